Source: an optimization exercise on an open RTL-to-GDS flow (aim: small area). Production flows keep margins and buffers that such runs may drop. RTL that was checked went through simulation tests only; none was proved equivalent to the original. The runs stand in the order in which they began. Some may have run side by side, so a run need not build on the results above it, and the first need not be the original design. Some runs may be left out. An edit can pass the tests and still lose a function that they never use. For runs 2 to 5 and 17, only the layout was checked, not whether the RTL still works. Power is estimated from default activity; no workload was simulated.

`flow/config.mk`:
```
export PLATFORM = sky130hd
export DESIGN_NAME = spectrum_peak_finder
export DESIGN_NICKNAME = spectrum_peak_finder
export VERILOG_FILES = /design/flow/design.v
export SDC_FILE = /design/flow/constraint.sdc
export NUM_CORES = 4
export LEC_CHECK = 0
export CAP_MARGIN = 20
export CORE_MARGIN = 2
export CORE_UTILIZATION = 40
export SLEW_MARGIN = 20
```
`flow/constraint.sdc`:
```
create_clock -name core_clock -period 7.5 [get_ports {clk}]
set_input_delay 1.5000 -clock core_clock [delete_from_list [all_inputs] [get_ports {clk}]]
set_output_delay 1.5000 -clock core_clock [all_outputs]
set_load 0.01 [all_outputs]
```
`flow/design.v`:
```
package spectrum_peak_finder_pkg;
  localparam int NFFT_MIN     = 7;
  localparam int NFFT_MAX     = 10;
  localparam int NFFT_DEFAULT = 10;
  localparam int FS_HZ        = 48000;
  typedef enum logic [1:0] {
    IDLE    = 2'd0,
    RUN     = 2'd1,
    DRAIN   = 2'd2,
    PUBLISH = 2'd3
  } state_t;
  function automatic [3:0] effective_nfft(input [4:0] nfft);
    if ((nfft >= 5'(NFFT_MIN)) && (nfft <= 5'(NFFT_MAX)))
      effective_nfft = nfft[3:0];
    else
      effective_nfft = 4'(NFFT_DEFAULT);
  endfunction
endpackage
module mag_sq_pipe #(
  parameter int DATA_W = 16,
  parameter int IDX_W  = 10
) (
  input  logic                     clk,
  input  logic                     rst,
  input  logic                     in_valid,
  input  logic [IDX_W-1:0]         in_index,
  input  logic signed [DATA_W-1:0] re,
  input  logic signed [DATA_W-1:0] im,
  output logic                     out_valid,
  output logic [IDX_W-1:0]         out_index,
  output logic [2*DATA_W-1:0]      out_mag
);
  logic signed [2*DATA_W-1:0] re_ext;
  logic signed [2*DATA_W-1:0] im_ext;
  logic signed [2*DATA_W-1:0] re_sq_q;
  logic signed [2*DATA_W-1:0] im_sq_q;
  logic [IDX_W-1:0]           idx1_q;
  logic                       valid1_q;
  assign re_ext = {{DATA_W{re[DATA_W-1]}}, re};
  assign im_ext = {{DATA_W{im[DATA_W-1]}}, im};
  always_ff @(posedge clk) begin
    if (rst) begin
      valid1_q  <= 1'b0;
      out_valid <= 1'b0;
    end else begin
      valid1_q  <= in_valid;
      out_valid <= valid1_q;
    end
  end
  always_ff @(posedge clk) begin
    re_sq_q   <= re_ext * re_ext;
    im_sq_q   <= im_ext * im_ext;
    idx1_q    <= in_index;
    out_mag   <= $unsigned(re_sq_q) + $unsigned(im_sq_q);
    out_index <= idx1_q;
  end
endmodule
module spectrum_peak_finder #(
  parameter int DATA_W  = 16,
  parameter int IDX_W   = 10,
  parameter int MIN_BIN = 1
) (
  input  logic                     clk,
  input  logic                     rst,
  input  logic [4:0]               curr_nfft,
  input  logic signed [DATA_W-1:0] s_re,
  input  logic signed [DATA_W-1:0] s_im,
  input  logic                     s_valid,
  input  logic                     s_last,
  output logic                     s_ready,
  output logic [IDX_W-1:0]         max_index,
  output logic [2*DATA_W-1:0]      max_mag,
  output logic                     max_valid,
  output logic                     frame_err
);
  spectrum_peak_finder_pkg::state_t state;
  spectrum_peak_finder_pkg::state_t next_state;
  logic [3:0]          nfft_q;
  logic [3:0]          nfft_cur;
  logic [IDX_W-1:0]    next_bin;
  logic [IDX_W-1:0]    bin_k;
  logic [IDX_W-1:0]    last_bin;
  logic [IDX_W-1:0]    half_last;
  logic [1:0]          drain_cnt;
  logic                err_q;
  logic [2*DATA_W-1:0] best_mag;
  logic [IDX_W-1:0]    best_idx;
  logic accept_ok;
  logic beat;
  logic first_beat;
  logic is_last_bin;
  logic frame_end;
  logic in_window;
  logic publish_load;
  logic                pipe_valid;
  logic [IDX_W-1:0]    pipe_index;
  logic [2*DATA_W-1:0] pipe_mag;
  assign accept_ok  = ((state == spectrum_peak_finder_pkg::IDLE) || (state == spectrum_peak_finder_pkg::RUN)) && !rst;
  assign s_ready    = accept_ok;
  assign beat       = s_valid && accept_ok;
  assign first_beat = beat && (state == spectrum_peak_finder_pkg::IDLE);
  assign nfft_cur  = (state == spectrum_peak_finder_pkg::IDLE) ? spectrum_peak_finder_pkg::effective_nfft(curr_nfft) : nfft_q;
  assign bin_k     = (state == spectrum_peak_finder_pkg::IDLE) ? '0 : next_bin;
  assign last_bin  = IDX_W'((32'd1 << nfft_cur) - 32'd1);
  assign half_last = last_bin >> 1;
  assign is_last_bin = (bin_k == last_bin);
  assign frame_end   = beat && (s_last || is_last_bin);
  assign in_window   = (bin_k >= IDX_W'(MIN_BIN)) && (bin_k <= half_last);
  assign publish_load = (state == spectrum_peak_finder_pkg::DRAIN) && (drain_cnt == 2'd2);
  mag_sq_pipe #(
    .DATA_W (DATA_W),
    .IDX_W  (IDX_W)
  ) u_mag_sq_pipe (
    .clk       (clk),
    .rst       (rst),
    .in_valid  (beat && in_window),
    .in_index  (bin_k),
    .re        (s_re),
    .im        (s_im),
    .out_valid (pipe_valid),
    .out_index (pipe_index),
    .out_mag   (pipe_mag)
  );
  always_ff @(posedge clk) begin
    if (rst) begin
      state <= spectrum_peak_finder_pkg::IDLE;
    end else begin
      state <= next_state;
    end
  end
  always_comb begin
    next_state = state;
    max_valid  = 1'b0;
    case (state)
      spectrum_peak_finder_pkg::IDLE, spectrum_peak_finder_pkg::RUN: begin
        if (beat) begin
          next_state = frame_end ? spectrum_peak_finder_pkg::DRAIN : spectrum_peak_finder_pkg::RUN;
        end
      end
      spectrum_peak_finder_pkg::DRAIN: begin
        if (drain_cnt == 2'd2) begin
          next_state = spectrum_peak_finder_pkg::PUBLISH;
        end
      end
      spectrum_peak_finder_pkg::PUBLISH: begin
        max_valid  = 1'b1;
        next_state = spectrum_peak_finder_pkg::IDLE;
      end
      default: next_state = spectrum_peak_finder_pkg::IDLE;
    endcase
  end
  always_ff @(posedge clk) begin
    if (rst) begin
      nfft_q    <= 4'(spectrum_peak_finder_pkg::NFFT_DEFAULT);
      next_bin  <= '0;
      drain_cnt <= 2'd0;
      err_q     <= 1'b0;
      best_mag  <= '0;
      best_idx  <= IDX_W'(MIN_BIN);
      max_index <= '0;
      max_mag   <= '0;
      frame_err <= 1'b0;
    end else begin
      if (beat) begin
        next_bin <= bin_k + 1'b1;
      end
      if (first_beat) begin
        nfft_q <= nfft_cur;
      end
      if (frame_end) begin
        err_q <= (s_last != is_last_bin);
      end else if (first_beat) begin
        err_q <= 1'b0;
      end
      drain_cnt <= (state == spectrum_peak_finder_pkg::DRAIN) ? drain_cnt + 2'd1 : 2'd0;
      if (first_beat) begin
        best_mag <= '0;
        best_idx <= IDX_W'(MIN_BIN);
      end else if (pipe_valid && (pipe_mag > best_mag)) begin
        best_mag <= pipe_mag;
        best_idx <= pipe_index;
      end
      if (publish_load) begin
        max_index <= best_idx;
        max_mag   <= best_mag;
        frame_err <= err_q;
      end
    end
  end
endmodule
```
`flow/run.sh`:
```
#!/bin/bash
# synth_recipe.tcl (not shown) runs the flow's synth.tcl, then flattens the netlist and writes it again
# the make line also repeats each setting of config.mk as NAME=value (left out here)
make -C /OpenROAD-flow-scripts/flow DESIGN_CONFIG=/design/flow/config.mk WORK_HOME=/design/flow/orfs CLKGATE_MAP_FILE= SYNTH_SCRIPT=/design/flow/synth_recipe.tcl finish
```
==> results of run 1 <==
==> layer usage <==
metal	routed length [um]	vias up	part of all wire (%)
li1	-	9567	-
met1	26100	9583	45
met5	0	-	0
met3	1630	74	2.8
met2	29500	257	50
met4	1310	0	2.2
==> sequential cells by signal (all words and copies together), names as in the netlist, 31 cells and up <==
register and cells:
best_mag 32, max_mag 32, u_mag_sq_pipe.out_mag 32, u_mag_sq_pipe.im_sq_q 31, u_mag_sq_pipe.re_sq_q 31
==> through the flow <==
step / setup TNS (ns) / instances / area, um2 / hold WS (ns) / setup WS, ns
final: 0 / 4084 / 31100 / 0.321 / 0.303
after CTS: 0 / 4084 / 31100 / 0.326 / 0.323
after detailed placement: -1.21 / 4039 / 30200 / 0.312 / -0.221
after floorplan: 0 / 2947 / 26800 / 0.310 / 0.183
after global placement: -0.563 / 4039 / 30200 / 0.312 / -0.141
after global routing: 0 / 4084 / 31100 / 0.329 / 0.0174
==> worst reg2reg max path, cell delays in order, from the launching register on <==
cell and delay [ns]:
dfxtp_1 0.54, or2_1 0.65, nand2_2 0.18, o31ai_4 0.13, nor2_2 0.13, nand2_1 0.11
ha_1 0.22, nand2_1 0.18, or2_1 0.27, a21oi_1 0.14, a41oi_1 0.10, xnor2_1 0.18
or4_1 0.53, ha_1 0.22, inv_1 0.08, o21ai_0 0.07, a32oi_1 0.18, nor2_1 0.05
==> cells in the final DEF, fill, tap and decap left out, drive strengths merged, types with 10 or more instances in the layout <==
master,instances
o21ai,96
buf,237
nand4,19
inv,700
dfxtp,220
xnor2,89
and2,69
nand2,288
nand3,66
clkbuf,32
a21boi,46
a21o,44
a21oi,123
xor2,30
o21a,20
nor2b,11
fa,467
nor2,149
nor3,18
clkdlybuf4s50,84
a31o,13
and3,14
ha,261
a31oi,10
o21bai,11
==> what timing repair did <==
item	4_1_cts	5_1_grt
endpoints found under the hold margin	0	0
hold buffers	0	0
endpoints found under the setup margin	0	1
resized for setup	0	1
==> final timing paths <==
check        slack [ns]                         end                     from  cells past startpoint
min reg2reg        0.32  u_mag_sq_pipe.out_index[5]  u_mag_sq_pipe.idx1_q[5]                      0
max reg2reg        3.40                       err_q                 state[1]                     17
max                0.30   u_mag_sq_pipe.im_sq_q[30]                  s_im[8]                     22
min                0.32  u_mag_sq_pipe.out_index[5]  u_mag_sq_pipe.idx1_q[5]                      0
==> cell type report <==
type | count | area, um2 | area share (%)
timing repair buffer | 321 | 2660 | 8.53
multi-input combinational | 1934 | 19500 | 62.5
sequential | 220 | 4400 | 14.1
inverter | 700 | 2630 | 8.44
clock buffer | 32 | 692 | 2.22
tap | 864 | 1080 | 3.47
clock inverter | 13 | 220 | 0.707
==> logic make-up (layout without fill, tap and decap cells) <==
logic type	Yosys count	in the layout
DFF	220	220
xor gates and xnor gates	119	119
muxes	9	9
adders and majority gates	728	728
AOI/OAI and AO/OA	410	410
and+or+nand+nor	668	668
buffers and inverters	793	1066
==> summary.md, run 1 <==
| Metric | Value |
|---|---|
| Status | timing/DRC/antenna clean |
| Mux share of post-synthesis cell area | less than 1% |
| Post-synthesis xor/xnor area fraction | under 10% |
| Net count, final | around 4000 |
| Average wire per standard cell | between 10 and 15 um |
| CP Max Fanout | 4 |
| Worst path cell trace | clkdlybuf4s50_1 -> nand2_1 -> inv_1 -> fa_1 -> inv_1 -> fa_1 -> fa_1 -> inv_1 -> fa_1 -> fa_1 -> inv_1 -> fa_1 -> inv_1 -> ha_1 -> and3_1 -> a221o_1 -> a21oi_1 -> o32ai_2 -> a21o_1 -> a31oi_1 -> o21ai_1 -> a311o_1 |
| Final wirelength | 58.5 mm |
| Largest delay contributor family on the critical path | adder cells |
| Die area | 69100 um2 |
| Worst-Margin Slew | 0.895 ns |
| Max Transition Viols Final | 0 |
| Crit path required time | ~7.9 ns |
| Initial antenna violation count | 0 |
| First-pass GRT wire length | between 100 and 150 mm |
| Final Critical Period | between 7 and 8 ns |
| Crit path top cell by count | fa_1 |
| CP max stage delay | around 0.55 ns |
| CTS Buf Count | 25 |
| Share of the synthesized area in the top cell type | a little over a third |
| Root Driver | clkbuf_16 |
| Worst setup SP type | input port |
| Top cells by area, synth | fa_1 (35%), dfxtp_1 (16%), ha_1 (12%), inv_1 (9.8%), nand2_1 (4.0%) |
| Die W | between 200 and 300 um |
| Post-Syn Instances | 2947 |
| Post-synth top cells | inv_1 (697), fa_1 (467), nand2_1 (287) |
| YS warnings | 2 |
| Clk buf depth | 3 |
| Core Footprint | around 66000 um2 |
| Met3 global-route usage | under 10% |
| Gr ovfl total | 0 |
| # rows | 94 |
| EDFF count, synth | 0 |
| Ant. Diodes | 0 |
| Vias in the first global route | around 21000 |
| Post-CTS Setup Repair Bufs | 0 |
| Io pins | 86 |
| Post-Syn Area per Cell | 9.10 um2 |
| Final HPWL DP | roughly 50 mm |
| DRC | 0 |
| Critical path class | in2reg |
| Number of max-cap violations | 0 |
| Register area share after synthesis | 16.4% |
| Worst skew pair latency | 0.55 ns |
| Drt pass-1 iters | 6 |
| Compound-Gate Fraction of Synth Area | ~9.8% |
| GRT busiest layer | met2 |
| CTS clock-pin slew for the worst setup and hold paths | roughly 0.06 ns |
| Setup crit end kind | flop |
| Met1 usage | between 20% and 30% |
| Clk sink count | 220 |
| Main synth FF type | dfxtp_1 |
| Layout area overhead | 16.2% |
| Vias/cell | about 4.8 |
| Max transition margin | between 40% and 50% |
| Die Y | between 200 and 300 um |
| Mapped Area | between 20000 and 30000 um2 |
| CTS H-tree depth | 1 |
| CP max-delay cell | fa_1 |
| Skew final | approximately 0.024 ns |
| TritonCTS clock tree | done |
| Yosys top cell by area | fa_1 |
| Final Util | a little under half |
| Via Count | 19481 |
| Share of post-route cells with drive strength above 1 | 9.78% |
| Simple-gate area share of the yosys netlist | around 11% |
| Fmax | ~140 MHz |
| Period utilization | 96.0% |
| Port Buffer Count | 85 |
| Worst Path Buf+Inv | 6 |
| M2 GR Usage | between 30% and 40% |
| Final Hold Fails | 0 |
| Final Setup Violations | 0 |
| Gr usage total | 17.7% |
| HP Class | reg2reg |
| Main combinational cell family by area after synthesis | adder cells |
| Largest net degree at the start of global routing | ~70 |
| Top-count cell post-synth | inv_1 |
| GPL Wtd Cong | ~0.87 |
| FFs w/ async S/R, synth | 0% |
| DR iter-0 viols | approximately 760 |
| CP arrival | ~7.6 ns |
| Unrepaired setup endpoints after global routing | no |
| Antenna Nets Post-Route | 0 |
| Netlist cell types | just under 80 |
| Starting density of the core | 40.6% |
| Adder and majority cell fraction of the synthesized area | 47.1% |
| Flops & latches, synth | between 200 and 250 |
| Filler cells | 6427 |
Power of run 1 is left out: the tool's default activity adds up to more than one toggle a clock period on the data nets, which glitch-free logic cannot reach.
==> run 2, diff against run 1 <==
==> flow/design.v (replaced) <==
package spectrum_peak_finder_pkg;
  localparam int NFFT_DEFAULT = 10;
endpackage
module spectrum_peak_finder (
  input  logic        clk,
  input  logic        rst,
  input  logic [4:0]  curr_nfft,
  input  logic [15:0] s_re,
  input  logic [15:0] s_im,
  input  logic        s_valid,
  input  logic        s_last,
  output logic        s_ready,
  output logic [9:0]  max_index,
  output logic [31:0] max_mag,
  output logic        max_valid,
  output logic        frame_err
);
  logic        run_q;       
  logic [3:0]  dr_q;        
  logic [2:0]  nm_q;        
  logic [9:0]  cnt_q;       
  logic        err_q;       
  logic        v_q;         
  logic [31:0] mag_q;
  logic [31:0] best_mag;
  logic [8:0]  best_idx;
  logic [8:0]  max_idx_q;
  logic        beat, first_beat, is_last, frame_end, in_win, upd, busy;
  logic [9:0]  bin_k;
  logic [2:0]  nm_new;
  logic [31:0] mag_an, mag_bn, mag;
  assign busy       = |dr_q;
  assign s_ready    = !busy && !rst;
  assign beat       = s_valid && s_ready;
  assign first_beat = beat && !run_q;
  assign bin_k      = run_q ? cnt_q + 10'd1 : 10'd0;
  assign is_last = run_q && (cnt_q == {nm_q, 7'b1111110});
  assign in_win  = run_q && (cnt_q[9] == 1'b0) && !(cnt_q[8] && !nm_q[2]) &&
                   !(cnt_q[7] && !nm_q[1]) && !(cnt_q[6] && !nm_q[0]) &&
                   (cnt_q[8:0] != {nm_q, 6'b111111});
  assign frame_end = beat && (s_last || is_last);
  always_comb begin
    case (curr_nfft)
      5'd7:    nm_new = 3'b000;
      5'd8:    nm_new = 3'b001;
      5'd9:    nm_new = 3'b011;
      default: nm_new = 3'b111;
    endcase
  end
  logic ren1;
  logic ren2;
  logic ren3;
  logic ren4;
  logic ren5;
  logic ren6;
  logic ren7;
  logic ren8;
  logic ren9;
  logic ren10;
  logic ren11;
  logic ren12;
  logic ren13;
  logic ren14;
  logic ren15;
  logic resn16;
  logic pp17;
  logic pp18;
  logic pp19;
  logic pp20;
  logic pp21;
  logic pp22;
  logic pp23;
  logic pp24;
  logic pp25;
  logic pp26;
  logic pp27;
  logic pp28;
  logic pp29;
  logic pp30;
  logic pp31;
  logic pp32;
  logic pp33;
  logic pp34;
  logic pp35;
  logic pp36;
  logic pp37;
  logic pp38;
  logic pp39;
  logic pp40;
  logic pp41;
  logic pp42;
  logic pp43;
  logic pp44;
  logic pp45;
  logic pp46;
  logic pp47;
  logic pp48;
  logic pp49;
  logic pp50;
  logic pp51;
  logic pp52;
  logic pp53;
  logic pp54;
  logic pp55;
  logic pp56;
  logic pp57;
  logic pp58;
  logic pp59;
  logic pp60;
  logic pp61;
  logic pp62;
  logic pp63;
  logic pp64;
  logic pp65;
  logic pp66;
  logic pp67;
  logic pp68;
  logic pp69;
  logic pp70;
  logic pp71;
  logic pp72;
  logic pp73;
  logic pp74;
  logic pp75;
  logic pp76;
  logic pp77;
  logic pp78;
  logic pp79;
  logic pp80;
  logic pp81;
  logic pp82;
  logic pp83;
  logic pp84;
  logic pp85;
  logic pp86;
  logic pp87;
  logic pp88;
  logic pp89;
  logic pp90;
  logic pp91;
  logic pp92;
  logic pp93;
  logic pp94;
  logic pp95;
  logic pp96;
  logic pp97;
  logic pp98;
  logic pp99;
  logic pp100;
  logic pp101;
  logic pp102;
  logic pp103;
  logic pp104;
  logic pp105;
  logic pp106;
  logic pp107;
  logic pp108;
  logic pp109;
  logic pp110;
  logic pp111;
  logic pp112;
  logic pp113;
  logic pp114;
  logic pp115;
  logic pp116;
  logic pp117;
  logic pp118;
  logic pp119;
  logic pp120;
  logic pp121;
  logic pp122;
  logic pp123;
  logic pp124;
  logic pp125;
  logic pp126;
  logic pp127;
  logic pp128;
  logic pp129;
  logic pp130;
  logic pp131;
  logic pp132;
  logic pp133;
  logic pp134;
  logic pp135;
  logic pp136;
  logic imn137;
  logic imn138;
  logic imn139;
  logic imn140;
  logic imn141;
  logic imn142;
  logic imn143;
  logic imn144;
  logic imn145;
  logic imn146;
  logic imn147;
  logic imn148;
  logic imn149;
  logic imn150;
  logic imn151;
  logic imsn152;
  logic pp153;
  logic pp154;
  logic pp155;
  logic pp156;
  logic pp157;
  logic pp158;
  logic pp159;
  logic pp160;
  logic pp161;
  logic pp162;
  logic pp163;
  logic pp164;
  logic pp165;
  logic pp166;
  logic pp167;
  logic pp168;
  logic pp169;
  logic pp170;
  logic pp171;
  logic pp172;
  logic pp173;
  logic pp174;
  logic pp175;
  logic pp176;
  logic pp177;
  logic pp178;
  logic pp179;
  logic pp180;
  logic pp181;
  logic pp182;
  logic pp183;
  logic pp184;
  logic pp185;
  logic pp186;
  logic pp187;
  logic pp188;
  logic pp189;
  logic pp190;
  logic pp191;
  logic pp192;
  logic pp193;
  logic pp194;
  logic pp195;
  logic pp196;
  logic pp197;
  logic pp198;
  logic pp199;
  logic pp200;
  logic pp201;
  logic pp202;
  logic pp203;
  logic pp204;
  logic pp205;
  logic pp206;
  logic pp207;
  logic pp208;
  logic pp209;
  logic pp210;
  logic pp211;
  logic pp212;
  logic pp213;
  logic pp214;
  logic pp215;
  logic pp216;
  logic pp217;
  logic pp218;
  logic pp219;
  logic pp220;
  logic pp221;
  logic pp222;
  logic pp223;
  logic pp224;
  logic pp225;
  logic pp226;
  logic pp227;
  logic pp228;
  logic pp229;
  logic pp230;
  logic pp231;
  logic pp232;
  logic pp233;
  logic pp234;
  logic pp235;
  logic pp236;
  logic pp237;
  logic pp238;
  logic pp239;
  logic pp240;
  logic pp241;
  logic pp242;
  logic pp243;
  logic pp244;
  logic pp245;
  logic pp246;
  logic pp247;
  logic pp248;
  logic pp249;
  logic pp250;
  logic pp251;
  logic pp252;
  logic pp253;
  logic pp254;
  logic pp255;
  logic pp256;
  logic pp257;
  logic pp258;
  logic pp259;
  logic pp260;
  logic pp261;
  logic pp262;
  logic pp263;
  logic pp264;
  logic pp265;
  logic pp266;
  logic pp267;
  logic pp268;
  logic pp269;
  logic pp270;
  logic pp271;
  logic pp272;
  logic fs273;
  logic fc274;
  logic fs275;
  logic fc276;
  logic fs277;
  logic fc278;
  logic fs279;
  logic fc280;
  logic fs281;
  logic fc282;
  logic fs283;
  logic fc284;
  logic fs285;
  logic fc286;
  logic fs287;
  logic fc288;
  logic fs289;
  logic fc290;
  logic fs291;
  logic fc292;
  logic fs293;
  logic fc294;
  logic fs295;
  logic fc296;
  logic fs297;
  logic fc298;
  logic fs299;
  logic fc300;
  logic fs301;
  logic fc302;
  logic fs303;
  logic fc304;
  logic fs305;
  logic fc306;
  logic fs307;
  logic fc308;
  logic fs309;
  logic fc310;
  logic fs311;
  logic fc312;
  logic fs313;
  logic fc314;
  logic fs315;
  logic fc316;
  logic fs317;
  logic fc318;
  logic fs319;
  logic fc320;
  logic fs321;
  logic fc322;
  logic fs323;
  logic fc324;
  logic fs325;
  logic fc326;
  logic fs327;
  logic fc328;
  logic fs329;
  logic fc330;
  logic fs331;
  logic fc332;
  logic fs333;
  logic fc334;
  logic fs335;
  logic fc336;
  logic fs337;
  logic fc338;
  logic fs339;
  logic fc340;
  logic fs341;
  logic fc342;
  logic fs343;
  logic fc344;
  logic fs345;
  logic fc346;
  logic fs347;
  logic fc348;
  logic fs349;
  logic fc350;
  logic fs351;
  logic fc352;
  logic fs353;
  logic fc354;
  logic fs355;
  logic fc356;
  logic fs357;
  logic fc358;
  logic fs359;
  logic fc360;
  logic fs361;
  logic fc362;
  logic fs363;
  logic fc364;
  logic fs365;
  logic fc366;
  logic fs367;
  logic fc368;
  logic fs369;
  logic fc370;
  logic fs371;
  logic fc372;
  logic fs373;
  logic fc374;
  logic fs375;
  logic fc376;
  logic fs377;
  logic fc378;
  logic fs379;
  logic fc380;
  logic fs381;
  logic fc382;
  logic fs383;
  logic fc384;
  logic fs385;
  logic fc386;
  logic fs387;
  logic fc388;
  logic fs389;
  logic fc390;
  logic fs391;
  logic fc392;
  logic fs393;
  logic fc394;
  logic fs395;
  logic fc396;
  logic fs397;
  logic fc398;
  logic fs399;
  logic fc400;
  logic fs401;
  logic fc402;
  logic fs403;
  logic fc404;
  logic fs405;
  logic fc406;
  logic fs407;
  logic fc408;
  logic fs409;
  logic fc410;
  logic fs411;
  logic fc412;
  logic fs413;
  logic fc414;
  logic fs415;
  logic fc416;
  logic fs417;
  logic fc418;
  logic fs419;
  logic fc420;
  logic fs421;
  logic fc422;
  logic hs423;
  logic hc424;
  logic fs425;
  logic fc426;
  logic fs427;
  logic fc428;
  logic hs429;
  logic hc430;
  logic fs431;
  logic fc432;
  logic fs433;
  logic fc434;
  logic hs435;
  logic hc436;
  logic fs437;
  logic fc438;
  logic fs439;
  logic fc440;
  logic hs441;
  logic hc442;
  logic fs443;
  logic fc444;
  logic fs445;
  logic fc446;
  logic hs447;
  logic hc448;
  logic fs449;
  logic fc450;
  logic fs451;
  logic fc452;
  logic hs453;
  logic hc454;
  logic fs455;
  logic fc456;
  logic fs457;
  logic fc458;
  logic hs459;
  logic hc460;
  logic fs461;
  logic fc462;
  logic fs463;
  logic fc464;
  logic fs465;
  logic fc466;
  logic fs467;
  logic fc468;
  logic fs469;
  logic fc470;
  logic fs471;
  logic fc472;
  logic fs473;
  logic fc474;
  logic fs475;
  logic fc476;
  logic fs477;
  logic fc478;
  logic fs479;
  logic fc480;
  logic fs481;
  logic fc482;
  logic fs483;
  logic fc484;
  logic fs485;
  logic fc486;
  logic fs487;
  logic fc488;
  logic fs489;
  logic fc490;
  logic fs491;
  logic fc492;
  logic fs493;
  logic fc494;
  logic fs495;
  logic fc496;
  logic fs497;
  logic fc498;
  logic fs499;
  logic fc500;
  logic fs501;
  logic fc502;
  logic fs503;
  logic fc504;
  logic fs505;
  logic fc506;
  logic fs507;
  logic fc508;
  logic fs509;
  logic fc510;
  logic fs511;
  logic fc512;
  logic fs513;
  logic fc514;
  logic fs515;
  logic fc516;
  logic fs517;
  logic fc518;
  logic fs519;
  logic fc520;
  logic fs521;
  logic fc522;
  logic fs523;
  logic fc524;
  logic fs525;
  logic fc526;
  logic hs527;
  logic hc528;
  logic fs529;
  logic fc530;
  logic hs531;
  logic hc532;
  logic fs533;
  logic fc534;
  logic hs535;
  logic hc536;
  logic fs537;
  logic fc538;
  logic fs539;
  logic fc540;
  logic fs541;
  logic fc542;
  logic fs543;
  logic fc544;
  logic fs545;
  logic fc546;
  logic fs547;
  logic fc548;
  logic fs549;
  logic fc550;
  logic fs551;
  logic fc552;
  logic fs553;
  logic fc554;
  logic fs555;
  logic fc556;
  logic fs557;
  logic fc558;
  logic fs559;
  logic fc560;
  logic fs561;
  logic fc562;
  logic fs563;
  logic fc564;
  logic fs565;
  logic fc566;
  logic fs567;
  logic fc568;
  logic fs569;
  logic fc570;
  logic fs571;
  logic fc572;
  logic fs573;
  logic fc574;
  logic fs575;
  logic fc576;
  logic fs577;
  logic fc578;
  logic fs579;
  logic fc580;
  logic fs581;
  logic fc582;
  logic fs583;
  logic fc584;
  logic fs585;
  logic fc586;
  logic fs587;
  logic fc588;
  logic fs589;
  logic fc590;
  logic fs591;
  logic fc592;
  logic fs593;
  logic fc594;
  logic fs595;
  logic fc596;
  logic fs597;
  logic fc598;
  logic fs599;
  logic fc600;
  logic fs601;
  logic fc602;
  logic fs603;
  logic fc604;
  logic fs605;
  logic fc606;
  logic fs607;
  logic fc608;
  logic fs609;
  logic fc610;
  logic fs611;
  logic fc612;
  logic fs613;
  logic fc614;
  logic fs615;
  logic fc616;
  logic fs617;
  logic fc618;
  logic fs619;
  logic fc620;
  logic fs621;
  logic fc622;
  logic fs623;
  logic fc624;
  logic fs625;
  logic fc626;
  logic fs627;
  logic fc628;
  logic fs629;
  logic fc630;
  logic fs631;
  logic fc632;
  logic fs633;
  logic fc634;
  logic fs635;
  logic fc636;
  logic fs637;
  logic fc638;
  logic fs639;
  logic fc640;
  logic fs641;
  logic fc642;
  logic fs643;
  logic fc644;
  logic fs645;
  logic fc646;
  logic fs647;
  logic fc648;
  logic fs649;
  logic fc650;
  logic fs651;
  logic fc652;
  logic fs653;
  logic fc654;
  logic fs655;
  logic fc656;
  logic fs657;
  logic fc658;
  logic fs659;
  logic fc660;
  logic fs661;
  logic fc662;
  logic fs663;
  logic fc664;
  logic fs665;
  logic fc666;
  logic fs667;
  logic fc668;
  logic fs669;
  logic fc670;
  logic hs671;
  logic hc672;
  logic hs673;
  logic hc674;
  logic hs675;
  logic hc676;
  logic fs677;
  logic fc678;
  logic fs679;
  logic fc680;
  logic fs681;
  logic fc682;
  logic fs683;
  logic fc684;
  logic fs685;
  logic fc686;
  logic fs687;
  logic fc688;
  logic fs689;
  logic fc690;
  logic fs691;
  logic fc692;
  logic fs693;
  logic fc694;
  logic fs695;
  logic fc696;
  logic fs697;
  logic fc698;
  logic fs699;
  logic fc700;
  logic fs701;
  logic fc702;
  logic fs703;
  logic fc704;
  logic fs705;
  logic fc706;
  logic fs707;
  logic fc708;
  logic fs709;
  logic fc710;
  logic fs711;
  logic fc712;
  logic fs713;
  logic fc714;
  logic fs715;
  logic fc716;
  logic fs717;
  logic fc718;
  logic fs719;
  logic fc720;
  logic fs721;
  logic fc722;
  logic fs723;
  logic fc724;
  logic fs725;
  logic fc726;
  assign ren1 = ~s_re[0];
  assign ren2 = ~s_re[1];
  assign ren3 = ~s_re[2];
  assign ren4 = ~s_re[3];
  assign ren5 = ~s_re[4];
  assign ren6 = ~s_re[5];
  assign ren7 = ~s_re[6];
  assign ren8 = ~s_re[7];
  assign ren9 = ~s_re[8];
  assign ren10 = ~s_re[9];
  assign ren11 = ~s_re[10];
  assign ren12 = ~s_re[11];
  assign ren13 = ~s_re[12];
  assign ren14 = ~s_re[13];
  assign ren15 = ~s_re[14];
  assign resn16 = ~s_re[15];
  assign pp17 = ~(s_re[0] & s_re[1]);
  assign pp18 = ~(s_re[0] & s_re[2]);
  assign pp19 = ~(s_re[0] & s_re[3]);
  assign pp20 = ~(s_re[0] & s_re[4]);
  assign pp21 = ~(s_re[0] & s_re[5]);
  assign pp22 = ~(s_re[0] & s_re[6]);
  assign pp23 = ~(s_re[0] & s_re[7]);
  assign pp24 = ~(s_re[0] & s_re[8]);
  assign pp25 = ~(s_re[0] & s_re[9]);
  assign pp26 = ~(s_re[0] & s_re[10]);
  assign pp27 = ~(s_re[0] & s_re[11]);
  assign pp28 = ~(s_re[0] & s_re[12]);
  assign pp29 = ~(s_re[0] & s_re[13]);
  assign pp30 = ~(s_re[0] & s_re[14]);
  assign pp31 = ~(s_re[1] & s_re[2]);
  assign pp32 = ~(s_re[1] & s_re[3]);
  assign pp33 = ~(s_re[1] & s_re[4]);
  assign pp34 = ~(s_re[1] & s_re[5]);
  assign pp35 = ~(s_re[1] & s_re[6]);
  assign pp36 = ~(s_re[1] & s_re[7]);
  assign pp37 = ~(s_re[1] & s_re[8]);
  assign pp38 = ~(s_re[1] & s_re[9]);
  assign pp39 = ~(s_re[1] & s_re[10]);
  assign pp40 = ~(s_re[1] & s_re[11]);
  assign pp41 = ~(s_re[1] & s_re[12]);
  assign pp42 = ~(s_re[1] & s_re[13]);
  assign pp43 = ~(s_re[1] & s_re[14]);
  assign pp44 = ~(s_re[2] & s_re[3]);
  assign pp45 = ~(s_re[2] & s_re[4]);
  assign pp46 = ~(s_re[2] & s_re[5]);
  assign pp47 = ~(s_re[2] & s_re[6]);
  assign pp48 = ~(s_re[2] & s_re[7]);
  assign pp49 = ~(s_re[2] & s_re[8]);
  assign pp50 = ~(s_re[2] & s_re[9]);
  assign pp51 = ~(s_re[2] & s_re[10]);
  assign pp52 = ~(s_re[2] & s_re[11]);
  assign pp53 = ~(s_re[2] & s_re[12]);
  assign pp54 = ~(s_re[2] & s_re[13]);
  assign pp55 = ~(s_re[2] & s_re[14]);
  assign pp56 = ~(s_re[3] & s_re[4]);
  assign pp57 = ~(s_re[3] & s_re[5]);
  assign pp58 = ~(s_re[3] & s_re[6]);
  assign pp59 = ~(s_re[3] & s_re[7]);
  assign pp60 = ~(s_re[3] & s_re[8]);
  assign pp61 = ~(s_re[3] & s_re[9]);
  assign pp62 = ~(s_re[3] & s_re[10]);
  assign pp63 = ~(s_re[3] & s_re[11]);
  assign pp64 = ~(s_re[3] & s_re[12]);
  assign pp65 = ~(s_re[3] & s_re[13]);
  assign pp66 = ~(s_re[3] & s_re[14]);
  assign pp67 = ~(s_re[4] & s_re[5]);
  assign pp68 = ~(s_re[4] & s_re[6]);
  assign pp69 = ~(s_re[4] & s_re[7]);
  assign pp70 = ~(s_re[4] & s_re[8]);
  assign pp71 = ~(s_re[4] & s_re[9]);
  assign pp72 = ~(s_re[4] & s_re[10]);
  assign pp73 = ~(s_re[4] & s_re[11]);
  assign pp74 = ~(s_re[4] & s_re[12]);
  assign pp75 = ~(s_re[4] & s_re[13]);
  assign pp76 = ~(s_re[4] & s_re[14]);
  assign pp77 = ~(s_re[5] & s_re[6]);
  assign pp78 = ~(s_re[5] & s_re[7]);
  assign pp79 = ~(s_re[5] & s_re[8]);
  assign pp80 = ~(s_re[5] & s_re[9]);
  assign pp81 = ~(s_re[5] & s_re[10]);
  assign pp82 = ~(s_re[5] & s_re[11]);
  assign pp83 = ~(s_re[5] & s_re[12]);
  assign pp84 = ~(s_re[5] & s_re[13]);
  assign pp85 = ~(s_re[5] & s_re[14]);
  assign pp86 = ~(s_re[6] & s_re[7]);
  assign pp87 = ~(s_re[6] & s_re[8]);
  assign pp88 = ~(s_re[6] & s_re[9]);
  assign pp89 = ~(s_re[6] & s_re[10]);
  assign pp90 = ~(s_re[6] & s_re[11]);
  assign pp91 = ~(s_re[6] & s_re[12]);
  assign pp92 = ~(s_re[6] & s_re[13]);
  assign pp93 = ~(s_re[6] & s_re[14]);
  assign pp94 = ~(s_re[7] & s_re[8]);
  assign pp95 = ~(s_re[7] & s_re[9]);
  assign pp96 = ~(s_re[7] & s_re[10]);
  assign pp97 = ~(s_re[7] & s_re[11]);
  assign pp98 = ~(s_re[7] & s_re[12]);
  assign pp99 = ~(s_re[7] & s_re[13]);
  assign pp100 = ~(s_re[7] & s_re[14]);
  assign pp101 = ~(s_re[8] & s_re[9]);
  assign pp102 = ~(s_re[8] & s_re[10]);
  assign pp103 = ~(s_re[8] & s_re[11]);
  assign pp104 = ~(s_re[8] & s_re[12]);
  assign pp105 = ~(s_re[8] & s_re[13]);
  assign pp106 = ~(s_re[8] & s_re[14]);
  assign pp107 = ~(s_re[9] & s_re[10]);
  assign pp108 = ~(s_re[9] & s_re[11]);
  assign pp109 = ~(s_re[9] & s_re[12]);
  assign pp110 = ~(s_re[9] & s_re[13]);
  assign pp111 = ~(s_re[9] & s_re[14]);
  assign pp112 = ~(s_re[10] & s_re[11]);
  assign pp113 = ~(s_re[10] & s_re[12]);
  assign pp114 = ~(s_re[10] & s_re[13]);
  assign pp115 = ~(s_re[10] & s_re[14]);
  assign pp116 = ~(s_re[11] & s_re[12]);
  assign pp117 = ~(s_re[11] & s_re[13]);
  assign pp118 = ~(s_re[11] & s_re[14]);
  assign pp119 = ~(s_re[12] & s_re[13]);
  assign pp120 = ~(s_re[12] & s_re[14]);
  assign pp121 = ~(s_re[13] & s_re[14]);
  assign pp122 = ~(s_re[15] & ren1);
  assign pp123 = ~(s_re[15] & ren2);
  assign pp124 = ~(s_re[15] & ren3);
  assign pp125 = ~(s_re[15] & ren4);
  assign pp126 = ~(s_re[15] & ren5);
  assign pp127 = ~(s_re[15] & ren6);
  assign pp128 = ~(s_re[15] & ren7);
  assign pp129 = ~(s_re[15] & ren8);
  assign pp130 = ~(s_re[15] & ren9);
  assign pp131 = ~(s_re[15] & ren10);
  assign pp132 = ~(s_re[15] & ren11);
  assign pp133 = ~(s_re[15] & ren12);
  assign pp134 = ~(s_re[15] & ren13);
  assign pp135 = ~(s_re[15] & ren14);
  assign pp136 = ~(s_re[15] & ren15);
  assign imn137 = ~s_im[0];
  assign imn138 = ~s_im[1];
  assign imn139 = ~s_im[2];
  assign imn140 = ~s_im[3];
  assign imn141 = ~s_im[4];
  assign imn142 = ~s_im[5];
  assign imn143 = ~s_im[6];
  assign imn144 = ~s_im[7];
  assign imn145 = ~s_im[8];
  assign imn146 = ~s_im[9];
  assign imn147 = ~s_im[10];
  assign imn148 = ~s_im[11];
  assign imn149 = ~s_im[12];
  assign imn150 = ~s_im[13];
  assign imn151 = ~s_im[14];
  assign imsn152 = ~s_im[15];
  assign pp153 = ~(s_im[0] & s_im[1]);
  assign pp154 = ~(s_im[0] & s_im[2]);
  assign pp155 = ~(s_im[0] & s_im[3]);
  assign pp156 = ~(s_im[0] & s_im[4]);
  assign pp157 = ~(s_im[0] & s_im[5]);
  assign pp158 = ~(s_im[0] & s_im[6]);
  assign pp159 = ~(s_im[0] & s_im[7]);
  assign pp160 = ~(s_im[0] & s_im[8]);
  assign pp161 = ~(s_im[0] & s_im[9]);
  assign pp162 = ~(s_im[0] & s_im[10]);
  assign pp163 = ~(s_im[0] & s_im[11]);
  assign pp164 = ~(s_im[0] & s_im[12]);
  assign pp165 = ~(s_im[0] & s_im[13]);
  assign pp166 = ~(s_im[0] & s_im[14]);
  assign pp167 = ~(s_im[1] & s_im[2]);
  assign pp168 = ~(s_im[1] & s_im[3]);
  assign pp169 = ~(s_im[1] & s_im[4]);
  assign pp170 = ~(s_im[1] & s_im[5]);
  assign pp171 = ~(s_im[1] & s_im[6]);
  assign pp172 = ~(s_im[1] & s_im[7]);
  assign pp173 = ~(s_im[1] & s_im[8]);
  assign pp174 = ~(s_im[1] & s_im[9]);
  assign pp175 = ~(s_im[1] & s_im[10]);
  assign pp176 = ~(s_im[1] & s_im[11]);
  assign pp177 = ~(s_im[1] & s_im[12]);
  assign pp178 = ~(s_im[1] & s_im[13]);
  assign pp179 = ~(s_im[1] & s_im[14]);
  assign pp180 = ~(s_im[2] & s_im[3]);
  assign pp181 = ~(s_im[2] & s_im[4]);
  assign pp182 = ~(s_im[2] & s_im[5]);
  assign pp183 = ~(s_im[2] & s_im[6]);
  assign pp184 = ~(s_im[2] & s_im[7]);
  assign pp185 = ~(s_im[2] & s_im[8]);
  assign pp186 = ~(s_im[2] & s_im[9]);
  assign pp187 = ~(s_im[2] & s_im[10]);
  assign pp188 = ~(s_im[2] & s_im[11]);
  assign pp189 = ~(s_im[2] & s_im[12]);
  assign pp190 = ~(s_im[2] & s_im[13]);
  assign pp191 = ~(s_im[2] & s_im[14]);
  assign pp192 = ~(s_im[3] & s_im[4]);
  assign pp193 = ~(s_im[3] & s_im[5]);
  assign pp194 = ~(s_im[3] & s_im[6]);
  assign pp195 = ~(s_im[3] & s_im[7]);
  assign pp196 = ~(s_im[3] & s_im[8]);
  assign pp197 = ~(s_im[3] & s_im[9]);
  assign pp198 = ~(s_im[3] & s_im[10]);
  assign pp199 = ~(s_im[3] & s_im[11]);
  assign pp200 = ~(s_im[3] & s_im[12]);
  assign pp201 = ~(s_im[3] & s_im[13]);
  assign pp202 = ~(s_im[3] & s_im[14]);
  assign pp203 = ~(s_im[4] & s_im[5]);
  assign pp204 = ~(s_im[4] & s_im[6]);
  assign pp205 = ~(s_im[4] & s_im[7]);
  assign pp206 = ~(s_im[4] & s_im[8]);
  assign pp207 = ~(s_im[4] & s_im[9]);
  assign pp208 = ~(s_im[4] & s_im[10]);
  assign pp209 = ~(s_im[4] & s_im[11]);
  assign pp210 = ~(s_im[4] & s_im[12]);
  assign pp211 = ~(s_im[4] & s_im[13]);
  assign pp212 = ~(s_im[4] & s_im[14]);
  assign pp213 = ~(s_im[5] & s_im[6]);
  assign pp214 = ~(s_im[5] & s_im[7]);
  assign pp215 = ~(s_im[5] & s_im[8]);
  assign pp216 = ~(s_im[5] & s_im[9]);
  assign pp217 = ~(s_im[5] & s_im[10]);
  assign pp218 = ~(s_im[5] & s_im[11]);
  assign pp219 = ~(s_im[5] & s_im[12]);
  assign pp220 = ~(s_im[5] & s_im[13]);
  assign pp221 = ~(s_im[5] & s_im[14]);
  assign pp222 = ~(s_im[6] & s_im[7]);
  assign pp223 = ~(s_im[6] & s_im[8]);
  assign pp224 = ~(s_im[6] & s_im[9]);
  assign pp225 = ~(s_im[6] & s_im[10]);
  assign pp226 = ~(s_im[6] & s_im[11]);
  assign pp227 = ~(s_im[6] & s_im[12]);
  assign pp228 = ~(s_im[6] & s_im[13]);
  assign pp229 = ~(s_im[6] & s_im[14]);
  assign pp230 = ~(s_im[7] & s_im[8]);
  assign pp231 = ~(s_im[7] & s_im[9]);
  assign pp232 = ~(s_im[7] & s_im[10]);
  assign pp233 = ~(s_im[7] & s_im[11]);
  assign pp234 = ~(s_im[7] & s_im[12]);
  assign pp235 = ~(s_im[7] & s_im[13]);
  assign pp236 = ~(s_im[7] & s_im[14]);
  assign pp237 = ~(s_im[8] & s_im[9]);
  assign pp238 = ~(s_im[8] & s_im[10]);
  assign pp239 = ~(s_im[8] & s_im[11]);
  assign pp240 = ~(s_im[8] & s_im[12]);
  assign pp241 = ~(s_im[8] & s_im[13]);
  assign pp242 = ~(s_im[8] & s_im[14]);
  assign pp243 = ~(s_im[9] & s_im[10]);
  assign pp244 = ~(s_im[9] & s_im[11]);
  assign pp245 = ~(s_im[9] & s_im[12]);
  assign pp246 = ~(s_im[9] & s_im[13]);
  assign pp247 = ~(s_im[9] & s_im[14]);
  assign pp248 = ~(s_im[10] & s_im[11]);
  assign pp249 = ~(s_im[10] & s_im[12]);
  assign pp250 = ~(s_im[10] & s_im[13]);
  assign pp251 = ~(s_im[10] & s_im[14]);
  assign pp252 = ~(s_im[11] & s_im[12]);
  assign pp253 = ~(s_im[11] & s_im[13]);
  assign pp254 = ~(s_im[11] & s_im[14]);
  assign pp255 = ~(s_im[12] & s_im[13]);
  assign pp256 = ~(s_im[12] & s_im[14]);
  assign pp257 = ~(s_im[13] & s_im[14]);
  assign pp258 = ~(s_im[15] & imn137);
  assign pp259 = ~(s_im[15] & imn138);
  assign pp260 = ~(s_im[15] & imn139);
  assign pp261 = ~(s_im[15] & imn140);
  assign pp262 = ~(s_im[15] & imn141);
  assign pp263 = ~(s_im[15] & imn142);
  assign pp264 = ~(s_im[15] & imn143);
  assign pp265 = ~(s_im[15] & imn144);
  assign pp266 = ~(s_im[15] & imn145);
  assign pp267 = ~(s_im[15] & imn146);
  assign pp268 = ~(s_im[15] & imn147);
  assign pp269 = ~(s_im[15] & imn148);
  assign pp270 = ~(s_im[15] & imn149);
  assign pp271 = ~(s_im[15] & imn150);
  assign pp272 = ~(s_im[15] & imn151);
  spf_fa u_fs273 (.a(ren9), .b(resn16), .c(imn145), .s(fs273), .co(fc274));
  spf_fa u_fs275 (.a(ren7), .b(imn143), .c(pp27), .s(fs275), .co(fc276));
  spf_fa u_fs277 (.a(ren8), .b(imn144), .c(pp29), .s(fs277), .co(fc278));
  spf_fa u_fs279 (.a(pp41), .b(pp52), .c(pp62), .s(fs279), .co(fc280));
  spf_fa u_fs281 (.a(pp30), .b(pp42), .c(pp53), .s(fs281), .co(fc282));
  spf_fa u_fs283 (.a(pp63), .b(pp72), .c(pp80), .s(fs283), .co(fc284));
  spf_fa u_fs285 (.a(imsn152), .b(pp43), .c(pp54), .s(fs285), .co(fc286));
  spf_fa u_fs287 (.a(pp64), .b(pp73), .c(pp81), .s(fs287), .co(fc288));
  spf_fa u_fs289 (.a(pp88), .b(pp94), .c(pp179), .s(fs289), .co(fc290));
  spf_fa u_fs291 (.a(pp190), .b(pp200), .c(pp209), .s(fs291), .co(fc292));
  spf_fa u_fs293 (.a(pp55), .b(pp65), .c(pp74), .s(fs293), .co(fc294));
  spf_fa u_fs295 (.a(pp82), .b(pp89), .c(pp95), .s(fs295), .co(fc296));
  spf_fa u_fs297 (.a(pp191), .b(pp201), .c(pp210), .s(fs297), .co(fc298));
  spf_fa u_fs299 (.a(ren10), .b(imn146), .c(pp66), .s(fs299), .co(fc300));
  spf_fa u_fs301 (.a(pp75), .b(pp83), .c(pp90), .s(fs301), .co(fc302));
  spf_fa u_fs303 (.a(pp96), .b(pp101), .c(pp202), .s(fs303), .co(fc304));
  spf_fa u_fs305 (.a(pp76), .b(pp84), .c(pp91), .s(fs305), .co(fc306));
  spf_fa u_fs307 (.a(ren11), .b(imn147), .c(pp85), .s(fs307), .co(fc308));
  spf_fa u_fs309 (.a(ren5), .b(imn141), .c(pp23), .s(fs309), .co(fc310));
  spf_fa u_fs311 (.a(ren6), .b(imn142), .c(pp25), .s(fs311), .co(fc312));
  spf_fa u_fs313 (.a(pp37), .b(pp48), .c(pp58), .s(fs313), .co(fc314));
  spf_fa u_fs315 (.a(pp26), .b(pp38), .c(pp49), .s(fs315), .co(fc316));
  spf_fa u_fs317 (.a(pp59), .b(pp68), .c(pp162), .s(fs317), .co(fc318));
  spf_fa u_fs319 (.a(pp39), .b(pp50), .c(pp60), .s(fs319), .co(fc320));
  spf_fa u_fs321 (.a(pp69), .b(pp77), .c(pp163), .s(fs321), .co(fc322));
  spf_fa u_fs323 (.a(pp175), .b(pp186), .c(pp196), .s(fs323), .co(fc324));
  spf_fa u_fs325 (.a(pp28), .b(pp40), .c(pp51), .s(fs325), .co(fc326));
  spf_fa u_fs327 (.a(pp61), .b(pp70), .c(pp78), .s(fs327), .co(fc328));
  spf_fa u_fs329 (.a(pp164), .b(pp176), .c(pp187), .s(fs329), .co(fc330));
  spf_fa u_fs331 (.a(pp197), .b(pp206), .c(pp214), .s(fs331), .co(fc332));
  spf_fa u_fs333 (.a(pp71), .b(pp79), .c(pp86), .s(fs333), .co(fc334));
  spf_fa u_fs335 (.a(pp165), .b(pp177), .c(pp188), .s(fs335), .co(fc336));
  spf_fa u_fs337 (.a(pp198), .b(pp207), .c(pp215), .s(fs337), .co(fc338));
  spf_fa u_fs339 (.a(pp222), .b(fs277), .c(fs279), .s(fs339), .co(fc340));
  spf_fa u_fs341 (.a(pp87), .b(pp166), .c(pp178), .s(fs341), .co(fc342));
  spf_fa u_fs343 (.a(pp189), .b(pp199), .c(pp208), .s(fs343), .co(fc344));
  spf_fa u_fs345 (.a(pp216), .b(pp223), .c(fc278), .s(fs345), .co(fc346));
  spf_fa u_fs347 (.a(fc280), .b(fs281), .c(fs283), .s(fs347), .co(fc348));
  spf_fa u_fs349 (.a(pp217), .b(pp224), .c(pp230), .s(fs349), .co(fc350));
  spf_fa u_fs351 (.a(pp122), .b(pp258), .c(fc282), .s(fs351), .co(fc352));
  spf_fa u_fs353 (.a(fc284), .b(fs273), .c(fs285), .s(fs353), .co(fc354));
  spf_fa u_fs355 (.a(fs287), .b(fs289), .c(fs291), .s(fs355), .co(fc356));
  spf_fa u_fs357 (.a(pp218), .b(pp225), .c(pp231), .s(fs357), .co(fc358));
  spf_fa u_fs359 (.a(pp123), .b(pp259), .c(fc274), .s(fs359), .co(fc360));
  spf_fa u_fs361 (.a(fc286), .b(fc288), .c(fc290), .s(fs361), .co(fc362));
  spf_fa u_fs363 (.a(fc292), .b(fs293), .c(fs295), .s(fs363), .co(fc364));
  spf_fa u_fs365 (.a(pp211), .b(pp219), .c(pp226), .s(fs365), .co(fc366));
  spf_fa u_fs367 (.a(pp232), .b(pp237), .c(pp124), .s(fs367), .co(fc368));
  spf_fa u_fs369 (.a(pp260), .b(fc294), .c(fc296), .s(fs369), .co(fc370));
  spf_fa u_fs371 (.a(fc298), .b(fs299), .c(fs301), .s(fs371), .co(fc372));
  spf_fa u_fs373 (.a(pp97), .b(pp102), .c(pp212), .s(fs373), .co(fc374));
  spf_fa u_fs375 (.a(pp220), .b(pp227), .c(pp233), .s(fs375), .co(fc376));
  spf_fa u_fs377 (.a(pp238), .b(pp125), .c(pp261), .s(fs377), .co(fc378));
  spf_fa u_fs379 (.a(fc300), .b(fc302), .c(fc304), .s(fs379), .co(fc380));
  spf_fa u_fs381 (.a(pp92), .b(pp98), .c(pp103), .s(fs381), .co(fc382));
  spf_fa u_fs383 (.a(pp107), .b(pp221), .c(pp228), .s(fs383), .co(fc384));
  spf_fa u_fs385 (.a(pp234), .b(pp239), .c(pp243), .s(fs385), .co(fc386));
  spf_fa u_fs387 (.a(pp126), .b(pp262), .c(fc306), .s(fs387), .co(fc388));
  spf_fa u_fs389 (.a(pp93), .b(pp99), .c(pp104), .s(fs389), .co(fc390));
  spf_fa u_fs391 (.a(pp108), .b(pp229), .c(pp235), .s(fs391), .co(fc392));
  spf_fa u_fs393 (.a(pp240), .b(pp244), .c(pp127), .s(fs393), .co(fc394));
  spf_fa u_fs395 (.a(ren12), .b(imn148), .c(pp100), .s(fs395), .co(fc396));
  spf_fa u_fs397 (.a(pp105), .b(pp109), .c(pp112), .s(fs397), .co(fc398));
  spf_fa u_fs399 (.a(pp236), .b(pp241), .c(pp245), .s(fs399), .co(fc400));
  spf_fa u_fs401 (.a(pp106), .b(pp110), .c(pp113), .s(fs401), .co(fc402));
  spf_fa u_fs403 (.a(ren13), .b(imn149), .c(pp111), .s(fs403), .co(fc404));
  spf_fa u_fs405 (.a(ren4), .b(imn140), .c(pp21), .s(fs405), .co(fc406));
  spf_fa u_fs407 (.a(pp22), .b(pp34), .c(pp45), .s(fs407), .co(fc408));
  spf_fa u_fs409 (.a(pp35), .b(pp46), .c(pp56), .s(fs409), .co(fc410));
  spf_fa u_fs411 (.a(pp159), .b(pp171), .c(pp182), .s(fs411), .co(fc412));
  spf_fa u_fs413 (.a(pp24), .b(pp36), .c(pp47), .s(fs413), .co(fc414));
  spf_fa u_fs415 (.a(pp57), .b(pp160), .c(pp172), .s(fs415), .co(fc416));
  spf_fa u_fs417 (.a(pp183), .b(pp193), .c(fc310), .s(fs417), .co(fc418));
  spf_fa u_fs419 (.a(pp67), .b(pp161), .c(pp173), .s(fs419), .co(fc420));
  spf_fa u_fs421 (.a(pp184), .b(pp194), .c(pp203), .s(fs421), .co(fc422));
  spf_fa u_hs423 (.a(fs311), .b(fs313), .c(1'b1), .s(hs423), .co(hc424));
  spf_fa u_fs425 (.a(pp174), .b(pp185), .c(pp195), .s(fs425), .co(fc426));
  spf_fa u_fs427 (.a(pp204), .b(fc312), .c(fc314), .s(fs427), .co(fc428));
  spf_fa u_hs429 (.a(fs315), .b(fs317), .c(1'b1), .s(hs429), .co(hc430));
  spf_fa u_fs431 (.a(pp205), .b(pp213), .c(fc316), .s(fs431), .co(fc432));
  spf_fa u_fs433 (.a(fc318), .b(fs319), .c(fs321), .s(fs433), .co(fc434));
  spf_fa u_hs435 (.a(fs323), .b(fs275), .c(1'b1), .s(hs435), .co(hc436));
  spf_fa u_fs437 (.a(fc320), .b(fc322), .c(fc324), .s(fs437), .co(fc438));
  spf_fa u_fs439 (.a(fc276), .b(fs325), .c(fs327), .s(fs439), .co(fc440));
  spf_fa u_hs441 (.a(fs329), .b(fs331), .c(1'b1), .s(hs441), .co(hc442));
  spf_fa u_fs443 (.a(fc326), .b(fc328), .c(fc330), .s(fs443), .co(fc444));
  spf_fa u_fs445 (.a(fc332), .b(fs333), .c(fs335), .s(fs445), .co(fc446));
  spf_fa u_hs447 (.a(fs337), .b(fs339), .c(1'b1), .s(hs447), .co(hc448));
  spf_fa u_fs449 (.a(fc334), .b(fc336), .c(fc338), .s(fs449), .co(fc450));
  spf_fa u_fs451 (.a(fs341), .b(fs343), .c(fs345), .s(fs451), .co(fc452));
  spf_fa u_hs453 (.a(fc340), .b(fs347), .c(1'b1), .s(hs453), .co(hc454));
  spf_fa u_fs455 (.a(fc342), .b(fc344), .c(fs349), .s(fs455), .co(fc456));
  spf_fa u_fs457 (.a(fc346), .b(fs351), .c(fc348), .s(fs457), .co(fc458));
  spf_fa u_hs459 (.a(fs353), .b(fs355), .c(1'b1), .s(hs459), .co(hc460));
  spf_fa u_fs461 (.a(fc350), .b(fs357), .c(fs297), .s(fs461), .co(fc462));
  spf_fa u_fs463 (.a(fc352), .b(fs359), .c(fs361), .s(fs463), .co(fc464));
  spf_fa u_fs465 (.a(fc354), .b(fc356), .c(fs363), .s(fs465), .co(fc466));
  spf_fa u_fs467 (.a(fc358), .b(fs365), .c(fs303), .s(fs467), .co(fc468));
  spf_fa u_fs469 (.a(fs367), .b(fc360), .c(fc362), .s(fs469), .co(fc470));
  spf_fa u_fs471 (.a(fs369), .b(fc364), .c(fs371), .s(fs471), .co(fc472));
  spf_fa u_fs473 (.a(fc366), .b(fc368), .c(fs373), .s(fs473), .co(fc474));
  spf_fa u_fs475 (.a(fs375), .b(fs305), .c(fs377), .s(fs475), .co(fc476));
  spf_fa u_fs477 (.a(fc370), .b(fs379), .c(fc372), .s(fs477), .co(fc478));
  spf_fa u_fs479 (.a(fc374), .b(fc376), .c(fc378), .s(fs479), .co(fc480));
  spf_fa u_fs481 (.a(fs381), .b(fs383), .c(fs385), .s(fs481), .co(fc482));
  spf_fa u_fs483 (.a(fs307), .b(fc380), .c(fs387), .s(fs483), .co(fc484));
  spf_fa u_fs485 (.a(pp263), .b(fc382), .c(fc384), .s(fs485), .co(fc486));
  spf_fa u_fs487 (.a(fc386), .b(fc308), .c(fs389), .s(fs487), .co(fc488));
  spf_fa u_fs489 (.a(fs391), .b(fs393), .c(fc388), .s(fs489), .co(fc490));
  spf_fa u_fs491 (.a(pp248), .b(pp128), .c(pp264), .s(fs491), .co(fc492));
  spf_fa u_fs493 (.a(fc390), .b(fc392), .c(fc394), .s(fs493), .co(fc494));
  spf_fa u_fs495 (.a(fs395), .b(fs397), .c(fs399), .s(fs495), .co(fc496));
  spf_fa u_fs497 (.a(pp242), .b(pp246), .c(pp249), .s(fs497), .co(fc498));
  spf_fa u_fs499 (.a(pp129), .b(pp265), .c(fc396), .s(fs499), .co(fc500));
  spf_fa u_fs501 (.a(fc398), .b(fc400), .c(fs401), .s(fs501), .co(fc502));
  spf_fa u_fs503 (.a(pp114), .b(pp116), .c(pp247), .s(fs503), .co(fc504));
  spf_fa u_fs505 (.a(pp250), .b(pp252), .c(pp130), .s(fs505), .co(fc506));
  spf_fa u_fs507 (.a(pp266), .b(fc402), .c(fs403), .s(fs507), .co(fc508));
  spf_fa u_fs509 (.a(pp115), .b(pp117), .c(pp251), .s(fs509), .co(fc510));
  spf_fa u_fs511 (.a(pp253), .b(pp131), .c(pp267), .s(fs511), .co(fc512));
  spf_fa u_fs513 (.a(ren14), .b(imn150), .c(pp118), .s(fs513), .co(fc514));
  spf_fa u_fs515 (.a(pp119), .b(pp254), .c(pp255), .s(fs515), .co(fc516));
  spf_fa u_fs517 (.a(ren3), .b(imn139), .c(pp19), .s(fs517), .co(fc518));
  spf_fa u_fs519 (.a(pp20), .b(pp32), .c(pp156), .s(fs519), .co(fc520));
  spf_fa u_fs521 (.a(pp33), .b(pp44), .c(pp157), .s(fs521), .co(fc522));
  spf_fa u_fs523 (.a(pp169), .b(pp180), .c(fs405), .s(fs523), .co(fc524));
  spf_fa u_fs525 (.a(pp158), .b(pp170), .c(pp181), .s(fs525), .co(fc526));
  spf_fa u_hs527 (.a(fc406), .b(fs407), .c(1'b1), .s(hs527), .co(hc528));
  spf_fa u_fs529 (.a(pp192), .b(fc408), .c(fs409), .s(fs529), .co(fc530));
  spf_fa u_hs531 (.a(fs411), .b(fs309), .c(1'b1), .s(hs531), .co(hc532));
  spf_fa u_fs533 (.a(fc410), .b(fc412), .c(fs413), .s(fs533), .co(fc534));
  spf_fa u_hs535 (.a(fs415), .b(fs417), .c(1'b1), .s(hs535), .co(hc536));
  spf_fa u_fs537 (.a(fc414), .b(fc416), .c(fs419), .s(fs537), .co(fc538));
  spf_fa u_fs539 (.a(fs421), .b(fc418), .c(hs423), .s(fs539), .co(fc540));
  spf_fa u_fs541 (.a(fc420), .b(fc422), .c(fs425), .s(fs541), .co(fc542));
  spf_fa u_fs543 (.a(hc424), .b(hs429), .c(fs427), .s(fs543), .co(fc544));
  spf_fa u_fs545 (.a(fc426), .b(fc428), .c(hc430), .s(fs545), .co(fc546));
  spf_fa u_fs547 (.a(hs435), .b(fs431), .c(fs433), .s(fs547), .co(fc548));
  spf_fa u_fs549 (.a(fc432), .b(hc436), .c(hs441), .s(fs549), .co(fc550));
  spf_fa u_fs551 (.a(fs437), .b(fc434), .c(fs439), .s(fs551), .co(fc552));
  spf_fa u_fs553 (.a(fc438), .b(hc442), .c(fs443), .s(fs553), .co(fc554));
  spf_fa u_fs555 (.a(fc440), .b(fs445), .c(hs447), .s(fs555), .co(fc556));
  spf_fa u_fs557 (.a(fc444), .b(fs449), .c(fc446), .s(fs557), .co(fc558));
  spf_fa u_fs559 (.a(hc448), .b(hs453), .c(fs451), .s(fs559), .co(fc560));
  spf_fa u_fs561 (.a(fc450), .b(fs455), .c(fc452), .s(fs561), .co(fc562));
  spf_fa u_fs563 (.a(hc454), .b(hs459), .c(fs457), .s(fs563), .co(fc564));
  spf_fa u_fs565 (.a(fc456), .b(fs461), .c(fc458), .s(fs565), .co(fc566));
  spf_fa u_fs567 (.a(hc460), .b(fs463), .c(fs465), .s(fs567), .co(fc568));
  spf_fa u_fs569 (.a(fc462), .b(fs467), .c(fc464), .s(fs569), .co(fc570));
  spf_fa u_fs571 (.a(fs469), .b(fc466), .c(fs471), .s(fs571), .co(fc572));
  spf_fa u_fs573 (.a(fc468), .b(fs473), .c(fs475), .s(fs573), .co(fc574));
  spf_fa u_fs575 (.a(fc470), .b(fc472), .c(fs477), .s(fs575), .co(fc576));
  spf_fa u_fs577 (.a(fc474), .b(fc476), .c(fs479), .s(fs577), .co(fc578));
  spf_fa u_fs579 (.a(fs481), .b(fc478), .c(fs483), .s(fs579), .co(fc580));
  spf_fa u_fs581 (.a(fc480), .b(fs485), .c(fc482), .s(fs581), .co(fc582));
  spf_fa u_fs583 (.a(fs487), .b(fc484), .c(fs489), .s(fs583), .co(fc584));
  spf_fa u_fs585 (.a(fs491), .b(fc486), .c(fc488), .s(fs585), .co(fc586));
  spf_fa u_fs587 (.a(fs493), .b(fs495), .c(fc490), .s(fs587), .co(fc588));
  spf_fa u_fs589 (.a(fc492), .b(fs497), .c(fc494), .s(fs589), .co(fc590));
  spf_fa u_fs591 (.a(fs499), .b(fc496), .c(fs501), .s(fs591), .co(fc592));
  spf_fa u_fs593 (.a(fc498), .b(fs503), .c(fs505), .s(fs593), .co(fc594));
  spf_fa u_fs595 (.a(fc500), .b(fc502), .c(fs507), .s(fs595), .co(fc596));
  spf_fa u_fs597 (.a(fc504), .b(fc404), .c(fc506), .s(fs597), .co(fc598));
  spf_fa u_fs599 (.a(fs509), .b(fs511), .c(fc508), .s(fs599), .co(fc600));
  spf_fa u_fs601 (.a(pp132), .b(pp268), .c(fc510), .s(fs601), .co(fc602));
  spf_fa u_fs603 (.a(fc512), .b(fs513), .c(fs515), .s(fs603), .co(fc604));
  spf_fa u_fs605 (.a(pp120), .b(pp256), .c(pp133), .s(fs605), .co(fc606));
  spf_fa u_fs607 (.a(pp269), .b(fc514), .c(fc516), .s(fs607), .co(fc608));
  spf_fa u_fs609 (.a(ren15), .b(imn151), .c(pp121), .s(fs609), .co(fc610));
  spf_fa u_fs611 (.a(pp257), .b(pp134), .c(pp270), .s(fs611), .co(fc612));
  spf_fa u_fs613 (.a(ren2), .b(imn138), .c(pp17), .s(fs613), .co(fc614));
  spf_fa u_fs615 (.a(pp31), .b(pp155), .c(pp167), .s(fs615), .co(fc616));
  spf_fa u_fs617 (.a(pp168), .b(fc518), .c(fs519), .s(fs617), .co(fc618));
  spf_fa u_fs619 (.a(fc520), .b(fs521), .c(fs523), .s(fs619), .co(fc620));
  spf_fa u_fs621 (.a(fc522), .b(fs525), .c(hs527), .s(fs621), .co(fc622));
  spf_fa u_fs623 (.a(fc526), .b(hc528), .c(hs531), .s(fs623), .co(fc624));
  spf_fa u_fs625 (.a(hc532), .b(fc530), .c(fs533), .s(fs625), .co(fc626));
  spf_fa u_fs627 (.a(fc534), .b(fs537), .c(hc536), .s(fs627), .co(fc628));
  spf_fa u_fs629 (.a(fc538), .b(fs541), .c(fc540), .s(fs629), .co(fc630));
  spf_fa u_fs631 (.a(fc542), .b(fc544), .c(fs545), .s(fs631), .co(fc632));
  spf_fa u_fs633 (.a(fc546), .b(fs549), .c(fc548), .s(fs633), .co(fc634));
  spf_fa u_fs635 (.a(fc550), .b(fs553), .c(fc552), .s(fs635), .co(fc636));
  spf_fa u_fs637 (.a(fc554), .b(fs557), .c(fc556), .s(fs637), .co(fc638));
  spf_fa u_fs639 (.a(fc558), .b(fc560), .c(fs561), .s(fs639), .co(fc640));
  spf_fa u_fs641 (.a(fc562), .b(fs565), .c(fc564), .s(fs641), .co(fc642));
  spf_fa u_fs643 (.a(fc566), .b(fs569), .c(fc568), .s(fs643), .co(fc644));
  spf_fa u_fs645 (.a(fs573), .b(fc570), .c(fc572), .s(fs645), .co(fc646));
  spf_fa u_fs647 (.a(fc574), .b(fs577), .c(fc576), .s(fs647), .co(fc648));
  spf_fa u_fs649 (.a(fc578), .b(fs581), .c(fc580), .s(fs649), .co(fc650));
  spf_fa u_fs651 (.a(fc582), .b(fs585), .c(fs587), .s(fs651), .co(fc652));
  spf_fa u_fs653 (.a(fc586), .b(fs589), .c(fs591), .s(fs653), .co(fc654));
  spf_fa u_fs655 (.a(fs593), .b(fc590), .c(fc592), .s(fs655), .co(fc656));
  spf_fa u_fs657 (.a(fc594), .b(fs597), .c(fc596), .s(fs657), .co(fc658));
  spf_fa u_fs659 (.a(fc598), .b(fs601), .c(fs603), .s(fs659), .co(fc660));
  spf_fa u_fs661 (.a(fs605), .b(fc602), .c(fs607), .s(fs661), .co(fc662));
  spf_fa u_fs663 (.a(fc606), .b(fs609), .c(fs611), .s(fs663), .co(fc664));
  spf_fa u_fs665 (.a(pp135), .b(pp271), .c(fc610), .s(fs665), .co(fc666));
  spf_fa u_fs667 (.a(resn16), .b(imsn152), .c(pp136), .s(fs667), .co(fc668));
  spf_fa u_fs669 (.a(pp18), .b(pp154), .c(fc614), .s(fs669), .co(fc670));
  spf_fa u_hs671 (.a(fs615), .b(fs517), .c(1'b1), .s(hs671), .co(hc672));
  spf_fa u_hs673 (.a(fc616), .b(fs617), .c(1'b1), .s(hs673), .co(hc674));
  spf_fa u_hs675 (.a(fc618), .b(fs619), .c(1'b1), .s(hs675), .co(hc676));
  spf_fa u_fs677 (.a(fc524), .b(fs621), .c(fc620), .s(fs677), .co(fc678));
  spf_fa u_fs679 (.a(fs529), .b(fc622), .c(fs623), .s(fs679), .co(fc680));
  spf_fa u_fs681 (.a(hs535), .b(fc624), .c(fs625), .s(fs681), .co(fc682));
  spf_fa u_fs683 (.a(fs539), .b(fc626), .c(fs627), .s(fs683), .co(fc684));
  spf_fa u_fs685 (.a(fs543), .b(fc628), .c(fs629), .s(fs685), .co(fc686));
  spf_fa u_fs687 (.a(fs547), .b(fc630), .c(fs631), .s(fs687), .co(fc688));
  spf_fa u_fs689 (.a(fs551), .b(fc632), .c(fs633), .s(fs689), .co(fc690));
  spf_fa u_fs691 (.a(fc634), .b(fs555), .c(fs635), .s(fs691), .co(fc692));
  spf_fa u_fs693 (.a(fc636), .b(fs559), .c(fs637), .s(fs693), .co(fc694));
  spf_fa u_fs695 (.a(fs563), .b(fc638), .c(fs639), .s(fs695), .co(fc696));
  spf_fa u_fs697 (.a(fs567), .b(fc640), .c(fs641), .s(fs697), .co(fc698));
  spf_fa u_fs699 (.a(fs571), .b(fc642), .c(fs643), .s(fs699), .co(fc700));
  spf_fa u_fs701 (.a(fs575), .b(fc644), .c(fs645), .s(fs701), .co(fc702));
  spf_fa u_fs703 (.a(fs579), .b(fc646), .c(fs647), .s(fs703), .co(fc704));
  spf_fa u_fs705 (.a(fs583), .b(fc648), .c(fs649), .s(fs705), .co(fc706));
  spf_fa u_fs707 (.a(fc584), .b(fc650), .c(fs651), .s(fs707), .co(fc708));
  spf_fa u_fs709 (.a(fc588), .b(fs653), .c(fc652), .s(fs709), .co(fc710));
  spf_fa u_fs711 (.a(fs595), .b(fc654), .c(fs655), .s(fs711), .co(fc712));
  spf_fa u_fs713 (.a(fs599), .b(fc656), .c(fs657), .s(fs713), .co(fc714));
  spf_fa u_fs715 (.a(fc600), .b(fs659), .c(fc658), .s(fs715), .co(fc716));
  spf_fa u_fs717 (.a(fc604), .b(fs661), .c(fc660), .s(fs717), .co(fc718));
  spf_fa u_fs719 (.a(fc608), .b(fs663), .c(fc662), .s(fs719), .co(fc720));
  spf_fa u_fs721 (.a(fc612), .b(fs665), .c(fc664), .s(fs721), .co(fc722));
  spf_fa u_fs723 (.a(pp272), .b(fs667), .c(fc666), .s(fs723), .co(fc724));
  spf_fa u_fs725 (.a(resn16), .b(imsn152), .c(fc668), .s(fs725), .co(fc726));
  assign mag_an = {fc724, fc722, fc720, fc718, fc716, fc714, fc712, fc710, fc708, fc706, fc704, fc702, fc700, fc698, fc696, fc694, fc692, fc690, fc688, fc686, fc684, fc682, fc680, fc678, hc676, hc674, hc672, fc670, fs669, pp153, 1'b1, ren1};
  assign mag_bn = {fs725, fs723, fs721, fs719, fs717, fs715, fs713, fs711, fs709, fs707, fs705, fs703, fs701, fs699, fs697, fs695, fs693, fs691, fs689, fs687, fs685, fs683, fs681, fs679, fs677, hs675, hs673, hs671, 1'b1, fs613, 1'b1, imn137};
  assign mag = ~(mag_an + mag_bn + 32'd1);
  logic [32:0] gtc;
  assign gtc[0] = 1'b0;
  for (genvar i = 0; i < 32; i++) begin : g_cmp
    assign gtc[i+1] = (mag_q[i] & ~best_mag[i]) | ((mag_q[i] | ~best_mag[i]) & gtc[i]);
  end
  assign upd = v_q && gtc[32];
  always_ff @(posedge clk) begin
    if (rst) begin
      run_q <= 1'b0;
      dr_q  <= 4'd0;
    end else begin
      if (beat) run_q <= !frame_end;
      dr_q <= {dr_q[2:0], frame_end};
    end
  end
  always_ff @(posedge clk) begin
    if (beat) begin
      cnt_q <= bin_k;
      err_q <= s_last ^ is_last;
    end
    if (first_beat) nm_q <= nm_new;
    v_q   <= beat && in_win;
    mag_q <= mag;
    if (first_beat) begin
      best_mag <= 32'd0;
      best_idx <= 9'd1;
    end else if (upd) begin
      best_mag <= mag_q;
      best_idx <= cnt_q[8:0];
    end
  end
  always_ff @(posedge clk) begin
    if (rst) begin
      max_idx_q <= 9'd0;
      max_mag   <= 32'd0;
      frame_err <= 1'b0;
    end else if (dr_q[2]) begin
      max_idx_q <= best_idx;
      max_mag   <= best_mag;
      frame_err <= err_q;
    end
  end
  assign max_index = {1'b0, max_idx_q};
  assign max_valid = dr_q[3];
endmodule
module spf_fa (
  input  logic a,
  input  logic b,
  input  logic c,
  output logic s,
  output logic co
);
  assign s  = a ^ b ^ c;
  assign co = (a & b) | (c & (a ^ b));
endmodule
module spf_han (
  input  logic a,
  input  logic b,
  output logic s,
  output logic co
);
  assign s  = ~(a ^ b);
  assign co = a | b;
endmodule
--- a/flow/config.mk
+++ b/flow/config.mk
@@ -9,3 +9,5 @@
 export CORE_MARGIN = 2
 export CORE_UTILIZATION = 40
 export SLEW_MARGIN = 20
+export SYNTH_HIERARCHICAL = 1
+export SYNTH_MINIMUM_KEEP_SIZE = 0
==> run 2 against run 1 <==
Hold slack better by 0.13 ns. Cell area down 54%. Clock skew down 0.0092 ns. Setup slack better by 0.22 ns. Count of clock-buffer cells in the layout down 13. Synthesized area down 54%. Wire length down 45%. Largest cell class unchanged.
==> summary.md, run 2 <==
| Metric | Value |
|---|---|
| DRC | 0 (unchanged) |
| Register area share after synthesis | 23.1% (+6.7 points) |
| WHS Endpoint | dr_q[2] |
| Final Critical Period | 6.98 ns (-0.216 ns) |
| CTS Buf Count | 17 (-32%) |
| Clk buf depth | 2 (-1) |
| Initial antenna violation count | 0 (unchanged) |
| EDFF count, synth | 14 (+14) |
| Net count, final | 1658 (-58%) |
| Post-route setup TNS | 0 ns (unchanged) |
| Core Footprint | 30400 um2 (-54%) |
| CTS H-tree depth | 4 (+3) |
| Most frequent cells in the layout | nand2_1 (259), fa_1 (227), dfxtp_1 (120), clkdlybuf4s50_1 (84), inv_1 (70) |
| Io pins | 86 (unchanged) |
| Max transition margin | 50.1% (+9.8 points) |
| Crit path required time | 7.84 ns (-0.07 ns) |
| Gr usage total | 20.7% (+3.0 points) |
| Share of post-route cells with drive strength above 1 | 7.17% (-2.6 points) |
| Max Transition Viols Final | 0 (unchanged) |
| PD cells | roughly 460 nW/um2 |
| Largest net degree at the start of global routing | 48 (-29%) |
| Largest regs | best_mag x32, mag_q x32, max_mag x32 |
| Final HPWL DP | 25.4 mm (-49%) |
| Resize count post-CTS | 0 (unchanged) |
| Main synth FF type | dfxtp_1 |
| Hold Startpoint | dr_q[1] |
| Hold Path Depth | 1 (+1) |
| Worst vdd ir | around 500 uV |
| CTS clock-pin slew for the worst setup and hold paths | 0.06 ns (about the same) |
| Final Util | 47.3% (+0.21 points) |
| GPL Wtd Cong | 0.927 (+6.9%) |
| Fmax | 143 MHz (+3.1%) |
| Status | timing/DRC/antenna clean |
| Placed cell areas | 13800 um2 (-54%) |
| Number of max-cap violations | 0 (unchanged) |
| Vias in the first global route | 9524 (-54%) |
| Storage cell area | 2840 um2 (-35%) |
| Port Buffer Count | 84 (-1.2%) |
| Total Power | ~6600 uW |
| Starting density of the core | 40.4% (-0.16 points) |
| FFs w/ async S/R, synth | 0% (unchanged) |
| Commonest non-fill, non-tap cell in the layout | nand2_1 |
| Clk sink count | 135 (-39%) |
| Vias/cell | 5.27 (+10%) |
| Share of the synthesized area in the top cell type | 37.0% (+2.1 points) |
| Setup crit end kind | flop |
| Via Count | 9292 (-52%) |
| Filler cells | 2898 (-55%) |
| Cell area after layout | 14400 um2 (-54%) |
| Post-CTS Setup Repair Bufs | 0 (unchanged) |
| Final wirelength | 32.0 mm (-45%) |
| Antenna Nets Post-Route | 0 (unchanged) |
| LEAKAGE | approximately 0.0053 uW |
| Die area | 32100 um2 (-53%) |
| YS warnings | 7 (+5) |
| HP Class | reg2reg |
| Netlist cell types | 67 (-13%) |
| R2R setup slack | 4.41 ns (+1.01 ns) |
| Mapped Area | 12300 um2 (-54%) |
| Period utilization | 93.1% (-2.9 points) |
| DR iter-0 viols | 629 (-18%) |
| Average wire per standard cell | 18.1 um (+27%) |
| Worst skew pair latency | 0.42 ns (-0.13 ns) |
| Ant. Diodes | 0 (unchanged) |
| Top-count cell post-synth | nand2_1 |
| Final Setup Violations | 0 (unchanged) |
| Die W | 179 um (-32%) |
| Unrepaired setup endpoints after global routing | no |
| Drt pass-1 iters | 5 (-1) |
| Post-Syn Area per Cell | 9.86 um2 (+8.4%) |
| First-pass GRT wire length | 51.3 mm (-49%) |
| Root Driver | clkbuf_16 |
| Flops & latches, synth | 135 (-39%) |
| CP Max Fanout | 6 (+2) |
| R2r endpoint | best_mag[1] |
| Gr ovfl total | 0 (unchanged) |
| Post-synth top cells | nand2_1 (259), fa_1 (227), dfxtp_1 (121) |
| Critical path class | in2reg |
| Final Hold Fails | 0 (unchanged) |
| Worst R2R Start | best_mag[10] |
| Hold_buf cts | 0 (unchanged) |
| Worst-Margin Slew | 0.749 ns (-0.146 ns) |
| Yosys top cell by area | fa_1 |
| Worst setup SP type | input port |
| Post-Syn Instances | 1247 (-58%) |
| TritonCTS clock tree | done |
| Skew final | 0.0144 ns (-0.00920 ns) |
| CP arrival | 7.32 ns (-0.29 ns) |
| # rows | 64 (-32%) |
| Top cells by area, synth | fa_1 (37%), dfxtp_1 (20%), nand2_1 (7.9%), ha_1 (3.7%), edfxtp_1 (3.4%) |
| Layout area overhead | 17.1% |
| Die Y | 179 um (-32%) |
| Multi-input logic area | 8960 um2 (-54%) |
| R2R cell count | 10 (-7) |
-- run 2: cell count changes in the layout (fill, tap and decap cells not counted), moves of 86 or more --
cell,before,now
inv_1,697,70
fa_1,467,227
ha_1,261,36
buf_4,233,56
dfxtp_1,220,120
nor2_1,145,59
-- run 2: per-module statistics from Yosys, one instance, submodules excluded --
module,cells,area [um2],times used
spf_fa,1,20.0,227
spectrum_peak_finder,1020,7740,1
-- run 2: layout make-up --
cell class,count,share of cell area [%]
Tap cell,396,3.44
Sequential cell,135,19.8
Clock inverter,13,0.834
Multi-Input combinational cell,990,62.2
Timing Repair Buffer,140,8.76
Clock buffer,19,3.15
Inverter,70,1.83
-- run 2: per-layer routing --
metal	share of wire [%]	track usage (%)
met2	47	33.9
met5	0	0
met4	1.5	4.50
met3	5.8	3.88
met1	46	28.6
-- run 2: stage by stage --
stage | instances | setup slack (ns) | hold WS, ns
2_1_floorplan | 1259 | 0.748 | 0.429
3_3_place_gp | 1731 | 0.0742 | 0.444
3_5_place_dp | 1731 | 0.115 | 0.446
4_1_cts | 1763 | 0.536 | 0.456
5_1_grt | 1763 | 0.196 | 0.486
6_report | 1763 | 0.519 | 0.455
-- run 2: where the power goes --
part	internal (uW)	switching (uW)	leakage, uW
Clock	478	318	0.000275
Combinational	2190	2590	0.00396
Sequential	926	78.6	0.00112
Total	3600	2990	0.00535
-- run 2: cells by family (layout without fill, tap and decap cells) --
| family | Yosys count | count (layout) | share of synthesized area, % |
|---|---|---|---|
| other cells | 2 | 14 | 0.0611 |
| flops | 135 | 135 | 23.1 |
| buf+inv | 134 | 242 | 4.41 |
| simple gates | 439 | 439 | 15.4 |
| fa+ha+maj | 269 | 269 | 41.1 |
| compound gates | 189 | 189 | 9.80 |
| mux | 42 | 42 | 3.42 |
| xor+xnor | 37 | 37 | 2.64 |
-- run 2: worst max-delay path: stages --
cell and delay (ns):
clkdlybuf4s50_1 0.68, inv_1 0.14, fa_1 0.61, fa_1 0.47, fa_1 0.53, fa_1 0.40
fa_1 0.53, fa_1 0.42, ha_1 0.36, nand2_1 0.07, o21ai_0 0.10, o41ai_1 0.38
o21ai_0 0.15, a21o_1 0.19, o2bb2ai_1 0.18, a211o_1 0.28, a21oi_1 0.17, xor2_1 0.17
-- run 2: how the worst max path moves through the flow --
stage,end,start,depth (start not counted),slack (ns)
after floorplan,mag_q[31],s_im[15],18,0.75
after global placement,mag_q[26],s_re[12],18,0.07
after detailed placement,mag_q[26],s_re[12],18,0.12
after CTS,mag_q[26],s_re[12],18,0.54
after global routing,mag_q[26],s_re[12],18,0.20
final,mag_q[26],s_re[7],18,0.52
==> run 3, diff against run 2 <==
--- a/flow/config.mk
+++ b/flow/config.mk
@@ -8,6 +8,7 @@
 export CAP_MARGIN = 20
 export CORE_MARGIN = 2
 export CORE_UTILIZATION = 40
+export CTS_BUF_LIST = sky130_fd_sc_hd__clkbuf_8
 export SLEW_MARGIN = 20
 export SYNTH_HIERARCHICAL = 1
 export SYNTH_MINIMUM_KEEP_SIZE = 0
==> run 3 against run 2 <==
Still clean. Die area did not move. Register-to-register slack got worse by 0.02 ns. Non-clock buffer count did not move. Via count fell by 0.51%. Sequential power barely moved. Power fell by 3.3%. Flip-flop and latch count did not move. Cell area fell by 1.3%. Largest power group unchanged.
==> summary.md, run 3 <==
| Metric | Value |
|---|---|
| Max transition margin | 50.4% (+0.33 points) |
| Top-count cell post-synth | nand2_1 |
| Met3 WL post-DR | 1.95 mm (+4.8%) |
| Status | timing/DRC/antenna clean |
| Layout area overhead | 15.6% |
| Filler cells | 2930 (+1.1%) |
| Combinational Power Share | 75.1% (+2.4 points) |
| CTS H-tree depth | 4 (unchanged) |
| Pint | 3410 uW (-5.1%) |
| Post-route setup TNS | 0 ns (unchanged) |
| Die area | 32100 um2 (unchanged) |
| Final wirelength | 31.9 mm (-0.30%) |
| Worst-Margin Slew | 0.744 ns (-0.00488 ns) |
| Worst setup SP type | input port |
| Post-Syn Instances | 1247 (unchanged) |
| Top cells by area, synth | fa_1 (37%), dfxtp_1 (20%), nand2_1 (7.9%), ha_1 (3.7%), edfxtp_1 (3.4%) |
| Initial antenna violation count | 0 (unchanged) |
| Share of the synthesized area in the top cell type | 37.0% (unchanged) |
| Gr usage total | 20.7% (-0.049 points) |
| Post-synth top cells | nand2_1 (259), fa_1 (227), dfxtp_1 (121) |
| Starting density of the core | 40.4% (unchanged) |
| LEAKAGE | 0.00527 uW (-1.5%) |
| Crit path required time | 7.87 ns (+0.03 ns) |
| Worst vdd ir | 495 uV (-0.13%) |
| Mapped Area | 12300 um2 (unchanged) |
| GPL Wtd Cong | 0.927 (unchanged) |
| Flops & latches, synth | 135 (unchanged) |
| Die Y | 179 um (unchanged) |
| Net count, final | 1658 (unchanged) |
| Max Transition Viols Final | 0 (unchanged) |
| DRC | 0 (unchanged) |
| Fmax | 144 MHz (+0.57%) |
| Io pins | 86 (unchanged) |
| Setup crit end kind | flop |
| Drt pass-1 iters | 6 (+1) |
| Commonest non-fill, non-tap cell in the layout | nand2_1 |
| Final HPWL DP | 25.4 mm (unchanged) |
| CTS Buf Count | 17 (unchanged) |
| Vias/cell | 5.24 (-0.51%) |
| Sequential Power Share | 15.7% (+0.5 points) |
| Net Sw Frac | 46.4% (+1.0 points) |
| Critical path class | in2reg |
| TritonCTS clock tree | done |
| Main synth FF type | dfxtp_1 |
| Clk buf depth | 2 (unchanged) |
| Yosys top cell by area | fa_1 |
| Unrepaired setup endpoints after global routing | no |
| Post-CTS Setup Repair Bufs | 0 (unchanged) |
| Post-Syn Area per Cell | 9.86 um2 (unchanged) |
| P_sw | 2960 uW (-1.2%) |
| Vias in the first global route | 9503 (-0.22%) |
| HP Class | reg2reg |
| CP arrival | 7.31 ns (about the same) |
| Clock power frac | 9.1% (-3.0 points) |
| # rows | 64 (unchanged) |
| Register area share after synthesis | 23.1% (unchanged) |
| Gr ovfl total | 0 (unchanged) |
| Largest net degree at the start of global routing | 48 (unchanged) |
| Netlist cell types | 67 (unchanged) |
| Antenna Nets Post-Route | 0 (unchanged) |
| Most frequent cells in the layout | nand2_1 (259), fa_1 (227), dfxtp_1 (120), clkdlybuf4s50_1 (84), inv_1 (71) |
| Final Util | 46.7% (-0.61 points) |
| Die W | 179 um (unchanged) |
| Average wire per standard cell | 18.1 um (-0.30%) |
| CP Max Fanout | 6 (unchanged) |
| PD cells | 448 nW/um2 (-2.0%) |
| CTS clock-pin slew for the worst setup and hold paths | 0.08 ns (+0.02 ns) |
| Final Hold Fails | 0 (unchanged) |
| EDFF count, synth | 14 (unchanged) |
| DR iter-0 viols | 627 (-0.32%) |
| Hold_buf cts | 0 (unchanged) |
| Worst skew pair latency | 0.44 ns (+0.02 ns) |
| Root Driver | clkbuf_8 |
| Largest regs | best_mag x32, mag_q x32, max_mag x32 |
| Core Footprint | 30400 um2 (unchanged) |
| Skew final | 0.0173 ns (+0.00295 ns) |
| Ant. Diodes | 0 (unchanged) |
| Top sig layer | met4 |
| Number of max-cap violations | 0 (unchanged) |
| YS warnings | 7 (unchanged) |
| Share of post-route cells with drive strength above 1 | 7.17% (unchanged) |
| Port Buffer Count | 84 (unchanged) |
| Clk sink count | 135 (unchanged) |
| Final Critical Period | 6.94 ns (-0.0394 ns) |
| Final Setup Violations | 0 (unchanged) |
| FFs w/ async S/R, synth | 0% (unchanged) |
| Via Count | 9245 (-0.51%) |
| Metal2 WL | 14.9 mm (-0.26%) |
| Resize count post-CTS | 0 (unchanged) |
| Wl on met1 | 14.6 mm (-1.1%) |
| First-pass GRT wire length | 51.2 mm (-0.19%) |
| Period utilization | 92.6% (-0.53 points) |
run 3: cells by family after synthesis:
| logic type | Yosys count | synth area share, % |
|---|---|---|
| buffers and inverters | 134 | 4.41 |
| AOI/OAI and AO/OA | 189 | 9.80 |
| other | 2 | 0.0611 |
| muxes | 42 | 3.42 |
| DFF | 135 | 23.1 |
| adders and majority gates | 269 | 41.1 |
| and+or+nand+nor | 439 | 15.4 |
| xor gates and xnor gates | 37 | 2.64 |
run 3: final timing paths:
check | from | endpoint | slack, ns | cells after the start
worst max-delay path | s_re[7] | mag_q[26] | 0.56 | 18
worst min-delay path | dr_q[1] | dr_q[2] | 0.46 | 1
worst max register to register | best_mag[10] | best_mag[23] | 4.39 | 10
worst min register to register | dr_q[1] | dr_q[2] | 0.46 | 1
run 3: cell type report:
class	instances	area [um2]	area share (%)
clock buffer	17	234	1.65
clock inverter	15	154	1.08
inverter	70	263	1.85
multi-input combinational	990	8960	63.0
sequential	135	2840	20.0
tap	396	495	3.49
timing repair buffer	140	1260	8.88
run 3: power groups by stage:
stage	sequential [uW]	combinational [uW]	clock, uW
finish	1000	4780	583
global route	1020	5420	638
CTS	1000	4800	604
detailed placement	1020	4780	0
global placement	1010	4710	0
floorplan	990	3610	0
run 3: critical path: stages:
cell and delay, ns:
clkdlybuf4s50_1 0.68, inv_1 0.14, fa_1 0.61, fa_1 0.47, fa_1 0.53, fa_1 0.40, fa_1 0.53, fa_1 0.42
ha_1 0.36, nand2_1 0.08, o21ai_0 0.10, o41ai_1 0.37, o21ai_0 0.14, a21o_1 0.19, o2bb2ai_1 0.18, a211o_1 0.28
a21oi_1 0.17, xor2_1 0.17
run 3: per-module statistics from Yosys, one instance, submodules excluded:
module	flip-flops and latches	cells	copies in the design	cell area [um2]
spf_fa	0	1	227	20.0
spectrum_peak_finder	135	1020	1	7740
run 3: per-layer routing:
metal	vias to the layer above	GRT usage (%)
met3	37	3.56
met1	4600	28.8
met5	-	0
met4	0	4.70
met2	313	33.7
li1	4295	-
run 3: through the flow:
step                setup slack (ns)  total power, uW  hold slack [ns]  cell area [um2]  cells
global placement              0.0742             5730            0.444            13800   1731
CTS                            0.580             6400            0.459            14200   1763
floorplan                      0.748             4600            0.429            12300   1259
detailed placement             0.115             5790            0.446            13800   1731
global route                   0.234             7080            0.489            14200   1763
finish                         0.558             6370            0.460            14200   1763
==> run 4, diff against run 3 <==
--- a/flow/config.mk
+++ b/flow/config.mk
@@ -7,8 +7,9 @@
 export LEC_CHECK = 0
 export CAP_MARGIN = 20
 export CORE_MARGIN = 2
-export CORE_UTILIZATION = 40
-export CTS_BUF_LIST = sky130_fd_sc_hd__clkbuf_8
+export CORE_UTILIZATION = 60
+export CTS_BUF_LIST = sky130_fd_sc_hd__clkbuf_4
+export CTS_CLUSTER_SIZE = 10
 export SLEW_MARGIN = 20
 export SYNTH_HIERARCHICAL = 1
 export SYNTH_MINIMUM_KEEP_SIZE = 0
==> run 4 against run 3 <==
Global-route usage rose by 8.8 points. Power fell by 2.9%. Sequential share of layout area rose by 0.48 points. Final cell count fell by 7.5%. Still clean. Combinational power fell by 1%.
==> summary.md, run 4 <==
| Metric | Value |
|---|---|
| Worst skew pair latency | 0.51 ns (+0.07 ns) |
| Fin worst setup slack | 0.583 ns (+0.0248 ns) |
| # rows | 52 (-19%) |
| Io pins | 86 (unchanged) |
| Skew final | 0.0105 ns (-0.00679 ns) |
| Vias in the first global route | 9514 (+0.12%) |
| Worst vdd ir | 510 uV (+3.1%) |
| Combinational Power Share | 76.5% (+1.4 points) |
| Worst Path Buf+Inv | 2 (unchanged) |
| Pre-CTS WS | 0.0989 ns (-0.0162 ns) |
| Top-count cell post-synth | nand2_1 |
| Period utilization | 92.2% (-0.33 points) |
| Commonest non-fill, non-tap cell in the layout | nand2_1 |
| CTS H-tree depth | 4 (unchanged) |
| Share of post-route cells with drive strength above 1 | 6.47% (-0.70 points) |
| Post-route setup TNS | 0 ns (unchanged) |
| Final Hold Fails | 0 (unchanged) |
| CP Max Fanout | 10 (+4) |
| Max transition margin | 49.8% (-0.57 points) |
| Setup crit end kind | flop |
| Pint | 3260 uW (-4.5%) |
| R2r endpoint | best_idx[8] |
| Largest delay contributor family on the critical path | adder cells |
| Final Setup Violations | 0 (unchanged) |
| Worst setup SP type | input port |
| CTS clock-pin slew for the worst setup and hold paths | 0.10 ns (+0.02 ns) |
| WHS Endpoint | dr_q[2] |
| Core Footprint | 20200 um2 (-34%) |
| R2R setup slack | 4.35 ns (-0.04 ns) |
| GPL Wtd Cong | 0.938 (+1.3%) |
| Sequential Power Share | 16.3% (+0.6 points) |
| CP max stage delay | 0.71 ns (+0.03 ns) |
| Crit path required time | 7.95 ns (+0.08 ns) |
| Top cells by area, synth | fa_1 (37%), dfxtp_1 (20%), nand2_1 (7.9%), ha_1 (3.7%), edfxtp_1 (3.4%) |
| Hold_buf cts | 0 (unchanged) |
| P_sw | 2920 uW (-1.1%) |
| Hold Startpoint | dr_q[1] |
| Fmax | 145 MHz (+0.36%) |
| Final wirelength | 30.3 mm (-4.9%) |
| Average wire per standard cell | 18.6 um (+2.8%) |
| Gr usage total | 29.4% (+8.8 points) |
| Mapped Area | 12300 um2 (unchanged) |
| Post-Syn Instances | 1247 (unchanged) |
| Initial antenna violation count | 1 (+1) |
| EDFF count, synth | 14 (unchanged) |
| Via Count | 9295 (+0.54%) |
| Number of max-cap violations | 0 (unchanged) |
| Antenna Nets Post-Route | 0 (unchanged) |
| Filler cells | 1640 (-44%) |
| Vias/cell | 5.70 (+8.7%) |
| Post-CTS Setup Repair Bufs | 0 (unchanged) |
| CP arrival | 7.37 ns (+0.06 ns) |
| Crit path top cell by count | fa_1 |
| Largest regs | best_mag x32, mag_q x32, max_mag x32 |
| Main synth FF type | dfxtp_1 |
| Post-synth top cells | nand2_1 (259), fa_1 (227), dfxtp_1 (121) |
| Drt pass-1 iters | 5 (-1) |
| Cell area after layout | 13900 um2 (-2.4%) |
| Unrepaired setup endpoints after global routing | no |
| Layout area overhead | 12.9% |
| Share of the synthesized area in the top cell type | 37.0% (unchanged) |
| Port Buffer Count | 84 (unchanged) |
| Netlist cell types | 67 (unchanged) |
| TritonCTS clock tree | done |
| Worst path cell trace | clkdlybuf4s50_1 -> buf_4 -> nand2_1 -> fa_1 -> fa_1 -> fa_1 -> fa_1 -> fa_1 -> fa_1 -> ha_1 -> a21o_1 -> a21o_1 -> a21oi_1 -> nand2_1 -> a21o_1 -> a31oi_1 -> o31ai_1 -> or4_1 -> nand3_1 |
| Most frequent cells in the layout | nand2_1 (259), fa_1 (227), dfxtp_1 (120), clkdlybuf4s50_1 (84), inv_1 (70) |
| Status | timing/DRC/antenna clean |
| Hold Path Depth | 1 (unchanged) |
| DR iter-0 viols | 728 (+16%) |
| CP max-delay cell | clkdlybuf4s50_1 |
| Final HPWL DP | 23.7 mm (-6.4%) |
| Register area share after synthesis | 23.1% (unchanged) |
| Placed cell areas | 13600 um2 (-1.5%) |
| Final Critical Period | 6.92 ns (-0.0248 ns) |
| Largest net degree at the start of global routing | 48 (unchanged) |
| Worst R2R Start | best_mag[10] |
| Die area | 21600 um2 (-33%) |
| Die Y | 147 um (-18%) |
| Starting density of the core | 60.9% (+21 points) |
| Clk buf depth | 2 (unchanged) |
| Clock power frac | 7.2% (-1.9 points) |
| Gr ovfl total | 0 (unchanged) |
| CTS Buf Count | 17 (unchanged) |
| First-pass GRT wire length | 49.8 mm (-2.7%) |
| HP Class | reg2reg |
| Die W | 147 um (-18%) |
| Resize count post-CTS | 0 (unchanged) |
| FFs w/ async S/R, synth | 0% (unchanged) |
| LEAKAGE | 0.00518 uW (-1.6%) |
| Max Transition Viols Final | 0 (unchanged) |
| DRC | 0 (unchanged) |
| Yosys top cell by area | fa_1 |
| Critical path class | in2reg |
| Net Sw Frac | 47.3% (+0.89 points) |
| PD cells | 446 nW/um2 (-0.59%) |
| Worst-Margin Slew | 0.752 ns (+0.00854 ns) |
| Flops & latches, synth | 135 (unchanged) |
| Root Driver | clkbuf_4 |
| Clk sink count | 135 (unchanged) |
| Post-Syn Area per Cell | 9.86 um2 (unchanged) |
| YS warnings | 7 (unchanged) |
| Hold WS | 0.457 ns (-0.00254 ns) |
| R2R cell count | 10 (unchanged) |
| Net count, final | 1651 (-0.42%) |
## run 4: changes by cell type in the layout (fill, tap and decap cells not counted), moves of 3 or more
| cell | before | now |
|---|---|---|
| clkinv_4 | 3 | 0 |
| clkinv_1 | 0 | 4 |
| buf_4 | 56 | 49 |
| inv_6 | 3 | 0 |
| clkbuf_8 | 17 | 0 |
| clkbuf_4 | 0 | 20 |
## run 4: worst max-delay path by stage
| stage | from | end | slack [ns] | cells past startpoint |
|---|---|---|---|---|
| after floorplan | s_im[15] | mag_q[31] | 0.75 | 18 |
| final | s_re[9] | mag_q[31] | 0.58 | 19 |
| after global routing | s_re[9] | mag_q[29] | 0.42 | 18 |
| after CTS | s_re[9] | mag_q[31] | 0.66 | 19 |
| after global placement | s_re[9] | mag_q[31] | 0.21 | 18 |
| after detailed placement | s_re[9] | mag_q[31] | 0.1 | 19 |
## run 4: Yosys stat by module (local to each module, per instance)
module                flip-flops and latches  cell area (um2)
spectrum_peak_finder                     135             7740
spf_fa                                     0             20.0
## run 4: power groups by stage
stage | sequential, uW | combinational [uW] | clock, uW
after floorplan | 990 | 3610 | 0
after global placement | 1020 | 4580 | 0
after detailed placement | 1020 | 4680 | 0
after CTS | 1000 | 4710 | 460
after global routing | 1020 | 5350 | 490
final | 1010 | 4730 | 446
## run 4: cell families (layout without fill, tap and decap cells)
family	Yosys count	in the layout	synth area share [%]
mux	42	42	3.42
simple gates	439	439	15.4
compound gates	189	189	9.80
fa+ha+maj	269	269	41.1
buf+inv	134	235	4.41
flops	135	135	23.1
xor+xnor	37	37	2.64
other cells	2	15	0.0611
## run 4: through the flow
step,util [%],power (uW),std cells
4_1_cts,68.8,6170,1630
2_1_floorplan,-,4600,1259
5_1_grt,68.8,6850,1631
3_3_place_gp,67.5,5600,1598
6_report,68.8,6180,1631
3_5_place_dp,67.5,5700,1598
## run 4: layer usage
metal	GRT usage, %	vias to the layer above	part of all wire [%]
met5	0	-	0
met4	8.85	0	2.7
met3	5.65	44	7.3
met2	47.5	386	47
met1	41.0	4579	43
li1	-	4286	-
## run 4: final cells by class
class | instances | area [um2] | share of cell area, %
clock inverter | 12 | 110 | 0.794
antenna | 1 | 2.50 | 0.0180
sequential | 135 | 2840 | 20.5
inverter | 70 | 263 | 1.89
clock buffer | 20 | 150 | 1.08
multi-input combinational | 990 | 8960 | 64.6
timing repair buffer | 133 | 1210 | 8.71
tap | 270 | 338 | 2.43
## run 4: worst register-to-register path, delay by kind of cell (launching register included)
kind | cells | cell delay, ns
AO/OA/AOI/OAI | 7 | 1.87
flip-flops | 1 | 0.35
adder cells (fa/ha/maj) | 1 | 0.33
buffers and inverters | 1 | 0.41
AND/OR/NAND/NOR | 1 | 0.14
==> run 5, diff against run 4 <==
--- a/flow/design.v
+++ b/flow/design.v
@@ -769,10 +769,10 @@
   logic fc720;
   logic fs721;
   logic fc722;
-  logic fs723;
-  logic fc724;
-  logic fs725;
-  logic fc726;
+  logic hs723;
+  logic hc724;
+  logic hs725;
+  logic hc726;
   assign ren1 = ~s_re[0];
   assign ren2 = ~s_re[1];
   assign ren3 = ~s_re[2];
@@ -1045,6 +1045,9 @@
   assign pp270 = ~(s_im[15] & imn149);
   assign pp271 = ~(s_im[15] & imn150);
   assign pp272 = ~(s_im[15] & imn151);
+  logic sgn30n, sgn31n;
+  assign sgn30n = ~(s_re[15] ^ s_im[15]);
+  assign sgn31n = ~(s_re[15] | s_im[15]);
   spf_fa u_fs273 (.a(ren9), .b(resn16), .c(imn145), .s(fs273), .co(fc274));
   spf_fa u_fs275 (.a(ren7), .b(imn143), .c(pp27), .s(fs275), .co(fc276));
   spf_fa u_fs277 (.a(ren8), .b(imn144), .c(pp29), .s(fs277), .co(fc278));
@@ -1242,7 +1245,7 @@
   spf_fa u_fs661 (.a(fs605), .b(fc602), .c(fs607), .s(fs661), .co(fc662));
   spf_fa u_fs663 (.a(fc606), .b(fs609), .c(fs611), .s(fs663), .co(fc664));
   spf_fa u_fs665 (.a(pp135), .b(pp271), .c(fc610), .s(fs665), .co(fc666));
-  spf_fa u_fs667 (.a(resn16), .b(imsn152), .c(pp136), .s(fs667), .co(fc668));
+  spf_fa u_fs667 (.a(sgn30n), .b(pp136), .c(pp272), .s(fs667), .co(fc668));
   spf_fa u_fs669 (.a(pp18), .b(pp154), .c(fc614), .s(fs669), .co(fc670));
   spf_fa u_hs671 (.a(fs615), .b(fs517), .c(1'b1), .s(hs671), .co(hc672));
   spf_fa u_hs673 (.a(fc616), .b(fs617), .c(1'b1), .s(hs673), .co(hc674));
@@ -1270,17 +1273,19 @@
   spf_fa u_fs717 (.a(fc604), .b(fs661), .c(fc660), .s(fs717), .co(fc718));
   spf_fa u_fs719 (.a(fc608), .b(fs663), .c(fc662), .s(fs719), .co(fc720));
   spf_fa u_fs721 (.a(fc612), .b(fs665), .c(fc664), .s(fs721), .co(fc722));
-  spf_fa u_fs723 (.a(pp272), .b(fs667), .c(fc666), .s(fs723), .co(fc724));
-  spf_fa u_fs725 (.a(resn16), .b(imsn152), .c(fc668), .s(fs725), .co(fc726));
-  assign mag_an = {fc724, fc722, fc720, fc718, fc716, fc714, fc712, fc710, fc708, fc706, fc704, fc702, fc700, fc698, fc696, fc694, fc692, fc690, fc688, fc686, fc684, fc682, fc680, fc678, hc676, hc674, hc672, fc670, fs669, pp153, 1'b1, ren1};
-  assign mag_bn = {fs725, fs723, fs721, fs719, fs717, fs715, fs713, fs711, fs709, fs707, fs705, fs703, fs701, fs699, fs697, fs695, fs693, fs691, fs689, fs687, fs685, fs683, fs681, fs679, fs677, hs675, hs673, hs671, 1'b1, fs613, 1'b1, imn137};
-  assign mag = ~(mag_an + mag_bn + 32'd1);
-  logic [32:0] gtc;
-  assign gtc[0] = 1'b0;
-  for (genvar i = 0; i < 32; i++) begin : g_cmp
-    assign gtc[i+1] = (mag_q[i] & ~best_mag[i]) | ((mag_q[i] | ~best_mag[i]) & gtc[i]);
-  end
-  assign upd = v_q && gtc[32];
+  spf_fa u_hs723 (.a(fs667), .b(fc666), .c(1'b1), .s(hs723), .co(hc724));
+  spf_fa u_hs725 (.a(sgn31n), .b(fc668), .c(1'b1), .s(hs725), .co(hc726));
+  assign mag_an = {hc724, fc722, fc720, fc718, fc716, fc714, fc712, fc710, fc708, fc706, fc704, fc702, fc700, fc698, fc696, fc694, fc692, fc690, fc688, fc686, fc684, fc682, fc680, fc678, hc676, hc674, hc672, fc670, fs669, pp153, 1'b1, ren1};
+  assign mag_bn = {hs725, hs723, fs721, fs719, fs717, fs715, fs713, fs711, fs709, fs707, fs705, fs703, fs701, fs699, fs697, fs695, fs693, fs691, fs689, fs687, fs685, fs683, fs681, fs679, fs677, hs675, hs673, hs671, 1'b1, fs613, 1'b1, imn137};
+  spf_cpa u_cpa (.a(mag_an), .b(mag_bn), .y(mag));
+  logic gt;
+  spf_cmp u_cmp (.a(mag_q), .b(best_mag), .gt(gt));
+  assign upd = v_q && gt;
+  logic best_ld, best_keep, pub_ld, pub_keep;
+  assign best_ld   = upd && !first_beat;
+  assign best_keep = !upd && !first_beat;
+  assign pub_ld    = dr_q[2] && !rst;
+  assign pub_keep  = !dr_q[2] && !rst;
   always_ff @(posedge clk) begin
     if (rst) begin
       run_q <= 1'b0;
@@ -1298,25 +1303,27 @@
     if (first_beat) nm_q <= nm_new;
     v_q   <= beat && in_win;
     mag_q <= mag;
-    if (first_beat) begin
-      best_mag <= 32'd0;
-      best_idx <= 9'd1;
-    end else if (upd) begin
-      best_mag <= mag_q;
-      best_idx <= cnt_q[8:0];
-    end
+    best_mag  <= best_mag_d;
+    best_idx  <= best_idx_d;
+    max_mag   <= max_mag_d;
+    max_idx_q <= max_idx_d;
+    frame_err <= frame_err_d;
   end
-  always_ff @(posedge clk) begin
-    if (rst) begin
-      max_idx_q <= 9'd0;
-      max_mag   <= 32'd0;
-      frame_err <= 1'b0;
-    end else if (dr_q[2]) begin
-      max_idx_q <= best_idx;
-      max_mag   <= best_mag;
-      frame_err <= err_q;
-    end
+  logic [31:0] best_mag_d, max_mag_d;
+  logic [8:0]  best_idx_d, max_idx_d;
+  logic        frame_err_d;
+  for (genvar i = 0; i < 32; i++) begin : g_mag
+    spf_ao22 u_b (.a1(best_ld), .a2(mag_q[i]), .b1(best_keep), .b2(best_mag[i]), .y(best_mag_d[i]));
+    spf_ao22 u_m (.a1(pub_ld), .a2(best_mag[i]), .b1(pub_keep), .b2(max_mag[i]), .y(max_mag_d[i]));
   end
+  for (genvar i = 1; i < 9; i++) begin : g_idx
+    spf_ao22 u_b (.a1(best_ld), .a2(cnt_q[i]), .b1(best_keep), .b2(best_idx[i]), .y(best_idx_d[i]));
+  end
+  assign best_idx_d[0] = (best_ld & cnt_q[0]) | (best_keep & best_idx[0]) | first_beat;
+  for (genvar i = 0; i < 9; i++) begin : g_midx
+    spf_ao22 u_m (.a1(pub_ld), .a2(best_idx[i]), .b1(pub_keep), .b2(max_idx_q[i]), .y(max_idx_d[i]));
+  end
+  spf_ao22 u_ferr (.a1(pub_ld), .a2(err_q), .b1(pub_keep), .b2(frame_err), .y(frame_err_d));
   assign max_index = {1'b0, max_idx_q};
   assign max_valid = dr_q[3];
 endmodule
@@ -1330,12 +1337,252 @@
   assign s  = a ^ b ^ c;
   assign co = (a & b) | (c & (a ^ b));
 endmodule
-module spf_han (
-  input  logic a,
-  input  logic b,
-  output logic s,
-  output logic co
+module spf_ao22 (
+  input  logic a1,
+  input  logic a2,
+  input  logic b1,
+  input  logic b2,
+  output logic y
 );
-  assign s  = ~(a ^ b);
-  assign co = a | b;
+  assign y = (a1 & a2) | (b1 & b2);
+endmodule
+module spf_cpa (input logic [31:0] a, input logic [31:0] b, output logic [31:0] y);
+  logic [31:0] g, p;
+  logic [32:0] c;
+  spf_pg u_pg0 (.a(a[0]), .b(b[0]), .g(g[0]), .p(p[0]));
+  spf_pg u_pg1 (.a(a[1]), .b(b[1]), .g(g[1]), .p(p[1]));
+  spf_pg u_pg2 (.a(a[2]), .b(b[2]), .g(g[2]), .p(p[2]));
+  spf_pg u_pg3 (.a(a[3]), .b(b[3]), .g(g[3]), .p(p[3]));
+  spf_pg u_pg4 (.a(a[4]), .b(b[4]), .g(g[4]), .p(p[4]));
+  spf_pg u_pg5 (.a(a[5]), .b(b[5]), .g(g[5]), .p(p[5]));
+  spf_pg u_pg6 (.a(a[6]), .b(b[6]), .g(g[6]), .p(p[6]));
+  spf_pg u_pg7 (.a(a[7]), .b(b[7]), .g(g[7]), .p(p[7]));
+  spf_pg u_pg8 (.a(a[8]), .b(b[8]), .g(g[8]), .p(p[8]));
+  spf_pg u_pg9 (.a(a[9]), .b(b[9]), .g(g[9]), .p(p[9]));
+  spf_pg u_pg10 (.a(a[10]), .b(b[10]), .g(g[10]), .p(p[10]));
+  spf_pg u_pg11 (.a(a[11]), .b(b[11]), .g(g[11]), .p(p[11]));
+  spf_pg u_pg12 (.a(a[12]), .b(b[12]), .g(g[12]), .p(p[12]));
+  spf_pg u_pg13 (.a(a[13]), .b(b[13]), .g(g[13]), .p(p[13]));
+  spf_pg u_pg14 (.a(a[14]), .b(b[14]), .g(g[14]), .p(p[14]));
+  spf_pg u_pg15 (.a(a[15]), .b(b[15]), .g(g[15]), .p(p[15]));
+  spf_pg u_pg16 (.a(a[16]), .b(b[16]), .g(g[16]), .p(p[16]));
+  spf_pg u_pg17 (.a(a[17]), .b(b[17]), .g(g[17]), .p(p[17]));
+  spf_pg u_pg18 (.a(a[18]), .b(b[18]), .g(g[18]), .p(p[18]));
+  spf_pg u_pg19 (.a(a[19]), .b(b[19]), .g(g[19]), .p(p[19]));
+  spf_pg u_pg20 (.a(a[20]), .b(b[20]), .g(g[20]), .p(p[20]));
+  spf_pg u_pg21 (.a(a[21]), .b(b[21]), .g(g[21]), .p(p[21]));
+  spf_pg u_pg22 (.a(a[22]), .b(b[22]), .g(g[22]), .p(p[22]));
+  spf_pg u_pg23 (.a(a[23]), .b(b[23]), .g(g[23]), .p(p[23]));
+  spf_pg u_pg24 (.a(a[24]), .b(b[24]), .g(g[24]), .p(p[24]));
+  spf_pg u_pg25 (.a(a[25]), .b(b[25]), .g(g[25]), .p(p[25]));
+  spf_pg u_pg26 (.a(a[26]), .b(b[26]), .g(g[26]), .p(p[26]));
+  spf_pg u_pg27 (.a(a[27]), .b(b[27]), .g(g[27]), .p(p[27]));
+  spf_pg u_pg28 (.a(a[28]), .b(b[28]), .g(g[28]), .p(p[28]));
+  spf_pg u_pg29 (.a(a[29]), .b(b[29]), .g(g[29]), .p(p[29]));
+  spf_pg u_pg30 (.a(a[30]), .b(b[30]), .g(g[30]), .p(p[30]));
+  spf_pg u_pg31 (.a(a[31]), .b(b[31]), .g(g[31]), .p(p[31]));
+  logic dg1;
+  spf_dotg u_d1 (.g1(g[0]), .p1(p[0]), .g0(1'b1), .g(dg1));
+  logic dg2;
+  logic dp2;
+  spf_dot u_d2 (.g1(g[2]), .p1(p[2]), .g0(g[1]), .p0(p[1]), .g(dg2), .p(dp2));
+  logic dg3;
+  logic dp3;
+  spf_dot u_d3 (.g1(g[4]), .p1(p[4]), .g0(g[3]), .p0(p[3]), .g(dg3), .p(dp3));
+  logic dg4;
+  logic dp4;
+  spf_dot u_d4 (.g1(g[6]), .p1(p[6]), .g0(g[5]), .p0(p[5]), .g(dg4), .p(dp4));
+  logic dg5;
+  logic dp5;
+  spf_dot u_d5 (.g1(g[8]), .p1(p[8]), .g0(g[7]), .p0(p[7]), .g(dg5), .p(dp5));
+  logic dg6;
+  logic dp6;
+  spf_dot u_d6 (.g1(g[10]), .p1(p[10]), .g0(g[9]), .p0(p[9]), .g(dg6), .p(dp6));
+  logic dg7;
+  logic dp7;
+  spf_dot u_d7 (.g1(g[12]), .p1(p[12]), .g0(g[11]), .p0(p[11]), .g(dg7), .p(dp7));
+  logic dg8;
+  logic dp8;
+  spf_dot u_d8 (.g1(g[14]), .p1(p[14]), .g0(g[13]), .p0(p[13]), .g(dg8), .p(dp8));
+  logic dg9;
+  logic dp9;
+  spf_dot u_d9 (.g1(g[16]), .p1(p[16]), .g0(g[15]), .p0(p[15]), .g(dg9), .p(dp9));
+  logic dg10;
+  logic dp10;
+  spf_dot u_d10 (.g1(g[18]), .p1(p[18]), .g0(g[17]), .p0(p[17]), .g(dg10), .p(dp10));
+  logic dg11;
+  logic dp11;
+  spf_dot u_d11 (.g1(g[20]), .p1(p[20]), .g0(g[19]), .p0(p[19]), .g(dg11), .p(dp11));
+  logic dg12;
+  logic dp12;
+  spf_dot u_d12 (.g1(g[22]), .p1(p[22]), .g0(g[21]), .p0(p[21]), .g(dg12), .p(dp12));
+  logic dg13;
+  logic dp13;
+  spf_dot u_d13 (.g1(g[24]), .p1(p[24]), .g0(g[23]), .p0(p[23]), .g(dg13), .p(dp13));
+  logic dg14;
+  logic dp14;
+  spf_dot u_d14 (.g1(g[26]), .p1(p[26]), .g0(g[25]), .p0(p[25]), .g(dg14), .p(dp14));
+  logic dg15;
+  logic dp15;
+  spf_dot u_d15 (.g1(g[28]), .p1(p[28]), .g0(g[27]), .p0(p[27]), .g(dg15), .p(dp15));
+  logic dg16;
+  logic dp16;
+  spf_dot u_d16 (.g1(g[30]), .p1(p[30]), .g0(g[29]), .p0(p[29]), .g(dg16), .p(dp16));
+  logic dg17;
+  spf_dotg u_d17 (.g1(dg2), .p1(dp2), .g0(dg1), .g(dg17));
+  logic dg18;
+  logic dp18;
+  spf_dot u_d18 (.g1(dg4), .p1(dp4), .g0(dg3), .p0(dp3), .g(dg18), .p(dp18));
+  logic dg19;
+  logic dp19;
+  spf_dot u_d19 (.g1(dg6), .p1(dp6), .g0(dg5), .p0(dp5), .g(dg19), .p(dp19));
+  logic dg20;
+  logic dp20;
+  spf_dot u_d20 (.g1(dg8), .p1(dp8), .g0(dg7), .p0(dp7), .g(dg20), .p(dp20));
+  logic dg21;
+  logic dp21;
+  spf_dot u_d21 (.g1(dg10), .p1(dp10), .g0(dg9), .p0(dp9), .g(dg21), .p(dp21));
+  logic dg22;
+  logic dp22;
+  spf_dot u_d22 (.g1(dg12), .p1(dp12), .g0(dg11), .p0(dp11), .g(dg22), .p(dp22));
+  logic dg23;
+  logic dp23;
+  spf_dot u_d23 (.g1(dg14), .p1(dp14), .g0(dg13), .p0(dp13), .g(dg23), .p(dp23));
+  logic dg24;
+  logic dp24;
+  spf_dot u_d24 (.g1(dg16), .p1(dp16), .g0(dg15), .p0(dp15), .g(dg24), .p(dp24));
+  logic dg25;
+  spf_dotg u_d25 (.g1(dg18), .p1(dp18), .g0(dg17), .g(dg25));
+  logic dg26;
+  logic dp26;
+  spf_dot u_d26 (.g1(dg20), .p1(dp20), .g0(dg19), .p0(dp19), .g(dg26), .p(dp26));
+  logic dg27;
+  logic dp27;
+  spf_dot u_d27 (.g1(dg22), .p1(dp22), .g0(dg21), .p0(dp21), .g(dg27), .p(dp27));
+  logic dg28;
+  logic dp28;
+  spf_dot u_d28 (.g1(dg24), .p1(dp24), .g0(dg23), .p0(dp23), .g(dg28), .p(dp28));
+  logic dg29;
+  spf_dotg u_d29 (.g1(dg26), .p1(dp26), .g0(dg25), .g(dg29));
+  logic dg30;
+  logic dp30;
+  spf_dot u_d30 (.g1(dg28), .p1(dp28), .g0(dg27), .p0(dp27), .g(dg30), .p(dp30));
+  logic dg31;
+  spf_dotg u_d31 (.g1(dg30), .p1(dp30), .g0(dg29), .g(dg31));
+  logic dg32;
+  spf_dotg u_d32 (.g1(dg27), .p1(dp27), .g0(dg29), .g(dg32));
+  logic dg33;
+  spf_dotg u_d33 (.g1(dg19), .p1(dp19), .g0(dg25), .g(dg33));
+  logic dg34;
+  spf_dotg u_d34 (.g1(dg21), .p1(dp21), .g0(dg29), .g(dg34));
+  logic dg35;
+  spf_dotg u_d35 (.g1(dg23), .p1(dp23), .g0(dg32), .g(dg35));
+  logic dg36;
+  spf_dotg u_d36 (.g1(dg3), .p1(dp3), .g0(dg17), .g(dg36));
+  logic dg37;
+  spf_dotg u_d37 (.g1(dg5), .p1(dp5), .g0(dg25), .g(dg37));
+  logic dg38;
+  spf_dotg u_d38 (.g1(dg7), .p1(dp7), .g0(dg33), .g(dg38));
+  logic dg39;
+  spf_dotg u_d39 (.g1(dg9), .p1(dp9), .g0(dg29), .g(dg39));
+  logic dg40;
+  spf_dotg u_d40 (.g1(dg11), .p1(dp11), .g0(dg34), .g(dg40));
+  logic dg41;
+  spf_dotg u_d41 (.g1(dg13), .p1(dp13), .g0(dg32), .g(dg41));
+  logic dg42;
+  spf_dotg u_d42 (.g1(dg15), .p1(dp15), .g0(dg35), .g(dg42));
+  logic dg43;
+  spf_dotg u_d43 (.g1(g[1]), .p1(p[1]), .g0(dg1), .g(dg43));
+  logic dg44;
+  spf_dotg u_d44 (.g1(g[3]), .p1(p[3]), .g0(dg17), .g(dg44));
+  logic dg45;
+  spf_dotg u_d45 (.g1(g[5]), .p1(p[5]), .g0(dg36), .g(dg45));
+  logic dg46;
+  spf_dotg u_d46 (.g1(g[7]), .p1(p[7]), .g0(dg25), .g(dg46));
+  logic dg47;
+  spf_dotg u_d47 (.g1(g[9]), .p1(p[9]), .g0(dg37), .g(dg47));
+  logic dg48;
+  spf_dotg u_d48 (.g1(g[11]), .p1(p[11]), .g0(dg33), .g(dg48));
+  logic dg49;
+  spf_dotg u_d49 (.g1(g[13]), .p1(p[13]), .g0(dg38), .g(dg49));
+  logic dg50;
+  spf_dotg u_d50 (.g1(g[15]), .p1(p[15]), .g0(dg29), .g(dg50));
+  logic dg51;
+  spf_dotg u_d51 (.g1(g[17]), .p1(p[17]), .g0(dg39), .g(dg51));
+  logic dg52;
+  spf_dotg u_d52 (.g1(g[19]), .p1(p[19]), .g0(dg34), .g(dg52));
+  logic dg53;
+  spf_dotg u_d53 (.g1(g[21]), .p1(p[21]), .g0(dg40), .g(dg53));
+  logic dg54;
+  spf_dotg u_d54 (.g1(g[23]), .p1(p[23]), .g0(dg32), .g(dg54));
+  logic dg55;
+  spf_dotg u_d55 (.g1(g[25]), .p1(p[25]), .g0(dg41), .g(dg55));
+  logic dg56;
+  spf_dotg u_d56 (.g1(g[27]), .p1(p[27]), .g0(dg35), .g(dg56));
+  logic dg57;
+  spf_dotg u_d57 (.g1(g[29]), .p1(p[29]), .g0(dg42), .g(dg57));
+  logic dg58;
+  spf_dotg u_d58 (.g1(g[31]), .p1(p[31]), .g0(dg31), .g(dg58));
+  assign c[0] = 1'b1;
+  assign c[1] = dg1;
+  assign c[2] = dg43;
+  assign c[3] = dg17;
+  assign c[4] = dg44;
+  assign c[5] = dg36;
+  assign c[6] = dg45;
+  assign c[7] = dg25;
+  assign c[8] = dg46;
+  assign c[9] = dg37;
+  assign c[10] = dg47;
+  assign c[11] = dg33;
+  assign c[12] = dg48;
+  assign c[13] = dg38;
+  assign c[14] = dg49;
+  assign c[15] = dg29;
+  assign c[16] = dg50;
+  assign c[17] = dg39;
+  assign c[18] = dg51;
+  assign c[19] = dg34;
+  assign c[20] = dg52;
+  assign c[21] = dg40;
+  assign c[22] = dg53;
+  assign c[23] = dg32;
+  assign c[24] = dg54;
+  assign c[25] = dg41;
+  assign c[26] = dg55;
+  assign c[27] = dg35;
+  assign c[28] = dg56;
+  assign c[29] = dg42;
+  assign c[30] = dg57;
+  assign c[31] = dg31;
+  assign c[32] = dg58;
+  assign y = ~(p ^ c[31:0]);
+endmodule
+module spf_pg (input logic a, input logic b, output logic g, output logic p);
+  assign g = a & b;
+  assign p = a ^ b;
+endmodule
+module spf_dot (input logic g1, input logic p1, input logic g0, input logic p0, output logic g, output logic p);
+  assign g = g1 | (p1 & g0);
+  assign p = p1 & p0;
+endmodule
+module spf_dotg (input logic g1, input logic p1, input logic g0, output logic g);
+  assign g = g1 | (p1 & g0);
+endmodule
+module spf_cmp (input logic [31:0] a, input logic [31:0] b, output logic gt);
+  logic [4:0] cc;
+  assign cc[0] = 1'b0;
+  spf_cmpk u_c0 (.a(a[7:0]), .b(b[7:0]), .ci(cc[0]), .co(cc[1]));
+  spf_cmpk u_c1 (.a(a[15:8]), .b(b[15:8]), .ci(cc[1]), .co(cc[2]));
+  spf_cmpk u_c2 (.a(a[23:16]), .b(b[23:16]), .ci(cc[2]), .co(cc[3]));
+  spf_cmpk u_c3 (.a(a[31:24]), .b(b[31:24]), .ci(cc[3]), .co(cc[4]));
+  assign gt = cc[4];
+endmodule
+module spf_cmpk (input logic [7:0] a, input logic [7:0] b, input logic ci, output logic co);
+  logic [8:0] c;
+  assign c[0] = ci;
+  for (genvar i = 0; i < 8; i++) begin : g_b
+    assign c[i+1] = (a[i] & ~b[i]) | ((a[i] | ~b[i]) & c[i]);
+  end
+  assign co = c[8];
 endmodule
==> run 5 against run 4 <==
Still clean on timing, DRC and antenna. Via count decreased by 11%. Final cell count decreased by 9.5%. Power down 9.1%. Global-route usage is 0.72 points lower. Count of clock-buffer cells in the layout decreased by 3. Sequential share of layout area grew 0.78 points. Maximum frequency grew 4.2%. Synthesized cell count decreased by 14%. Sequential power hardly changed. Setup slack better by 0.28 ns. Flip-flop and latch count stayed put. Largest power group unchanged.
==> summary.md, run 5 <==
| Metric | Value |
|---|---|
| Status | timing/DRC/antenna clean |
| LEAKAGE | 0.00538 uW (+3.9%) |
| Post-route setup TNS | 0 ns (unchanged) |
| # rows | 50 (-3.8%) |
| Post-CTS Setup Repair Bufs | 0 (unchanged) |
| Antenna Nets Post-Route | 0 (unchanged) |
| Mapped Area | 11600 um2 (-5.6%) |
| Worst setup SP type | input port |
| Largest regs | best_mag x32, mag_q x32, max_mag x32 |
| Setup crit end kind | flop |
| Most frequent cells in the layout | nand2_1 (260), fa_1 (227), dfxtp_1 (121), clkdlybuf4s50_1 (84), a22o_1 (82) |
| Yosys top cell by area | fa_1 |
| Netlist cell types | 49 (-27%) |
| Vias/cell | 5.62 (-1.4%) |
| Max transition margin | 44.2% (-5.6 points) |
| Die Y | 143 um (-2.8%) |
| Crit path required time | 7.96 ns (about the same) |
| DR iter-0 viols | 434 (-40%) |
| Max Transition Viols Final | 0 (unchanged) |
| Clk buf depth | 2 (unchanged) |
| YS warnings | 7 (unchanged) |
| Die W | 143 um (-2.8%) |
| TritonCTS clock tree | done |
| Simple-gate area share of the yosys netlist | 12.1% (-3.3 points) |
| Top cells by area, synth | fa_1 (39%), dfxtp_1 (21%), nand2_1 (8.4%), a22o_1 (6.2%), ha_1 (4.2%) |
| Vias in the first global route | 8753 (-8.0%) |
| First-pass GRT wire length | 44.9 mm (-9.9%) |
| Final HPWL DP | 21.9 mm (-7.8%) |
| FFs w/ async S/R, synth | 0% (unchanged) |
| Initial antenna violation count | 1 (unchanged) |
| Final wirelength | 27.3 mm (-10%) |
| CP Max Fanout | 8 (-2) |
| Main combinational cell family by area after synthesis | adder cells |
| Commonest non-fill, non-tap cell in the layout | nand2_1 |
| Period utilization | 88.5% (-3.7 points) |
| Worst vdd ir | 332 uV (-35%) |
| Gr usage total | 28.7% (-0.72 points) |
| Average wire per standard cell | 18.5 um (-0.62%) |
| Adder and majority cell fraction of the synthesized area | 43.4% (+2.2 points) |
| Share of the synthesized area in the top cell type | 39.2% (+2.2 points) |
| Final Setup Violations | 0 (unchanged) |
| Resize count post-CTS | 0 (unchanged) |
| Clk sink count | 135 (unchanged) |
| Gr ovfl total | 0 (unchanged) |
| Net count, final | 1509 (-8.6%) |
| PD cells | 420 nW/um2 (-5.6%) |
| Die area | 20500 um2 (-5.5%) |
| Starting density of the core | 61.6% (+0.66 points) |
| Flops & latches, synth | 135 (unchanged) |
| Via Count | 8295 (-11%) |
| GPL Wtd Cong | 0.961 (+2.4%) |
| Port Buffer Count | 84 (unchanged) |
| CTS Buf Count | 17 (unchanged) |
| Root Driver | clkbuf_4 |
| Worst-Margin Slew | 0.830 ns (+0.0775 ns) |
| Hold_buf cts | 0 (unchanged) |
| CTS H-tree depth | 4 (unchanged) |
| Core Footprint | 18800 um2 (-6.6%) |
| Unrepaired setup endpoints after global routing | no |
| Share of post-route cells with drive strength above 1 | 7.65% (+1.2 points) |
| Post-Syn Instances | 1074 (-14%) |
| Post-synthesis xor/xnor area fraction | 2.79% (+0.16 points) |
| Main synth FF type | dfxtp_1 |
| Drt pass-1 iters | 5 (unchanged) |
| EDFF count, synth | 14 (unchanged) |
| Worst skew pair latency | 0.53 ns (+0.02 ns) |
| Mux share of post-synthesis cell area | 0.302% (-3.1 points) |
| Largest net degree at the start of global routing | 43 (-10%) |
| Skew final | 0.0150 ns (+0.00446 ns) |
| Post-synth top cells | nand2_1 (260), fa_1 (227), dfxtp_1 (121) |
| Register area share after synthesis | 24.5% (+1.4 points) |
| Critical path class | in2reg |
| Layout area overhead | 15.2% |
| Final Critical Period | 6.64 ns (-0.280 ns) |
| CTS clock-pin slew for the worst setup and hold paths | 0.12 ns (+0.02 ns) |
| CP arrival | 7.10 ns (-0.27 ns) |
| Final Hold Fails | 0 (unchanged) |
| Io pins | 86 (unchanged) |
| Top-count cell post-synth | nand2_1 |
| Number of max-cap violations | 0 (unchanged) |
| Post-Syn Area per Cell | 10.8 um2 (+9.6%) |
| Hold WS | 0.462 ns (+0.00433 ns) |
| HP Class | reg2reg |
| Compound-Gate Fraction of Synth Area | 13.0% (+3.2 points) |
| Fmax | 151 MHz (+4.2%) |
| DRC | 0 (unchanged) |
==> run 5: final timing paths <==
kind	slack [ns]	endpoint	from	cells after the start
setup / recovery	0.86	mag_q[30]	s_im[2]	17
hold / removal	0.46	dr_q[2]	dr_q[1]	1
setup reg to reg	2.75	best_idx[8]	best_mag[2]	21
hold reg to reg	0.46	dr_q[2]	dr_q[1]	1
==> run 5: area by class of cell <==
class,count,area [um2]
Antenna cell,1,2.50
Clock buffer,17,128
Clock inverter,15,165
Fill cell,1477,5470
Inverter,75,282
Multi-Input combinational cell,843,8400
Sequential cell,135,2840
Tap cell,260,325
Timing Repair Buffer,130,1220
==> run 5: worst max-delay path: stages <==
cell and delay (ns):
clkdlybuf4s50_1 0.76, nand2_1 0.17, fa_1 0.58, fa_1 0.44, fa_1 0.45, fa_1 0.46
fa_1 0.52, fa_1 0.42, ha_1 0.33, and2_1 0.18, a21o_1 0.17, a21o_1 0.19
a21o_1 0.22, a21o_1 0.21, a21o_1 0.18, a21o_1 0.16, xnor2_1 0.17
==> run 5: logic make-up after synthesis <==
kind of cell,Yosys count
AND/OR/NAND/NOR,330
XOR/XNOR,37
flip-flops,135
AO/OA/AOI/OAI,186
buffers and inverters,113
multiplexers,3
other,4
adder cells (fa/ha/maj),266
==> run 5: power breakdown <==
| group | leakage [uW] | switching [uW] | internal (uW) | total, uW |
|---|---|---|---|---|
| registers | 0.00112 | 88.6 | 929 | 1020 |
| clock network | 0.000155 | 279 | 205 | 484 |
| logic | 0.00411 | 2000 | 2120 | 4120 |
| total | 0.00538 | 2370 | 3250 | 5620 |
==> run 5: per-module statistics from Yosys (local to each module, per instance) <==
module / area, um2 / times used / flops+latches / cells inside
spectrum_peak_finder: 4560 / 1 / 135 / 528
spf_cpa: 283 / 1 / 0 / 33
spf_cmpk: 125 / 4 / 0 / 22
spf_fa: 20.0 / 227 / 0 / 1
spf_dot: 13.8 / 26 / 0 / 2
spf_pg: 12.5 / 32 / 0 / 1
spf_ao22: 8.76 / 82 / 0 / 1
spf_dotg: 7.51 / 31 / 0 / 1
spf_cmp: 3.75 / 1 / 0 / 1
==> run 5: per-stage QoR <==
| step | power (uW) | area, um2 | worst slack, ns | instances | utilization [%] |
|---|---|---|---|---|---|
| 2_1_floorplan | 4270 | 11700 | 0.876 | 1091 | - |
| 3_3_place_gp | 5070 | 13000 | 0.414 | 1442 | 69.2 |
| 3_5_place_dp | 5160 | 13000 | 0.318 | 1442 | 69.2 |
| 4_1_cts | 5670 | 13300 | 0.903 | 1474 | 70.8 |
| 5_1_grt | 6220 | 13400 | 0.712 | 1476 | 71.0 |
| 6_report | 5620 | 13400 | 0.863 | 1476 | 71.0 |
==> run 5: metal layers <==
layer	GRT usage [%]	up-vias	part of all wire (%)
met5	0	-	0
met4	8.96	0	2.4
met3	5.67	47	6.5
met2	47.8	320	49
met1	38.3	4147	42
li1	-	3781	-
==> run 6, diff against run 5 <==
--- a/flow/design.v
+++ b/flow/design.v
@@ -1123,25 +1123,32 @@
   spf_fa u_fs417 (.a(pp183), .b(pp193), .c(fc310), .s(fs417), .co(fc418));
   spf_fa u_fs419 (.a(pp67), .b(pp161), .c(pp173), .s(fs419), .co(fc420));
   spf_fa u_fs421 (.a(pp184), .b(pp194), .c(pp203), .s(fs421), .co(fc422));
-  spf_fa u_hs423 (.a(fs311), .b(fs313), .c(1'b1), .s(hs423), .co(hc424));
+  spf_xnor2 u_hs423 (.a(fs311), .b(fs313), .y(hs423));
+  spf_or2 u_hc424 (.a(fs311), .b(fs313), .y(hc424));
   spf_fa u_fs425 (.a(pp174), .b(pp185), .c(pp195), .s(fs425), .co(fc426));
   spf_fa u_fs427 (.a(pp204), .b(fc312), .c(fc314), .s(fs427), .co(fc428));
-  spf_fa u_hs429 (.a(fs315), .b(fs317), .c(1'b1), .s(hs429), .co(hc430));
+  spf_xnor2 u_hs429 (.a(fs315), .b(fs317), .y(hs429));
+  spf_or2 u_hc430 (.a(fs315), .b(fs317), .y(hc430));
   spf_fa u_fs431 (.a(pp205), .b(pp213), .c(fc316), .s(fs431), .co(fc432));
   spf_fa u_fs433 (.a(fc318), .b(fs319), .c(fs321), .s(fs433), .co(fc434));
-  spf_fa u_hs435 (.a(fs323), .b(fs275), .c(1'b1), .s(hs435), .co(hc436));
+  spf_xnor2 u_hs435 (.a(fs323), .b(fs275), .y(hs435));
+  spf_or2 u_hc436 (.a(fs323), .b(fs275), .y(hc436));
   spf_fa u_fs437 (.a(fc320), .b(fc322), .c(fc324), .s(fs437), .co(fc438));
   spf_fa u_fs439 (.a(fc276), .b(fs325), .c(fs327), .s(fs439), .co(fc440));
-  spf_fa u_hs441 (.a(fs329), .b(fs331), .c(1'b1), .s(hs441), .co(hc442));
+  spf_xnor2 u_hs441 (.a(fs329), .b(fs331), .y(hs441));
+  spf_or2 u_hc442 (.a(fs329), .b(fs331), .y(hc442));
   spf_fa u_fs443 (.a(fc326), .b(fc328), .c(fc330), .s(fs443), .co(fc444));
   spf_fa u_fs445 (.a(fc332), .b(fs333), .c(fs335), .s(fs445), .co(fc446));
-  spf_fa u_hs447 (.a(fs337), .b(fs339), .c(1'b1), .s(hs447), .co(hc448));
+  spf_xnor2 u_hs447 (.a(fs337), .b(fs339), .y(hs447));
+  spf_or2 u_hc448 (.a(fs337), .b(fs339), .y(hc448));
   spf_fa u_fs449 (.a(fc334), .b(fc336), .c(fc338), .s(fs449), .co(fc450));
   spf_fa u_fs451 (.a(fs341), .b(fs343), .c(fs345), .s(fs451), .co(fc452));
-  spf_fa u_hs453 (.a(fc340), .b(fs347), .c(1'b1), .s(hs453), .co(hc454));
+  spf_xnor2 u_hs453 (.a(fc340), .b(fs347), .y(hs453));
+  spf_or2 u_hc454 (.a(fc340), .b(fs347), .y(hc454));
   spf_fa u_fs455 (.a(fc342), .b(fc344), .c(fs349), .s(fs455), .co(fc456));
   spf_fa u_fs457 (.a(fc346), .b(fs351), .c(fc348), .s(fs457), .co(fc458));
-  spf_fa u_hs459 (.a(fs353), .b(fs355), .c(1'b1), .s(hs459), .co(hc460));
+  spf_xnor2 u_hs459 (.a(fs353), .b(fs355), .y(hs459));
+  spf_or2 u_hc460 (.a(fs353), .b(fs355), .y(hc460));
   spf_fa u_fs461 (.a(fc350), .b(fs357), .c(fs297), .s(fs461), .co(fc462));
   spf_fa u_fs463 (.a(fc352), .b(fs359), .c(fs361), .s(fs463), .co(fc464));
   spf_fa u_fs465 (.a(fc354), .b(fc356), .c(fs363), .s(fs465), .co(fc466));
@@ -1175,11 +1182,14 @@
   spf_fa u_fs521 (.a(pp33), .b(pp44), .c(pp157), .s(fs521), .co(fc522));
   spf_fa u_fs523 (.a(pp169), .b(pp180), .c(fs405), .s(fs523), .co(fc524));
   spf_fa u_fs525 (.a(pp158), .b(pp170), .c(pp181), .s(fs525), .co(fc526));
-  spf_fa u_hs527 (.a(fc406), .b(fs407), .c(1'b1), .s(hs527), .co(hc528));
+  spf_xnor2 u_hs527 (.a(fc406), .b(fs407), .y(hs527));
+  spf_or2 u_hc528 (.a(fc406), .b(fs407), .y(hc528));
   spf_fa u_fs529 (.a(pp192), .b(fc408), .c(fs409), .s(fs529), .co(fc530));
-  spf_fa u_hs531 (.a(fs411), .b(fs309), .c(1'b1), .s(hs531), .co(hc532));
+  spf_xnor2 u_hs531 (.a(fs411), .b(fs309), .y(hs531));
+  spf_or2 u_hc532 (.a(fs411), .b(fs309), .y(hc532));
   spf_fa u_fs533 (.a(fc410), .b(fc412), .c(fs413), .s(fs533), .co(fc534));
-  spf_fa u_hs535 (.a(fs415), .b(fs417), .c(1'b1), .s(hs535), .co(hc536));
+  spf_xnor2 u_hs535 (.a(fs415), .b(fs417), .y(hs535));
+  spf_or2 u_hc536 (.a(fs415), .b(fs417), .y(hc536));
   spf_fa u_fs537 (.a(fc414), .b(fc416), .c(fs419), .s(fs537), .co(fc538));
   spf_fa u_fs539 (.a(fs421), .b(fc418), .c(hs423), .s(fs539), .co(fc540));
   spf_fa u_fs541 (.a(fc420), .b(fc422), .c(fs425), .s(fs541), .co(fc542));
@@ -1247,9 +1257,12 @@
   spf_fa u_fs665 (.a(pp135), .b(pp271), .c(fc610), .s(fs665), .co(fc666));
   spf_fa u_fs667 (.a(sgn30n), .b(pp136), .c(pp272), .s(fs667), .co(fc668));
   spf_fa u_fs669 (.a(pp18), .b(pp154), .c(fc614), .s(fs669), .co(fc670));
-  spf_fa u_hs671 (.a(fs615), .b(fs517), .c(1'b1), .s(hs671), .co(hc672));
-  spf_fa u_hs673 (.a(fc616), .b(fs617), .c(1'b1), .s(hs673), .co(hc674));
-  spf_fa u_hs675 (.a(fc618), .b(fs619), .c(1'b1), .s(hs675), .co(hc676));
+  spf_xnor2 u_hs671 (.a(fs615), .b(fs517), .y(hs671));
+  spf_or2 u_hc672 (.a(fs615), .b(fs517), .y(hc672));
+  spf_xnor2 u_hs673 (.a(fc616), .b(fs617), .y(hs673));
+  spf_or2 u_hc674 (.a(fc616), .b(fs617), .y(hc674));
+  spf_xnor2 u_hs675 (.a(fc618), .b(fs619), .y(hs675));
+  spf_or2 u_hc676 (.a(fc618), .b(fs619), .y(hc676));
   spf_fa u_fs677 (.a(fc524), .b(fs621), .c(fc620), .s(fs677), .co(fc678));
   spf_fa u_fs679 (.a(fs529), .b(fc622), .c(fs623), .s(fs679), .co(fc680));
   spf_fa u_fs681 (.a(hs535), .b(fc624), .c(fs625), .s(fs681), .co(fc682));
@@ -1273,8 +1286,10 @@
   spf_fa u_fs717 (.a(fc604), .b(fs661), .c(fc660), .s(fs717), .co(fc718));
   spf_fa u_fs719 (.a(fc608), .b(fs663), .c(fc662), .s(fs719), .co(fc720));
   spf_fa u_fs721 (.a(fc612), .b(fs665), .c(fc664), .s(fs721), .co(fc722));
-  spf_fa u_hs723 (.a(fs667), .b(fc666), .c(1'b1), .s(hs723), .co(hc724));
-  spf_fa u_hs725 (.a(sgn31n), .b(fc668), .c(1'b1), .s(hs725), .co(hc726));
+  spf_xnor2 u_hs723 (.a(fs667), .b(fc666), .y(hs723));
+  spf_or2 u_hc724 (.a(fs667), .b(fc666), .y(hc724));
+  spf_xnor2 u_hs725 (.a(sgn31n), .b(fc668), .y(hs725));
+  spf_or2 u_hc726 (.a(sgn31n), .b(fc668), .y(hc726));
   assign mag_an = {hc724, fc722, fc720, fc718, fc716, fc714, fc712, fc710, fc708, fc706, fc704, fc702, fc700, fc698, fc696, fc694, fc692, fc690, fc688, fc686, fc684, fc682, fc680, fc678, hc676, hc674, hc672, fc670, fs669, pp153, 1'b1, ren1};
   assign mag_bn = {hs725, hs723, fs721, fs719, fs717, fs715, fs713, fs711, fs709, fs707, fs705, fs703, fs701, fs699, fs697, fs695, fs693, fs691, fs689, fs687, fs685, fs683, fs681, fs679, fs677, hs675, hs673, hs671, 1'b1, fs613, 1'b1, imn137};
   spf_cpa u_cpa (.a(mag_an), .b(mag_bn), .y(mag));
@@ -1348,7 +1363,6 @@
 endmodule
 module spf_cpa (input logic [31:0] a, input logic [31:0] b, output logic [31:0] y);
   logic [31:0] g, p;
-  logic [32:0] c;
   spf_pg u_pg0 (.a(a[0]), .b(b[0]), .g(g[0]), .p(p[0]));
   spf_pg u_pg1 (.a(a[1]), .b(b[1]), .g(g[1]), .p(p[1]));
   spf_pg u_pg2 (.a(a[2]), .b(b[2]), .g(g[2]), .p(p[2]));
@@ -1381,193 +1395,224 @@
   spf_pg u_pg29 (.a(a[29]), .b(b[29]), .g(g[29]), .p(p[29]));
   spf_pg u_pg30 (.a(a[30]), .b(b[30]), .g(g[30]), .p(p[30]));
   spf_pg u_pg31 (.a(a[31]), .b(b[31]), .g(g[31]), .p(p[31]));
-  logic dg1;
-  spf_dotg u_d1 (.g1(g[0]), .p1(p[0]), .g0(1'b1), .g(dg1));
-  logic dg2;
-  logic dp2;
-  spf_dot u_d2 (.g1(g[2]), .p1(p[2]), .g0(g[1]), .p0(p[1]), .g(dg2), .p(dp2));
-  logic dg3;
-  logic dp3;
-  spf_dot u_d3 (.g1(g[4]), .p1(p[4]), .g0(g[3]), .p0(p[3]), .g(dg3), .p(dp3));
-  logic dg4;
-  logic dp4;
-  spf_dot u_d4 (.g1(g[6]), .p1(p[6]), .g0(g[5]), .p0(p[5]), .g(dg4), .p(dp4));
-  logic dg5;
-  logic dp5;
-  spf_dot u_d5 (.g1(g[8]), .p1(p[8]), .g0(g[7]), .p0(p[7]), .g(dg5), .p(dp5));
-  logic dg6;
-  logic dp6;
-  spf_dot u_d6 (.g1(g[10]), .p1(p[10]), .g0(g[9]), .p0(p[9]), .g(dg6), .p(dp6));
-  logic dg7;
-  logic dp7;
-  spf_dot u_d7 (.g1(g[12]), .p1(p[12]), .g0(g[11]), .p0(p[11]), .g(dg7), .p(dp7));
-  logic dg8;
-  logic dp8;
-  spf_dot u_d8 (.g1(g[14]), .p1(p[14]), .g0(g[13]), .p0(p[13]), .g(dg8), .p(dp8));
-  logic dg9;
-  logic dp9;
-  spf_dot u_d9 (.g1(g[16]), .p1(p[16]), .g0(g[15]), .p0(p[15]), .g(dg9), .p(dp9));
-  logic dg10;
-  logic dp10;
-  spf_dot u_d10 (.g1(g[18]), .p1(p[18]), .g0(g[17]), .p0(p[17]), .g(dg10), .p(dp10));
-  logic dg11;
-  logic dp11;
-  spf_dot u_d11 (.g1(g[20]), .p1(p[20]), .g0(g[19]), .p0(p[19]), .g(dg11), .p(dp11));
-  logic dg12;
-  logic dp12;
-  spf_dot u_d12 (.g1(g[22]), .p1(p[22]), .g0(g[21]), .p0(p[21]), .g(dg12), .p(dp12));
-  logic dg13;
-  logic dp13;
-  spf_dot u_d13 (.g1(g[24]), .p1(p[24]), .g0(g[23]), .p0(p[23]), .g(dg13), .p(dp13));
-  logic dg14;
-  logic dp14;
-  spf_dot u_d14 (.g1(g[26]), .p1(p[26]), .g0(g[25]), .p0(p[25]), .g(dg14), .p(dp14));
-  logic dg15;
-  logic dp15;
-  spf_dot u_d15 (.g1(g[28]), .p1(p[28]), .g0(g[27]), .p0(p[27]), .g(dg15), .p(dp15));
-  logic dg16;
-  logic dp16;
-  spf_dot u_d16 (.g1(g[30]), .p1(p[30]), .g0(g[29]), .p0(p[29]), .g(dg16), .p(dp16));
-  logic dg17;
-  spf_dotg u_d17 (.g1(dg2), .p1(dp2), .g0(dg1), .g(dg17));
-  logic dg18;
-  logic dp18;
-  spf_dot u_d18 (.g1(dg4), .p1(dp4), .g0(dg3), .p0(dp3), .g(dg18), .p(dp18));
-  logic dg19;
-  logic dp19;
-  spf_dot u_d19 (.g1(dg6), .p1(dp6), .g0(dg5), .p0(dp5), .g(dg19), .p(dp19));
-  logic dg20;
-  logic dp20;
-  spf_dot u_d20 (.g1(dg8), .p1(dp8), .g0(dg7), .p0(dp7), .g(dg20), .p(dp20));
-  logic dg21;
-  logic dp21;
-  spf_dot u_d21 (.g1(dg10), .p1(dp10), .g0(dg9), .p0(dp9), .g(dg21), .p(dp21));
-  logic dg22;
-  logic dp22;
-  spf_dot u_d22 (.g1(dg12), .p1(dp12), .g0(dg11), .p0(dp11), .g(dg22), .p(dp22));
-  logic dg23;
-  logic dp23;
-  spf_dot u_d23 (.g1(dg14), .p1(dp14), .g0(dg13), .p0(dp13), .g(dg23), .p(dp23));
-  logic dg24;
-  logic dp24;
-  spf_dot u_d24 (.g1(dg16), .p1(dp16), .g0(dg15), .p0(dp15), .g(dg24), .p(dp24));
-  logic dg25;
-  spf_dotg u_d25 (.g1(dg18), .p1(dp18), .g0(dg17), .g(dg25));
-  logic dg26;
-  logic dp26;
-  spf_dot u_d26 (.g1(dg20), .p1(dp20), .g0(dg19), .p0(dp19), .g(dg26), .p(dp26));
-  logic dg27;
-  logic dp27;
-  spf_dot u_d27 (.g1(dg22), .p1(dp22), .g0(dg21), .p0(dp21), .g(dg27), .p(dp27));
-  logic dg28;
-  logic dp28;
-  spf_dot u_d28 (.g1(dg24), .p1(dp24), .g0(dg23), .p0(dp23), .g(dg28), .p(dp28));
-  logic dg29;
-  spf_dotg u_d29 (.g1(dg26), .p1(dp26), .g0(dg25), .g(dg29));
-  logic dg30;
-  logic dp30;
-  spf_dot u_d30 (.g1(dg28), .p1(dp28), .g0(dg27), .p0(dp27), .g(dg30), .p(dp30));
-  logic dg31;
-  spf_dotg u_d31 (.g1(dg30), .p1(dp30), .g0(dg29), .g(dg31));
-  logic dg32;
-  spf_dotg u_d32 (.g1(dg27), .p1(dp27), .g0(dg29), .g(dg32));
-  logic dg33;
-  spf_dotg u_d33 (.g1(dg19), .p1(dp19), .g0(dg25), .g(dg33));
-  logic dg34;
-  spf_dotg u_d34 (.g1(dg21), .p1(dp21), .g0(dg29), .g(dg34));
-  logic dg35;
-  spf_dotg u_d35 (.g1(dg23), .p1(dp23), .g0(dg32), .g(dg35));
-  logic dg36;
-  spf_dotg u_d36 (.g1(dg3), .p1(dp3), .g0(dg17), .g(dg36));
-  logic dg37;
-  spf_dotg u_d37 (.g1(dg5), .p1(dp5), .g0(dg25), .g(dg37));
-  logic dg38;
-  spf_dotg u_d38 (.g1(dg7), .p1(dp7), .g0(dg33), .g(dg38));
-  logic dg39;
-  spf_dotg u_d39 (.g1(dg9), .p1(dp9), .g0(dg29), .g(dg39));
-  logic dg40;
-  spf_dotg u_d40 (.g1(dg11), .p1(dp11), .g0(dg34), .g(dg40));
-  logic dg41;
-  spf_dotg u_d41 (.g1(dg13), .p1(dp13), .g0(dg32), .g(dg41));
-  logic dg42;
-  spf_dotg u_d42 (.g1(dg15), .p1(dp15), .g0(dg35), .g(dg42));
-  logic dg43;
-  spf_dotg u_d43 (.g1(g[1]), .p1(p[1]), .g0(dg1), .g(dg43));
-  logic dg44;
-  spf_dotg u_d44 (.g1(g[3]), .p1(p[3]), .g0(dg17), .g(dg44));
-  logic dg45;
-  spf_dotg u_d45 (.g1(g[5]), .p1(p[5]), .g0(dg36), .g(dg45));
-  logic dg46;
-  spf_dotg u_d46 (.g1(g[7]), .p1(p[7]), .g0(dg25), .g(dg46));
-  logic dg47;
-  spf_dotg u_d47 (.g1(g[9]), .p1(p[9]), .g0(dg37), .g(dg47));
-  logic dg48;
-  spf_dotg u_d48 (.g1(g[11]), .p1(p[11]), .g0(dg33), .g(dg48));
-  logic dg49;
-  spf_dotg u_d49 (.g1(g[13]), .p1(p[13]), .g0(dg38), .g(dg49));
-  logic dg50;
-  spf_dotg u_d50 (.g1(g[15]), .p1(p[15]), .g0(dg29), .g(dg50));
-  logic dg51;
-  spf_dotg u_d51 (.g1(g[17]), .p1(p[17]), .g0(dg39), .g(dg51));
-  logic dg52;
-  spf_dotg u_d52 (.g1(g[19]), .p1(p[19]), .g0(dg34), .g(dg52));
-  logic dg53;
-  spf_dotg u_d53 (.g1(g[21]), .p1(p[21]), .g0(dg40), .g(dg53));
-  logic dg54;
-  spf_dotg u_d54 (.g1(g[23]), .p1(p[23]), .g0(dg32), .g(dg54));
-  logic dg55;
-  spf_dotg u_d55 (.g1(g[25]), .p1(p[25]), .g0(dg41), .g(dg55));
-  logic dg56;
-  spf_dotg u_d56 (.g1(g[27]), .p1(p[27]), .g0(dg35), .g(dg56));
-  logic dg57;
-  spf_dotg u_d57 (.g1(g[29]), .p1(p[29]), .g0(dg42), .g(dg57));
-  logic dg58;
-  spf_dotg u_d58 (.g1(g[31]), .p1(p[31]), .g0(dg31), .g(dg58));
-  assign c[0] = 1'b1;
-  assign c[1] = dg1;
-  assign c[2] = dg43;
-  assign c[3] = dg17;
-  assign c[4] = dg44;
-  assign c[5] = dg36;
-  assign c[6] = dg45;
-  assign c[7] = dg25;
-  assign c[8] = dg46;
-  assign c[9] = dg37;
-  assign c[10] = dg47;
-  assign c[11] = dg33;
-  assign c[12] = dg48;
-  assign c[13] = dg38;
-  assign c[14] = dg49;
-  assign c[15] = dg29;
-  assign c[16] = dg50;
-  assign c[17] = dg39;
-  assign c[18] = dg51;
-  assign c[19] = dg34;
-  assign c[20] = dg52;
-  assign c[21] = dg40;
-  assign c[22] = dg53;
-  assign c[23] = dg32;
-  assign c[24] = dg54;
-  assign c[25] = dg41;
-  assign c[26] = dg55;
-  assign c[27] = dg35;
-  assign c[28] = dg56;
-  assign c[29] = dg42;
-  assign c[30] = dg57;
-  assign c[31] = dg31;
-  assign c[32] = dg58;
-  assign y = ~(p ^ c[31:0]);
+  logic w1;
+  spf_nor2 u_w1 (.a(g[0]), .b(p[0]), .y(w1));
+  logic w2;
+  spf_inv u_w2 (.a(w1), .y(w2));
+  logic w3;
+  spf_aoi21 u_w3 (.a1(p[1]), .a2(w2), .b1(g[1]), .y(w3));
+  logic w4;
+  spf_inv u_w4 (.a(w3), .y(w4));
+  logic w5;
+  spf_aoi21 u_w5 (.a1(p[2]), .a2(w4), .b1(g[2]), .y(w5));
+  logic w6;
+  spf_inv u_w6 (.a(w5), .y(w6));
+  logic w7;
+  spf_aoi21 u_w7 (.a1(p[3]), .a2(w6), .b1(g[3]), .y(w7));
+  logic w8;
+  spf_inv u_w8 (.a(w7), .y(w8));
+  logic w9;
+  spf_aoi21 u_w9 (.a1(p[4]), .a2(w8), .b1(g[4]), .y(w9));
+  logic w10;
+  spf_inv u_w10 (.a(w9), .y(w10));
+  logic w11;
+  spf_aoi21 u_w11 (.a1(p[5]), .a2(w10), .b1(g[5]), .y(w11));
+  logic w12;
+  spf_inv u_w12 (.a(w11), .y(w12));
+  logic w13;
+  spf_aoi21 u_w13 (.a1(p[6]), .a2(w12), .b1(g[6]), .y(w13));
+  logic w14;
+  spf_inv u_w14 (.a(w13), .y(w14));
+  logic w15;
+  spf_aoi21 u_w15 (.a1(p[7]), .a2(w14), .b1(g[7]), .y(w15));
+  logic w16;
+  spf_inv u_w16 (.a(w15), .y(w16));
+  logic w17;
+  spf_aoi21 u_w17 (.a1(p[8]), .a2(w16), .b1(g[8]), .y(w17));
+  logic w18;
+  spf_inv u_w18 (.a(w17), .y(w18));
+  logic w19;
+  spf_aoi21 u_w19 (.a1(p[9]), .a2(w18), .b1(g[9]), .y(w19));
+  logic w20;
+  spf_inv u_w20 (.a(w19), .y(w20));
+  logic w21;
+  spf_aoi21 u_w21 (.a1(p[10]), .a2(w20), .b1(g[10]), .y(w21));
+  logic w22;
+  spf_inv u_w22 (.a(w21), .y(w22));
+  logic w23;
+  spf_aoi21 u_w23 (.a1(p[11]), .a2(w22), .b1(g[11]), .y(w23));
+  logic w24;
+  spf_inv u_w24 (.a(w23), .y(w24));
+  logic w25;
+  spf_aoi21 u_w25 (.a1(p[12]), .a2(w24), .b1(g[12]), .y(w25));
+  logic w26;
+  spf_aoi21 u_w26 (.a1(p[14]), .a2(g[13]), .b1(g[14]), .y(w26));
+  logic w27;
+  spf_nand2 u_w27 (.a(p[14]), .b(p[13]), .y(w27));
+  logic w28;
+  spf_aoi21 u_w28 (.a1(p[16]), .a2(g[15]), .b1(g[16]), .y(w28));
+  logic w29;
+  spf_nand2 u_w29 (.a(p[16]), .b(p[15]), .y(w29));
+  logic w30;
+  spf_aoi21 u_w30 (.a1(p[18]), .a2(g[17]), .b1(g[18]), .y(w30));
+  logic w31;
+  spf_nand2 u_w31 (.a(p[18]), .b(p[17]), .y(w31));
+  logic w32;
+  spf_aoi21 u_w32 (.a1(p[20]), .a2(g[19]), .b1(g[20]), .y(w32));
+  logic w33;
+  spf_nand2 u_w33 (.a(p[20]), .b(p[19]), .y(w33));
+  logic w34;
+  spf_aoi21 u_w34 (.a1(p[22]), .a2(g[21]), .b1(g[22]), .y(w34));
+  logic w35;
+  spf_nand2 u_w35 (.a(p[22]), .b(p[21]), .y(w35));
+  logic w36;
+  spf_aoi21 u_w36 (.a1(p[24]), .a2(g[23]), .b1(g[24]), .y(w36));
+  logic w37;
+  spf_nand2 u_w37 (.a(p[24]), .b(p[23]), .y(w37));
+  logic w38;
+  spf_aoi21 u_w38 (.a1(p[26]), .a2(g[25]), .b1(g[26]), .y(w38));
+  logic w39;
+  spf_nand2 u_w39 (.a(p[26]), .b(p[25]), .y(w39));
+  logic w40;
+  spf_aoi21 u_w40 (.a1(p[28]), .a2(g[27]), .b1(g[28]), .y(w40));
+  logic w41;
+  spf_nand2 u_w41 (.a(p[28]), .b(p[27]), .y(w41));
+  logic w42;
+  spf_aoi21 u_w42 (.a1(p[30]), .a2(g[29]), .b1(g[30]), .y(w42));
+  logic w43;
+  spf_nand2 u_w43 (.a(p[30]), .b(p[29]), .y(w43));
+  logic w44;
+  spf_oai21 u_w44 (.a1(w27), .a2(w25), .b1(w26), .y(w44));
+  logic w45;
+  spf_oai21 u_w45 (.a1(w31), .a2(w28), .b1(w30), .y(w45));
+  logic w46;
+  spf_nor2 u_w46 (.a(w31), .b(w29), .y(w46));
+  logic w47;
+  spf_oai21 u_w47 (.a1(w35), .a2(w32), .b1(w34), .y(w47));
+  logic w48;
+  spf_nor2 u_w48 (.a(w35), .b(w33), .y(w48));
+  logic w49;
+  spf_oai21 u_w49 (.a1(w39), .a2(w36), .b1(w38), .y(w49));
+  logic w50;
+  spf_nor2 u_w50 (.a(w39), .b(w37), .y(w50));
+  logic w51;
+  spf_oai21 u_w51 (.a1(w43), .a2(w40), .b1(w42), .y(w51));
+  logic w52;
+  spf_nor2 u_w52 (.a(w43), .b(w41), .y(w52));
+  logic w53;
+  spf_aoi21 u_w53 (.a1(w46), .a2(w44), .b1(w45), .y(w53));
+  logic w54;
+  spf_aoi21 u_w54 (.a1(w50), .a2(w47), .b1(w49), .y(w54));
+  logic w55;
+  spf_nand2 u_w55 (.a(w50), .b(w48), .y(w55));
+  logic w56;
+  spf_oai21 u_w56 (.a1(w55), .a2(w53), .b1(w54), .y(w56));
+  logic w57;
+  spf_inv u_w57 (.a(w53), .y(w57));
+  logic w58;
+  spf_aoi21 u_w58 (.a1(w48), .a2(w57), .b1(w47), .y(w58));
+  logic w59;
+  spf_aoi21 u_w59 (.a1(w52), .a2(w56), .b1(w51), .y(w59));
+  logic w60;
+  spf_inv u_w60 (.a(w44), .y(w60));
+  logic w61;
+  spf_oai21 u_w61 (.a1(w29), .a2(w60), .b1(w28), .y(w61));
+  logic w62;
+  spf_oai21 u_w62 (.a1(w33), .a2(w53), .b1(w32), .y(w62));
+  logic w63;
+  spf_oai21 u_w63 (.a1(w37), .a2(w58), .b1(w36), .y(w63));
+  logic w64;
+  spf_inv u_w64 (.a(w56), .y(w64));
+  logic w65;
+  spf_oai21 u_w65 (.a1(w41), .a2(w64), .b1(w40), .y(w65));
+  logic w66;
+  spf_inv u_w66 (.a(w25), .y(w66));
+  logic w67;
+  spf_aoi21 u_w67 (.a1(p[13]), .a2(w66), .b1(g[13]), .y(w67));
+  logic w68;
+  spf_aoi21 u_w68 (.a1(p[15]), .a2(w44), .b1(g[15]), .y(w68));
+  logic w69;
+  spf_aoi21 u_w69 (.a1(p[17]), .a2(w61), .b1(g[17]), .y(w69));
+  logic w70;
+  spf_inv u_w70 (.a(w53), .y(w70));
+  logic w71;
+  spf_aoi21 u_w71 (.a1(p[19]), .a2(w70), .b1(g[19]), .y(w71));
+  logic w72;
+  spf_aoi21 u_w72 (.a1(p[21]), .a2(w62), .b1(g[21]), .y(w72));
+  logic w73;
+  spf_inv u_w73 (.a(w58), .y(w73));
+  logic w74;
+  spf_aoi21 u_w74 (.a1(p[23]), .a2(w73), .b1(g[23]), .y(w74));
+  logic w75;
+  spf_aoi21 u_w75 (.a1(p[25]), .a2(w63), .b1(g[25]), .y(w75));
+  logic w76;
+  spf_aoi21 u_w76 (.a1(p[27]), .a2(w56), .b1(g[27]), .y(w76));
+  logic w77;
+  spf_aoi21 u_w77 (.a1(p[29]), .a2(w65), .b1(g[29]), .y(w77));
+  logic w78;
+  spf_inv u_w78 (.a(w59), .y(w78));
+  logic w79;
+  spf_aoi21 u_w79 (.a1(p[31]), .a2(w78), .b1(g[31]), .y(w79));
+  assign y[0] = p[0];
+  spf_xor2 u_s1 (.a(p[1]), .b(w1), .y(y[1]));
+  spf_xor2 u_s2 (.a(p[2]), .b(w3), .y(y[2]));
+  spf_xor2 u_s3 (.a(p[3]), .b(w5), .y(y[3]));
+  spf_xor2 u_s4 (.a(p[4]), .b(w7), .y(y[4]));
+  spf_xor2 u_s5 (.a(p[5]), .b(w9), .y(y[5]));
+  spf_xor2 u_s6 (.a(p[6]), .b(w11), .y(y[6]));
+  spf_xor2 u_s7 (.a(p[7]), .b(w13), .y(y[7]));
+  spf_xor2 u_s8 (.a(p[8]), .b(w15), .y(y[8]));
+  spf_xor2 u_s9 (.a(p[9]), .b(w17), .y(y[9]));
+  spf_xor2 u_s10 (.a(p[10]), .b(w19), .y(y[10]));
+  spf_xor2 u_s11 (.a(p[11]), .b(w21), .y(y[11]));
+  spf_xor2 u_s12 (.a(p[12]), .b(w23), .y(y[12]));
+  spf_xor2 u_s13 (.a(p[13]), .b(w25), .y(y[13]));
+  spf_xor2 u_s14 (.a(p[14]), .b(w67), .y(y[14]));
+  spf_xnor2 u_s15 (.a(p[15]), .b(w44), .y(y[15]));
+  spf_xor2 u_s16 (.a(p[16]), .b(w68), .y(y[16]));
+  spf_xnor2 u_s17 (.a(p[17]), .b(w61), .y(y[17]));
+  spf_xor2 u_s18 (.a(p[18]), .b(w69), .y(y[18]));
+  spf_xor2 u_s19 (.a(p[19]), .b(w53), .y(y[19]));
+  spf_xor2 u_s20 (.a(p[20]), .b(w71), .y(y[20]));
+  spf_xnor2 u_s21 (.a(p[21]), .b(w62), .y(y[21]));
+  spf_xor2 u_s22 (.a(p[22]), .b(w72), .y(y[22]));
+  spf_xor2 u_s23 (.a(p[23]), .b(w58), .y(y[23]));
+  spf_xor2 u_s24 (.a(p[24]), .b(w74), .y(y[24]));
+  spf_xnor2 u_s25 (.a(p[25]), .b(w63), .y(y[25]));
+  spf_xor2 u_s26 (.a(p[26]), .b(w75), .y(y[26]));
+  spf_xnor2 u_s27 (.a(p[27]), .b(w56), .y(y[27]));
+  spf_xor2 u_s28 (.a(p[28]), .b(w76), .y(y[28]));
+  spf_xnor2 u_s29 (.a(p[29]), .b(w65), .y(y[29]));
+  spf_xor2 u_s30 (.a(p[30]), .b(w77), .y(y[30]));
+  spf_xor2 u_s31 (.a(p[31]), .b(w59), .y(y[31]));
 endmodule
 module spf_pg (input logic a, input logic b, output logic g, output logic p);
   assign g = a & b;
   assign p = a ^ b;
 endmodule
-module spf_dot (input logic g1, input logic p1, input logic g0, input logic p0, output logic g, output logic p);
-  assign g = g1 | (p1 & g0);
-  assign p = p1 & p0;
+module spf_aoi21 (input logic a1, input logic a2, input logic b1, output logic y);
+  assign y = ~((a1 & a2) | b1);
 endmodule
-module spf_dotg (input logic g1, input logic p1, input logic g0, output logic g);
-  assign g = g1 | (p1 & g0);
+module spf_oai21 (input logic a1, input logic a2, input logic b1, output logic y);
+  assign y = ~((a1 | a2) & b1);
+endmodule
+module spf_nand2 (input logic a, input logic b, output logic y);
+  assign y = ~(a & b);
+endmodule
+module spf_nor2 (input logic a, input logic b, output logic y);
+  assign y = ~(a | b);
+endmodule
+module spf_or2 (input logic a, input logic b, output logic y);
+  assign y = a | b;
+endmodule
+module spf_inv (input logic a, output logic y);
+  assign y = ~a;
+endmodule
+module spf_xor2 (input logic a, input logic b, output logic y);
+  assign y = a ^ b;
+endmodule
+module spf_xnor2 (input logic a, input logic b, output logic y);
+  assign y = ~(a ^ b);
 endmodule
 module spf_cmp (input logic [31:0] a, input logic [31:0] b, output logic gt);
   logic [4:0] cc;
--- a/flow/config.mk
+++ b/flow/config.mk
@@ -8,7 +8,7 @@
 export CAP_MARGIN = 20
 export CORE_MARGIN = 2
 export CORE_UTILIZATION = 60
-export CTS_BUF_LIST = sky130_fd_sc_hd__clkbuf_4
+export CTS_BUF_LIST = sky130_fd_sc_hd__clkbuf_4 sky130_fd_sc_hd__clkbuf_8
 export CTS_CLUSTER_SIZE = 10
 export SLEW_MARGIN = 20
 export SYNTH_HIERARCHICAL = 1
==> run 6 against run 5 <==
Still clean. Utilization is 0.64 points lower. Non-clock buffer count down 3. Via count down 1.1%. Register-to-register slack better by 0.02 ns. Cell area decreased by 1.9%. Final cell count down 2.6%. First-iteration DRC count increased by 28%. Sequential share of layout area rose by 0.41 points. Synthesized cell count is 0.65% higher. Flip-flop and latch count stayed put. Largest cell class unchanged.
==> summary.md, run 6 <==
| Metric | Value |
|---|---|
| FFs w/ async S/R, synth | 0% (unchanged) |
| WP depth | 32 (+15) |
| EDFF count, synth | 14 (unchanged) |
| CP max stage delay | 0.64 ns (-0.12 ns) |
| CTS Buf Count | 17 (unchanged) |
| Worst R2R Start | best_mag[2] |
| Largest net degree at the start of global routing | 43 (unchanged) |
| Main synth FF type | dfxtp_1 |
| CP Max Fanout | 9 (+1) |
| Clock power frac | 10.4% (+1.8 points) |
| HP Class | reg2reg |
| Fmax | 148 MHz (-1.6%) |
| Clk buf depth | 2 (unchanged) |
| Post-route setup TNS | 0 ns (unchanged) |
| CTS H-tree depth | 4 (unchanged) |
| PD cells | 406 nW/um2 (-3.5%) |
| Number of max-cap violations | 0 (unchanged) |
| Pint | 2890 uW (-11%) |
| Via Count | 8200 (-1.1%) |
| Worst setup SP type | input port |
| Final Util | 70.3% (-0.64 points) |
| Ant. Diodes | 0 (-1) |
| Vias in the first global route | 8466 (-3.3%) |
| Share of post-route cells with drive strength above 1 | 10.3% (+2.6 points) |
| Root Driver | clkbuf_8 |
| DR iter-0 viols | 555 (+28%) |
| Die area | 20100 um2 (-1.7%) |
| Critical path class | in2reg |
| Mapped Area | 11400 um2 (-1.8%) |
| YS warnings | 7 (unchanged) |
| Worst vdd ir | 353 uV (+6.5%) |
| Top cells by area, synth | fa_1 (37%), dfxtp_1 (21%), nand2_1 (8.9%), a22o_1 (6.3%), ha_1 (4.3%) |
| Final Hold Fails | 0 (unchanged) |
| Net Sw Frac | 45.7% (+3.6 points) |
| Hold_buf cts | 0 (unchanged) |
| Clk sink count | 135 (unchanged) |
| Io pins | 86 (unchanged) |
| First-pass GRT wire length | 43.7 mm (-2.6%) |
| Largest delay contributor family on the critical path | compound AO/OA/AOI/OAI gates |
| Most frequent cells in the layout | nand2_1 (270), fa_1 (212), dfxtp_1 (121), clkdlybuf4s50_1 (84), a22o_1 (82) |
| Hold Path Depth | 1 (unchanged) |
| P_sw | 2430 uW (+2.8%) |
| Post-CTS Setup Repair Bufs | 0 (unchanged) |
| Antenna Nets Post-Route | 0 (unchanged) |
| Worst setup path start | s_re[0] |
| Max transition margin | 40.7% (-3.5 points) |
| Port Buffer Count | 84 (unchanged) |
| Resize count post-CTS | 0 (unchanged) |
| Post-synth top cells | nand2_1 (270), fa_1 (212), dfxtp_1 (121) |
| Final wirelength | 27.2 mm (-0.44%) |
| R2R setup slack | 2.77 ns (+0.02 ns) |
| Yosys top cell by area | fa_1 |
| Setup crit end kind | flop |
| Largest regs | best_mag x32, mag_q x32, max_mag x32 |
| Worst skew pair latency | 0.43 ns (-0.10 ns) |
| CP arrival | 7.10 ns (about the same) |
| R2R cell count | 21 (unchanged) |
| Status | timing/DRC/antenna clean |
| Netlist cell types | 48 (-2.0%) |
| Unrepaired setup endpoints after global routing | no |
| Top-count cell post-synth | nand2_1 |
| Post-Syn Instances | 1081 (+0.65%) |
| Register area share after synthesis | 24.9% (+0.44 points) |
| Average wire per standard cell | 18.9 um (+2.2%) |
| Starting density of the core | 61.1% (-0.47 points) |
| Skew final | 0.00739 ns (-0.00758 ns) |
| DRC | 0 (unchanged) |
| Net count, final | 1483 (-1.7%) |
| CP max-delay cell | clkdlybuf4s50_1 |
| Crit path top cell by count | a21oi_2 |
| Die Y | 142 um (-0.86%) |
| Commonest non-fill, non-tap cell in the layout | nand2_1 |
| # rows | 50 (unchanged) |
| Hold Startpoint | dr_q[1] |
| Flops & latches, synth | 135 (unchanged) |
| Post-Syn Area per Cell | 10.5 um2 (-2.4%) |
| Final Setup Violations | 0 (unchanged) |
| Sequential Power Share | 19.0% (+0.9 points) |
| Layout area overhead | 15.0% |
| Core Footprint | 18600 um2 (-1.0%) |
| Gr usage total | 28.5% (-0.24 points) |
| Gr ovfl total | 0 (unchanged) |
| Worst Path Buf+Inv | 12 (+11) |
| Drt pass-1 iters | 6 (+1) |
| CTS clock-pin slew for the worst setup and hold paths | 0.07 ns (-0.05 ns) |
| Max Transition Viols Final | 0 (unchanged) |
| Initial antenna violation count | 0 (-1) |
| GPL Wtd Cong | 0.949 (-1.3%) |
| Share of the synthesized area in the top cell type | 37.2% (-1.9 points) |
| Crit path required time | 7.85 ns (-0.11 ns) |
| Combinational Power Share | 70.6% (-2.7 points) |
| TritonCTS clock tree | done |
| Period utilization | 90.0% (+1.5 points) |
| Worst-Margin Slew | 0.883 ns (+0.0528 ns) |
| LEAKAGE | 0.00504 uW (-6.4%) |
| Final Critical Period | 6.75 ns (+0.110 ns) |
| Final HPWL DP | 21.3 mm (-2.5%) |
| Die W | 142 um (-0.86%) |
| Vias/cell | 5.70 (+1.5%) |
-- run 6: cell families after synthesis --
group | synth area share, %
multiplexers | 0.307
AO/OA/AOI/OAI | 12.5
flip-flops | 24.9
AND/OR/NAND/NOR | 12.1
other | 0.0988
adder cells (fa/ha/maj) | 41.5
buffers and inverters | 4.45
XOR/XNOR | 4.00
-- run 6: routing by layer --
metal | share of wire, % | vias to the layer above | wire [um] | GRT usage [%]
met5 | 0 | - | 0 | 0
met4 | 2.8 | 0 | 765 | 8.89
met3 | 7.0 | 52 | 1900 | 5.33
met2 | 48 | 340 | 13000 | 47.0
met1 | 42 | 4069 | 11500 | 38.6
li1 | - | 3739 | - | -
-- run 6: cell type report --
class | count | area (um2)
clock buffer | 18 | 248
inverter | 93 | 349
timing repair buffer | 127 | 1180
sequential | 135 | 2840
clock inverter | 14 | 123
fill | 1470 | 5540
multi-input combinational | 817 | 8070
tap | 234 | 293
-- run 6: metrics by stage --
stage | std cells | worst slack, ns | instance area, um2 | power, uW | hold WS [ns]
after floorplan | 1083 | 1.08 | 11400 | 4020 | 0.425
after global placement | 1405 | 0.518 | 12700 | 4710 | 0.429
after detailed placement | 1405 | 0.310 | 12700 | 4780 | 0.440
after CTS | 1437 | 0.764 | 13100 | 5350 | 0.459
after global routing | 1438 | 0.359 | 13100 | 5850 | 0.478
final | 1438 | 0.753 | 13100 | 5320 | 0.452
-- run 6: power groups by stage --
stage / Sequential [uW] / Clock, uW / Combinational (uW)
after global routing: 1030 / 601 / 4220
final: 1010 / 553 / 3750
after CTS: 1010 / 569 / 3780
after global placement: 1020 / 0 / 3690
after detailed placement: 1030 / 0 / 3760
after floorplan: 1000 / 0 / 3020
-- run 6: Yosys stat by module, one instance, submodules excluded --
module	flip-flops and latches	cell area, um2	times used
spf_pg	0	12.5	32
spf_ao22	0	8.76	82
spf_fa	0	20.0	212
spf_or2	0	6.26	14
spf_inv	0	3.75	18
spf_nor2	0	3.75	5
spf_oai21	0	5.00	10
spf_cmpk	0	125	4
spf_xor2	0	8.76	25
spf_xnor2	0	8.76	21
spectrum_peak_finder	135	4560	1
spf_cmp	0	3.75	1
spf_cpa	0	7.51	1
spf_aoi21	0	8.76	34
spf_nand2	0	3.75	10
-- run 6: path summary, 6_finish.rpt --
kind,to
max,mag_q[30]
min,dr_q[2]
min reg2reg,dr_q[2]
max reg2reg,best_mag[19]
==> run 7, diff against run 6 <==
--- a/flow/config.mk
+++ b/flow/config.mk
@@ -8,7 +8,7 @@
 export CAP_MARGIN = 20
 export CORE_MARGIN = 2
 export CORE_UTILIZATION = 60
-export CTS_BUF_LIST = sky130_fd_sc_hd__clkbuf_4 sky130_fd_sc_hd__clkbuf_8
+export CTS_BUF_LIST = sky130_fd_sc_hd__clkbuf_4
 export CTS_CLUSTER_SIZE = 10
 export SLEW_MARGIN = 20
 export SYNTH_HIERARCHICAL = 1
==> run 7 against run 6 <==
Register-to-register slack worse by 0.03 ns. Maximum frequency is 1.1% higher. Combinational power hardly changed. Synthesized area stayed put. Flip-flop and latch count stayed put. Critical path depth stayed put. Global-route usage hardly changed. Sequential share of layout area is 0.19 points higher. Critical path type unchanged. Wire length hardly changed. Via count is 0.38% higher. First-iteration DRC count is 0.72% higher.
==> summary.md, run 7 <==
| Metric | Value |
|---|---|
| Worst R2R Start | best_mag[2] |
| GPL Wtd Cong | 0.949 (unchanged) |
| Gr usage total | 28.5% (about the same) |
| PD cells | 400 nW/um2 (-1.5%) |
| Drt pass-1 iters | 6 (unchanged) |
| Period utilization | 89.0% (-1.0 points) |
| EDFF count, synth | 14 (unchanged) |
| Max Transition Viols Final | 0 (unchanged) |
| Core Footprint | 18600 um2 (unchanged) |
| CTS H-tree depth | 4 (unchanged) |
| Yosys top cell by area | fa_1 |
| CP max stage delay | 0.64 ns (about the same) |
| Starting density of the core | 61.1% (unchanged) |
| Largest net degree at the start of global routing | 43 (unchanged) |
| HP Class | reg2reg |
| First-pass GRT wire length | 43.8 mm (+0.14%) |
| Final Setup Violations | 0 (unchanged) |
| # rows | 50 (unchanged) |
| Hold_buf cts | 0 (unchanged) |
| Most frequent cells in the layout | nand2_1 (270), fa_1 (212), dfxtp_1 (121), clkdlybuf4s50_1 (84), a22o_1 (82) |
| Port Buffer Count | 84 (unchanged) |
| FFs w/ async S/R, synth | 0% (unchanged) |
| Mapped Area | 11400 um2 (unchanged) |
| Post-CTS Setup Repair Bufs | 0 (unchanged) |
| CP max-delay cell | clkdlybuf4s50_1 |
| R2R setup slack | 2.74 ns (-0.03 ns) |
| DRC | 0 (unchanged) |
| Final Critical Period | 6.67 ns (-0.0753 ns) |
| Share of post-route cells with drive strength above 1 | 10.2% (-0.083 points) |
| Gr ovfl total | 0 (unchanged) |
| LEAKAGE | 0.00499 uW (-0.99%) |
| DR iter-0 viols | 559 (+0.72%) |
| CTS Buf Count | 17 (unchanged) |
| CP Max Fanout | 9 (unchanged) |
| Total Power | 5190 uW (-2.3%) |
| Resize count post-CTS | 0 (unchanged) |
| Post-Syn Area per Cell | 10.5 um2 (unchanged) |
| Critical path class | in2reg |
| R2R cell count | 21 (unchanged) |
| Register area share after synthesis | 24.9% (unchanged) |
| Die Y | 142 um (unchanged) |
| Top-count cell post-synth | nand2_1 |
| Main synth FF type | dfxtp_1 |
| Post-route setup TNS | 0 ns (unchanged) |
| Skew final | 0.0123 ns (+0.00487 ns) |
| Top cells by area, synth | fa_1 (37%), dfxtp_1 (21%), nand2_1 (8.9%), a22o_1 (6.3%), ha_1 (4.3%) |
| Placed cell count | 1405 (unchanged) |
| Via Count | 8231 (+0.38%) |
| WHS Endpoint | dr_q[2] |
| Antenna Nets Post-Route | 0 (unchanged) |
| Crit path required time | 7.93 ns (+0.08 ns) |
| YS warnings | 7 (unchanged) |
| Worst skew pair latency | 0.50 ns (+0.07 ns) |
| Max transition margin | 42.0% (+1.3 points) |
| Net count, final | 1483 (unchanged) |
| Worst setup SP type | input port |
| Flops & latches, synth | 135 (unchanged) |
| Crit path top cell by count | a21oi_2 |
| CTS clock-pin slew for the worst setup and hold paths | 0.12 ns (+0.05 ns) |
| R2r endpoint | best_mag[26] |
| Vias in the first global route | 8473 (+0.083%) |
| Vias/cell | 5.72 (+0.31%) |
| Worst vdd ir | 351 uV (-0.55%) |
| Clk sink count | 135 (unchanged) |
| Final HPWL DP | 21.3 mm (unchanged) |
| Worst-Margin Slew | 0.863 ns (-0.0196 ns) |
| Largest regs | best_mag x32, mag_q x32, max_mag x32 |
| Layout area overhead | 14.0% |
| Post-route insts no fill | 1439 (+0.070%) |
| Netlist cell types | 48 (unchanged) |
| Hold Path Depth | 1 (unchanged) |
| Share of the synthesized area in the top cell type | 37.2% (unchanged) |
| TritonCTS clock tree | done |
| Final wirelength | 27.2 mm (about the same) |
| Post-Syn Instances | 1081 (unchanged) |
| Initial antenna violation count | 1 (+1) |
| Die W | 142 um (unchanged) |
| Fmax | 150 MHz (+1.1%) |
| Setup crit end kind | flop |
| Status | timing/DRC/antenna clean |
| Clk buf depth | 2 (unchanged) |
| Number of max-cap violations | 0 (unchanged) |
| Io pins | 86 (unchanged) |
| Average wire per standard cell | 18.9 um (-0.11%) |
| Final Hold Fails | 0 (unchanged) |
| Root Driver | clkbuf_4 |
| Commonest non-fill, non-tap cell in the layout | nand2_1 |
| Post-synth top cells | nand2_1 (270), fa_1 (212), dfxtp_1 (121) |
| CP arrival | 7.10 ns (about the same) |
| Die area | 20100 um2 (unchanged) |
| Unrepaired setup endpoints after global routing | no |
| Hold Startpoint | dr_q[1] |
-- run 7: cell types whose count changed in the layout (fill, tap and decap cells not counted) --
cell,before,now
clkinv_1,8,9
diode_2,0,1
clkbuf_8,18,0
clkbuf_4,0,17
-- run 7: area by class of cell --
type / count / area, um2
Inverter: 93 / 349
Clock buffer: 17 / 128
Multi-Input combinational cell: 817 / 8070
Fill cell: 1488 / 5650
Antenna cell: 1 / 2.50
Clock inverter: 15 / 126
Timing Repair Buffer: 127 / 1180
Sequential cell: 135 / 2840
Tap cell: 234 / 293
-- run 7: how the worst max path moves through the flow --
| stage | start | end | slack (ns) |
|---|---|---|---|
| 4_1_cts | s_re[0] | mag_q[30] | 0.83 |
| 6_report | s_re[0] | mag_q[30] | 0.83 |
| 5_1_grt | s_re[0] | mag_q[30] | 0.44 |
| 3_5_place_dp | s_re[1] | mag_q[30] | 0.31 |
| 2_1_floorplan | s_im[15] | mag_q[30] | 1.08 |
| 3_3_place_gp | s_re[10] | mag_q[30] | 0.52 |
-- run 7: layer usage --
| layer | wire, um | GRT usage (%) | up-vias |
|---|---|---|---|
| met1 | 11500 | 38.6 | 4109 |
| li1 | - | - | 3754 |
| met3 | 1770 | 5.13 | 52 |
| met4 | 795 | 8.79 | 0 |
| met2 | 13000 | 47.3 | 316 |
| met5 | 0 | 0 | - |
-- run 7: stage by stage --
step           utilization, %  setup WS [ns]  hold slack [ns]  instance area (um2)
2_1_floorplan               -           1.08            0.425                11400
3_3_place_gp             68.2          0.518            0.429                12700
3_5_place_dp             68.2          0.310            0.440                12700
4_1_cts                  69.5          0.826            0.469                13000
5_1_grt                  69.7          0.439            0.490                13000
6_report                 69.7          0.828            0.462                13000
-- run 7: per-module statistics from Yosys (local to each module, per instance), excerpt --
module	area (um2)	copies in the design	cells	flip-flops and latches
spf_aoi21	8.76	34	1	0
spf_cmpk	125	4	22	0
spf_cpa	7.51	1	1	0
spf_inv	3.75	18	1	0
spectrum_peak_finder	4560	1	528	135
spf_cmp	3.75	1	1	0
spf_nor2	3.75	5	1	0
spf_nand2	3.75	10	1	0
spf_or2	6.26	14	1	0
-- run 7: cell families (layout without fill, tap and decap cells) --
logic type                 after synthesis  in the layout  synth area share [%]
and+or+nand+nor                        333            333                  12.1
adders and majority gates              251            251                  41.5
AOI/OAI and AO/OA                      173            173                  12.5
DFF                                    135            135                  24.9
buffers and inverters                  131            252                  4.45
xor gates and xnor gates                52             52                  4.00
other                                    3              6                0.0988
muxes                                    3              3                 0.307
-- run 7: worst max-delay path: cells and delay by family --
kind                       cells  cell delay, ns
adders and majority gates      3            1.16
AOI/OAI and AO/OA             15            2.57
and+or+nand+nor                1            0.08
xor gates and xnor gates       1            0.18
buffers and inverters         12            1.64
-- run 7: where the power goes --
| part | leakage [uW] | internal, uW | switching, uW |
|---|---|---|---|
| registers | 0.00112 | 923 | 88.4 |
| logic | 0.00373 | 1690 | 2060 |
| clock network | 0.000137 | 165 | 266 |
==> run 8, diff against run 7 <==
==> flow/flow/run.sh (new file) <==
#!/bin/bash
# Own layout flow: the standard layout (standard.sh, which also runs the
# standard synthesis) with two changes passed to ORFS through its variables:
#  - the port buffers that buffer_ports inserts are sky130_fd_sc_hd__buf_1
#    (every input and output port still gets its own buffer);
#  - clock tree synthesis builds the tree from clkbuf_4 without dummy loads.
# The ORFS output of the whole run goes to standard_flow.log in this folder;
# each ORFS step also keeps its own log under orfs/logs/.
set -euo pipefail
export BUFFER_PORTS_ARGS="-buffer_cell sky130_fd_sc_hd__buf_1"
export CTS_ARGS="-sink_clustering_enable -repair_clock_nets -dont_use_dummy_load -buf_list sky130_fd_sc_hd__clkbuf_4 -sink_clustering_size 10"
bash standard.sh > standard_flow.log 2>&1
==> flow/standard.sh (new file) <==
#!/bin/bash
# synth_recipe.tcl (not shown) runs the flow's synth.tcl, then flattens the netlist and writes it again
# the make line also repeats each setting of config.mk as NAME=value (left out here)
make -C /OpenROAD-flow-scripts/flow DESIGN_CONFIG=/design/flow/config.mk WORK_HOME=/design/flow/orfs CLKGATE_MAP_FILE= SYNTH_SCRIPT=/design/flow/synth_recipe.tcl "${@:-finish}"
removed: flow/run.sh
==> run 8 against run 7 <==
Count of clock-buffer cells in the layout is the same. Clock power shrank 28%. Still clean on timing, DRC and antenna. Sequential power is essentially flat. Critical path depth shrank 15. Hold slack lost 0.0011 ns. Clock skew grew 0.027 ns. Largest power group unchanged. Combinational power is essentially flat. Register-to-register slack lost 0.13 ns.
==> summary.md, run 8 <==
| Metric | Value |
|---|---|
| Final Critical Period | 6.44 ns (-0.232 ns) |
| Worst-Margin Slew | 0.857 ns (-0.00591 ns) |
| FFs w/ async S/R, synth | 0% (unchanged) |
| Clock power frac | 6.1% (-2.2 points) |
| Unrepaired setup endpoints after global routing | no |
| Net count, final | 1476 (-0.47%) |
| Sequential Power Share | 19.9% (+0.4 points) |
| Fmax | 155 MHz (+3.6%) |
| Post-Syn Area per Cell | 10.5 um2 (unchanged) |
| GPL Wtd Cong | 0.954 (+0.60%) |
| Filler cells | 1544 (+3.8%) |
| CTS Buf Count | 17 (unchanged) |
| HP Class | reg2reg |
| # rows | 50 (unchanged) |
| Worst skew pair latency | 0.51 ns (about the same) |
| Net Sw Frac | 47.2% (+0.66 points) |
| Root Driver | clkbuf_4 |
| P_sw | 2400 uW (-0.72%) |
| Die area | 20100 um2 (unchanged) |
| Commonest non-fill, non-tap cell in the layout | nand2_1 |
| Initial antenna violation count | 1 (unchanged) |
| Vias in the first global route | 8441 (-0.38%) |
| YS warnings | 7 (unchanged) |
| Top cells by area, synth | fa_1 (37%), dfxtp_1 (21%), nand2_1 (8.9%), a22o_1 (6.3%), ha_1 (4.3%) |
| Main synth FF type | dfxtp_1 |
| Average wire per standard cell | 19.2 um (+1.6%) |
| Post-Syn Instances | 1081 (unchanged) |
| CP Max Fanout | 15 (+6) |
| Core Footprint | 18600 um2 (unchanged) |
| Worst path cell trace | buf_1 -> nand2_1 -> fa_1 -> fa_1 -> fa_1 -> fa_1 -> fa_1 -> fa_1 -> ha_1 -> nand2_1 -> nor2_1 -> a21oi_2 -> o21ai_1 -> inv_1 -> o21ai_1 -> a21oi_2 -> xor2_1 |
| Flops & latches, synth | 135 (unchanged) |
| Post-CTS Setup Repair Bufs | 0 (unchanged) |
| LEAKAGE | 0.00469 uW (-6.0%) |
| Worst setup SP type | input port |
| Final wirelength | 27.2 mm (about the same) |
| Mapped Area | 11400 um2 (unchanged) |
| Period utilization | 85.9% (-3.1 points) |
| Final Hold Fails | 0 (unchanged) |
| Post-route setup TNS | 0 ns (unchanged) |
| CTS clock-pin slew for the worst setup and hold paths | 0.11 ns (about the same) |
| Pint | 2690 uW (-3.3%) |
| Yosys top cell by area | fa_1 |
| Layout area overhead | 7.85% |
| Clk sink count | 135 (unchanged) |
| Die Y | 142 um (unchanged) |
| Gr ovfl total | 0 (unchanged) |
| Critical path class | in2reg |
| Io pins | 86 (unchanged) |
| DR iter-0 viols | 573 (+2.5%) |
| Share of post-route cells with drive strength above 1 | 8.63% (-1.6 points) |
| Multi-input logic area | 8070 um2 (unchanged) |
| Resize count post-CTS | 0 (unchanged) |
| Gr usage total | 28.7% (+0.21 points) |
| TritonCTS clock tree | done |
| Cell area after layout | 12300 um2 (-5.4%) |
| Most frequent cells in the layout | nand2_1 (270), fa_1 (212), dfxtp_1 (121), buf_1 (84), a22o_1 (82) |
| Drt pass-1 iters | 5 (-1) |
| DRC | 0 (unchanged) |
| Die W | 142 um (unchanged) |
| Placed cell areas | 12100 um2 (-4.5%) |
| CP max-delay cell | buf_1 |
| Skew final | 0.0396 ns (+0.0274 ns) |
| Antenna Nets Post-Route | 0 (unchanged) |
| Combinational Power Share | 74.0% (+1.8 points) |
| Final HPWL DP | 21.6 mm (+1.2%) |
| Status | timing/DRC/antenna clean |
| Post-synth top cells | nand2_1 (270), fa_1 (212), dfxtp_1 (121) |
| Storage cell area | 2840 um2 (unchanged) |
| Netlist cell types | 48 (unchanged) |
| Number of max-cap violations | 0 (unchanged) |
| Largest regs | best_mag x32, mag_q x32, max_mag x32 |
| Starting density of the core | 61.1% (unchanged) |
| CP arrival | 6.85 ns (-0.25 ns) |
| Worst vdd ir | 364 uV (+3.6%) |
| Register area share after synthesis | 24.9% (unchanged) |
| Max Transition Viols Final | 0 (unchanged) |
| Max transition margin | 42.4% (+0.40 points) |
| Final Setup Violations | 0 (unchanged) |
| Via Count | 8116 (-1.4%) |
| PD cells | 414 nW/um2 (+3.5%) |
| Largest net degree at the start of global routing | 43 (unchanged) |
| CP max stage delay | 0.62 ns (-0.02 ns) |
| Port Buffer Count | 84 (unchanged) |
| Crit path required time | 7.91 ns (-0.02 ns) |
| Hold_buf cts | 0 (unchanged) |
| Clk buf depth | 2 (unchanged) |
| Share of the synthesized area in the top cell type | 37.2% (unchanged) |
| EDFF count, synth | 14 (unchanged) |
| Top-count cell post-synth | nand2_1 |
| Setup crit end kind | flop |
| First-pass GRT wire length | 44.2 mm (+0.99%) |
| Vias/cell | 5.73 (+0.13%) |
| Hold WS | 0.461 ns (-0.00112 ns) |
| Crit path top cell by count | fa_1 |
| CTS H-tree depth | 4 (unchanged) |
run 8: cell counts after synthesis:
Identical to the previous run, type by type.
run 8: modules after synthesis, one instance, submodules excluded:
module                cell area, um2  flops+latches  times used  cells inside
spectrum_peak_finder            4560            135           1           528
spf_ao22                        8.76              0          82             1
spf_aoi21                       8.76              0          34             1
spf_cmp                         3.75              0           1             1
spf_cmpk                         125              0           4            22
spf_cpa                         7.51              0           1             1
spf_fa                          20.0              0         212             1
spf_inv                         3.75              0          18             1
spf_nand2                       3.75              0          10             1
spf_nor2                        3.75              0           5             1
spf_oai21                       5.00              0          10             1
spf_or2                         6.26              0          14             1
spf_pg                          12.5              0          32             1
spf_xnor2                       8.76              0          21             1
spf_xor2                        8.76              0          25             1
run 8: cell type report:
type	count	area share, %
diodes	1	0.0204
clock buffers	17	1.04
inverters	93	2.84
multi-input cells	817	65.7
flip-flops and latches	135	23.1
well taps	234	2.38
repair buffers	120	4.93
run 8: routing by layer:
layer / up-vias / track usage (%) / part of all wire [%]
met3: 51 / 4.42 / 6.8
met4: 0 / 10.0 / 2.9
met1: 4008 / 39.8 / 43
met5: - / 0 / 0
li1: 3723 / - / -
met2: 334 / 46.6 / 48
run 8: path summary, 6_finish.rpt:
kind               start      endpoint  slack, ns  cells after the start
max              s_re[2]     mag_q[30]       1.06                     17
min              dr_q[0]       dr_q[1]       0.46                      1
max reg2reg  best_mag[4]  best_mag[21]       2.61                     21
min reg2reg      dr_q[0]       dr_q[1]       0.46                      1
run 8: cell families after synthesis:
| family | count (synthesis) | synth area share, % |
|---|---|---|
| simple gates | 333 | 12.1 |
| fa+ha+maj | 251 | 41.5 |
| compound gates | 173 | 12.5 |
| flops | 135 | 24.9 |
| buf+inv | 131 | 4.45 |
| xor+xnor | 52 | 4.00 |
| other cells | 3 | 0.0988 |
| mux | 3 | 0.307 |
run 8: critical path: cells and delay by family:
family	cells	cell delay (ns)
fa+ha+maj	7	3.21
compound gates	4	0.86
buf+inv	2	0.70
simple gates	3	0.40
xor+xnor	1	0.16
run 8: metrics by stage:
step	worst slack [ns]	instances	utilization (%)	total power, uW
after floorplan	1.08	1083	-	4020
after global placement	0.755	1398	65.1	4700
after detailed placement	0.622	1398	65.1	4780
after CTS	1.20	1415	65.8	5110
after global routing	0.668	1417	65.9	5650
final	1.06	1417	65.9	5080
run 8: power by group through the flow:
| stage | Sequential [uW] | Combinational (uW) | Clock [uW] |
|---|---|---|---|
| 6_report | 1010 | 3760 | 310 |
| 5_1_grt | 1030 | 4270 | 356 |
| 4_1_cts | 1010 | 3780 | 323 |
| 3_5_place_dp | 1030 | 3760 | 0 |
| 3_3_place_gp | 1020 | 3670 | 0 |
| 2_1_floorplan | 1000 | 3020 | 0 |
==> run 9, diff against run 8 <==
--- a/flow/config.mk
+++ b/flow/config.mk
@@ -8,8 +8,7 @@
 export CAP_MARGIN = 20
 export CORE_MARGIN = 2
 export CORE_UTILIZATION = 60
-export CTS_BUF_LIST = sky130_fd_sc_hd__clkbuf_4
-export CTS_CLUSTER_SIZE = 10
+export GPL_TIMING_DRIVEN = 0
 export SLEW_MARGIN = 20
 export SYNTH_HIERARCHICAL = 1
 export SYNTH_MINIMUM_KEEP_SIZE = 0
==> run 9 against run 8 <==
Critical endpoint unchanged. Utilization is 0.26 points lower. Clock power about the same. Global-route usage is 0.47 points lower. Critical path depth up 9. Synthesized area is the same. Largest cell class unchanged. Sequential share of layout area increased by 0.090 points. Count of clock-buffer cells in the layout unchanged. Setup slack got worse by 0.36 ns.
==> summary.md, run 9 <==
| Metric | Value |
|---|---|
| CTS clock-pin slew for the worst setup and hold paths | 0.12 ns (about the same) |
| Max Transition Viols Final | 0 (unchanged) |
| Setup crit end kind | flop |
| Die Y | 142 um (unchanged) |
| Hold Path Depth | 1 (unchanged) |
| Pre-CTS WS | 0.195 ns (-0.427 ns) |
| Share of the synthesized area in the top cell type | 37.2% (unchanged) |
| Worst Path Buf+Inv | 8 (+6) |
| Final Hold Fails | 0 (unchanged) |
| YS warnings | 7 (unchanged) |
| Hold_buf cts | 0 (unchanged) |
| CP max-delay cell | fa_1 |
| Gr usage total | 28.2% (-0.47 points) |
| Via Count | 8129 (+0.16%) |
| Max transition margin | 36.4% (-6.0 points) |
| Worst vdd ir | 714 uV (+96%) |
| Initial antenna violation count | 1 (unchanged) |
| Post-CTS Setup Repair Bufs | 0 (unchanged) |
| DRC | 0 (unchanged) |
| Filler cells | 1550 (+0.39%) |
| Top cells by area, synth | fa_1 (37%), dfxtp_1 (21%), nand2_1 (8.9%), a22o_1 (6.3%), ha_1 (4.3%) |
| PD cells | 419 nW/um2 (+1.2%) |
| Gr ovfl total | 0 (unchanged) |
| Final Setup Violations | 0 (unchanged) |
| Starting density of the core | 61.1% (unchanged) |
| Drt pass-1 iters | 6 (+1) |
| Fmax | 147 MHz (-5.2%) |
| GPL Wtd Cong | 0.938 (-1.7%) |
| Root Driver | clkbuf_4 |
| Die W | 142 um (unchanged) |
| Post-synth top cells | nand2_1 (270), fa_1 (212), dfxtp_1 (121) |
| Critical path class | in2reg |
| Post-Syn Area per Cell | 10.5 um2 (unchanged) |
| Crit path top cell by count | a21oi_2 |
| Die area | 20100 um2 (unchanged) |
| Worst-Margin Slew | 0.946 ns (+0.0890 ns) |
| Vias in the first global route | 8536 (+1.1%) |
| Fin worst setup slack | 0.704 ns (-0.356 ns) |
| Unrepaired setup endpoints after global routing | no |
| Layout area overhead | 7.43% |
| CP arrival | 7.25 ns (+0.40 ns) |
| Final Util | 65.7% (-0.26 points) |
| Resize count post-CTS | 0 (unchanged) |
| # rows | 50 (unchanged) |
| HP Class | reg2reg |
| FFs w/ async S/R, synth | 0% (unchanged) |
| Commonest non-fill, non-tap cell in the layout | nand2_1 |
| Yosys top cell by area | fa_1 |
| Largest net degree at the start of global routing | 43 (unchanged) |
| CP Max Fanout | 10 (-5) |
| CP max stage delay | 0.53 ns (-0.09 ns) |
| Main synth FF type | dfxtp_1 |
| CTS Buf Count | 17 (unchanged) |
| Port Buffer Count | 82 (-2.4%) |
| Average wire per standard cell | 18.8 um (-2.2%) |
| Antenna Nets Post-Route | 0 (unchanged) |
| TritonCTS clock tree | done |
| Post-Syn Instances | 1081 (unchanged) |
| First-pass GRT wire length | 43.6 mm (-1.3%) |
| Net count, final | 1479 (+0.20%) |
| Worst setup SP type | input port |
| Worst skew pair latency | 0.51 ns (about the same) |
| WP depth | 26 (+9) |
| Register area share after synthesis | 24.9% (unchanged) |
| Clk sink count | 135 (unchanged) |
| Final wirelength | 26.6 mm (-2.0%) |
| Skew final | 0.0395 ns (-0.000133 ns) |
| Post-route setup TNS | 0 ns (unchanged) |
| Number of max-cap violations | 0 (unchanged) |
| Period utilization | 90.6% (+4.7 points) |
| Crit path required time | 7.95 ns (+0.04 ns) |
| DR iter-0 viols | 590 (+3.0%) |
| Most frequent cells in the layout | nand2_1 (270), fa_1 (212), dfxtp_1 (121), a22o_1 (82), buf_1 (82) |
| LEAKAGE | 0.00460 uW (-1.9%) |
| CTS H-tree depth | 4 (unchanged) |
| Mapped Area | 11400 um2 (unchanged) |
| Final HPWL DP | 21.5 mm (-0.58%) |
| Share of post-route cells with drive strength above 1 | 6.08% (-2.6 points) |
| Core Footprint | 18600 um2 (unchanged) |
| Top-count cell post-synth | nand2_1 |
| Status | timing/DRC/antenna clean |
| Io pins | 86 (unchanged) |
| Final Critical Period | 6.80 ns (+0.356 ns) |
| Clk buf depth | 2 (unchanged) |
| Largest regs | best_mag x32, mag_q x32, max_mag x32 |
| Vias/cell | 5.72 (about the same) |
| R2R cell count | 21 (unchanged) |
| Flops & latches, synth | 135 (unchanged) |
| Largest delay contributor family on the critical path | compound AO/OA/AOI/OAI gates |
| Netlist cell types | 48 (unchanged) |
| EDFF count, synth | 14 (unchanged) |
[run 9: cell families after synthesis]
group                      Yosys count  synth area share (%)
DFF                                135                  24.9
adders and majority gates          251                  41.5
and+or+nand+nor                    333                  12.1
xor gates and xnor gates            52                  4.00
other                                3                0.0988
muxes                                3                 0.307
AOI/OAI and AO/OA                  173                  12.5
buffers and inverters              131                  4.45
[run 9: power breakdown]
group	total, uW	leakage, uW	switching, uW	internal [uW]
logic	3800	0.00340	2160	1640
clock network	311	0.0000782	207	104
registers	1010	0.00112	88.1	923
total	5120	0.00460	2460	2670
[run 9: cell type report]
type / instances / area (um2) / share of cell area, %
Antenna cell: 1 / 2.50 / 0.0204
Inverter: 93 / 349 / 2.85
Multi-Input combinational cell: 817 / 8080 / 66.0
Sequential cell: 135 / 2840 / 23.2
Timing Repair Buffer: 85 / 390 / 3.19
Tap cell: 234 / 293 / 2.39
Clock buffer: 17 / 128 / 1.04
Buffer: 38 / 158 / 1.29
[run 9: path summary, 6_finish.rpt]
kind          startpoint            to  slack, ns
max              s_re[5]     mag_q[30]       0.70
min              dr_q[0]       dr_q[1]       0.47
max reg2reg  best_mag[2]  best_mag[17]       3.11
min reg2reg      dr_q[0]       dr_q[1]       0.47
[run 9: through the flow]
stage / hold WS (ns) / std cells / cell area (um2) / power [uW]
4_1_cts: 0.474 / 1419 / 12200 / 5170
3_3_place_gp: 0.431 / 1399 / 12000 / 4730
2_1_floorplan: 0.425 / 1083 / 11400 / 4020
3_5_place_dp: 0.449 / 1402 / 12100 / 4840
5_1_grt: 0.493 / 1420 / 12200 / 5690
6_report: 0.470 / 1420 / 12200 / 5120
[run 9: per-layer routing]
| metal | part of all wire (%) | track usage, % |
|---|---|---|
| met3 | 6.7 | 4.52 |
| met2 | 49 | 47.3 |
| met4 | 2.2 | 8.05 |
| met5 | 0 | 0 |
| met1 | 43 | 38.4 |
[run 9: modules after synthesis, one instance, submodules excluded, excerpt]
module                flip-flops and latches  times used  cell area [um2]
spf_fa                                     0         212             20.0
spectrum_peak_finder                     135           1             4560
spf_inv                                    0          18             3.75
spf_nand2                                  0          10             3.75
spf_aoi21                                  0          34             8.76
spf_cmp                                    0           1             3.75
spf_cmpk                                   0           4              125
spf_xor2                                   0          25             8.76
==> run 10, diff against run 9 <==
==> flow/flow/run.sh (replaced) <==
#!/bin/bash
# Own layout flow: the standard layout (standard.sh, which also runs the
# standard synthesis) with these changes:
#  - after synthesis, flow/downsize.tcl swaps each combinational cell to the
#    smallest drive strength of its family (repair steps upsize as needed);
#  - the port buffers that buffer_ports inserts are sky130_fd_sc_hd__buf_1
#    (every input and output port still gets its own buffer);
#  - clock tree synthesis builds the tree from clkbuf_4 without dummy loads.
# Each tool's output goes to a log of its own in this folder (standard_synth.log,
# downsize.log, standard_flow.log); ORFS also keeps per-step logs in orfs/logs/.
set -euo pipefail
export BUFFER_PORTS_ARGS="-buffer_cell sky130_fd_sc_hd__buf_1"
export CTS_ARGS="-sink_clustering_enable -repair_clock_nets -dont_use_dummy_load -buf_list sky130_fd_sc_hd__clkbuf_4 -sink_clustering_size 10"
bash standard.sh synth > standard_synth.log 2>&1
R=orfs/results/$FLOW_PLATFORM/spectrum_peak_finder/base
cat > downsize_run.tcl <<EOT
read_db $R/1_synth.odb
source flow/downsize.tcl
write_db $R/1_synth.odb
EOT
openroad -no_init -exit downsize_run.tcl > downsize.log 2>&1
bash standard.sh > standard_flow.log 2>&1
==> flow/flow/downsize.tcl (new file) <==
# Swap every combinational cell of the synthesized netlist to the smallest
# cell of the same function family (same pins); the later repair steps
# upsize again wherever timing, slew or capacitance need it.
set db [ord::get_db]
set block [[$db getChip] getBlock]
set masters [dict create]
foreach lib [$db getLibs] {
  foreach m [$lib getMasters] {
    dict set masters [$m getName] $m
  }
}
set swapped 0
set saved 0
foreach inst [$block getInsts] {
  set m [$inst getMaster]
  set name [$m getName]
  if {![regexp {^(sky130_fd_sc_hd__[a-z0-9]+)_([0-9]+)$} $name -> base drive]} { continue }
  if {[regexp {df|dl|sdf|edf|conb|tap|fill|decap|clk} $base]} { continue }
  set best $m
  set best_area [expr {[$m getWidth] * [$m getHeight]}]
  foreach d {0 1 2 4} {
    set cand "${base}_$d"
    if {![dict exists $masters $cand]} { continue }
    set cm [dict get $masters $cand]
    set a [expr {[$cm getWidth] * [$cm getHeight]}]
    if {$a < $best_area} { set best $cm; set best_area $a }
  }
  if {$best ne $m} {
    set saved [expr {$saved + [$m getWidth] * [$m getHeight] - $best_area}]
    $inst swapMaster $best
    incr swapped
  }
}
puts "downsize: swapped $swapped cells, saved [expr {$saved / 1e6}] um^2"
==> run 10 against run 9 <==
Maximum frequency fell by 1.8%. Sequential power hardly changed. Via count decreased by 0.89%. Flip-flop and latch count stayed put. Power decreased by 5.8%. Critical path depth is the same. Highest routed layer unchanged. Sequential share of layout area up 0.23 points. Critical endpoint is now mag_q[26]. First-iteration DRC count fell by 11%. Combinational power decreased by 7.4%. Setup slack worse by 0.13 ns. Synthesized cell count is the same. Non-clock buffer count increased by 2.
==> summary.md, run 10 <==
| Metric | Value |
|---|---|
| CTS H-tree depth | 4 (unchanged) |
| Vias in the first global route | 8336 (-2.3%) |
| Combinational Power Share | 72.9% (-1.3 points) |
| Die area | 19800 um2 (-1.5%) |
| Most frequent cells in the layout | nand2_1 (270), fa_1 (212), dfxtp_1 (121), buf_1 (84), a22o_1 (82) |
| Unrepaired setup endpoints after global routing | no |
| Final Setup Violations | 0 (unchanged) |
| Period utilization | 92.3% (+1.7 points) |
| Clock power frac | 6.3% (+0.2 points) |
| PD cells | 398 nW/um2 (-4.8%) |
| Die Y | 141 um (-0.75%) |
| TritonCTS clock tree | done |
| First-pass GRT wire length | 43.2 mm (-0.95%) |
| Fmax | 144 MHz (-1.8%) |
| Total Power | 4830 uW (-5.8%) |
| Die W | 141 um (-0.75%) |
| CTS Buf Count | 17 (unchanged) |
| Crit path required time | 7.91 ns (-0.04 ns) |
| Net count, final | 1481 (+0.14%) |
| Net Sw Frac | 47.0% (-0.95 points) |
| Cell area after layout | 12100 um2 (-1.0%) |
| Final Hold Fails | 0 (unchanged) |
| Pre-CTS WS | -0.337 ns (-0.532 ns) |
| DR iter-0 viols | 525 (-11%) |
| Final Critical Period | 6.92 ns (+0.127 ns) |
| Antenna Nets Post-Route | 0 (unchanged) |
| Max transition margin | 35.2% (-1.2 points) |
| Core Footprint | 18500 um2 (-0.67%) |
| Critical path class | in2reg |
| Largest net degree at the start of global routing | 24 (-44%) |
| Commonest non-fill, non-tap cell in the layout | nand2_1 |
| Largest regs | best_mag x32, mag_q x32, max_mag x32 |
| Skew final | 0.0446 ns (+0.00515 ns) |
| Post-route setup TNS | 0 ns (unchanged) |
| Port Buffer Count | 82 (unchanged) |
| Layout area overhead | 8.01% |
| # rows | 50 (unchanged) |
| Via Count | 8057 (-0.89%) |
| Gr usage total | 28.1% (-0.078 points) |
| Pint | 2560 uW (-4.0%) |
| Share of post-route cells with drive strength above 1 | 3.12% (-3.0 points) |
| Worst vdd ir | 692 uV (-3.1%) |
| Sequential Power Share | 20.8% (+1.1 points) |
| Starting density of the core | 60.6% (-0.53 points) |
| Vias/cell | 5.67 (-1.0%) |
| Worst skew pair latency | 0.49 ns (-0.02 ns) |
| YS warnings | 7 (unchanged) |
| P_sw | 2270 uW (-7.6%) |
| CTS clock-pin slew for the worst setup and hold paths | 0.12 ns (about the same) |
| Placed cell areas | 12000 um2 (-1.2%) |
| CP Max Fanout | 10 (unchanged) |
| Final wirelength | 26.5 mm (-0.39%) |
| Setup crit end kind | flop |
| Clk sink count | 135 (unchanged) |
| Mapped Area | 11200 um2 (-1.5%) |
| Io pins | 86 (unchanged) |
| Post-Syn Instances | 1081 (unchanged) |
| Final HPWL DP | 21.5 mm (about the same) |
| Worst setup SP type | input port |
| Root Driver | clkbuf_4 |
| HP Class | reg2reg |
| Initial antenna violation count | 1 (unchanged) |
| Number of max-cap violations | 0 (unchanged) |
| LEAKAGE | 0.00460 uW (about the same) |
| Final Util | 65.4% (-0.22 points) |
| Average wire per standard cell | 18.7 um (-0.53%) |
| Fin worst setup slack | 0.577 ns (-0.127 ns) |
| DRC | 0 (unchanged) |
| Gr ovfl total | 0 (unchanged) |
| Drt pass-1 iters | 5 (-1) |
| Status | timing/DRC/antenna clean |
| Post-Syn Area per Cell | 10.4 um2 (-1.5%) |
| Max Transition Viols Final | 0 (unchanged) |
| CP arrival | 7.34 ns (+0.09 ns) |
| Worst-Margin Slew | 0.964 ns (+0.0183 ns) |
| GPL Wtd Cong | 0.929 (-0.97%) |
| Clk buf depth | 2 (unchanged) |
[run 10: power by group through the flow]
| stage | clock (uW) | combinational (uW) | sequential [uW] |
|---|---|---|---|
| floorplan | 0 | 2630 | 997 |
| global placement | 0 | 3330 | 1020 |
| detailed placement | 0 | 3420 | 1020 |
| CTS | 322 | 3440 | 1000 |
| global route | 352 | 4000 | 1020 |
| finish | 305 | 3520 | 1010 |
[run 10: layer usage]
metal	share of wire (%)	wire length (um)	global-route usage [%]
met1	43	11300	38.8
met2	48	12800	46.5
met3	6.8	1790	4.86
met4	2.4	649	8.26
met5	0	0	0
[run 10: layout make-up]
cell class | count | area (um2)
antenna | 1 | 2.50
buffer | 38 | 145
clock buffer | 17 | 128
fill | 1543 | 6400
inverter | 93 | 349
multi-input combinational | 817 | 7930
sequential | 135 | 2840
tap | 234 | 293
timing repair buffer | 87 | 427
[run 10: worst paths after layout]
| check | cells past startpoint | slack, ns | start | end |
|---|---|---|---|---|
| max | 26 | 0.58 | s_re[6] | mag_q[26] |
| min | 1 | 0.46 | mag_q[3] | best_mag[3] |
| max reg2reg | 21 | 2.97 | best_mag[4] | best_mag[18] |
| min reg2reg | 1 | 0.46 | mag_q[3] | best_mag[3] |
[run 10: critical path, cell delays in order]
cell and delay [ns]:
buf_1 0.22, clkbuf_1 0.49, nand2_1 0.18, fa_1 0.53
xnor2_1 0.22, fa_1 0.47, fa_1 0.47, ha_1 0.32
a21oi_1 0.23, inv_1 0.06, a21oi_1 0.19, inv_1 0.06
a21oi_1 0.19, inv_1 0.06, a21oi_1 0.19, inv_1 0.06
a21oi_1 0.25, inv_1 0.09, a21oi_2 0.21, o21ai_2 0.18
a21oi_2 0.33, inv_1 0.07, a21oi_1 0.25, o21ai_1 0.15
a21oi_1 0.19, xor2_1 0.15
[run 10: timing repair]
| action | in CTS | in global routing |
|---|---|---|
| hold buffers | 0 | 0 |
| setup endpoints to repair | 0 | 12 |
| resized for setup | 0 | 8 |
| setup buffers | 0 | 1 |
[run 10: through the flow]
step           instances  hold WS [ns]
2_1_floorplan       1083         0.425
3_3_place_gp        1399         0.431
3_5_place_dp        1403         0.453
4_1_cts             1420         0.466
5_1_grt             1422         0.486
6_report            1422         0.460
==> run 11, diff against run 10 <==
--- a/flow/flow/run.sh
+++ b/flow/flow/run.sh
@@ -1,7 +1,7 @@
 #!/bin/bash
 # Own layout flow: the standard layout (standard.sh, which also runs the
 # standard synthesis) with these changes:
-#  - after synthesis, flow/downsize.tcl swaps each combinational cell to the
+#  - after synthesis, the synthesis buffers are removed and flow/downsize.tcl swaps each combinational cell to the
 #    smallest drive strength of its family (repair steps upsize as needed);
 #  - the port buffers that buffer_ports inserts are sky130_fd_sc_hd__buf_1
 #    (every input and output port still gets its own buffer);
@@ -14,7 +14,9 @@
 bash standard.sh synth > standard_synth.log 2>&1
 R=orfs/results/$FLOW_PLATFORM/spectrum_peak_finder/base
 cat > downsize_run.tcl <<EOT
+read_liberty $FLOW_HOME/platforms/$FLOW_PLATFORM/lib/sky130_fd_sc_hd__tt_025C_1v80.lib
 read_db $R/1_synth.odb
+remove_buffers
 source flow/downsize.tcl
 write_db $R/1_synth.odb
 EOT
--- a/flow/config.mk
+++ b/flow/config.mk
@@ -8,7 +8,6 @@
 export CAP_MARGIN = 20
 export CORE_MARGIN = 2
 export CORE_UTILIZATION = 60
-export GPL_TIMING_DRIVEN = 0
 export SLEW_MARGIN = 20
 export SYNTH_HIERARCHICAL = 1
 export SYNTH_MINIMUM_KEEP_SIZE = 0
==> run 11 against run 10 <==
Highest routed layer unchanged. Still clean on timing, DRC and antenna. Power decreased by 3.1%. Setup slack better by 0.41 ns. Synthesized area is 1.3% lower. Synthesized cell count is 3.5% lower. Largest power group unchanged. Register-to-register slack improved by 0.07 ns.
==> summary.md, run 11 <==
| Metric | Value |
|---|---|
| GPL Wtd Cong | 0.929 (about the same) |
| Final Critical Period | 6.51 ns (-0.408 ns) |
| CP max stage delay | 0.50 ns (-0.03 ns) |
| Fmax | 153 MHz (+6.3%) |
| DRC | 0 (unchanged) |
| CTS Buf Count | 17 (unchanged) |
| Largest regs | best_mag x32, mag_q x32, max_mag x32 |
| HP Class | reg2reg |
| Port Buffer Count | 84 (+2.4%) |
| Net count, final | 1480 (-0.068%) |
| Worst-Margin Slew | 0.893 ns (-0.0716 ns) |
| Worst R2R Start | best_mag[4] |
| Drt pass-1 iters | 5 (unchanged) |
| Setup crit end kind | flop |
| Hold Path Depth | 1 (unchanged) |
| Placed cell areas | 12000 um2 (+0.25%) |
| R2r endpoint | best_mag[19] |
| Starting density of the core | 61.5% (+0.87 points) |
| Worst skew pair latency | 0.49 ns (about the same) |
| TritonCTS clock tree | done |
| Gr usage total | 28.4% (+0.23 points) |
| CP max-delay cell | fa_1 |
| Status | timing/DRC/antenna clean |
| Number of max-cap violations | 0 (unchanged) |
| Io pins | 86 (unchanged) |
| YS warnings | 7 (unchanged) |
| Skew final | 0.0395 ns (-0.00511 ns) |
| Antenna Nets Post-Route | 0 (unchanged) |
| Hold_buf cts | 0 (unchanged) |
| Unrepaired setup endpoints after global routing | no |
| Clk buf depth | 2 (unchanged) |
| Initial antenna violation count | 1 (unchanged) |
| CTS clock-pin slew for the worst setup and hold paths | 0.12 ns (about the same) |
| Commonest non-fill, non-tap cell in the layout | nand2_1 |
| Final HPWL DP | 21.1 mm (-1.6%) |
| Die W | 140 um (-0.62%) |
| LEAKAGE | 0.00469 uW (+2.0%) |
| Gr ovfl total | 0 (unchanged) |
| Most frequent cells in the layout | nand2_1 (270), fa_1 (212), dfxtp_1 (121), buf_1 (84), a22o_1 (82) |
| R2R setup slack | 3.04 ns (+0.07 ns) |
| Layout area overhead | 9.71% |
| Final wirelength | 26.7 mm (+0.59%) |
| Total Power | 4680 uW (-3.1%) |
| Final Hold Fails | 0 (unchanged) |
| Via Count | 8095 (+0.47%) |
| Max Transition Viols Final | 0 (unchanged) |
| CP Max Fanout | 5 (-5) |
| Final Setup Violations | 0 (unchanged) |
| Vias in the first global route | 8308 (-0.34%) |
| Storage cell area | 2840 um2 (unchanged) |
| Multi-input logic area | 7910 um2 (-0.28%) |
| Placed cell count | 1397 (-0.43%) |
| Post-Syn Area per Cell | 10.6 um2 (+2.3%) |
| Largest net degree at the start of global routing | 43 (+79%) |
| Average wire per standard cell | 18.8 um (+1.0%) |
| PD cells | 385 nW/um2 (-3.4%) |
| Vias/cell | 5.72 (+0.90%) |
| Pre-CTS WS | 0.482 ns (+0.819 ns) |
| DR iter-0 viols | 545 (+3.8%) |
| Filler cells | 1523 (-1.3%) |
| WHS Endpoint | frame_err |
| Fin worst setup slack | 0.985 ns (+0.408 ns) |
| # rows | 49 (-2.0%) |
| Die area | 19600 um2 (-1.2%) |
| Cell area after layout | 12200 um2 (+0.29%) |
| Hold Startpoint | err_q |
| First-pass GRT wire length | 43.2 mm (about the same) |
| Post-CTS Setup Repair Bufs | 0 (unchanged) |
| Post-route setup TNS | 0 ns (unchanged) |
| Period utilization | 86.9% (-5.4 points) |
| Mapped Area | 11100 um2 (-1.3%) |
| Post-Syn Instances | 1043 (-3.5%) |
| CP arrival | 6.95 ns (-0.39 ns) |
| Critical path class | in2reg |
| Worst vdd ir | 250 uV (-64%) |
| Max transition margin | 40.0% (+4.8 points) |
| Resize count post-CTS | 0 (unchanged) |
| Worst setup path start | s_re[1] |
| Post-route insts no fill | 1416 (-0.42%) |
| Crit path top cell by count | a21oi_1 |
| Worst setup SP type | input port |
| Die Y | 140 um (-0.62%) |
| Crit path required time | 7.94 ns (+0.03 ns) |
| CTS H-tree depth | 4 (unchanged) |
| Core Footprint | 18000 um2 (-2.7%) |
| R2R cell count | 21 (unchanged) |
| Root Driver | clkbuf_4 |
| Share of post-route cells with drive strength above 1 | 5.48% (+2.4 points) |
| Clk sink count | 135 (unchanged) |
## run 11: worst max path at each step
stage,slack [ns],endpoint
floorplan,1.23,mag_q[26]
global placement,0.64,mag_q[26]
detailed placement,0.48,mag_q[26]
CTS,1.03,mag_q[26]
global route,0.41,mag_q[26]
finish,0.99,mag_q[26]
## run 11: layout make-up
cell class                 instances  share of cell area [%]
multi-input combinational        817                    65.1
inverter                          93                    2.87
tap                              229                    2.36
timing repair buffer             124                    5.23
clock buffer                      17                    1.05
antenna                            1                  0.0206
sequential                       135                    23.4
## run 11: layer usage
layer  routed length, um  up-vias  global-route usage [%]
met5                   0        -                       0
met4                 530        0                    7.47
met3                2150       37                    6.19
met2               12300      353                    45.2
met1               11700     3978                    40.1
li1                    -     3727                       -
## run 11: through the flow
step,hold WS [ns],utilization [%]
after global routing,0.471,67.4
after floorplan,0.425,-
final,0.453,67.4
after global placement,0.434,66.6
after CTS,0.446,67.3
after detailed placement,0.440,66.6
## run 11: where the power goes
part,internal [uW],switching (uW)
Clock,104,201
Combinational,1510,1850
Sequential,923,83.7
Total,2540,2140
## run 11: critical path, delay by kind of cell
| family | cells | cell delay, ns |
|---|---|---|
| xor gates and xnor gates | 1 | 0.14 |
| AOI/OAI and AO/OA | 15 | 3.12 |
| adders and majority gates | 3 | 1.20 |
| buffers and inverters | 13 | 1.01 |
==> run 12, diff against run 11 <==
--- a/flow/config.mk
+++ b/flow/config.mk
@@ -8,6 +8,7 @@
 export CAP_MARGIN = 20
 export CORE_MARGIN = 2
 export CORE_UTILIZATION = 60
+export GPL_TIMING_DRIVEN = 0
 export SLEW_MARGIN = 20
 export SYNTH_HIERARCHICAL = 1
 export SYNTH_MINIMUM_KEEP_SIZE = 0
==> run 12 against run 11 <==
Largest cell class unchanged. Synthesized area stayed put. Flip-flop and latch count stayed put. Maximum frequency is 6.8% lower. Largest power group unchanged. Still clean on timing, DRC and antenna. Combinational power hardly changed. Non-clock buffer count is 36 lower. Count of clock-buffer cells in the layout stayed put.
==> summary.md, run 12 <==
| Metric | Value |
|---|---|
| CP arrival | 7.44 ns (+0.49 ns) |
| Share of post-route cells with drive strength above 1 | 3.48% (-2.0 points) |
| Storage cell area | 2840 um2 (unchanged) |
| Worst setup SP type | input port |
| Max Transition Viols Final | 0 (unchanged) |
| Die W | 140 um (unchanged) |
| Gr ovfl total | 0 (unchanged) |
| Layout area overhead | 8.05% |
| LEAKAGE | 0.00457 uW (-2.7%) |
| Mapped Area | 11100 um2 (unchanged) |
| Drt pass-1 iters | 5 (unchanged) |
| Placed cell areas | 11800 um2 (-1.4%) |
| Net Sw Frac | 46.7% (+1.0 points) |
| Worst vdd ir | 355 uV (+42%) |
| Unrepaired setup endpoints after global routing | no |
| Worst-Margin Slew | 1.01 ns (+0.119 ns) |
| P_sw | 2200 uW (+2.8%) |
| Clk sink count | 135 (unchanged) |
| Combinational Power Share | 72.0% (about the same) |
| Final wirelength | 25.4 mm (-4.7%) |
| Number of max-cap violations | 0 (unchanged) |
| Die Y | 140 um (unchanged) |
| Cell area after layout | 12000 um2 (-1.5%) |
| Final Setup Violations | 0 (unchanged) |
| CTS H-tree depth | 4 (unchanged) |
| Filler cells | 1481 (-2.8%) |
| Clk buf depth | 2 (unchanged) |
| Net count, final | 1444 (-2.4%) |
| Max transition margin | 32.5% (-7.5 points) |
| YS warnings | 7 (unchanged) |
| Vias in the first global route | 8318 (+0.12%) |
| Average wire per standard cell | 18.4 um (-2.2%) |
| CTS Buf Count | 17 (unchanged) |
| Multi-input logic area | 7930 um2 (+0.19%) |
| Post-Syn Area per Cell | 10.6 um2 (unchanged) |
| Hold WS | 0.459 ns (+0.00608 ns) |
| Placed cell count | 1362 (-2.5%) |
| Final HPWL DP | 19.3 mm (-8.7%) |
| GPL Wtd Cong | 0.898 (-3.3%) |
| Final Util | 66.4% (-1.0 points) |
| Core Footprint | 18000 um2 (unchanged) |
| Post-route insts no fill | 1380 (-2.5%) |
| Io pins | 86 (unchanged) |
| CP Max Fanout | 15 (+10) |
| Vias/cell | 5.80 (+1.5%) |
| Largest regs | best_mag x32, mag_q x32, max_mag x32 |
| Sequential Power Share | 21.4% (about the same) |
| CTS clock-pin slew for the worst setup and hold paths | 0.11 ns (about the same) |
| Root Driver | clkbuf_4 |
| HP Class | reg2reg |
| Fmax | 143 MHz (-6.8%) |
| Antenna Nets Post-Route | 0 (unchanged) |
| Pint | 2510 uW (-1.3%) |
| Period utilization | 93.2% (+6.4 points) |
| Crit path required time | 7.95 ns (about the same) |
| Starting density of the core | 61.5% (unchanged) |
| Die area | 19600 um2 (unchanged) |
| Skew final | 0.0376 ns (-0.00190 ns) |
| Post-CTS Setup Repair Bufs | 0 (unchanged) |
| Gr usage total | 27.6% (-0.75 points) |
| Final Critical Period | 6.99 ns (+0.477 ns) |
| Setup crit end kind | flop |
| Via Count | 8007 (-1.1%) |
| Worst skew pair latency | 0.51 ns (+0.02 ns) |
| PD cells | 393 nW/um2 (+2.1%) |
| Port Buffer Count | 84 (unchanged) |
| Initial antenna violation count | 1 (unchanged) |
| Commonest non-fill, non-tap cell in the layout | nand2_1 |
| Post-Syn Instances | 1043 (unchanged) |
| First-pass GRT wire length | 42.4 mm (-1.7%) |
| Status | timing/DRC/antenna clean |
| Most frequent cells in the layout | nand2_1 (270), fa_1 (212), dfxtp_1 (121), a22o_1 (82), inv_1 (81) |
| DRC | 0 (unchanged) |
| CP max stage delay | 0.67 ns (+0.17 ns) |
| Final Hold Fails | 0 (unchanged) |
| Clock power frac | 6.5% (about the same) |
| Critical path class | in2reg |
| CP max-delay cell | buf_1 |
| Post-route setup TNS | 0 ns (unchanged) |
| DR iter-0 viols | 451 (-17%) |
| TritonCTS clock tree | done |
| Crit path top cell by count | a21oi_1 |
| Largest net degree at the start of global routing | 30 (-30%) |
| # rows | 49 (unchanged) |
-- run 12: per-stage QoR --
step	power, uW	setup WS [ns]
2_1_floorplan	3610	1.23
3_3_place_gp	4280	-0.341
3_5_place_dp	4390	-0.409
4_1_cts	4700	0.138
5_1_grt	5250	0.0106
6_report	4700	0.508
-- run 12: what timing repair did --
item                       in CTS  in global routing
setup endpoints to repair       0                 12
hold buffers                    0                  0
resized for setup               0                 19
-- run 12: routing by layer --
| layer | up-vias | wire length [um] | GRT usage, % | share of wire, % |
|---|---|---|---|---|
| li1 | 3660 | - | - | - |
| met1 | 3959 | 11100 | 38.5 | 44 |
| met2 | 342 | 12000 | 44.5 | 47 |
| met3 | 46 | 1880 | 5.23 | 7.4 |
| met4 | 0 | 506 | 8.58 | 2.0 |
| met5 | - | 0 | 0 | 0 |
-- run 12: power by group through the flow --
stage	Combinational (uW)	Sequential (uW)	Clock, uW
2_1_floorplan	2610	998	0
3_3_place_gp	3260	1020	0
3_5_place_dp	3370	1020	0
4_1_cts	3370	1010	320
5_1_grt	3880	1020	346
6_report	3390	1010	308
-- run 12: cell type report --
class	instances	share of cell area, %
well taps	229	2.39
clock buffers	17	1.07
repair buffers	88	3.65
flip-flops and latches	135	23.7
inverters	93	2.92
diodes	1	0.0209
multi-input cells	817	66.2
-- run 12: worst max-delay path, delay by kind of cell --
kind                       cells  cell delay, ns
and+or+nand+nor                1            0.18
xor gates and xnor gates       2            0.36
adders and majority gates      4            1.77
AOI/OAI and AO/OA             11            2.53
buffers and inverters          7            1.05
-- run 12: path summary, 6_finish.rpt --
kind,start,slack [ns],end,depth (start not counted)
worst max-delay path,s_re[6],0.51,mag_q[26],25
worst min-delay path,dr_q[0],0.46,dr_q[1],1
worst max register to register,best_mag[4],3.00,best_mag[9],21
worst min register to register,dr_q[0],0.46,dr_q[1],1
==> run 13, diff against run 12 <==
--- a/flow/design.v
+++ b/flow/design.v
@@ -21,14 +21,14 @@
   logic [9:0]  cnt_q;       
   logic        err_q;       
   logic        v_q;         
-  logic [31:0] mag_q;
+  logic [31:0] mag_qn;      
   logic [31:0] best_mag;
   logic [8:0]  best_idx;
   logic [8:0]  max_idx_q;
   logic        beat, first_beat, is_last, frame_end, in_win, upd, busy;
   logic [9:0]  bin_k;
   logic [2:0]  nm_new;
-  logic [31:0] mag_an, mag_bn, mag;
+  logic [31:0] mag_an, mag_bn, mag_n;
   assign busy       = |dr_q;
   assign s_ready    = !busy && !rst;
   assign beat       = s_valid && s_ready;
@@ -1292,12 +1292,13 @@
   spf_or2 u_hc726 (.a(sgn31n), .b(fc668), .y(hc726));
   assign mag_an = {hc724, fc722, fc720, fc718, fc716, fc714, fc712, fc710, fc708, fc706, fc704, fc702, fc700, fc698, fc696, fc694, fc692, fc690, fc688, fc686, fc684, fc682, fc680, fc678, hc676, hc674, hc672, fc670, fs669, pp153, 1'b1, ren1};
   assign mag_bn = {hs725, hs723, fs721, fs719, fs717, fs715, fs713, fs711, fs709, fs707, fs705, fs703, fs701, fs699, fs697, fs695, fs693, fs691, fs689, fs687, fs685, fs683, fs681, fs679, fs677, hs675, hs673, hs671, 1'b1, fs613, 1'b1, imn137};
-  spf_cpa u_cpa (.a(mag_an), .b(mag_bn), .y(mag));
+  spf_cpa u_cpa (.a(mag_an), .b(mag_bn), .y(mag_n));
   logic gt;
-  spf_cmp u_cmp (.a(mag_q), .b(best_mag), .gt(gt));
+  spf_cmp u_cmp (.an(mag_qn), .b(best_mag), .gt(gt));
   assign upd = v_q && gt;
-  logic best_ld, best_keep, pub_ld, pub_keep;
+  logic best_ld, best_ldn, best_keep, pub_ld, pub_keep;
   assign best_ld   = upd && !first_beat;
+  assign best_ldn  = !best_ld;
   assign best_keep = !upd && !first_beat;
   assign pub_ld    = dr_q[2] && !rst;
   assign pub_keep  = !dr_q[2] && !rst;
@@ -1317,7 +1318,7 @@
     end
     if (first_beat) nm_q <= nm_new;
     v_q   <= beat && in_win;
-    mag_q <= mag;
+    mag_qn <= mag_n;
     best_mag  <= best_mag_d;
     best_idx  <= best_idx_d;
     max_mag   <= max_mag_d;
@@ -1328,7 +1329,7 @@
   logic [8:0]  best_idx_d, max_idx_d;
   logic        frame_err_d;
   for (genvar i = 0; i < 32; i++) begin : g_mag
-    spf_ao22 u_b (.a1(best_ld), .a2(mag_q[i]), .b1(best_keep), .b2(best_mag[i]), .y(best_mag_d[i]));
+    spf_ao22n u_b (.a1n(best_ldn), .a2n(mag_qn[i]), .b1(best_keep), .b2(best_mag[i]), .y(best_mag_d[i]));
     spf_ao22 u_m (.a1(pub_ld), .a2(best_mag[i]), .b1(pub_keep), .b2(max_mag[i]), .y(max_mag_d[i]));
   end
   for (genvar i = 1; i < 9; i++) begin : g_idx
@@ -1352,6 +1353,15 @@
   assign s  = a ^ b ^ c;
   assign co = (a & b) | (c & (a ^ b));
 endmodule
+module spf_ao22n (
+  input  logic a1n,
+  input  logic a2n,
+  input  logic b1,
+  input  logic b2,
+  output logic y
+);
+  assign y = (~a1n & ~a2n) | (b1 & b2);
+endmodule
 module spf_ao22 (
   input  logic a1,
   input  logic a2,
@@ -1363,14 +1373,6 @@
 endmodule
 module spf_cpa (input logic [31:0] a, input logic [31:0] b, output logic [31:0] y);
   logic [31:0] g, p;
-  spf_pg u_pg0 (.a(a[0]), .b(b[0]), .g(g[0]), .p(p[0]));
-  spf_pg u_pg1 (.a(a[1]), .b(b[1]), .g(g[1]), .p(p[1]));
-  spf_pg u_pg2 (.a(a[2]), .b(b[2]), .g(g[2]), .p(p[2]));
-  spf_pg u_pg3 (.a(a[3]), .b(b[3]), .g(g[3]), .p(p[3]));
-  spf_pg u_pg4 (.a(a[4]), .b(b[4]), .g(g[4]), .p(p[4]));
-  spf_pg u_pg5 (.a(a[5]), .b(b[5]), .g(g[5]), .p(p[5]));
-  spf_pg u_pg6 (.a(a[6]), .b(b[6]), .g(g[6]), .p(p[6]));
-  spf_pg u_pg7 (.a(a[7]), .b(b[7]), .g(g[7]), .p(p[7]));
   spf_pg u_pg8 (.a(a[8]), .b(b[8]), .g(g[8]), .p(p[8]));
   spf_pg u_pg9 (.a(a[9]), .b(b[9]), .g(g[9]), .p(p[9]));
   spf_pg u_pg10 (.a(a[10]), .b(b[10]), .g(g[10]), .p(p[10]));
@@ -1395,196 +1397,166 @@
   spf_pg u_pg29 (.a(a[29]), .b(b[29]), .g(g[29]), .p(p[29]));
   spf_pg u_pg30 (.a(a[30]), .b(b[30]), .g(g[30]), .p(p[30]));
   spf_pg u_pg31 (.a(a[31]), .b(b[31]), .g(g[31]), .p(p[31]));
+  logic [8:1] fc;
+  spf_xnor2 u_s0 (.a(a[0]), .b(b[0]), .y(y[0]));
+  spf_or2 u_c0 (.a(a[0]), .b(b[0]), .y(fc[1]));
+  spf_fa u_rf1 (.a(a[1]), .b(b[1]), .c(fc[1]), .s(y[1]), .co(fc[2]));
+  spf_fa u_rf2 (.a(a[2]), .b(b[2]), .c(fc[2]), .s(y[2]), .co(fc[3]));
+  spf_fa u_rf3 (.a(a[3]), .b(b[3]), .c(fc[3]), .s(y[3]), .co(fc[4]));
+  spf_fa u_rf4 (.a(a[4]), .b(b[4]), .c(fc[4]), .s(y[4]), .co(fc[5]));
+  spf_fa u_rf5 (.a(a[5]), .b(b[5]), .c(fc[5]), .s(y[5]), .co(fc[6]));
+  spf_fa u_rf6 (.a(a[6]), .b(b[6]), .c(fc[6]), .s(y[6]), .co(fc[7]));
+  spf_fa u_rf7 (.a(a[7]), .b(b[7]), .c(fc[7]), .s(y[7]), .co(fc[8]));
   logic w1;
-  spf_nor2 u_w1 (.a(g[0]), .b(p[0]), .y(w1));
+  spf_aoi21 u_w1 (.a1(p[8]), .a2(fc[8]), .b1(g[8]), .y(w1));
   logic w2;
   spf_inv u_w2 (.a(w1), .y(w2));
   logic w3;
-  spf_aoi21 u_w3 (.a1(p[1]), .a2(w2), .b1(g[1]), .y(w3));
+  spf_aoi21 u_w3 (.a1(p[9]), .a2(w2), .b1(g[9]), .y(w3));
   logic w4;
   spf_inv u_w4 (.a(w3), .y(w4));
   logic w5;
-  spf_aoi21 u_w5 (.a1(p[2]), .a2(w4), .b1(g[2]), .y(w5));
+  spf_aoi21 u_w5 (.a1(p[10]), .a2(w4), .b1(g[10]), .y(w5));
   logic w6;
   spf_inv u_w6 (.a(w5), .y(w6));
   logic w7;
-  spf_aoi21 u_w7 (.a1(p[3]), .a2(w6), .b1(g[3]), .y(w7));
+  spf_aoi21 u_w7 (.a1(p[11]), .a2(w6), .b1(g[11]), .y(w7));
   logic w8;
   spf_inv u_w8 (.a(w7), .y(w8));
   logic w9;
-  spf_aoi21 u_w9 (.a1(p[4]), .a2(w8), .b1(g[4]), .y(w9));
+  spf_aoi21 u_w9 (.a1(p[12]), .a2(w8), .b1(g[12]), .y(w9));
   logic w10;
-  spf_inv u_w10 (.a(w9), .y(w10));
+  spf_aoi21 u_w10 (.a1(p[14]), .a2(g[13]), .b1(g[14]), .y(w10));
   logic w11;
-  spf_aoi21 u_w11 (.a1(p[5]), .a2(w10), .b1(g[5]), .y(w11));
+  spf_nand2 u_w11 (.a(p[14]), .b(p[13]), .y(w11));
   logic w12;
-  spf_inv u_w12 (.a(w11), .y(w12));
+  spf_aoi21 u_w12 (.a1(p[16]), .a2(g[15]), .b1(g[16]), .y(w12));
   logic w13;
-  spf_aoi21 u_w13 (.a1(p[6]), .a2(w12), .b1(g[6]), .y(w13));
+  spf_nand2 u_w13 (.a(p[16]), .b(p[15]), .y(w13));
   logic w14;
-  spf_inv u_w14 (.a(w13), .y(w14));
+  spf_aoi21 u_w14 (.a1(p[18]), .a2(g[17]), .b1(g[18]), .y(w14));
   logic w15;
-  spf_aoi21 u_w15 (.a1(p[7]), .a2(w14), .b1(g[7]), .y(w15));
+  spf_nand2 u_w15 (.a(p[18]), .b(p[17]), .y(w15));
   logic w16;
-  spf_inv u_w16 (.a(w15), .y(w16));
+  spf_aoi21 u_w16 (.a1(p[20]), .a2(g[19]), .b1(g[20]), .y(w16));
   logic w17;
-  spf_aoi21 u_w17 (.a1(p[8]), .a2(w16), .b1(g[8]), .y(w17));
+  spf_nand2 u_w17 (.a(p[20]), .b(p[19]), .y(w17));
   logic w18;
-  spf_inv u_w18 (.a(w17), .y(w18));
+  spf_aoi21 u_w18 (.a1(p[22]), .a2(g[21]), .b1(g[22]), .y(w18));
   logic w19;
-  spf_aoi21 u_w19 (.a1(p[9]), .a2(w18), .b1(g[9]), .y(w19));
+  spf_nand2 u_w19 (.a(p[22]), .b(p[21]), .y(w19));
   logic w20;
-  spf_inv u_w20 (.a(w19), .y(w20));
+  spf_aoi21 u_w20 (.a1(p[24]), .a2(g[23]), .b1(g[24]), .y(w20));
   logic w21;
-  spf_aoi21 u_w21 (.a1(p[10]), .a2(w20), .b1(g[10]), .y(w21));
+  spf_nand2 u_w21 (.a(p[24]), .b(p[23]), .y(w21));
   logic w22;
-  spf_inv u_w22 (.a(w21), .y(w22));
+  spf_aoi21 u_w22 (.a1(p[26]), .a2(g[25]), .b1(g[26]), .y(w22));
   logic w23;
-  spf_aoi21 u_w23 (.a1(p[11]), .a2(w22), .b1(g[11]), .y(w23));
+  spf_nand2 u_w23 (.a(p[26]), .b(p[25]), .y(w23));
   logic w24;
-  spf_inv u_w24 (.a(w23), .y(w24));
+  spf_aoi21 u_w24 (.a1(p[28]), .a2(g[27]), .b1(g[28]), .y(w24));
   logic w25;
-  spf_aoi21 u_w25 (.a1(p[12]), .a2(w24), .b1(g[12]), .y(w25));
+  spf_nand2 u_w25 (.a(p[28]), .b(p[27]), .y(w25));
   logic w26;
-  spf_aoi21 u_w26 (.a1(p[14]), .a2(g[13]), .b1(g[14]), .y(w26));
+  spf_aoi21 u_w26 (.a1(p[30]), .a2(g[29]), .b1(g[30]), .y(w26));
   logic w27;
-  spf_nand2 u_w27 (.a(p[14]), .b(p[13]), .y(w27));
+  spf_nand2 u_w27 (.a(p[30]), .b(p[29]), .y(w27));
   logic w28;
-  spf_aoi21 u_w28 (.a1(p[16]), .a2(g[15]), .b1(g[16]), .y(w28));
+  spf_oai21 u_w28 (.a1(w11), .a2(w9), .b1(w10), .y(w28));
   logic w29;
-  spf_nand2 u_w29 (.a(p[16]), .b(p[15]), .y(w29));
+  spf_oai21 u_w29 (.a1(w15), .a2(w12), .b1(w14), .y(w29));
   logic w30;
-  spf_aoi21 u_w30 (.a1(p[18]), .a2(g[17]), .b1(g[18]), .y(w30));
+  spf_nor2 u_w30 (.a(w15), .b(w13), .y(w30));
   logic w31;
-  spf_nand2 u_w31 (.a(p[18]), .b(p[17]), .y(w31));
+  spf_oai21 u_w31 (.a1(w19), .a2(w16), .b1(w18), .y(w31));
   logic w32;
-  spf_aoi21 u_w32 (.a1(p[20]), .a2(g[19]), .b1(g[20]), .y(w32));
+  spf_nor2 u_w32 (.a(w19), .b(w17), .y(w32));
   logic w33;
-  spf_nand2 u_w33 (.a(p[20]), .b(p[19]), .y(w33));
+  spf_oai21 u_w33 (.a1(w23), .a2(w20), .b1(w22), .y(w33));
   logic w34;
-  spf_aoi21 u_w34 (.a1(p[22]), .a2(g[21]), .b1(g[22]), .y(w34));
+  spf_nor2 u_w34 (.a(w23), .b(w21), .y(w34));
   logic w35;
-  spf_nand2 u_w35 (.a(p[22]), .b(p[21]), .y(w35));
+  spf_oai21 u_w35 (.a1(w27), .a2(w24), .b1(w26), .y(w35));
   logic w36;
-  spf_aoi21 u_w36 (.a1(p[24]), .a2(g[23]), .b1(g[24]), .y(w36));
+  spf_nor2 u_w36 (.a(w27), .b(w25), .y(w36));
   logic w37;
-  spf_nand2 u_w37 (.a(p[24]), .b(p[23]), .y(w37));
+  spf_aoi21 u_w37 (.a1(w30), .a2(w28), .b1(w29), .y(w37));
   logic w38;
-  spf_aoi21 u_w38 (.a1(p[26]), .a2(g[25]), .b1(g[26]), .y(w38));
+  spf_aoi21 u_w38 (.a1(w34), .a2(w31), .b1(w33), .y(w38));
   logic w39;
-  spf_nand2 u_w39 (.a(p[26]), .b(p[25]), .y(w39));
+  spf_nand2 u_w39 (.a(w34), .b(w32), .y(w39));
   logic w40;
-  spf_aoi21 u_w40 (.a1(p[28]), .a2(g[27]), .b1(g[28]), .y(w40));
+  spf_oai21 u_w40 (.a1(w39), .a2(w37), .b1(w38), .y(w40));
   logic w41;
-  spf_nand2 u_w41 (.a(p[28]), .b(p[27]), .y(w41));
+  spf_inv u_w41 (.a(w37), .y(w41));
   logic w42;
-  spf_aoi21 u_w42 (.a1(p[30]), .a2(g[29]), .b1(g[30]), .y(w42));
+  spf_aoi21 u_w42 (.a1(w32), .a2(w41), .b1(w31), .y(w42));
   logic w43;
-  spf_nand2 u_w43 (.a(p[30]), .b(p[29]), .y(w43));
+  spf_aoi21 u_w43 (.a1(w36), .a2(w40), .b1(w35), .y(w43));
   logic w44;
-  spf_oai21 u_w44 (.a1(w27), .a2(w25), .b1(w26), .y(w44));
+  spf_inv u_w44 (.a(w28), .y(w44));
   logic w45;
-  spf_oai21 u_w45 (.a1(w31), .a2(w28), .b1(w30), .y(w45));
+  spf_oai21 u_w45 (.a1(w13), .a2(w44), .b1(w12), .y(w45));
   logic w46;
-  spf_nor2 u_w46 (.a(w31), .b(w29), .y(w46));
+  spf_oai21 u_w46 (.a1(w17), .a2(w37), .b1(w16), .y(w46));
   logic w47;
-  spf_oai21 u_w47 (.a1(w35), .a2(w32), .b1(w34), .y(w47));
+  spf_oai21 u_w47 (.a1(w21), .a2(w42), .b1(w20), .y(w47));
   logic w48;
-  spf_nor2 u_w48 (.a(w35), .b(w33), .y(w48));
+  spf_inv u_w48 (.a(w40), .y(w48));
   logic w49;
-  spf_oai21 u_w49 (.a1(w39), .a2(w36), .b1(w38), .y(w49));
+  spf_oai21 u_w49 (.a1(w25), .a2(w48), .b1(w24), .y(w49));
   logic w50;
-  spf_nor2 u_w50 (.a(w39), .b(w37), .y(w50));
+  spf_inv u_w50 (.a(w9), .y(w50));
   logic w51;
-  spf_oai21 u_w51 (.a1(w43), .a2(w40), .b1(w42), .y(w51));
+  spf_aoi21 u_w51 (.a1(p[13]), .a2(w50), .b1(g[13]), .y(w51));
   logic w52;
-  spf_nor2 u_w52 (.a(w43), .b(w41), .y(w52));
+  spf_aoi21 u_w52 (.a1(p[15]), .a2(w28), .b1(g[15]), .y(w52));
   logic w53;
-  spf_aoi21 u_w53 (.a1(w46), .a2(w44), .b1(w45), .y(w53));
+  spf_aoi21 u_w53 (.a1(p[17]), .a2(w45), .b1(g[17]), .y(w53));
   logic w54;
-  spf_aoi21 u_w54 (.a1(w50), .a2(w47), .b1(w49), .y(w54));
+  spf_inv u_w54 (.a(w37), .y(w54));
   logic w55;
-  spf_nand2 u_w55 (.a(w50), .b(w48), .y(w55));
+  spf_aoi21 u_w55 (.a1(p[19]), .a2(w54), .b1(g[19]), .y(w55));
   logic w56;
-  spf_oai21 u_w56 (.a1(w55), .a2(w53), .b1(w54), .y(w56));
+  spf_aoi21 u_w56 (.a1(p[21]), .a2(w46), .b1(g[21]), .y(w56));
   logic w57;
-  spf_inv u_w57 (.a(w53), .y(w57));
+  spf_inv u_w57 (.a(w42), .y(w57));
   logic w58;
-  spf_aoi21 u_w58 (.a1(w48), .a2(w57), .b1(w47), .y(w58));
+  spf_aoi21 u_w58 (.a1(p[23]), .a2(w57), .b1(g[23]), .y(w58));
   logic w59;
-  spf_aoi21 u_w59 (.a1(w52), .a2(w56), .b1(w51), .y(w59));
+  spf_aoi21 u_w59 (.a1(p[25]), .a2(w47), .b1(g[25]), .y(w59));
   logic w60;
-  spf_inv u_w60 (.a(w44), .y(w60));
+  spf_aoi21 u_w60 (.a1(p[27]), .a2(w40), .b1(g[27]), .y(w60));
   logic w61;
-  spf_oai21 u_w61 (.a1(w29), .a2(w60), .b1(w28), .y(w61));
+  spf_aoi21 u_w61 (.a1(p[29]), .a2(w49), .b1(g[29]), .y(w61));
   logic w62;
-  spf_oai21 u_w62 (.a1(w33), .a2(w53), .b1(w32), .y(w62));
+  spf_inv u_w62 (.a(w43), .y(w62));
   logic w63;
-  spf_oai21 u_w63 (.a1(w37), .a2(w58), .b1(w36), .y(w63));
-  logic w64;
-  spf_inv u_w64 (.a(w56), .y(w64));
-  logic w65;
-  spf_oai21 u_w65 (.a1(w41), .a2(w64), .b1(w40), .y(w65));
-  logic w66;
-  spf_inv u_w66 (.a(w25), .y(w66));
-  logic w67;
-  spf_aoi21 u_w67 (.a1(p[13]), .a2(w66), .b1(g[13]), .y(w67));
-  logic w68;
-  spf_aoi21 u_w68 (.a1(p[15]), .a2(w44), .b1(g[15]), .y(w68));
-  logic w69;
-  spf_aoi21 u_w69 (.a1(p[17]), .a2(w61), .b1(g[17]), .y(w69));
-  logic w70;
-  spf_inv u_w70 (.a(w53), .y(w70));
-  logic w71;
-  spf_aoi21 u_w71 (.a1(p[19]), .a2(w70), .b1(g[19]), .y(w71));
-  logic w72;
-  spf_aoi21 u_w72 (.a1(p[21]), .a2(w62), .b1(g[21]), .y(w72));
-  logic w73;
-  spf_inv u_w73 (.a(w58), .y(w73));
-  logic w74;
-  spf_aoi21 u_w74 (.a1(p[23]), .a2(w73), .b1(g[23]), .y(w74));
-  logic w75;
-  spf_aoi21 u_w75 (.a1(p[25]), .a2(w63), .b1(g[25]), .y(w75));
-  logic w76;
-  spf_aoi21 u_w76 (.a1(p[27]), .a2(w56), .b1(g[27]), .y(w76));
-  logic w77;
-  spf_aoi21 u_w77 (.a1(p[29]), .a2(w65), .b1(g[29]), .y(w77));
-  logic w78;
-  spf_inv u_w78 (.a(w59), .y(w78));
-  logic w79;
-  spf_aoi21 u_w79 (.a1(p[31]), .a2(w78), .b1(g[31]), .y(w79));
-  assign y[0] = p[0];
-  spf_xor2 u_s1 (.a(p[1]), .b(w1), .y(y[1]));
-  spf_xor2 u_s2 (.a(p[2]), .b(w3), .y(y[2]));
-  spf_xor2 u_s3 (.a(p[3]), .b(w5), .y(y[3]));
-  spf_xor2 u_s4 (.a(p[4]), .b(w7), .y(y[4]));
-  spf_xor2 u_s5 (.a(p[5]), .b(w9), .y(y[5]));
-  spf_xor2 u_s6 (.a(p[6]), .b(w11), .y(y[6]));
-  spf_xor2 u_s7 (.a(p[7]), .b(w13), .y(y[7]));
-  spf_xor2 u_s8 (.a(p[8]), .b(w15), .y(y[8]));
-  spf_xor2 u_s9 (.a(p[9]), .b(w17), .y(y[9]));
-  spf_xor2 u_s10 (.a(p[10]), .b(w19), .y(y[10]));
-  spf_xor2 u_s11 (.a(p[11]), .b(w21), .y(y[11]));
-  spf_xor2 u_s12 (.a(p[12]), .b(w23), .y(y[12]));
-  spf_xor2 u_s13 (.a(p[13]), .b(w25), .y(y[13]));
-  spf_xor2 u_s14 (.a(p[14]), .b(w67), .y(y[14]));
-  spf_xnor2 u_s15 (.a(p[15]), .b(w44), .y(y[15]));
-  spf_xor2 u_s16 (.a(p[16]), .b(w68), .y(y[16]));
-  spf_xnor2 u_s17 (.a(p[17]), .b(w61), .y(y[17]));
-  spf_xor2 u_s18 (.a(p[18]), .b(w69), .y(y[18]));
-  spf_xor2 u_s19 (.a(p[19]), .b(w53), .y(y[19]));
-  spf_xor2 u_s20 (.a(p[20]), .b(w71), .y(y[20]));
-  spf_xnor2 u_s21 (.a(p[21]), .b(w62), .y(y[21]));
-  spf_xor2 u_s22 (.a(p[22]), .b(w72), .y(y[22]));
-  spf_xor2 u_s23 (.a(p[23]), .b(w58), .y(y[23]));
-  spf_xor2 u_s24 (.a(p[24]), .b(w74), .y(y[24]));
-  spf_xnor2 u_s25 (.a(p[25]), .b(w63), .y(y[25]));
-  spf_xor2 u_s26 (.a(p[26]), .b(w75), .y(y[26]));
-  spf_xnor2 u_s27 (.a(p[27]), .b(w56), .y(y[27]));
-  spf_xor2 u_s28 (.a(p[28]), .b(w76), .y(y[28]));
-  spf_xnor2 u_s29 (.a(p[29]), .b(w65), .y(y[29]));
-  spf_xor2 u_s30 (.a(p[30]), .b(w77), .y(y[30]));
-  spf_xor2 u_s31 (.a(p[31]), .b(w59), .y(y[31]));
+  spf_aoi21 u_w63 (.a1(p[31]), .a2(w62), .b1(g[31]), .y(w63));
+  spf_xor2 u_s8 (.a(p[8]), .b(fc[8]), .y(y[8]));
+  spf_xnor2 u_s9 (.a(p[9]), .b(w1), .y(y[9]));
+  spf_xnor2 u_s10 (.a(p[10]), .b(w3), .y(y[10]));
+  spf_xnor2 u_s11 (.a(p[11]), .b(w5), .y(y[11]));
+  spf_xnor2 u_s12 (.a(p[12]), .b(w7), .y(y[12]));
+  spf_xnor2 u_s13 (.a(p[13]), .b(w9), .y(y[13]));
+  spf_xnor2 u_s14 (.a(p[14]), .b(w51), .y(y[14]));
+  spf_xor2 u_s15 (.a(p[15]), .b(w28), .y(y[15]));
+  spf_xnor2 u_s16 (.a(p[16]), .b(w52), .y(y[16]));
+  spf_xor2 u_s17 (.a(p[17]), .b(w45), .y(y[17]));
+  spf_xnor2 u_s18 (.a(p[18]), .b(w53), .y(y[18]));
+  spf_xnor2 u_s19 (.a(p[19]), .b(w37), .y(y[19]));
+  spf_xnor2 u_s20 (.a(p[20]), .b(w55), .y(y[20]));
+  spf_xor2 u_s21 (.a(p[21]), .b(w46), .y(y[21]));
+  spf_xnor2 u_s22 (.a(p[22]), .b(w56), .y(y[22]));
+  spf_xnor2 u_s23 (.a(p[23]), .b(w42), .y(y[23]));
+  spf_xnor2 u_s24 (.a(p[24]), .b(w58), .y(y[24]));
+  spf_xor2 u_s25 (.a(p[25]), .b(w47), .y(y[25]));
+  spf_xnor2 u_s26 (.a(p[26]), .b(w59), .y(y[26]));
+  spf_xor2 u_s27 (.a(p[27]), .b(w40), .y(y[27]));
+  spf_xnor2 u_s28 (.a(p[28]), .b(w60), .y(y[28]));
+  spf_xor2 u_s29 (.a(p[29]), .b(w49), .y(y[29]));
+  spf_xnor2 u_s30 (.a(p[30]), .b(w61), .y(y[30]));
+  spf_xnor2 u_s31 (.a(p[31]), .b(w43), .y(y[31]));
 endmodule
 module spf_pg (input logic a, input logic b, output logic g, output logic p);
   assign g = a & b;
@@ -1614,20 +1586,20 @@
 module spf_xnor2 (input logic a, input logic b, output logic y);
   assign y = ~(a ^ b);
 endmodule
-module spf_cmp (input logic [31:0] a, input logic [31:0] b, output logic gt);
+module spf_cmp (input logic [31:0] an, input logic [31:0] b, output logic gt);
   logic [4:0] cc;
   assign cc[0] = 1'b0;
-  spf_cmpk u_c0 (.a(a[7:0]), .b(b[7:0]), .ci(cc[0]), .co(cc[1]));
-  spf_cmpk u_c1 (.a(a[15:8]), .b(b[15:8]), .ci(cc[1]), .co(cc[2]));
-  spf_cmpk u_c2 (.a(a[23:16]), .b(b[23:16]), .ci(cc[2]), .co(cc[3]));
-  spf_cmpk u_c3 (.a(a[31:24]), .b(b[31:24]), .ci(cc[3]), .co(cc[4]));
+  spf_cmpk u_c0 (.an(an[7:0]), .b(b[7:0]), .ci(cc[0]), .co(cc[1]));
+  spf_cmpk u_c1 (.an(an[15:8]), .b(b[15:8]), .ci(cc[1]), .co(cc[2]));
+  spf_cmpk u_c2 (.an(an[23:16]), .b(b[23:16]), .ci(cc[2]), .co(cc[3]));
+  spf_cmpk u_c3 (.an(an[31:24]), .b(b[31:24]), .ci(cc[3]), .co(cc[4]));
   assign gt = cc[4];
 endmodule
-module spf_cmpk (input logic [7:0] a, input logic [7:0] b, input logic ci, output logic co);
+module spf_cmpk (input logic [7:0] an, input logic [7:0] b, input logic ci, output logic co);
   logic [8:0] c;
   assign c[0] = ci;
   for (genvar i = 0; i < 8; i++) begin : g_b
-    assign c[i+1] = (a[i] & ~b[i]) | ((a[i] | ~b[i]) & c[i]);
+    assign c[i+1] = (~an[i] & ~b[i]) | ((~an[i] | ~b[i]) & c[i]);
   end
   assign co = c[8];
 endmodule
==> run 13 against run 12 <==
Maximum frequency down 0.74%. Hold slack worse by 0.0030 ns. Sequential share of layout area up 0.38 points. Global-route usage down 0.30 points. Clock skew about the same. Count of clock-buffer cells in the layout unchanged. Final cell count down 3.6%. Combinational power up 1%. Critical path depth down 1. Clock power about the same. Highest routed layer unchanged.
==> summary.md, run 13 <==
| Metric | Value |
|---|---|
| Multi-input logic area | 7920 um2 (about the same) |
| Worst vdd ir | 373 uV (+5.3%) |
| HP Class | reg2reg |
| DR iter-0 viols | 343 (-24%) |
| Skew final | 0.0376 ns (-0.0000436 ns) |
| Net count, final | 1393 (-3.5%) |
| Final wirelength | 24.9 mm (-1.9%) |
| TritonCTS clock tree | done |
| Core Footprint | 17900 um2 (-0.68%) |
| Io pins | 86 (unchanged) |
| Post-route setup TNS | 0 ns (unchanged) |
| Die Y | 139 um (-0.65%) |
| Max Transition Viols Final | 0 (unchanged) |
| DRC | 0 (unchanged) |
| Hold Path Depth | 1 (unchanged) |
| Fmax | 142 MHz (-0.74%) |
| Via Count | 7759 (-3.1%) |
| Gr ovfl total | 0 (unchanged) |
| Average wire per standard cell | 18.8 um (+1.7%) |
| YS warnings | 7 (unchanged) |
| PD cells | 405 nW/um2 (+2.9%) |
| Hold WS | 0.456 ns (-0.00296 ns) |
| First-pass GRT wire length | 41.5 mm (-2.1%) |
| Period utilization | 93.9% (+0.70 points) |
| GPL Wtd Cong | 0.880 (-2.0%) |
| Final Hold Fails | 0 (unchanged) |
| Final Setup Violations | 0 (unchanged) |
| Crit path required time | 7.94 ns (about the same) |
| Hold Startpoint | mag_qn[3] |
| WHS Endpoint | best_mag[3] |
| Most frequent cells in the layout | nand2_1 (258), fa_1 (219), dfxtp_1 (121), buf_1 (76), inv_1 (53) |
| Commonest non-fill, non-tap cell in the layout | nand2_1 |
| Port Buffer Count | 84 (unchanged) |
| Largest regs | best_mag x32, mag_qn x32, max_mag x32 |
| LEAKAGE | 0.00432 uW (-5.4%) |
| Starting density of the core | 61.0% (-0.41 points) |
| Worst-Margin Slew | 1.04 ns (+0.0309 ns) |
| Hold_buf cts | 0 (unchanged) |
| Root Driver | clkbuf_4 |
| Storage cell area | 2840 um2 (unchanged) |
| Clk sink count | 135 (unchanged) |
| Filler cells | 1502 (+1.4%) |
| Layout area overhead | 7.82% |
| Post-Syn Area per Cell | 11.0 um2 (+3.5%) |
| Post-route insts no fill | 1330 (-3.6%) |
| CTS H-tree depth | 4 (unchanged) |
| CTS Buf Count | 17 (unchanged) |
| Worst R2R Start | best_mag[3] |
| Worst setup SP type | input port |
| CP arrival | 7.48 ns (+0.04 ns) |
| Final Critical Period | 7.04 ns (+0.0521 ns) |
| Clk buf depth | 2 (unchanged) |
| # rows | 49 (unchanged) |
| Vias/cell | 5.83 (+0.55%) |
| CTS clock-pin slew for the worst setup and hold paths | 0.11 ns (about the same) |
| Largest net degree at the start of global routing | 43 (+43%) |
| R2R cell count | 19 (-9.5%) |
| Max transition margin | 30.5% (-2.1 points) |
| Critical path class | in2reg |
| Die W | 139 um (-0.65%) |
| Setup crit end kind | flop |
| Final HPWL DP | 18.8 mm (-2.7%) |
| Drt pass-1 iters | 5 (unchanged) |
| R2r endpoint | best_mag[12] |
| Mapped Area | 10900 um2 (-1.3%) |
| Initial antenna violation count | 1 (unchanged) |
| Unrepaired setup endpoints after global routing | no |
| Status | timing/DRC/antenna clean |
| Antenna Nets Post-Route | 0 (unchanged) |
| Share of post-route cells with drive strength above 1 | 3.36% (-0.11 points) |
| CP Max Fanout | 15 (unchanged) |
| Gr usage total | 27.3% (-0.30 points) |
| Post-Syn Instances | 994 (-4.7%) |
| Worst skew pair latency | 0.51 ns (about the same) |
| Number of max-cap violations | 0 (unchanged) |
| Die area | 19300 um2 (-1.3%) |
| Placed cell count | 1311 (-3.7%) |
| R2R setup slack | 2.32 ns (-0.68 ns) |
| Vias in the first global route | 8187 (-1.6%) |
==> run 13: metal layers <==
metal  track usage (%)  wire length (um)  vias up  part of all wire, %
met1              38.7             11000     3876                   44
met2              44.5             11900      296                   48
met4              8.51               441        0                  1.8
met5                 0                 0        -                    0
li1                  -                 -     3544                    -
met3              3.80              1590       43                  6.4
==> run 13: final cells by class <==
class	count	area share, %
diodes	1	0.0212
clock buffers	17	1.08
inverters	53	1.69
multi-input cells	808	67.2
flip-flops and latches	135	24.1
well taps	229	2.43
repair buffers	87	3.42
==> run 13: report_power, final <==
group	switching, uW	internal (uW)
Clock	204	104
Sequential	95.3	922
Combinational	1860	1580
==> run 13: timing repair <==
item / in CTS / in global routing
resized for setup: 4 / 14
endpoints found under the setup margin: 8 / 11
setup buffers: 0 / 1
pin swaps: 0 / 1
==> run 13: stage by stage <==
| step | util, % | area [um2] | power (uW) | worst slack [ns] |
|---|---|---|---|---|
| detailed placement | 64.9 | 11600 | 4390 | -0.837 |
| CTS | 65.6 | 11800 | 4700 | 0.0140 |
| global route | 65.8 | 11800 | 5330 | 0.0892 |
| global placement | 64.5 | 11500 | 4320 | -0.704 |
| finish | 65.8 | 11800 | 4770 | 0.456 |
| floorplan | - | 10900 | 3660 | 0.683 |
==> run 13: worst max path at each step <==
stage	slack (ns)	startpoint	endpoint
final	0.46	s_im[3]	mag_qn[26]
after global routing	0.09	s_re[1]	mag_qn[26]
after CTS	0.01	s_re[1]	mag_qn[26]
after detailed placement	-0.84	s_re[1]	mag_qn[26]
after global placement	-0.70	s_re[1]	mag_qn[26]
after floorplan	0.68	s_re[1]	mag_qn[26]
==> run 13: worst max-delay path: stages <==
cell and delay, ns:
clkdlybuf4s15_1 0.65, inv_1 0.22, fa_1 0.58, fa_1 0.43
fa_1 0.47, xnor2_1 0.16, fa_1 0.41, fa_1 0.41
a21oi_1 0.21, inv_1 0.06, a21oi_1 0.20, inv_1 0.06
a21oi_1 0.20, inv_1 0.06, a21oi_1 0.20, inv_1 0.07
a21oi_1 0.24, o21ai_1 0.26, a21oi_2 0.35, inv_1 0.09
a21oi_2 0.20, o21ai_1 0.13, a21oi_1 0.17, xnor2_1 0.13
==> run 14, diff against run 13 <==
--- a/flow/design.v
+++ b/flow/design.v
@@ -1296,12 +1296,18 @@
   logic gt;
   spf_cmp u_cmp (.an(mag_qn), .b(best_mag), .gt(gt));
   assign upd = v_q && gt;
-  logic best_ld, best_ldn, best_keep, pub_ld, pub_keep;
-  assign best_ld   = upd && !first_beat;
-  assign best_ldn  = !best_ld;
-  assign best_keep = !upd && !first_beat;
-  assign pub_ld    = dr_q[2] && !rst;
-  assign pub_keep  = !dr_q[2] && !rst;
+  logic upd_n, first_n, dr2_n;
+  logic [4:0] best_ld, best_ldn, best_keep, pub_ld, pub_keep;
+  assign upd_n   = !upd;
+  assign first_n = !first_beat;
+  assign dr2_n   = !dr_q[2];
+  for (genvar k = 0; k < 5; k++) begin : g_sel
+    spf_nand2 u_bldn (.a(upd), .b(first_n), .y(best_ldn[k]));
+    spf_nor2  u_bld  (.a(upd_n), .b(first_beat), .y(best_ld[k]));
+    spf_nor2  u_bkp  (.a(upd), .b(first_beat), .y(best_keep[k]));
+    spf_nor2  u_pld  (.a(dr2_n), .b(rst), .y(pub_ld[k]));
+    spf_nor2  u_pkp  (.a(dr_q[2]), .b(rst), .y(pub_keep[k]));
+  end
   always_ff @(posedge clk) begin
     if (rst) begin
       run_q <= 1'b0;
@@ -1329,17 +1335,17 @@
   logic [8:0]  best_idx_d, max_idx_d;
   logic        frame_err_d;
   for (genvar i = 0; i < 32; i++) begin : g_mag
-    spf_ao22n u_b (.a1n(best_ldn), .a2n(mag_qn[i]), .b1(best_keep), .b2(best_mag[i]), .y(best_mag_d[i]));
-    spf_ao22 u_m (.a1(pub_ld), .a2(best_mag[i]), .b1(pub_keep), .b2(max_mag[i]), .y(max_mag_d[i]));
+    spf_ao22n u_b (.a1n(best_ldn[i/8]), .a2n(mag_qn[i]), .b1(best_keep[i/8]), .b2(best_mag[i]), .y(best_mag_d[i]));
+    spf_ao22 u_m (.a1(pub_ld[i/8]), .a2(best_mag[i]), .b1(pub_keep[i/8]), .b2(max_mag[i]), .y(max_mag_d[i]));
   end
   for (genvar i = 1; i < 9; i++) begin : g_idx
-    spf_ao22 u_b (.a1(best_ld), .a2(cnt_q[i]), .b1(best_keep), .b2(best_idx[i]), .y(best_idx_d[i]));
+    spf_ao22 u_b (.a1(best_ld[4]), .a2(cnt_q[i]), .b1(best_keep[4]), .b2(best_idx[i]), .y(best_idx_d[i]));
   end
-  assign best_idx_d[0] = (best_ld & cnt_q[0]) | (best_keep & best_idx[0]) | first_beat;
+  assign best_idx_d[0] = (best_ld[4] & cnt_q[0]) | (best_keep[4] & best_idx[0]) | first_beat;
   for (genvar i = 0; i < 9; i++) begin : g_midx
-    spf_ao22 u_m (.a1(pub_ld), .a2(best_idx[i]), .b1(pub_keep), .b2(max_idx_q[i]), .y(max_idx_d[i]));
+    spf_ao22 u_m (.a1(pub_ld[4]), .a2(best_idx[i]), .b1(pub_keep[4]), .b2(max_idx_q[i]), .y(max_idx_d[i]));
   end
-  spf_ao22 u_ferr (.a1(pub_ld), .a2(err_q), .b1(pub_keep), .b2(frame_err), .y(frame_err_d));
+  spf_ao22 u_ferr (.a1(pub_ld[4]), .a2(err_q), .b1(pub_keep[4]), .b2(frame_err), .y(frame_err_d));
   assign max_index = {1'b0, max_idx_q};
   assign max_valid = dr_q[3];
 endmodule
==> run 14 against run 13 <==
Power grew 0.74%. Clock skew grew 0.0084 ns. Via count grew 0.86%. Maximum frequency grew 0.30%. Hold slack lost 0.016 ns. Wire length grew 1.4%. Cell area shrank 0.29%. Sequential share of layout area grew 0.069 points. Critical endpoint unchanged. Highest routed layer unchanged.
==> summary.md, run 14 <==
| Metric | Value |
|---|---|
| Worst vdd ir | 327 uV (-12%) |
| Net count, final | 1409 (+1.1%) |
| Die area | 19400 um2 (+0.43%) |
| PD cells | 409 nW/um2 (+1.0%) |
| Max transition margin | 30.6% (+0.18 points) |
| Fmax | 142 MHz (+0.30%) |
| Post-route setup TNS | 0 ns (unchanged) |
| Max Transition Viols Final | 0 (unchanged) |
| CTS Buf Count | 17 (unchanged) |
| Core Footprint | 18000 um2 (+0.34%) |
| Drt pass-1 iters | 8 (+3) |
| Final wirelength | 25.3 mm (+1.4%) |
| Most frequent cells in the layout | nand2_1 (263), fa_1 (219), dfxtp_1 (121), buf_1 (76), inv_1 (55) |
| Post-Syn Area per Cell | 10.8 um2 (-1.3%) |
| Setup crit end kind | flop |
| Hold_buf cts | 0 (unchanged) |
| HP Class | reg2reg |
| Crit path required time | 7.93 ns (about the same) |
| Final Critical Period | 7.02 ns (-0.0208 ns) |
| Skew final | 0.0460 ns (+0.00842 ns) |
| Post-route insts no fill | 1346 (+1.2%) |
| Final HPWL DP | 19.3 mm (+2.9%) |
| CTS H-tree depth | 4 (unchanged) |
| Die W | 139 um (+0.22%) |
| Status | timing/DRC/antenna clean |
| First-pass GRT wire length | 41.4 mm (-0.40%) |
| Initial antenna violation count | 1 (unchanged) |
| Worst-Margin Slew | 1.04 ns (-0.00268 ns) |
| Commonest non-fill, non-tap cell in the layout | nand2_1 |
| DR iter-0 viols | 383 (+12%) |
| Clk sink count | 135 (unchanged) |
| Largest regs | best_mag x32, mag_qn x32, max_mag x32 |
| Vias in the first global route | 7988 (-2.4%) |
| YS warnings | 7 (unchanged) |
| Vias/cell | 5.81 (-0.34%) |
| DRC | 0 (unchanged) |
| Largest net degree at the start of global routing | 17 (-60%) |
| Die Y | 139 um (+0.22%) |
| Share of post-route cells with drive strength above 1 | 2.96% (-0.41 points) |
| Number of max-cap violations | 0 (unchanged) |
| Mapped Area | 11000 um2 (+0.45%) |
| LEAKAGE | 0.00430 uW (-0.46%) |
| Port Buffer Count | 84 (unchanged) |
| Worst skew pair latency | 0.50 ns (about the same) |
| Root Driver | clkbuf_4 |
| CP Max Fanout | 15 (unchanged) |
| Fin worst setup slack | 0.477 ns (+0.0208 ns) |
| Unrepaired setup endpoints after global routing | no |
| Critical path class | in2reg |
| GPL Wtd Cong | 0.861 (-2.2%) |
| CTS clock-pin slew for the worst setup and hold paths | 0.09 ns (-0.02 ns) |
| Pre-CTS WS | -0.747 ns (+0.0893 ns) |
| TritonCTS clock tree | done |
| Final Util | 65.4% (-0.41 points) |
| Clk buf depth | 2 (unchanged) |
| Starting density of the core | 61.1% (+0.063 points) |
| Io pins | 86 (unchanged) |
| Antenna Nets Post-Route | 0 (unchanged) |
| Final Hold Fails | 0 (unchanged) |
| Post-Syn Instances | 1012 (+1.8%) |
| # rows | 49 (unchanged) |
| Layout area overhead | 7.03% |
| Worst setup SP type | input port |
| Total Power | 4800 uW (+0.74%) |
| Gr ovfl total | 0 (unchanged) |
| Via Count | 7826 (+0.86%) |
| Average wire per standard cell | 18.8 um (+0.20%) |
| Gr usage total | 27.2% (-0.088 points) |
| CP arrival | 7.45 ns (-0.03 ns) |
| Filler cells | 1518 (+1.1%) |
| Final Setup Violations | 0 (unchanged) |
| Placed cell count | 1327 (+1.2%) |
| Period utilization | 93.6% (-0.28 points) |
run 14: power breakdown:
part | total [uW] | internal [uW] | switching (uW)
Clock | 307 | 104 | 203
Combinational | 3480 | 1580 | 1900
Sequential | 1020 | 920 | 94.8
Total | 4800 | 2600 | 2200
run 14: routing by layer:
metal	vias to the layer above	global-route usage, %	share of wire (%)
met5	-	0	0
li1	3588	-	-
met3	30	4.09	7.0
met1	3904	38.7	43
met2	304	44.7	48
met4	0	6.91	1.8
run 14: area by class of cell:
class | instances | area, um2 | area share [%]
inverters | 56 | 210 | 1.79
well taps | 229 | 287 | 2.44
flip-flops and latches | 135 | 2840 | 24.2
repair buffers | 85 | 340 | 2.90
multi-input cells | 823 | 7940 | 67.6
clock buffers | 17 | 128 | 1.09
diodes | 1 | 2.50 | 0.0213
run 14: through the flow:
stage	cell area, um2	hold slack (ns)
after CTS	11700	0.438
after floorplan	11000	0.439
after global placement	11600	0.442
after detailed placement	11600	0.451
final	11800	0.441
after global routing	11800	0.449
run 14: critical path, stage by stage:
cell      delay (ns)
clkbuf_4        0.25
inv_1           0.12
fa_1            0.45
fa_1            0.47
fa_1            0.46
fa_1            0.40
fa_1            0.39
fa_1            0.39
fa_1            0.41
a21oi_1         0.22
inv_1           0.06
a21oi_1         0.19
inv_1           0.06
a21oi_1         0.19
inv_1           0.06
a21oi_1         0.20
inv_1           0.06
a21oi_1         0.28
o21ai_2         0.18
a21oi_2         0.31
inv_1           0.07
a21oi_1         0.25
o21ai_1         0.15
a21oi_1         0.17
xnor2_1         0.13
run 14: what timing repair did:
action | CTS | global route
endpoints found under the setup margin | 7 | 10
pin swaps | 0 | 1
setup buffers | 0 | 1
resized for setup | 3 | 14
run 14: final timing paths:
check / slack (ns) / from / depth (start not counted) / end
worst min-delay path: 0.44 / mag_qn[2] / 1 / best_mag[2]
worst max register to register: 2.72 / best_mag[3] / 21 / best_idx[0]
worst min register to register: 0.44 / mag_qn[2] / 1 / best_mag[2]
worst max-delay path: 0.48 / s_re[1] / 25 / mag_qn[26]
==> run 15, diff against run 14 <==
--- a/flow/flow/run.sh
+++ b/flow/flow/run.sh
@@ -10,7 +10,7 @@
 # downsize.log, standard_flow.log); ORFS also keeps per-step logs in orfs/logs/.
 set -euo pipefail
 export BUFFER_PORTS_ARGS="-buffer_cell sky130_fd_sc_hd__buf_1"
-export CTS_ARGS="-sink_clustering_enable -repair_clock_nets -dont_use_dummy_load -buf_list sky130_fd_sc_hd__clkbuf_4 -sink_clustering_size 10"
+export CTS_ARGS="-sink_clustering_enable -repair_clock_nets -dont_use_dummy_load -buf_list sky130_fd_sc_hd__clkbuf_4 -sink_clustering_size 16"
 bash standard.sh synth > standard_synth.log 2>&1
 R=orfs/results/$FLOW_PLATFORM/spectrum_peak_finder/base
 cat > downsize_run.tcl <<EOT
==> run 15 against run 14 <==
Still clean on timing, DRC and antenna. Utilization unchanged. Die area stayed put. Synthesized cell count unchanged. Flip-flop and latch count did not move. Combinational power about the same. Wire length unchanged. Power is the same. Largest cell class unchanged. Highest routed layer unchanged.
==> summary.md, run 15 <==
| Metric | Value |
|---|---|
| Die Y | 139 um (unchanged) |
| Fin worst setup slack | 0.477 ns (unchanged) |
| Commonest non-fill, non-tap cell in the layout | nand2_1 |
| Worst-Margin Slew | 1.04 ns (unchanged) |
| Worst vdd ir | 327 uV (unchanged) |
| Max transition margin | 30.6% (unchanged) |
| Vias/cell | 5.81 (unchanged) |
| Via Count | 7826 (unchanged) |
| Period utilization | 93.6% (unchanged) |
| Sequential Power Share | 21.1% (about the same) |
| Final Hold Fails | 0 (unchanged) |
| Mapped Area | 11000 um2 (unchanged) |
| Worst setup SP type | input port |
| Critical path class | in2reg |
| Placed cell areas | 11600 um2 (unchanged) |
| DR iter-0 viols | 383 (unchanged) |
| Average wire per standard cell | 18.8 um (unchanged) |
| Starting density of the core | 61.1% (unchanged) |
| Share of post-route cells with drive strength above 1 | 2.96% (unchanged) |
| Core Footprint | 18000 um2 (unchanged) |
| YS warnings | 7 (unchanged) |
| Cell area after layout | 11800 um2 (unchanged) |
| HP Class | reg2reg |
| CTS Buf Count | 17 (unchanged) |
| Final Util | 65.4% (unchanged) |
| Final Critical Period | 7.02 ns (unchanged) |
| Worst skew pair latency | 0.50 ns (about the same) |
| Largest delay contributor family on the critical path | adder cells |
| Combinational Power Share | 72.5% (about the same) |
| Max Transition Viols Final | 0 (unchanged) |
| GPL Wtd Cong | 0.861 (unchanged) |
| Die area | 19400 um2 (unchanged) |
| Net count, final | 1409 (unchanged) |
| TritonCTS clock tree | done |
| Setup crit end kind | flop |
| Skew final | 0.0460 ns (unchanged) |
| Antenna Nets Post-Route | 0 (unchanged) |
| Status | timing/DRC/antenna clean |
| PD cells | 409 nW/um2 (unchanged) |
| Most frequent cells in the layout | nand2_1 (263), fa_1 (219), dfxtp_1 (121), buf_1 (76), inv_1 (55) |
| Root Driver | clkbuf_4 |
| Storage cell area | 2840 um2 (unchanged) |
| Gr ovfl total | 0 (unchanged) |
| First-pass GRT wire length | 41.4 mm (unchanged) |
| Die W | 139 um (unchanged) |
| Port Buffer Count | 84 (unchanged) |
| CTS H-tree depth | 4 (unchanged) |
| CP max stage delay | 0.47 ns (about the same) |
| Unrepaired setup endpoints after global routing | no |
| Final HPWL DP | 19.3 mm (unchanged) |
| CP max-delay cell | fa_1 |
| Drt pass-1 iters | 8 (unchanged) |
| CP Max Fanout | 15 (unchanged) |
| Clk buf depth | 2 (unchanged) |
| P_sw | 2200 uW (unchanged) |
| Pint | 2600 uW (unchanged) |
| Clk sink count | 135 (unchanged) |
| Largest net degree at the start of global routing | 17 (unchanged) |
| Filler cells | 1518 (unchanged) |
| Io pins | 86 (unchanged) |
| Multi-input logic area | 7940 um2 (unchanged) |
| # rows | 49 (unchanged) |
| Fmax | 142 MHz (unchanged) |
| Crit path required time | 7.93 ns (about the same) |
| LEAKAGE | 0.00430 uW (unchanged) |
| Hold WS | 0.441 ns (unchanged) |
| Vias in the first global route | 7988 (unchanged) |
| Total Power | 4800 uW (unchanged) |
| Hold_buf cts | 0 (unchanged) |
| Number of max-cap violations | 0 (unchanged) |
| Largest regs | best_mag x32, mag_qn x32, max_mag x32 |
| Clock power frac | 6.4% (about the same) |
| CTS clock-pin slew for the worst setup and hold paths | 0.09 ns (about the same) |
| Initial antenna violation count | 1 (unchanged) |
| Net Sw Frac | 45.8% (unchanged) |
| Layout area overhead | 7.03% (unchanged) |
| Worst Path Buf+Inv | 7 (unchanged) |
| Gr usage total | 27.2% (unchanged) |
| Final Setup Violations | 0 (unchanged) |
| Post-Syn Instances | 1012 (unchanged) |
| DRC | 0 (unchanged) |
| Final wirelength | 25.3 mm (unchanged) |
| Pre-CTS WS | -0.747 ns (unchanged) |
| CP arrival | 7.45 ns (about the same) |
| Post-Syn Area per Cell | 10.8 um2 (unchanged) |
[run 15: cell type report]
type,count,area share [%]
clock buffers,17,1.09
repair buffers,85,2.90
inverters,56,1.79
diodes,1,0.0213
flip-flops and latches,135,24.2
multi-input cells,823,67.6
well taps,229,2.44
[run 15: timing repair]
item	in CTS	in global routing
pin swaps	0	1
gates resized for setup	3	14
setup endpoints to repair	7	10
setup buffers	0	1
[run 15: final timing paths]
path	start	endpoint	slack [ns]	cells after the start
max	s_re[1]	mag_qn[26]	0.48	25
min	mag_qn[2]	best_mag[2]	0.44	1
max reg2reg	best_mag[3]	best_idx[0]	2.72	21
min reg2reg	mag_qn[2]	best_mag[2]	0.44	1
[run 15: layer usage]
metal	GRT usage [%]	wire (um)
met1	38.7	11000
met2	44.7	12100
met3	4.09	1780
met4	6.91	455
met5	0	0
[run 15: through the flow]
step,TNS [ns],std cells
final,0,1346
after global routing,0,1346
after CTS,0,1344
after detailed placement,-6.78,1327
after global placement,-5.98,1327
after floorplan,0,1014
[run 15: power groups by stage]
stage	Combinational, uW	Sequential (uW)	Clock [uW]
floorplan	2650	1000	0
global placement	3310	1030	0
detailed placement	3400	1030	0
CTS	3410	1010	320
global route	3970	1030	347
finish	3480	1020	307
==> run 16, diff against run 15 <==
--- a/flow/design.v
+++ b/flow/design.v
@@ -15,8 +15,8 @@
   output logic        max_valid,
   output logic        frame_err
 );
-  logic        run_q;       
-  logic [3:0]  dr_q;        
+  logic [2:0]  st_q;
+  logic        run_q, pub_now;
   logic [2:0]  nm_q;        
   logic [9:0]  cnt_q;       
   logic        err_q;       
@@ -29,7 +29,9 @@
   logic [9:0]  bin_k;
   logic [2:0]  nm_new;
   logic [31:0] mag_an, mag_bn, mag_n;
-  assign busy       = |dr_q;
+  assign busy       = st_q[2];
+  assign run_q      = st_q[0];
+  assign pub_now    = st_q[2] && st_q[1] && !st_q[0];    
   assign s_ready    = !busy && !rst;
   assign beat       = s_valid && s_ready;
   assign first_beat = beat && !run_q;
@@ -1300,21 +1302,21 @@
   logic [4:0] best_ld, best_ldn, best_keep, pub_ld, pub_keep;
   assign upd_n   = !upd;
   assign first_n = !first_beat;
-  assign dr2_n   = !dr_q[2];
+  assign dr2_n   = !pub_now;
   for (genvar k = 0; k < 5; k++) begin : g_sel
     spf_nand2 u_bldn (.a(upd), .b(first_n), .y(best_ldn[k]));
     spf_nor2  u_bld  (.a(upd_n), .b(first_beat), .y(best_ld[k]));
     spf_nor2  u_bkp  (.a(upd), .b(first_beat), .y(best_keep[k]));
     spf_nor2  u_pld  (.a(dr2_n), .b(rst), .y(pub_ld[k]));
-    spf_nor2  u_pkp  (.a(dr_q[2]), .b(rst), .y(pub_keep[k]));
+    spf_nor2  u_pkp  (.a(pub_now), .b(rst), .y(pub_keep[k]));
   end
   always_ff @(posedge clk) begin
     if (rst) begin
-      run_q <= 1'b0;
-      dr_q  <= 4'd0;
+      st_q <= 3'b000;
     end else begin
-      if (beat) run_q <= !frame_end;
-      dr_q <= {dr_q[2:0], frame_end};
+      st_q[2] <= st_q[2] ? !(st_q[1] && st_q[0]) : frame_end;
+      st_q[1] <= st_q[2] && (st_q[1] ^ st_q[0]);
+      st_q[0] <= st_q[2] ? !st_q[0] : (beat ? !frame_end : st_q[0]);
     end
   end
   always_ff @(posedge clk) begin
@@ -1347,7 +1349,7 @@
   end
   spf_ao22 u_ferr (.a1(pub_ld[4]), .a2(err_q), .b1(pub_keep[4]), .b2(frame_err), .y(frame_err_d));
   assign max_index = {1'b0, max_idx_q};
-  assign max_valid = dr_q[3];
+  assign max_valid = &st_q;
 endmodule
 module spf_fa (
   input  logic a,
@@ -1424,51 +1426,51 @@
   logic w5;
   spf_aoi21 u_w5 (.a1(p[10]), .a2(w4), .b1(g[10]), .y(w5));
   logic w6;
-  spf_inv u_w6 (.a(w5), .y(w6));
+  spf_aoi21 u_w6 (.a1(p[12]), .a2(g[11]), .b1(g[12]), .y(w6));
   logic w7;
-  spf_aoi21 u_w7 (.a1(p[11]), .a2(w6), .b1(g[11]), .y(w7));
+  spf_nand2 u_w7 (.a(p[12]), .b(p[11]), .y(w7));
   logic w8;
-  spf_inv u_w8 (.a(w7), .y(w8));
+  spf_aoi21 u_w8 (.a1(p[14]), .a2(g[13]), .b1(g[14]), .y(w8));
   logic w9;
-  spf_aoi21 u_w9 (.a1(p[12]), .a2(w8), .b1(g[12]), .y(w9));
+  spf_nand2 u_w9 (.a(p[14]), .b(p[13]), .y(w9));
   logic w10;
-  spf_aoi21 u_w10 (.a1(p[14]), .a2(g[13]), .b1(g[14]), .y(w10));
+  spf_aoi21 u_w10 (.a1(p[16]), .a2(g[15]), .b1(g[16]), .y(w10));
   logic w11;
-  spf_nand2 u_w11 (.a(p[14]), .b(p[13]), .y(w11));
+  spf_nand2 u_w11 (.a(p[16]), .b(p[15]), .y(w11));
   logic w12;
-  spf_aoi21 u_w12 (.a1(p[16]), .a2(g[15]), .b1(g[16]), .y(w12));
+  spf_aoi21 u_w12 (.a1(p[18]), .a2(g[17]), .b1(g[18]), .y(w12));
   logic w13;
-  spf_nand2 u_w13 (.a(p[16]), .b(p[15]), .y(w13));
+  spf_nand2 u_w13 (.a(p[18]), .b(p[17]), .y(w13));
   logic w14;
-  spf_aoi21 u_w14 (.a1(p[18]), .a2(g[17]), .b1(g[18]), .y(w14));
+  spf_aoi21 u_w14 (.a1(p[20]), .a2(g[19]), .b1(g[20]), .y(w14));
   logic w15;
-  spf_nand2 u_w15 (.a(p[18]), .b(p[17]), .y(w15));
+  spf_nand2 u_w15 (.a(p[20]), .b(p[19]), .y(w15));
   logic w16;
-  spf_aoi21 u_w16 (.a1(p[20]), .a2(g[19]), .b1(g[20]), .y(w16));
+  spf_aoi21 u_w16 (.a1(p[22]), .a2(g[21]), .b1(g[22]), .y(w16));
   logic w17;
-  spf_nand2 u_w17 (.a(p[20]), .b(p[19]), .y(w17));
+  spf_nand2 u_w17 (.a(p[22]), .b(p[21]), .y(w17));
   logic w18;
-  spf_aoi21 u_w18 (.a1(p[22]), .a2(g[21]), .b1(g[22]), .y(w18));
+  spf_aoi21 u_w18 (.a1(p[24]), .a2(g[23]), .b1(g[24]), .y(w18));
   logic w19;
-  spf_nand2 u_w19 (.a(p[22]), .b(p[21]), .y(w19));
+  spf_nand2 u_w19 (.a(p[24]), .b(p[23]), .y(w19));
   logic w20;
-  spf_aoi21 u_w20 (.a1(p[24]), .a2(g[23]), .b1(g[24]), .y(w20));
+  spf_aoi21 u_w20 (.a1(p[26]), .a2(g[25]), .b1(g[26]), .y(w20));
   logic w21;
-  spf_nand2 u_w21 (.a(p[24]), .b(p[23]), .y(w21));
+  spf_nand2 u_w21 (.a(p[26]), .b(p[25]), .y(w21));
   logic w22;
-  spf_aoi21 u_w22 (.a1(p[26]), .a2(g[25]), .b1(g[26]), .y(w22));
+  spf_aoi21 u_w22 (.a1(p[28]), .a2(g[27]), .b1(g[28]), .y(w22));
   logic w23;
-  spf_nand2 u_w23 (.a(p[26]), .b(p[25]), .y(w23));
+  spf_nand2 u_w23 (.a(p[28]), .b(p[27]), .y(w23));
   logic w24;
-  spf_aoi21 u_w24 (.a1(p[28]), .a2(g[27]), .b1(g[28]), .y(w24));
+  spf_aoi21 u_w24 (.a1(p[30]), .a2(g[29]), .b1(g[30]), .y(w24));
   logic w25;
-  spf_nand2 u_w25 (.a(p[28]), .b(p[27]), .y(w25));
+  spf_nand2 u_w25 (.a(p[30]), .b(p[29]), .y(w25));
   logic w26;
-  spf_aoi21 u_w26 (.a1(p[30]), .a2(g[29]), .b1(g[30]), .y(w26));
+  spf_oai21 u_w26 (.a1(w7), .a2(w5), .b1(w6), .y(w26));
   logic w27;
-  spf_nand2 u_w27 (.a(p[30]), .b(p[29]), .y(w27));
+  spf_oai21 u_w27 (.a1(w11), .a2(w8), .b1(w10), .y(w27));
   logic w28;
-  spf_oai21 u_w28 (.a1(w11), .a2(w9), .b1(w10), .y(w28));
+  spf_nor2 u_w28 (.a(w11), .b(w9), .y(w28));
   logic w29;
   spf_oai21 u_w29 (.a1(w15), .a2(w12), .b1(w14), .y(w29));
   logic w30;
@@ -1482,87 +1484,87 @@
   logic w34;
   spf_nor2 u_w34 (.a(w23), .b(w21), .y(w34));
   logic w35;
-  spf_oai21 u_w35 (.a1(w27), .a2(w24), .b1(w26), .y(w35));
+  spf_aoi21 u_w35 (.a1(w28), .a2(w26), .b1(w27), .y(w35));
   logic w36;
-  spf_nor2 u_w36 (.a(w27), .b(w25), .y(w36));
+  spf_aoi21 u_w36 (.a1(w32), .a2(w29), .b1(w31), .y(w36));
   logic w37;
-  spf_aoi21 u_w37 (.a1(w30), .a2(w28), .b1(w29), .y(w37));
+  spf_nand2 u_w37 (.a(w32), .b(w30), .y(w37));
   logic w38;
-  spf_aoi21 u_w38 (.a1(w34), .a2(w31), .b1(w33), .y(w38));
+  spf_oai21 u_w38 (.a1(w37), .a2(w35), .b1(w36), .y(w38));
   logic w39;
-  spf_nand2 u_w39 (.a(w34), .b(w32), .y(w39));
+  spf_inv u_w39 (.a(w35), .y(w39));
   logic w40;
-  spf_oai21 u_w40 (.a1(w39), .a2(w37), .b1(w38), .y(w40));
+  spf_aoi21 u_w40 (.a1(w30), .a2(w39), .b1(w29), .y(w40));
   logic w41;
-  spf_inv u_w41 (.a(w37), .y(w41));
+  spf_aoi21 u_w41 (.a1(w34), .a2(w38), .b1(w33), .y(w41));
   logic w42;
-  spf_aoi21 u_w42 (.a1(w32), .a2(w41), .b1(w31), .y(w42));
+  spf_inv u_w42 (.a(w26), .y(w42));
   logic w43;
-  spf_aoi21 u_w43 (.a1(w36), .a2(w40), .b1(w35), .y(w43));
+  spf_oai21 u_w43 (.a1(w9), .a2(w42), .b1(w8), .y(w43));
   logic w44;
-  spf_inv u_w44 (.a(w28), .y(w44));
+  spf_oai21 u_w44 (.a1(w13), .a2(w35), .b1(w12), .y(w44));
   logic w45;
-  spf_oai21 u_w45 (.a1(w13), .a2(w44), .b1(w12), .y(w45));
+  spf_oai21 u_w45 (.a1(w17), .a2(w40), .b1(w16), .y(w45));
   logic w46;
-  spf_oai21 u_w46 (.a1(w17), .a2(w37), .b1(w16), .y(w46));
+  spf_inv u_w46 (.a(w38), .y(w46));
   logic w47;
-  spf_oai21 u_w47 (.a1(w21), .a2(w42), .b1(w20), .y(w47));
+  spf_oai21 u_w47 (.a1(w21), .a2(w46), .b1(w20), .y(w47));
   logic w48;
-  spf_inv u_w48 (.a(w40), .y(w48));
+  spf_oai21 u_w48 (.a1(w25), .a2(w41), .b1(w24), .y(w48));
   logic w49;
-  spf_oai21 u_w49 (.a1(w25), .a2(w48), .b1(w24), .y(w49));
+  spf_inv u_w49 (.a(w5), .y(w49));
   logic w50;
-  spf_inv u_w50 (.a(w9), .y(w50));
+  spf_aoi21 u_w50 (.a1(p[11]), .a2(w49), .b1(g[11]), .y(w50));
   logic w51;
-  spf_aoi21 u_w51 (.a1(p[13]), .a2(w50), .b1(g[13]), .y(w51));
+  spf_aoi21 u_w51 (.a1(p[13]), .a2(w26), .b1(g[13]), .y(w51));
   logic w52;
-  spf_aoi21 u_w52 (.a1(p[15]), .a2(w28), .b1(g[15]), .y(w52));
+  spf_aoi21 u_w52 (.a1(p[15]), .a2(w43), .b1(g[15]), .y(w52));
   logic w53;
-  spf_aoi21 u_w53 (.a1(p[17]), .a2(w45), .b1(g[17]), .y(w53));
+  spf_inv u_w53 (.a(w35), .y(w53));
   logic w54;
-  spf_inv u_w54 (.a(w37), .y(w54));
+  spf_aoi21 u_w54 (.a1(p[17]), .a2(w53), .b1(g[17]), .y(w54));
   logic w55;
-  spf_aoi21 u_w55 (.a1(p[19]), .a2(w54), .b1(g[19]), .y(w55));
+  spf_aoi21 u_w55 (.a1(p[19]), .a2(w44), .b1(g[19]), .y(w55));
   logic w56;
-  spf_aoi21 u_w56 (.a1(p[21]), .a2(w46), .b1(g[21]), .y(w56));
+  spf_inv u_w56 (.a(w40), .y(w56));
   logic w57;
-  spf_inv u_w57 (.a(w42), .y(w57));
+  spf_aoi21 u_w57 (.a1(p[21]), .a2(w56), .b1(g[21]), .y(w57));
   logic w58;
-  spf_aoi21 u_w58 (.a1(p[23]), .a2(w57), .b1(g[23]), .y(w58));
+  spf_aoi21 u_w58 (.a1(p[23]), .a2(w45), .b1(g[23]), .y(w58));
   logic w59;
-  spf_aoi21 u_w59 (.a1(p[25]), .a2(w47), .b1(g[25]), .y(w59));
+  spf_aoi21 u_w59 (.a1(p[25]), .a2(w38), .b1(g[25]), .y(w59));
   logic w60;
-  spf_aoi21 u_w60 (.a1(p[27]), .a2(w40), .b1(g[27]), .y(w60));
+  spf_aoi21 u_w60 (.a1(p[27]), .a2(w47), .b1(g[27]), .y(w60));
   logic w61;
-  spf_aoi21 u_w61 (.a1(p[29]), .a2(w49), .b1(g[29]), .y(w61));
+  spf_inv u_w61 (.a(w41), .y(w61));
   logic w62;
-  spf_inv u_w62 (.a(w43), .y(w62));
+  spf_aoi21 u_w62 (.a1(p[29]), .a2(w61), .b1(g[29]), .y(w62));
   logic w63;
-  spf_aoi21 u_w63 (.a1(p[31]), .a2(w62), .b1(g[31]), .y(w63));
+  spf_aoi21 u_w63 (.a1(p[31]), .a2(w48), .b1(g[31]), .y(w63));
   spf_xor2 u_s8 (.a(p[8]), .b(fc[8]), .y(y[8]));
   spf_xnor2 u_s9 (.a(p[9]), .b(w1), .y(y[9]));
   spf_xnor2 u_s10 (.a(p[10]), .b(w3), .y(y[10]));
   spf_xnor2 u_s11 (.a(p[11]), .b(w5), .y(y[11]));
-  spf_xnor2 u_s12 (.a(p[12]), .b(w7), .y(y[12]));
-  spf_xnor2 u_s13 (.a(p[13]), .b(w9), .y(y[13]));
+  spf_xnor2 u_s12 (.a(p[12]), .b(w50), .y(y[12]));
+  spf_xor2 u_s13 (.a(p[13]), .b(w26), .y(y[13]));
   spf_xnor2 u_s14 (.a(p[14]), .b(w51), .y(y[14]));
-  spf_xor2 u_s15 (.a(p[15]), .b(w28), .y(y[15]));
+  spf_xor2 u_s15 (.a(p[15]), .b(w43), .y(y[15]));
   spf_xnor2 u_s16 (.a(p[16]), .b(w52), .y(y[16]));
-  spf_xor2 u_s17 (.a(p[17]), .b(w45), .y(y[17]));
-  spf_xnor2 u_s18 (.a(p[18]), .b(w53), .y(y[18]));
-  spf_xnor2 u_s19 (.a(p[19]), .b(w37), .y(y[19]));
+  spf_xnor2 u_s17 (.a(p[17]), .b(w35), .y(y[17]));
+  spf_xnor2 u_s18 (.a(p[18]), .b(w54), .y(y[18]));
+  spf_xor2 u_s19 (.a(p[19]), .b(w44), .y(y[19]));
   spf_xnor2 u_s20 (.a(p[20]), .b(w55), .y(y[20]));
-  spf_xor2 u_s21 (.a(p[21]), .b(w46), .y(y[21]));
-  spf_xnor2 u_s22 (.a(p[22]), .b(w56), .y(y[22]));
-  spf_xnor2 u_s23 (.a(p[23]), .b(w42), .y(y[23]));
+  spf_xnor2 u_s21 (.a(p[21]), .b(w40), .y(y[21]));
+  spf_xnor2 u_s22 (.a(p[22]), .b(w57), .y(y[22]));
+  spf_xor2 u_s23 (.a(p[23]), .b(w45), .y(y[23]));
   spf_xnor2 u_s24 (.a(p[24]), .b(w58), .y(y[24]));
-  spf_xor2 u_s25 (.a(p[25]), .b(w47), .y(y[25]));
+  spf_xor2 u_s25 (.a(p[25]), .b(w38), .y(y[25]));
   spf_xnor2 u_s26 (.a(p[26]), .b(w59), .y(y[26]));
-  spf_xor2 u_s27 (.a(p[27]), .b(w40), .y(y[27]));
+  spf_xor2 u_s27 (.a(p[27]), .b(w47), .y(y[27]));
   spf_xnor2 u_s28 (.a(p[28]), .b(w60), .y(y[28]));
-  spf_xor2 u_s29 (.a(p[29]), .b(w49), .y(y[29]));
-  spf_xnor2 u_s30 (.a(p[30]), .b(w61), .y(y[30]));
-  spf_xnor2 u_s31 (.a(p[31]), .b(w43), .y(y[31]));
+  spf_xnor2 u_s29 (.a(p[29]), .b(w41), .y(y[29]));
+  spf_xnor2 u_s30 (.a(p[30]), .b(w62), .y(y[30]));
+  spf_xor2 u_s31 (.a(p[31]), .b(w48), .y(y[31]));
 endmodule
 module spf_pg (input logic a, input logic b, output logic g, output logic p);
   assign g = a & b;
--- a/flow/flow/run.sh
+++ b/flow/flow/run.sh
@@ -10,7 +10,7 @@
 # downsize.log, standard_flow.log); ORFS also keeps per-step logs in orfs/logs/.
 set -euo pipefail
 export BUFFER_PORTS_ARGS="-buffer_cell sky130_fd_sc_hd__buf_1"
-export CTS_ARGS="-sink_clustering_enable -repair_clock_nets -dont_use_dummy_load -buf_list sky130_fd_sc_hd__clkbuf_4 -sink_clustering_size 16"
+export CTS_ARGS="-sink_clustering_enable -repair_clock_nets -dont_use_dummy_load -buf_list sky130_fd_sc_hd__clkbuf_4 -sink_clustering_size 10"
 bash standard.sh synth > standard_synth.log 2>&1
 R=orfs/results/$FLOW_PLATFORM/spectrum_peak_finder/base
 cat > downsize_run.tcl <<EOT
==> run 16 against run 15 <==
Still clean on timing, DRC and antenna. Synthesized area shrank 0.18%. Critical path depth shrank 5. Hold slack gained 0.0098 ns. Sequential share of layout area shrank 0.27 points. Setup slack lost 0.0083 ns. Cell area shrank 0.28%. Largest cell class unchanged.
==> summary.md, run 16 <==
| Metric | Value |
|---|---|
| Crit path to | mag_qn[30] |
| Vias/cell | 5.80 (-0.23%) |
| Root Driver | clkbuf_4 |
| Share of post-route cells with drive strength above 1 | 2.42% (-0.54 points) |
| Largest net degree at the start of global routing | 17 (unchanged) |
| Worst-Margin Slew | 1.04 ns (+0.00226 ns) |
| Io pins | 86 (unchanged) |
| Final wirelength | 25.3 mm (+0.13%) |
| Worst setup SP type | input port |
| Average wire per standard cell | 18.8 um (about the same) |
| Final Setup Violations | 0 (unchanged) |
| Largest regs | best_mag x32, mag_qn x32, max_mag x32 |
| Port Buffer Count | 84 (unchanged) |
| Gr usage total | 27.5% (+0.29 points) |
| Hold_buf cts | 0 (unchanged) |
| Max transition margin | 30.5% (-0.15 points) |
| Skew final | 0.0501 ns (+0.00407 ns) |
| CTS Buf Count | 17 (unchanged) |
| TritonCTS clock tree | done |
| Starting density of the core | 61.0% (-0.11 points) |
| Setup crit end kind | flop |
| Worst skew pair latency | 0.51 ns (about the same) |
| Most frequent cells in the layout | nand2_1 (263), fa_1 (219), dfxtp_1 (119), buf_1 (81), inv_1 (54) |
| LEAKAGE | 0.00427 uW (-0.71%) |
| GPL Wtd Cong | 0.862 (+0.15%) |
| Layout area overhead | 6.93% (about the same) |
| Vias in the first global route | 8166 (+2.2%) |
| Net count, final | 1411 (+0.14%) |
| PD cells | 402 nW/um2 (-1.6%) |
| CTS clock-pin slew for the worst setup and hold paths | 0.12 ns (+0.03 ns) |
| First-pass GRT wire length | 42.0 mm (+1.6%) |
| Pre-CTS WS | -0.361 ns (+0.386 ns) |
| Period utilization | 93.8% (+0.11 points) |
| Core Footprint | 18000 um2 (unchanged) |
| Final HPWL DP | 19.4 mm (+0.67%) |
| Post-Syn Area per Cell | 10.8 um2 (-0.28%) |
| CP arrival | 7.48 ns (+0.03 ns) |
| Post-CTS Setup Repair Bufs | 0 (unchanged) |
| Max Transition Viols Final | 0 (unchanged) |
| Clk buf depth | 2 (unchanged) |
| Final Critical Period | 7.03 ns (+0.00835 ns) |
| R2R cell count | 20 (-4.8%) |
| DRC | 0 (unchanged) |
| Fin worst setup slack | 0.469 ns (-0.00835 ns) |
| Worst R2R Start | best_mag[3] |
| Mapped Area | 11000 um2 (-0.18%) |
| Crit path required time | 7.95 ns (+0.02 ns) |
| Final Hold Fails | 0 (unchanged) |
| Filler cells | 1529 (+0.72%) |
| R2R setup slack | 2.69 ns (-0.03 ns) |
| Die W | 139 um (about the same) |
| Via Count | 7814 (-0.15%) |
| Antenna Nets Post-Route | 0 (unchanged) |
| Final Util | 65.2% (-0.18 points) |
| Worst setup path start | s_re[3] |
| YS warnings | 7 (unchanged) |
| Initial antenna violation count | 1 (unchanged) |
| Clk sink count | 133 (-1.5%) |
| Die Y | 139 um (about the same) |
| Commonest non-fill, non-tap cell in the layout | nand2_1 |
| Fmax | 142 MHz (-0.12%) |
| Die area | 19400 um2 (-0.18%) |
| Worst vdd ir | 357 uV (+9.2%) |
| Drt pass-1 iters | 5 (-3) |
| CTS H-tree depth | 4 (unchanged) |
| Gr ovfl total | 0 (unchanged) |
| Status | timing/DRC/antenna clean |
| Number of max-cap violations | 0 (unchanged) |
| CP Max Fanout | 15 (unchanged) |
| Post-Syn Instances | 1013 (+0.099%) |
| R2r endpoint | best_idx[0] |
| # rows | 49 (unchanged) |
| HP Class | reg2reg |
| Unrepaired setup endpoints after global routing | no |
| DR iter-0 viols | 396 (+3.4%) |
| Critical path class | in2reg |
## run 16: where the power goes
group | internal (uW) | switching (uW)
clock network | 104 | 202
logic | 1540 | 1860
registers | 915 | 98.8
total | 2550 | 2160
## run 16: repair_timing
action,4_1_cts,5_1_grt
resized for setup,0,5
endpoints found under the hold margin,0,0
setup endpoints to repair,0,4
## run 16: worst min-delay path by stage
stage | from | end | slack [ns] | cells past startpoint
4_1_cts | mag_qn[7] | best_mag[7] | 0.45 | 1
3_3_place_gp | max_idx_q[3] | max_idx_q[3] | 0.45 | 1
6_report | mag_qn[7] | best_mag[7] | 0.45 | 1
3_5_place_dp | max_idx_q[2] | max_idx_q[2] | 0.45 | 1
2_1_floorplan | mag_qn[10] | best_mag[10] | 0.44 | 1
5_1_grt | mag_qn[7] | best_mag[7] | 0.48 | 1
## run 16: critical path, cell delays in order
cell and delay (ns):
buf_1 0.70, inv_1 0.29, fa_1 0.64, fa_1 0.43, fa_1 0.47, xnor2_1 0.16
fa_1 0.41, fa_1 0.41, a21oi_1 0.21, inv_1 0.07, a21oi_1 0.19, inv_1 0.07
a21oi_1 0.24, o21ai_1 0.21, a21oi_1 0.51, o21ai_1 0.26, a21oi_1 0.32, inv_1 0.07
a21oi_1 0.16, xnor2_1 0.13
## run 16: area by class of cell
cell class                      count  area (um2)  share of cell area, %
Multi-Input combinational cell    828        7970                   68.0
Timing Repair Buffer               85         330                   2.82
Sequential cell                   133        2800                   23.9
Antenna cell                        1        2.50                 0.0214
Clock buffer                       17         128                   1.09
Inverter                           54         203                   1.73
Tap cell                          229         287                   2.45
## run 16: through the flow
step	total power [uW]	hold WS, ns	instances	TNS (ns)	instance area, um2
finish	4710	0.451	1347	0	11700
global route	5280	0.480	1347	0	11700
CTS	4750	0.449	1346	0	11700
detailed placement	4430	0.454	1329	-1.58	11600
global placement	4340	0.450	1328	-1.56	11600
floorplan	3680	0.440	1015	0	11000
## run 16: layer usage
layer  wire [um]  up-vias  track usage (%)
met3        1520       34             4.73
met2       12100      281             45.2
met1       11200     3892             38.5
li1            -     3607                -
met4         453        0             7.55
met5           0        -                0
==> run 17, diff against run 16 <==
--- a/flow/design.v
+++ b/flow/design.v
@@ -1406,11 +1406,13 @@
   spf_pg u_pg30 (.a(a[30]), .b(b[30]), .g(g[30]), .p(p[30]));
   spf_pg u_pg31 (.a(a[31]), .b(b[31]), .g(g[31]), .p(p[31]));
   logic [8:1] fc;
-  spf_xnor2 u_s0 (.a(a[0]), .b(b[0]), .y(y[0]));
-  spf_or2 u_c0 (.a(a[0]), .b(b[0]), .y(fc[1]));
-  spf_fa u_rf1 (.a(a[1]), .b(b[1]), .c(fc[1]), .s(y[1]), .co(fc[2]));
-  spf_fa u_rf2 (.a(a[2]), .b(b[2]), .c(fc[2]), .s(y[2]), .co(fc[3]));
-  spf_fa u_rf3 (.a(a[3]), .b(b[3]), .c(fc[3]), .s(y[3]), .co(fc[4]));
+  spf_xnor2 u_rs0 (.a(a[0]), .b(b[0]), .y(y[0]));
+  spf_or2 u_rc0 (.a(a[0]), .b(b[0]), .y(fc[1]));
+  assign y[1] = fc[1];
+  spf_xnor2 u_rs2 (.a(a[2]), .b(b[2]), .y(y[2]));
+  spf_or2 u_rc2 (.a(a[2]), .b(b[2]), .y(fc[3]));
+  spf_xnor2 u_rs3 (.a(a[3]), .b(fc[3]), .y(y[3]));
+  spf_or2 u_rc3 (.a(a[3]), .b(fc[3]), .y(fc[4]));
   spf_fa u_rf4 (.a(a[4]), .b(b[4]), .c(fc[4]), .s(y[4]), .co(fc[5]));
   spf_fa u_rf5 (.a(a[5]), .b(b[5]), .c(fc[5]), .s(y[5]), .co(fc[6]));
   spf_fa u_rf6 (.a(a[6]), .b(b[6]), .c(fc[6]), .s(y[6]), .co(fc[7]));
==> run 17 against run 16 <==
Still clean on timing, DRC and antenna. Non-clock buffer count is the same. Utilization is essentially flat. Maximum frequency grew 1.9%. Clock skew grew 0.0038 ns. Wire length shrank 0.24%. Die area shrank 0.29%. Sequential power is essentially flat. Register-to-register slack lost 0.04 ns. Synthesized cell count is the same.
==> summary.md, run 17 <==
| Metric | Value |
|---|---|
| Status | timing/DRC/antenna clean |
| Final Critical Period | 6.90 ns (-0.131 ns) |
| Worst path cell trace | buf_1 -> inv_1 -> fa_1 -> fa_1 -> fa_1 -> xnor2_1 -> fa_1 -> fa_1 -> a21oi_1 -> inv_1 -> a21oi_1 -> inv_1 -> a21oi_1 -> o21ai_1 -> a21oi_2 -> o21ai_1 -> a21oi_1 -> inv_1 -> a21oi_1 -> xnor2_1 |
| Setup crit end kind | flop |
| Placed cell areas | 11500 um2 (-0.39%) |
| Worst Path Buf+Inv | 5 (unchanged) |
| Antenna Nets Post-Route | 0 (unchanged) |
| Starting density of the core | 61.0% (about the same) |
| YS warnings | 7 (unchanged) |
| Most frequent cells in the layout | nand2_1 (263), fa_1 (216), dfxtp_1 (119), buf_1 (82), inv_1 (54) |
| Layout area overhead | 6.92% (about the same) |
| Storage cell area | 2800 um2 (unchanged) |
| DRC | 0 (unchanged) |
| Clock power frac | 6.5% (about the same) |
| Crit path required time | 7.96 ns (about the same) |
| Fmax | 145 MHz (+1.9%) |
| GPL Wtd Cong | 0.839 (-2.7%) |
| Worst vdd ir | 330 uV (-7.6%) |
| Core Footprint | 17900 um2 (-0.34%) |
| CTS H-tree depth | 4 (unchanged) |
| CP max stage delay | 0.77 ns (+0.07 ns) |
| Die Y | 139 um (-0.15%) |
| Final Hold Fails | 0 (unchanged) |
| Cell area after layout | 11700 um2 (-0.32%) |
| CP max-delay cell | buf_1 |
| Commonest non-fill, non-tap cell in the layout | nand2_1 |
| Largest net degree at the start of global routing | 17 (unchanged) |
| Mapped Area | 10900 um2 (-0.31%) |
| Worst-Margin Slew | 1.07 ns (+0.0231 ns) |
| CP Max Fanout | 15 (unchanged) |
| Unrepaired setup endpoints after global routing | no |
| Pre-CTS WS | -0.129 ns (+0.232 ns) |
| Clk buf depth | 2 (unchanged) |
| P_sw | 2180 uW (+1.1%) |
| Largest regs | best_mag x32, mag_qn x32, max_mag x32 |
| Filler cells | 1513 (-1.0%) |
| Net Sw Frac | 46.1% (+0.29 points) |
| Fin worst setup slack | 0.599 ns (+0.131 ns) |
| Die area | 19300 um2 (-0.29%) |
| Critical path class | in2reg |
| Share of post-route cells with drive strength above 1 | 2.33% (-0.085 points) |
| Worst setup path start | s_re[3] |
| Worst setup SP type | input port |
| Root Driver | clkbuf_4 |
| PD cells | 405 nW/um2 (+0.80%) |
| CP arrival | 7.36 ns (-0.12 ns) |
| Hold Startpoint | mag_qn[2] |
| CTS clock-pin slew for the worst setup and hold paths | 0.12 ns (about the same) |
| Worst skew pair latency | 0.52 ns (about the same) |
| Sequential Power Share | 21.3% (-0.2 points) |
| Max Transition Viols Final | 0 (unchanged) |
| Skew final | 0.0539 ns (+0.00378 ns) |
| CTS Buf Count | 17 (unchanged) |
| Pint | 2550 uW (about the same) |
| Worst R2R Start | best_mag[3] |
| Final Setup Violations | 0 (unchanged) |
| TritonCTS clock tree | done |
| Gr ovfl total | 0 (unchanged) |
| DR iter-0 viols | 434 (+9.6%) |
| Multi-input logic area | 7930 um2 (-0.47%) |
| Io pins | 86 (unchanged) |
| Net count, final | 1406 (-0.35%) |
| Period utilization | 92.0% (-1.7 points) |
| Via Count | 7837 (+0.29%) |
| Hold_buf cts | 0 (unchanged) |
| Post-Syn Instances | 1013 (unchanged) |
| Final wirelength | 25.3 mm (-0.24%) |
| Vias in the first global route | 8276 (+1.3%) |
| Port Buffer Count | 84 (unchanged) |
| HP Class | reg2reg |
| Vias/cell | 5.83 (+0.44%) |
| # rows | 49 (unchanged) |
| Average wire per standard cell | 18.8 um (about the same) |
| Post-Syn Area per Cell | 10.8 um2 (-0.31%) |
| Number of max-cap violations | 0 (unchanged) |
| LEAKAGE | 0.00424 uW (-0.65%) |
| First-pass GRT wire length | 42.8 mm (+1.9%) |
| Die W | 139 um (-0.15%) |
| Final HPWL DP | 19.4 mm (-0.45%) |
| Initial antenna violation count | 1 (unchanged) |
| Drt pass-1 iters | 8 (+3) |
| Combinational Power Share | 72.2% (+0.2 points) |
| Max transition margin | 28.9% (-1.5 points) |
| Clk sink count | 133 (unchanged) |
| Largest delay contributor family on the critical path | adder cells |
| Gr usage total | 28.0% (+0.47 points) |
-- run 17: area by class of cell --
class | count | area share [%]
multi-input combinational | 826 | 67.9
sequential | 133 | 24.0
timing repair buffer | 85 | 2.83
tap | 229 | 2.45
inverter | 54 | 1.74
clock buffer | 17 | 1.09
antenna | 1 | 0.0214
-- run 17: power groups by stage --
stage | clock, uW | sequential, uW | combinational (uW)
6_report | 307 | 1010 | 3420
5_1_grt | 344 | 1030 | 3890
4_1_cts | 322 | 1010 | 3410
3_5_place_dp | 0 | 1020 | 3400
3_3_place_gp | 0 | 1020 | 3320
2_1_floorplan | 0 | 998 | 2670
-- run 17: path summary, 6_finish.rpt --
| path | endpoint | slack, ns | depth (start not counted) |
|---|---|---|---|
| max | mag_qn[30] | 0.60 | 20 |
| min | best_mag[2] | 0.45 | 1 |
| max reg2reg | best_idx[0] | 2.65 | 20 |
| min reg2reg | best_mag[2] | 0.45 | 1 |
-- run 17: timing repair --
action | in CTS | in global routing
setup buffers | 0 | 0
gates resized for setup | 0 | 4
setup endpoints to repair | 0 | 2
-- run 17: per-stage QoR --
| step | setup TNS [ns] | std cells | total power [uW] | hold WS (ns) | util (%) |
|---|---|---|---|---|---|
| after floorplan | 0 | 1013 | 3670 | 0.440 | - |
| after global placement | -0.234 | 1326 | 4340 | 0.450 | 64.4 |
| after detailed placement | -0.249 | 1327 | 4420 | 0.455 | 64.5 |
| after CTS | 0 | 1344 | 4740 | 0.459 | 65.2 |
| after global routing | 0 | 1345 | 5260 | 0.476 | 65.2 |
| final | 0 | 1345 | 4740 | 0.452 | 65.2 |
-- run 17: per-layer routing --
| layer | part of all wire (%) | track usage [%] | up-vias |
|---|---|---|---|
| met3 | 6.4 | 3.66 | 31 |
| met5 | 0 | 0 | - |
| met4 | 1.7 | 7.71 | 0 |
| met2 | 48 | 46.3 | 307 |
| met1 | 44 | 39.6 | 3906 |
| li1 | - | - | 3593 |
-- run 17: worst register-to-register path, stage by stage (launching register included) --
cell and delay, ns:
dfxtp_1 0.36, o211a_1 0.23, a221oi_1 0.20, o31ai_1 0.13, a221oi_1 0.24, o21ba_2 0.19
a221oi_1 0.22, o31ai_1 0.10, a221oi_1 0.40, o21ba_2 0.22, a221oi_1 0.24, o31ai_1 0.13
a221oi_1 0.24, o21ba_2 0.19, a221oi_1 0.23, o31ai_1 0.10, a221oi_1 0.35, nand2_1 0.12
inv_1 0.27, nor2_1 0.23, a221o_1 0.37
==> run 18, diff against run 17 <==
--- a/flow/design.v
+++ b/flow/design.v
@@ -1597,13 +1597,25 @@
   assign y = ~(a ^ b);
 endmodule
 module spf_cmp (input logic [31:0] an, input logic [31:0] b, output logic gt);
-  logic [4:0] cc;
-  assign cc[0] = 1'b0;
-  spf_cmpk u_c0 (.an(an[7:0]), .b(b[7:0]), .ci(cc[0]), .co(cc[1]));
-  spf_cmpk u_c1 (.an(an[15:8]), .b(b[15:8]), .ci(cc[1]), .co(cc[2]));
-  spf_cmpk u_c2 (.an(an[23:16]), .b(b[23:16]), .ci(cc[2]), .co(cc[3]));
-  spf_cmpk u_c3 (.an(an[31:24]), .b(b[31:24]), .ci(cc[3]), .co(cc[4]));
-  assign gt = cc[4];
+  logic [8:0] cn;
+  assign cn[0] = 1'b1;
+  spf_or2 u_m0 (.a(an[0]), .b(b[0]), .y(cn[1]));
+  spf_maj3 u_m1 (.a(an[1]), .b(b[1]), .c(cn[1]), .y(cn[2]));
+  spf_maj3 u_m2 (.a(an[2]), .b(b[2]), .c(cn[2]), .y(cn[3]));
+  spf_maj3 u_m3 (.a(an[3]), .b(b[3]), .c(cn[3]), .y(cn[4]));
+  spf_maj3 u_m4 (.a(an[4]), .b(b[4]), .c(cn[4]), .y(cn[5]));
+  spf_maj3 u_m5 (.a(an[5]), .b(b[5]), .c(cn[5]), .y(cn[6]));
+  spf_maj3 u_m6 (.a(an[6]), .b(b[6]), .c(cn[6]), .y(cn[7]));
+  spf_maj3 u_m7 (.a(an[7]), .b(b[7]), .c(cn[7]), .y(cn[8]));
+  logic [3:0] cc;
+  spf_inv u_ci (.a(cn[8]), .y(cc[0]));
+  spf_cmpk u_c0 (.an(an[15:8]), .b(b[15:8]), .ci(cc[0]), .co(cc[1]));
+  spf_cmpk u_c1 (.an(an[23:16]), .b(b[23:16]), .ci(cc[1]), .co(cc[2]));
+  spf_cmpk u_c2 (.an(an[31:24]), .b(b[31:24]), .ci(cc[2]), .co(cc[3]));
+  assign gt = cc[3];
+endmodule
+module spf_maj3 (input logic a, input logic b, input logic c, output logic y);
+  assign y = (a & b) | (c & (a | b));
 endmodule
 module spf_cmpk (input logic [7:0] an, input logic [7:0] b, input logic ci, output logic co);
   logic [8:0] c;
--- a/flow/flow/run.sh
+++ b/flow/flow/run.sh
@@ -10,7 +10,7 @@
 # downsize.log, standard_flow.log); ORFS also keeps per-step logs in orfs/logs/.
 set -euo pipefail
 export BUFFER_PORTS_ARGS="-buffer_cell sky130_fd_sc_hd__buf_1"
-export CTS_ARGS="-sink_clustering_enable -repair_clock_nets -dont_use_dummy_load -buf_list sky130_fd_sc_hd__clkbuf_4 -sink_clustering_size 10"
+export CTS_ARGS="-sink_clustering_enable -repair_clock_nets -dont_use_dummy_load -buf_list {sky130_fd_sc_hd__clkbuf_2 sky130_fd_sc_hd__clkbuf_4} -sink_clustering_size 8"
 bash standard.sh synth > standard_synth.log 2>&1
 R=orfs/results/$FLOW_PLATFORM/spectrum_peak_finder/base
 cat > downsize_run.tcl <<EOT
==> run 18 against run 17 <==
Synthesized cell count fell by 0.69%. First-iteration DRC count fell by 4.6%. Non-clock buffer count did not move. Final cell count fell by 0.52%. Sequential share of layout area barely moved. Clock skew rose by 0.0023 ns. Register-to-register slack got worse by 2.0 ns. Synthesized area fell by 0.21%. Critical path depth rose by 1. Global-route usage rose by 0.23 points. Critical path type unchanged. Highest routed layer unchanged.
==> summary.md, run 18 <==
| Metric | Value |
|---|---|
| Status | timing/DRC/antenna clean |
| Most frequent cells in the layout | nand2_1 (263), fa_1 (216), dfxtp_1 (119), buf_1 (82), inv_1 (55) |
| Combinational Power Share | 72.2% (about the same) |
| Final Setup Violations | 0 (unchanged) |
| First-pass GRT wire length | 43.0 mm (+0.37%) |
| Setup crit end kind | flop |
| Placed cell count | 1320 (-0.53%) |
| Starting density of the core | 60.9% (-0.13 points) |
| Share of post-route cells with drive strength above 1 | 2.08% (-0.26 points) |
| # rows | 49 (unchanged) |
| Crit path required time | 7.94 ns (-0.02 ns) |
| Largest regs | best_mag x32, mag_qn x32, max_mag x32 |
| Gr usage total | 28.2% (+0.23 points) |
| Antenna Nets Post-Route | 0 (unchanged) |
| GPL Wtd Cong | 0.871 (+3.8%) |
| Number of max-cap violations | 0 (unchanged) |
| Worst-Margin Slew | 1.08 ns (+0.0116 ns) |
| CTS clock-pin slew for the worst setup and hold paths | 0.12 ns (about the same) |
| TritonCTS clock tree | done |
| Root Driver | clkbuf_4 |
| Worst R2R Start | best_mag[0] |
| Period utilization | 95.3% (+3.3 points) |
| Filler cells | 1517 (+0.26%) |
| WHS Endpoint | best_mag[17] |
| Pint | 2540 uW (-0.51%) |
| Post-route insts no fill | 1338 (-0.52%) |
| YS warnings | 7 (unchanged) |
| Final HPWL DP | 19.4 mm (+0.21%) |
| CTS Buf Count | 17 (unchanged) |
| Die area | 19300 um2 (-0.20%) |
| Hold_buf cts | 0 (unchanged) |
| Drt pass-1 iters | 7 (-1) |
| Final Hold Fails | 0 (unchanged) |
| Hold Path Depth | 1 (unchanged) |
| Pre-CTS WS | -0.206 ns (-0.0774 ns) |
| Die W | 139 um (-0.10%) |
| Net Sw Frac | 46.1% (about the same) |
| Worst path cell trace | clkdlybuf4s15_1 -> inv_1 -> fa_1 -> fa_1 -> or2_1 -> fa_1 -> fa_1 -> fa_1 -> fa_1 -> a21oi_1 -> inv_1 -> a21oi_1 -> inv_1 -> a21oi_1 -> o21ai_1 -> a21oi_1 -> o21ai_1 -> a21oi_1 -> inv_1 -> a21oi_1 -> xnor2_1 |
| Sequential Power Share | 21.3% (about the same) |
| Placed cell areas | 11500 um2 (-0.16%) |
| Skew final | 0.0561 ns (+0.00229 ns) |
| Max Transition Viols Final | 0 (unchanged) |
| Layout area overhead | 6.98% (about the same) |
| Gr ovfl total | 0 (unchanged) |
| Worst setup SP type | input port |
| Final Critical Period | 7.15 ns (+0.244 ns) |
| Unrepaired setup endpoints after global routing | no |
| Post-Syn Area per Cell | 10.8 um2 (+0.49%) |
| Commonest non-fill, non-tap cell in the layout | nand2_1 |
| Port Buffer Count | 84 (unchanged) |
| CP max-delay cell | clkdlybuf4s15_1 |
| R2r endpoint | best_idx[0] |
| Initial antenna violation count | 1 (unchanged) |
| DR iter-0 viols | 414 (-4.6%) |
| PD cells | 404 nW/um2 (-0.28%) |
| CP Max Fanout | 15 (unchanged) |
| Critical path class | in2reg |
| Vias/cell | 5.88 (+1.0%) |
| Clk buf depth | 2 (unchanged) |
| HP Class | reg2reg |
| Io pins | 86 (unchanged) |
| Max transition margin | 28.2% (-0.77 points) |
| P_sw | 2180 uW (-0.35%) |
| Worst skew pair latency | 0.50 ns (-0.02 ns) |
| Core Footprint | 17900 um2 (unchanged) |
| Via Count | 7874 (+0.47%) |
| LEAKAGE | 0.00423 uW (-0.29%) |
| Clk sink count | 133 (unchanged) |
| DRC | 0 (unchanged) |
| Net count, final | 1399 (-0.50%) |
| Mapped Area | 10900 um2 (-0.21%) |
| CTS H-tree depth | 4 (unchanged) |
| Die Y | 139 um (-0.10%) |
| Vias in the first global route | 8389 (+1.4%) |
| Worst setup path start | s_im[1] |
| R2R setup slack | 0.63 ns (-2.02 ns) |
| Fmax | 140 MHz (-3.4%) |
| Average wire per standard cell | 19.1 um (+1.6%) |
| Final wirelength | 25.5 mm (+1.1%) |
| Post-route setup TNS | 0 ns (unchanged) |
| R2R cell count | 25 (+25%) |
| Fin worst setup slack | 0.355 ns (-0.244 ns) |
| Worst vdd ir | 322 uV (-2.5%) |
| CP max stage delay | 0.66 ns (-0.11 ns) |
| Post-Syn Instances | 1006 (-0.69%) |
| Clock power frac | 6.5% (about the same) |
| Largest net degree at the start of global routing | 17 (unchanged) |
| Final Util | 65.1% (-0.098 points) |
| CP arrival | 7.59 ns (+0.23 ns) |
| Hold Startpoint | mag_qn[17] |
| Cell area after layout | 11700 um2 (-0.15%) |
run 18: cell type report:
| class | count | area [um2] | area share (%) |
|---|---|---|---|
| antenna | 1 | 2.50 | 0.0215 |
| clock buffer | 17 | 128 | 1.09 |
| inverter | 55 | 206 | 1.77 |
| multi-input combinational | 818 | 7900 | 67.7 |
| sequential | 133 | 2800 | 24.0 |
| tap | 229 | 287 | 2.46 |
| timing repair buffer | 85 | 339 | 2.91 |
run 18: how the worst max path moves through the flow:
stage | to | slack, ns | cells past startpoint
3_3_place_gp | mag_qn[30] | -0.17 | 21
3_5_place_dp | mag_qn[30] | -0.21 | 21
2_1_floorplan | mag_qn[30] | 1.32 | 20
5_1_grt | mag_qn[30] | 0.009 | 21
4_1_cts | mag_qn[30] | 0.35 | 21
6_report | mag_qn[30] | 0.35 | 21
run 18: timing repair:
item                                    in CTS  in global routing
setup buffers                                0                  0
resized for setup                            0                  2
endpoints found under the setup margin       0                  1
run 18: routing by layer:
layer	part of all wire, %	global-route usage [%]
met3	6.9	4.49
met1	43	39.3
met4	1.9	7.87
met2	48	46.8
met5	0	0
run 18: per-stage QoR:
step,total power (uW),hold WS [ns]
floorplan,3660,0.409
global placement,4330,0.424
detailed placement,4420,0.427
CTS,4730,0.415
global route,5260,0.423
finish,4710,0.408
run 18: power groups by stage:
stage	Clock (uW)	Sequential, uW	Combinational (uW)
after global routing	345	1020	3900
after CTS	319	1000	3410
after global placement	0	1020	3320
after detailed placement	0	1020	3400
after floorplan	0	993	2670
final	307	1000	3400
run 18: worst max-delay path, delay by kind of cell:
kind	cells	cell delay, ns
adder cells (fa/ha/maj)	6	2.51
AND/OR/NAND/NOR	1	0.24
XOR/XNOR	1	0.14
AO/OA/AOI/OAI	8	2.16
buffers and inverters	5	1.04
==> run 19, diff against run 18 <==
--- a/flow/flow/run.sh
+++ b/flow/flow/run.sh
@@ -10,7 +10,7 @@
 # downsize.log, standard_flow.log); ORFS also keeps per-step logs in orfs/logs/.
 set -euo pipefail
 export BUFFER_PORTS_ARGS="-buffer_cell sky130_fd_sc_hd__buf_1"
-export CTS_ARGS="-sink_clustering_enable -repair_clock_nets -dont_use_dummy_load -buf_list {sky130_fd_sc_hd__clkbuf_2 sky130_fd_sc_hd__clkbuf_4} -sink_clustering_size 8"
+export CTS_ARGS="-sink_clustering_enable -repair_clock_nets -dont_use_dummy_load -buf_list sky130_fd_sc_hd__clkbuf_8 -sink_clustering_size 20 -sink_clustering_max_diameter 60"
 bash standard.sh synth > standard_synth.log 2>&1
 R=orfs/results/$FLOW_PLATFORM/spectrum_peak_finder/base
 cat > downsize_run.tcl <<EOT
==> run 19 against run 18 <==
Final cell count is essentially flat. First-iteration DRC count is 8.0% higher. Sequential share of layout area is 0.22 points lower. Sequential power about the same. Utilization rose by 0.60 points. Global-route usage about the same. Die area did not move. Clock power grew 36%. Largest cell class unchanged. Highest routed layer unchanged.
==> summary.md, run 19 <==
| Metric | Value |
|---|---|
| Placed cell count | 1320 (unchanged) |
| Die area | 19300 um2 (unchanged) |
| Max transition margin | 30.1% (+1.9 points) |
| Ant. Diodes | 0 (-1) |
| GPL Wtd Cong | 0.871 (unchanged) |
| Drt pass-1 iters | 7 (unchanged) |
| Worst setup SP type | input port |
| Critical path class | in2reg |
| Final Setup Violations | 0 (unchanged) |
| Fmax | 142 MHz (+1.7%) |
| Gr ovfl total | 0 (unchanged) |
| Status | timing/DRC/antenna clean |
| Starting density of the core | 60.9% (unchanged) |
| YS warnings | 7 (unchanged) |
| Largest net degree at the start of global routing | 17 (unchanged) |
| DR iter-0 viols | 447 (+8.0%) |
| DRC | 0 (unchanged) |
| Final HPWL DP | 19.4 mm (unchanged) |
| # rows | 49 (unchanged) |
| R2R setup slack | 0.65 ns (+0.02 ns) |
| Gr usage total | 28.2% (about the same) |
| Hold_buf cts | 0 (unchanged) |
| CTS H-tree depth | 4 (unchanged) |
| Worst vdd ir | 322 uV (+0.16%) |
| Post-Syn Area per Cell | 10.8 um2 (unchanged) |
| Root Driver | clkbuf_8 |
| PD cells | 411 nW/um2 (+1.7%) |
| Final wirelength | 25.6 mm (+0.30%) |
| Skew final | 0.0339 ns (-0.0222 ns) |
| Vias/cell | 5.87 (-0.19%) |
| Net count, final | 1399 (unchanged) |
| First-pass GRT wire length | 42.9 mm (-0.16%) |
| Period utilization | 93.7% (-1.6 points) |
| Port Buffer Count | 84 (unchanged) |
| Pint | 2640 uW (+4.0%) |
| Cell area after layout | 11800 um2 (+0.92%) |
| Clk buf depth | 2 (unchanged) |
| Commonest non-fill, non-tap cell in the layout | nand2_1 |
| Antenna Nets Post-Route | 0 (unchanged) |
| Layout area overhead | 7.96% |
| HP Class | reg2reg |
| Post-route insts no fill | 1337 (-0.075%) |
| Max Transition Viols Final | 0 (unchanged) |
| Share of post-route cells with drive strength above 1 | 2.17% (+0.090 points) |
| Combinational Power Share | 70.6% (-1.6 points) |
| Initial antenna violation count | 0 (-1) |
| TritonCTS clock tree | done |
| Crit path required time | 7.85 ns (-0.09 ns) |
| P_sw | 2200 uW (+1.2%) |
| Average wire per standard cell | 19.2 um (+0.38%) |
| Post-route setup TNS | 0 ns (unchanged) |
| Unrepaired setup endpoints after global routing | no |
| CTS clock-pin slew for the worst setup and hold paths | 0.08 ns (-0.04 ns) |
| CP Max Fanout | 15 (unchanged) |
| Die W | 139 um (unchanged) |
| Final Hold Fails | 0 (unchanged) |
| Via Count | 7853 (-0.27%) |
| Vias in the first global route | 8376 (-0.15%) |
| Mapped Area | 10900 um2 (unchanged) |
| LEAKAGE | 0.00427 uW (+1.0%) |
| Worst-Margin Slew | 1.05 ns (-0.0283 ns) |
| Final Util | 65.7% (+0.60 points) |
| Number of max-cap violations | 0 (unchanged) |
| Die Y | 139 um (unchanged) |
| Final Critical Period | 7.03 ns (-0.118 ns) |
| Filler cells | 1500 (-1.1%) |
| Clk sink count | 133 (unchanged) |
| Worst skew pair latency | 0.42 ns (-0.08 ns) |
| Core Footprint | 17900 um2 (unchanged) |
| Most frequent cells in the layout | nand2_1 (263), fa_1 (216), dfxtp_1 (119), buf_1 (82), inv_1 (55) |
| Placed cell areas | 11500 um2 (unchanged) |
| CTS Buf Count | 17 (unchanged) |
| Clock power frac | 8.6% (+2.1 points) |
| Net Sw Frac | 45.5% (-0.69 points) |
| Post-Syn Instances | 1006 (unchanged) |
| Io pins | 86 (unchanged) |
| CP arrival | 7.38 ns (-0.21 ns) |
| Largest regs | best_mag x32, mag_qn x32, max_mag x32 |
| Sequential Power Share | 20.8% (-0.5 points) |
| Setup crit end kind | flop |
[run 19: final timing paths]
check / from / end / cells after the start
setup / recovery: s_im[1] / mag_qn[30] / 21
hold / removal: mag_qn[0] / best_mag[0] / 1
setup reg to reg: best_mag[0] / best_idx[0] / 25
hold reg to reg: mag_qn[0] / best_mag[0] / 1
[run 19: timing repair]
| item | 4_1_cts | 5_1_grt |
|---|---|---|
| setup buffers | 0 | 0 |
| endpoints found under the setup margin | 0 | 3 |
| gates resized for setup | 0 | 3 |
| hold endpoints to repair | 0 | 0 |
[run 19: critical path: stages]
cell and delay, ns:
clkdlybuf4s15_1 0.65, inv_1 0.18, fa_1 0.46, fa_1 0.47, or2_1 0.24, fa_1 0.39, fa_1 0.39, fa_1 0.39
fa_1 0.41, a21oi_1 0.23, inv_1 0.07, a21oi_1 0.19, inv_1 0.06, a21oi_1 0.26, o21ai_1 0.23, a21oi_2 0.37
o21ai_1 0.22, a21oi_1 0.29, inv_1 0.07, a21oi_1 0.16, xnor2_1 0.14
[run 19: final cells by class]
cell class	count	area (um2)	area share (%)
clock buffers	17	234	1.99
inverters	55	206	1.75
multi-input cells	818	7900	67.1
flip-flops and latches	133	2800	23.8
well taps	229	287	2.43
repair buffers	85	339	2.88
[run 19: power groups by stage]
stage / Clock (uW) / Combinational [uW] / Sequential, uW
after global placement: 0 / 3320 / 1020
final: 418 / 3420 / 1010
after CTS: 429 / 3410 / 1000
after floorplan: 0 / 2670 / 993
after global routing: 453 / 3910 / 1020
after detailed placement: 0 / 3400 / 1020
[run 19: layer usage]
layer  track usage [%]  share of wire, %  up-vias  routed length (um)
met2              46.7                48      322               12200
met1              39.3                43     3924               11100
li1                  -                 -     3563                   -
met4              7.87               2.1        0                 533
met3              4.52               6.7       44                1710
met5                 0                 0        -                   0
[run 19: through the flow]
stage               total power (uW)  setup slack (ns)  hold WS [ns]
finish                          4840             0.473         0.428
global route                    5390            0.0978         0.437
detailed placement              4420            -0.206         0.427
CTS                             4840             0.243         0.427
floorplan                       3660              1.32         0.409
global placement                4330            -0.168         0.424
==> run 20, diff against run 19 <==
--- a/flow/flow/run.sh
+++ b/flow/flow/run.sh
@@ -10,7 +10,7 @@
 # downsize.log, standard_flow.log); ORFS also keeps per-step logs in orfs/logs/.
 set -euo pipefail
 export BUFFER_PORTS_ARGS="-buffer_cell sky130_fd_sc_hd__buf_1"
-export CTS_ARGS="-sink_clustering_enable -repair_clock_nets -dont_use_dummy_load -buf_list sky130_fd_sc_hd__clkbuf_8 -sink_clustering_size 20 -sink_clustering_max_diameter 60"
+export CTS_ARGS="-sink_clustering_enable -repair_clock_nets -dont_use_dummy_load -buf_list sky130_fd_sc_hd__clkbuf_4 -sink_clustering_size 10"
 bash standard.sh synth > standard_synth.log 2>&1
 R=orfs/results/$FLOW_PLATFORM/spectrum_peak_finder/base
 cat > downsize_run.tcl <<EOT
==> run 20 against run 19 <==
Still clean on timing, DRC and antenna. Combinational power is essentially flat. Via count grew 0.27%. Count of clock-buffer cells in the layout is the same. Cell area shrank 0.91%. Register-to-register slack lost 0.02 ns. Clock skew grew 0.022 ns. Critical path depth is the same. Hold slack lost 0.020 ns. Utilization shrank 0.60 points. Die area is the same. Clock power shrank 27%. Largest cell class unchanged.
==> summary.md, run 20 <==
| Metric | Value |
|---|---|
| Die Y | 139 um (unchanged) |
| YS warnings | 7 (unchanged) |
| Antenna Nets Post-Route | 0 (unchanged) |
| DRC | 0 (unchanged) |
| Layout area overhead | 6.98% |
| # rows | 49 (unchanged) |
| Clk buf depth | 2 (unchanged) |
| Number of max-cap violations | 0 (unchanged) |
| Largest delay contributor family on the critical path | adder cells |
| CP max stage delay | 0.66 ns (about the same) |
| Setup crit end kind | flop |
| HP Class | reg2reg |
| Skew final | 0.0561 ns (+0.0222 ns) |
| Post-route insts no fill | 1338 (+0.075%) |
| Io pins | 86 (unchanged) |
| Final Setup Violations | 0 (unchanged) |
| Die W | 139 um (unchanged) |
| Starting density of the core | 60.9% (unchanged) |
| Hold WS | 0.408 ns (-0.0200 ns) |
| Post-CTS Setup Repair Bufs | 0 (unchanged) |
| Via Count | 7874 (+0.27%) |
| Fmax | 140 MHz (-1.6%) |
| Port Buffer Count | 84 (unchanged) |
| CP Max Fanout | 15 (unchanged) |
| Fin worst setup slack | 0.355 ns (-0.118 ns) |
| Final Hold Fails | 0 (unchanged) |
| Worst Path Buf+Inv | 5 (unchanged) |
| Most frequent cells in the layout | nand2_1 (263), fa_1 (216), dfxtp_1 (119), buf_1 (82), inv_1 (55) |
| CP max-delay cell | clkdlybuf4s15_1 |
| Cell area after layout | 11700 um2 (-0.91%) |
| CTS Buf Count | 17 (unchanged) |
| Post-Syn Area per Cell | 10.8 um2 (unchanged) |
| Die area | 19300 um2 (unchanged) |
| Worst skew pair latency | 0.50 ns (+0.08 ns) |
| Filler cells | 1517 (+1.1%) |
| Clk sink count | 133 (unchanged) |
| Net count, final | 1399 (unchanged) |
| Unrepaired setup endpoints after global routing | no |
| Share of post-route cells with drive strength above 1 | 2.08% (-0.090 points) |
| Worst-Margin Slew | 1.08 ns (+0.0283 ns) |
| First-pass GRT wire length | 43.0 mm (+0.16%) |
| Crit path required time | 7.94 ns (+0.09 ns) |
| Vias/cell | 5.88 (+0.19%) |
| TritonCTS clock tree | done |
| Mapped Area | 10900 um2 (unchanged) |
| Status | timing/DRC/antenna clean |
| Worst path cell trace | clkdlybuf4s15_1 -> inv_1 -> fa_1 -> fa_1 -> or2_1 -> fa_1 -> fa_1 -> fa_1 -> fa_1 -> a21oi_1 -> inv_1 -> a21oi_1 -> inv_1 -> a21oi_1 -> o21ai_1 -> a21oi_1 -> o21ai_1 -> a21oi_1 -> inv_1 -> a21oi_1 -> xnor2_1 |
| Final HPWL DP | 19.4 mm (unchanged) |
| PD cells | 404 nW/um2 (-1.7%) |
| DR iter-0 viols | 414 (-7.4%) |
| Commonest non-fill, non-tap cell in the layout | nand2_1 |
| Final wirelength | 25.5 mm (-0.30%) |
| Drt pass-1 iters | 7 (unchanged) |
| Worst setup SP type | input port |
| Worst vdd ir | 322 uV (-0.16%) |
| CTS clock-pin slew for the worst setup and hold paths | 0.12 ns (+0.04 ns) |
| Final Critical Period | 7.15 ns (+0.118 ns) |
| Placed cell count | 1320 (unchanged) |
| Max Transition Viols Final | 0 (unchanged) |
| Largest net degree at the start of global routing | 17 (unchanged) |
| Gr ovfl total | 0 (unchanged) |
| Post-Syn Instances | 1006 (unchanged) |
| Gr usage total | 28.2% (about the same) |
| GPL Wtd Cong | 0.871 (unchanged) |
| Largest regs | best_mag x32, mag_qn x32, max_mag x32 |
| Critical path class | in2reg |
| Average wire per standard cell | 19.1 um (-0.38%) |
| Placed cell areas | 11500 um2 (unchanged) |
| LEAKAGE | 0.00423 uW (-1.0%) |
| Max transition margin | 28.2% (-1.9 points) |
| Vias in the first global route | 8389 (+0.16%) |
| Initial antenna violation count | 1 (+1) |
| Period utilization | 95.3% (+1.6 points) |
| Pre-CTS WS | -0.206 ns (unchanged) |
| Root Driver | clkbuf_4 |
| Core Footprint | 17900 um2 (unchanged) |
| CP arrival | 7.59 ns (+0.21 ns) |
| CTS H-tree depth | 4 (unchanged) |
run 20: final timing paths:
path | from | to | slack (ns) | depth (start not counted)
setup / recovery | s_im[1] | mag_qn[30] | 0.35 | 21
hold / removal | mag_qn[17] | best_mag[17] | 0.41 | 1
setup reg to reg | best_mag[0] | best_idx[0] | 0.63 | 25
hold reg to reg | mag_qn[17] | best_mag[17] | 0.41 | 1
run 20: layout make-up:
cell class | count | area [um2] | area share (%)
clock buffer | 17 | 128 | 1.09
tap | 229 | 287 | 2.46
multi-input combinational | 818 | 7900 | 67.7
sequential | 133 | 2800 | 24.0
timing repair buffer | 85 | 339 | 2.91
inverter | 55 | 206 | 1.77
antenna | 1 | 2.50 | 0.0215
run 20: stage by stage:
step / setup TNS [ns] / utilization, % / total power, uW
after floorplan: 0 / - / 3660
after global placement: -0.347 / 64.3 / 4330
final: 0 / 65.1 / 4710
after detailed placement: -0.460 / 64.3 / 4420
after global routing: 0 / 65.1 / 5260
after CTS: 0 / 65.1 / 4730
run 20: power by group:
part           leakage (uW)  internal (uW)  total, uW  switching, uW
registers           0.00110            912       1000           92.5
logic               0.00305           1520       3400           1880
clock network     0.0000782            104        307            204
run 20: metal layers:
| metal | GRT usage [%] | routed length (um) | vias up |
|---|---|---|---|
| met4 | 7.87 | 493 | 0 |
| li1 | - | - | 3565 |
| met1 | 39.3 | 11100 | 3931 |
| met5 | 0 | 0 | - |
| met2 | 46.8 | 12200 | 334 |
| met3 | 4.49 | 1760 | 44 |
run 20: timing repair:
action                     4_1_cts  5_1_grt
resized for setup                0        2
setup endpoints to repair        0        1
hold buffers                     0        0
==> run 21, diff against run 20 <==
--- a/flow/design.v
+++ b/flow/design.v
@@ -17,6 +17,7 @@
 );
   logic [2:0]  st_q;
   logic        run_q, pub_now;
+  logic [1:0]  ne_q;        
   logic [2:0]  nm_q;        
   logic [9:0]  cnt_q;       
   logic        err_q;       
@@ -27,7 +28,7 @@
   logic [8:0]  max_idx_q;
   logic        beat, first_beat, is_last, frame_end, in_win, upd, busy;
   logic [9:0]  bin_k;
-  logic [2:0]  nm_new;
+  logic [1:0]  ne_new;
   logic [31:0] mag_an, mag_bn, mag_n;
   assign busy       = st_q[2];
   assign run_q      = st_q[0];
@@ -36,6 +37,7 @@
   assign beat       = s_valid && s_ready;
   assign first_beat = beat && !run_q;
   assign bin_k      = run_q ? cnt_q + 10'd1 : 10'd0;
+  assign nm_q    = {&ne_q, ne_q[1], |ne_q};
   assign is_last = run_q && (cnt_q == {nm_q, 7'b1111110});
   assign in_win  = run_q && (cnt_q[9] == 1'b0) && !(cnt_q[8] && !nm_q[2]) &&
                    !(cnt_q[7] && !nm_q[1]) && !(cnt_q[6] && !nm_q[0]) &&
@@ -43,10 +45,10 @@
   assign frame_end = beat && (s_last || is_last);
   always_comb begin
     case (curr_nfft)
-      5'd7:    nm_new = 3'b000;
-      5'd8:    nm_new = 3'b001;
-      5'd9:    nm_new = 3'b011;
-      default: nm_new = 3'b111;
+      5'd7:    ne_new = 2'd0;
+      5'd8:    ne_new = 2'd1;
+      5'd9:    ne_new = 2'd2;
+      default: ne_new = 2'd3;
     endcase
   end
   logic ren1;
@@ -1324,7 +1326,7 @@
       cnt_q <= bin_k;
       err_q <= s_last ^ is_last;
     end
-    if (first_beat) nm_q <= nm_new;
+    if (first_beat) ne_q <= ne_new;
     v_q   <= beat && in_win;
     mag_qn <= mag_n;
     best_mag  <= best_mag_d;
==> run 21 against run 20 <==
Still clean. Flip-flop and latch count is 1 lower. Register-to-register slack better by 0.03 ns. Power is 0.29% lower. Largest cell class unchanged. Largest power group unchanged.
==> summary.md, run 21 <==
| Metric | Value |
|---|---|
| Status | timing/DRC/antenna clean |
| Worst skew pair latency | 0.51 ns (about the same) |
| Post-route setup TNS | 0 ns (unchanged) |
| GPL Wtd Cong | 0.873 (+0.28%) |
| Final Critical Period | 7.12 ns (-0.0262 ns) |
| Port Buffer Count | 84 (unchanged) |
| Share of post-route cells with drive strength above 1 | 2.26% (+0.18 points) |
| Commonest non-fill, non-tap cell in the layout | nand2_1 |
| Gr ovfl total | 0 (unchanged) |
| Worst-Margin Slew | 1.05 ns (-0.0302 ns) |
| Largest net degree at the start of global routing | 17 (unchanged) |
| Drt pass-1 iters | 5 (-2) |
| Layout area overhead | 6.87% (about the same) |
| Vias in the first global route | 8356 (-0.39%) |
| Net count, final | 1398 (-0.071%) |
| Antenna Nets Post-Route | 0 (unchanged) |
| Crit path required time | 7.95 ns (about the same) |
| HP Class | reg2reg |
| Worst setup SP type | input port |
| Skew final | 0.0365 ns (-0.0196 ns) |
| Worst vdd ir | 323 uV (+0.38%) |
| Number of max-cap violations | 0 (unchanged) |
| Total Power | 4700 uW (-0.29%) |
| DR iter-0 viols | 436 (+5.3%) |
| Unrepaired setup endpoints after global routing | no |
| Die W | 139 um (-0.16%) |
| Initial antenna violation count | 1 (unchanged) |
| Die Y | 139 um (-0.16%) |
| Die area | 19200 um2 (-0.32%) |
| Root Driver | clkbuf_4 |
| Via Count | 7831 (-0.55%) |
| Final Util | 65.1% (about the same) |
| CTS Buf Count | 17 (unchanged) |
| Final HPWL DP | 19.7 mm (+1.4%) |
| First-pass GRT wire length | 42.7 mm (-0.64%) |
| Critical path class | in2reg |
| TritonCTS clock tree | done |
| Max transition margin | 30.2% (+2.0 points) |
| Fmax | 140 MHz (+0.37%) |
| YS warnings | 7 (unchanged) |
| DRC | 0 (unchanged) |
| CP Max Fanout | 15 (unchanged) |
| Period utilization | 94.9% (-0.35 points) |
| Vias/cell | 5.86 (-0.47%) |
| CTS H-tree depth | 4 (unchanged) |
| Gr usage total | 28.3% (+0.043 points) |
| # rows | 49 (unchanged) |
| Starting density of the core | 60.9% (about the same) |
| Final Hold Fails | 0 (unchanged) |
| Pre-CTS WS | -0.227 ns (-0.0202 ns) |
| Final wirelength | 25.9 mm (+1.4%) |
| Max Transition Viols Final | 0 (unchanged) |
| Average wire per standard cell | 19.4 um (+1.4%) |
| Post-Syn Instances | 1005 (-0.099%) |
| Clk buf depth | 2 (unchanged) |
| Core Footprint | 17800 um2 (-0.34%) |
| Post-Syn Area per Cell | 10.8 um2 (-0.22%) |
| Most frequent cells in the layout | nand2_1 (260), fa_1 (216), dfxtp_1 (119), buf_1 (82), inv_1 (52) |
| Setup crit end kind | flop |
| Clk sink count | 132 (-0.75%) |
| CP arrival | 7.57 ns (-0.02 ns) |
| Hold WS | 0.441 ns (+0.0327 ns) |
| Fin worst setup slack | 0.381 ns (+0.0262 ns) |
| PD cells | 405 nW/um2 (+0.13%) |
| Final Setup Violations | 0 (unchanged) |
| Io pins | 86 (unchanged) |
| Hold_buf cts | 0 (unchanged) |
| Mapped Area | 10900 um2 (-0.32%) |
| CTS clock-pin slew for the worst setup and hold paths | 0.12 ns (about the same) |
| LEAKAGE | 0.00420 uW (-0.65%) |
| Largest regs | best_mag x32, mag_qn x32, max_mag x32 |
run 21: what timing repair did:
item | CTS | global route
setup buffers | 0 | 0
setup endpoints to repair | 0 | 2
gates resized for setup | 0 | 3
run 21: final cells by class:
cell class	instances	area, um2
Sequential cell	132	2770
Multi-Input combinational cell	821	7900
Tap cell	229	287
Inverter	52	195
Clock buffer	17	128
Timing Repair Buffer	85	325
Fill cell	1497	6230
Antenna cell	1	2.50
run 21: worst paths after layout:
| check | start | endpoint | slack [ns] | cells past startpoint |
|---|---|---|---|---|
| worst max-delay path | s_re[3] | mag_qn[30] | 0.38 | 20 |
| worst min-delay path | mag_qn[5] | best_mag[5] | 0.44 | 1 |
| worst max register to register | best_mag[0] | best_idx[0] | 0.66 | 25 |
| worst min register to register | mag_qn[5] | best_mag[5] | 0.44 | 1 |
run 21: layer usage:
metal,wire length (um),part of all wire [%],track usage [%]
met2,12300,48,46.6
met3,1910,7.4,4.83
met5,0,0,0
met4,441,1.7,8.06
met1,11200,43,39.3
run 21: report_power, final:
group          switching, uW  leakage [uW]  internal [uW]
sequential              91.9       0.00110            905
clock                    199     0.0000782            104
combinational           1870       0.00303           1530
total                   2160       0.00420           2540
run 21: per-stage QoR:
| stage | area, um2 | instances |
|---|---|---|
| 2_1_floorplan | 10900 | 1005 |
| 3_3_place_gp | 11500 | 1318 |
| 3_5_place_dp | 11500 | 1319 |
| 4_1_cts | 11600 | 1336 |
| 5_1_grt | 11600 | 1337 |
| 6_report | 11600 | 1337 |
run 21: critical path, stage by stage:
cell	delay, ns
buf_1	0.74
inv_1	0.28
fa_1	0.64
fa_1	0.43
fa_1	0.48
xnor2_1	0.16
fa_1	0.41
fa_1	0.41
a21oi_1	0.22
inv_1	0.06
a21oi_1	0.23
inv_1	0.07
a21oi_1	0.25
o21ai_1	0.20
a21oi_1	0.53
o21ai_1	0.28
a21oi_1	0.31
inv_1	0.07
a21oi_1	0.17
xnor2_1	0.13
==> run 22, diff against run 21 <==
--- a/flow/flow/run.sh
+++ b/flow/flow/run.sh
@@ -10,7 +10,7 @@
 # downsize.log, standard_flow.log); ORFS also keeps per-step logs in orfs/logs/.
 set -euo pipefail
 export BUFFER_PORTS_ARGS="-buffer_cell sky130_fd_sc_hd__buf_1"
-export CTS_ARGS="-sink_clustering_enable -repair_clock_nets -dont_use_dummy_load -buf_list sky130_fd_sc_hd__clkbuf_4 -sink_clustering_size 10"
+export CTS_ARGS="-repair_clock_nets -dont_use_dummy_load -buf_list sky130_fd_sc_hd__clkbuf_4"
 bash standard.sh synth > standard_synth.log 2>&1
 R=orfs/results/$FLOW_PLATFORM/spectrum_peak_finder/base
 cat > downsize_run.tcl <<EOT
==> run 22 against run 21 <==
Largest cell class unchanged. Register-to-register slack is essentially flat. Count of clock-buffer cells in the layout is the same. Final cell count is the same. Clock power is essentially flat. First-iteration DRC count is the same. Flip-flop and latch count is the same. Setup slack is the same. Largest power group unchanged. Maximum frequency is the same. Synthesized cell count is the same.
==> summary.md, run 22 <==
| Metric | Value |
|---|---|
| Status | timing/DRC/antenna clean |
| Largest delay contributor family on the critical path | adder cells |
| Number of max-cap violations | 0 (unchanged) |
| Via Count | 7831 (unchanged) |
| Final Critical Period | 7.12 ns (unchanged) |
| DR iter-0 viols | 436 (unchanged) |
| DRC | 0 (unchanged) |
| Root Driver | clkbuf_4 |
| Worst vdd ir | 323 uV (unchanged) |
| Unrepaired setup endpoints after global routing | no |
| Post-CTS Setup Repair Bufs | 0 (unchanged) |
| Die area | 19200 um2 (unchanged) |
| Crit path required time | 7.95 ns (about the same) |
| Worst-Margin Slew | 1.05 ns (unchanged) |
| Met1 usage | 39.3% (unchanged) |
| YS warnings | 7 (unchanged) |
| Skew final | 0.0365 ns (unchanged) |
| Most frequent cells in the layout | nand2_1 (260), fa_1 (216), dfxtp_1 (119), buf_1 (82), inv_1 (52) |
| HP Class | reg2reg |
| LEAKAGE | 0.00420 uW (unchanged) |
| Core Footprint | 17800 um2 (unchanged) |
| Hold Startpoint | mag_qn[5] |
| Clk sink count | 132 (unchanged) |
| Worst path cell trace | buf_1 -> inv_1 -> fa_1 -> fa_1 -> fa_1 -> xnor2_1 -> fa_1 -> fa_1 -> a21oi_1 -> inv_1 -> a21oi_1 -> inv_1 -> a21oi_1 -> o21ai_1 -> a21oi_1 -> o21ai_1 -> a21oi_1 -> inv_1 -> a21oi_1 -> xnor2_1 |
| CTS Buf Count | 17 (unchanged) |
| CP Max Fanout | 15 (unchanged) |
| Io pins | 86 (unchanged) |
| Final wirelength | 25.9 mm (unchanged) |
| PD cells | 405 nW/um2 (unchanged) |
| Crit path top cell by count | a21oi_1 |
| R2R cell count | 25 (unchanged) |
| Average wire per standard cell | 19.4 um (unchanged) |
| Net count, final | 1398 (unchanged) |
| Starting density of the core | 60.9% (unchanged) |
| Post-route setup TNS | 0 ns (unchanged) |
| Post-Syn Instances | 1005 (unchanged) |
| CP max stage delay | 0.74 ns (about the same) |
| Worst Path Buf+Inv | 5 (unchanged) |
| Max transition margin | 30.2% (unchanged) |
| Gr ovfl total | 0 (unchanged) |
| Worst setup SP type | input port |
| GPL Wtd Cong | 0.873 (unchanged) |
| First-pass GRT wire length | 42.7 mm (unchanged) |
| Worst R2R Start | best_mag[0] |
| CP max-delay cell | buf_1 |
| M2 GR Usage | 46.6% (unchanged) |
| Final Hold Fails | 0 (unchanged) |
| WP depth | 20 (unchanged) |
| Final Setup Violations | 0 (unchanged) |
| Met3 global-route usage | 4.83% (unchanged) |
| CTS H-tree depth | 4 (unchanged) |
| Initial antenna violation count | 1 (unchanged) |
| Drt pass-1 iters | 5 (unchanged) |
| Clk buf depth | 2 (unchanged) |
| Die W | 139 um (unchanged) |
| Gr usage total | 28.3% (unchanged) |
| Share of post-route cells with drive strength above 1 | 2.26% (unchanged) |
| Hold Path Depth | 1 (unchanged) |
| Port Buffer Count | 84 (unchanged) |
| Post-Syn Area per Cell | 10.8 um2 (unchanged) |
| Total Power | 4700 uW (unchanged) |
| Mapped Area | 10900 um2 (unchanged) |
| Placed cell areas | 11500 um2 (unchanged) |
| Layout area overhead | 6.87% (unchanged) |
| Final HPWL DP | 19.7 mm (unchanged) |
| GRT busiest layer | met2 |
| Cell area after layout | 11600 um2 (unchanged) |
| Fmax | 140 MHz (unchanged) |
| Max Transition Viols Final | 0 (unchanged) |
| Largest regs | best_mag x32, mag_qn x32, max_mag x32 |
| # rows | 49 (unchanged) |
| Placed cell count | 1319 (unchanged) |
| Final Util | 65.1% (unchanged) |
| Antenna Nets Post-Route | 0 (unchanged) |
| Worst setup path start | s_re[3] |
| Commonest non-fill, non-tap cell in the layout | nand2_1 |
| Die Y | 139 um (unchanged) |
| Largest net degree at the start of global routing | 17 (unchanged) |
| Vias in the first global route | 8356 (unchanged) |
| CP arrival | 7.57 ns (about the same) |
| Period utilization | 94.9% (unchanged) |
| Worst skew pair latency | 0.51 ns (about the same) |
| Post-route insts no fill | 1337 (unchanged) |
| Setup crit end kind | flop |
| Critical path class | in2reg |
| CTS clock-pin slew for the worst setup and hold paths | 0.12 ns (about the same) |
| TritonCTS clock tree | done |
| Vias/cell | 5.86 (unchanged) |
run 22: per-layer routing:
layer  wire length [um]  vias to the layer above
li1                   -                     3562
met1              11200                     3927
met2              12300                      307
met3               1910                       35
met4                441                        0
met5                  0                        -
run 22: stage by stage:
stage,setup slack [ns],hold slack [ns]
finish,0.381,0.441
global route,0.0621,0.446
CTS,0.360,0.426
detailed placement,-0.227,0.433
global placement,-0.127,0.436
floorplan,1.32,0.409
run 22: final timing paths:
kind | endpoint | slack, ns
worst max-delay path | mag_qn[30] | 0.38
worst min-delay path | best_mag[5] | 0.44
worst max register to register | best_idx[0] | 0.66
worst min register to register | best_mag[5] | 0.44
run 22: power breakdown:
part           switching [uW]  internal [uW]  total, uW
clock network             199            104        303
registers                91.9            905        997
logic                    1870           1530       3400
run 22: area by class of cell:
| type | instances | area (um2) |
|---|---|---|
| clock buffer | 17 | 128 |
| inverter | 52 | 195 |
| antenna | 1 | 2.50 |
| sequential | 132 | 2770 |
| timing repair buffer | 85 | 325 |
| fill | 1497 | 6230 |
| tap | 229 | 287 |
| multi-input combinational | 821 | 7900 |
run 22: what timing repair did:
item                       in CTS  in global routing
gates resized for setup         0                  3
hold buffers                    0                  0
setup endpoints to repair       0                  2
==> run 23, diff against run 22 <==
--- a/flow/flow/run.sh
+++ b/flow/flow/run.sh
@@ -10,7 +10,7 @@
 # downsize.log, standard_flow.log); ORFS also keeps per-step logs in orfs/logs/.
 set -euo pipefail
 export BUFFER_PORTS_ARGS="-buffer_cell sky130_fd_sc_hd__buf_1"
-export CTS_ARGS="-repair_clock_nets -dont_use_dummy_load -buf_list sky130_fd_sc_hd__clkbuf_4"
+export CTS_ARGS="-sink_clustering_enable -repair_clock_nets -dont_use_dummy_load -buf_list sky130_fd_sc_hd__clkbuf_4 -sink_clustering_size 20 -sink_clustering_max_diameter 100 -sink_clustering_levels 1"
 bash standard.sh synth > standard_synth.log 2>&1
 R=orfs/results/$FLOW_PLATFORM/spectrum_peak_finder/base
 cat > downsize_run.tcl <<EOT
==> run 23 against run 22 <==
Still clean. Flip-flop and latch count is the same. Power is the same. Wire length is the same. Synthesized cell count is the same. Utilization is the same. Combinational power is essentially flat. Setup slack is the same. Sequential power is essentially flat. Global-route usage is the same. Sequential share of layout area is the same. Maximum frequency is the same. Non-clock buffer count is the same. Critical path type unchanged. Critical endpoint unchanged. Largest cell class unchanged.
==> summary.md, run 23 <==
| Metric | Value |
|---|---|
| Cell area after layout | 11600 um2 (unchanged) |
| Final Util | 65.1% (unchanged) |
| Worst path cell trace | buf_1 -> inv_1 -> fa_1 -> fa_1 -> fa_1 -> xnor2_1 -> fa_1 -> fa_1 -> a21oi_1 -> inv_1 -> a21oi_1 -> inv_1 -> a21oi_1 -> o21ai_1 -> a21oi_1 -> o21ai_1 -> a21oi_1 -> inv_1 -> a21oi_1 -> xnor2_1 |
| Metal2 WL | 12.3 mm (unchanged) |
| # rows | 49 (unchanged) |
| Fin worst setup slack | 0.381 ns (unchanged) |
| Final wirelength | 25.9 mm (unchanged) |
| WHS Endpoint | best_mag[5] |
| DR iter-0 viols | 436 (unchanged) |
| Max Transition Viols Final | 0 (unchanged) |
| YS warnings | 7 (unchanged) |
| GPL Wtd Cong | 0.873 (unchanged) |
| R2R setup slack | 0.66 ns (about the same) |
| Hold Startpoint | mag_qn[5] |
| Average wire per standard cell | 19.4 um (unchanged) |
| Clk buf depth | 2 (unchanged) |
| Hold Path Depth | 1 (unchanged) |
| R2r endpoint | best_idx[0] |
| Clk sink count | 132 (unchanged) |
| Worst skew pair latency | 0.51 ns (about the same) |
| Post-CTS Setup Repair Bufs | 0 (unchanged) |
| DRC | 0 (unchanged) |
| Share of post-route cells with drive strength above 1 | 2.26% (unchanged) |
| Wl on met1 | 11.2 mm (unchanged) |
| Period utilization | 94.9% (unchanged) |
| Crit path top cell by count | a21oi_1 |
| Vias/cell | 5.86 (unchanged) |
| PD cells | 405 nW/um2 (unchanged) |
| CP max stage delay | 0.74 ns (about the same) |
| CP Max Fanout | 15 (unchanged) |
| Die Y | 139 um (unchanged) |
| Skew final | 0.0365 ns (unchanged) |
| Largest regs | best_mag x32, mag_qn x32, max_mag x32 |
| Multi-input logic area | 7900 um2 (unchanged) |
| Largest net degree at the start of global routing | 17 (unchanged) |
| Unrepaired setup endpoints after global routing | no |
| CTS H-tree depth | 4 (unchanged) |
| Worst setup SP type | input port |
| R2R cell count | 25 (unchanged) |
| Max transition margin | 30.2% (unchanged) |
| Final Hold Fails | 0 (unchanged) |
| Final Setup Violations | 0 (unchanged) |
| CTS clock-pin slew for the worst setup and hold paths | 0.12 ns (about the same) |
| Final Critical Period | 7.12 ns (unchanged) |
| Mapped Area | 10900 um2 (unchanged) |
| Critical path class | in2reg |
| Starting density of the core | 60.9% (unchanged) |
| Worst vdd ir | 323 uV (unchanged) |
| Layout area overhead | 6.87% (unchanged) |
| HP Class | reg2reg |
| Worst-Margin Slew | 1.05 ns (unchanged) |
| LEAKAGE | 0.00420 uW (unchanged) |
| Root Driver | clkbuf_4 |
| Storage cell area | 2770 um2 (unchanged) |
| Top sig layer | met4 |
| Gr usage total | 28.3% (unchanged) |
| Placed cell count | 1319 (unchanged) |
| Filler cells | 1497 (unchanged) |
| Crit path required time | 7.95 ns (about the same) |
| Commonest non-fill, non-tap cell in the layout | nand2_1 |
| Setup crit end kind | flop |
| Number of max-cap violations | 0 (unchanged) |
| Post-Syn Instances | 1005 (unchanged) |
| Via Count | 7831 (unchanged) |
| Die area | 19200 um2 (unchanged) |
| Gr ovfl total | 0 (unchanged) |
| TritonCTS clock tree | done |
| Antenna Nets Post-Route | 0 (unchanged) |
| CTS Buf Count | 17 (unchanged) |
| Final HPWL DP | 19.7 mm (unchanged) |
| Post-Syn Area per Cell | 10.8 um2 (unchanged) |
| Fmax | 140 MHz (unchanged) |
| Status | timing/DRC/antenna clean |
| Most frequent cells in the layout | nand2_1 (260), fa_1 (216), dfxtp_1 (119), buf_1 (82), inv_1 (52) |
| Met3 WL post-DR | 1.91 mm (unchanged) |
| Io pins | 86 (unchanged) |
| Die W | 139 um (unchanged) |
| First-pass GRT wire length | 42.7 mm (unchanged) |
| CP arrival | 7.57 ns (about the same) |
| CP max-delay cell | buf_1 |
| Post-route setup TNS | 0 ns (unchanged) |
| Pre-CTS WS | -0.227 ns (unchanged) |
| Placed cell areas | 11500 um2 (unchanged) |
| Core Footprint | 17800 um2 (unchanged) |
| Net count, final | 1398 (unchanged) |
| Post-route insts no fill | 1337 (unchanged) |
| Worst R2R Start | best_mag[0] |
| Drt pass-1 iters | 5 (unchanged) |
| Port Buffer Count | 84 (unchanged) |
| Initial antenna violation count | 1 (unchanged) |
| Vias in the first global route | 8356 (unchanged) |
run 23: worst max-delay path by stage:
stage          startpoint         end
4_1_cts           s_im[1]  mag_qn[30]
3_5_place_dp      s_im[1]  mag_qn[30]
6_report          s_re[3]  mag_qn[30]
2_1_floorplan     s_re[1]  mag_qn[30]
3_3_place_gp      s_re[1]  mag_qn[30]
5_1_grt           s_re[0]  mag_qn[30]
run 23: stage by stage:
stage                     power (uW)  hold WS [ns]
after global placement          4330         0.436
after CTS                       4730         0.426
after floorplan                 3650         0.409
final                           4700         0.441
after global routing            5230         0.446
after detailed placement        4410         0.433
run 23: timing repair:
| action | 4_1_cts | 5_1_grt |
|---|---|---|
| endpoints found under the setup margin | 0 | 2 |
| hold buffers | 0 | 0 |
| resized for setup | 0 | 3 |
run 23: final cells by class:
cell class,count,area share [%]
multi-input combinational,821,68.1
timing repair buffer,85,2.80
antenna,1,0.0215
clock buffer,17,1.10
tap,229,2.47
inverter,52,1.68
sequential,132,23.9
run 23: report_power, final:
part | total, uW | internal [uW] | switching, uW
combinational | 3400 | 1530 | 1870
clock | 303 | 104 | 199
sequential | 997 | 905 | 91.9
run 23: per-layer routing:
| layer | GRT usage (%) | vias to the layer above |
|---|---|---|
| li1 | - | 3562 |
| met1 | 39.3 | 3927 |
| met2 | 46.6 | 307 |
| met3 | 4.83 | 35 |
| met4 | 8.06 | 0 |
| met5 | 0 | - |
run 23: critical path, delay by kind of cell:
kind | cells | cell delay (ns)
xor+xnor | 2 | 0.29
compound gates | 8 | 2.19
buf+inv | 5 | 1.22
fa+ha+maj | 5 | 2.37

-- re-timing with driven ports --
No port has a modelled driver above. Below, the same layouts with a new extraction and two added sets of constraints.
Step 1, drivers: a clkbuf_16 drives clk and a buf_2 each remaining input, both assumed.
Step 2 moves the port delays by t, midway between the first and last clock arrival at a register: inputs arrive t later, outputs are due t later. That takes back most of the time a late clock gives input paths.
Three values: no drivers, after step 1, after step 2; two values: the first two.
run	t (ns)	setup WS [ns]	worst data-port slew with drivers (ns)
run 1	0.593	0.303 / 0.340 / -0.253	0.04
run 2	0.453	0.519 / 0.536 / 0.084	0.04
run 3	0.466	0.558 / 0.571 / 0.105	0.04
run 4	0.538	0.583 / 0.596 / 0.057	0.05
run 5	0.552	0.863 / 0.871 / 0.319	0.05
run 6	0.455	0.753 / 0.764 / 0.309	0.04
run 7	0.533	0.828 / 0.840 / 0.307	0.04
run 8	0.524	1.060 / 1.065 / 0.541	0.04
run 9	0.526	0.704 / 0.719 / 0.192	0.03
run 10	0.506	0.577 / 0.592 / 0.085	0.04
run 11	0.509	0.985 / 0.996 / 0.487	0.05
run 12	0.529	0.508 / 0.514 / -0.015	0.03
run 13	0.526	0.456 / 0.466 / -0.059	0.03
run 14	0.517	0.477 / 0.488 / -0.029	0.04
run 15	0.517	0.477 / 0.488 / -0.029	0.04
run 16	0.518	0.469 / 0.475 / -0.043	0.04
run 17	0.526	0.599 / 0.607 / 0.081	0.03
run 18	0.510	0.355 / 0.366 / -0.144	0.03
run 19	0.434	0.473 / 0.480 / 0.046	0.03
run 20	0.510	0.355 / 0.366 / -0.144	0.03
run 21	0.527	0.381 / 0.389 / -0.138	0.03
run 22	0.527	0.381 / 0.389 / -0.138	0.03
run 23	0.527	0.381 / 0.389 / -0.138	0.03
With both steps, setup timing fails in 11 of these runs, where it was met with ideal ports. For run 1, which loses most, drivers alone change the setup slack by +0.037 ns; drivers and shift together by -0.556 ns.
